Background: an optimization exercise with open tools, aiming at small area. Do not read the settings as production practice. Where RTL was checked, it was by simulation tests only, not by an equivalence proof against the original. The runs stand in the order in which they began. Some may have run side by side, so a run need not build on the results above it, and the first need not be the original design. The series may have gaps, and a smaller design here may also do less where the tests do not look. Only the layout flow was run in run 17; the RTL was not checked for function there.

<file path="flow/design.v">
`timescale 1ns/10ps
`default_nettype none
package nn_pkg;
	localparam int DATA_W    = 16;
	localparam int FRAC_BITS = 8;
	localparam int N_IN  = 4;
	localparam int N_HID = 3;
	localparam int N_OUT = 1;
	localparam int CNT_W = $clog2(N_IN);
	typedef logic signed [DATA_W-1:0]   data_t;
	typedef logic signed [2*DATA_W-1:0] prod_t;
	function automatic data_t fx_mul(input data_t a, input data_t b);
		logic signed [2*DATA_W-1:0] p;
		p = $signed(a) * $signed(b);
		fx_mul = p[FRAC_BITS +: DATA_W];
	endfunction
	function automatic data_t fx_add(input data_t a, input data_t b);
		fx_add = a + b;
	endfunction
	function automatic data_t fx_relu(input data_t s);
		fx_relu = s[DATA_W-1] ? {DATA_W{1'b0}} : s;
	endfunction
endpackage
`default_nettype wire
`timescale 1ns/10ps
`default_nettype none
module input_loader (
	input  logic                                 clk,
	input  logic                                 rst_n,
	input  logic                                 in_valid,
	input  nn_pkg::data_t                        word,
	output logic                                 x_valid,
	output logic [nn_pkg::N_IN-1:0][nn_pkg::DATA_W-1:0] x
);
	localparam int DATA_W = nn_pkg::DATA_W;
	localparam int N_IN   = nn_pkg::N_IN;
	localparam int CNT_W  = nn_pkg::CNT_W;
	logic [N_IN-1:0][DATA_W-1:0] sh;
	logic [CNT_W-1:0]            cnt;
	logic                        last_word;
	assign last_word = in_valid && (cnt == CNT_W'(N_IN - 1));
	always_ff @(posedge clk or negedge rst_n) begin
		if (!rst_n) begin
			cnt     <= '0;
			x_valid <= 1'b0;
		end else begin
			x_valid <= last_word;
			if (last_word)
				cnt <= '0;
			else if (in_valid)
				cnt <= cnt + 1'b1;
		end
	end
	always_ff @(posedge clk) begin
		if (in_valid) begin
			sh[N_IN-1] <= word;
			for (int i = 0; i < N_IN - 1; i++)
				sh[i] <= sh[i+1];
		end
	end
	always_ff @(posedge clk) begin
		if (last_word) begin
			x[N_IN-1] <= word;
			for (int i = 0; i < N_IN - 1; i++)
				x[i] <= sh[i+1];
		end
	end
endmodule
`default_nettype wire
`timescale 1ns/10ps
`default_nettype none
module dense_layer #(
	parameter int N_X  = 4,
	parameter int N_Y  = 3,
	parameter bit RELU = 1'b1
) (
	input  logic                            clk,
	input  logic                            rst_n,
	input  logic                            w_valid,
	input  nn_pkg::data_t                   w_word,
	input  logic                            x_valid,
	input  logic [N_X-1:0][nn_pkg::DATA_W-1:0] x,
	output logic                            y_valid,
	output logic [N_Y-1:0][nn_pkg::DATA_W-1:0] y
);
	localparam int DATA_W = nn_pkg::DATA_W;
	logic [N_X*N_Y-1:0][DATA_W-1:0] w;
	logic [N_X*N_Y-1:0][DATA_W-1:0] prod;
	logic                           p_valid;
	logic [N_Y-1:0][DATA_W-1:0]     sum;
	logic [N_Y-1:0][DATA_W-1:0]     act;
	always_ff @(posedge clk or negedge rst_n) begin
		if (!rst_n) begin
			w <= '0;
		end else if (w_valid) begin
			w[N_X*N_Y-1] <= w_word;
			for (int k = 0; k < N_X*N_Y - 1; k++)
				w[k] <= w[k+1];
		end
	end
	always_ff @(posedge clk or negedge rst_n) begin
		if (!rst_n)
			p_valid <= 1'b0;
		else
			p_valid <= x_valid;
	end
	always_ff @(posedge clk) begin
		if (x_valid) begin
			for (int j = 0; j < N_Y; j++) begin
				for (int i = 0; i < N_X; i++)
					prod[j*N_X+i] <= nn_pkg::fx_mul(w[j*N_X+i], x[i]);
			end
		end
	end
	always_comb begin
		for (int j = 0; j < N_Y; j++) begin
			sum[j] = prod[j*N_X];
			for (int i = 1; i < N_X; i++)
				sum[j] = nn_pkg::fx_add(sum[j], prod[j*N_X+i]);
			act[j] = RELU ? nn_pkg::fx_relu(sum[j]) : sum[j];
		end
	end
	always_ff @(posedge clk or negedge rst_n) begin
		if (!rst_n) begin
			y_valid <= 1'b0;
			y       <= '0;
		end else begin
			y_valid <= p_valid;
			for (int j = 0; j < N_Y; j++)
				y[j] <= p_valid ? act[j] : {DATA_W{1'b0}};
		end
	end
endmodule
`default_nettype wire
`timescale 1ns/10ps
`default_nettype none
module nn_top (
	input  logic          clk,
	input  logic          rst_n,
	input  logic          in_valid_d,
	input  nn_pkg::data_t data_point,
	input  logic          in_valid_w1,
	input  nn_pkg::data_t weight1,
	input  logic          in_valid_w2,
	input  nn_pkg::data_t weight2,
	output logic          out_valid,
	output nn_pkg::data_t out
);
	localparam int DATA_W = nn_pkg::DATA_W;
	localparam int N_IN   = nn_pkg::N_IN;
	localparam int N_HID  = nn_pkg::N_HID;
	localparam int N_OUT  = nn_pkg::N_OUT;
	logic  x_valid;
	logic [N_IN-1:0][DATA_W-1:0] x;
	logic  h_valid;
	logic [N_HID-1:0][DATA_W-1:0] h;
	logic [N_OUT-1:0][DATA_W-1:0] y2;
	input_loader u_loader (
		.clk      (clk),
		.rst_n    (rst_n),
		.in_valid (in_valid_d),
		.word     (data_point),
		.x_valid  (x_valid),
		.x        (x)
	);
	dense_layer #(
		.N_X  (N_IN),
		.N_Y  (N_HID),
		.RELU (1'b1)
	) u_hidden (
		.clk     (clk),
		.rst_n   (rst_n),
		.w_valid (in_valid_w1),
		.w_word  (weight1),
		.x_valid (x_valid),
		.x       (x),
		.y_valid (h_valid),
		.y       (h)
	);
	dense_layer #(
		.N_X  (N_HID),
		.N_Y  (N_OUT),
		.RELU (1'b0)
	) u_output (
		.clk     (clk),
		.rst_n   (rst_n),
		.w_valid (in_valid_w2),
		.w_word  (weight2),
		.x_valid (h_valid),
		.x       (h),
		.y_valid (out_valid),
		.y       (y2)
	);
	assign out = y2[0];
endmodule
`default_nettype wire
</file>
<file path="flow/config.mk">
export PLATFORM = sky130hd
export DESIGN_NAME = nn_top
export DESIGN_NICKNAME = nn_top
export VERILOG_FILES = /design/flow/design.v
export SDC_FILE = /design/flow/constraint.sdc
export NUM_CORES = 4
export LEC_CHECK = 0
export CAP_MARGIN = 20
export CORE_MARGIN = 2
export CORE_UTILIZATION = 40
export SLEW_MARGIN = 20
</file>
<file path="flow/constraint.sdc">
create_clock -name core_clock -period 8.0 [get_ports {clk}]
set_input_delay 1.6000 -clock core_clock [delete_from_list [all_inputs] [get_ports {clk}]]
set_output_delay 1.6000 -clock core_clock [all_outputs]
set_load 0.01 [all_outputs]
</file>
<file path="flow/run.sh">
#!/bin/bash
# synth_recipe.tcl (not shown) runs the flow's synth.tcl, then flattens the netlist and writes it again
# the make line also repeats each setting of config.mk as NAME=value (left out here)
make -C /OpenROAD-flow-scripts/flow DESIGN_CONFIG=/design/flow/config.mk WORK_HOME=/design/flow/orfs CLKGATE_MAP_FILE= SYNTH_SCRIPT=/design/flow/synth_recipe.tcl finish
</file>
==> metrics.md, run 1 <==
| Metric | Value |
|---|---|
| Number of buffers added on ports | `between 60 and 70` |
| R2R depth | `19` |
| Final hold vios | `0` |
| Synthesis Warnings | `3` |
| # clock sinks | `660` |
| Crit end category | `register` |
| Antenna Nets Post-Route | `0` |
| Launching point of the worst reg2reg path | `u_loader.x[34]` |
| Fin nets | `approximately 18000` |
| CTS tree | `done` |
| Fillers | `around 33000` |
| Hold_buf cts | `0` |
| Vias in the first global route | `slightly below 100k` |
| CP max stage delay | `~1.1 ns` |
| Xor and xnor area share after synthesis | `3.750%` |
| Share of cells above drive strength 1 | `4.883%` |
| Syn Inst Count | `between 10000 and 15000` |
| Resize count post-CTS | `0` |
| Crit path cell chain | `buf_4, nand2_1, fa_1, fa_1, fa_1, inv_1, fa_1, fa_1, inv_1, fa_1, inv_1, ha_1, and4_1, a21oi_1, a211o_1, a31oi_1, a21o_1, a21oi_1, xnor2_1` |
| DRT Pass-1 Iters | `8` |
| Post-CTS Setup Repair Bufs | `0` |
| Setup violators final | `0` |
| Starting Density | `40.21%` |
| Die Area | `between 300000 and 400000 sq um` |
| Clock Path Buffers | `3` |
| Post-synth top flop | `edfxtp_1` |
| Mux cell area share after synthesis | `under 10%` |
| Clock Pin Slew Worst Setup and Hold Paths | `0.07 ns` |
| Adder-Cell Fraction of Synth Area | `between 50% and 60%` |
| Cts bufs inserted | `84` |
| Post-synthesis compound-gate area fraction | `2.411%` |
| Final GP Congestion | `0.9179` |
| Worst Hold Path EP | `u_loader.x[4]` |
| Status | `no timing/DRC/antenna violations` |
| Initial antenna violation count | `between 40 and 50` |
| Worst-Skew Late Latency | `between 0.7 and 0.8 ns` |
| Avg WL per Cell | `between 20 and 25 microns` |
| FP Rows | `around 210` |
| Post-synth ARST share | `46.67%` |
| Max-cap viol count | `0` |
| Min Tclk post-route | `6.808 ns` |
| Area share of the largest cell type after synthesis | `between 40% and 50%` |
| Area leader, netlist | `fa_1` |
| Total grt overflow | `0` |
| Synth Register Bits | `660` |
| Hold Path Class | `register to register` |
| DRC Markers | `0` |
| CP startpoint | `u_loader.x[34]` |
| Hold path startpoint | `u_loader.sh[20]` |
| Main combinational cell family by area after synthesis | `adder cells` |
| DRT Wirelength | `around 380 mm` |
| All-Layer GR Usage | `22.79%` |
| Max FO, Critical Path | `21` |
| Vias per inst | `between 4 and 5` |
| Critical Path RT | `around 8.5 ns` |
| Final period util | `between 80% and 90%` |
| Setup crit start kind | `register` |
| EDFF count, synth | `roughly 350` |
| DR iter-0 viols | `5930` |
| Synthesized cell area | `roughly 140000 sq um` |
| Tightest Pin Transition | `~1.2 ns` |
| Slowest library cell on the worst path | `edfxtp_1` |
| Slew headroom | `between 10% and 20%` |
| Worst Hold Path Cells | `0` |
| Setup TNS | `0 ns` |
| Crit path top cell by count | `fa_1` |
| Worst path bufs/invs | `4` |
| RSZ-0062 raised after global routing | `no` |
| Synth area leaders | `fa_1 (42%), ha_1 (10%), inv_1 (9.8%)` |
| First-pass GRT wire length | `approximately 590 mm` |
| Detail Placement HPWL | `300.2 mm` |
| R2R Setup Slk | `1.19 ns` |
| Worst Path Arrival | `around 7.3 ns` |
| Kind of critical path | `register to register` |
| Core area | `336900 sq um` |
| Top-level I/O count | `70` |
| H-tree depth | `3` |
| Max-slew violations | `0` |
| P&R area growth vs syn | `6.713%` |
| Vias | `around 91000` |
| Die height | `a little under 600 microns` |
| Simple-Gate Fraction of Synth Area | `14.40%` |
| Synth cell types | `between 80 and 90` |
| FF-to-FF End | `u_hidden.prod[111]` |
| Die span in x | `about 600 microns` |
| Pin count of the biggest net entering global routing | `between 100 and 150` |
| Syn Area/Cell | `9.713 sq um` |
| Clock root buffer | `clkbuf_16` |
| Seq/Total Area, Yosys | `between 10% and 20%` |
| Max Fclk | `approximately 0.15 GHz` |
| Skew final | `around 0.065 ns` |
| CP top delay family | `adder cells` |
through the flow:
stage	utilization [%]	hold slack, ns	area, sq um	setup WS, ns	std cells
2_1_floorplan	-	0.4003	135500	1.817	13946
3_3_place_gp	42.00	0.4015	141500	1.337	18159
3_5_place_dp	42.00	0.4045	141500	1.189	18160
4_1_cts	42.90	0.4198	144500	1.193	18318
5_1_grt	42.90	0.4230	144500	0.8228	18319
6_report	42.91	0.4212	144600	1.192	18330
worst reg2reg max path: cells and delay by family, from the launching register on:
family | cells | cell delay (ns)
AND/OR/NAND/NOR | 2 | 0.32
XOR/XNOR | 1 | 0.09
adder cells (fa/ha/maj) | 7 | 3.33
AO/OA/AOI/OAI | 5 | 1.22
buffers and inverters | 4 | 0.53
flip-flops | 1 | 1.05
synth_stat cells, types with 52 or more instances:
master	count
inv_1	3525
fa_1	2872
nand2_1	1708
and2_1	1619
ha_1	1086
clkbuf_1	586
xnor2_1	468
edfxtp_1	352
dfrtp_1	308
nor2_1	243
mux2_2	241
a21oi_1	134
xor2_1	112
nor3_1	75
o21ai_0	64
nand2b_1	62
a21o_1	55
o21a_1	52
sequential cells by signal, indices dropped and copies added (netlist names):
register          count
u_hidden.prod       192
u_output.p_valid      1
u_output.prod        48
u_hidden.y           45
u_loader.x           64
u_hidden.y_valid      1
u_hidden.w          192
u_output.w           48
u_output.y           16
u_loader.sh          48
u_output.y_valid      1
u_loader.x_valid      1
u_loader.cnt          2
u_hidden.p_valid      1
per-layer routing:
layer,wire length (microns),track usage (%),vias to the layer above
li1,-,-,40141
met1,158500,30.47,47490
met2,177900,37.65,2589
met3,26670,3.998,465
met4,12730,7.031,20
met5,132,0,-
how the worst max path moves through the flow:
stage                         end  slack [ns]  cells after the start
3_5_place_dp    u_hidden.prod[31]        1.19                     20
3_3_place_gp    u_hidden.prod[46]        1.34                     20
6_report       u_hidden.prod[111]        1.19                     19
4_1_cts        u_hidden.prod[111]        1.19                     19
5_1_grt         u_hidden.prod[31]        0.82                     20
2_1_floorplan  u_hidden.prod[158]        1.82                     22
cells by family (layout without fill, tap and decap cells):
kind of cell               count (synthesis)  count (layout)
buffers and inverters                   4124            3982
xor gates and xnor gates                 580             580
other                                      0              11
DFF                                      660             660
and+or+nand+nor                         3911            3911
muxes                                    244             244
adders and majority gates               3958            3958
AOI/OAI and AO/OA                        469             469
cell usage in the layout, fill, tap and decap left out, types with 10 or more instances in the layout:
cell type and count:
nor2_1 243, nand3_1 33, o21bai_1 23, inv_1 3524, or2_2 13, nand4_1 33, mux2_2 241, xor2_1 112
a21oi_1 134, xnor2_1 466, o21ai_1 13, nor3_1 75, a21o_1 55, o21ai_0 64, or3_1 17, edfxtp_1 352
nand2_1 1708, clkbuf_16 88, and3_1 48, and2_1 1618, clkdlybuf4s50_1 65, o21a_1 52, dfrtp_1 306, clkbuf_1 10
buf_12 17, nor2b_1 33, inv_6 13, diode_2 11, nand2b_1 62, fa_1 2872, a31oi_1 15, buf_4 209
a211oi_1 15, ha_1 1086
layout make-up:
class,count,area (sq um),share of cell area (%)
diodes,11,27.53,0.01904
clock buffers,100,2267,1.568
clock inverters,58,760.7,0.5263
inverters,3527,13240,9.158
multi-input cells,9162,101700,70.35
flip-flops and latches,660,18290,12.65
well taps,4515,5649,3.908
repair buffers,297,2629,1.819
Power of run 1 is left out: the tool's default activity adds up to more than one toggle a clock period on the data nets, which glitch-free logic cannot reach.
==> run 2: changes to the inputs <==
==> flow/design.v (replaced) <==
`timescale 1ns/10ps
`default_nettype none
package nn_pkg;
	localparam int DATA_W    = 16;
	localparam int FRAC_BITS = 8;
	localparam int N_IN  = 4;
	localparam int N_HID = 3;
	localparam int N_OUT = 1;
	localparam int N_W1 = N_IN * N_HID;
	localparam int N_W2 = N_HID;
	typedef logic signed [DATA_W-1:0] data_t;
endpackage
`default_nettype wire
`timescale 1ns/10ps
`default_nettype none
module input_loader (
	input  wire        en,
	input  wire [15:0] word,
	output wire [15:0] gated
);
	assign gated = word & {16{en}};
endmodule
`default_nettype wire
`timescale 1ns/10ps
`default_nettype none
module nn_fa (input wire a, input wire b, input wire c, output wire s, output wire co);
	assign s  = a ^ b ^ c;
	assign co = (a & b) | (a & c) | (b & c);
endmodule
module nn_ha (input wire a, input wire b, output wire s, output wire co);
	assign s  = a ^ b;
	assign co = a & b;
endmodule
module mac_ss (
	input  wire [15:0] a,
	input  wire [15:0] b,
	input  wire [15:0] acc,
	output wire [15:0] y
);
	wire p1;
	wire p2;
	wire p3;
	wire p4;
	wire p5;
	wire p6;
	wire p7;
	wire p8;
	wire p9;
	wire p10;
	wire p11;
	wire p12;
	wire p13;
	wire p14;
	wire p15;
	wire p16;
	wire p17;
	wire p18;
	wire p19;
	wire p20;
	wire p21;
	wire p22;
	wire p23;
	wire p24;
	wire p25;
	wire p26;
	wire p27;
	wire p28;
	wire p29;
	wire p30;
	wire p31;
	wire p32;
	wire p33;
	wire p34;
	wire p35;
	wire p36;
	wire p37;
	wire p38;
	wire p39;
	wire p40;
	wire p41;
	wire p42;
	wire p43;
	wire p44;
	wire p45;
	wire p46;
	wire p47;
	wire p48;
	wire p49;
	wire p50;
	wire p51;
	wire p52;
	wire p53;
	wire p54;
	wire p55;
	wire p56;
	wire p57;
	wire p58;
	wire p59;
	wire p60;
	wire p61;
	wire p62;
	wire p63;
	wire p64;
	wire p65;
	wire p66;
	wire p67;
	wire p68;
	wire p69;
	wire p70;
	wire p71;
	wire p72;
	wire p73;
	wire p74;
	wire p75;
	wire p76;
	wire p77;
	wire p78;
	wire p79;
	wire p80;
	wire p81;
	wire p82;
	wire p83;
	wire p84;
	wire p85;
	wire p86;
	wire p87;
	wire p88;
	wire p89;
	wire p90;
	wire p91;
	wire p92;
	wire p93;
	wire p94;
	wire p95;
	wire p96;
	wire p97;
	wire p98;
	wire p99;
	wire p100;
	wire p101;
	wire p102;
	wire p103;
	wire p104;
	wire p105;
	wire p106;
	wire p107;
	wire p108;
	wire p109;
	wire p110;
	wire p111;
	wire p112;
	wire p113;
	wire p114;
	wire p115;
	wire p116;
	wire p117;
	wire p118;
	wire p119;
	wire p120;
	wire p121;
	wire p122;
	wire p123;
	wire p124;
	wire p125;
	wire p126;
	wire p127;
	wire p128;
	wire p129;
	wire p130;
	wire p131;
	wire p132;
	wire p133;
	wire p134;
	wire p135;
	wire p136;
	wire p137;
	wire p138;
	wire p139;
	wire p140;
	wire p141;
	wire p142;
	wire p143;
	wire p144;
	wire p145;
	wire p146;
	wire p147;
	wire p148;
	wire p149;
	wire p150;
	wire p151;
	wire p152;
	wire p153;
	wire p154;
	wire p155;
	wire p156;
	wire p157;
	wire p158;
	wire p159;
	wire p160;
	wire p161;
	wire p162;
	wire p163;
	wire p164;
	wire p165;
	wire p166;
	wire p167;
	wire p168;
	wire p169;
	wire p170;
	wire p171;
	wire p172;
	wire p173;
	wire p174;
	wire p175;
	wire p176;
	wire p177;
	wire p178;
	wire p179;
	wire p180;
	wire p181;
	wire p182;
	wire p183;
	wire p184;
	wire p185;
	wire p186;
	wire p187;
	wire p188;
	wire p189;
	wire p190;
	wire p191;
	wire p192;
	wire p193;
	wire p194;
	wire p195;
	wire p196;
	wire p197;
	wire p198;
	wire p199;
	wire p200;
	wire p201;
	wire p202;
	wire p203;
	wire p204;
	wire p205;
	wire p206;
	wire p207;
	wire p208;
	wire p209;
	wire p210;
	wire p211;
	wire p212;
	wire p213;
	wire p214;
	wire p215;
	wire p216;
	wire p217;
	wire p218;
	wire p219;
	wire p220;
	wire p221;
	wire p222;
	wire p223;
	wire p224;
	wire p225;
	wire p226;
	wire p227;
	wire p228;
	wire s229;
	wire c230;
	wire s231;
	wire c232;
	wire s233;
	wire c234;
	wire s235;
	wire c236;
	wire s237;
	wire c238;
	wire s239;
	wire c240;
	wire s241;
	wire c242;
	wire s243;
	wire c244;
	wire s245;
	wire c246;
	wire s247;
	wire c248;
	wire s249;
	wire c250;
	wire s251;
	wire c252;
	wire s253;
	wire c254;
	wire s255;
	wire c256;
	wire s257;
	wire c258;
	wire s259;
	wire c260;
	wire s261;
	wire c262;
	wire s263;
	wire c264;
	wire s265;
	wire c266;
	wire s267;
	wire c268;
	wire s269;
	wire c270;
	wire s271;
	wire c272;
	wire s273;
	wire c274;
	wire s275;
	wire c276;
	wire s277;
	wire c278;
	wire i279;
	wire s280;
	wire c281;
	wire s282;
	wire c283;
	wire s284;
	wire c285;
	wire s286;
	wire c287;
	wire s288;
	wire c289;
	wire s290;
	wire c291;
	wire s292;
	wire c293;
	wire s294;
	wire c295;
	wire s296;
	wire c297;
	wire i298;
	wire s299;
	wire c300;
	wire s301;
	wire c302;
	wire s303;
	wire c304;
	wire s305;
	wire c306;
	wire s307;
	wire c308;
	wire i309;
	wire s310;
	wire c311;
	wire s312;
	wire c313;
	wire s314;
	wire c315;
	wire s316;
	wire c317;
	wire s318;
	wire c319;
	wire s320;
	wire c321;
	wire s322;
	wire c323;
	wire s324;
	wire c325;
	wire s326;
	wire c327;
	wire s328;
	wire c329;
	wire s330;
	wire c331;
	wire s332;
	wire c333;
	wire s334;
	wire c335;
	wire s336;
	wire c337;
	wire s338;
	wire c339;
	wire s340;
	wire c341;
	wire s342;
	wire c343;
	wire s344;
	wire c345;
	wire s346;
	wire c347;
	wire s348;
	wire c349;
	wire s350;
	wire c351;
	wire s352;
	wire c353;
	wire s354;
	wire c355;
	wire s356;
	wire c357;
	wire s358;
	wire c359;
	wire i360;
	wire s361;
	wire c362;
	wire s363;
	wire c364;
	wire s365;
	wire c366;
	wire s367;
	wire c368;
	wire s369;
	wire c370;
	wire s371;
	wire c372;
	wire i373;
	wire s374;
	wire c375;
	wire s376;
	wire c377;
	wire s378;
	wire c379;
	wire s380;
	wire c381;
	wire s382;
	wire c383;
	wire s384;
	wire c385;
	wire s386;
	wire c387;
	wire s388;
	wire c389;
	wire s390;
	wire c391;
	wire s392;
	wire c393;
	wire s394;
	wire c395;
	wire s396;
	wire c397;
	wire s398;
	wire c399;
	wire s400;
	wire c401;
	wire s402;
	wire c403;
	wire s404;
	wire c405;
	wire s406;
	wire c407;
	wire s408;
	wire c409;
	wire s410;
	wire c411;
	wire i412;
	wire s413;
	wire c414;
	wire s415;
	wire c416;
	wire s417;
	wire c418;
	wire s419;
	wire c420;
	wire s421;
	wire c422;
	wire s423;
	wire c424;
	wire s425;
	wire c426;
	wire s427;
	wire c428;
	wire s429;
	wire c430;
	wire s431;
	wire c432;
	wire s433;
	wire c434;
	wire s435;
	wire c436;
	wire i437;
	wire s438;
	wire c439;
	wire s440;
	wire c441;
	wire s442;
	wire c443;
	wire s444;
	wire c445;
	wire s446;
	wire c447;
	wire s448;
	wire c449;
	wire s450;
	wire c451;
	wire s452;
	wire c453;
	wire s454;
	wire c455;
	wire s456;
	wire c457;
	wire s458;
	wire c459;
	wire s460;
	wire c461;
	wire s462;
	wire c463;
	wire s464;
	wire c465;
	wire i466;
	wire s467;
	wire c468;
	wire s469;
	wire c470;
	wire s471;
	wire c472;
	wire s473;
	wire c474;
	wire i475;
	wire s476;
	wire c477;
	wire s478;
	wire c479;
	wire s480;
	wire c481;
	wire s482;
	wire c483;
	wire s484;
	wire c485;
	wire s486;
	wire c487;
	wire s488;
	wire c489;
	wire s490;
	wire c491;
	wire i492;
	wire s493;
	wire c494;
	wire s495;
	wire c496;
	wire s497;
	wire c498;
	wire s499;
	wire c500;
	wire i501;
	wire s502;
	wire c503;
	wire s504;
	wire c505;
	wire i506;
	wire s507;
	wire c508;
	wire s509;
	wire c510;
	wire s511;
	wire c512;
	wire s513;
	wire c514;
	wire s515;
	wire c516;
	wire s517;
	wire c518;
	wire s519;
	wire c520;
	wire s521;
	wire c522;
	wire s523;
	wire c524;
	wire s525;
	wire c526;
	wire s527;
	wire c528;
	wire i529;
	wire s530;
	wire c531;
	wire i532;
	wire s533;
	wire c534;
	wire i535;
	wire s536;
	wire c537;
	wire s538;
	wire c539;
	wire s540;
	wire c541;
	wire s542;
	wire c543;
	wire s544;
	wire c545;
	wire s546;
	wire c547;
	wire s548;
	wire c549;
	wire s550;
	wire c551;
	wire s552;
	wire c553;
	wire s554;
	wire c555;
	wire i556;
	wire s557;
	wire c558;
	wire i559;
	wire s560;
	wire c561;
	wire i562;
	wire s563;
	wire c564;
	wire s565;
	wire c566;
	wire s567;
	wire c568;
	wire s569;
	wire c570;
	wire s571;
	wire c572;
	wire s573;
	wire c574;
	wire s575;
	wire c576;
	wire s577;
	wire c578;
	wire i579;
	wire s580;
	wire c581;
	wire s582;
	wire c583;
	wire i584;
	wire s585;
	wire c586;
	wire i587;
	wire s588;
	wire c589;
	wire s590;
	wire c591;
	wire s592;
	wire c593;
	wire s594;
	wire c595;
	wire s596;
	wire c597;
	wire s598;
	wire c599;
	wire i600;
	wire s601;
	wire c602;
	wire s603;
	wire c604;
	wire s605;
	wire c606;
	wire i607;
	wire s608;
	wire c609;
	wire i610;
	wire s611;
	wire c612;
	wire s613;
	wire c614;
	wire s615;
	wire c616;
	wire s617;
	wire c618;
	wire s619;
	wire c620;
	wire i621;
	wire s622;
	wire c623;
	wire s624;
	wire c625;
	wire i626;
	wire s627;
	wire c628;
	wire s629;
	wire c630;
	wire i631;
	wire s632;
	wire c633;
	wire s634;
	wire c635;
	wire s636;
	wire c637;
	wire s638;
	wire c639;
	wire s640;
	wire c641;
	wire i642;
	wire s643;
	wire c644;
	wire s645;
	wire c646;
	wire i647;
	wire s648;
	wire c649;
	wire i650;
	wire s651;
	wire c652;
	wire [23:0] r0, r1, s;
	assign p1 = ~(a[0] & b[0]);
	assign p2 = ~(a[0] & b[1]);
	assign p3 = ~(a[0] & b[2]);
	assign p4 = ~(a[0] & b[3]);
	assign p5 = ~(a[0] & b[4]);
	assign p6 = ~(a[0] & b[5]);
	assign p7 = ~(a[0] & b[6]);
	assign p8 = ~(a[0] & b[7]);
	assign p9 = ~(a[0] & b[8]);
	assign p10 = ~(a[0] & b[9]);
	assign p11 = ~(a[0] & b[10]);
	assign p12 = ~(a[0] & b[11]);
	assign p13 = ~(a[0] & b[12]);
	assign p14 = ~(a[0] & b[13]);
	assign p15 = ~(a[0] & b[14]);
	assign p16 = ~(a[0] & b[15]);
	assign p17 = ~(a[1] & b[0]);
	assign p18 = ~(a[1] & b[1]);
	assign p19 = ~(a[1] & b[2]);
	assign p20 = ~(a[1] & b[3]);
	assign p21 = ~(a[1] & b[4]);
	assign p22 = ~(a[1] & b[5]);
	assign p23 = ~(a[1] & b[6]);
	assign p24 = ~(a[1] & b[7]);
	assign p25 = ~(a[1] & b[8]);
	assign p26 = ~(a[1] & b[9]);
	assign p27 = ~(a[1] & b[10]);
	assign p28 = ~(a[1] & b[11]);
	assign p29 = ~(a[1] & b[12]);
	assign p30 = ~(a[1] & b[13]);
	assign p31 = ~(a[1] & b[14]);
	assign p32 = ~(a[1] & b[15]);
	assign p33 = ~(a[2] & b[0]);
	assign p34 = ~(a[2] & b[1]);
	assign p35 = ~(a[2] & b[2]);
	assign p36 = ~(a[2] & b[3]);
	assign p37 = ~(a[2] & b[4]);
	assign p38 = ~(a[2] & b[5]);
	assign p39 = ~(a[2] & b[6]);
	assign p40 = ~(a[2] & b[7]);
	assign p41 = ~(a[2] & b[8]);
	assign p42 = ~(a[2] & b[9]);
	assign p43 = ~(a[2] & b[10]);
	assign p44 = ~(a[2] & b[11]);
	assign p45 = ~(a[2] & b[12]);
	assign p46 = ~(a[2] & b[13]);
	assign p47 = ~(a[2] & b[14]);
	assign p48 = ~(a[2] & b[15]);
	assign p49 = ~(a[3] & b[0]);
	assign p50 = ~(a[3] & b[1]);
	assign p51 = ~(a[3] & b[2]);
	assign p52 = ~(a[3] & b[3]);
	assign p53 = ~(a[3] & b[4]);
	assign p54 = ~(a[3] & b[5]);
	assign p55 = ~(a[3] & b[6]);
	assign p56 = ~(a[3] & b[7]);
	assign p57 = ~(a[3] & b[8]);
	assign p58 = ~(a[3] & b[9]);
	assign p59 = ~(a[3] & b[10]);
	assign p60 = ~(a[3] & b[11]);
	assign p61 = ~(a[3] & b[12]);
	assign p62 = ~(a[3] & b[13]);
	assign p63 = ~(a[3] & b[14]);
	assign p64 = ~(a[3] & b[15]);
	assign p65 = ~(a[4] & b[0]);
	assign p66 = ~(a[4] & b[1]);
	assign p67 = ~(a[4] & b[2]);
	assign p68 = ~(a[4] & b[3]);
	assign p69 = ~(a[4] & b[4]);
	assign p70 = ~(a[4] & b[5]);
	assign p71 = ~(a[4] & b[6]);
	assign p72 = ~(a[4] & b[7]);
	assign p73 = ~(a[4] & b[8]);
	assign p74 = ~(a[4] & b[9]);
	assign p75 = ~(a[4] & b[10]);
	assign p76 = ~(a[4] & b[11]);
	assign p77 = ~(a[4] & b[12]);
	assign p78 = ~(a[4] & b[13]);
	assign p79 = ~(a[4] & b[14]);
	assign p80 = ~(a[4] & b[15]);
	assign p81 = ~(a[5] & b[0]);
	assign p82 = ~(a[5] & b[1]);
	assign p83 = ~(a[5] & b[2]);
	assign p84 = ~(a[5] & b[3]);
	assign p85 = ~(a[5] & b[4]);
	assign p86 = ~(a[5] & b[5]);
	assign p87 = ~(a[5] & b[6]);
	assign p88 = ~(a[5] & b[7]);
	assign p89 = ~(a[5] & b[8]);
	assign p90 = ~(a[5] & b[9]);
	assign p91 = ~(a[5] & b[10]);
	assign p92 = ~(a[5] & b[11]);
	assign p93 = ~(a[5] & b[12]);
	assign p94 = ~(a[5] & b[13]);
	assign p95 = ~(a[5] & b[14]);
	assign p96 = ~(a[5] & b[15]);
	assign p97 = ~(a[6] & b[0]);
	assign p98 = ~(a[6] & b[1]);
	assign p99 = ~(a[6] & b[2]);
	assign p100 = ~(a[6] & b[3]);
	assign p101 = ~(a[6] & b[4]);
	assign p102 = ~(a[6] & b[5]);
	assign p103 = ~(a[6] & b[6]);
	assign p104 = ~(a[6] & b[7]);
	assign p105 = ~(a[6] & b[8]);
	assign p106 = ~(a[6] & b[9]);
	assign p107 = ~(a[6] & b[10]);
	assign p108 = ~(a[6] & b[11]);
	assign p109 = ~(a[6] & b[12]);
	assign p110 = ~(a[6] & b[13]);
	assign p111 = ~(a[6] & b[14]);
	assign p112 = ~(a[6] & b[15]);
	assign p113 = ~(a[7] & b[0]);
	assign p114 = ~(a[7] & b[1]);
	assign p115 = ~(a[7] & b[2]);
	assign p116 = ~(a[7] & b[3]);
	assign p117 = ~(a[7] & b[4]);
	assign p118 = ~(a[7] & b[5]);
	assign p119 = ~(a[7] & b[6]);
	assign p120 = ~(a[7] & b[7]);
	assign p121 = ~(a[7] & b[8]);
	assign p122 = ~(a[7] & b[9]);
	assign p123 = ~(a[7] & b[10]);
	assign p124 = ~(a[7] & b[11]);
	assign p125 = ~(a[7] & b[12]);
	assign p126 = ~(a[7] & b[13]);
	assign p127 = ~(a[7] & b[14]);
	assign p128 = ~(a[7] & b[15]);
	assign p129 = ~(a[8] & b[0]);
	assign p130 = ~(a[8] & b[1]);
	assign p131 = ~(a[8] & b[2]);
	assign p132 = ~(a[8] & b[3]);
	assign p133 = ~(a[8] & b[4]);
	assign p134 = ~(a[8] & b[5]);
	assign p135 = ~(a[8] & b[6]);
	assign p136 = ~(a[8] & b[7]);
	assign p137 = ~(a[8] & b[8]);
	assign p138 = ~(a[8] & b[9]);
	assign p139 = ~(a[8] & b[10]);
	assign p140 = ~(a[8] & b[11]);
	assign p141 = ~(a[8] & b[12]);
	assign p142 = ~(a[8] & b[13]);
	assign p143 = ~(a[8] & b[14]);
	assign p144 = ~(a[8] & b[15]);
	assign p145 = ~(a[9] & b[0]);
	assign p146 = ~(a[9] & b[1]);
	assign p147 = ~(a[9] & b[2]);
	assign p148 = ~(a[9] & b[3]);
	assign p149 = ~(a[9] & b[4]);
	assign p150 = ~(a[9] & b[5]);
	assign p151 = ~(a[9] & b[6]);
	assign p152 = ~(a[9] & b[7]);
	assign p153 = ~(a[9] & b[8]);
	assign p154 = ~(a[9] & b[9]);
	assign p155 = ~(a[9] & b[10]);
	assign p156 = ~(a[9] & b[11]);
	assign p157 = ~(a[9] & b[12]);
	assign p158 = ~(a[9] & b[13]);
	assign p159 = ~(a[9] & b[14]);
	assign p160 = ~(a[10] & b[0]);
	assign p161 = ~(a[10] & b[1]);
	assign p162 = ~(a[10] & b[2]);
	assign p163 = ~(a[10] & b[3]);
	assign p164 = ~(a[10] & b[4]);
	assign p165 = ~(a[10] & b[5]);
	assign p166 = ~(a[10] & b[6]);
	assign p167 = ~(a[10] & b[7]);
	assign p168 = ~(a[10] & b[8]);
	assign p169 = ~(a[10] & b[9]);
	assign p170 = ~(a[10] & b[10]);
	assign p171 = ~(a[10] & b[11]);
	assign p172 = ~(a[10] & b[12]);
	assign p173 = ~(a[10] & b[13]);
	assign p174 = ~(a[11] & b[0]);
	assign p175 = ~(a[11] & b[1]);
	assign p176 = ~(a[11] & b[2]);
	assign p177 = ~(a[11] & b[3]);
	assign p178 = ~(a[11] & b[4]);
	assign p179 = ~(a[11] & b[5]);
	assign p180 = ~(a[11] & b[6]);
	assign p181 = ~(a[11] & b[7]);
	assign p182 = ~(a[11] & b[8]);
	assign p183 = ~(a[11] & b[9]);
	assign p184 = ~(a[11] & b[10]);
	assign p185 = ~(a[11] & b[11]);
	assign p186 = ~(a[11] & b[12]);
	assign p187 = ~(a[12] & b[0]);
	assign p188 = ~(a[12] & b[1]);
	assign p189 = ~(a[12] & b[2]);
	assign p190 = ~(a[12] & b[3]);
	assign p191 = ~(a[12] & b[4]);
	assign p192 = ~(a[12] & b[5]);
	assign p193 = ~(a[12] & b[6]);
	assign p194 = ~(a[12] & b[7]);
	assign p195 = ~(a[12] & b[8]);
	assign p196 = ~(a[12] & b[9]);
	assign p197 = ~(a[12] & b[10]);
	assign p198 = ~(a[12] & b[11]);
	assign p199 = ~(a[13] & b[0]);
	assign p200 = ~(a[13] & b[1]);
	assign p201 = ~(a[13] & b[2]);
	assign p202 = ~(a[13] & b[3]);
	assign p203 = ~(a[13] & b[4]);
	assign p204 = ~(a[13] & b[5]);
	assign p205 = ~(a[13] & b[6]);
	assign p206 = ~(a[13] & b[7]);
	assign p207 = ~(a[13] & b[8]);
	assign p208 = ~(a[13] & b[9]);
	assign p209 = ~(a[13] & b[10]);
	assign p210 = ~(a[14] & b[0]);
	assign p211 = ~(a[14] & b[1]);
	assign p212 = ~(a[14] & b[2]);
	assign p213 = ~(a[14] & b[3]);
	assign p214 = ~(a[14] & b[4]);
	assign p215 = ~(a[14] & b[5]);
	assign p216 = ~(a[14] & b[6]);
	assign p217 = ~(a[14] & b[7]);
	assign p218 = ~(a[14] & b[8]);
	assign p219 = ~(a[14] & b[9]);
	assign p220 = ~(a[15] & b[0]);
	assign p221 = ~(a[15] & b[1]);
	assign p222 = ~(a[15] & b[2]);
	assign p223 = ~(a[15] & b[3]);
	assign p224 = ~(a[15] & b[4]);
	assign p225 = ~(a[15] & b[5]);
	assign p226 = ~(a[15] & b[6]);
	assign p227 = ~(a[15] & b[7]);
	assign p228 = ~(a[15] & b[8]);
	nn_fa us229 (.a(p3), .b(p18), .c(p33), .s(s229), .co(c230));
	nn_fa us231 (.a(p4), .b(p19), .c(p34), .s(s231), .co(c232));
	nn_fa us233 (.a(p49), .b(c230), .c(s231), .s(s233), .co(c234));
	nn_fa us235 (.a(p5), .b(p20), .c(p35), .s(s235), .co(c236));
	nn_fa us237 (.a(p50), .b(p65), .c(c232), .s(s237), .co(c238));
	nn_fa us239 (.a(s235), .b(c234), .c(s237), .s(s239), .co(c240));
	nn_fa us241 (.a(p6), .b(p21), .c(p36), .s(s241), .co(c242));
	nn_fa us243 (.a(p51), .b(p66), .c(p81), .s(s243), .co(c244));
	nn_fa us245 (.a(c236), .b(s241), .c(s243), .s(s245), .co(c246));
	nn_fa us247 (.a(c238), .b(s245), .c(c240), .s(s247), .co(c248));
	nn_fa us249 (.a(p7), .b(p22), .c(p37), .s(s249), .co(c250));
	nn_fa us251 (.a(p52), .b(p67), .c(p82), .s(s251), .co(c252));
	nn_fa us253 (.a(p97), .b(c242), .c(c244), .s(s253), .co(c254));
	nn_fa us255 (.a(s249), .b(s251), .c(c246), .s(s255), .co(c256));
	nn_fa us257 (.a(s253), .b(s255), .c(c248), .s(s257), .co(c258));
	nn_fa us259 (.a(p8), .b(p23), .c(p38), .s(s259), .co(c260));
	nn_fa us261 (.a(p53), .b(p68), .c(p83), .s(s261), .co(c262));
	nn_fa us263 (.a(p98), .b(p113), .c(c250), .s(s263), .co(c264));
	nn_fa us265 (.a(c252), .b(s259), .c(s261), .s(s265), .co(c266));
	nn_fa us267 (.a(c254), .b(s263), .c(s265), .s(s267), .co(c268));
	nn_fa us269 (.a(c256), .b(s267), .c(c258), .s(s269), .co(c270));
	nn_fa us271 (.a(p9), .b(p24), .c(p39), .s(s271), .co(c272));
	nn_fa us273 (.a(p54), .b(p69), .c(p84), .s(s273), .co(c274));
	nn_fa us275 (.a(p99), .b(p114), .c(p129), .s(s275), .co(c276));
	nn_fa us277 (.a(c260), .b(c262), .c(s271), .s(s277), .co(c278));
	assign i279 = ~acc[0];
	nn_fa us280 (.a(s273), .b(s275), .c(i279), .s(s280), .co(c281));
	nn_fa us282 (.a(c264), .b(c266), .c(s277), .s(s282), .co(c283));
	nn_fa us284 (.a(s280), .b(c268), .c(s282), .s(s284), .co(c285));
	nn_fa us286 (.a(p10), .b(p25), .c(p40), .s(s286), .co(c287));
	nn_fa us288 (.a(p55), .b(p70), .c(p85), .s(s288), .co(c289));
	nn_fa us290 (.a(p100), .b(p115), .c(p130), .s(s290), .co(c291));
	nn_fa us292 (.a(p145), .b(c272), .c(c274), .s(s292), .co(c293));
	nn_fa us294 (.a(c276), .b(s286), .c(s288), .s(s294), .co(c295));
	nn_fa us296 (.a(s290), .b(c278), .c(c281), .s(s296), .co(c297));
	assign i298 = ~acc[1];
	nn_fa us299 (.a(s292), .b(s294), .c(i298), .s(s299), .co(c300));
	nn_fa us301 (.a(c283), .b(s296), .c(s299), .s(s301), .co(c302));
	nn_fa us303 (.a(p11), .b(p26), .c(p41), .s(s303), .co(c304));
	nn_fa us305 (.a(p56), .b(p71), .c(p86), .s(s305), .co(c306));
	nn_fa us307 (.a(p101), .b(p116), .c(p131), .s(s307), .co(c308));
	assign i309 = ~acc[2];
	nn_fa us310 (.a(p146), .b(p160), .c(i309), .s(s310), .co(c311));
	nn_fa us312 (.a(c287), .b(c289), .c(c291), .s(s312), .co(c313));
	nn_fa us314 (.a(s303), .b(s305), .c(s307), .s(s314), .co(c315));
	nn_fa us316 (.a(s310), .b(c293), .c(c295), .s(s316), .co(c317));
	nn_fa us318 (.a(s312), .b(s314), .c(c297), .s(s318), .co(c319));
	nn_fa us320 (.a(c300), .b(s316), .c(s318), .s(s320), .co(c321));
	nn_fa us322 (.a(p12), .b(p27), .c(p42), .s(s322), .co(c323));
	nn_fa us324 (.a(p57), .b(p72), .c(p87), .s(s324), .co(c325));
	nn_fa us326 (.a(p102), .b(p117), .c(p132), .s(s326), .co(c327));
	nn_fa us328 (.a(p147), .b(p161), .c(p174), .s(s328), .co(c329));
	nn_fa us330 (.a(c304), .b(c306), .c(c308), .s(s330), .co(c331));
	nn_fa us332 (.a(s322), .b(s324), .c(s326), .s(s332), .co(c333));
	nn_fa us334 (.a(s328), .b(c311), .c(c313), .s(s334), .co(c335));
	nn_fa us336 (.a(c315), .b(s330), .c(s332), .s(s336), .co(c337));
	nn_fa us338 (.a(c317), .b(s334), .c(s336), .s(s338), .co(c339));
	nn_fa us340 (.a(c319), .b(s338), .c(c321), .s(s340), .co(c341));
	nn_fa us342 (.a(p13), .b(p28), .c(p43), .s(s342), .co(c343));
	nn_fa us344 (.a(p58), .b(p73), .c(p88), .s(s344), .co(c345));
	nn_fa us346 (.a(p103), .b(p118), .c(p133), .s(s346), .co(c347));
	nn_fa us348 (.a(p148), .b(p162), .c(p175), .s(s348), .co(c349));
	nn_fa us350 (.a(p187), .b(c323), .c(c325), .s(s350), .co(c351));
	nn_fa us352 (.a(c327), .b(c329), .c(s342), .s(s352), .co(c353));
	nn_fa us354 (.a(s344), .b(s346), .c(s348), .s(s354), .co(c355));
	nn_fa us356 (.a(c331), .b(c333), .c(s350), .s(s356), .co(c357));
	nn_fa us358 (.a(s352), .b(s354), .c(c335), .s(s358), .co(c359));
	assign i360 = ~acc[4];
	nn_fa us361 (.a(c337), .b(s356), .c(i360), .s(s361), .co(c362));
	nn_fa us363 (.a(s358), .b(c339), .c(s361), .s(s363), .co(c364));
	nn_fa us365 (.a(p14), .b(p29), .c(p44), .s(s365), .co(c366));
	nn_fa us367 (.a(p59), .b(p74), .c(p89), .s(s367), .co(c368));
	nn_fa us369 (.a(p104), .b(p119), .c(p134), .s(s369), .co(c370));
	nn_fa us371 (.a(p149), .b(p163), .c(p176), .s(s371), .co(c372));
	assign i373 = ~acc[5];
	nn_fa us374 (.a(p188), .b(p199), .c(i373), .s(s374), .co(c375));
	nn_fa us376 (.a(c343), .b(c345), .c(c347), .s(s376), .co(c377));
	nn_fa us378 (.a(c349), .b(s365), .c(s367), .s(s378), .co(c379));
	nn_fa us380 (.a(s369), .b(s371), .c(s374), .s(s380), .co(c381));
	nn_fa us382 (.a(c351), .b(c353), .c(c355), .s(s382), .co(c383));
	nn_fa us384 (.a(s376), .b(s378), .c(s380), .s(s384), .co(c385));
	nn_fa us386 (.a(c357), .b(s382), .c(c359), .s(s386), .co(c387));
	nn_fa us388 (.a(s384), .b(c362), .c(s386), .s(s388), .co(c389));
	nn_fa us390 (.a(p15), .b(p30), .c(p45), .s(s390), .co(c391));
	nn_fa us392 (.a(p60), .b(p75), .c(p90), .s(s392), .co(c393));
	nn_fa us394 (.a(p105), .b(p120), .c(p135), .s(s394), .co(c395));
	nn_fa us396 (.a(p150), .b(p164), .c(p177), .s(s396), .co(c397));
	nn_fa us398 (.a(p189), .b(p200), .c(p210), .s(s398), .co(c399));
	nn_fa us400 (.a(c366), .b(c368), .c(c370), .s(s400), .co(c401));
	nn_fa us402 (.a(c372), .b(s390), .c(s392), .s(s402), .co(c403));
	nn_fa us404 (.a(s394), .b(s396), .c(s398), .s(s404), .co(c405));
	nn_fa us406 (.a(c375), .b(c377), .c(c379), .s(s406), .co(c407));
	nn_fa us408 (.a(s400), .b(s402), .c(s404), .s(s408), .co(c409));
	nn_fa us410 (.a(c381), .b(c383), .c(s406), .s(s410), .co(c411));
	assign i412 = ~acc[6];
	nn_fa us413 (.a(s408), .b(c385), .c(i412), .s(s413), .co(c414));
	nn_fa us415 (.a(s410), .b(c387), .c(s413), .s(s415), .co(c416));
	nn_fa us417 (.a(p31), .b(p46), .c(p61), .s(s417), .co(c418));
	nn_fa us419 (.a(p76), .b(p91), .c(p106), .s(s419), .co(c420));
	nn_fa us421 (.a(p121), .b(p136), .c(p151), .s(s421), .co(c422));
	nn_fa us423 (.a(p165), .b(p178), .c(p190), .s(s423), .co(c424));
	nn_fa us425 (.a(p16), .b(p220), .c(acc[7]), .s(s425), .co(c426));
	nn_fa us427 (.a(p201), .b(p211), .c(c391), .s(s427), .co(c428));
	nn_fa us429 (.a(c393), .b(c395), .c(c397), .s(s429), .co(c430));
	nn_fa us431 (.a(c399), .b(s417), .c(s419), .s(s431), .co(c432));
	nn_fa us433 (.a(s421), .b(s423), .c(c401), .s(s433), .co(c434));
	nn_fa us435 (.a(c403), .b(c405), .c(s427), .s(s435), .co(c436));
	assign i437 = ~s425;
	nn_fa us438 (.a(s429), .b(s431), .c(i437), .s(s438), .co(c439));
	nn_fa us440 (.a(c407), .b(s433), .c(c409), .s(s440), .co(c441));
	nn_fa us442 (.a(s435), .b(s438), .c(c411), .s(s442), .co(c443));
	nn_fa us444 (.a(s440), .b(c414), .c(s442), .s(s444), .co(c445));
	nn_ha us446 (.a(p47), .b(p62), .s(s446), .co(c447));
	nn_fa us448 (.a(p77), .b(p92), .c(p107), .s(s448), .co(c449));
	nn_fa us450 (.a(p122), .b(p137), .c(p152), .s(s450), .co(c451));
	nn_fa us452 (.a(p166), .b(p179), .c(p191), .s(s452), .co(c453));
	nn_fa us454 (.a(p32), .b(p221), .c(acc[8]), .s(s454), .co(c455));
	nn_fa us456 (.a(p202), .b(p212), .c(c418), .s(s456), .co(c457));
	nn_fa us458 (.a(c420), .b(c422), .c(c424), .s(s458), .co(c459));
	nn_fa us460 (.a(s446), .b(s448), .c(s450), .s(s460), .co(c461));
	nn_fa us462 (.a(s452), .b(c428), .c(c430), .s(s462), .co(c463));
	nn_fa us464 (.a(c432), .b(s456), .c(s458), .s(s464), .co(c465));
	assign i466 = ~s460;
	nn_fa us467 (.a(c426), .b(s454), .c(i466), .s(s467), .co(c468));
	nn_fa us469 (.a(c434), .b(c436), .c(s462), .s(s469), .co(c470));
	nn_fa us471 (.a(c439), .b(s464), .c(c441), .s(s471), .co(c472));
	nn_fa us473 (.a(s469), .b(c443), .c(s471), .s(s473), .co(c474));
	assign i475 = ~s467;
	nn_fa us476 (.a(c445), .b(s473), .c(i475), .s(s476), .co(c477));
	nn_fa us478 (.a(p63), .b(p78), .c(p93), .s(s478), .co(c479));
	nn_fa us480 (.a(p108), .b(p123), .c(p138), .s(s480), .co(c481));
	nn_fa us482 (.a(p153), .b(p167), .c(p180), .s(s482), .co(c483));
	nn_fa us484 (.a(p192), .b(p203), .c(p213), .s(s484), .co(c485));
	nn_fa us486 (.a(p48), .b(p222), .c(acc[9]), .s(s486), .co(c487));
	nn_fa us488 (.a(c447), .b(c449), .c(c451), .s(s488), .co(c489));
	nn_fa us490 (.a(c453), .b(s478), .c(s480), .s(s490), .co(c491));
	assign i492 = ~c455;
	nn_fa us493 (.a(s482), .b(s484), .c(i492), .s(s493), .co(c494));
	nn_fa us495 (.a(c457), .b(c459), .c(c461), .s(s495), .co(c496));
	nn_fa us497 (.a(s488), .b(s490), .c(s493), .s(s497), .co(c498));
	nn_fa us499 (.a(c463), .b(c465), .c(s495), .s(s499), .co(c500));
	assign i501 = ~s497;
	nn_fa us502 (.a(s486), .b(c468), .c(i501), .s(s502), .co(c503));
	nn_fa us504 (.a(c470), .b(s499), .c(c472), .s(s504), .co(c505));
	assign i506 = ~s502;
	nn_fa us507 (.a(c474), .b(s504), .c(i506), .s(s507), .co(c508));
	nn_fa us509 (.a(p79), .b(p94), .c(p109), .s(s509), .co(c510));
	nn_fa us511 (.a(p124), .b(p139), .c(p154), .s(s511), .co(c512));
	nn_fa us513 (.a(p168), .b(p181), .c(p193), .s(s513), .co(c514));
	nn_fa us515 (.a(p64), .b(p223), .c(acc[10]), .s(s515), .co(c516));
	nn_fa us517 (.a(p204), .b(p214), .c(c479), .s(s517), .co(c518));
	nn_fa us519 (.a(c481), .b(c483), .c(c485), .s(s519), .co(c520));
	nn_fa us521 (.a(s509), .b(s511), .c(s513), .s(s521), .co(c522));
	nn_fa us523 (.a(c489), .b(c491), .c(s517), .s(s523), .co(c524));
	nn_fa us525 (.a(s519), .b(c494), .c(s521), .s(s525), .co(c526));
	nn_fa us527 (.a(c496), .b(s523), .c(c498), .s(s527), .co(c528));
	assign i529 = ~s525;
	nn_fa us530 (.a(c487), .b(s515), .c(i529), .s(s530), .co(c531));
	assign i532 = ~c503;
	nn_fa us533 (.a(c500), .b(s527), .c(i532), .s(s533), .co(c534));
	assign i535 = ~s530;
	nn_fa us536 (.a(c505), .b(s533), .c(i535), .s(s536), .co(c537));
	nn_fa us538 (.a(p95), .b(p110), .c(p125), .s(s538), .co(c539));
	nn_fa us540 (.a(p140), .b(p155), .c(p169), .s(s540), .co(c541));
	nn_fa us542 (.a(p182), .b(p194), .c(p205), .s(s542), .co(c543));
	nn_fa us544 (.a(p80), .b(p224), .c(acc[11]), .s(s544), .co(c545));
	nn_fa us546 (.a(p215), .b(c510), .c(c512), .s(s546), .co(c547));
	nn_fa us548 (.a(c514), .b(s538), .c(s540), .s(s548), .co(c549));
	nn_fa us550 (.a(s542), .b(c518), .c(c520), .s(s550), .co(c551));
	nn_fa us552 (.a(c522), .b(s546), .c(s548), .s(s552), .co(c553));
	nn_fa us554 (.a(c524), .b(s550), .c(c526), .s(s554), .co(c555));
	assign i556 = ~s552;
	nn_fa us557 (.a(c516), .b(s544), .c(i556), .s(s557), .co(c558));
	assign i559 = ~c531;
	nn_fa us560 (.a(c528), .b(s554), .c(i559), .s(s560), .co(c561));
	assign i562 = ~s557;
	nn_fa us563 (.a(c534), .b(s560), .c(i562), .s(s563), .co(c564));
	nn_fa us565 (.a(p111), .b(p126), .c(p141), .s(s565), .co(c566));
	nn_fa us567 (.a(p156), .b(p170), .c(p183), .s(s567), .co(c568));
	nn_fa us569 (.a(p195), .b(p206), .c(p216), .s(s569), .co(c570));
	nn_fa us571 (.a(p96), .b(p225), .c(acc[12]), .s(s571), .co(c572));
	nn_fa us573 (.a(c539), .b(c541), .c(c543), .s(s573), .co(c574));
	nn_fa us575 (.a(s565), .b(s567), .c(s569), .s(s575), .co(c576));
	nn_fa us577 (.a(c547), .b(c549), .c(s573), .s(s577), .co(c578));
	assign i579 = ~s575;
	nn_fa us580 (.a(c545), .b(s571), .c(i579), .s(s580), .co(c581));
	nn_fa us582 (.a(c551), .b(c553), .c(s577), .s(s582), .co(c583));
	assign i584 = ~s580;
	nn_fa us585 (.a(c555), .b(s582), .c(i584), .s(s585), .co(c586));
	assign i587 = ~c558;
	nn_fa us588 (.a(s585), .b(c561), .c(i587), .s(s588), .co(c589));
	nn_fa us590 (.a(p127), .b(p142), .c(p157), .s(s590), .co(c591));
	nn_fa us592 (.a(p171), .b(p184), .c(p196), .s(s592), .co(c593));
	nn_fa us594 (.a(p112), .b(p226), .c(acc[13]), .s(s594), .co(c595));
	nn_fa us596 (.a(p207), .b(p217), .c(c566), .s(s596), .co(c597));
	nn_fa us598 (.a(c568), .b(c570), .c(s590), .s(s598), .co(c599));
	assign i600 = ~s592;
	nn_fa us601 (.a(c572), .b(s594), .c(i600), .s(s601), .co(c602));
	nn_fa us603 (.a(c574), .b(c576), .c(s596), .s(s603), .co(c604));
	nn_fa us605 (.a(s598), .b(c578), .c(s603), .s(s605), .co(c606));
	assign i607 = ~c583;
	nn_fa us608 (.a(s601), .b(c581), .c(i607), .s(s608), .co(c609));
	assign i610 = ~s608;
	nn_fa us611 (.a(s605), .b(c586), .c(i610), .s(s611), .co(c612));
	nn_fa us613 (.a(p143), .b(p158), .c(p172), .s(s613), .co(c614));
	nn_fa us615 (.a(p185), .b(p197), .c(p208), .s(s615), .co(c616));
	nn_fa us617 (.a(p128), .b(p227), .c(acc[14]), .s(s617), .co(c618));
	nn_fa us619 (.a(p218), .b(c591), .c(c593), .s(s619), .co(c620));
	assign i621 = ~c595;
	nn_fa us622 (.a(s613), .b(s615), .c(i621), .s(s622), .co(c623));
	nn_fa us624 (.a(c597), .b(c599), .c(s619), .s(s624), .co(c625));
	assign i626 = ~s622;
	nn_fa us627 (.a(s617), .b(c602), .c(i626), .s(s627), .co(c628));
	nn_fa us629 (.a(c604), .b(s624), .c(c606), .s(s629), .co(c630));
	assign i631 = ~s629;
	nn_fa us632 (.a(s627), .b(c609), .c(i631), .s(s632), .co(c633));
	assign s634 = p159 ^ p173 ^ p186;
	assign s636 = p198 ^ p209 ^ p219;
	assign s638 = p144 ^ p228 ^ acc[15];
	assign s640 = c614 ^ c616 ^ s634;
	assign i642 = ~s636;
	assign s643 = c618 ^ s638 ^ i642;
	assign s645 = c620 ^ c623 ^ s640;
	assign i647 = ~s643;
	assign s648 = c625 ^ s645 ^ i647;
	assign i650 = ~c628;
	assign s651 = s648 ^ c630 ^ i650;
	assign r0 = {c633, ~c612, ~c589, ~c564, ~c537, ~c508, ~c477, ~s476, ~c416, ~c389, ~c364, ~c341, acc[3], ~c302, ~c285, ~c270, ~s269, ~s257, ~s247, ~s239, ~s233, ~s229, ~p2, ~p1};
	assign r1 = {~s651, s632, ~s611, ~s588, ~s563, ~s536, ~s507, 1'b0, ~s444, ~s415, ~s388, ~s363, ~s340, ~s320, ~s301, ~s284, 1'b0, 1'b0, 1'b0, 1'b0, 1'b0, 1'b0, ~p17, 1'b0};
	assign s = r0 + r1;
	assign y = s[23:8];
endmodule
module mac_su (
	input  wire [15:0] a,
	input  wire [14:0] b,
	input  wire [15:0] acc,
	output wire [15:0] y
);
	wire p1;
	wire p2;
	wire p3;
	wire p4;
	wire p5;
	wire p6;
	wire p7;
	wire p8;
	wire p9;
	wire p10;
	wire p11;
	wire p12;
	wire p13;
	wire p14;
	wire p15;
	wire p16;
	wire p17;
	wire p18;
	wire p19;
	wire p20;
	wire p21;
	wire p22;
	wire p23;
	wire p24;
	wire p25;
	wire p26;
	wire p27;
	wire p28;
	wire p29;
	wire p30;
	wire p31;
	wire p32;
	wire p33;
	wire p34;
	wire p35;
	wire p36;
	wire p37;
	wire p38;
	wire p39;
	wire p40;
	wire p41;
	wire p42;
	wire p43;
	wire p44;
	wire p45;
	wire p46;
	wire p47;
	wire p48;
	wire p49;
	wire p50;
	wire p51;
	wire p52;
	wire p53;
	wire p54;
	wire p55;
	wire p56;
	wire p57;
	wire p58;
	wire p59;
	wire p60;
	wire p61;
	wire p62;
	wire p63;
	wire p64;
	wire p65;
	wire p66;
	wire p67;
	wire p68;
	wire p69;
	wire p70;
	wire p71;
	wire p72;
	wire p73;
	wire p74;
	wire p75;
	wire p76;
	wire p77;
	wire p78;
	wire p79;
	wire p80;
	wire p81;
	wire p82;
	wire p83;
	wire p84;
	wire p85;
	wire p86;
	wire p87;
	wire p88;
	wire p89;
	wire p90;
	wire p91;
	wire p92;
	wire p93;
	wire p94;
	wire p95;
	wire p96;
	wire p97;
	wire p98;
	wire p99;
	wire p100;
	wire p101;
	wire p102;
	wire p103;
	wire p104;
	wire p105;
	wire p106;
	wire p107;
	wire p108;
	wire p109;
	wire p110;
	wire p111;
	wire p112;
	wire p113;
	wire p114;
	wire p115;
	wire p116;
	wire p117;
	wire p118;
	wire p119;
	wire p120;
	wire p121;
	wire p122;
	wire p123;
	wire p124;
	wire p125;
	wire p126;
	wire p127;
	wire p128;
	wire p129;
	wire p130;
	wire p131;
	wire p132;
	wire p133;
	wire p134;
	wire p135;
	wire p136;
	wire p137;
	wire p138;
	wire p139;
	wire p140;
	wire p141;
	wire p142;
	wire p143;
	wire p144;
	wire p145;
	wire p146;
	wire p147;
	wire p148;
	wire p149;
	wire p150;
	wire p151;
	wire p152;
	wire p153;
	wire p154;
	wire p155;
	wire p156;
	wire p157;
	wire p158;
	wire p159;
	wire p160;
	wire p161;
	wire p162;
	wire p163;
	wire p164;
	wire p165;
	wire p166;
	wire p167;
	wire p168;
	wire p169;
	wire p170;
	wire p171;
	wire p172;
	wire p173;
	wire p174;
	wire p175;
	wire p176;
	wire p177;
	wire p178;
	wire p179;
	wire p180;
	wire p181;
	wire p182;
	wire p183;
	wire p184;
	wire p185;
	wire p186;
	wire p187;
	wire p188;
	wire p189;
	wire p190;
	wire p191;
	wire p192;
	wire p193;
	wire p194;
	wire p195;
	wire p196;
	wire p197;
	wire p198;
	wire p199;
	wire p200;
	wire p201;
	wire p202;
	wire p203;
	wire p204;
	wire p205;
	wire p206;
	wire p207;
	wire p208;
	wire p209;
	wire p210;
	wire p211;
	wire p212;
	wire p213;
	wire p214;
	wire p215;
	wire p216;
	wire p217;
	wire p218;
	wire p219;
	wire s220;
	wire c221;
	wire s222;
	wire c223;
	wire s224;
	wire c225;
	wire s226;
	wire c227;
	wire s228;
	wire c229;
	wire s230;
	wire c231;
	wire s232;
	wire c233;
	wire s234;
	wire c235;
	wire s236;
	wire c237;
	wire s238;
	wire c239;
	wire s240;
	wire c241;
	wire s242;
	wire c243;
	wire s244;
	wire c245;
	wire s246;
	wire c247;
	wire s248;
	wire c249;
	wire s250;
	wire c251;
	wire s252;
	wire c253;
	wire s254;
	wire c255;
	wire s256;
	wire c257;
	wire s258;
	wire c259;
	wire s260;
	wire c261;
	wire s262;
	wire c263;
	wire s264;
	wire c265;
	wire s266;
	wire c267;
	wire s268;
	wire c269;
	wire i270;
	wire s271;
	wire c272;
	wire s273;
	wire c274;
	wire s275;
	wire c276;
	wire s277;
	wire c278;
	wire s279;
	wire c280;
	wire s281;
	wire c282;
	wire s283;
	wire c284;
	wire s285;
	wire c286;
	wire s287;
	wire c288;
	wire i289;
	wire s290;
	wire c291;
	wire s292;
	wire c293;
	wire s294;
	wire c295;
	wire s296;
	wire c297;
	wire s298;
	wire c299;
	wire i300;
	wire s301;
	wire c302;
	wire s303;
	wire c304;
	wire s305;
	wire c306;
	wire s307;
	wire c308;
	wire s309;
	wire c310;
	wire s311;
	wire c312;
	wire s313;
	wire c314;
	wire s315;
	wire c316;
	wire s317;
	wire c318;
	wire s319;
	wire c320;
	wire s321;
	wire c322;
	wire s323;
	wire c324;
	wire s325;
	wire c326;
	wire s327;
	wire c328;
	wire s329;
	wire c330;
	wire s331;
	wire c332;
	wire s333;
	wire c334;
	wire s335;
	wire c336;
	wire s337;
	wire c338;
	wire s339;
	wire c340;
	wire s341;
	wire c342;
	wire s343;
	wire c344;
	wire s345;
	wire c346;
	wire s347;
	wire c348;
	wire s349;
	wire c350;
	wire i351;
	wire s352;
	wire c353;
	wire s354;
	wire c355;
	wire s356;
	wire c357;
	wire s358;
	wire c359;
	wire s360;
	wire c361;
	wire s362;
	wire c363;
	wire i364;
	wire s365;
	wire c366;
	wire s367;
	wire c368;
	wire s369;
	wire c370;
	wire s371;
	wire c372;
	wire s373;
	wire c374;
	wire s375;
	wire c376;
	wire s377;
	wire c378;
	wire s379;
	wire c380;
	wire s381;
	wire c382;
	wire s383;
	wire c384;
	wire s385;
	wire c386;
	wire s387;
	wire c388;
	wire s389;
	wire c390;
	wire s391;
	wire c392;
	wire s393;
	wire c394;
	wire s395;
	wire c396;
	wire s397;
	wire c398;
	wire s399;
	wire c400;
	wire s401;
	wire c402;
	wire i403;
	wire s404;
	wire c405;
	wire s406;
	wire c407;
	wire s408;
	wire c409;
	wire s410;
	wire c411;
	wire s412;
	wire c413;
	wire s414;
	wire c415;
	wire s416;
	wire c417;
	wire s418;
	wire c419;
	wire s420;
	wire c421;
	wire s422;
	wire c423;
	wire i424;
	wire s425;
	wire c426;
	wire s427;
	wire c428;
	wire s429;
	wire c430;
	wire s431;
	wire c432;
	wire s433;
	wire c434;
	wire s435;
	wire c436;
	wire s437;
	wire c438;
	wire s439;
	wire c440;
	wire s441;
	wire c442;
	wire s443;
	wire c444;
	wire i445;
	wire s446;
	wire c447;
	wire s448;
	wire c449;
	wire s450;
	wire c451;
	wire s452;
	wire c453;
	wire s454;
	wire c455;
	wire s456;
	wire c457;
	wire s458;
	wire c459;
	wire i460;
	wire s461;
	wire c462;
	wire s463;
	wire c464;
	wire i465;
	wire s466;
	wire c467;
	wire s468;
	wire c469;
	wire s470;
	wire c471;
	wire s472;
	wire c473;
	wire s474;
	wire c475;
	wire s476;
	wire c477;
	wire s478;
	wire c479;
	wire s480;
	wire c481;
	wire s482;
	wire c483;
	wire s484;
	wire c485;
	wire s486;
	wire c487;
	wire i488;
	wire s489;
	wire c490;
	wire s491;
	wire c492;
	wire i493;
	wire s494;
	wire c495;
	wire s496;
	wire c497;
	wire s498;
	wire c499;
	wire s500;
	wire c501;
	wire i502;
	wire s503;
	wire c504;
	wire s505;
	wire c506;
	wire s507;
	wire c508;
	wire s509;
	wire c510;
	wire s511;
	wire c512;
	wire s513;
	wire c514;
	wire i515;
	wire s516;
	wire c517;
	wire s518;
	wire c519;
	wire i520;
	wire s521;
	wire c522;
	wire s523;
	wire c524;
	wire s525;
	wire c526;
	wire s527;
	wire c528;
	wire i529;
	wire s530;
	wire c531;
	wire s532;
	wire c533;
	wire s534;
	wire c535;
	wire s536;
	wire c537;
	wire s538;
	wire c539;
	wire i540;
	wire s541;
	wire c542;
	wire s543;
	wire c544;
	wire i545;
	wire s546;
	wire c547;
	wire s548;
	wire c549;
	wire s550;
	wire c551;
	wire s552;
	wire c553;
	wire s554;
	wire c555;
	wire s556;
	wire c557;
	wire s558;
	wire c559;
	wire s560;
	wire c561;
	wire s562;
	wire c563;
	wire s564;
	wire c565;
	wire i566;
	wire s567;
	wire c568;
	wire s569;
	wire c570;
	wire s571;
	wire c572;
	wire i573;
	wire s574;
	wire c575;
	wire s576;
	wire c577;
	wire s578;
	wire c579;
	wire s580;
	wire c581;
	wire i582;
	wire s583;
	wire c584;
	wire s585;
	wire c586;
	wire i587;
	wire s588;
	wire c589;
	wire s590;
	wire c591;
	wire s592;
	wire c593;
	wire i594;
	wire s595;
	wire c596;
	wire s597;
	wire c598;
	wire s599;
	wire c600;
	wire i601;
	wire s602;
	wire c603;
	wire s604;
	wire c605;
	wire i606;
	wire s607;
	wire c608;
	wire s609;
	wire c610;
	wire s611;
	wire c612;
	wire s613;
	wire c614;
	wire s615;
	wire c616;
	wire s617;
	wire c618;
	wire s619;
	wire c620;
	wire i621;
	wire s622;
	wire c623;
	wire [23:0] r0, r1, s;
	assign p1 = ~(a[0] & b[0]);
	assign p2 = ~(a[0] & b[1]);
	assign p3 = ~(a[0] & b[2]);
	assign p4 = ~(a[0] & b[3]);
	assign p5 = ~(a[0] & b[4]);
	assign p6 = ~(a[0] & b[5]);
	assign p7 = ~(a[0] & b[6]);
	assign p8 = ~(a[0] & b[7]);
	assign p9 = ~(a[0] & b[8]);
	assign p10 = ~(a[0] & b[9]);
	assign p11 = ~(a[0] & b[10]);
	assign p12 = ~(a[0] & b[11]);
	assign p13 = ~(a[0] & b[12]);
	assign p14 = ~(a[0] & b[13]);
	assign p15 = ~(a[0] & b[14]);
	assign p16 = ~(a[1] & b[0]);
	assign p17 = ~(a[1] & b[1]);
	assign p18 = ~(a[1] & b[2]);
	assign p19 = ~(a[1] & b[3]);
	assign p20 = ~(a[1] & b[4]);
	assign p21 = ~(a[1] & b[5]);
	assign p22 = ~(a[1] & b[6]);
	assign p23 = ~(a[1] & b[7]);
	assign p24 = ~(a[1] & b[8]);
	assign p25 = ~(a[1] & b[9]);
	assign p26 = ~(a[1] & b[10]);
	assign p27 = ~(a[1] & b[11]);
	assign p28 = ~(a[1] & b[12]);
	assign p29 = ~(a[1] & b[13]);
	assign p30 = ~(a[1] & b[14]);
	assign p31 = ~(a[2] & b[0]);
	assign p32 = ~(a[2] & b[1]);
	assign p33 = ~(a[2] & b[2]);
	assign p34 = ~(a[2] & b[3]);
	assign p35 = ~(a[2] & b[4]);
	assign p36 = ~(a[2] & b[5]);
	assign p37 = ~(a[2] & b[6]);
	assign p38 = ~(a[2] & b[7]);
	assign p39 = ~(a[2] & b[8]);
	assign p40 = ~(a[2] & b[9]);
	assign p41 = ~(a[2] & b[10]);
	assign p42 = ~(a[2] & b[11]);
	assign p43 = ~(a[2] & b[12]);
	assign p44 = ~(a[2] & b[13]);
	assign p45 = ~(a[2] & b[14]);
	assign p46 = ~(a[3] & b[0]);
	assign p47 = ~(a[3] & b[1]);
	assign p48 = ~(a[3] & b[2]);
	assign p49 = ~(a[3] & b[3]);
	assign p50 = ~(a[3] & b[4]);
	assign p51 = ~(a[3] & b[5]);
	assign p52 = ~(a[3] & b[6]);
	assign p53 = ~(a[3] & b[7]);
	assign p54 = ~(a[3] & b[8]);
	assign p55 = ~(a[3] & b[9]);
	assign p56 = ~(a[3] & b[10]);
	assign p57 = ~(a[3] & b[11]);
	assign p58 = ~(a[3] & b[12]);
	assign p59 = ~(a[3] & b[13]);
	assign p60 = ~(a[3] & b[14]);
	assign p61 = ~(a[4] & b[0]);
	assign p62 = ~(a[4] & b[1]);
	assign p63 = ~(a[4] & b[2]);
	assign p64 = ~(a[4] & b[3]);
	assign p65 = ~(a[4] & b[4]);
	assign p66 = ~(a[4] & b[5]);
	assign p67 = ~(a[4] & b[6]);
	assign p68 = ~(a[4] & b[7]);
	assign p69 = ~(a[4] & b[8]);
	assign p70 = ~(a[4] & b[9]);
	assign p71 = ~(a[4] & b[10]);
	assign p72 = ~(a[4] & b[11]);
	assign p73 = ~(a[4] & b[12]);
	assign p74 = ~(a[4] & b[13]);
	assign p75 = ~(a[4] & b[14]);
	assign p76 = ~(a[5] & b[0]);
	assign p77 = ~(a[5] & b[1]);
	assign p78 = ~(a[5] & b[2]);
	assign p79 = ~(a[5] & b[3]);
	assign p80 = ~(a[5] & b[4]);
	assign p81 = ~(a[5] & b[5]);
	assign p82 = ~(a[5] & b[6]);
	assign p83 = ~(a[5] & b[7]);
	assign p84 = ~(a[5] & b[8]);
	assign p85 = ~(a[5] & b[9]);
	assign p86 = ~(a[5] & b[10]);
	assign p87 = ~(a[5] & b[11]);
	assign p88 = ~(a[5] & b[12]);
	assign p89 = ~(a[5] & b[13]);
	assign p90 = ~(a[5] & b[14]);
	assign p91 = ~(a[6] & b[0]);
	assign p92 = ~(a[6] & b[1]);
	assign p93 = ~(a[6] & b[2]);
	assign p94 = ~(a[6] & b[3]);
	assign p95 = ~(a[6] & b[4]);
	assign p96 = ~(a[6] & b[5]);
	assign p97 = ~(a[6] & b[6]);
	assign p98 = ~(a[6] & b[7]);
	assign p99 = ~(a[6] & b[8]);
	assign p100 = ~(a[6] & b[9]);
	assign p101 = ~(a[6] & b[10]);
	assign p102 = ~(a[6] & b[11]);
	assign p103 = ~(a[6] & b[12]);
	assign p104 = ~(a[6] & b[13]);
	assign p105 = ~(a[6] & b[14]);
	assign p106 = ~(a[7] & b[0]);
	assign p107 = ~(a[7] & b[1]);
	assign p108 = ~(a[7] & b[2]);
	assign p109 = ~(a[7] & b[3]);
	assign p110 = ~(a[7] & b[4]);
	assign p111 = ~(a[7] & b[5]);
	assign p112 = ~(a[7] & b[6]);
	assign p113 = ~(a[7] & b[7]);
	assign p114 = ~(a[7] & b[8]);
	assign p115 = ~(a[7] & b[9]);
	assign p116 = ~(a[7] & b[10]);
	assign p117 = ~(a[7] & b[11]);
	assign p118 = ~(a[7] & b[12]);
	assign p119 = ~(a[7] & b[13]);
	assign p120 = ~(a[7] & b[14]);
	assign p121 = ~(a[8] & b[0]);
	assign p122 = ~(a[8] & b[1]);
	assign p123 = ~(a[8] & b[2]);
	assign p124 = ~(a[8] & b[3]);
	assign p125 = ~(a[8] & b[4]);
	assign p126 = ~(a[8] & b[5]);
	assign p127 = ~(a[8] & b[6]);
	assign p128 = ~(a[8] & b[7]);
	assign p129 = ~(a[8] & b[8]);
	assign p130 = ~(a[8] & b[9]);
	assign p131 = ~(a[8] & b[10]);
	assign p132 = ~(a[8] & b[11]);
	assign p133 = ~(a[8] & b[12]);
	assign p134 = ~(a[8] & b[13]);
	assign p135 = ~(a[8] & b[14]);
	assign p136 = ~(a[9] & b[0]);
	assign p137 = ~(a[9] & b[1]);
	assign p138 = ~(a[9] & b[2]);
	assign p139 = ~(a[9] & b[3]);
	assign p140 = ~(a[9] & b[4]);
	assign p141 = ~(a[9] & b[5]);
	assign p142 = ~(a[9] & b[6]);
	assign p143 = ~(a[9] & b[7]);
	assign p144 = ~(a[9] & b[8]);
	assign p145 = ~(a[9] & b[9]);
	assign p146 = ~(a[9] & b[10]);
	assign p147 = ~(a[9] & b[11]);
	assign p148 = ~(a[9] & b[12]);
	assign p149 = ~(a[9] & b[13]);
	assign p150 = ~(a[9] & b[14]);
	assign p151 = ~(a[10] & b[0]);
	assign p152 = ~(a[10] & b[1]);
	assign p153 = ~(a[10] & b[2]);
	assign p154 = ~(a[10] & b[3]);
	assign p155 = ~(a[10] & b[4]);
	assign p156 = ~(a[10] & b[5]);
	assign p157 = ~(a[10] & b[6]);
	assign p158 = ~(a[10] & b[7]);
	assign p159 = ~(a[10] & b[8]);
	assign p160 = ~(a[10] & b[9]);
	assign p161 = ~(a[10] & b[10]);
	assign p162 = ~(a[10] & b[11]);
	assign p163 = ~(a[10] & b[12]);
	assign p164 = ~(a[10] & b[13]);
	assign p165 = ~(a[11] & b[0]);
	assign p166 = ~(a[11] & b[1]);
	assign p167 = ~(a[11] & b[2]);
	assign p168 = ~(a[11] & b[3]);
	assign p169 = ~(a[11] & b[4]);
	assign p170 = ~(a[11] & b[5]);
	assign p171 = ~(a[11] & b[6]);
	assign p172 = ~(a[11] & b[7]);
	assign p173 = ~(a[11] & b[8]);
	assign p174 = ~(a[11] & b[9]);
	assign p175 = ~(a[11] & b[10]);
	assign p176 = ~(a[11] & b[11]);
	assign p177 = ~(a[11] & b[12]);
	assign p178 = ~(a[12] & b[0]);
	assign p179 = ~(a[12] & b[1]);
	assign p180 = ~(a[12] & b[2]);
	assign p181 = ~(a[12] & b[3]);
	assign p182 = ~(a[12] & b[4]);
	assign p183 = ~(a[12] & b[5]);
	assign p184 = ~(a[12] & b[6]);
	assign p185 = ~(a[12] & b[7]);
	assign p186 = ~(a[12] & b[8]);
	assign p187 = ~(a[12] & b[9]);
	assign p188 = ~(a[12] & b[10]);
	assign p189 = ~(a[12] & b[11]);
	assign p190 = ~(a[13] & b[0]);
	assign p191 = ~(a[13] & b[1]);
	assign p192 = ~(a[13] & b[2]);
	assign p193 = ~(a[13] & b[3]);
	assign p194 = ~(a[13] & b[4]);
	assign p195 = ~(a[13] & b[5]);
	assign p196 = ~(a[13] & b[6]);
	assign p197 = ~(a[13] & b[7]);
	assign p198 = ~(a[13] & b[8]);
	assign p199 = ~(a[13] & b[9]);
	assign p200 = ~(a[13] & b[10]);
	assign p201 = ~(a[14] & b[0]);
	assign p202 = ~(a[14] & b[1]);
	assign p203 = ~(a[14] & b[2]);
	assign p204 = ~(a[14] & b[3]);
	assign p205 = ~(a[14] & b[4]);
	assign p206 = ~(a[14] & b[5]);
	assign p207 = ~(a[14] & b[6]);
	assign p208 = ~(a[14] & b[7]);
	assign p209 = ~(a[14] & b[8]);
	assign p210 = ~(a[14] & b[9]);
	assign p211 = ~(a[15] & b[0]);
	assign p212 = ~(a[15] & b[1]);
	assign p213 = ~(a[15] & b[2]);
	assign p214 = ~(a[15] & b[3]);
	assign p215 = ~(a[15] & b[4]);
	assign p216 = ~(a[15] & b[5]);
	assign p217 = ~(a[15] & b[6]);
	assign p218 = ~(a[15] & b[7]);
	assign p219 = ~(a[15] & b[8]);
	nn_fa us220 (.a(p3), .b(p17), .c(p31), .s(s220), .co(c221));
	nn_fa us222 (.a(p4), .b(p18), .c(p32), .s(s222), .co(c223));
	nn_fa us224 (.a(p46), .b(c221), .c(s222), .s(s224), .co(c225));
	nn_fa us226 (.a(p5), .b(p19), .c(p33), .s(s226), .co(c227));
	nn_fa us228 (.a(p47), .b(p61), .c(c223), .s(s228), .co(c229));
	nn_fa us230 (.a(s226), .b(c225), .c(s228), .s(s230), .co(c231));
	nn_fa us232 (.a(p6), .b(p20), .c(p34), .s(s232), .co(c233));
	nn_fa us234 (.a(p48), .b(p62), .c(p76), .s(s234), .co(c235));
	nn_fa us236 (.a(c227), .b(s232), .c(s234), .s(s236), .co(c237));
	nn_fa us238 (.a(c229), .b(s236), .c(c231), .s(s238), .co(c239));
	nn_fa us240 (.a(p7), .b(p21), .c(p35), .s(s240), .co(c241));
	nn_fa us242 (.a(p49), .b(p63), .c(p77), .s(s242), .co(c243));
	nn_fa us244 (.a(p91), .b(c233), .c(c235), .s(s244), .co(c245));
	nn_fa us246 (.a(s240), .b(s242), .c(c237), .s(s246), .co(c247));
	nn_fa us248 (.a(s244), .b(s246), .c(c239), .s(s248), .co(c249));
	nn_fa us250 (.a(p8), .b(p22), .c(p36), .s(s250), .co(c251));
	nn_fa us252 (.a(p50), .b(p64), .c(p78), .s(s252), .co(c253));
	nn_fa us254 (.a(p92), .b(p106), .c(c241), .s(s254), .co(c255));
	nn_fa us256 (.a(c243), .b(s250), .c(s252), .s(s256), .co(c257));
	nn_fa us258 (.a(c245), .b(s254), .c(s256), .s(s258), .co(c259));
	nn_fa us260 (.a(c247), .b(s258), .c(c249), .s(s260), .co(c261));
	nn_fa us262 (.a(p9), .b(p23), .c(p37), .s(s262), .co(c263));
	nn_fa us264 (.a(p51), .b(p65), .c(p79), .s(s264), .co(c265));
	nn_fa us266 (.a(p93), .b(p107), .c(p121), .s(s266), .co(c267));
	nn_fa us268 (.a(c251), .b(c253), .c(s262), .s(s268), .co(c269));
	assign i270 = ~acc[0];
	nn_fa us271 (.a(s264), .b(s266), .c(i270), .s(s271), .co(c272));
	nn_fa us273 (.a(c255), .b(c257), .c(s268), .s(s273), .co(c274));
	nn_fa us275 (.a(s271), .b(c259), .c(s273), .s(s275), .co(c276));
	nn_fa us277 (.a(p10), .b(p24), .c(p38), .s(s277), .co(c278));
	nn_fa us279 (.a(p52), .b(p66), .c(p80), .s(s279), .co(c280));
	nn_fa us281 (.a(p94), .b(p108), .c(p122), .s(s281), .co(c282));
	nn_fa us283 (.a(p136), .b(c263), .c(c265), .s(s283), .co(c284));
	nn_fa us285 (.a(c267), .b(s277), .c(s279), .s(s285), .co(c286));
	nn_fa us287 (.a(s281), .b(c269), .c(c272), .s(s287), .co(c288));
	assign i289 = ~acc[1];
	nn_fa us290 (.a(s283), .b(s285), .c(i289), .s(s290), .co(c291));
	nn_fa us292 (.a(c274), .b(s287), .c(s290), .s(s292), .co(c293));
	nn_fa us294 (.a(p11), .b(p25), .c(p39), .s(s294), .co(c295));
	nn_fa us296 (.a(p53), .b(p67), .c(p81), .s(s296), .co(c297));
	nn_fa us298 (.a(p95), .b(p109), .c(p123), .s(s298), .co(c299));
	assign i300 = ~acc[2];
	nn_fa us301 (.a(p137), .b(p151), .c(i300), .s(s301), .co(c302));
	nn_fa us303 (.a(c278), .b(c280), .c(c282), .s(s303), .co(c304));
	nn_fa us305 (.a(s294), .b(s296), .c(s298), .s(s305), .co(c306));
	nn_fa us307 (.a(s301), .b(c284), .c(c286), .s(s307), .co(c308));
	nn_fa us309 (.a(s303), .b(s305), .c(c288), .s(s309), .co(c310));
	nn_fa us311 (.a(c291), .b(s307), .c(s309), .s(s311), .co(c312));
	nn_fa us313 (.a(p12), .b(p26), .c(p40), .s(s313), .co(c314));
	nn_fa us315 (.a(p54), .b(p68), .c(p82), .s(s315), .co(c316));
	nn_fa us317 (.a(p96), .b(p110), .c(p124), .s(s317), .co(c318));
	nn_fa us319 (.a(p138), .b(p152), .c(p165), .s(s319), .co(c320));
	nn_fa us321 (.a(c295), .b(c297), .c(c299), .s(s321), .co(c322));
	nn_fa us323 (.a(s313), .b(s315), .c(s317), .s(s323), .co(c324));
	nn_fa us325 (.a(s319), .b(c302), .c(c304), .s(s325), .co(c326));
	nn_fa us327 (.a(c306), .b(s321), .c(s323), .s(s327), .co(c328));
	nn_fa us329 (.a(c308), .b(s325), .c(s327), .s(s329), .co(c330));
	nn_fa us331 (.a(c310), .b(s329), .c(c312), .s(s331), .co(c332));
	nn_fa us333 (.a(p13), .b(p27), .c(p41), .s(s333), .co(c334));
	nn_fa us335 (.a(p55), .b(p69), .c(p83), .s(s335), .co(c336));
	nn_fa us337 (.a(p97), .b(p111), .c(p125), .s(s337), .co(c338));
	nn_fa us339 (.a(p139), .b(p153), .c(p166), .s(s339), .co(c340));
	nn_fa us341 (.a(p178), .b(c314), .c(c316), .s(s341), .co(c342));
	nn_fa us343 (.a(c318), .b(c320), .c(s333), .s(s343), .co(c344));
	nn_fa us345 (.a(s335), .b(s337), .c(s339), .s(s345), .co(c346));
	nn_fa us347 (.a(c322), .b(c324), .c(s341), .s(s347), .co(c348));
	nn_fa us349 (.a(s343), .b(s345), .c(c326), .s(s349), .co(c350));
	assign i351 = ~acc[4];
	nn_fa us352 (.a(c328), .b(s347), .c(i351), .s(s352), .co(c353));
	nn_fa us354 (.a(s349), .b(c330), .c(s352), .s(s354), .co(c355));
	nn_fa us356 (.a(p14), .b(p28), .c(p42), .s(s356), .co(c357));
	nn_fa us358 (.a(p56), .b(p70), .c(p84), .s(s358), .co(c359));
	nn_fa us360 (.a(p98), .b(p112), .c(p126), .s(s360), .co(c361));
	nn_fa us362 (.a(p140), .b(p154), .c(p167), .s(s362), .co(c363));
	assign i364 = ~acc[5];
	nn_fa us365 (.a(p179), .b(p190), .c(i364), .s(s365), .co(c366));
	nn_fa us367 (.a(c334), .b(c336), .c(c338), .s(s367), .co(c368));
	nn_fa us369 (.a(c340), .b(s356), .c(s358), .s(s369), .co(c370));
	nn_fa us371 (.a(s360), .b(s362), .c(s365), .s(s371), .co(c372));
	nn_fa us373 (.a(c342), .b(c344), .c(c346), .s(s373), .co(c374));
	nn_fa us375 (.a(s367), .b(s369), .c(s371), .s(s375), .co(c376));
	nn_fa us377 (.a(c348), .b(s373), .c(c350), .s(s377), .co(c378));
	nn_fa us379 (.a(s375), .b(c353), .c(s377), .s(s379), .co(c380));
	nn_fa us381 (.a(p15), .b(p29), .c(p43), .s(s381), .co(c382));
	nn_fa us383 (.a(p57), .b(p71), .c(p85), .s(s383), .co(c384));
	nn_fa us385 (.a(p99), .b(p113), .c(p127), .s(s385), .co(c386));
	nn_fa us387 (.a(p141), .b(p155), .c(p168), .s(s387), .co(c388));
	nn_fa us389 (.a(p180), .b(p191), .c(p201), .s(s389), .co(c390));
	nn_fa us391 (.a(c357), .b(c359), .c(c361), .s(s391), .co(c392));
	nn_fa us393 (.a(c363), .b(s381), .c(s383), .s(s393), .co(c394));
	nn_fa us395 (.a(s385), .b(s387), .c(s389), .s(s395), .co(c396));
	nn_fa us397 (.a(c366), .b(c368), .c(c370), .s(s397), .co(c398));
	nn_fa us399 (.a(s391), .b(s393), .c(s395), .s(s399), .co(c400));
	nn_fa us401 (.a(c372), .b(c374), .c(s397), .s(s401), .co(c402));
	assign i403 = ~acc[6];
	nn_fa us404 (.a(s399), .b(c376), .c(i403), .s(s404), .co(c405));
	nn_fa us406 (.a(s401), .b(c378), .c(s404), .s(s406), .co(c407));
	nn_ha us408 (.a(p30), .b(p44), .s(s408), .co(c409));
	nn_fa us410 (.a(p58), .b(p72), .c(p86), .s(s410), .co(c411));
	nn_fa us412 (.a(p100), .b(p114), .c(p128), .s(s412), .co(c413));
	nn_fa us414 (.a(p142), .b(p156), .c(p169), .s(s414), .co(c415));
	nn_fa us416 (.a(p181), .b(p192), .c(p202), .s(s416), .co(c417));
	nn_fa us418 (.a(c382), .b(c384), .c(c386), .s(s418), .co(c419));
	nn_fa us420 (.a(c388), .b(c390), .c(s408), .s(s420), .co(c421));
	nn_fa us422 (.a(s410), .b(s412), .c(s414), .s(s422), .co(c423));
	assign i424 = ~s416;
	nn_fa us425 (.a(p211), .b(acc[7]), .c(i424), .s(s425), .co(c426));
	nn_fa us427 (.a(c392), .b(c394), .c(c396), .s(s427), .co(c428));
	nn_fa us429 (.a(s418), .b(s420), .c(s422), .s(s429), .co(c430));
	nn_fa us431 (.a(c398), .b(c400), .c(s427), .s(s431), .co(c432));
	nn_fa us433 (.a(s429), .b(c402), .c(s431), .s(s433), .co(c434));
	nn_fa us435 (.a(c405), .b(s433), .c(c407), .s(s435), .co(c436));
	nn_fa us437 (.a(p45), .b(p59), .c(p73), .s(s437), .co(c438));
	nn_fa us439 (.a(p87), .b(p101), .c(p115), .s(s439), .co(c440));
	nn_fa us441 (.a(p129), .b(p143), .c(p157), .s(s441), .co(c442));
	nn_fa us443 (.a(p170), .b(p182), .c(p193), .s(s443), .co(c444));
	assign i445 = ~p203;
	nn_fa us446 (.a(p212), .b(acc[8]), .c(i445), .s(s446), .co(c447));
	nn_fa us448 (.a(c409), .b(c411), .c(c413), .s(s448), .co(c449));
	nn_fa us450 (.a(c415), .b(c417), .c(s437), .s(s450), .co(c451));
	nn_fa us452 (.a(s439), .b(s441), .c(s443), .s(s452), .co(c453));
	nn_fa us454 (.a(c419), .b(c421), .c(c423), .s(s454), .co(c455));
	nn_fa us456 (.a(s448), .b(s450), .c(s452), .s(s456), .co(c457));
	nn_fa us458 (.a(c428), .b(c430), .c(s454), .s(s458), .co(c459));
	assign i460 = ~s456;
	nn_fa us461 (.a(s446), .b(c426), .c(i460), .s(s461), .co(c462));
	nn_fa us463 (.a(c432), .b(s458), .c(c434), .s(s463), .co(c464));
	assign i465 = ~s461;
	nn_fa us466 (.a(s463), .b(c436), .c(i465), .s(s466), .co(c467));
	nn_fa us468 (.a(p60), .b(p74), .c(p88), .s(s468), .co(c469));
	nn_fa us470 (.a(p102), .b(p116), .c(p130), .s(s470), .co(c471));
	nn_fa us472 (.a(p144), .b(p158), .c(p171), .s(s472), .co(c473));
	nn_fa us474 (.a(p183), .b(p194), .c(p204), .s(s474), .co(c475));
	nn_fa us476 (.a(c438), .b(c440), .c(c442), .s(s476), .co(c477));
	nn_fa us478 (.a(c444), .b(s468), .c(s470), .s(s478), .co(c479));
	nn_fa us480 (.a(p213), .b(acc[9]), .c(c447), .s(s480), .co(c481));
	nn_fa us482 (.a(s472), .b(s474), .c(c449), .s(s482), .co(c483));
	nn_fa us484 (.a(c451), .b(c453), .c(s476), .s(s484), .co(c485));
	nn_fa us486 (.a(s478), .b(c455), .c(s482), .s(s486), .co(c487));
	assign i488 = ~s480;
	nn_fa us489 (.a(c457), .b(s484), .c(i488), .s(s489), .co(c490));
	nn_fa us491 (.a(c459), .b(s486), .c(s489), .s(s491), .co(c492));
	assign i493 = ~c462;
	nn_fa us494 (.a(s491), .b(c464), .c(i493), .s(s494), .co(c495));
	nn_fa us496 (.a(p75), .b(p89), .c(p103), .s(s496), .co(c497));
	nn_fa us498 (.a(p117), .b(p131), .c(p145), .s(s498), .co(c499));
	nn_fa us500 (.a(p159), .b(p172), .c(p184), .s(s500), .co(c501));
	assign i502 = ~p214;
	nn_fa us503 (.a(p195), .b(p205), .c(i502), .s(s503), .co(c504));
	nn_fa us505 (.a(c469), .b(c471), .c(c473), .s(s505), .co(c506));
	nn_fa us507 (.a(c475), .b(s496), .c(s498), .s(s507), .co(c508));
	nn_fa us509 (.a(s500), .b(s503), .c(c477), .s(s509), .co(c510));
	nn_fa us511 (.a(c479), .b(s505), .c(s507), .s(s511), .co(c512));
	nn_fa us513 (.a(c483), .b(c485), .c(s509), .s(s513), .co(c514));
	assign i515 = ~s511;
	nn_fa us516 (.a(acc[10]), .b(c481), .c(i515), .s(s516), .co(c517));
	nn_fa us518 (.a(c487), .b(c490), .c(s513), .s(s518), .co(c519));
	assign i520 = ~s516;
	nn_fa us521 (.a(c492), .b(s518), .c(i520), .s(s521), .co(c522));
	nn_fa us523 (.a(p90), .b(p104), .c(p118), .s(s523), .co(c524));
	nn_fa us525 (.a(p132), .b(p146), .c(p160), .s(s525), .co(c526));
	nn_fa us527 (.a(p173), .b(p185), .c(p196), .s(s527), .co(c528));
	assign i529 = ~p206;
	nn_fa us530 (.a(p215), .b(acc[11]), .c(i529), .s(s530), .co(c531));
	nn_fa us532 (.a(c497), .b(c499), .c(c501), .s(s532), .co(c533));
	nn_fa us534 (.a(s523), .b(s525), .c(s527), .s(s534), .co(c535));
	nn_fa us536 (.a(c504), .b(c506), .c(c508), .s(s536), .co(c537));
	nn_fa us538 (.a(s532), .b(s534), .c(c510), .s(s538), .co(c539));
	assign i540 = ~s530;
	nn_fa us541 (.a(c512), .b(s536), .c(i540), .s(s541), .co(c542));
	nn_fa us543 (.a(c514), .b(s538), .c(s541), .s(s543), .co(c544));
	assign i545 = ~c517;
	nn_fa us546 (.a(c519), .b(s543), .c(i545), .s(s546), .co(c547));
	nn_fa us548 (.a(p105), .b(p119), .c(p133), .s(s548), .co(c549));
	nn_fa us550 (.a(p147), .b(p161), .c(p174), .s(s550), .co(c551));
	nn_fa us552 (.a(p186), .b(p197), .c(p207), .s(s552), .co(c553));
	nn_fa us554 (.a(c524), .b(c526), .c(c528), .s(s554), .co(c555));
	nn_fa us556 (.a(s548), .b(s550), .c(s552), .s(s556), .co(c557));
	nn_fa us558 (.a(p216), .b(acc[12]), .c(c531), .s(s558), .co(c559));
	nn_fa us560 (.a(c533), .b(c535), .c(s554), .s(s560), .co(c561));
	nn_fa us562 (.a(s556), .b(c537), .c(s560), .s(s562), .co(c563));
	nn_fa us564 (.a(c539), .b(c542), .c(s562), .s(s564), .co(c565));
	assign i566 = ~s558;
	nn_fa us567 (.a(c544), .b(s564), .c(i566), .s(s567), .co(c568));
	nn_fa us569 (.a(p120), .b(p134), .c(p148), .s(s569), .co(c570));
	nn_fa us571 (.a(p162), .b(p175), .c(p187), .s(s571), .co(c572));
	assign i573 = ~p217;
	nn_fa us574 (.a(p198), .b(p208), .c(i573), .s(s574), .co(c575));
	nn_fa us576 (.a(c549), .b(c551), .c(c553), .s(s576), .co(c577));
	nn_fa us578 (.a(s569), .b(s571), .c(s574), .s(s578), .co(c579));
	nn_fa us580 (.a(c555), .b(c557), .c(s576), .s(s580), .co(c581));
	assign i582 = ~s578;
	nn_fa us583 (.a(acc[13]), .b(c559), .c(i582), .s(s583), .co(c584));
	nn_fa us585 (.a(c561), .b(s580), .c(c563), .s(s585), .co(c586));
	assign i587 = ~s583;
	nn_fa us588 (.a(c565), .b(s585), .c(i587), .s(s588), .co(c589));
	nn_fa us590 (.a(p135), .b(p149), .c(p163), .s(s590), .co(c591));
	nn_fa us592 (.a(p176), .b(p188), .c(p199), .s(s592), .co(c593));
	assign i594 = ~p209;
	nn_fa us595 (.a(p218), .b(acc[14]), .c(i594), .s(s595), .co(c596));
	nn_fa us597 (.a(c570), .b(c572), .c(s590), .s(s597), .co(c598));
	nn_fa us599 (.a(s592), .b(c575), .c(c577), .s(s599), .co(c600));
	assign i601 = ~s595;
	nn_fa us602 (.a(s597), .b(c579), .c(i601), .s(s602), .co(c603));
	nn_fa us604 (.a(c581), .b(s599), .c(s602), .s(s604), .co(c605));
	assign i606 = ~c584;
	nn_fa us607 (.a(s604), .b(c586), .c(i606), .s(s607), .co(c608));
	assign s609 = p150 ^ p164 ^ p177;
	assign s611 = p189 ^ p200 ^ p210;
	assign s613 = c591 ^ c593 ^ s609;
	assign s615 = p219 ^ acc[15] ^ c596;
	assign s617 = s611 ^ c598 ^ s613;
	assign s619 = c600 ^ c603 ^ s617;
	assign i621 = ~s615;
	assign s622 = c605 ^ s619 ^ i621;
	assign r0 = {~c608, ~c589, ~c568, ~c547, ~c522, ~c495, ~c467, ~s466, s425, ~c380, ~c355, ~c332, acc[3], ~c293, ~c276, ~c261, ~s260, ~s248, ~s238, ~s230, ~s224, ~s220, ~p2, ~p1};
	assign r1 = {~s622, ~s607, ~s588, ~s567, ~s546, ~s521, ~s494, 1'b0, ~s435, ~s406, ~s379, ~s354, ~s331, ~s311, ~s292, ~s275, 1'b0, 1'b0, 1'b0, 1'b0, 1'b0, 1'b0, ~p16, 1'b0};
	assign s = r0 + r1;
	assign y = s[23:8];
endmodule
`default_nettype wire
`timescale 1ns/10ps
`default_nettype none
module nn_top (
	input  logic          clk,
	input  logic          rst_n,
	input  logic          in_valid_d,
	input  nn_pkg::data_t data_point,
	input  logic          in_valid_w1,
	input  nn_pkg::data_t weight1,
	input  logic          in_valid_w2,
	input  nn_pkg::data_t weight2,
	output logic          out_valid,
	output nn_pkg::data_t out
);
	localparam int DATA_W = nn_pkg::DATA_W;
	localparam int N_W1   = nn_pkg::N_W1;
	localparam int N_W2   = nn_pkg::N_W2;
	logic [1:0]                     cnt;
	logic [3:0]                     m1;
	logic [1:0]                     m2;
	logic [N_W1-1:0][DATA_W-1:0]    w1;
	logic [N_W2-1:0][DATA_W-1:0]    w2;
	logic [DATA_W-1:0]              x1, x2;
	logic                           v1, v2;
	logic [1:0]                     i1, i2;
	logic [2:0][DATA_W-1:0]         acc;
	logic                           r2;
	logic [DATA_W-1:0]              oacc;
	always_ff @(posedge clk or negedge rst_n) begin
		if (!rst_n) begin
			cnt <= '0;
			v1  <= 1'b0;
			v2  <= 1'b0;
			r2  <= 1'b0;
		end else begin
			if (in_valid_d)
				cnt <= cnt + 2'd1;
			v1 <= in_valid_d;
			v2 <= v1;
			r2 <= v2 && (i2 == 2'd3);
		end
	end
	always_ff @(posedge clk) begin
		x1 <= data_point;
		x2 <= x1;
		i1 <= cnt;
		i2 <= i1;
	end
	always_ff @(posedge clk or negedge rst_n) begin
		if (!rst_n) begin
			m1 <= '0;
			m2 <= '0;
		end else begin
			if (in_valid_w1 && m1 != 4'(N_W1))
				m1 <= m1 + 4'd1;
			if (in_valid_w2 && m2 != 2'(N_W2))
				m2 <= m2 + 2'd1;
		end
	end
	logic [2:0] vx;
	assign vx = {v2, v1, in_valid_d};
	always_ff @(posedge clk) begin
		for (int j = 0; j < 3; j++) begin
			if (in_valid_w1 || vx[j]) begin
				for (int i = 0; i < 3; i++)
					w1[4*j+i] <= w1[4*j+i+1];
				if (!in_valid_w1)
					w1[4*j+3] <= w1[4*j];
				else if (j == 2)
					w1[4*j+3] <= weight1;
				else
					w1[4*j+3] <= w1[(4*j+4) % N_W1];
			end
		end
	end
	always_ff @(posedge clk) begin
		if (in_valid_w2) begin
			w2[N_W2-1] <= weight2;
			for (int k = 0; k < N_W2 - 1; k++)
				w2[k] <= w2[k+1];
		end
	end
	logic [2:0][DATA_W-1:0] xs;
	logic [2:0][1:0]        ix;
	logic [2:0]             ok;
	logic [2:0][DATA_W-1:0] xg;
	logic [2:0][DATA_W-1:0] acc_in;
	logic [2:0][DATA_W-1:0] acc_nx;
	assign xs = {x2, x1, data_point};
	assign ix = {i2, i1, cnt};
	genvar gj;
	generate
		for (gj = 0; gj < 3; gj++) begin : g_hid
			assign ok[gj] = vx[gj] && ({1'b0, m1} + 5'(4*gj) + {3'b0, ix[gj]} >= 5'(N_W1));
			input_loader u_gate (
				.en    (ok[gj]),
				.word  (xs[gj]),
				.gated (xg[gj])
			);
			assign acc_in[gj] = (vx[gj] && ix[gj] == 2'd0) ? '0 : acc[gj];
			mac_ss u_mac (
				.a   (w1[4*gj]),
				.b   (xg[gj]),
				.acc (acc_in[gj]),
				.y   (acc_nx[gj])
			);
		end
	endgenerate
	always_ff @(posedge clk)
		acc <= acc_nx;
	logic [2:0]        hd;
	logic [2:0]        hs;
	logic [14:0]       h;
	logic [DATA_W-1:0] wsel;
	logic [DATA_W-1:0] oacc_in;
	logic [DATA_W-1:0] oacc_nx;
	assign hd = {r2, v2 && (i2 == 2'd3), v1 && (i1 == 2'd3)};
	assign hs[0] = hd[0] && !acc[0][DATA_W-1] && (m2 >= 2'd3);
	assign hs[1] = hd[1] && !acc[1][DATA_W-1] && (m2 >= 2'd2);
	assign hs[2] = hd[2] && !acc[2][DATA_W-1] && (m2 >= 2'd1);
	assign h    = (acc[0][14:0] & {15{hs[0]}})
	            | (acc[1][14:0] & {15{hs[1]}})
	            | (acc[2][14:0] & {15{hs[2]}});
	assign wsel = (w2[0] & {DATA_W{hd[0]}})
	            | (w2[1] & {DATA_W{hd[1]}})
	            | (w2[2] & {DATA_W{hd[2]}});
	assign oacc_in = hd[0] ? '0 : oacc;
	mac_su u_omac (
		.a   (wsel),
		.b   (h),
		.acc (oacc_in),
		.y   (oacc_nx)
	);
	always_ff @(posedge clk)
		oacc <= oacc_nx;
	always_ff @(posedge clk or negedge rst_n) begin
		if (!rst_n)
			out_valid <= 1'b0;
		else
			out_valid <= r2;
	end
	assign out = oacc;
endmodule
`default_nettype wire
--- a/flow/config.mk
+++ b/flow/config.mk
@@ -9,3 +9,4 @@
 export CORE_MARGIN = 2
 export CORE_UTILIZATION = 40
 export SLEW_MARGIN = 20
+export SYNTH_HIERARCHICAL = 1
==> run 2 against run 1 <==
Against the previous run:
- utilization increased by 1.6 points
- count of clock-buffer cells in the layout fell by 47
- via count fell by 75%
- non-clock buffer count fell by 119
- wire length shrank 75%
- critical path depth up 2
- worst setup slack worse by 0.70 ns
- cell area shrank 73%
- critical endpoint is now acc[31]
- die area fell by 74%
- global-route usage shrank 1.5 points
- clock skew decreased by 0.030 ns
- first-iteration DRC count fell by 72%
==> metrics.md, run 2 <==
| Metric | Value |
|---|---|
| Skew final | `0.03484 ns (-0.03000 ns)` |
| Clock root buffer | `clkbuf_16` |
| Synth area leaders | `fa_1 (43%), edfxtp_1 (21%), nand2_1 (9.7%)` |
| Post-synth ARST share | `3.409% (-43 points)` |
| Min Tclk post-route | `7.510 ns (+0.7015 ns)` |
| Post-synth top flop | `edfxtp_1` |
| Number of flip-flops in the largest register | `192` |
| Core area | `86890 sq um (-74%)` |
| Worst-Skew Late Latency | `0.59 ns (-0.17 ns)` |
| Crit end category | `register` |
| Max FO, Critical Path | `16 (-24%)` |
| Worst Path Arrival | `7.97 ns (+0.68 ns)` |
| Tightest Pin Transition | `1.049 ns (-0.1583 ns)` |
| # clock sinks | `352 (-47%)` |
| Slew headroom | `30.09% (+11 points)` |
| Die span in x | `300.3 microns (-49%)` |
| RSZ-0062 raised after global routing | `no` |
| Vias | `22706 (-75%)` |
| Most common cell after layout, fill and taps aside | `nand2_1` |
| Seq/Total Area, Yosys | `27.08% (+14 points)` |
| Post-CTS Setup Repair Bufs | `0 (unchanged)` |
| Biggest regs | `w1 (192), acc (48), w2 (48)` |
| Vias per inst | `5.251 (+6.1%)` |
| Hold Path Class | `register to register` |
| Final period util | `93.87% (+8.8 points)` |
| FP Rows | `108 (-49%)` |
| Clock Path Buffers | `3 (unchanged)` |
| Starting Density | `40.41% (+0.19 points)` |
| Top-count cell post-synth | `nand2_1` |
| Number of buffers added on ports | `69 (unchanged)` |
| Top-level I/O count | `70 (unchanged)` |
| Synth cell types | `62 (-27%)` |
| R2R Setup Slk | `0.49 ns (-0.70 ns)` |
| Synthesized cell area | `35110 sq um (-74%)` |
| Die height | `300.3 microns (-49%)` |
| Critical Path RT | `8.46 ns (-0.03 ns)` |
| Die Area | `90160 sq um (-74%)` |
| Area share of the largest cell type after synthesis | `42.65% (+0.21 points)` |
| Syn Area/Cell | `11.27 sq um (+16%)` |
| Avg WL per Cell | `21.46 microns (+4.6%)` |
| Ant. Diodes | `0 (-11)` |
| Initial antenna violation count | `3 (-93%)` |
| Kind of critical path | `register to register` |
| Antenna Nets Post-Route | `0 (unchanged)` |
| Status | `no timing/DRC/antenna violations` |
| DRT Pass-1 Iters | `6 (-2)` |
| Setup crit start kind | `register` |
| Vias in the first global route | `24771 (-75%)` |
| Most flops, register | `w1` |
| Setup violators final | `0 (unchanged)` |
| Area leader, netlist | `fa_1` |
| Total grt overflow | `0 (unchanged)` |
| Detail Placement HPWL | `72.01 mm (-76%)` |
| DRC Markers | `0 (unchanged)` |
| H-tree depth | `2 (-1)` |
| Hold_buf cts | `0 (unchanged)` |
| Final GP Congestion | `0.8770 (-4.5%)` |
| Max-slew violations | `0 (unchanged)` |
| Resize count post-CTS | `0 (unchanged)` |
| DR iter-0 viols | `1675 (-72%)` |
| All-Layer GR Usage | `21.31% (-1.5 points)` |
| Commonest cells in the netlist | `nand2_1 (907), fa_1 (748), inv_1 (257)` |
| Final hold vios | `0 (unchanged)` |
| Setup TNS | `0 ns (unchanged)` |
| Max-cap viol count | `0 (unchanged)` |
| Most frequent cells in the layout | `nand2_1 (907), fa_1 (748), inv_1 (257)` |
| Gr busiest metal | `met2` |
| Fin util | `44.47% (+1.6 points)` |
| Met3 Use GR | `4.386% (+0.39 points)` |
| Cts bufs inserted | `40 (-52%)` |
| Synthesis Warnings | `7 (+4)` |
| Pin count of the biggest net entering global routing | `65 (-44%)` |
| P&R area growth vs syn | `10.06%` |
| Met2 Track Usage GR | `34.23% (-3.4 points)` |
| Share of cells above drive strength 1 | `9.309% (+4.4 points)` |
| Fin nets | `4010 (-77%)` |
| Syn Inst Count | `3114 (-78%)` |
| M1 GR Usage | `29.13% (-1.3 points)` |
| Synth Register Bits | `352 (-47%)` |
| DRT Wirelength | `92.81 mm (-75%)` |
| CTS tree | `done` |
| Clock Pin Slew Worst Setup and Hold Paths | `0.06 ns (about the same)` |
| Max Fclk | `0.1332 GHz (-9.3%)` |
| First-pass GRT wire length | `146.1 mm (-75%)` |
| EDFF count, synth | `240 (-32%)` |
## run 2: cell types whose count changed after synthesis, moves of 377 or more
cell / before / now
and2_1: 1619 / 40
clkbuf_1: 586 / 178
fa_1: 2872 / 748
ha_1: 1086 / 72
inv_1: 3525 / 257
nand2_1: 1708 / 907
xnor2_1: 468 / 91
## run 2: worst paths after layout
| path | startpoint | depth (start not counted) | endpoint |
|---|---|---|---|
| worst min-delay path | x1[5] | 0 | x2[5] |
| worst min register to register | x1[5] | 0 | x2[5] |
| worst max-delay path | m1[1] | 21 | acc[31] |
| max in group asynchronous | rst_n | 1 | v1 |
| min in group asynchronous | rst_n | 1 | m1[3] |
| worst max register to register | m1[1] | 21 | acc[31] |
## run 2: through the flow
stage	setup slack, ns	instances	hold WS [ns]	instance area, sq um
floorplan	0.3141	3114	0.3235	35110
global placement	0.1343	4250	0.3337	37260
detailed placement	0.08617	4250	0.3319	37260
CTS	0.5564	4324	0.3275	38640
global route	0.2203	4324	0.3260	38640
finish	0.4902	4324	0.3323	38640
## run 2: per-module statistics from Yosys (local to each module, per instance)
module / cells inside / flops+latches / cell area (sq um) / times used
mac_su: 412 / 0 / 2019 / 1
nn_fa: 1 / 0 / 20.02 / 745
nn_top: 621 / 352 / 11600 / 1
nn_ha: 1 / 0 / 12.51 / 4
mac_ss: 427 / 0 / 2048 / 3
input_loader: 17 / 0 / 126.4 / 3
## run 2: worst max-delay path, stage by stage, from the launching register on
cell	delay, ns
dfrtp_1	0.49
inv_1	0.21
fa_1	0.50
nor4b_1	0.17
a211oi_2	0.21
buf_4	0.27
and2_2	0.50
nand2_1	0.16
fa_1	0.62
fa_1	0.45
fa_1	0.41
fa_1	0.39
fa_1	0.46
fa_1	0.48
fa_1	0.56
inv_1	0.04
ha_1	0.31
and4b_1	0.27
nand2_1	0.10
nor4b_1	0.48
a2111oi_1	0.13
xnor2_1	0.15
## run 2: cells by family after synthesis
group                      Yosys count  synth area share [%]
buffers and inverters              454                 5.011
xor gates and xnor gates           126                 3.143
DFF                                352                 27.08
adders and majority gates          820                 45.22
and+or+nand+nor                   1145                 14.36
muxes                               50                 1.604
AOI/OAI and AO/OA                  167                 3.578
## run 2: layout make-up
cell class | count | area (sq um)
flip-flops and latches | 352 | 9509
repair buffers | 178 | 1499
fillers | 8087 | 48250
clock inverters | 21 | 272.8
inverters | 257 | 964.7
multi-input cells | 2308 | 23850
clock buffers | 53 | 1106
well taps | 1155 | 1445
## run 2: routing by layer
metal | vias up | part of all wire (%)
li1 | 9775 | -
met1 | 11862 | 42
met2 | 903 | 47
met3 | 164 | 8.0
met4 | 2 | 3.1
met5 | - | 0.0075
Power of run 2 is left out for the same reason.
==> run 3: changes to the inputs <==
==> flow/design.v (replaced) <==
`timescale 1ns/10ps
`default_nettype none
package nn_pkg;
	localparam int DATA_W    = 16;
	localparam int FRAC_BITS = 8;
	localparam int N_IN  = 4;
	localparam int N_HID = 3;
	localparam int N_OUT = 1;
	localparam int N_W1 = N_IN * N_HID;
	localparam int N_W2 = N_HID;
	typedef logic signed [DATA_W-1:0] data_t;
endpackage
`default_nettype wire
`timescale 1ns/10ps
`default_nettype none
module input_loader (
	input  wire        en,
	input  wire [15:0] word,
	output wire [15:0] gated
);
	assign gated = word & {16{en}};
endmodule
`default_nettype wire
`timescale 1ns/10ps
`default_nettype none
module nn_fa (input wire a, input wire b, input wire c, output wire s, output wire co);
	assign s  = a ^ b ^ c;
	assign co = (a & b) | (a & c) | (b & c);
endmodule
module nn_fa1 (input wire a, input wire b, output wire s, output wire co);
	assign s  = ~(a ^ b);
	assign co = a | b;
endmodule
module nn_ha (input wire a, input wire b, output wire s, output wire co);
	assign s  = a ^ b;
	assign co = a & b;
endmodule
module nn_benc (input wire b2, input wire b1, input wire b0, output wire one, output wire two, output wire neg);
	assign one = b1 ^ b0;
	assign two = (b2 & ~b1 & ~b0) | (~b2 & b1 & b0);
	assign neg = b2;
endmodule
module nn_bsel (input wire one, input wire two, input wire neg, input wire ak, input wire akm1, output wire p);
	assign p = ((one & ak) | (two & akm1)) ^ neg;
endmodule
module nn_bsel0 (input wire one, input wire neg, input wire a0, output wire p);
	assign p = (one & a0) ^ neg;
endmodule
module mac_b (
	input  wire [15:0] a,
	input  wire [15:0] b,
	input  wire [15:0] acc,
	output wire [15:0] y
);
	wire one0;
	wire two0;
	wire neg0;
	wire p1;
	wire p2;
	wire p3;
	wire p4;
	wire p5;
	wire p6;
	wire p7;
	wire p8;
	wire p9;
	wire p10;
	wire p11;
	wire p12;
	wire p13;
	wire p14;
	wire p15;
	wire p16;
	wire p17;
	wire ns18;
	wire one1;
	wire two1;
	wire neg1;
	wire p19;
	wire p20;
	wire p21;
	wire p22;
	wire p23;
	wire p24;
	wire p25;
	wire p26;
	wire p27;
	wire p28;
	wire p29;
	wire p30;
	wire p31;
	wire p32;
	wire p33;
	wire p34;
	wire p35;
	wire ns36;
	wire one2;
	wire two2;
	wire neg2;
	wire p37;
	wire p38;
	wire p39;
	wire p40;
	wire p41;
	wire p42;
	wire p43;
	wire p44;
	wire p45;
	wire p46;
	wire p47;
	wire p48;
	wire p49;
	wire p50;
	wire p51;
	wire p52;
	wire p53;
	wire ns54;
	wire one3;
	wire two3;
	wire neg3;
	wire p55;
	wire p56;
	wire p57;
	wire p58;
	wire p59;
	wire p60;
	wire p61;
	wire p62;
	wire p63;
	wire p64;
	wire p65;
	wire p66;
	wire p67;
	wire p68;
	wire p69;
	wire p70;
	wire p71;
	wire ns72;
	wire one4;
	wire two4;
	wire neg4;
	wire p73;
	wire p74;
	wire p75;
	wire p76;
	wire p77;
	wire p78;
	wire p79;
	wire p80;
	wire p81;
	wire p82;
	wire p83;
	wire p84;
	wire p85;
	wire p86;
	wire p87;
	wire p88;
	wire one5;
	wire two5;
	wire neg5;
	wire p89;
	wire p90;
	wire p91;
	wire p92;
	wire p93;
	wire p94;
	wire p95;
	wire p96;
	wire p97;
	wire p98;
	wire p99;
	wire p100;
	wire p101;
	wire p102;
	wire one6;
	wire two6;
	wire neg6;
	wire p103;
	wire p104;
	wire p105;
	wire p106;
	wire p107;
	wire p108;
	wire p109;
	wire p110;
	wire p111;
	wire p112;
	wire p113;
	wire p114;
	wire one7;
	wire two7;
	wire neg7;
	wire p115;
	wire p116;
	wire p117;
	wire p118;
	wire p119;
	wire p120;
	wire p121;
	wire p122;
	wire p123;
	wire p124;
	wire s125;
	wire c126;
	wire s127;
	wire c128;
	wire s129;
	wire c130;
	wire s131;
	wire c132;
	wire s133;
	wire c134;
	wire s135;
	wire c136;
	wire s137;
	wire c138;
	wire s139;
	wire c140;
	wire s141;
	wire c142;
	wire s143;
	wire c144;
	wire s145;
	wire c146;
	wire s147;
	wire c148;
	wire s149;
	wire c150;
	wire s151;
	wire c152;
	wire s153;
	wire c154;
	wire s155;
	wire c156;
	wire s157;
	wire c158;
	wire s159;
	wire c160;
	wire s161;
	wire c162;
	wire s163;
	wire c164;
	wire s165;
	wire c166;
	wire s167;
	wire c168;
	wire s169;
	wire c170;
	wire s171;
	wire c172;
	wire s173;
	wire c174;
	wire s175;
	wire c176;
	wire s177;
	wire c178;
	wire s179;
	wire c180;
	wire s181;
	wire c182;
	wire s183;
	wire c184;
	wire s185;
	wire c186;
	wire s187;
	wire c188;
	wire s189;
	wire c190;
	wire s191;
	wire c192;
	wire s193;
	wire c194;
	wire s195;
	wire c196;
	wire s197;
	wire c198;
	wire s199;
	wire c200;
	wire s201;
	wire c202;
	wire s203;
	wire c204;
	wire s205;
	wire c206;
	wire s207;
	wire c208;
	wire s209;
	wire c210;
	wire s211;
	wire c212;
	wire s213;
	wire c214;
	wire s215;
	wire c216;
	wire s217;
	wire c218;
	wire s219;
	wire c220;
	wire s221;
	wire c222;
	wire s223;
	wire c224;
	wire s225;
	wire c226;
	wire s227;
	wire c228;
	wire s229;
	wire c230;
	wire s231;
	wire c232;
	wire s233;
	wire c234;
	wire s235;
	wire c236;
	wire s237;
	wire c238;
	wire s239;
	wire c240;
	wire s241;
	wire c242;
	wire s243;
	wire c244;
	wire s245;
	wire c246;
	wire s247;
	wire c248;
	wire s249;
	wire c250;
	wire s251;
	wire c252;
	wire s253;
	wire c254;
	wire s255;
	wire c256;
	wire s257;
	wire c258;
	wire s259;
	wire c260;
	wire s261;
	wire c262;
	wire s263;
	wire c264;
	wire s265;
	wire c266;
	wire s267;
	wire c268;
	wire s269;
	wire c270;
	wire s271;
	wire c272;
	wire s273;
	wire c274;
	wire s275;
	wire c276;
	wire s277;
	wire c278;
	wire s279;
	wire c280;
	wire s281;
	wire c282;
	wire s283;
	wire c284;
	wire s285;
	wire c286;
	wire s287;
	wire c288;
	wire s289;
	wire c290;
	wire s291;
	wire c292;
	wire s293;
	wire c294;
	wire s295;
	wire c296;
	wire s297;
	wire c298;
	wire s299;
	wire c300;
	wire s301;
	wire c302;
	wire s303;
	wire c304;
	wire s305;
	wire c306;
	wire s307;
	wire c308;
	wire s309;
	wire c310;
	wire s311;
	wire c312;
	wire s313;
	wire c314;
	wire s315;
	wire c316;
	wire s317;
	wire c318;
	wire s319;
	wire c320;
	wire s321;
	wire c322;
	wire s323;
	wire c324;
	wire s325;
	wire c326;
	wire s327;
	wire s328;
	wire s329;
	wire s330;
	wire s331;
	wire [23:0] r0, r1, s;
	nn_benc ue0 (.b2(b[1]), .b1(b[0]), .b0(1'b0), .one(one0), .two(two0), .neg(neg0));
	nn_bsel0 up1 (.one(one0), .neg(neg0), .a0(a[0]), .p(p1));
	nn_bsel up2 (.one(one0), .two(two0), .neg(neg0), .ak(a[1]), .akm1(a[0]), .p(p2));
	nn_bsel up3 (.one(one0), .two(two0), .neg(neg0), .ak(a[2]), .akm1(a[1]), .p(p3));
	nn_bsel up4 (.one(one0), .two(two0), .neg(neg0), .ak(a[3]), .akm1(a[2]), .p(p4));
	nn_bsel up5 (.one(one0), .two(two0), .neg(neg0), .ak(a[4]), .akm1(a[3]), .p(p5));
	nn_bsel up6 (.one(one0), .two(two0), .neg(neg0), .ak(a[5]), .akm1(a[4]), .p(p6));
	nn_bsel up7 (.one(one0), .two(two0), .neg(neg0), .ak(a[6]), .akm1(a[5]), .p(p7));
	nn_bsel up8 (.one(one0), .two(two0), .neg(neg0), .ak(a[7]), .akm1(a[6]), .p(p8));
	nn_bsel up9 (.one(one0), .two(two0), .neg(neg0), .ak(a[8]), .akm1(a[7]), .p(p9));
	nn_bsel up10 (.one(one0), .two(two0), .neg(neg0), .ak(a[9]), .akm1(a[8]), .p(p10));
	nn_bsel up11 (.one(one0), .two(two0), .neg(neg0), .ak(a[10]), .akm1(a[9]), .p(p11));
	nn_bsel up12 (.one(one0), .two(two0), .neg(neg0), .ak(a[11]), .akm1(a[10]), .p(p12));
	nn_bsel up13 (.one(one0), .two(two0), .neg(neg0), .ak(a[12]), .akm1(a[11]), .p(p13));
	nn_bsel up14 (.one(one0), .two(two0), .neg(neg0), .ak(a[13]), .akm1(a[12]), .p(p14));
	nn_bsel up15 (.one(one0), .two(two0), .neg(neg0), .ak(a[14]), .akm1(a[13]), .p(p15));
	nn_bsel up16 (.one(one0), .two(two0), .neg(neg0), .ak(a[15]), .akm1(a[14]), .p(p16));
	nn_bsel up17 (.one(one0), .two(two0), .neg(neg0), .ak(a[15]), .akm1(a[15]), .p(p17));
	assign ns18 = ~p17;
	nn_benc ue1 (.b2(b[3]), .b1(b[2]), .b0(b[1]), .one(one1), .two(two1), .neg(neg1));
	nn_bsel0 up19 (.one(one1), .neg(neg1), .a0(a[0]), .p(p19));
	nn_bsel up20 (.one(one1), .two(two1), .neg(neg1), .ak(a[1]), .akm1(a[0]), .p(p20));
	nn_bsel up21 (.one(one1), .two(two1), .neg(neg1), .ak(a[2]), .akm1(a[1]), .p(p21));
	nn_bsel up22 (.one(one1), .two(two1), .neg(neg1), .ak(a[3]), .akm1(a[2]), .p(p22));
	nn_bsel up23 (.one(one1), .two(two1), .neg(neg1), .ak(a[4]), .akm1(a[3]), .p(p23));
	nn_bsel up24 (.one(one1), .two(two1), .neg(neg1), .ak(a[5]), .akm1(a[4]), .p(p24));
	nn_bsel up25 (.one(one1), .two(two1), .neg(neg1), .ak(a[6]), .akm1(a[5]), .p(p25));
	nn_bsel up26 (.one(one1), .two(two1), .neg(neg1), .ak(a[7]), .akm1(a[6]), .p(p26));
	nn_bsel up27 (.one(one1), .two(two1), .neg(neg1), .ak(a[8]), .akm1(a[7]), .p(p27));
	nn_bsel up28 (.one(one1), .two(two1), .neg(neg1), .ak(a[9]), .akm1(a[8]), .p(p28));
	nn_bsel up29 (.one(one1), .two(two1), .neg(neg1), .ak(a[10]), .akm1(a[9]), .p(p29));
	nn_bsel up30 (.one(one1), .two(two1), .neg(neg1), .ak(a[11]), .akm1(a[10]), .p(p30));
	nn_bsel up31 (.one(one1), .two(two1), .neg(neg1), .ak(a[12]), .akm1(a[11]), .p(p31));
	nn_bsel up32 (.one(one1), .two(two1), .neg(neg1), .ak(a[13]), .akm1(a[12]), .p(p32));
	nn_bsel up33 (.one(one1), .two(two1), .neg(neg1), .ak(a[14]), .akm1(a[13]), .p(p33));
	nn_bsel up34 (.one(one1), .two(two1), .neg(neg1), .ak(a[15]), .akm1(a[14]), .p(p34));
	nn_bsel up35 (.one(one1), .two(two1), .neg(neg1), .ak(a[15]), .akm1(a[15]), .p(p35));
	assign ns36 = ~p35;
	nn_benc ue2 (.b2(b[5]), .b1(b[4]), .b0(b[3]), .one(one2), .two(two2), .neg(neg2));
	nn_bsel0 up37 (.one(one2), .neg(neg2), .a0(a[0]), .p(p37));
	nn_bsel up38 (.one(one2), .two(two2), .neg(neg2), .ak(a[1]), .akm1(a[0]), .p(p38));
	nn_bsel up39 (.one(one2), .two(two2), .neg(neg2), .ak(a[2]), .akm1(a[1]), .p(p39));
	nn_bsel up40 (.one(one2), .two(two2), .neg(neg2), .ak(a[3]), .akm1(a[2]), .p(p40));
	nn_bsel up41 (.one(one2), .two(two2), .neg(neg2), .ak(a[4]), .akm1(a[3]), .p(p41));
	nn_bsel up42 (.one(one2), .two(two2), .neg(neg2), .ak(a[5]), .akm1(a[4]), .p(p42));
	nn_bsel up43 (.one(one2), .two(two2), .neg(neg2), .ak(a[6]), .akm1(a[5]), .p(p43));
	nn_bsel up44 (.one(one2), .two(two2), .neg(neg2), .ak(a[7]), .akm1(a[6]), .p(p44));
	nn_bsel up45 (.one(one2), .two(two2), .neg(neg2), .ak(a[8]), .akm1(a[7]), .p(p45));
	nn_bsel up46 (.one(one2), .two(two2), .neg(neg2), .ak(a[9]), .akm1(a[8]), .p(p46));
	nn_bsel up47 (.one(one2), .two(two2), .neg(neg2), .ak(a[10]), .akm1(a[9]), .p(p47));
	nn_bsel up48 (.one(one2), .two(two2), .neg(neg2), .ak(a[11]), .akm1(a[10]), .p(p48));
	nn_bsel up49 (.one(one2), .two(two2), .neg(neg2), .ak(a[12]), .akm1(a[11]), .p(p49));
	nn_bsel up50 (.one(one2), .two(two2), .neg(neg2), .ak(a[13]), .akm1(a[12]), .p(p50));
	nn_bsel up51 (.one(one2), .two(two2), .neg(neg2), .ak(a[14]), .akm1(a[13]), .p(p51));
	nn_bsel up52 (.one(one2), .two(two2), .neg(neg2), .ak(a[15]), .akm1(a[14]), .p(p52));
	nn_bsel up53 (.one(one2), .two(two2), .neg(neg2), .ak(a[15]), .akm1(a[15]), .p(p53));
	assign ns54 = ~p53;
	nn_benc ue3 (.b2(b[7]), .b1(b[6]), .b0(b[5]), .one(one3), .two(two3), .neg(neg3));
	nn_bsel0 up55 (.one(one3), .neg(neg3), .a0(a[0]), .p(p55));
	nn_bsel up56 (.one(one3), .two(two3), .neg(neg3), .ak(a[1]), .akm1(a[0]), .p(p56));
	nn_bsel up57 (.one(one3), .two(two3), .neg(neg3), .ak(a[2]), .akm1(a[1]), .p(p57));
	nn_bsel up58 (.one(one3), .two(two3), .neg(neg3), .ak(a[3]), .akm1(a[2]), .p(p58));
	nn_bsel up59 (.one(one3), .two(two3), .neg(neg3), .ak(a[4]), .akm1(a[3]), .p(p59));
	nn_bsel up60 (.one(one3), .two(two3), .neg(neg3), .ak(a[5]), .akm1(a[4]), .p(p60));
	nn_bsel up61 (.one(one3), .two(two3), .neg(neg3), .ak(a[6]), .akm1(a[5]), .p(p61));
	nn_bsel up62 (.one(one3), .two(two3), .neg(neg3), .ak(a[7]), .akm1(a[6]), .p(p62));
	nn_bsel up63 (.one(one3), .two(two3), .neg(neg3), .ak(a[8]), .akm1(a[7]), .p(p63));
	nn_bsel up64 (.one(one3), .two(two3), .neg(neg3), .ak(a[9]), .akm1(a[8]), .p(p64));
	nn_bsel up65 (.one(one3), .two(two3), .neg(neg3), .ak(a[10]), .akm1(a[9]), .p(p65));
	nn_bsel up66 (.one(one3), .two(two3), .neg(neg3), .ak(a[11]), .akm1(a[10]), .p(p66));
	nn_bsel up67 (.one(one3), .two(two3), .neg(neg3), .ak(a[12]), .akm1(a[11]), .p(p67));
	nn_bsel up68 (.one(one3), .two(two3), .neg(neg3), .ak(a[13]), .akm1(a[12]), .p(p68));
	nn_bsel up69 (.one(one3), .two(two3), .neg(neg3), .ak(a[14]), .akm1(a[13]), .p(p69));
	nn_bsel up70 (.one(one3), .two(two3), .neg(neg3), .ak(a[15]), .akm1(a[14]), .p(p70));
	nn_bsel up71 (.one(one3), .two(two3), .neg(neg3), .ak(a[15]), .akm1(a[15]), .p(p71));
	assign ns72 = ~p71;
	nn_benc ue4 (.b2(b[9]), .b1(b[8]), .b0(b[7]), .one(one4), .two(two4), .neg(neg4));
	nn_bsel0 up73 (.one(one4), .neg(neg4), .a0(a[0]), .p(p73));
	nn_bsel up74 (.one(one4), .two(two4), .neg(neg4), .ak(a[1]), .akm1(a[0]), .p(p74));
	nn_bsel up75 (.one(one4), .two(two4), .neg(neg4), .ak(a[2]), .akm1(a[1]), .p(p75));
	nn_bsel up76 (.one(one4), .two(two4), .neg(neg4), .ak(a[3]), .akm1(a[2]), .p(p76));
	nn_bsel up77 (.one(one4), .two(two4), .neg(neg4), .ak(a[4]), .akm1(a[3]), .p(p77));
	nn_bsel up78 (.one(one4), .two(two4), .neg(neg4), .ak(a[5]), .akm1(a[4]), .p(p78));
	nn_bsel up79 (.one(one4), .two(two4), .neg(neg4), .ak(a[6]), .akm1(a[5]), .p(p79));
	nn_bsel up80 (.one(one4), .two(two4), .neg(neg4), .ak(a[7]), .akm1(a[6]), .p(p80));
	nn_bsel up81 (.one(one4), .two(two4), .neg(neg4), .ak(a[8]), .akm1(a[7]), .p(p81));
	nn_bsel up82 (.one(one4), .two(two4), .neg(neg4), .ak(a[9]), .akm1(a[8]), .p(p82));
	nn_bsel up83 (.one(one4), .two(two4), .neg(neg4), .ak(a[10]), .akm1(a[9]), .p(p83));
	nn_bsel up84 (.one(one4), .two(two4), .neg(neg4), .ak(a[11]), .akm1(a[10]), .p(p84));
	nn_bsel up85 (.one(one4), .two(two4), .neg(neg4), .ak(a[12]), .akm1(a[11]), .p(p85));
	nn_bsel up86 (.one(one4), .two(two4), .neg(neg4), .ak(a[13]), .akm1(a[12]), .p(p86));
	nn_bsel up87 (.one(one4), .two(two4), .neg(neg4), .ak(a[14]), .akm1(a[13]), .p(p87));
	nn_bsel up88 (.one(one4), .two(two4), .neg(neg4), .ak(a[15]), .akm1(a[14]), .p(p88));
	nn_benc ue5 (.b2(b[11]), .b1(b[10]), .b0(b[9]), .one(one5), .two(two5), .neg(neg5));
	nn_bsel0 up89 (.one(one5), .neg(neg5), .a0(a[0]), .p(p89));
	nn_bsel up90 (.one(one5), .two(two5), .neg(neg5), .ak(a[1]), .akm1(a[0]), .p(p90));
	nn_bsel up91 (.one(one5), .two(two5), .neg(neg5), .ak(a[2]), .akm1(a[1]), .p(p91));
	nn_bsel up92 (.one(one5), .two(two5), .neg(neg5), .ak(a[3]), .akm1(a[2]), .p(p92));
	nn_bsel up93 (.one(one5), .two(two5), .neg(neg5), .ak(a[4]), .akm1(a[3]), .p(p93));
	nn_bsel up94 (.one(one5), .two(two5), .neg(neg5), .ak(a[5]), .akm1(a[4]), .p(p94));
	nn_bsel up95 (.one(one5), .two(two5), .neg(neg5), .ak(a[6]), .akm1(a[5]), .p(p95));
	nn_bsel up96 (.one(one5), .two(two5), .neg(neg5), .ak(a[7]), .akm1(a[6]), .p(p96));
	nn_bsel up97 (.one(one5), .two(two5), .neg(neg5), .ak(a[8]), .akm1(a[7]), .p(p97));
	nn_bsel up98 (.one(one5), .two(two5), .neg(neg5), .ak(a[9]), .akm1(a[8]), .p(p98));
	nn_bsel up99 (.one(one5), .two(two5), .neg(neg5), .ak(a[10]), .akm1(a[9]), .p(p99));
	nn_bsel up100 (.one(one5), .two(two5), .neg(neg5), .ak(a[11]), .akm1(a[10]), .p(p100));
	nn_bsel up101 (.one(one5), .two(two5), .neg(neg5), .ak(a[12]), .akm1(a[11]), .p(p101));
	nn_bsel up102 (.one(one5), .two(two5), .neg(neg5), .ak(a[13]), .akm1(a[12]), .p(p102));
	nn_benc ue6 (.b2(b[13]), .b1(b[12]), .b0(b[11]), .one(one6), .two(two6), .neg(neg6));
	nn_bsel0 up103 (.one(one6), .neg(neg6), .a0(a[0]), .p(p103));
	nn_bsel up104 (.one(one6), .two(two6), .neg(neg6), .ak(a[1]), .akm1(a[0]), .p(p104));
	nn_bsel up105 (.one(one6), .two(two6), .neg(neg6), .ak(a[2]), .akm1(a[1]), .p(p105));
	nn_bsel up106 (.one(one6), .two(two6), .neg(neg6), .ak(a[3]), .akm1(a[2]), .p(p106));
	nn_bsel up107 (.one(one6), .two(two6), .neg(neg6), .ak(a[4]), .akm1(a[3]), .p(p107));
	nn_bsel up108 (.one(one6), .two(two6), .neg(neg6), .ak(a[5]), .akm1(a[4]), .p(p108));
	nn_bsel up109 (.one(one6), .two(two6), .neg(neg6), .ak(a[6]), .akm1(a[5]), .p(p109));
	nn_bsel up110 (.one(one6), .two(two6), .neg(neg6), .ak(a[7]), .akm1(a[6]), .p(p110));
	nn_bsel up111 (.one(one6), .two(two6), .neg(neg6), .ak(a[8]), .akm1(a[7]), .p(p111));
	nn_bsel up112 (.one(one6), .two(two6), .neg(neg6), .ak(a[9]), .akm1(a[8]), .p(p112));
	nn_bsel up113 (.one(one6), .two(two6), .neg(neg6), .ak(a[10]), .akm1(a[9]), .p(p113));
	nn_bsel up114 (.one(one6), .two(two6), .neg(neg6), .ak(a[11]), .akm1(a[10]), .p(p114));
	nn_benc ue7 (.b2(b[15]), .b1(b[14]), .b0(b[13]), .one(one7), .two(two7), .neg(neg7));
	nn_bsel0 up115 (.one(one7), .neg(neg7), .a0(a[0]), .p(p115));
	nn_bsel up116 (.one(one7), .two(two7), .neg(neg7), .ak(a[1]), .akm1(a[0]), .p(p116));
	nn_bsel up117 (.one(one7), .two(two7), .neg(neg7), .ak(a[2]), .akm1(a[1]), .p(p117));
	nn_bsel up118 (.one(one7), .two(two7), .neg(neg7), .ak(a[3]), .akm1(a[2]), .p(p118));
	nn_bsel up119 (.one(one7), .two(two7), .neg(neg7), .ak(a[4]), .akm1(a[3]), .p(p119));
	nn_bsel up120 (.one(one7), .two(two7), .neg(neg7), .ak(a[5]), .akm1(a[4]), .p(p120));
	nn_bsel up121 (.one(one7), .two(two7), .neg(neg7), .ak(a[6]), .akm1(a[5]), .p(p121));
	nn_bsel up122 (.one(one7), .two(two7), .neg(neg7), .ak(a[7]), .akm1(a[6]), .p(p122));
	nn_bsel up123 (.one(one7), .two(two7), .neg(neg7), .ak(a[8]), .akm1(a[7]), .p(p123));
	nn_bsel up124 (.one(one7), .two(two7), .neg(neg7), .ak(a[9]), .akm1(a[8]), .p(p124));
	nn_fa us125 (.a(neg1), .b(p3), .c(p19), .s(s125), .co(c126));
	nn_fa us127 (.a(p4), .b(p20), .c(c126), .s(s127), .co(c128));
	nn_fa us129 (.a(neg2), .b(p5), .c(p21), .s(s129), .co(c130));
	nn_fa us131 (.a(p37), .b(s129), .c(c128), .s(s131), .co(c132));
	nn_fa us133 (.a(p6), .b(p22), .c(p38), .s(s133), .co(c134));
	nn_fa us135 (.a(c130), .b(s133), .c(c132), .s(s135), .co(c136));
	nn_fa us137 (.a(neg3), .b(p7), .c(p23), .s(s137), .co(c138));
	nn_fa us139 (.a(p39), .b(p55), .c(c134), .s(s139), .co(c140));
	nn_fa us141 (.a(s137), .b(s139), .c(c136), .s(s141), .co(c142));
	nn_fa us143 (.a(p8), .b(p24), .c(p40), .s(s143), .co(c144));
	nn_fa us145 (.a(p56), .b(c138), .c(s143), .s(s145), .co(c146));
	nn_fa us147 (.a(c140), .b(s145), .c(c142), .s(s147), .co(c148));
	nn_fa us149 (.a(acc[0]), .b(neg4), .c(p9), .s(s149), .co(c150));
	nn_fa us151 (.a(p25), .b(p41), .c(p57), .s(s151), .co(c152));
	nn_fa us153 (.a(p73), .b(c144), .c(s149), .s(s153), .co(c154));
	nn_fa us155 (.a(s151), .b(c146), .c(s153), .s(s155), .co(c156));
	nn_fa us157 (.a(acc[1]), .b(p10), .c(p26), .s(s157), .co(c158));
	nn_fa us159 (.a(p42), .b(p58), .c(p74), .s(s159), .co(c160));
	nn_fa us161 (.a(c150), .b(c152), .c(s157), .s(s161), .co(c162));
	nn_fa us163 (.a(s159), .b(c154), .c(s161), .s(s163), .co(c164));
	nn_fa us165 (.a(acc[2]), .b(neg5), .c(p11), .s(s165), .co(c166));
	nn_fa us167 (.a(p27), .b(p43), .c(p59), .s(s167), .co(c168));
	nn_fa us169 (.a(p75), .b(p89), .c(c158), .s(s169), .co(c170));
	nn_fa us171 (.a(c160), .b(s165), .c(s167), .s(s171), .co(c172));
	nn_fa us173 (.a(c162), .b(s169), .c(s171), .s(s173), .co(c174));
	nn_fa us175 (.a(acc[3]), .b(p12), .c(p28), .s(s175), .co(c176));
	nn_fa us177 (.a(p44), .b(p60), .c(p76), .s(s177), .co(c178));
	nn_fa us179 (.a(p90), .b(c166), .c(c168), .s(s179), .co(c180));
	nn_fa us181 (.a(s175), .b(s177), .c(c170), .s(s181), .co(c182));
	nn_fa us183 (.a(c172), .b(s179), .c(s181), .s(s183), .co(c184));
	nn_fa us185 (.a(acc[4]), .b(neg6), .c(p13), .s(s185), .co(c186));
	nn_fa us187 (.a(p29), .b(p45), .c(p61), .s(s187), .co(c188));
	nn_fa us189 (.a(p77), .b(p91), .c(p103), .s(s189), .co(c190));
	nn_fa us191 (.a(c176), .b(c178), .c(s185), .s(s191), .co(c192));
	nn_fa us193 (.a(s187), .b(s189), .c(c180), .s(s193), .co(c194));
	nn_fa us195 (.a(s191), .b(c182), .c(s193), .s(s195), .co(c196));
	nn_fa us197 (.a(acc[5]), .b(p14), .c(p30), .s(s197), .co(c198));
	nn_fa us199 (.a(p46), .b(p62), .c(p78), .s(s199), .co(c200));
	nn_fa us201 (.a(p92), .b(p104), .c(c186), .s(s201), .co(c202));
	nn_fa us203 (.a(c188), .b(c190), .c(s197), .s(s203), .co(c204));
	nn_fa us205 (.a(s199), .b(c192), .c(s201), .s(s205), .co(c206));
	nn_fa us207 (.a(s203), .b(c194), .c(s205), .s(s207), .co(c208));
	nn_fa us209 (.a(acc[6]), .b(neg7), .c(p15), .s(s209), .co(c210));
	nn_fa us211 (.a(p31), .b(p47), .c(p63), .s(s211), .co(c212));
	nn_fa us213 (.a(p79), .b(p93), .c(p105), .s(s213), .co(c214));
	nn_fa us215 (.a(p115), .b(c198), .c(c200), .s(s215), .co(c216));
	nn_fa us217 (.a(s209), .b(s211), .c(s213), .s(s217), .co(c218));
	nn_fa us219 (.a(c202), .b(c204), .c(s215), .s(s219), .co(c220));
	nn_fa us221 (.a(s217), .b(c206), .c(s219), .s(s221), .co(c222));
	nn_fa us223 (.a(acc[7]), .b(p16), .c(p32), .s(s223), .co(c224));
	nn_fa us225 (.a(p48), .b(p64), .c(p80), .s(s225), .co(c226));
	nn_fa us227 (.a(p94), .b(p106), .c(p116), .s(s227), .co(c228));
	nn_fa us229 (.a(c210), .b(c212), .c(c214), .s(s229), .co(c230));
	nn_fa us231 (.a(s223), .b(s225), .c(s227), .s(s231), .co(c232));
	nn_fa us233 (.a(c216), .b(c218), .c(s229), .s(s233), .co(c234));
	nn_fa us235 (.a(s231), .b(c220), .c(s233), .s(s235), .co(c236));
	nn_fa us237 (.a(acc[8]), .b(p17), .c(p33), .s(s237), .co(c238));
	nn_fa us239 (.a(p49), .b(p65), .c(p81), .s(s239), .co(c240));
	nn_fa us241 (.a(p95), .b(p107), .c(p117), .s(s241), .co(c242));
	nn_fa us243 (.a(c224), .b(c226), .c(c228), .s(s243), .co(c244));
	nn_fa us245 (.a(s237), .b(s239), .c(s241), .s(s245), .co(c246));
	nn_fa us247 (.a(c230), .b(c232), .c(s243), .s(s247), .co(c248));
	nn_fa us249 (.a(s245), .b(c234), .c(s247), .s(s249), .co(c250));
	nn_fa us251 (.a(acc[9]), .b(p17), .c(p34), .s(s251), .co(c252));
	nn_fa us253 (.a(p50), .b(p66), .c(p82), .s(s253), .co(c254));
	nn_fa us255 (.a(p96), .b(p108), .c(p118), .s(s255), .co(c256));
	nn_fa us257 (.a(c238), .b(c240), .c(c242), .s(s257), .co(c258));
	nn_fa us259 (.a(s251), .b(s253), .c(s255), .s(s259), .co(c260));
	nn_fa us261 (.a(c244), .b(c246), .c(s257), .s(s261), .co(c262));
	nn_fa us263 (.a(s259), .b(c248), .c(s261), .s(s263), .co(c264));
	nn_fa us265 (.a(acc[10]), .b(p51), .c(p67), .s(s265), .co(c266));
	nn_fa us267 (.a(p83), .b(p97), .c(p109), .s(s267), .co(c268));
	nn_fa us269 (.a(p119), .b(ns18), .c(ns36), .s(s269), .co(c270));
	nn_fa us271 (.a(c252), .b(c254), .c(c256), .s(s271), .co(c272));
	nn_fa us273 (.a(s265), .b(s267), .c(s269), .s(s273), .co(c274));
	nn_fa us275 (.a(c258), .b(c260), .c(s271), .s(s275), .co(c276));
	nn_fa us277 (.a(s273), .b(c262), .c(s275), .s(s277), .co(c278));
	nn_fa1 us279 (.a(acc[11]), .b(p52), .s(s279), .co(c280));
	nn_fa us281 (.a(p68), .b(p84), .c(p98), .s(s281), .co(c282));
	nn_fa us283 (.a(p110), .b(p120), .c(c266), .s(s283), .co(c284));
	nn_fa us285 (.a(c268), .b(s279), .c(s281), .s(s285), .co(c286));
	nn_fa us287 (.a(c270), .b(c272), .c(s283), .s(s287), .co(c288));
	nn_fa us289 (.a(s285), .b(c274), .c(c276), .s(s289), .co(c290));
	nn_fa us291 (.a(s287), .b(c278), .c(s289), .s(s291), .co(c292));
	nn_fa us293 (.a(acc[12]), .b(p69), .c(p85), .s(s293), .co(c294));
	nn_fa us295 (.a(p99), .b(p111), .c(p121), .s(s295), .co(c296));
	nn_fa us297 (.a(ns54), .b(c280), .c(c282), .s(s297), .co(c298));
	nn_fa us299 (.a(s293), .b(s295), .c(c284), .s(s299), .co(c300));
	nn_fa us301 (.a(c286), .b(s297), .c(c288), .s(s301), .co(c302));
	nn_fa us303 (.a(s299), .b(c290), .c(s301), .s(s303), .co(c304));
	nn_fa1 us305 (.a(acc[13]), .b(p70), .s(s305), .co(c306));
	nn_fa us307 (.a(p86), .b(p100), .c(p112), .s(s307), .co(c308));
	nn_fa us309 (.a(p122), .b(c294), .c(c296), .s(s309), .co(c310));
	nn_fa us311 (.a(s305), .b(s307), .c(c298), .s(s311), .co(c312));
	nn_fa us313 (.a(s309), .b(c300), .c(s311), .s(s313), .co(c314));
	nn_fa us315 (.a(c302), .b(s313), .c(c304), .s(s315), .co(c316));
	nn_fa us317 (.a(acc[14]), .b(p87), .c(p101), .s(s317), .co(c318));
	nn_fa us319 (.a(p113), .b(p123), .c(ns72), .s(s319), .co(c320));
	nn_fa us321 (.a(c306), .b(c308), .c(s317), .s(s321), .co(c322));
	nn_fa us323 (.a(s319), .b(c310), .c(s321), .s(s323), .co(c324));
	nn_fa us325 (.a(c312), .b(s323), .c(c314), .s(s325), .co(c326));
	assign s327 = ~acc[15];
	assign s328 = s327 ^ p88 ^ p102;
	assign s329 = p114 ^ p124 ^ c318;
	assign s330 = s328 ^ c320 ^ c322;
	assign s331 = s329 ^ c324 ^ s330;
	assign r0 = {c326, c316, s315, c292, s291, c264, c250, c236, c222, c208, c196, c184, c174, c164, c156, c148, s147, s141, s135, s131, s127, s125, p2, p1};
	assign r1 = {s331, s325, 1'b0, s303, 1'b0, s277, s263, s249, s235, s221, s207, s195, s183, s173, s163, s155, 1'b0, 1'b0, 1'b0, 1'b0, 1'b0, 1'b0, 1'b0, neg0};
	assign s = r0 + r1;
	assign y = s[23:8];
endmodule
`default_nettype wire
`timescale 1ns/10ps
`default_nettype none
module nn_top (
	input  logic          clk,
	input  logic          rst_n,
	input  logic          in_valid_d,
	input  nn_pkg::data_t data_point,
	input  logic          in_valid_w1,
	input  nn_pkg::data_t weight1,
	input  logic          in_valid_w2,
	input  nn_pkg::data_t weight2,
	output logic          out_valid,
	output nn_pkg::data_t out
);
	localparam int DATA_W = nn_pkg::DATA_W;
	localparam int N_W1   = nn_pkg::N_W1;
	localparam int N_W2   = nn_pkg::N_W2;
	logic [1:0]                     cnt;
	logic [3:0]                     m1;
	logic [1:0]                     m2;
	logic [N_W1-1:0][DATA_W-1:0]    w1;
	logic [N_W2-1:0][DATA_W-1:0]    w2;
	logic [DATA_W-1:0]              x1, x2;
	logic                           v1, v2;
	logic [1:0]                     i1, i2;
	logic [2:0][DATA_W-1:0]         acc;
	logic                           r2;
	logic [DATA_W-1:0]              oacc;
	always_ff @(posedge clk or negedge rst_n) begin
		if (!rst_n) begin
			cnt <= '0;
			v1  <= 1'b0;
			v2  <= 1'b0;
			r2  <= 1'b0;
		end else begin
			if (in_valid_d)
				cnt <= cnt + 2'd1;
			v1 <= in_valid_d;
			v2 <= v1;
			r2 <= v2 && (i2 == 2'd3);
		end
	end
	always_ff @(posedge clk) begin
		x1 <= data_point;
		x2 <= x1;
		i1 <= cnt;
		i2 <= i1;
	end
	always_ff @(posedge clk or negedge rst_n) begin
		if (!rst_n) begin
			m1 <= '0;
			m2 <= '0;
		end else begin
			if (in_valid_w1 && m1 != 4'(N_W1))
				m1 <= m1 + 4'd1;
			if (in_valid_w2 && m2 != 2'(N_W2))
				m2 <= m2 + 2'd1;
		end
	end
	logic [2:0] vx;
	assign vx = {v2, v1, in_valid_d};
	always_ff @(posedge clk) begin
		for (int j = 0; j < 3; j++) begin
			if (in_valid_w1 || vx[j]) begin
				for (int i = 0; i < 3; i++)
					w1[4*j+i] <= w1[4*j+i+1];
				if (!in_valid_w1)
					w1[4*j+3] <= w1[4*j];
				else if (j == 2)
					w1[4*j+3] <= weight1;
				else
					w1[4*j+3] <= w1[(4*j+4) % N_W1];
			end
		end
	end
	always_ff @(posedge clk) begin
		if (in_valid_w2) begin
			w2[N_W2-1] <= weight2;
			for (int k = 0; k < N_W2 - 1; k++)
				w2[k] <= w2[k+1];
		end
	end
	logic [2:0][DATA_W-1:0] xs;
	logic [2:0][1:0]        ix;
	logic [2:0]             ok;
	logic [2:0][DATA_W-1:0] xg;
	logic [2:0][DATA_W-1:0] acc_in;
	logic [2:0][DATA_W-1:0] acc_nx;
	logic [N_W1-1:0] sv;
	always_comb
		for (int k = 0; k < N_W1; k++)
			sv[k] = (m1 >= 4'(N_W1 - k));
	assign xs = {x2, x1, data_point};
	assign ix = {i2, i1, cnt};
	genvar gj;
	generate
		for (gj = 0; gj < 3; gj++) begin : g_hid
			assign ok[gj] = vx[gj] && sv[4*gj + ix[gj]];
			input_loader u_gate (
				.en    (ok[gj]),
				.word  (xs[gj]),
				.gated (xg[gj])
			);
			assign acc_in[gj] = (vx[gj] && ix[gj] == 2'd0) ? '0 : acc[gj];
			mac_b u_mac (
				.a   (xg[gj]),
				.b   (w1[4*gj]),
				.acc (acc_in[gj]),
				.y   (acc_nx[gj])
			);
		end
	endgenerate
	always_ff @(posedge clk)
		acc <= acc_nx;
	logic [2:0]        hd;
	logic [2:0]        hs;
	logic [14:0]       h;
	logic [DATA_W-1:0] wsel;
	logic [DATA_W-1:0] oacc_in;
	logic [DATA_W-1:0] oacc_nx;
	assign hd = {r2, v2 && (i2 == 2'd3), v1 && (i1 == 2'd3)};
	assign hs[0] = hd[0] && !acc[0][DATA_W-1] && (m2 >= 2'd3);
	assign hs[1] = hd[1] && !acc[1][DATA_W-1] && (m2 >= 2'd2);
	assign hs[2] = hd[2] && !acc[2][DATA_W-1] && (m2 >= 2'd1);
	assign h    = (acc[0][14:0] & {15{hs[0]}})
	            | (acc[1][14:0] & {15{hs[1]}})
	            | (acc[2][14:0] & {15{hs[2]}});
	assign wsel = (w2[0] & {DATA_W{hd[0]}})
	            | (w2[1] & {DATA_W{hd[1]}})
	            | (w2[2] & {DATA_W{hd[2]}});
	assign oacc_in = hd[0] ? '0 : oacc;
	mac_b u_omac (
		.a   (wsel),
		.b   ({1'b0, h}),
		.acc (oacc_in),
		.y   (oacc_nx)
	);
	always_ff @(posedge clk)
		oacc <= oacc_nx;
	always_ff @(posedge clk or negedge rst_n) begin
		if (!rst_n)
			out_valid <= 1'b0;
		else
			out_valid <= r2;
	end
	assign out = oacc;
endmodule
`default_nettype wire
--- a/flow/config.mk
+++ b/flow/config.mk
@@ -8,5 +8,6 @@
 export CAP_MARGIN = 20
 export CORE_MARGIN = 2
 export CORE_UTILIZATION = 40
+export CTS_BUF_LIST = sky130_fd_sc_hd__clkbuf_4 sky130_fd_sc_hd__clkbuf_8
 export SLEW_MARGIN = 20
 export SYNTH_HIERARCHICAL = 1
==> run 3 against run 2 <==
Against the previous run:
- fmax rose by 7.3%
- hold slack gained 0.021 ns
- clock skew is 0.018 ns higher
- non-clock buffer count is 8 lower
- via count barely moved
- utilization is 0.72 points higher
- first-iteration DRC count is 9.9% lower
- global-route usage is 0.35 points higher
- cell area fell by 0.25%
- final cell count is 6.4% lower
- synthesized cell count shrank 14%
- critical path type unchanged
==> metrics.md, run 3 <==
| Metric | Value |
|---|---|
| Status | `no timing/DRC/antenna violations` |
| DRT Pass-1 Iters | `7 (+1)` |
| Die height | `297.3 microns (-0.97%)` |
| Number of flip-flops in the largest register | `192 (unchanged)` |
| Max-cap viol count | `0 (unchanged)` |
| Critical Path RT | `8.53 ns (+0.07 ns)` |
| FP Rows | `107 (-0.93%)` |
| Number of buffers added on ports | `69 (unchanged)` |
| Top-count cell post-synth | `xnor2_1` |
| All-Layer GR Usage | `21.66% (+0.35 points)` |
| Crit end category | `register` |
| CTS tree | `done` |
| Syn Inst Count | `2666 (-14%)` |
| Area share of the largest cell type after synthesis | `23.03% (-20 points)` |
| Total grt overflow | `0 (unchanged)` |
| Synthesis Warnings | `7 (unchanged)` |
| CP top delay family | `adder cells` |
| Vias | `22712 (+0.026%)` |
| Clock Pin Slew Worst Setup and Hold Paths | `0.06 ns (about the same)` |
| Most frequent cells in the layout | `xnor2_1 (554), a22oi_2 (452), fa_1 (396)` |
| First-pass GRT wire length | `149.4 mm (+2.3%)` |
| Crit path top cell by count | `fa_1` |
| Commonest cells in the netlist | `xnor2_1 (554), a22oi_2 (452), fa_1 (396)` |
| Core area | `85280 sq um (-1.9%)` |
| Hold_buf cts | `0 (unchanged)` |
| Clock root buffer | `clkbuf_8` |
| DRC Markers | `0 (unchanged)` |
| RSZ-0062 raised after global routing | `no` |
| Hold Path Class | `register to register` |
| Antenna Nets Post-Route | `0 (unchanged)` |
| Tightest Pin Transition | `1.133 ns (+0.08439 ns)` |
| Slew headroom | `24.46% (-5.6 points)` |
| Avg WL per Cell | `23.35 microns (+8.8%)` |
| Max-slew violations | `0 (unchanged)` |
| Synth cell types | `57 (-8.1%)` |
| Initial antenna violation count | `2 (-1)` |
| Setup crit start kind | `register` |
| Vias per inst | `5.609 (+6.8%)` |
| Die span in x | `297.3 microns (-0.97%)` |
| Worst Hold Path Cells | `0 (unchanged)` |
| Slowest library cell on the worst path | `o22ai_2` |
| Synth Register Bits | `352 (unchanged)` |
| Worst Path Arrival | `7.53 ns (-0.44 ns)` |
| Share of cells above drive strength 1 | `29.00% (+20 points)` |
| H-tree depth | `3 (+1)` |
| Max Fclk | `0.1429 GHz (+7.3%)` |
| Seq/Total Area, Yosys | `27.63% (+0.54 points)` |
| # clock sinks | `352 (unchanged)` |
| Final hold vios | `0 (unchanged)` |
| Most flops, register | `w1` |
| Worst-Skew Late Latency | `0.66 ns (+0.07 ns)` |
| Skew final | `0.05304 ns (+0.01820 ns)` |
| M1 GR Usage | `29.77% (+0.64 points)` |
| DRT Wirelength | `94.55 mm (+1.9%)` |
| Crit path cell chain | `inv_1, ha_1, nor2_1, nor3b_4, a221o_1, nand2b_1, o22ai_2, buf_4, a22oi_2, xnor2_1, fa_1, fa_1, fa_1, fa_1, fa_1, fa_1, ha_1, a31o_2, a31oi_1, xnor2_1` |
| Die Area | `88410 sq um (-1.9%)` |
| Vias in the first global route | `24729 (-0.17%)` |
| Kind of critical path | `register to register` |
| Setup TNS | `0 ns (unchanged)` |
| P&R area growth vs syn | `11.99%` |
| Post-synth top flop | `edfxtp_1` |
| Top-level I/O count | `70 (unchanged)` |
| Syn Area/Cell | `12.91 sq um (+15%)` |
| Synthesized cell area | `34420 sq um (-2.0%)` |
| Biggest regs | `w1 (192), acc (48), w2 (48)` |
| DR iter-0 viols | `1510 (-9.9%)` |
| Fin nets | `3364 (-16%)` |
| Resize count post-CTS | `0 (unchanged)` |
| Synth area leaders | `fa_1 (23%), edfxtp_1 (21%), a22oi_2 (16%)` |
| Clock Path Buffers | `3 (unchanged)` |
| Area leader, netlist | `fa_1` |
| Final period util | `87.47% (-6.4 points)` |
| Setup violators final | `0 (unchanged)` |
| CP max stage delay | `0.78 ns (+0.16 ns)` |
| CP Depth | `20 (-4.8%)` |
| Gr busiest metal | `met2` |
| R2R depth | `20 (-4.8%)` |
| Max FO, Critical Path | `15 (-1)` |
| Post-CTS Setup Repair Bufs | `0 (unchanged)` |
| Final GP Congestion | `0.8652 (-1.3%)` |
| EDFF count, synth | `240 (unchanged)` |
| Min Tclk post-route | `6.998 ns (-0.5121 ns)` |
| Met3 Use GR | `3.396% (-0.99 points)` |
| Met2 Track Usage GR | `35.06% (+0.83 points)` |
| Post-synth ARST share | `3.409% (unchanged)` |
| Pin count of the biggest net entering global routing | `65 (unchanged)` |
| Most common cell after layout, fill and taps aside | `xnor2_1` |
| Starting Density | `40.36% (-0.048 points)` |
| Worst path bufs/invs | `2 (-1)` |
| Detail Placement HPWL | `70.12 mm (-2.6%)` |
| Cts bufs inserted | `67 (+68%)` |
## run 3: cell count changes after synthesis, moves of 11 or more
cell	change
fa_1	-352
xor2_1	+14
buf_4	+38
nand2_1	-798
inv_1	-177
clkbuf_1	-160
xnor2_1	+463
a22oi_2	+452
o21ai_0	+11
nand2b_1	+28
o22ai_2	+32
## run 3: layer usage
layer / wire [microns] / up-vias
met1: 42390 / 11857
met4: 2823 / 2
met2: 44360 / 711
li1: - / 9990
met3: 4965 / 152
met5: 13 / -
## run 3: layout make-up
| cell class | instances | area [sq um] |
|---|---|---|
| tap | 1144 | 1431 |
| sequential | 352 | 9509 |
| inverter | 80 | 300.3 |
| antenna | 5 | 12.51 |
| clock buffer | 95 | 1176 |
| fill | 7793 | 46740 |
| timing repair buffer | 170 | 1446 |
| clock inverter | 27 | 269.0 |
| multi-input combinational | 2176 | 24400 |
## run 3: cell families after synthesis
family	count (synthesis)	share of synthesized area, %
buffers and inverters	148	2.181
other	5	0.05454
adder cells (fa/ha/maj)	464	25.51
XOR/XNOR	603	15.34
flip-flops	352	27.63
multiplexers	54	1.752
AO/OA/AOI/OAI	666	21.34
AND/OR/NAND/NOR	374	6.198
## run 3: per-stage QoR
| step | utilization (%) | hold WS (ns) | cells | worst slack, ns | area, sq um |
|---|---|---|---|---|---|
| 6_report | 45.20 | 0.3528 | 4049 | 1.002 | 38540 |
| 2_1_floorplan | - | 0.3235 | 2676 | 1.300 | 34460 |
| 4_1_cts | 45.13 | 0.3431 | 4043 | 0.9471 | 38490 |
| 3_3_place_gp | 43.41 | 0.3359 | 3921 | 0.5759 | 37020 |
| 3_5_place_dp | 43.44 | 0.3454 | 3921 | 0.5003 | 37040 |
| 5_1_grt | 45.20 | 0.3534 | 4049 | 0.5710 | 38540 |
## run 3: worst paths after layout
kind	slack, ns	start	end
worst max-delay path	1.00	m2[0]	oacc[15]
worst min-delay path	0.35	x1[0]	x2[0]
max in group asynchronous	6.24	rst_n	m1[1]
worst min register to register	0.35	x1[0]	x2[0]
min in group asynchronous	1.35	rst_n	out_valid
worst max register to register	1.00	m2[0]	oacc[15]
## run 3: Yosys stat by module (local to each module, per instance)
module | cell area (sq um) | flip-flops and latches | cells inside | times used
nn_bsel | 21.27 | 0 | 2 | 448
mac_b | 813.3 | 0 | 113 | 4
nn_fa | 20.02 | 0 | 1 | 396
input_loader | 126.4 | 0 | 17 | 3
nn_bsel0 | 12.51 | 0 | 2 | 32
nn_fa1 | 27.53 | 0 | 5 | 8
nn_top | 11470 | 352 | 607 | 1
nn_benc | 38.79 | 0 | 5 | 32
Power of run 3 is left out for the same reason.
==> run 4: changes to the inputs <==
==> flow/flow/run.sh (new file) <==
#!/bin/bash
# Standard layout, plus power recovery (downsizing of gates with slack) at global routing.
set -euo pipefail
bash standard.sh RECOVER_POWER=100 finish > flow_standard.log 2>&1
==> flow/standard.sh (new file) <==
#!/bin/bash
# synth_recipe.tcl (not shown) runs the flow's synth.tcl, then flattens the netlist and writes it again
# the make line also repeats each setting of config.mk as NAME=value (left out here)
make -C /OpenROAD-flow-scripts/flow DESIGN_CONFIG=/design/flow/config.mk WORK_HOME=/design/flow/orfs CLKGATE_MAP_FILE= SYNTH_SCRIPT=/design/flow/synth_recipe.tcl "${@:-finish}"
removed: flow/run.sh
==> run 4 against run 3 <==
Against the previous run:
- now fails the layout checks on max-capacitance violations, max-slew violations
- clock skew grew 0.0018 ns
- cell area shrank 0.24%
- utilization decreased by 0.11 points
- non-clock buffer count is the same
- register-to-register slack got worse by 0.37 ns
- highest routed layer unchanged
- wire length increased by 0.19%
- global-route usage unchanged
- worst setup slack got worse by 0.45 ns
- synthesized cell count did not move
==> metrics.md, run 4 <==
| Metric | Value |
|---|---|
| Status | `finished with violations` |
| Layout check fault list | `max-capacitance violations, max-slew violations` |
| Avg WL per Cell | `23.40 microns (+0.19%)` |
| Synthesized cell area | `34420 sq um (unchanged)` |
| Resize count post-CTS | `0 (unchanged)` |
| Launching point of the worst reg2reg path | `m1[1]` |
| Clock Path Buffers | `3 (unchanged)` |
| Top-level I/O count | `70 (unchanged)` |
| Syn Inst Count | `2666 (unchanged)` |
| Post-synth ARST share | `3.409% (unchanged)` |
| Post-synth top flop | `edfxtp_1` |
| Number of flip-flops in the largest register | `192 (unchanged)` |
| Most frequent cells in the layout | `xnor2_1 (554), a22oi_2 (447), fa_1 (396)` |
| Setup TNS | `0 ns (unchanged)` |
| Seq/Total Area, Yosys | `27.63% (unchanged)` |
| Critical Path RT | `8.51 ns (-0.02 ns)` |
| P&R area growth vs syn | `11.72%` |
| Gr busiest metal | `met2` |
| DRC Markers | `0 (unchanged)` |
| CTS tree | `done` |
| Vias | `22730 (+0.079%)` |
| Synth cell types | `57 (unchanged)` |
| DRT Wirelength | `94.74 mm (+0.19%)` |
| Core area | `85280 sq um (unchanged)` |
| All-Layer GR Usage | `21.66% (unchanged)` |
| Vias per inst | `5.614 (about the same)` |
| Synthesis Warnings | `7 (unchanged)` |
| DR iter-0 viols | `1494 (-1.1%)` |
| Top-count cell post-synth | `xnor2_1` |
| RSZ-0062 raised after global routing | `no` |
| Kind of critical path | `input pin to register` |
| Max-cap viol count | `5 (+5)` |
| Slew headroom | `-166.8% (-190 points)` |
| Die Area | `88410 sq um (unchanged)` |
| Met3 Use GR | `3.396% (unchanged)` |
| Setup violators final | `0 (unchanged)` |
| EDFF count, synth | `240 (unchanged)` |
| DRT Pass-1 Iters | `8 (+1)` |
| First-pass GRT wire length | `149.4 mm (unchanged)` |
| Crit end category | `register` |
| Worst Path Arrival | `7.95 ns (+0.42 ns)` |
| Final period util | `93.09% (+5.6 points)` |
| # clock sinks | `352 (unchanged)` |
| Max-slew violations | `301 (+301)` |
| Xor and xnor area share after synthesis | `15.34% (unchanged)` |
| Tightest Pin Transition | `4.001 ns (+2.868 ns)` |
| Vias in the first global route | `24729 (unchanged)` |
| Clock root buffer | `clkbuf_8` |
| Die span in x | `297.3 microns (unchanged)` |
| H-tree depth | `3 (unchanged)` |
| Post-synthesis compound-gate area fraction | `21.34% (unchanged)` |
| Synth Register Bits | `352 (unchanged)` |
| Mux cell area share after synthesis | `1.752% (unchanged)` |
| Adder-Cell Fraction of Synth Area | `25.51% (unchanged)` |
| Clock Pin Slew Worst Setup and Hold Paths | `0.06 ns (about the same)` |
| Max FO, Critical Path | `16 (+1)` |
| Antenna Nets Post-Route | `0 (unchanged)` |
| Starting Density | `40.36% (unchanged)` |
| Share of cells above drive strength 1 | `28.17% (-0.83 points)` |
| Synth area leaders | `fa_1 (23%), edfxtp_1 (21%), a22oi_2 (16%)` |
| Main combinational cell family by area after synthesis | `adder cells` |
| Met2 Track Usage GR | `35.06% (unchanged)` |
| CP startpoint | `in_valid_d` |
| Most flops, register | `w1` |
| Area share of the largest cell type after synthesis | `23.03% (unchanged)` |
| Pin count of the biggest net entering global routing | `65 (unchanged)` |
| Syn Area/Cell | `12.91 sq um (unchanged)` |
| Commonest cells in the netlist | `xnor2_1 (554), a22oi_2 (452), fa_1 (396)` |
| Detail Placement HPWL | `70.12 mm (unchanged)` |
| Min Tclk post-route | `7.448 ns (+0.4498 ns)` |
| Post-CTS Setup Repair Bufs | `0 (unchanged)` |
| Simple-Gate Fraction of Synth Area | `6.198% (unchanged)` |
| Total grt overflow | `0 (unchanged)` |
| Cts bufs inserted | `67 (unchanged)` |
| Final hold vios | `0 (unchanged)` |
| Hold Path Class | `register to register` |
| Most common cell after layout, fill and taps aside | `xnor2_1` |
| M1 GR Usage | `29.77% (unchanged)` |
| Max Fclk | `0.1343 GHz (-6.0%)` |
| Initial antenna violation count | `2 (unchanged)` |
| Number of buffers added on ports | `69 (unchanged)` |
| Biggest regs | `w1 (192), acc (48), w2 (48)` |
| Final GP Congestion | `0.8652 (unchanged)` |
| Area leader, netlist | `fa_1` |
| Fin nets | `3364 (unchanged)` |
| Hold path startpoint | `x1[0]` |
| Setup crit start kind | `input pin` |
| Die height | `297.3 microns (unchanged)` |
| FP Rows | `107 (unchanged)` |
| Skew final | `0.05479 ns (+0.001751 ns)` |
| Worst-Skew Late Latency | `0.67 ns (about the same)` |
| Fillers | `7810 (+0.22%)` |
| Hold_buf cts | `0 (unchanged)` |
-- run 4: Yosys stat by module, one instance, submodules excluded --
| module | flops+latches | cells inside | copies in the design |
|---|---|---|---|
| nn_top | 352 | 607 | 1 |
| nn_fa | 0 | 1 | 396 |
| input_loader | 0 | 17 | 3 |
| nn_benc | 0 | 5 | 32 |
| mac_b | 0 | 113 | 4 |
| nn_bsel | 0 | 2 | 448 |
| nn_fa1 | 0 | 5 | 8 |
| nn_bsel0 | 0 | 2 | 32 |
-- run 4: through the flow --
step	worst slack, ns	std cells	utilization [%]	hold slack, ns	instance area (sq um)
floorplan	1.300	2676	-	0.3235	34460
global placement	0.5759	3921	43.41	0.3359	37020
detailed placement	0.5003	3921	43.44	0.3454	37040
CTS	0.9471	4043	45.13	0.3431	38490
global route	0.3004	4049	45.09	0.3534	38450
finish	0.5525	4049	45.09	0.3531	38450
-- run 4: logic make-up after synthesis --
| kind of cell | after synthesis |
|---|---|
| xor+xnor | 603 |
| fa+ha+maj | 464 |
| flops | 352 |
| simple gates | 374 |
| mux | 54 |
| buf+inv | 148 |
| compound gates | 666 |
| other cells | 5 |
-- run 4: per-layer routing --
metal	vias to the layer above	wire length, microns
met5	-	13
met1	11894	42700
met3	163	4645
li1	9982	-
met2	689	44450
met4	2	2924
-- run 4: area by class of cell --
| type | count | area, sq um | share of cell area, % |
|---|---|---|---|
| diodes | 5 | 12.51 | 0.03254 |
| flip-flops and latches | 352 | 9509 | 24.73 |
| clock inverters | 27 | 269.0 | 0.6996 |
| well taps | 1144 | 1431 | 3.722 |
| repair buffers | 170 | 1420 | 3.693 |
| multi-input cells | 2176 | 24330 | 63.28 |
| inverters | 80 | 300.3 | 0.7809 |
| clock buffers | 95 | 1176 | 3.059 |
-- run 4: final timing paths --
kind                                   to  slack, ns  depth (start not counted)
worst max-delay path              acc[15]       0.55                         19
worst min-delay path                x2[0]       0.35                          0
worst max register to register    acc[47]       0.63                         23
worst min register to register      x2[0]       0.35                          0
max in group asynchronous           m1[1]       6.16                          1
min in group asynchronous       out_valid       1.42                          1
-- run 4: critical path: stages --
cell	delay, ns
dlygate4sd3_1	0.67
o311a_1	0.22
buf_4	0.24
and2_0	0.72
a22oi_2	0.11
xnor2_1	0.21
fa_1	0.44
fa_1	0.40
fa_1	0.40
fa_1	0.40
fa_1	0.40
fa_1	0.39
ha_1	0.36
nand3_1	0.09
or4_1	0.51
a211oi_2	0.34
o21a_2	0.19
a31oi_1	0.10
xnor2_1	0.14
Power of run 4 is left out for the same reason.
==> run 5: changes to the inputs <==
==> flow/flow/run.sh (replaced) <==
#!/bin/bash
# Standard synthesis; then every combinational cell of the netlist is set to
# its smallest drive strength before the standard layout steps, whose timing
# and design repair size up what needs it.
set -euo pipefail
bash standard.sh synth > synth_stage.log 2>&1
NET=orfs/results/sky130hd/nn_top/base/1_2_yosys.v
python3 flow/downsize.py $NET > downsize.log 2>&1
bash standard.sh finish > layout_stage.log 2>&1
==> flow/flow/downsize.py (new file) <==
#!/usr/bin/env python3
"""Swap each combinational cell of the synthesized netlist for the smallest
drive strength of the same cell (same function and pins).  Timing repair in
the later steps sizes up what needs it."""
import re, sys
LIB = "/OpenROAD-flow-scripts/flow/platforms/sky130hd/lib/sky130_fd_sc_hd__tt_025C_1v80.lib"
txt = open(LIB).read()
area = {}
for c in re.split(r'\n\s*cell\s*\(', txt)[1:]:
    n = re.match(r'\s*"?(\w+)"?', c).group(1)
    a = re.search(r'area\s*:\s*([\d.]+)', c)
    if a:
        area[n] = float(a.group(1))
SKIP = re.compile(r'__(df|edf|sdf|dl|clk|conb|tap|fill|decap|buf|inv|probe|lpflow|mux2i|ebuf|einv)')
def target(cell):
    if SKIP.search(cell):
        return cell
    m = re.match(r'(sky130_fd_sc_hd__\w+?)_(\d+)$', cell)
    if not m:
        return cell
    best = cell
    for d in ("0", "1"):
        cand = f"{m.group(1)}_{d}"
        if cand in area and area[cand] < area[best]:
            best = cand
    return best
path = sys.argv[1]
net = open(path).read()
swaps = {}
def sub(m):
    t = target(m.group(1))
    if t != m.group(1):
        swaps[(m.group(1), t)] = swaps.get((m.group(1), t), 0) + 1
    return m.group(0).replace(m.group(1), t, 1)
net = re.sub(r'^(\s*sky130_fd_sc_hd__\w+)(?=\s)', lambda m: sub2(m), net, flags=re.M) if False else \
      re.sub(r'(?m)^\s*(sky130_fd_sc_hd__\w+)\s', sub, net)
open(path, "w").write(net)
for (a, b), n in sorted(swaps.items()):
    print(f"{n:5d} {a} -> {b}")
--- a/flow/config.mk
+++ b/flow/config.mk
@@ -8,6 +8,5 @@
 export CAP_MARGIN = 20
 export CORE_MARGIN = 2
 export CORE_UTILIZATION = 40
-export CTS_BUF_LIST = sky130_fd_sc_hd__clkbuf_4 sky130_fd_sc_hd__clkbuf_8
 export SLEW_MARGIN = 20
 export SYNTH_HIERARCHICAL = 1
==> run 5 against run 4 <==
Against the previous run:
- now clean on timing, DRC and antenna
- clock skew down 0.011 ns
- global-route usage increased by 0.65 points
- first-iteration DRC count is 77% higher
- cell area down 7.0%
- largest cell class unchanged
- highest routed layer is now met4
==> metrics.md, run 5 <==
| Metric | Value |
|---|---|
| Status | `no timing/DRC/antenna violations` |
| Vias in the first global route | `23692 (-4.2%)` |
| Max-cap viol count | `0 (-5)` |
| Die height | `285.9 microns (-3.9%)` |
| Cts bufs inserted | `40 (-40%)` |
| Pin count of the biggest net entering global routing | `65 (unchanged)` |
| Final period util | `90.87% (-2.2 points)` |
| Design Area, Final | `35760 sq um (-7.0%)` |
| H-tree depth | `2 (-1)` |
| Final GP Congestion | `0.9497 (+9.8%)` |
| Detail Placement HPWL | `66.29 mm (-5.5%)` |
| Post-CTS Setup Repair Bufs | `0 (unchanged)` |
| Most flops, register | `w1` |
| Clock Path Buffers | `3 (unchanged)` |
| Max-slew violations | `0 (-100%)` |
| Fin nets | `3363 (-0.030%)` |
| DRT Pass-1 Iters | `8 (unchanged)` |
| Avg WL per Cell | `23.09 microns (-1.3%)` |
| FP Rows | `103 (-3.7%)` |
| Synthesized cell area | `31780 sq um (-7.7%)` |
| P&R area growth vs syn | `12.51%` |
| Worst Path Arrival | `7.71 ns (-0.24 ns)` |
| Setup TNS | `0 ns (unchanged)` |
| DR iter-0 viols | `2639 (+77%)` |
| Total grt overflow | `0 (unchanged)` |
| Syn Area/Cell | `11.92 sq um (-7.7%)` |
| Vias | `22676 (-0.24%)` |
| DRT Wirelength | `90.71 mm (-4.3%)` |
| Critical Path RT | `8.44 ns (-0.07 ns)` |
| Max Fclk | `0.1376 GHz (+2.5%)` |
| Clock root buffer | `clkbuf_16` |
| Syn Inst Count | `2666 (unchanged)` |
| Slew headroom | `25.70% (+190 points)` |
| Setup crit start kind | `register` |
| All-Layer GR Usage | `22.31% (+0.65 points)` |
| Share of cells above drive strength 1 | `8.794% (-19 points)` |
| Setup violators final | `0 (unchanged)` |
| Vias per inst | `5.773 (+2.8%)` |
| # clock sinks | `352 (unchanged)` |
| Die Area | `81730 sq um (-7.6%)` |
| First-pass GRT wire length | `141.6 mm (-5.2%)` |
| Number of flip-flops in the largest register | `192 (unchanged)` |
| Starting Density | `40.30% (-0.059 points)` |
| CTS tree | `done` |
| Placed cell area | `34330 sq um (-7.3%)` |
| Number of buffers added on ports | `69 (unchanged)` |
| DRC Markers | `0 (unchanged)` |
| Kind of critical path | `register to register` |
| Max FO, Critical Path | `17 (+1)` |
| RSZ-0062 raised after global routing | `no` |
| Initial antenna violation count | `1 (-1)` |
| Most common cell after layout, fill and taps aside | `xnor2_1` |
| Crit end category | `register` |
| Most frequent cells in the layout | `xnor2_1 (554), a22oi_1 (452), fa_1 (396)` |
| Worst-Skew Late Latency | `0.59 ns (-0.08 ns)` |
| Final hold vios | `0 (unchanged)` |
| Synthesis Warnings | `7 (unchanged)` |
| Resize count post-CTS | `0 (unchanged)` |
| Hold Path Class | `register to register` |
| Top-level I/O count | `70 (unchanged)` |
| Biggest regs | `w1 (192), acc (48), w2 (48)` |
| Skew final | `0.04421 ns (-0.01058 ns)` |
| Hold_buf cts | `0 (unchanged)` |
| Tightest Pin Transition | `1.114 ns (-2.887 ns)` |
| Clock Pin Slew Worst Setup and Hold Paths | `0.06 ns (about the same)` |
| Antenna Nets Post-Route | `0 (unchanged)` |
| Die span in x | `285.9 microns (-3.9%)` |
| Core area | `78870 sq um (-7.5%)` |
| Min Tclk post-route | `7.269 ns (-0.1783 ns)` |
## run 5: cell count changes in the layout (fill, tap and decap cells not counted), sizes merged
cell           previous run  this run
buf                      95       129
bufinv                    4         5
clkbuf                  103        54
clkdlybuf4s50            16        67
clkinv                   15        10
clkinvlp                  3         0
diode                     5         1
dlygate4sd3              51         0
inv                      85        84
## run 5: cell type report
cell class,instances,area [sq um]
Clock buffer,54,1124
Tap cell,1050,1314
Antenna cell,1,2.502
Sequential cell,352,9509
Timing Repair Buffer,196,1642
Multi-Input combinational cell,2176,21580
Inverter,80,300.3
Clock inverter,19,292.8
Fill cell,7295,43110
## run 5: path summary, 6_finish.rpt
check	startpoint	slack (ns)	end	depth (start not counted)
worst max register to register	i2[0]	0.73	oacc[15]	21
min in group asynchronous	rst_n	1.51	m1[0]	1
worst min-delay path	x1[6]	0.34	x2[6]	0
worst max-delay path	i2[0]	0.73	oacc[15]	21
max in group asynchronous	rst_n	5.96	out_valid	1
worst min register to register	x1[6]	0.34	x2[6]	0
## run 5: critical path: stages, from the launching register on
cell      delay [ns]
dfxtp_1         0.40
and3_1          0.38
nor3b_1         0.59
buf_4           0.28
a221o_1         0.27
xor2_1          0.16
buf_4           0.26
nand2_1         0.10
xnor2_1         0.17
fa_1            0.41
fa_1            0.39
fa_1            0.39
fa_1            0.39
fa_1            0.39
fa_1            0.43
ha_1            0.37
nand3_1         0.09
or4_1           0.54
a211oi_1        0.60
o21a_1          0.24
a31oi_1         0.12
xnor2_1         0.14
## run 5: metrics by stage
| stage | utilization, % | cells | setup WS, ns | hold slack [ns] |
|---|---|---|---|---|
| after CTS | 45.32 | 3926 | 0.8381 | 0.3407 |
| after detailed placement | 43.52 | 3853 | 0.5118 | 0.3395 |
| final | 45.34 | 3928 | 0.7308 | 0.3407 |
| after floorplan | - | 2676 | 1.350 | 0.3236 |
| after global routing | 45.34 | 3927 | 0.4328 | 0.3506 |
| after global placement | 43.52 | 3853 | 0.6074 | 0.3383 |
## run 5: layer usage
| metal | track usage (%) | routed length, microns | vias to the layer above |
|---|---|---|---|
| met5 | 0 | 0 | - |
| met4 | 8.102 | 3402 | 0 |
| met3 | 3.198 | 6699 | 177 |
| met2 | 35.30 | 41640 | 1058 |
| met1 | 31.23 | 38970 | 11442 |
| li1 | - | - | 9999 |
Power of run 5 is left out for the same reason.
==> run 6: changes to the inputs <==
==> flow/flow/run.sh (replaced) <==
#!/bin/bash
# Standard synthesis; then every combinational cell of the netlist is set to
# its smallest drive strength before the standard layout steps, whose timing
# and design repair size up what needs it.  Ports get the smallest buffer.
set -euo pipefail
bash standard.sh synth > synth_stage.log 2>&1
NET=orfs/results/sky130hd/nn_top/base/1_2_yosys.v
python3 flow/downsize.py $NET > downsize.log 2>&1
bash standard.sh "BUFFER_PORTS_ARGS=-buffer_cell sky130_fd_sc_hd__buf_1" finish > layout_stage.log 2>&1
--- a/flow/config.mk
+++ b/flow/config.mk
@@ -8,5 +8,7 @@
 export CAP_MARGIN = 20
 export CORE_MARGIN = 2
 export CORE_UTILIZATION = 40
+export CTS_CLUSTER_DIAMETER = 100
+export CTS_CLUSTER_SIZE = 24
 export SLEW_MARGIN = 20
 export SYNTH_HIERARCHICAL = 1
==> run 6 against run 5 <==
Against the previous run:
- sequential share of layout area increased by 0.83 points
- synthesized cell count unchanged
- hold slack better by 0.0081 ns
- register-to-register slack improved by 0.14 ns
- via count shrank 0.14%
- clock skew rose by 0.0040 ns
- non-clock buffer count is 1 lower
- synthesized area unchanged
- final cell count is 0.89% lower
- first-iteration DRC count shrank 0.57%
==> metrics.md, run 6 <==
| Metric | Value |
|---|---|
| Status | `no timing/DRC/antenna violations` |
| Share of cells above drive strength 1 | `7.703% (-1.1 points)` |
| Hold path startpoint | `x1[1]` |
| Tightest Pin Transition | `1.135 ns (+0.02159 ns)` |
| Detail Placement HPWL | `66.83 mm (+0.82%)` |
| Final hold vios | `0 (unchanged)` |
| Fillers | `7420 (+1.7%)` |
| Register Area | `9509 sq um (unchanged)` |
| Resize count post-CTS | `0 (unchanged)` |
| Synthesis Warnings | `7 (unchanged)` |
| Fin nets | `3344 (-0.56%)` |
| Die span in x | `285.9 microns (unchanged)` |
| Starting Density | `40.30% (unchanged)` |
| Skew final | `0.04820 ns (+0.003990 ns)` |
| Most frequent cells in the layout | `xnor2_1 (554), a22oi_1 (452), fa_1 (396)` |
| Min Tclk post-route | `7.124 ns (-0.1450 ns)` |
| Final period util | `89.05% (-1.8 points)` |
| Clock Pin Slew Worst Setup and Hold Paths | `0.10 ns (+0.04 ns)` |
| DRC Markers | `0 (unchanged)` |
| Setup TNS | `0 ns (unchanged)` |
| H-tree depth | `1 (-1)` |
| Clock root buffer | `clkbuf_16` |
| Vias in the first global route | `23636 (-0.24%)` |
| Max Fclk | `0.1404 GHz (+2.0%)` |
| DRT Pass-1 Iters | `8 (unchanged)` |
| Critical Path RT | `8.46 ns (+0.02 ns)` |
| Number of flip-flops in the largest register | `192 (unchanged)` |
| Most common cell after layout, fill and taps aside | `xnor2_1` |
| Most flops, register | `w1` |
| Hold Path Class | `register to register` |
| Total grt overflow | `0 (unchanged)` |
| Met3 Wirelength | `5.885 mm (-12%)` |
| Syn Inst Count | `2666 (unchanged)` |
| Multi-input gate area | `21570 sq um (about the same)` |
| Metal2 WL | `41.03 mm (-1.4%)` |
| Top routing layer in use | `met5` |
| Vias per inst | `5.817 (+0.76%)` |
| Kind of critical path | `register to register` |
| FP Rows | `103 (unchanged)` |
| Pin count of the biggest net entering global routing | `65 (unchanged)` |
| CP startpoint | `i1[0]` |
| Vias | `22644 (-0.14%)` |
| Die height | `285.9 microns (unchanged)` |
| Final GP Congestion | `0.9540 (+0.45%)` |
| Worst-Skew Late Latency | `0.60 ns (about the same)` |
| Top-level I/O count | `70 (unchanged)` |
| Design Area, Final | `34680 sq um (-3.0%)` |
| RSZ-0062 raised after global routing | `no` |
| Launching point of the worst reg2reg path | `i1[0]` |
| Post-CTS Setup Repair Bufs | `0 (unchanged)` |
| All-Layer GR Usage | `21.81% (-0.50 points)` |
| WL met1 | `39.26 mm (+0.74%)` |
| Avg WL per Cell | `22.86 microns (-0.99%)` |
| DR iter-0 viols | `2624 (-0.57%)` |
| Worst Path Arrival | `7.58 ns (-0.13 ns)` |
| # clock sinks | `352 (unchanged)` |
| Ant. Diodes | `0 (-1)` |
| First-pass GRT wire length | `139.8 mm (-1.3%)` |
| Crit end category | `register` |
| Cts bufs inserted | `22 (-45%)` |
| Biggest regs | `w1 (192), acc (48), w2 (48)` |
| Antenna Nets Post-Route | `0 (unchanged)` |
| Slew headroom | `24.26% (-1.4 points)` |
| Setup violators final | `0 (unchanged)` |
| Core area | `78870 sq um (unchanged)` |
| Die Area | `81730 sq um (unchanged)` |
| Placed cell area | `33890 sq um (-1.3%)` |
| Max-cap viol count | `0 (unchanged)` |
| DRT Wirelength | `89.01 mm (-1.9%)` |
| Synthesized cell area | `31780 sq um (unchanged)` |
| Initial antenna violation count | `1 (unchanged)` |
| Syn Area/Cell | `11.92 sq um (unchanged)` |
| Max FO, Critical Path | `22 (+5)` |
| Number of buffers added on ports | `69 (unchanged)` |
| Max-slew violations | `0 (unchanged)` |
| Hold_buf cts | `0 (unchanged)` |
| Worst hold slack | `0.3488 ns (+0.008059 ns)` |
| Clock Path Buffers | `3 (unchanged)` |
| CTS tree | `done` |
| P&R area growth vs syn | `9.105%` |
| Setup crit start kind | `register` |
## run 6: cell types whose count changed in the layout (fill, tap and decap cells not counted), moves of 3 or more
| cell | previous run | this run |
|---|---|---|
| clkdlybuf4s50_1 | 67 | 0 |
| buf_1 | 0 | 67 |
| clkbuf_8 | 7 | 1 |
| bufinv_16 | 5 | 0 |
| clkinv_2 | 3 | 0 |
| clkbuf_16 | 40 | 23 |
## run 6: stage by stage
step / std cells / utilization, % / setup slack, ns
floorplan: 2676 / - / 1.350
global placement: 3852 / 42.96 / 0.6661
detailed placement: 3852 / 42.96 / 0.6782
CTS: 3892 / 43.94 / 0.9627
global route: 3893 / 43.97 / 0.4953
finish: 3893 / 43.97 / 0.8757
## run 6: critical path: stages, from the launching register on
cell and delay (ns):
dfxtp_1 0.42, and3_1 0.31, and3b_1 0.51, a221o_1 0.30
buf_4 0.35, xor2_1 0.18, buf_4 0.22, nand2_1 0.09
xnor2_1 0.18, fa_1 0.39, fa_1 0.41, fa_1 0.40
fa_1 0.41, fa_1 0.41, fa_1 0.40, ha_1 0.36
nand3_1 0.08, or4_1 0.53, a211oi_1 0.51, o21a_1 0.26
a31oi_1 0.12, xnor2_1 0.14
## run 6: final cells by class
type                    count  share of cell area, %
multi-input cells        2176                  62.20
flip-flops and latches    352                  27.42
well taps                1050                  3.788
repair buffers            195                  3.503
clock buffers              32                  1.786
inverters                  80                 0.8659
clock inverters             8                 0.4366
## run 6: worst paths after layout
kind	depth (start not counted)	slack (ns)	endpoint
setup reg to reg	21	0.88	oacc[15]
min in group asynchronous	1	1.13	v1
setup / recovery	21	0.88	oacc[15]
hold / removal	0	0.35	x2[1]
max in group asynchronous	1	6.21	r2
hold reg to reg	0	0.35	x2[1]
## run 6: per-layer routing
layer	GRT usage, %	vias to the layer above
li1	-	9932
met1	31.03	11619
met2	34.75	937
met3	2.751	154
met4	6.741	2
met5	0	-
Power of run 6 is left out for the same reason.
==> run 7: changes to the inputs <==
--- a/flow/config.mk
+++ b/flow/config.mk
@@ -10,5 +10,6 @@
 export CORE_UTILIZATION = 40
 export CTS_CLUSTER_DIAMETER = 100
 export CTS_CLUSTER_SIZE = 24
+export GPL_TIMING_DRIVEN = 0
 export SLEW_MARGIN = 20
 export SYNTH_HIERARCHICAL = 1
==> run 7 against run 6 <==
Against the previous run:
- still clean
- final cell count shrank 1.0%
- hold slack improved by 0.0057 ns
- sequential share of layout area is 0.091 points lower
- first-iteration DRC count up 15%
- flip-flop and latch count is the same
- register-to-register slack got worse by 0.55 ns
- largest cell class unchanged
==> metrics.md, run 7 <==
| Metric | Value |
|---|---|
| Max FO, Critical Path | `16 (-27%)` |
| Most common cell after layout, fill and taps aside | `xnor2_1` |
| CP max stage delay | `0.66 ns (+0.13 ns)` |
| Total grt overflow | `0 (unchanged)` |
| Share of cells above drive strength 1 | `7.703% (about the same)` |
| R2R Setup Slk | `0.32 ns (-0.55 ns)` |
| Design Area, Final | `34790 sq um (+0.33%)` |
| Slew headroom | `18.40% (-5.9 points)` |
| Most frequent cells in the layout | `xnor2_1 (554), a22oi_1 (452), fa_1 (396)` |
| Final GP Congestion | `0.9369 (-1.8%)` |
| Die Area | `81730 sq um (unchanged)` |
| Critical Path RT | `8.48 ns (+0.02 ns)` |
| Vias per inst | `5.848 (+0.54%)` |
| Setup crit start kind | `register` |
| Min Tclk post-route | `7.679 ns (+0.5544 ns)` |
| Avg WL per Cell | `23.04 microns (+0.77%)` |
| Tightest Pin Transition | `1.223 ns (+0.08784 ns)` |
| First-pass GRT wire length | `140.1 mm (+0.17%)` |
| Worst Hold Path EP | `x2[0]` |
| Fin util | `44.11% (+0.15 points)` |
| Number of buffers added on ports | `68 (-1.4%)` |
| DRC Markers | `0 (unchanged)` |
| Crit path top cell by count | `fa_1` |
| DR iter-0 viols | `3021 (+15%)` |
| Slowest library cell on the worst path | `o22ai_2` |
| DRT Wirelength | `88.80 mm (-0.24%)` |
| Number of flip-flops in the largest register | `192 (unchanged)` |
| FP Rows | `103 (unchanged)` |
| Max-cap viol count | `0 (unchanged)` |
| Placed cell area | `33920 sq um (about the same)` |
| CTS tree | `done` |
| Clock root buffer | `clkbuf_16` |
| Fin nets | `3303 (-1.2%)` |
| Worst Path Arrival | `8.16 ns (+0.58 ns)` |
| Crit path cell chain | `and3_1, buf_4, nor3b_2, a221o_1, nand2b_1, o22ai_2, a22oi_1, xnor2_1, fa_1, fa_1, fa_1, fa_1, fa_1, fa_1, ha_1, nand3_1, or4_1, a211oi_1, o21a_1, a31oi_1, xnor2_1` |
| Final period util | `95.98% (+6.9 points)` |
| Cts bufs inserted | `24 (+9.1%)` |
| Hold path startpoint | `x1[0]` |
| Antenna Nets Post-Route | `0 (unchanged)` |
| P&R area growth vs syn | `9.467%` |
| H-tree depth | `1 (unchanged)` |
| Syn Area/Cell | `11.92 sq um (unchanged)` |
| Placed Cells | `3810 (-1.1%)` |
| Skew final | `0.02460 ns (-0.02360 ns)` |
| Vias in the first global route | `23502 (-0.57%)` |
| Syn Inst Count | `2666 (unchanged)` |
| Crit end category | `register` |
| Clock Path Buffers | `3 (unchanged)` |
| Hold Path Class | `register to register` |
| Detail Placement HPWL | `66.52 mm (-0.46%)` |
| Vias | `22538 (-0.47%)` |
| Starting Density | `40.30% (unchanged)` |
| Worst hold slack | `0.3545 ns (+0.005714 ns)` |
| Max-slew violations | `0 (unchanged)` |
| Pin count of the biggest net entering global routing | `65 (unchanged)` |
| Kind of critical path | `register to register` |
| Max Fclk | `0.1302 GHz (-7.2%)` |
| Launching point of the worst reg2reg path | `i2[0]` |
| Worst Hold Path Cells | `0 (unchanged)` |
| Synthesized cell area | `31780 sq um (unchanged)` |
| Ant. Diodes | `0 (unchanged)` |
| Setup violators final | `0 (unchanged)` |
| Finished Layout Cells | `3854 (-1.0%)` |
| Top-level I/O count | `70 (unchanged)` |
| Die height | `285.9 microns (unchanged)` |
| Status | `no timing/DRC/antenna violations` |
| Worst-Skew Late Latency | `0.59 ns (about the same)` |
| Final hold vios | `0 (unchanged)` |
| Initial antenna violation count | `0 (-1)` |
| RSZ-0062 raised after global routing | `no` |
| Clock Pin Slew Worst Setup and Hold Paths | `0.09 ns (about the same)` |
| Biggest regs | `w1 (192), acc (48), w2 (48)` |
| R2R depth | `21 (unchanged)` |
| # clock sinks | `352 (unchanged)` |
| Core area | `78870 sq um (unchanged)` |
| Die span in x | `285.9 microns (unchanged)` |
| Most flops, register | `w1` |
| All-Layer GR Usage | `21.82% (about the same)` |
| DRT Pass-1 Iters | `9 (+1)` |
| Synthesis Warnings | `7 (unchanged)` |
| FF-to-FF End | `oacc[15]` |
run 7: repair_timing:
item,4_1_cts,5_1_grt
setup buffers,0,0
gates resized for setup,0,4
endpoints found under the setup margin,0,12
endpoints found under the hold margin,0,0
hold buffers,0,0
run 7: through the flow:
| step | setup slack, ns | TNS [ns] |
|---|---|---|
| final | 0.3213 | 0 |
| after global routing | 0.01344 | 0 |
| after CTS | 0.1211 | 0 |
| after detailed placement | -0.07355 | -0.09906 |
| after global placement | -0.1750 | -0.5369 |
| after floorplan | 1.350 | 0 |
run 7: critical path, delay by kind of cell (launching register included):
kind                       cells  cell delay, ns
and+or+nand+nor                5            1.57
AOI/OAI and AO/OA              6            2.17
DFF                            1            0.42
buffers and inverters          1            0.25
adders and majority gates      7            2.80
xor gates and xnor gates       2            0.33
run 7: cell type report:
cell class	instances	area [sq um]
Tap cell	1050	1314
Sequential cell	352	9509
Inverter	80	300.3
Clock buffer	32	640.6
Clock inverter	12	190.2
Timing Repair Buffer	84	462.9
Buffer	68	450.4
Multi-Input combinational cell	2176	21930
Fill cell	7414	44080
run 7: worst max-delay path by stage:
stage | from | to | cells past startpoint
floorplan | in_valid_d | acc[9] | 16
global placement | i2[0] | oacc[15] | 21
detailed placement | in_valid_d | acc[15] | 18
CTS | i2[0] | oacc[15] | 21
global route | m1[1] | acc[47] | 21
finish | i2[0] | oacc[15] | 21
run 7: metal layers:
metal / global-route usage (%) / wire [microns] / share of wire, %
met3: 2.935 / 6108 / 6.9
met5: 0 / 0 / 0
met4: 7.068 / 3099 / 3.5
met1: 30.68 / 38200 / 43
met2: 34.93 / 41390 / 47
Power of run 7 is left out for the same reason.
==> run 8: changes to the inputs <==
--- a/flow/design.v
+++ b/flow/design.v
@@ -40,6 +40,11 @@
 	assign two = (b2 & ~b1 & ~b0) | (~b2 & b1 & b0);
 	assign neg = b2;
 endmodule
+module nn_benc0 (input wire b2, input wire b1, output wire one, output wire two, output wire neg);
+	assign one = b1;
+	assign two = b2 & ~b1;
+	assign neg = b2;
+endmodule
 module nn_bsel (input wire one, input wire two, input wire neg, input wire ak, input wire akm1, output wire p);
 	assign p = ((one & ak) | (two & akm1)) ^ neg;
 endmodule
@@ -408,7 +413,7 @@
 	wire s330;
 	wire s331;
 	wire [23:0] r0, r1, s;
-	nn_benc ue0 (.b2(b[1]), .b1(b[0]), .b0(1'b0), .one(one0), .two(two0), .neg(neg0));
+	nn_benc0 ue0 (.b2(b[1]), .b1(b[0]), .one(one0), .two(two0), .neg(neg0));
 	nn_bsel0 up1 (.one(one0), .neg(neg0), .a0(a[0]), .p(p1));
 	nn_bsel up2 (.one(one0), .two(two0), .neg(neg0), .ak(a[1]), .akm1(a[0]), .p(p2));
 	nn_bsel up3 (.one(one0), .two(two0), .neg(neg0), .ak(a[2]), .akm1(a[1]), .p(p3));
@@ -648,7 +653,133 @@
 	assign s331 = s329 ^ c324 ^ s330;
 	assign r0 = {c326, c316, s315, c292, s291, c264, c250, c236, c222, c208, c196, c184, c174, c164, c156, c148, s147, s141, s135, s131, s127, s125, p2, p1};
 	assign r1 = {s331, s325, 1'b0, s303, 1'b0, s277, s263, s249, s235, s221, s207, s195, s183, s173, s163, s155, 1'b0, 1'b0, 1'b0, 1'b0, 1'b0, 1'b0, 1'b0, neg0};
-	assign s = r0 + r1;
+	wire [23:0] g0, p0;
+	assign g0 = r0 & r1;
+	assign p0 = r0 ^ r1;
+	wire bg1, bp1;
+	assign bg1 = g0[1] | (p0[1] & g0[0]);
+	assign bp1 = p0[1] & p0[0];
+	wire bg2, bp2;
+	assign bg2 = g0[3] | (p0[3] & g0[2]);
+	assign bp2 = p0[3] & p0[2];
+	wire bg3, bp3;
+	assign bg3 = g0[5] | (p0[5] & g0[4]);
+	assign bp3 = p0[5] & p0[4];
+	wire bg4, bp4;
+	assign bg4 = g0[7] | (p0[7] & g0[6]);
+	assign bp4 = p0[7] & p0[6];
+	wire bg5, bp5;
+	assign bg5 = g0[9] | (p0[9] & g0[8]);
+	assign bp5 = p0[9] & p0[8];
+	wire bg6, bp6;
+	assign bg6 = g0[11] | (p0[11] & g0[10]);
+	assign bp6 = p0[11] & p0[10];
+	wire bg7, bp7;
+	assign bg7 = g0[13] | (p0[13] & g0[12]);
+	assign bp7 = p0[13] & p0[12];
+	wire bg8, bp8;
+	assign bg8 = g0[15] | (p0[15] & g0[14]);
+	assign bp8 = p0[15] & p0[14];
+	wire bg9, bp9;
+	assign bg9 = g0[17] | (p0[17] & g0[16]);
+	assign bp9 = p0[17] & p0[16];
+	wire bg10, bp10;
+	assign bg10 = g0[19] | (p0[19] & g0[18]);
+	assign bp10 = p0[19] & p0[18];
+	wire bg11, bp11;
+	assign bg11 = g0[21] | (p0[21] & g0[20]);
+	assign bp11 = p0[21] & p0[20];
+	wire bg12, bp12;
+	assign bg12 = g0[23] | (p0[23] & g0[22]);
+	assign bp12 = p0[23] & p0[22];
+	wire bg13, bp13;
+	assign bg13 = bg2 | (bp2 & bg1);
+	assign bp13 = bp2 & bp1;
+	wire bg14, bp14;
+	assign bg14 = bg4 | (bp4 & bg3);
+	assign bp14 = bp4 & bp3;
+	wire bg15, bp15;
+	assign bg15 = bg6 | (bp6 & bg5);
+	assign bp15 = bp6 & bp5;
+	wire bg16, bp16;
+	assign bg16 = bg8 | (bp8 & bg7);
+	assign bp16 = bp8 & bp7;
+	wire bg17, bp17;
+	assign bg17 = bg10 | (bp10 & bg9);
+	assign bp17 = bp10 & bp9;
+	wire bg18, bp18;
+	assign bg18 = bg12 | (bp12 & bg11);
+	assign bp18 = bp12 & bp11;
+	wire bg19, bp19;
+	assign bg19 = bg14 | (bp14 & bg13);
+	assign bp19 = bp14 & bp13;
+	wire bg20, bp20;
+	assign bg20 = bg16 | (bp16 & bg15);
+	assign bp20 = bp16 & bp15;
+	wire bg21, bp21;
+	assign bg21 = bg18 | (bp18 & bg17);
+	assign bp21 = bp18 & bp17;
+	wire bg22, bp22;
+	assign bg22 = bg20 | (bp20 & bg19);
+	assign bp22 = bp20 & bp19;
+	wire bg23, bp23;
+	assign bg23 = bg21 | (bp21 & bg22);
+	assign bp23 = bp21 & bp22;
+	wire bg24, bp24;
+	assign bg24 = bg15 | (bp15 & bg19);
+	assign bp24 = bp15 & bp19;
+	wire bg25, bp25;
+	assign bg25 = bg17 | (bp17 & bg22);
+	assign bp25 = bp17 & bp22;
+	wire bg26, bp26;
+	assign bg26 = bg3 | (bp3 & bg13);
+	assign bp26 = bp3 & bp13;
+	wire bg27, bp27;
+	assign bg27 = bg5 | (bp5 & bg19);
+	assign bp27 = bp5 & bp19;
+	wire bg28, bp28;
+	assign bg28 = bg7 | (bp7 & bg24);
+	assign bp28 = bp7 & bp24;
+	wire bg29, bp29;
+	assign bg29 = bg9 | (bp9 & bg22);
+	assign bp29 = bp9 & bp22;
+	wire bg30, bp30;
+	assign bg30 = bg11 | (bp11 & bg25);
+	assign bp30 = bp11 & bp25;
+	wire bg31, bp31;
+	assign bg31 = g0[2] | (p0[2] & bg1);
+	assign bp31 = p0[2] & bp1;
+	wire bg32, bp32;
+	assign bg32 = g0[4] | (p0[4] & bg13);
+	assign bp32 = p0[4] & bp13;
+	wire bg33, bp33;
+	assign bg33 = g0[6] | (p0[6] & bg26);
+	assign bp33 = p0[6] & bp26;
+	wire bg34, bp34;
+	assign bg34 = g0[8] | (p0[8] & bg19);
+	assign bp34 = p0[8] & bp19;
+	wire bg35, bp35;
+	assign bg35 = g0[10] | (p0[10] & bg27);
+	assign bp35 = p0[10] & bp27;
+	wire bg36, bp36;
+	assign bg36 = g0[12] | (p0[12] & bg24);
+	assign bp36 = p0[12] & bp24;
+	wire bg37, bp37;
+	assign bg37 = g0[14] | (p0[14] & bg28);
+	assign bp37 = p0[14] & bp28;
+	wire bg38, bp38;
+	assign bg38 = g0[16] | (p0[16] & bg22);
+	assign bp38 = p0[16] & bp22;
+	wire bg39, bp39;
+	assign bg39 = g0[18] | (p0[18] & bg29);
+	assign bp39 = p0[18] & bp29;
+	wire bg40, bp40;
+	assign bg40 = g0[20] | (p0[20] & bg25);
+	assign bp40 = p0[20] & bp25;
+	wire bg41, bp41;
+	assign bg41 = g0[22] | (p0[22] & bg30);
+	assign bp41 = p0[22] & bp30;
+	assign s = p0 ^ {bg41, bg30, bg40, bg25, bg39, bg29, bg38, bg22, bg37, bg28, bg36, bg24, bg35, bg27, bg34, bg19, bg33, bg26, bg32, bg13, bg31, bg1, g0[0], 1'b0};
 	assign y = s[23:8];
 endmodule
 `default_nettype wire
==> flow/flow/run.sh (replaced) <==
#!/bin/bash
# Standard synthesis; then every combinational cell of the netlist is set to
# its smallest drive strength before the standard layout steps, whose timing
# and design repair size up what needs it.  Ports get the smallest buffer;
# the clock tree is built without dummy loads.
set -euo pipefail
bash standard.sh synth > synth_stage.log 2>&1
NET=orfs/results/sky130hd/nn_top/base/1_2_yosys.v
python3 flow/downsize.py $NET > downsize.log 2>&1
bash standard.sh "BUFFER_PORTS_ARGS=-buffer_cell sky130_fd_sc_hd__buf_1" \
  "CTS_ARGS=-sink_clustering_enable -repair_clock_nets -sink_clustering_size 24 -sink_clustering_max_diameter 100 -buf_list sky130_fd_sc_hd__clkbuf_16 -dont_use_dummy_load" \
  finish > layout_stage.log 2>&1
--- a/flow/config.mk
+++ b/flow/config.mk
@@ -10,6 +10,5 @@
 export CORE_UTILIZATION = 40
 export CTS_CLUSTER_DIAMETER = 100
 export CTS_CLUSTER_SIZE = 24
-export GPL_TIMING_DRIVEN = 0
 export SLEW_MARGIN = 20
 export SYNTH_HIERARCHICAL = 1
==> run 8 against run 7 <==
Against the previous run:
- still clean on timing, DRC and antenna
- register-to-register slack better by 0.11 ns
- die area fell by 1.0%
- cell area is 1.4% lower
- highest routed layer is now met5
==> metrics.md, run 8 <==
| Metric | Value |
|---|---|
| Hold_buf cts | `0 (unchanged)` |
| P&R area growth vs syn | `9.089%` |
| Critical Path RT | `8.41 ns (-0.07 ns)` |
| Met3 Use GR | `2.608% (-0.33 points)` |
| Initial antenna violation count | `4 (+4)` |
| Setup crit start kind | `register` |
| DRT Pass-1 Iters | `8 (-1)` |
| Cts bufs inserted | `24 (unchanged)` |
| Worst hold slack | `0.3722 ns (+0.01772 ns)` |
| Multi-input gate area | `21100 sq um (-3.8%)` |
| Final hold vios | `0 (unchanged)` |
| Final period util | `94.55% (-1.4 points)` |
| M1 GR Usage | `30.38% (-0.30 points)` |
| Max Fclk | `0.1322 GHz (+1.5%)` |
| Max-cap viol count | `0 (unchanged)` |
| Max FO, Critical Path | `16 (unchanged)` |
| Crit end category | `register` |
| Resize count post-CTS | `0 (unchanged)` |
| Syn Inst Count | `2550 (-4.4%)` |
| Gr busiest metal | `met2` |
| Kind of critical path | `register to register` |
| Core area | `77590 sq um (-1.6%)` |
| Starting Density | `40.54% (+0.24 points)` |
| Fin nets | `3277 (-0.79%)` |
| RSZ-0062 raised after global routing | `no` |
| Total grt overflow | `0 (unchanged)` |
| DRT Wirelength | `88.40 mm (-0.45%)` |
| Vias | `21750 (-3.5%)` |
| Die span in x | `284.4 microns (-0.51%)` |
| Syn Area/Cell | `12.33 sq um (+3.5%)` |
| H-tree depth | `1 (unchanged)` |
| # clock sinks | `352 (unchanged)` |
| Vias in the first global route | `22731 (-3.3%)` |
| CTS tree | `done` |
| Synthesis Warnings | `7 (unchanged)` |
| Detail Placement HPWL | `66.08 mm (-0.66%)` |
| R2R depth | `24 (+14%)` |
| Clock root buffer | `clkbuf_16` |
| Pin count of the biggest net entering global routing | `65 (unchanged)` |
| Slew headroom | `27.98% (+9.6 points)` |
| DRC Markers | `0 (unchanged)` |
| DR iter-0 viols | `2228 (-26%)` |
| Worst Hold Path Cells | `0 (unchanged)` |
| Antenna Nets Post-Route | `0 (unchanged)` |
| Avg WL per Cell | `23.44 microns (+1.7%)` |
| Final GP Congestion | `0.9295 (-0.79%)` |
| Clock Path Buffers | `3 (unchanged)` |
| Tightest Pin Transition | `1.080 ns (-0.1430 ns)` |
| Clock Pin Slew Worst Setup and Hold Paths | `0.09 ns (about the same)` |
| Synthesized cell area | `31450 sq um (-1.0%)` |
| Die Area | `80890 sq um (-1.0%)` |
| Most frequent cells in the layout | `xnor2_1 (534), a22oi_1 (448), fa_1 (428)` |
| All-Layer GR Usage | `21.67% (-0.15 points)` |
| Biggest regs | `w1 (192), acc (48), w2 (48)` |
| FP Rows | `102 (-0.97%)` |
| Placed cell area | `33710 sq um (-0.62%)` |
| Most flops, register | `w1` |
| Min Tclk post-route | `7.564 ns (-0.1150 ns)` |
| Register Area | `9509 sq um (unchanged)` |
| Worst-Skew Late Latency | `0.60 ns (about the same)` |
| Post-CTS Setup Repair Bufs | `0 (unchanged)` |
| Met2 Track Usage GR | `35.67% (+0.74 points)` |
| First-pass GRT wire length | `137.6 mm (-1.7%)` |
| Design Area, Final | `34310 sq um (-1.4%)` |
| Worst Path Arrival | `7.98 ns (-0.18 ns)` |
| Most common cell after layout, fill and taps aside | `xnor2_1` |
| Die height | `284.4 microns (-0.51%)` |
| Setup violators final | `0 (unchanged)` |
| Skew final | `0.07299 ns (+0.04839 ns)` |
| Fillers | `7271 (-1.9%)` |
| Hold Path Class | `register to register` |
| Vias per inst | `5.768 (-1.4%)` |
| Status | `no timing/DRC/antenna violations` |
| Max-slew violations | `0 (unchanged)` |
| Setup TNS | `0 ns (unchanged)` |
| Share of cells above drive strength 1 | `8.352% (+0.65 points)` |
| Top-level I/O count | `70 (unchanged)` |
| Number of buffers added on ports | `69 (+1.5%)` |
| Number of flip-flops in the largest register | `192 (unchanged)` |
## run 8: area by class of cell
class / instances / area share (%)
Tap cell: 1040 / 3.792
Timing Repair Buffer: 214 / 3.938
Inverter: 120 / 1.313
Antenna cell: 1 / 0.007293
Clock buffer: 24 / 1.750
Multi-Input combinational cell: 2020 / 61.49
Sequential cell: 352 / 27.71
## run 8: worst max-delay path, cell delays in order (launching register included)
cell	delay (ns)
dfrtp_1	0.45
inv_1	0.13
ha_1	0.19
nor2b_1	0.16
a211o_1	0.30
a21boi_0	0.22
buf_4	0.23
and2_0	0.48
a22oi_1	0.17
xnor2_1	0.24
fa_1	0.48
fa_1	0.43
fa_1	0.43
fa_1	0.40
fa_1	0.46
ha_1	0.34
nand4_1	0.08
nor4_1	0.57
o21ai_0	0.36
a31oi_1	0.43
fa_1	0.29
xnor2_1	0.15
xnor2_1	0.16
xnor2_1	0.15
xnor2_1	0.09
## run 8: metal layers
layer  wire length [microns]  up-vias
met4                    2487        2
met2                   41780      910
met1                   38320    11227
met5                      14        -
li1                        -     9486
met3                    5799      125
## run 8: through the flow
stage          setup slack, ns  util [%]  std cells
2_1_floorplan            1.064         -       2552
3_3_place_gp            0.4370     43.44       3746
3_5_place_dp            0.5040     43.44       3746
4_1_cts                 0.4989     44.22       3770
5_1_grt                0.05182     44.22       3770
6_report                0.4363     44.22       3771
## run 8: final timing paths
kind	from	endpoint	slack [ns]
worst min register to register	x1[3]	x2[3]	0.37
min in group asynchronous	rst_n	m1[2]	0.96
max in group asynchronous	rst_n	out_valid	6.63
worst min-delay path	x1[3]	x2[3]	0.37
worst max register to register	m1[1]	acc[47]	0.44
worst max-delay path	m1[1]	acc[47]	0.44
Power of run 8 is left out for the same reason.
==> run 9: changes to the inputs <==
--- a/flow/flow/run.sh
+++ b/flow/flow/run.sh
@@ -8,5 +8,5 @@
 NET=orfs/results/sky130hd/nn_top/base/1_2_yosys.v
 python3 flow/downsize.py $NET > downsize.log 2>&1
 bash standard.sh "BUFFER_PORTS_ARGS=-buffer_cell sky130_fd_sc_hd__buf_1" \
-  "CTS_ARGS=-sink_clustering_enable -repair_clock_nets -sink_clustering_size 24 -sink_clustering_max_diameter 100 -buf_list sky130_fd_sc_hd__clkbuf_16 -dont_use_dummy_load" \
+  "CTS_ARGS=-sink_clustering_enable -repair_clock_nets -sink_clustering_size 16 -sink_clustering_max_diameter 80 -buf_list sky130_fd_sc_hd__clkbuf_8 -dont_use_dummy_load" \
   finish > layout_stage.log 2>&1
==> run 9 against run 8 <==
Against the previous run:
- utilization decreased by 0.17 points
- largest cell class unchanged
- non-clock buffer count unchanged
- final cell count increased by 0.24%
- still clean
- register-to-register slack improved by 0.03 ns
- first-iteration DRC count decreased by 4.8%
- fmax increased by 0.38%
==> metrics.md, run 9 <==
| Metric | Value |
|---|---|
| Slew headroom | `28.96% (+0.98 points)` |
| Fin nets | `3287 (+0.31%)` |
| Vias in the first global route | `22722 (-0.040%)` |
| Launching point of the worst reg2reg path | `m1[1]` |
| CP max stage delay | `0.57 ns (about the same)` |
| Vias | `21811 (+0.28%)` |
| Crit path top cell by count | `fa_1` |
| Pin count of the biggest net entering global routing | `65 (unchanged)` |
| Clock root buffer | `clkbuf_8` |
| Clock Pin Slew Worst Setup and Hold Paths | `0.11 ns (+0.02 ns)` |
| Hold Path Class | `register to register` |
| DR iter-0 viols | `2122 (-4.8%)` |
| Antenna Nets Post-Route | `0 (unchanged)` |
| Top routing layer in use | `met5` |
| Initial antenna violation count | `4 (unchanged)` |
| Resize count post-CTS | `0 (unchanged)` |
| FP Rows | `102 (unchanged)` |
| H-tree depth | `2 (+1)` |
| Die height | `284.4 microns (unchanged)` |
| Synthesis Warnings | `7 (unchanged)` |
| Worst Hold Path Cells | `0 (unchanged)` |
| Final hold vios | `0 (unchanged)` |
| DRT Wirelength | `88.29 mm (-0.12%)` |
| Post-CTS Setup Repair Bufs | `0 (unchanged)` |
| Crit path cell chain | `inv_1, ha_1, nor2b_1, a211o_1, a21boi_0, buf_4, and2_0, a22oi_1, xnor2_1, fa_1, fa_1, fa_1, fa_1, fa_1, ha_1, nand4_1, nor4_1, o21ai_0, a31oi_1, fa_1, xnor2_1, xnor2_1, xnor2_1, xnor2_1` |
| Met3 Wirelength | `5.784 mm (-0.26%)` |
| Number of buffers added on ports | `69 (unchanged)` |
| Core area | `77590 sq um (unchanged)` |
| Worst Hold Path EP | `x2[3]` |
| WL met1 | `38.09 mm (-0.59%)` |
| Cts bufs inserted | `34 (+42%)` |
| # clock sinks | `352 (unchanged)` |
| Hold path startpoint | `x1[3]` |
| All-Layer GR Usage | `21.76% (+0.095 points)` |
| Final period util | `94.19% (-0.35 points)` |
| Max Fclk | `0.1327 GHz (+0.38%)` |
| Metal2 WL | `42.15 mm (+0.87%)` |
| Dpl ws | `0.5040 ns (unchanged)` |
| Fillers | `7312 (+0.56%)` |
| DRC Markers | `0 (unchanged)` |
| CTS tree | `done` |
| Setup TNS | `0 ns (unchanged)` |
| FF-to-FF End | `acc[47]` |
| Most flops, register | `w1` |
| Kind of critical path | `register to register` |
| Most frequent cells in the layout | `xnor2_1 (534), a22oi_1 (448), fa_1 (428)` |
| Avg WL per Cell | `23.36 microns (-0.36%)` |
| Biggest regs | `w1 (192), acc (48), w2 (48)` |
| DRT Pass-1 Iters | `8 (unchanged)` |
| R2R Setup Slk | `0.46 ns (+0.03 ns)` |
| Min Tclk post-route | `7.535 ns (-0.02829 ns)` |
| Ant. Diodes | `0 (-1)` |
| Crit end category | `register` |
| Syn Inst Count | `2550 (unchanged)` |
| Fin util | `44.05% (-0.17 points)` |
| Status | `no timing/DRC/antenna violations` |
| Worst Path Arrival | `7.98 ns (about the same)` |
| Setup crit start kind | `register` |
| Critical Path RT | `8.45 ns (+0.04 ns)` |
| Syn Area/Cell | `12.33 sq um (unchanged)` |
| Die span in x | `284.4 microns (unchanged)` |
| Clock Path Buffers | `3 (unchanged)` |
| Worst hold slack | `0.3517 ns (-0.02044 ns)` |
| Top-level I/O count | `70 (unchanged)` |
| RSZ-0062 raised after global routing | `no` |
| First-pass GRT wire length | `137.8 mm (+0.14%)` |
| Max-slew violations | `0 (unchanged)` |
| Hold_buf cts | `0 (unchanged)` |
| Number of flip-flops in the largest register | `192 (unchanged)` |
| Max-cap viol count | `0 (unchanged)` |
| Total grt overflow | `0 (unchanged)` |
| Max FO, Critical Path | `16 (unchanged)` |
| R2R depth | `24 (unchanged)` |
| Skew final | `0.09739 ns (+0.02440 ns)` |
| Share of cells above drive strength 1 | `8.686% (+0.33 points)` |
| Slowest library cell on the worst path | `nor4_1` |
| Tightest Pin Transition | `1.066 ns (-0.01464 ns)` |
| Worst-Skew Late Latency | `0.64 ns (+0.04 ns)` |
| Starting Density | `40.54% (unchanged)` |
| Setup violators final | `0 (unchanged)` |
| Vias per inst | `5.770 (about the same)` |
| Detail Placement HPWL | `66.08 mm (unchanged)` |
| Fin worst setup slack | `0.4646 ns (+0.02829 ns)` |
| P&R area growth vs syn | `8.660%` |
| Synthesized cell area | `31450 sq um (unchanged)` |
| Final GP Congestion | `0.9295 (unchanged)` |
| Most common cell after layout, fill and taps aside | `xnor2_1` |
| Die Area | `80890 sq um (unchanged)` |
[run 9: cell count changes in the layout (fill, tap and decap cells not counted), sizes merged]
cell / before / now
clkbuf: 27 / 37
diode: 1 / 0
[run 9: how the worst max path moves through the flow]
stage,cells after the start,startpoint,end,slack [ns]
5_1_grt,24,m1[1],acc[47],0.09
3_5_place_dp,21,in_valid_d,acc[15],0.50
4_1_cts,24,m1[1],acc[47],0.52
3_3_place_gp,21,in_valid_d,acc[15],0.44
2_1_floorplan,20,in_valid_d,acc[15],1.06
6_report,24,m1[1],acc[47],0.46
[run 9: final cells by class]
cell class / count / area (sq um) / share of cell area, %
multi-input combinational: 2020 / 21100 / 61.73
timing repair buffer: 214 / 1351 / 3.954
clock buffer: 34 / 467.9 / 1.369
inverter: 120 / 450.4 / 1.318
tap: 1040 / 1301 / 3.807
sequential: 352 / 9509 / 27.82
[run 9: through the flow]
| stage | area (sq um) | std cells |
|---|---|---|
| 2_1_floorplan | 31460 | 2552 |
| 3_3_place_gp | 33710 | 3746 |
| 4_1_cts | 34180 | 3780 |
| 6_report | 34180 | 3780 |
| 5_1_grt | 34180 | 3780 |
| 3_5_place_dp | 33710 | 3746 |
[run 9: routing by layer]
metal | up-vias | GRT usage [%]
met4 | 2 | 5.408
met3 | 142 | 3.066
li1 | 9494 | -
met1 | 11261 | 30.33
met2 | 912 | 35.79
met5 | - | 0
[run 9: worst max-delay path, delay by kind of cell (launching register included)]
family,cells,cell delay (ns)
flip-flops,1,0.45
XOR/XNOR,5,0.80
AND/OR/NAND/NOR,4,1.29
AO/OA/AOI/OAI,5,1.46
adder cells (fa/ha/maj),8,3.02
buffers and inverters,2,0.35
Power of run 9 is left out for the same reason.
==> run 10: changes to the inputs <==
--- a/flow/config.mk
+++ b/flow/config.mk
@@ -7,8 +7,6 @@
 export LEC_CHECK = 0
 export CAP_MARGIN = 20
 export CORE_MARGIN = 2
-export CORE_UTILIZATION = 40
-export CTS_CLUSTER_DIAMETER = 100
-export CTS_CLUSTER_SIZE = 24
+export CORE_UTILIZATION = 60
 export SLEW_MARGIN = 20
 export SYNTH_HIERARCHICAL = 1
==> run 10 against run 9 <==
Against the previous run:
- critical path depth did not move
- hold slack improved by 0.00088 ns
- first-iteration DRC count rose by 15%
- via count fell by 1.2%
- register-to-register slack improved by 0.24 ns
- non-clock buffer count fell by 7
- sequential share of layout area rose by 0.45 points
- synthesized area did not move
- global-route usage rose by 9.7 points
- highest routed layer unchanged
- cell area fell by 1.6%
- still clean
- final cell count fell by 9.8%
==> metrics.md, run 10 <==
| Metric | Value |
|---|---|
| Status | `no timing/DRC/antenna violations` |
| Fin nets | `3277 (-0.30%)` |
| Top-level I/O count | `70 (unchanged)` |
| R2R Setup Slk | `0.70 ns (+0.24 ns)` |
| Number of flip-flops in the largest register | `192 (unchanged)` |
| Final period util | `91.20% (-3.0 points)` |
| Biggest regs | `w1 (192), acc (48), w2 (48)` |
| Number of buffers added on ports | `69 (unchanged)` |
| Max-slew violations | `0 (unchanged)` |
| Worst Hold Path Cells | `0 (unchanged)` |
| FF-to-FF End | `oacc[15]` |
| Final GP Congestion | `0.9702 (+4.4%)` |
| RSZ-0062 raised after global routing | `no` |
| Share of cells above drive strength 1 | `8.278% (-0.41 points)` |
| Hold path startpoint | `x1[12]` |
| Critical Path RT | `8.56 ns (+0.11 ns)` |
| CTS tree | `done` |
| Die span in x | `233.0 microns (-18%)` |
| Skew final | `0.07180 ns (-0.02559 ns)` |
| Clock root buffer | `clkbuf_8` |
| Tightest Pin Transition | `1.035 ns (-0.03047 ns)` |
| Most common cell after layout, fill and taps aside | `xnor2_1` |
| Total grt overflow | `0 (unchanged)` |
| Synthesis Warnings | `7 (unchanged)` |
| Initial antenna violation count | `4 (unchanged)` |
| Setup crit start kind | `register` |
| Worst Hold Path EP | `x2[12]` |
| DRT Pass-1 Iters | `7 (-1)` |
| Syn Inst Count | `2550 (unchanged)` |
| Pin count of the biggest net entering global routing | `65 (unchanged)` |
| Max-cap viol count | `0 (unchanged)` |
| H-tree depth | `1 (-1)` |
| Launching point of the worst reg2reg path | `m2[1]` |
| Max Fclk | `0.1371 GHz (+3.3%)` |
| Clock Path Buffers | `3 (unchanged)` |
| DR iter-0 viols | `2445 (+15%)` |
| Detail Placement HPWL | `62.80 mm (-5.0%)` |
| Max FO, Critical Path | `21 (+5)` |
| Most flops, register | `w1` |
| Starting Density | `60.94% (+20 points)` |
| Clock Pin Slew Worst Setup and Hold Paths | `0.09 ns (-0.02 ns)` |
| Hold_buf cts | `0 (unchanged)` |
| Setup violators final | `0 (unchanged)` |
| R2R depth | `24 (unchanged)` |
| Vias per inst | `6.320 (+9.5%)` |
| DRC Markers | `0 (unchanged)` |
| # clock sinks | `352 (unchanged)` |
| Core area | `51610 sq um (-33%)` |
| Worst-Skew Late Latency | `0.67 ns (+0.03 ns)` |
| Min Tclk post-route | `7.296 ns (-0.2390 ns)` |
| Resize count post-CTS | `0 (unchanged)` |
| Crit end category | `register` |
| All-Layer GR Usage | `31.51% (+9.7 points)` |
| Worst Path Arrival | `7.86 ns (-0.12 ns)` |
| Syn Area/Cell | `12.33 sq um (unchanged)` |
| Antenna Nets Post-Route | `0 (unchanged)` |
| Synthesized cell area | `31450 sq um (unchanged)` |
| Final hold vios | `0 (unchanged)` |
| Setup TNS | `0 ns (unchanged)` |
| DRT Wirelength | `83.08 mm (-5.9%)` |
| Hold Path Class | `register to register` |
| P&R area growth vs syn | `6.929%` |
| Cts bufs inserted | `31 (-8.8%)` |
| Kind of critical path | `register to register` |
| Die Area | `54270 sq um (-33%)` |
| First-pass GRT wire length | `131.3 mm (-4.8%)` |
| Slew headroom | `30.75% (+1.8 points)` |
| Vias | `21559 (-1.2%)` |
| Die height | `233.0 microns (-18%)` |
| Post-CTS Setup Repair Bufs | `0 (unchanged)` |
| Most frequent cells in the layout | `xnor2_1 (534), a22oi_1 (448), fa_1 (428)` |
| Vias in the first global route | `22550 (-0.76%)` |
| Avg WL per Cell | `24.36 microns (+4.3%)` |
| FP Rows | `83 (-19%)` |
## run 10: worst max-delay path by stage
| stage | end | from | slack (ns) | cells past startpoint |
|---|---|---|---|---|
| floorplan | acc[15] | in_valid_d | 1.06 | 20 |
| global placement | acc[15] | in_valid_d | 0.50 | 18 |
| detailed placement | acc[15] | in_valid_d | 0.33 | 18 |
| CTS | oacc[15] | m2[1] | 0.74 | 24 |
| global route | oacc[15] | m2[1] | 0.30 | 24 |
| finish | oacc[15] | m2[1] | 0.70 | 24 |
## run 10: stage by stage
stage / hold slack (ns) / cell area, sq um / utilization [%] / setup slack [ns] / cells
5_1_grt: 0.3596 / 33630 / 65.16 / 0.2953 / 3411
4_1_cts: 0.3545 / 33630 / 65.16 / 0.7408 / 3410
3_3_place_gp: 0.3374 / 33200 / 64.33 / 0.4961 / 3379
6_report: 0.3526 / 33630 / 65.16 / 0.7036 / 3411
2_1_floorplan: 0.3236 / 31460 / - / 1.064 / 2552
3_5_place_dp: 0.3363 / 33200 / 64.33 / 0.3284 / 3379
## run 10: cell type report
type,instances,area [sq um]
Multi-Input combinational cell,2020,21100
Fill cell,3988,17980
Sequential cell,352,9509
Timing Repair Buffer,207,1297
Tap cell,680,850.8
Inverter,120,450.4
Clock buffer,31,426.7
Antenna cell,1,2.502
## run 10: layer usage
metal	vias to the layer above	routed length, microns	global-route usage, %	share of wire [%]
met2	925	39740	51.47	48
met3	129	5954	4.559	7.2
met4	4	2456	9.375	3.0
met1	11031	34900	43.98	42
met5	-	23	0	0.028
li1	9470	-	-	-
## run 10: critical path, stage by stage (launching register included)
cell     delay, ns
dfrtp_1       0.42
ha_1          0.19
nor2b_1       0.50
and3_1        0.24
a221o_1       0.14
buf_4         0.34
nor2b_1       0.22
a22oi_1       0.10
xnor2_1       0.17
fa_1          0.43
fa_1          0.41
fa_1          0.39
fa_1          0.41
fa_1          0.40
fa_1          0.49
ha_1          0.27
a21oi_1       0.15
o21ai_0       0.12
o21ai_0       0.58
a31oi_1       0.22
fa_1          0.42
xnor2_1       0.20
xnor2_1       0.15
xnor2_1       0.15
xnor2_1       0.09
Power of run 10 is left out for the same reason.
==> run 11: changes to the inputs <==
--- a/flow/design.v
+++ b/flow/design.v
@@ -48,6 +48,13 @@
 module nn_bsel (input wire one, input wire two, input wire neg, input wire ak, input wire akm1, output wire p);
 	assign p = ((one & ak) | (two & akm1)) ^ neg;
 endmodule
+module nn_bselp (input wire one, input wire two, input wire ak, input wire akm1, output wire p);
+	assign p = (one & ak) | (two & akm1);
+endmodule
+module nn_benc7u (input wire b1, input wire b0, output wire one, output wire two);
+	assign one = b1 ^ b0;
+	assign two = b1 & b0;
+endmodule
 module nn_bsel0 (input wire one, input wire neg, input wire a0, output wire p);
 	assign p = (one & a0) ^ neg;
 endmodule
@@ -782,6 +789,736 @@
 	assign s = p0 ^ {bg41, bg30, bg40, bg25, bg39, bg29, bg38, bg22, bg37, bg28, bg36, bg24, bg35, bg27, bg34, bg19, bg33, bg26, bg32, bg13, bg31, bg1, g0[0], 1'b0};
 	assign y = s[23:8];
 endmodule
+module mac_bu (
+	input  wire [15:0] a,
+	input  wire [15:0] b,
+	input  wire [15:0] acc,
+	output wire [15:0] y
+);
+	wire one0;
+	wire two0;
+	wire neg0;
+	wire p1;
+	wire p2;
+	wire p3;
+	wire p4;
+	wire p5;
+	wire p6;
+	wire p7;
+	wire p8;
+	wire p9;
+	wire p10;
+	wire p11;
+	wire p12;
+	wire p13;
+	wire p14;
+	wire p15;
+	wire p16;
+	wire p17;
+	wire ns18;
+	wire one1;
+	wire two1;
+	wire neg1;
+	wire p19;
+	wire p20;
+	wire p21;
+	wire p22;
+	wire p23;
+	wire p24;
+	wire p25;
+	wire p26;
+	wire p27;
+	wire p28;
+	wire p29;
+	wire p30;
+	wire p31;
+	wire p32;
+	wire p33;
+	wire p34;
+	wire p35;
+	wire ns36;
+	wire one2;
+	wire two2;
+	wire neg2;
+	wire p37;
+	wire p38;
+	wire p39;
+	wire p40;
+	wire p41;
+	wire p42;
+	wire p43;
+	wire p44;
+	wire p45;
+	wire p46;
+	wire p47;
+	wire p48;
+	wire p49;
+	wire p50;
+	wire p51;
+	wire p52;
+	wire p53;
+	wire ns54;
+	wire one3;
+	wire two3;
+	wire neg3;
+	wire p55;
+	wire p56;
+	wire p57;
+	wire p58;
+	wire p59;
+	wire p60;
+	wire p61;
+	wire p62;
+	wire p63;
+	wire p64;
+	wire p65;
+	wire p66;
+	wire p67;
+	wire p68;
+	wire p69;
+	wire p70;
+	wire p71;
+	wire ns72;
+	wire one4;
+	wire two4;
+	wire neg4;
+	wire p73;
+	wire p74;
+	wire p75;
+	wire p76;
+	wire p77;
+	wire p78;
+	wire p79;
+	wire p80;
+	wire p81;
+	wire p82;
+	wire p83;
+	wire p84;
+	wire p85;
+	wire p86;
+	wire p87;
+	wire p88;
+	wire one5;
+	wire two5;
+	wire neg5;
+	wire p89;
+	wire p90;
+	wire p91;
+	wire p92;
+	wire p93;
+	wire p94;
+	wire p95;
+	wire p96;
+	wire p97;
+	wire p98;
+	wire p99;
+	wire p100;
+	wire p101;
+	wire p102;
+	wire one6;
+	wire two6;
+	wire neg6;
+	wire p103;
+	wire p104;
+	wire p105;
+	wire p106;
+	wire p107;
+	wire p108;
+	wire p109;
+	wire p110;
+	wire p111;
+	wire p112;
+	wire p113;
+	wire p114;
+	wire one7;
+	wire two7;
+	wire p115;
+	wire p116;
+	wire p117;
+	wire p118;
+	wire p119;
+	wire p120;
+	wire p121;
+	wire p122;
+	wire p123;
+	wire p124;
+	wire s125;
+	wire c126;
+	wire s127;
+	wire c128;
+	wire s129;
+	wire c130;
+	wire s131;
+	wire c132;
+	wire s133;
+	wire c134;
+	wire s135;
+	wire c136;
+	wire s137;
+	wire c138;
+	wire s139;
+	wire c140;
+	wire s141;
+	wire c142;
+	wire s143;
+	wire c144;
+	wire s145;
+	wire c146;
+	wire s147;
+	wire c148;
+	wire s149;
+	wire c150;
+	wire s151;
+	wire c152;
+	wire s153;
+	wire c154;
+	wire s155;
+	wire c156;
+	wire s157;
+	wire c158;
+	wire s159;
+	wire c160;
+	wire s161;
+	wire c162;
+	wire s163;
+	wire c164;
+	wire s165;
+	wire c166;
+	wire s167;
+	wire c168;
+	wire s169;
+	wire c170;
+	wire s171;
+	wire c172;
+	wire s173;
+	wire c174;
+	wire s175;
+	wire c176;
+	wire s177;
+	wire c178;
+	wire s179;
+	wire c180;
+	wire s181;
+	wire c182;
+	wire s183;
+	wire c184;
+	wire s185;
+	wire c186;
+	wire s187;
+	wire c188;
+	wire s189;
+	wire c190;
+	wire s191;
+	wire c192;
+	wire s193;
+	wire c194;
+	wire s195;
+	wire c196;
+	wire s197;
+	wire c198;
+	wire s199;
+	wire c200;
+	wire s201;
+	wire c202;
+	wire s203;
+	wire c204;
+	wire s205;
+	wire c206;
+	wire s207;
+	wire c208;
+	wire s209;
+	wire c210;
+	wire s211;
+	wire c212;
+	wire s213;
+	wire c214;
+	wire s215;
+	wire c216;
+	wire s217;
+	wire c218;
+	wire s219;
+	wire c220;
+	wire s221;
+	wire c222;
+	wire s223;
+	wire c224;
+	wire s225;
+	wire c226;
+	wire s227;
+	wire c228;
+	wire s229;
+	wire c230;
+	wire s231;
+	wire c232;
+	wire s233;
+	wire c234;
+	wire s235;
+	wire c236;
+	wire s237;
+	wire c238;
+	wire s239;
+	wire c240;
+	wire s241;
+	wire c242;
+	wire s243;
+	wire c244;
+	wire s245;
+	wire c246;
+	wire s247;
+	wire c248;
+	wire s249;
+	wire c250;
+	wire s251;
+	wire c252;
+	wire s253;
+	wire c254;
+	wire s255;
+	wire c256;
+	wire s257;
+	wire c258;
+	wire s259;
+	wire c260;
+	wire s261;
+	wire c262;
+	wire s263;
+	wire c264;
+	wire s265;
+	wire c266;
+	wire s267;
+	wire c268;
+	wire s269;
+	wire c270;
+	wire s271;
+	wire c272;
+	wire s273;
+	wire c274;
+	wire s275;
+	wire c276;
+	wire s277;
+	wire c278;
+	wire s279;
+	wire c280;
+	wire s281;
+	wire c282;
+	wire s283;
+	wire c284;
+	wire s285;
+	wire c286;
+	wire s287;
+	wire c288;
+	wire s289;
+	wire c290;
+	wire s291;
+	wire c292;
+	wire s293;
+	wire c294;
+	wire s295;
+	wire c296;
+	wire s297;
+	wire c298;
+	wire s299;
+	wire c300;
+	wire s301;
+	wire c302;
+	wire s303;
+	wire c304;
+	wire s305;
+	wire c306;
+	wire s307;
+	wire c308;
+	wire s309;
+	wire c310;
+	wire s311;
+	wire c312;
+	wire s313;
+	wire c314;
+	wire s315;
+	wire c316;
+	wire s317;
+	wire c318;
+	wire s319;
+	wire c320;
+	wire s321;
+	wire c322;
+	wire s323;
+	wire c324;
+	wire s325;
+	wire c326;
+	wire s327;
+	wire s328;
+	wire s329;
+	wire s330;
+	wire s331;
+	wire [23:0] r0, r1, s;
+	nn_benc0 ue0 (.b2(b[1]), .b1(b[0]), .one(one0), .two(two0), .neg(neg0));
+	nn_bsel0 up1 (.one(one0), .neg(neg0), .a0(a[0]), .p(p1));
+	nn_bsel up2 (.one(one0), .two(two0), .neg(neg0), .ak(a[1]), .akm1(a[0]), .p(p2));
+	nn_bsel up3 (.one(one0), .two(two0), .neg(neg0), .ak(a[2]), .akm1(a[1]), .p(p3));
+	nn_bsel up4 (.one(one0), .two(two0), .neg(neg0), .ak(a[3]), .akm1(a[2]), .p(p4));
+	nn_bsel up5 (.one(one0), .two(two0), .neg(neg0), .ak(a[4]), .akm1(a[3]), .p(p5));
+	nn_bsel up6 (.one(one0), .two(two0), .neg(neg0), .ak(a[5]), .akm1(a[4]), .p(p6));
+	nn_bsel up7 (.one(one0), .two(two0), .neg(neg0), .ak(a[6]), .akm1(a[5]), .p(p7));
+	nn_bsel up8 (.one(one0), .two(two0), .neg(neg0), .ak(a[7]), .akm1(a[6]), .p(p8));
+	nn_bsel up9 (.one(one0), .two(two0), .neg(neg0), .ak(a[8]), .akm1(a[7]), .p(p9));
+	nn_bsel up10 (.one(one0), .two(two0), .neg(neg0), .ak(a[9]), .akm1(a[8]), .p(p10));
+	nn_bsel up11 (.one(one0), .two(two0), .neg(neg0), .ak(a[10]), .akm1(a[9]), .p(p11));
+	nn_bsel up12 (.one(one0), .two(two0), .neg(neg0), .ak(a[11]), .akm1(a[10]), .p(p12));
+	nn_bsel up13 (.one(one0), .two(two0), .neg(neg0), .ak(a[12]), .akm1(a[11]), .p(p13));
+	nn_bsel up14 (.one(one0), .two(two0), .neg(neg0), .ak(a[13]), .akm1(a[12]), .p(p14));
+	nn_bsel up15 (.one(one0), .two(two0), .neg(neg0), .ak(a[14]), .akm1(a[13]), .p(p15));
+	nn_bsel up16 (.one(one0), .two(two0), .neg(neg0), .ak(a[15]), .akm1(a[14]), .p(p16));
+	nn_bsel up17 (.one(one0), .two(two0), .neg(neg0), .ak(a[15]), .akm1(a[15]), .p(p17));
+	assign ns18 = ~p17;
+	nn_benc ue1 (.b2(b[3]), .b1(b[2]), .b0(b[1]), .one(one1), .two(two1), .neg(neg1));
+	nn_bsel0 up19 (.one(one1), .neg(neg1), .a0(a[0]), .p(p19));
+	nn_bsel up20 (.one(one1), .two(two1), .neg(neg1), .ak(a[1]), .akm1(a[0]), .p(p20));
+	nn_bsel up21 (.one(one1), .two(two1), .neg(neg1), .ak(a[2]), .akm1(a[1]), .p(p21));
+	nn_bsel up22 (.one(one1), .two(two1), .neg(neg1), .ak(a[3]), .akm1(a[2]), .p(p22));
+	nn_bsel up23 (.one(one1), .two(two1), .neg(neg1), .ak(a[4]), .akm1(a[3]), .p(p23));
+	nn_bsel up24 (.one(one1), .two(two1), .neg(neg1), .ak(a[5]), .akm1(a[4]), .p(p24));
+	nn_bsel up25 (.one(one1), .two(two1), .neg(neg1), .ak(a[6]), .akm1(a[5]), .p(p25));
+	nn_bsel up26 (.one(one1), .two(two1), .neg(neg1), .ak(a[7]), .akm1(a[6]), .p(p26));
+	nn_bsel up27 (.one(one1), .two(two1), .neg(neg1), .ak(a[8]), .akm1(a[7]), .p(p27));
+	nn_bsel up28 (.one(one1), .two(two1), .neg(neg1), .ak(a[9]), .akm1(a[8]), .p(p28));
+	nn_bsel up29 (.one(one1), .two(two1), .neg(neg1), .ak(a[10]), .akm1(a[9]), .p(p29));
+	nn_bsel up30 (.one(one1), .two(two1), .neg(neg1), .ak(a[11]), .akm1(a[10]), .p(p30));
+	nn_bsel up31 (.one(one1), .two(two1), .neg(neg1), .ak(a[12]), .akm1(a[11]), .p(p31));
+	nn_bsel up32 (.one(one1), .two(two1), .neg(neg1), .ak(a[13]), .akm1(a[12]), .p(p32));
+	nn_bsel up33 (.one(one1), .two(two1), .neg(neg1), .ak(a[14]), .akm1(a[13]), .p(p33));
+	nn_bsel up34 (.one(one1), .two(two1), .neg(neg1), .ak(a[15]), .akm1(a[14]), .p(p34));
+	nn_bsel up35 (.one(one1), .two(two1), .neg(neg1), .ak(a[15]), .akm1(a[15]), .p(p35));
+	assign ns36 = ~p35;
+	nn_benc ue2 (.b2(b[5]), .b1(b[4]), .b0(b[3]), .one(one2), .two(two2), .neg(neg2));
+	nn_bsel0 up37 (.one(one2), .neg(neg2), .a0(a[0]), .p(p37));
+	nn_bsel up38 (.one(one2), .two(two2), .neg(neg2), .ak(a[1]), .akm1(a[0]), .p(p38));
+	nn_bsel up39 (.one(one2), .two(two2), .neg(neg2), .ak(a[2]), .akm1(a[1]), .p(p39));
+	nn_bsel up40 (.one(one2), .two(two2), .neg(neg2), .ak(a[3]), .akm1(a[2]), .p(p40));
+	nn_bsel up41 (.one(one2), .two(two2), .neg(neg2), .ak(a[4]), .akm1(a[3]), .p(p41));
+	nn_bsel up42 (.one(one2), .two(two2), .neg(neg2), .ak(a[5]), .akm1(a[4]), .p(p42));
+	nn_bsel up43 (.one(one2), .two(two2), .neg(neg2), .ak(a[6]), .akm1(a[5]), .p(p43));
+	nn_bsel up44 (.one(one2), .two(two2), .neg(neg2), .ak(a[7]), .akm1(a[6]), .p(p44));
+	nn_bsel up45 (.one(one2), .two(two2), .neg(neg2), .ak(a[8]), .akm1(a[7]), .p(p45));
+	nn_bsel up46 (.one(one2), .two(two2), .neg(neg2), .ak(a[9]), .akm1(a[8]), .p(p46));
+	nn_bsel up47 (.one(one2), .two(two2), .neg(neg2), .ak(a[10]), .akm1(a[9]), .p(p47));
+	nn_bsel up48 (.one(one2), .two(two2), .neg(neg2), .ak(a[11]), .akm1(a[10]), .p(p48));
+	nn_bsel up49 (.one(one2), .two(two2), .neg(neg2), .ak(a[12]), .akm1(a[11]), .p(p49));
+	nn_bsel up50 (.one(one2), .two(two2), .neg(neg2), .ak(a[13]), .akm1(a[12]), .p(p50));
+	nn_bsel up51 (.one(one2), .two(two2), .neg(neg2), .ak(a[14]), .akm1(a[13]), .p(p51));
+	nn_bsel up52 (.one(one2), .two(two2), .neg(neg2), .ak(a[15]), .akm1(a[14]), .p(p52));
+	nn_bsel up53 (.one(one2), .two(two2), .neg(neg2), .ak(a[15]), .akm1(a[15]), .p(p53));
+	assign ns54 = ~p53;
+	nn_benc ue3 (.b2(b[7]), .b1(b[6]), .b0(b[5]), .one(one3), .two(two3), .neg(neg3));
+	nn_bsel0 up55 (.one(one3), .neg(neg3), .a0(a[0]), .p(p55));
+	nn_bsel up56 (.one(one3), .two(two3), .neg(neg3), .ak(a[1]), .akm1(a[0]), .p(p56));
+	nn_bsel up57 (.one(one3), .two(two3), .neg(neg3), .ak(a[2]), .akm1(a[1]), .p(p57));
+	nn_bsel up58 (.one(one3), .two(two3), .neg(neg3), .ak(a[3]), .akm1(a[2]), .p(p58));
+	nn_bsel up59 (.one(one3), .two(two3), .neg(neg3), .ak(a[4]), .akm1(a[3]), .p(p59));
+	nn_bsel up60 (.one(one3), .two(two3), .neg(neg3), .ak(a[5]), .akm1(a[4]), .p(p60));
+	nn_bsel up61 (.one(one3), .two(two3), .neg(neg3), .ak(a[6]), .akm1(a[5]), .p(p61));
+	nn_bsel up62 (.one(one3), .two(two3), .neg(neg3), .ak(a[7]), .akm1(a[6]), .p(p62));
+	nn_bsel up63 (.one(one3), .two(two3), .neg(neg3), .ak(a[8]), .akm1(a[7]), .p(p63));
+	nn_bsel up64 (.one(one3), .two(two3), .neg(neg3), .ak(a[9]), .akm1(a[8]), .p(p64));
+	nn_bsel up65 (.one(one3), .two(two3), .neg(neg3), .ak(a[10]), .akm1(a[9]), .p(p65));
+	nn_bsel up66 (.one(one3), .two(two3), .neg(neg3), .ak(a[11]), .akm1(a[10]), .p(p66));
+	nn_bsel up67 (.one(one3), .two(two3), .neg(neg3), .ak(a[12]), .akm1(a[11]), .p(p67));
+	nn_bsel up68 (.one(one3), .two(two3), .neg(neg3), .ak(a[13]), .akm1(a[12]), .p(p68));
+	nn_bsel up69 (.one(one3), .two(two3), .neg(neg3), .ak(a[14]), .akm1(a[13]), .p(p69));
+	nn_bsel up70 (.one(one3), .two(two3), .neg(neg3), .ak(a[15]), .akm1(a[14]), .p(p70));
+	nn_bsel up71 (.one(one3), .two(two3), .neg(neg3), .ak(a[15]), .akm1(a[15]), .p(p71));
+	assign ns72 = ~p71;
+	nn_benc ue4 (.b2(b[9]), .b1(b[8]), .b0(b[7]), .one(one4), .two(two4), .neg(neg4));
+	nn_bsel0 up73 (.one(one4), .neg(neg4), .a0(a[0]), .p(p73));
+	nn_bsel up74 (.one(one4), .two(two4), .neg(neg4), .ak(a[1]), .akm1(a[0]), .p(p74));
+	nn_bsel up75 (.one(one4), .two(two4), .neg(neg4), .ak(a[2]), .akm1(a[1]), .p(p75));
+	nn_bsel up76 (.one(one4), .two(two4), .neg(neg4), .ak(a[3]), .akm1(a[2]), .p(p76));
+	nn_bsel up77 (.one(one4), .two(two4), .neg(neg4), .ak(a[4]), .akm1(a[3]), .p(p77));
+	nn_bsel up78 (.one(one4), .two(two4), .neg(neg4), .ak(a[5]), .akm1(a[4]), .p(p78));
+	nn_bsel up79 (.one(one4), .two(two4), .neg(neg4), .ak(a[6]), .akm1(a[5]), .p(p79));
+	nn_bsel up80 (.one(one4), .two(two4), .neg(neg4), .ak(a[7]), .akm1(a[6]), .p(p80));
+	nn_bsel up81 (.one(one4), .two(two4), .neg(neg4), .ak(a[8]), .akm1(a[7]), .p(p81));
+	nn_bsel up82 (.one(one4), .two(two4), .neg(neg4), .ak(a[9]), .akm1(a[8]), .p(p82));
+	nn_bsel up83 (.one(one4), .two(two4), .neg(neg4), .ak(a[10]), .akm1(a[9]), .p(p83));
+	nn_bsel up84 (.one(one4), .two(two4), .neg(neg4), .ak(a[11]), .akm1(a[10]), .p(p84));
+	nn_bsel up85 (.one(one4), .two(two4), .neg(neg4), .ak(a[12]), .akm1(a[11]), .p(p85));
+	nn_bsel up86 (.one(one4), .two(two4), .neg(neg4), .ak(a[13]), .akm1(a[12]), .p(p86));
+	nn_bsel up87 (.one(one4), .two(two4), .neg(neg4), .ak(a[14]), .akm1(a[13]), .p(p87));
+	nn_bsel up88 (.one(one4), .two(two4), .neg(neg4), .ak(a[15]), .akm1(a[14]), .p(p88));
+	nn_benc ue5 (.b2(b[11]), .b1(b[10]), .b0(b[9]), .one(one5), .two(two5), .neg(neg5));
+	nn_bsel0 up89 (.one(one5), .neg(neg5), .a0(a[0]), .p(p89));
+	nn_bsel up90 (.one(one5), .two(two5), .neg(neg5), .ak(a[1]), .akm1(a[0]), .p(p90));
+	nn_bsel up91 (.one(one5), .two(two5), .neg(neg5), .ak(a[2]), .akm1(a[1]), .p(p91));
+	nn_bsel up92 (.one(one5), .two(two5), .neg(neg5), .ak(a[3]), .akm1(a[2]), .p(p92));
+	nn_bsel up93 (.one(one5), .two(two5), .neg(neg5), .ak(a[4]), .akm1(a[3]), .p(p93));
+	nn_bsel up94 (.one(one5), .two(two5), .neg(neg5), .ak(a[5]), .akm1(a[4]), .p(p94));
+	nn_bsel up95 (.one(one5), .two(two5), .neg(neg5), .ak(a[6]), .akm1(a[5]), .p(p95));
+	nn_bsel up96 (.one(one5), .two(two5), .neg(neg5), .ak(a[7]), .akm1(a[6]), .p(p96));
+	nn_bsel up97 (.one(one5), .two(two5), .neg(neg5), .ak(a[8]), .akm1(a[7]), .p(p97));
+	nn_bsel up98 (.one(one5), .two(two5), .neg(neg5), .ak(a[9]), .akm1(a[8]), .p(p98));
+	nn_bsel up99 (.one(one5), .two(two5), .neg(neg5), .ak(a[10]), .akm1(a[9]), .p(p99));
+	nn_bsel up100 (.one(one5), .two(two5), .neg(neg5), .ak(a[11]), .akm1(a[10]), .p(p100));
+	nn_bsel up101 (.one(one5), .two(two5), .neg(neg5), .ak(a[12]), .akm1(a[11]), .p(p101));
+	nn_bsel up102 (.one(one5), .two(two5), .neg(neg5), .ak(a[13]), .akm1(a[12]), .p(p102));
+	nn_benc ue6 (.b2(b[13]), .b1(b[12]), .b0(b[11]), .one(one6), .two(two6), .neg(neg6));
+	nn_bsel0 up103 (.one(one6), .neg(neg6), .a0(a[0]), .p(p103));
+	nn_bsel up104 (.one(one6), .two(two6), .neg(neg6), .ak(a[1]), .akm1(a[0]), .p(p104));
+	nn_bsel up105 (.one(one6), .two(two6), .neg(neg6), .ak(a[2]), .akm1(a[1]), .p(p105));
+	nn_bsel up106 (.one(one6), .two(two6), .neg(neg6), .ak(a[3]), .akm1(a[2]), .p(p106));
+	nn_bsel up107 (.one(one6), .two(two6), .neg(neg6), .ak(a[4]), .akm1(a[3]), .p(p107));
+	nn_bsel up108 (.one(one6), .two(two6), .neg(neg6), .ak(a[5]), .akm1(a[4]), .p(p108));
+	nn_bsel up109 (.one(one6), .two(two6), .neg(neg6), .ak(a[6]), .akm1(a[5]), .p(p109));
+	nn_bsel up110 (.one(one6), .two(two6), .neg(neg6), .ak(a[7]), .akm1(a[6]), .p(p110));
+	nn_bsel up111 (.one(one6), .two(two6), .neg(neg6), .ak(a[8]), .akm1(a[7]), .p(p111));
+	nn_bsel up112 (.one(one6), .two(two6), .neg(neg6), .ak(a[9]), .akm1(a[8]), .p(p112));
+	nn_bsel up113 (.one(one6), .two(two6), .neg(neg6), .ak(a[10]), .akm1(a[9]), .p(p113));
+	nn_bsel up114 (.one(one6), .two(two6), .neg(neg6), .ak(a[11]), .akm1(a[10]), .p(p114));
+	nn_benc7u ue7 (.b1(b[14]), .b0(b[13]), .one(one7), .two(two7));
+	nn_bselp up115 (.one(one7), .two(two7), .ak(a[0]), .akm1(1'b0), .p(p115));
+	nn_bselp up116 (.one(one7), .two(two7), .ak(a[1]), .akm1(a[0]), .p(p116));
+	nn_bselp up117 (.one(one7), .two(two7), .ak(a[2]), .akm1(a[1]), .p(p117));
+	nn_bselp up118 (.one(one7), .two(two7), .ak(a[3]), .akm1(a[2]), .p(p118));
+	nn_bselp up119 (.one(one7), .two(two7), .ak(a[4]), .akm1(a[3]), .p(p119));
+	nn_bselp up120 (.one(one7), .two(two7), .ak(a[5]), .akm1(a[4]), .p(p120));
+	nn_bselp up121 (.one(one7), .two(two7), .ak(a[6]), .akm1(a[5]), .p(p121));
+	nn_bselp up122 (.one(one7), .two(two7), .ak(a[7]), .akm1(a[6]), .p(p122));
+	nn_bselp up123 (.one(one7), .two(two7), .ak(a[8]), .akm1(a[7]), .p(p123));
+	nn_bselp up124 (.one(one7), .two(two7), .ak(a[9]), .akm1(a[8]), .p(p124));
+	nn_fa us125 (.a(neg1), .b(p3), .c(p19), .s(s125), .co(c126));
+	nn_fa us127 (.a(p4), .b(p20), .c(c126), .s(s127), .co(c128));
+	nn_fa us129 (.a(neg2), .b(p5), .c(p21), .s(s129), .co(c130));
+	nn_fa us131 (.a(p37), .b(s129), .c(c128), .s(s131), .co(c132));
+	nn_fa us133 (.a(p6), .b(p22), .c(p38), .s(s133), .co(c134));
+	nn_fa us135 (.a(c130), .b(s133), .c(c132), .s(s135), .co(c136));
+	nn_fa us137 (.a(neg3), .b(p7), .c(p23), .s(s137), .co(c138));
+	nn_fa us139 (.a(p39), .b(p55), .c(c134), .s(s139), .co(c140));
+	nn_fa us141 (.a(s137), .b(s139), .c(c136), .s(s141), .co(c142));
+	nn_fa us143 (.a(p8), .b(p24), .c(p40), .s(s143), .co(c144));
+	nn_fa us145 (.a(p56), .b(c138), .c(s143), .s(s145), .co(c146));
+	nn_fa us147 (.a(c140), .b(s145), .c(c142), .s(s147), .co(c148));
+	nn_fa us149 (.a(acc[0]), .b(neg4), .c(p9), .s(s149), .co(c150));
+	nn_fa us151 (.a(p25), .b(p41), .c(p57), .s(s151), .co(c152));
+	nn_fa us153 (.a(p73), .b(c144), .c(s149), .s(s153), .co(c154));
+	nn_fa us155 (.a(s151), .b(c146), .c(s153), .s(s155), .co(c156));
+	nn_fa us157 (.a(acc[1]), .b(p10), .c(p26), .s(s157), .co(c158));
+	nn_fa us159 (.a(p42), .b(p58), .c(p74), .s(s159), .co(c160));
+	nn_fa us161 (.a(c150), .b(c152), .c(s157), .s(s161), .co(c162));
+	nn_fa us163 (.a(s159), .b(c154), .c(s161), .s(s163), .co(c164));
+	nn_fa us165 (.a(acc[2]), .b(neg5), .c(p11), .s(s165), .co(c166));
+	nn_fa us167 (.a(p27), .b(p43), .c(p59), .s(s167), .co(c168));
+	nn_fa us169 (.a(p75), .b(p89), .c(c158), .s(s169), .co(c170));
+	nn_fa us171 (.a(c160), .b(s165), .c(s167), .s(s171), .co(c172));
+	nn_fa us173 (.a(c162), .b(s169), .c(s171), .s(s173), .co(c174));
+	nn_fa us175 (.a(acc[3]), .b(p12), .c(p28), .s(s175), .co(c176));
+	nn_fa us177 (.a(p44), .b(p60), .c(p76), .s(s177), .co(c178));
+	nn_fa us179 (.a(p90), .b(c166), .c(c168), .s(s179), .co(c180));
+	nn_fa us181 (.a(s175), .b(s177), .c(c170), .s(s181), .co(c182));
+	nn_fa us183 (.a(c172), .b(s179), .c(s181), .s(s183), .co(c184));
+	nn_fa us185 (.a(acc[4]), .b(neg6), .c(p13), .s(s185), .co(c186));
+	nn_fa us187 (.a(p29), .b(p45), .c(p61), .s(s187), .co(c188));
+	nn_fa us189 (.a(p77), .b(p91), .c(p103), .s(s189), .co(c190));
+	nn_fa us191 (.a(c176), .b(c178), .c(s185), .s(s191), .co(c192));
+	nn_fa us193 (.a(s187), .b(s189), .c(c180), .s(s193), .co(c194));
+	nn_fa us195 (.a(s191), .b(c182), .c(s193), .s(s195), .co(c196));
+	nn_fa us197 (.a(acc[5]), .b(p14), .c(p30), .s(s197), .co(c198));
+	nn_fa us199 (.a(p46), .b(p62), .c(p78), .s(s199), .co(c200));
+	nn_fa us201 (.a(p92), .b(p104), .c(c186), .s(s201), .co(c202));
+	nn_fa us203 (.a(c188), .b(c190), .c(s197), .s(s203), .co(c204));
+	nn_fa us205 (.a(s199), .b(c192), .c(s201), .s(s205), .co(c206));
+	nn_fa us207 (.a(s203), .b(c194), .c(s205), .s(s207), .co(c208));
+	nn_fa us209 (.a(acc[6]), .b(p15), .c(p31), .s(s209), .co(c210));
+	nn_fa us211 (.a(p47), .b(p63), .c(p79), .s(s211), .co(c212));
+	nn_fa us213 (.a(p93), .b(p105), .c(p115), .s(s213), .co(c214));
+	nn_fa us215 (.a(c198), .b(c200), .c(s209), .s(s215), .co(c216));
+	nn_fa us217 (.a(s211), .b(s213), .c(c202), .s(s217), .co(c218));
+	nn_fa us219 (.a(c204), .b(s215), .c(c206), .s(s219), .co(c220));
+	nn_fa us221 (.a(s217), .b(c208), .c(s219), .s(s221), .co(c222));
+	nn_fa us223 (.a(acc[7]), .b(p16), .c(p32), .s(s223), .co(c224));
+	nn_fa us225 (.a(p48), .b(p64), .c(p80), .s(s225), .co(c226));
+	nn_fa us227 (.a(p94), .b(p106), .c(p116), .s(s227), .co(c228));
+	nn_fa us229 (.a(c210), .b(c212), .c(c214), .s(s229), .co(c230));
+	nn_fa us231 (.a(s223), .b(s225), .c(s227), .s(s231), .co(c232));
+	nn_fa us233 (.a(c216), .b(s229), .c(s231), .s(s233), .co(c234));
+	nn_fa us235 (.a(c218), .b(s233), .c(c220), .s(s235), .co(c236));
+	nn_fa us237 (.a(acc[8]), .b(p17), .c(p33), .s(s237), .co(c238));
+	nn_fa us239 (.a(p49), .b(p65), .c(p81), .s(s239), .co(c240));
+	nn_fa us241 (.a(p95), .b(p107), .c(p117), .s(s241), .co(c242));
+	nn_fa us243 (.a(c224), .b(c226), .c(c228), .s(s243), .co(c244));
+	nn_fa us245 (.a(s237), .b(s239), .c(s241), .s(s245), .co(c246));
+	nn_fa us247 (.a(c230), .b(c232), .c(s243), .s(s247), .co(c248));
+	nn_fa us249 (.a(s245), .b(c234), .c(s247), .s(s249), .co(c250));
+	nn_fa us251 (.a(acc[9]), .b(p17), .c(p34), .s(s251), .co(c252));
+	nn_fa us253 (.a(p50), .b(p66), .c(p82), .s(s253), .co(c254));
+	nn_fa us255 (.a(p96), .b(p108), .c(p118), .s(s255), .co(c256));
+	nn_fa us257 (.a(c238), .b(c240), .c(c242), .s(s257), .co(c258));
+	nn_fa us259 (.a(s251), .b(s253), .c(s255), .s(s259), .co(c260));
+	nn_fa us261 (.a(c244), .b(c246), .c(s257), .s(s261), .co(c262));
+	nn_fa us263 (.a(s259), .b(c248), .c(s261), .s(s263), .co(c264));
+	nn_fa us265 (.a(acc[10]), .b(p51), .c(p67), .s(s265), .co(c266));
+	nn_fa us267 (.a(p83), .b(p97), .c(p109), .s(s267), .co(c268));
+	nn_fa us269 (.a(p119), .b(ns18), .c(ns36), .s(s269), .co(c270));
+	nn_fa us271 (.a(c252), .b(c254), .c(c256), .s(s271), .co(c272));
+	nn_fa us273 (.a(s265), .b(s267), .c(s269), .s(s273), .co(c274));
+	nn_fa us275 (.a(c258), .b(c260), .c(s271), .s(s275), .co(c276));
+	nn_fa us277 (.a(s273), .b(c262), .c(s275), .s(s277), .co(c278));
+	nn_fa1 us279 (.a(acc[11]), .b(p52), .s(s279), .co(c280));
+	nn_fa us281 (.a(p68), .b(p84), .c(p98), .s(s281), .co(c282));
+	nn_fa us283 (.a(p110), .b(p120), .c(c266), .s(s283), .co(c284));
+	nn_fa us285 (.a(c268), .b(s279), .c(s281), .s(s285), .co(c286));
+	nn_fa us287 (.a(c270), .b(c272), .c(s283), .s(s287), .co(c288));
+	nn_fa us289 (.a(s285), .b(c274), .c(c276), .s(s289), .co(c290));
+	nn_fa us291 (.a(s287), .b(c278), .c(s289), .s(s291), .co(c292));
+	nn_fa us293 (.a(acc[12]), .b(p69), .c(p85), .s(s293), .co(c294));
+	nn_fa us295 (.a(p99), .b(p111), .c(p121), .s(s295), .co(c296));
+	nn_fa us297 (.a(ns54), .b(c280), .c(c282), .s(s297), .co(c298));
+	nn_fa us299 (.a(s293), .b(s295), .c(c284), .s(s299), .co(c300));
+	nn_fa us301 (.a(c286), .b(s297), .c(c288), .s(s301), .co(c302));
+	nn_fa us303 (.a(s299), .b(c290), .c(s301), .s(s303), .co(c304));
+	nn_fa1 us305 (.a(acc[13]), .b(p70), .s(s305), .co(c306));
+	nn_fa us307 (.a(p86), .b(p100), .c(p112), .s(s307), .co(c308));
+	nn_fa us309 (.a(p122), .b(c294), .c(c296), .s(s309), .co(c310));
+	nn_fa us311 (.a(s305), .b(s307), .c(c298), .s(s311), .co(c312));
+	nn_fa us313 (.a(s309), .b(c300), .c(s311), .s(s313), .co(c314));
+	nn_fa us315 (.a(c302), .b(s313), .c(c304), .s(s315), .co(c316));
+	nn_fa us317 (.a(acc[14]), .b(p87), .c(p101), .s(s317), .co(c318));
+	nn_fa us319 (.a(p113), .b(p123), .c(ns72), .s(s319), .co(c320));
+	nn_fa us321 (.a(c306), .b(c308), .c(s317), .s(s321), .co(c322));
+	nn_fa us323 (.a(s319), .b(c310), .c(s321), .s(s323), .co(c324));
+	nn_fa us325 (.a(c312), .b(s323), .c(c314), .s(s325), .co(c326));
+	assign s327 = ~acc[15];
+	assign s328 = s327 ^ p88 ^ p102;
+	assign s329 = p114 ^ p124 ^ c318;
+	assign s330 = s328 ^ c320 ^ c322;
+	assign s331 = s329 ^ c324 ^ s330;
+	assign r0 = {c326, c316, s315, c292, s291, c264, c250, c236, c222, s221, c196, c184, c174, c164, c156, c148, s147, s141, s135, s131, s127, s125, p2, p1};
+	assign r1 = {s331, s325, 1'b0, s303, 1'b0, s277, s263, s249, s235, 1'b0, s207, s195, s183, s173, s163, s155, 1'b0, 1'b0, 1'b0, 1'b0, 1'b0, 1'b0, 1'b0, neg0};
+	wire [23:0] g0, p0;
+	assign g0 = r0 & r1;
+	assign p0 = r0 ^ r1;
+	wire bg1, bp1;
+	assign bg1 = g0[1] | (p0[1] & g0[0]);
+	assign bp1 = p0[1] & p0[0];
+	wire bg2, bp2;
+	assign bg2 = g0[3] | (p0[3] & g0[2]);
+	assign bp2 = p0[3] & p0[2];
+	wire bg3, bp3;
+	assign bg3 = g0[5] | (p0[5] & g0[4]);
+	assign bp3 = p0[5] & p0[4];
+	wire bg4, bp4;
+	assign bg4 = g0[7] | (p0[7] & g0[6]);
+	assign bp4 = p0[7] & p0[6];
+	wire bg5, bp5;
+	assign bg5 = g0[9] | (p0[9] & g0[8]);
+	assign bp5 = p0[9] & p0[8];
+	wire bg6, bp6;
+	assign bg6 = g0[11] | (p0[11] & g0[10]);
+	assign bp6 = p0[11] & p0[10];
+	wire bg7, bp7;
+	assign bg7 = g0[13] | (p0[13] & g0[12]);
+	assign bp7 = p0[13] & p0[12];
+	wire bg8, bp8;
+	assign bg8 = g0[15] | (p0[15] & g0[14]);
+	assign bp8 = p0[15] & p0[14];
+	wire bg9, bp9;
+	assign bg9 = g0[17] | (p0[17] & g0[16]);
+	assign bp9 = p0[17] & p0[16];
+	wire bg10, bp10;
+	assign bg10 = g0[19] | (p0[19] & g0[18]);
+	assign bp10 = p0[19] & p0[18];
+	wire bg11, bp11;
+	assign bg11 = g0[21] | (p0[21] & g0[20]);
+	assign bp11 = p0[21] & p0[20];
+	wire bg12, bp12;
+	assign bg12 = g0[23] | (p0[23] & g0[22]);
+	assign bp12 = p0[23] & p0[22];
+	wire bg13, bp13;
+	assign bg13 = bg2 | (bp2 & bg1);
+	assign bp13 = bp2 & bp1;
+	wire bg14, bp14;
+	assign bg14 = bg4 | (bp4 & bg3);
+	assign bp14 = bp4 & bp3;
+	wire bg15, bp15;
+	assign bg15 = bg6 | (bp6 & bg5);
+	assign bp15 = bp6 & bp5;
+	wire bg16, bp16;
+	assign bg16 = bg8 | (bp8 & bg7);
+	assign bp16 = bp8 & bp7;
+	wire bg17, bp17;
+	assign bg17 = bg10 | (bp10 & bg9);
+	assign bp17 = bp10 & bp9;
+	wire bg18, bp18;
+	assign bg18 = bg12 | (bp12 & bg11);
+	assign bp18 = bp12 & bp11;
+	wire bg19, bp19;
+	assign bg19 = bg14 | (bp14 & bg13);
+	assign bp19 = bp14 & bp13;
+	wire bg20, bp20;
+	assign bg20 = bg16 | (bp16 & bg15);
+	assign bp20 = bp16 & bp15;
+	wire bg21, bp21;
+	assign bg21 = bg18 | (bp18 & bg17);
+	assign bp21 = bp18 & bp17;
+	wire bg22, bp22;
+	assign bg22 = bg20 | (bp20 & bg19);
+	assign bp22 = bp20 & bp19;
+	wire bg23, bp23;
+	assign bg23 = bg21 | (bp21 & bg22);
+	assign bp23 = bp21 & bp22;
+	wire bg24, bp24;
+	assign bg24 = bg15 | (bp15 & bg19);
+	assign bp24 = bp15 & bp19;
+	wire bg25, bp25;
+	assign bg25 = bg17 | (bp17 & bg22);
+	assign bp25 = bp17 & bp22;
+	wire bg26, bp26;
+	assign bg26 = bg3 | (bp3 & bg13);
+	assign bp26 = bp3 & bp13;
+	wire bg27, bp27;
+	assign bg27 = bg5 | (bp5 & bg19);
+	assign bp27 = bp5 & bp19;
+	wire bg28, bp28;
+	assign bg28 = bg7 | (bp7 & bg24);
+	assign bp28 = bp7 & bp24;
+	wire bg29, bp29;
+	assign bg29 = bg9 | (bp9 & bg22);
+	assign bp29 = bp9 & bp22;
+	wire bg30, bp30;
+	assign bg30 = bg11 | (bp11 & bg25);
+	assign bp30 = bp11 & bp25;
+	wire bg31, bp31;
+	assign bg31 = g0[2] | (p0[2] & bg1);
+	assign bp31 = p0[2] & bp1;
+	wire bg32, bp32;
+	assign bg32 = g0[4] | (p0[4] & bg13);
+	assign bp32 = p0[4] & bp13;
+	wire bg33, bp33;
+	assign bg33 = g0[6] | (p0[6] & bg26);
+	assign bp33 = p0[6] & bp26;
+	wire bg34, bp34;
+	assign bg34 = g0[8] | (p0[8] & bg19);
+	assign bp34 = p0[8] & bp19;
+	wire bg35, bp35;
+	assign bg35 = g0[10] | (p0[10] & bg27);
+	assign bp35 = p0[10] & bp27;
+	wire bg36, bp36;
+	assign bg36 = g0[12] | (p0[12] & bg24);
+	assign bp36 = p0[12] & bp24;
+	wire bg37, bp37;
+	assign bg37 = g0[14] | (p0[14] & bg28);
+	assign bp37 = p0[14] & bp28;
+	wire bg38, bp38;
+	assign bg38 = g0[16] | (p0[16] & bg22);
+	assign bp38 = p0[16] & bp22;
+	wire bg39, bp39;
+	assign bg39 = g0[18] | (p0[18] & bg29);
+	assign bp39 = p0[18] & bp29;
+	wire bg40, bp40;
+	assign bg40 = g0[20] | (p0[20] & bg25);
+	assign bp40 = p0[20] & bp25;
+	wire bg41, bp41;
+	assign bg41 = g0[22] | (p0[22] & bg30);
+	assign bp41 = p0[22] & bp30;
+	assign s = p0 ^ {bg41, bg30, bg40, bg25, bg39, bg29, bg38, bg22, bg37, bg28, bg36, bg24, bg35, bg27, bg34, bg19, bg33, bg26, bg32, bg13, bg31, bg1, g0[0], 1'b0};
+	assign y = s[23:8];
+endmodule
 `default_nettype wire
 `timescale 1ns/10ps
 `default_nettype none
@@ -914,7 +1651,7 @@
 	            | (w2[1] & {DATA_W{hd[1]}})
 	            | (w2[2] & {DATA_W{hd[2]}});
 	assign oacc_in = hd[0] ? '0 : oacc;
-	mac_b u_omac (
+	mac_bu u_omac (
 		.a   (wsel),
 		.b   ({1'b0, h}),
 		.acc (oacc_in),
==> run 11 against run 10 <==
Against the previous run:
- clock skew grew 0.030 ns
- global-route usage grew 1.7 points
- utilization is essentially flat
- final cell count shrank 0.32%
- largest cell class unchanged
==> metrics.md, run 11 <==
| Metric | Value |
|---|---|
| Max-cap viol count | `0 (unchanged)` |
| Top-level I/O count | `70 (unchanged)` |
| Syn Inst Count | `2535 (-0.59%)` |
| Die Area | `54100 sq um (-0.32%)` |
| CP max stage delay | `0.56 ns (-0.02 ns)` |
| P&R area growth vs syn | `7.119%` |
| Critical Path RT | `8.47 ns (-0.09 ns)` |
| Most flops, register | `w1` |
| Max FO, Critical Path | `16 (-24%)` |
| Crit end category | `register` |
| Vias in the first global route | `22541 (-0.040%)` |
| Share of cells above drive strength 1 | `8.683% (+0.40 points)` |
| H-tree depth | `1 (unchanged)` |
| Cts bufs inserted | `30 (-3.2%)` |
| R2R Setup Slk | `0.53 ns (-0.18 ns)` |
| Synthesis Warnings | `7 (unchanged)` |
| Vias per inst | `6.403 (+1.3%)` |
| Setup violators final | `0 (unchanged)` |
| Max-slew violations | `0 (unchanged)` |
| Slowest library cell on the worst path | `o41a_1` |
| DRT Pass-1 Iters | `7 (unchanged)` |
| Final GP Congestion | `0.9248 (-4.7%)` |
| Detail Placement HPWL | `66.05 mm (+5.2%)` |
| Die span in x | `232.6 microns (-0.16%)` |
| Met3 Wirelength | `7.824 mm (+31%)` |
| Setup TNS | `0 ns (unchanged)` |
| Vias | `21770 (+0.98%)` |
| Number of flip-flops in the largest register | `192 (unchanged)` |
| CTS tree | `done` |
| Min Tclk post-route | `7.472 ns (+0.1757 ns)` |
| Resize count post-CTS | `0 (unchanged)` |
| DRC Markers | `0 (unchanged)` |
| Max Fclk | `0.1338 GHz (-2.4%)` |
| First-pass GRT wire length | `136.7 mm (+4.1%)` |
| Antenna Nets Post-Route | `0 (unchanged)` |
| Total grt overflow | `0 (unchanged)` |
| Clock Pin Slew Worst Setup and Hold Paths | `0.10 ns (about the same)` |
| Hold_buf cts | `0 (unchanged)` |
| Biggest regs | `w1 (192), acc (48), w2 (48)` |
| Tightest Pin Transition | `1.060 ns (+0.02462 ns)` |
| Synthesized cell area | `31350 sq um (-0.32%)` |
| Final period util | `93.40% (+2.2 points)` |
| Kind of critical path | `register to register` |
| Fin nets | `3265 (-0.37%)` |
| Hold Path Class | `register to register` |
| Final hold vios | `0 (unchanged)` |
| DRT Wirelength | `87.60 mm (+5.4%)` |
| Status | `no timing/DRC/antenna violations` |
| Starting Density | `60.87% (-0.074 points)` |
| Post-CTS Setup Repair Bufs | `0 (unchanged)` |
| Worst Path Arrival | `7.94 ns (+0.08 ns)` |
| Skew final | `0.1022 ns (+0.03038 ns)` |
| Crit path top cell by count | `fa_1` |
| RSZ-0062 raised after global routing | `no` |
| Worst-Skew Late Latency | `0.68 ns (about the same)` |
| Syn Area/Cell | `12.37 sq um (+0.27%)` |
| Most common cell after layout, fill and taps aside | `xnor2_1` |
| Metal2 WL | `39.40 mm (-0.86%)` |
| Top routing layer in use | `met4` |
| Worst path bufs/invs | `3 (+2)` |
| Setup crit start kind | `register` |
| Number of buffers added on ports | `69 (unchanged)` |
| Avg WL per Cell | `25.77 microns (+5.8%)` |
| Most frequent cells in the layout | `xnor2_1 (523), a22oi_1 (440), fa_1 (427)` |
| CP top delay family | `adder cells` |
| Slew headroom | `29.35% (-1.4 points)` |
| All-Layer GR Usage | `33.25% (+1.7 points)` |
| Fillers | `4052 (+1.6%)` |
| Die height | `232.6 microns (-0.16%)` |
| Clock Path Buffers | `3 (unchanged)` |
| WL met1 | `37.18 mm (+6.5%)` |
| # clock sinks | `352 (unchanged)` |
| Initial antenna violation count | `0 (-4)` |
| FP Rows | `83 (unchanged)` |
| DR iter-0 viols | `2608 (+6.7%)` |
| Pin count of the biggest net entering global routing | `65 (unchanged)` |
| Clock root buffer | `clkbuf_8` |
| Core area | `51510 sq um (-0.20%)` |
==> run 11: stage by stage <==
stage	worst slack, ns	hold slack (ns)	area, sq um	util [%]	cells
global placement	0.5733	0.3414	33150	64.36	3367
floorplan	1.082	0.3236	31350	-	2535
finish	0.5279	0.3622	33580	65.20	3400
detailed placement	0.4579	0.3509	33160	64.38	3368
global route	0.1433	0.3461	33580	65.19	3398
CTS	0.3941	0.3567	33570	65.18	3398
==> run 11: layout make-up <==
class	count	area, sq um	area share [%]
multi-input cells	2008	21030	62.63
flip-flops and latches	352	9509	28.31
repair buffers	212	1339	3.986
well taps	680	850.8	2.533
inverters	116	435.4	1.296
clock buffers	30	412.9	1.229
diodes	2	5.005	0.01490
==> run 11: metal layers <==
metal | track usage (%) | vias up
li1 | - | 9440
met1 | 48.15 | 11071
met2 | 51.42 | 1108
met3 | 5.699 | 151
met4 | 10.49 | 0
met5 | 0 | -
==> run 11: path summary, 6_finish.rpt <==
check / from / end / cells after the start
hold reg to reg: x1[12] / x2[12] / 0
setup / recovery: m1[1] / acc[47] / 26
max in group asynchronous: rst_n / m2[1] / 2
setup reg to reg: m1[1] / acc[47] / 26
hold / removal: x1[12] / x2[12] / 0
min in group asynchronous: rst_n / out_valid / 1
Power of run 11 is left out for the same reason.
==> run 12: changes to the inputs <==
==> flow/flow/run.sh (replaced) <==
#!/bin/bash
# Standard synthesis; then every combinational cell of the netlist is set to
# its smallest drive strength before the standard layout steps, whose timing
# and design repair size up what needs it.  Ports get the smallest buffer;
# the clock tree is built without dummy loads.
set -euo pipefail
bash standard.sh synth > synth_stage.log 2>&1
NET=orfs/results/sky130hd/nn_top/base/1_2_yosys.v
python3 flow/downsize.py $NET > downsize.log 2>&1
bash standard.sh REMOVE_ABC_BUFFERS=1 "BUFFER_PORTS_ARGS=-buffer_cell sky130_fd_sc_hd__buf_1" \
  "CTS_ARGS=-sink_clustering_enable -repair_clock_nets -sink_clustering_size 20 -sink_clustering_max_diameter 90 -buf_list sky130_fd_sc_hd__clkbuf_8 -dont_use_dummy_load" \
  finish > layout_stage.log 2>&1
--- a/flow/config.mk
+++ b/flow/config.mk
@@ -7,6 +7,6 @@
 export LEC_CHECK = 0
 export CAP_MARGIN = 20
 export CORE_MARGIN = 2
-export CORE_UTILIZATION = 60
+export CORE_UTILIZATION = 70
 export SLEW_MARGIN = 20
 export SYNTH_HIERARCHICAL = 1
==> run 12 against run 11 <==
Against the previous run:
- global-route usage up 2.2 points
- via count up 0.48%
- cell area down 0.95%
- first-iteration DRC count down 7.4%
- utilization up 10 points
- wire length down 7.8%
- synthesized cell count unchanged
- critical endpoint unchanged
==> metrics.md, run 12 <==
| Metric | Value |
|---|---|
| Status | `no timing/DRC/antenna violations` |
| Antenna Nets Post-Route | `0 (unchanged)` |
| Placed cell area | `32920 sq um (-0.72%)` |
| P&R area growth vs syn | `6.102%` |
| Synthesized cell area | `31350 sq um (unchanged)` |
| Final period util | `92.47% (-0.93 points)` |
| Number of flip-flops in the largest register | `192 (unchanged)` |
| Die span in x | `215.6 microns (-7.3%)` |
| Synthesis Warnings | `7 (unchanged)` |
| First-pass GRT wire length | `128.1 mm (-6.2%)` |
| Max FO, Critical Path | `16 (unchanged)` |
| Clock Pin Slew Worst Setup and Hold Paths | `0.11 ns (about the same)` |
| Vias in the first global route | `22653 (+0.50%)` |
| Cts bufs inserted | `25 (-17%)` |
| Hold Path Class | `register to register` |
| Syn Area/Cell | `12.37 sq um (unchanged)` |
| Max Fclk | `0.1352 GHz (+1.0%)` |
| Worst Hold Path Cells | `0 (unchanged)` |
| Most common cell after layout, fill and taps aside | `xnor2_1` |
| All-Layer GR Usage | `35.49% (+2.2 points)` |
| Die height | `215.6 microns (-7.3%)` |
| Tightest Pin Transition | `1.030 ns (-0.03025 ns)` |
| Avg WL per Cell | `24.54 microns (-4.8%)` |
| DRT Wirelength | `80.76 mm (-7.8%)` |
| Setup TNS | `0 ns (unchanged)` |
| Design Area, Final | `33270 sq um (-0.95%)` |
| Most frequent cells in the layout | `xnor2_1 (523), a22oi_1 (440), fa_1 (427)` |
| DRT Pass-1 Iters | `10 (+3)` |
| FF-to-FF End | `acc[47]` |
| DR iter-0 viols | `2414 (-7.4%)` |
| Core area | `44220 sq um (-14%)` |
| R2R depth | `24 (-7.7%)` |
| Critical Path RT | `8.49 ns (+0.02 ns)` |
| Max-slew violations | `0 (unchanged)` |
| Min Tclk post-route | `7.398 ns (-0.07421 ns)` |
| Max-cap viol count | `0 (unchanged)` |
| DRC Markers | `0 (unchanged)` |
| Setup violators final | `0 (unchanged)` |
| Worst Hold Path EP | `x2[15]` |
| Crit end category | `register` |
| Syn Inst Count | `2535 (unchanged)` |
| Clock Path Buffers | `3 (unchanged)` |
| Total grt overflow | `0 (unchanged)` |
| Vias per inst | `6.647 (+3.8%)` |
| Fillers | `2960 (-27%)` |
| Detail Placement HPWL | `60.46 mm (-8.5%)` |
| Resize count post-CTS | `0 (unchanged)` |
| Number of buffers added on ports | `69 (unchanged)` |
| Starting Density | `70.90% (+10 points)` |
| Vias | `21875 (+0.48%)` |
| Share of cells above drive strength 1 | `7.892% (-0.79 points)` |
| Slew headroom | `31.13% (+1.8 points)` |
| Die Area | `46500 sq um (-14%)` |
| Top-level I/O count | `70 (unchanged)` |
| # clock sinks | `352 (unchanged)` |
| Biggest regs | `w1 (192), acc (48), w2 (48)` |
| CTS tree | `done` |
| H-tree depth | `1 (unchanged)` |
| Launching point of the worst reg2reg path | `m1[1]` |
| Pin count of the biggest net entering global routing | `65 (unchanged)` |
| Post-CTS Setup Repair Bufs | `0 (unchanged)` |
| Skew final | `0.08724 ns (-0.01494 ns)` |
| FP Rows | `77 (-7.2%)` |
| Fin nets | `3246 (-0.58%)` |
| Ant. Diodes | `0 (-2)` |
| Worst-Skew Late Latency | `0.67 ns (about the same)` |
| RSZ-0062 raised after global routing | `no` |
| Kind of critical path | `register to register` |
| Hold_buf cts | `0 (unchanged)` |
| Clock root buffer | `clkbuf_8` |
| Setup crit start kind | `register` |
| Most flops, register | `w1` |
| Final GP Congestion | `0.9534 (+3.1%)` |
| R2R Setup Slk | `0.60 ns (+0.07 ns)` |
| Hold path startpoint | `x1[15]` |
| Final hold vios | `0 (unchanged)` |
| Initial antenna violation count | `3 (+3)` |
| Worst Path Arrival | `7.89 ns (-0.05 ns)` |
## run 12: critical path, stage by stage, from the launching register on
cell     delay, ns
dfrtp_1       0.44
inv_1         0.18
ha_1          0.18
nor2b_1       0.25
a21oi_1       0.11
o41a_1        0.49
and2_0        0.28
a22oi_1       0.36
xnor2_1       0.15
fa_1          0.42
fa_1          0.38
fa_1          0.39
fa_1          0.38
fa_1          0.40
fa_1          0.50
ha_1          0.35
nand4_1       0.09
nor4_1        0.41
o21ai_0       0.28
a31oi_1       0.32
fa_1          0.27
xnor2_1       0.14
xnor2_1       0.15
xnor2_1       0.15
xnor2_1       0.16
## run 12: metrics by stage
step	setup slack, ns	util [%]	hold slack [ns]	instances
after floorplan	0.04926	-	0.3236	2476
after global placement	0.6320	74.45	0.3395	3266
after detailed placement	0.4922	74.45	0.3332	3266
after CTS	0.6264	75.23	0.2791	3291
after global routing	0.1595	75.23	0.2785	3291
final	0.6022	75.23	0.2807	3291
## run 12: area by class of cell
class / instances / area, sq um / share of cell area (%)
repair buffers: 198 / 1230 / 3.697
flip-flops and latches: 352 / 9509 / 28.59
well taps: 592 / 740.7 / 2.227
multi-input cells: 2008 / 21010 / 63.15
inverters: 116 / 435.4 / 1.309
clock buffers: 25 / 344.1 / 1.034
## run 12: metal layers
layer	vias up	GRT usage [%]	wire length (microns)
met3	173	5.962	7228
met1	11110	50.04	32320
li1	9405	-	-
met2	1183	55.66	37650
met5	-	0	32
met4	4	14.07	3531
## run 12: how the worst max path moves through the flow
stage	start	endpoint	slack, ns	cells past startpoint
after floorplan	i2[1]	oacc[15]	0.05	20
after global placement	in_valid_d	acc[15]	0.63	22
after detailed placement	in_valid_d	acc[15]	0.49	22
after CTS	m1[1]	acc[47]	0.63	24
after global routing	i2[1]	oacc[12]	0.16	20
final	m1[1]	acc[47]	0.60	24
Power of run 12 is left out for the same reason.
==> run 13: changes to the inputs <==
==> flow/flow/run.sh (replaced) <==
#!/bin/bash
# Standard synthesis; then every combinational cell of the netlist is set to
# its smallest drive strength before the standard layout steps, whose timing
# and design repair size up what needs it.  Ports get the smallest buffer;
# the clock tree is built without dummy loads.
set -euo pipefail
bash standard.sh synth > synth_stage.log 2>&1
NET=orfs/results/sky130hd/nn_top/base/1_2_yosys.v
python3 flow/downsize.py $NET > downsize.log 2>&1
bash standard.sh "BUFFER_PORTS_ARGS=-buffer_cell sky130_fd_sc_hd__buf_1" \
  "CTS_ARGS=-sink_clustering_enable -repair_clock_nets -sink_clustering_size 12 -sink_clustering_max_diameter 60 -buf_list {sky130_fd_sc_hd__clkbuf_4 sky130_fd_sc_hd__clkbuf_8} -dont_use_dummy_load" \
  finish > layout_stage.log 2>&1
--- a/flow/config.mk
+++ b/flow/config.mk
@@ -7,6 +7,6 @@
 export LEC_CHECK = 0
 export CAP_MARGIN = 20
 export CORE_MARGIN = 2
-export CORE_UTILIZATION = 70
+export CORE_UTILIZATION = 60
 export SLEW_MARGIN = 20
 export SYNTH_HIERARCHICAL = 1
==> run 13 against run 12 <==
Against the previous run:
- still clean
- synthesized area did not move
- hold slack improved by 0.066 ns
- sequential share of layout area fell by 0.37 points
- clock skew rose by 0.0071 ns
- utilization fell by 9.8 points
- critical path type unchanged
- largest cell class unchanged
==> metrics.md, run 13 <==
| Metric | Value |
|---|---|
| CP max stage delay | `0.58 ns (+0.08 ns)` |
| # clock sinks | `352 (unchanged)` |
| Biggest regs | `w1 (192), acc (48), w2 (48)` |
| Hold_buf cts | `0 (unchanged)` |
| Worst-Skew Late Latency | `0.63 ns (-0.04 ns)` |
| Clock Path Buffers | `3 (unchanged)` |
| Fin nets | `3274 (+0.86%)` |
| DRT Wirelength | `87.91 mm (+8.8%)` |
| RSZ-0062 raised after global routing | `no` |
| Max Fclk | `0.1333 GHz (-1.4%)` |
| Die span in x | `232.6 microns (+7.9%)` |
| Share of cells above drive strength 1 | `8.948% (+1.1 points)` |
| Status | `no timing/DRC/antenna violations` |
| CP top delay family | `adder cells` |
| Tightest Pin Transition | `1.056 ns (+0.02671 ns)` |
| Setup violators final | `0 (unchanged)` |
| Max-cap viol count | `0 (unchanged)` |
| Clock root buffer | `clkbuf_8` |
| Antenna Nets Post-Route | `0 (unchanged)` |
| Most flops, register | `w1` |
| All-Layer GR Usage | `33.49% (-2.0 points)` |
| Vias per inst | `6.406 (-3.6%)` |
| Setup TNS | `0 ns (unchanged)` |
| Most common cell after layout, fill and taps aside | `xnor2_1` |
| P&R area growth vs syn | `7.495%` |
| Cts bufs inserted | `39 (+56%)` |
| Max-slew violations | `0 (unchanged)` |
| Clock Pin Slew Worst Setup and Hold Paths | `0.08 ns (-0.03 ns)` |
| Starting Density | `60.87% (-10 points)` |
| Number of flip-flops in the largest register | `192 (unchanged)` |
| Worst Path Arrival | `7.95 ns (+0.06 ns)` |
| Vias in the first global route | `22677 (+0.11%)` |
| Crit path top cell by count | `fa_1` |
| Slowest library cell on the worst path | `o41a_1` |
| Design Area, Final | `33700 sq um (+1.3%)` |
| Worst Hold Path Cells | `0 (unchanged)` |
| R2R depth | `26 (+8.3%)` |
| Kind of critical path | `register to register` |
| Finished Layout Cells | `3409 (+3.6%)` |
| Worst path bufs/invs | `3 (+2)` |
| Syn Inst Count | `2535 (unchanged)` |
| Total grt overflow | `0 (unchanged)` |
| Synthesis Warnings | `7 (unchanged)` |
| Hold Path Class | `register to register` |
| H-tree depth | `2 (+1)` |
| Placed cell area | `33160 sq um (+0.73%)` |
| Critical Path RT | `8.45 ns (-0.04 ns)` |
| Hold path startpoint | `x1[9]` |
| Avg WL per Cell | `25.79 microns (+5.1%)` |
| DRC Markers | `0 (unchanged)` |
| Final GP Congestion | `0.9248 (-3.0%)` |
| Skew final | `0.09429 ns (+0.007052 ns)` |
| Placed Cells | `3368 (+3.1%)` |
| CTS tree | `done` |
| Min Tclk post-route | `7.499 ns (+0.1013 ns)` |
| DRT Pass-1 Iters | `7 (-3)` |
| Final period util | `93.74% (+1.3 points)` |
| FP Rows | `83 (+7.8%)` |
| Resize count post-CTS | `0 (unchanged)` |
| Pin count of the biggest net entering global routing | `65 (unchanged)` |
| Most frequent cells in the layout | `xnor2_1 (523), a22oi_1 (440), fa_1 (427)` |
| Launching point of the worst reg2reg path | `m1[1]` |
| FF-to-FF End | `acc[47]` |
| Slew headroom | `29.58% (-1.5 points)` |
| Synthesized cell area | `31350 sq um (unchanged)` |
| Worst hold slack | `0.3467 ns (+0.06595 ns)` |
| Vias | `21839 (-0.16%)` |
| R2R Setup Slk | `0.50 ns (-0.10 ns)` |
| Initial antenna violation count | `2 (-1)` |
| Setup crit start kind | `register` |
| Number of buffers added on ports | `69 (unchanged)` |
| Die Area | `54100 sq um (+16%)` |
| Final hold vios | `0 (unchanged)` |
| Worst Hold Path EP | `x2[9]` |
| Crit end category | `register` |
| First-pass GRT wire length | `137.1 mm (+7.0%)` |
| DR iter-0 viols | `2414 (unchanged)` |
| Detail Placement HPWL | `66.05 mm (+9.3%)` |
| Post-CTS Setup Repair Bufs | `0 (unchanged)` |
| Die height | `232.6 microns (+7.9%)` |
| Max FO, Critical Path | `16 (unchanged)` |
| Core area | `51510 sq um (+16%)` |
| Top-level I/O count | `70 (unchanged)` |
| Syn Area/Cell | `12.37 sq um (unchanged)` |
-- run 13: changes by cell type in the layout (fill, tap and decap cells not counted) --
| cell | delta |
|---|---|
| o22ai_1 | -2 |
| diode_2 | +2 |
| clkbuf_8 | +14 |
| buf_6 | +1 |
| xor2_2 | +1 |
| o22ai_2 | +2 |
| buf_4 | +13 |
| xor2_1 | -1 |
-- run 13: final cells by class --
class                   count  area, sq um
flip-flops and latches    352         9509
diodes                      2        5.005
multi-input cells        2008        21030
repair buffers            212         1339
well taps                 680        850.8
inverters                 116        435.4
fillers                  4048        17810
clock buffers              39        536.8
-- run 13: how the worst max path moves through the flow --
stage,start,end,slack (ns),cells after the start
global placement,in_valid_d,acc[15],0.57,19
CTS,m1[1],acc[47],0.50,26
floorplan,in_valid_d,acc[15],1.08,20
detailed placement,in_valid_d,acc[15],0.46,19
global route,m1[1],acc[47],0.10,26
finish,m1[1],acc[47],0.50,26
-- run 13: routing by layer --
metal  part of all wire (%)  wire (microns)  vias to the layer above  GRT usage, %
met5                      0               0                        -             0
met3                    8.9            7854                      155         6.471
met2                     45           39500                     1147         51.49
li1                       -               -                     9466             -
met1                     43           37390                    11071         48.05
met4                    3.6            3163                        0         11.15
-- run 13: metrics by stage --
| step | util [%] | setup slack [ns] |
|---|---|---|
| 3_3_place_gp | 64.36 | 0.5733 |
| 3_5_place_dp | 64.38 | 0.4579 |
| 5_1_grt | 65.42 | 0.1005 |
| 2_1_floorplan | - | 1.082 |
| 4_1_cts | 65.42 | 0.4982 |
| 6_report | 65.43 | 0.5008 |
Power of run 13 is left out for the same reason.
==> run 14: changes to the inputs <==
==> flow/flow/run.sh (replaced) <==
#!/bin/bash
# Standard synthesis; then every combinational cell of the netlist is set to
# its smallest drive strength before the standard layout steps, whose timing
# and design repair size up what needs it.  Ports get the smallest buffer;
# the clock tree is built without dummy loads.
set -euo pipefail
bash standard.sh synth > synth_stage.log 2>&1
NET=orfs/results/sky130hd/nn_top/base/1_2_yosys.v
python3 flow/downsize.py $NET > downsize.log 2>&1
bash standard.sh REMOVE_ABC_BUFFERS=1 "BUFFER_PORTS_ARGS=-buffer_cell sky130_fd_sc_hd__buf_1" \
  "CTS_ARGS=-sink_clustering_enable -repair_clock_nets -sink_clustering_size 16 -sink_clustering_max_diameter 80 -buf_list sky130_fd_sc_hd__clkbuf_8 -dont_use_dummy_load" \
  finish > layout_stage.log 2>&1
--- a/flow/config.mk
+++ b/flow/config.mk
@@ -7,6 +7,6 @@
 export LEC_CHECK = 0
 export CAP_MARGIN = 20
 export CORE_MARGIN = 2
-export CORE_UTILIZATION = 60
+export CORE_UTILIZATION = 80
 export SLEW_MARGIN = 20
 export SYNTH_HIERARCHICAL = 1
==> run 14 against run 13 <==
Against the previous run:
- global-route usage up 11 points
- utilization grew 21 points
- clock skew grew 0.033 ns
- hold slack worse by 0.066 ns
==> metrics.md, run 14 <==
| Metric | Value |
|---|---|
| Most frequent cells in the layout | `xnor2_1 (523), a22oi_1 (440), fa_1 (427)` |
| R2R Setup Slk | `0.34 ns (-0.16 ns)` |
| P&R area growth vs syn | `5.946%` |
| Number of buffers added on ports | `69 (unchanged)` |
| Skew final | `0.1270 ns (+0.03268 ns)` |
| Kind of critical path | `register to register` |
| Clock root buffer | `clkbuf_8` |
| Detail Placement HPWL | `63.16 mm (-4.4%)` |
| Syn Inst Count | `2535 (unchanged)` |
| Initial antenna violation count | `1 (-1)` |
| Vias | `23423 (+7.3%)` |
| FP Rows | `72 (-13%)` |
| Die Area | `40790 sq um (-25%)` |
| CTS tree | `done` |
| Vias per inst | `7.281 (+14%)` |
| Most flops, register | `w1` |
| Final hold vios | `0 (unchanged)` |
| Worst-Skew Late Latency | `0.69 ns (+0.06 ns)` |
| Design Area, Final | `33220 sq um (-1.4%)` |
| Hold_buf cts | `0 (unchanged)` |
| Pin count of the biggest net entering global routing | `65 (unchanged)` |
| Share of cells above drive strength 1 | `7.858% (-1.1 points)` |
| Core area | `38650 sq um (-25%)` |
| Max-slew violations | `0 (unchanged)` |
| Starting Density | `81.13% (+20 points)` |
| Placed cell area | `32780 sq um (-1.2%)` |
| Crit path cell chain | `inv_1, ha_1, nor2b_1, a31o_2, o21ai_0, buf_4, and2_0, a22oi_1, xnor2_1, fa_1, fa_1, fa_1, fa_1, fa_1, ha_1, o211a_1, o21ai_0, a31oi_1, fa_1, xnor2_1, xnor2_1, xnor2_1, xnor2_1` |
| Crit end category | `register` |
| Worst Path Arrival | `8.27 ns (+0.32 ns)` |
| Setup TNS | `0 ns (unchanged)` |
| Die height | `202.0 microns (-13%)` |
| Max FO, Critical Path | `16 (unchanged)` |
| Biggest regs | `w1 (192), acc (48), w2 (48)` |
| Antenna Nets Post-Route | `0 (unchanged)` |
| All-Layer GR Usage | `44.19% (+11 points)` |
| Top-level I/O count | `70 (unchanged)` |
| Clock Pin Slew Worst Setup and Hold Paths | `0.10 ns (+0.02 ns)` |
| Synthesized cell area | `31350 sq um (unchanged)` |
| Clock Path Buffers | `3 (unchanged)` |
| Final GP Congestion | `0.9760 (+5.5%)` |
| R2R depth | `23 (-12%)` |
| Critical Path RT | `8.60 ns (+0.15 ns)` |
| Hold Path Class | `register to register` |
| Max Fclk | `0.1305 GHz (-2.1%)` |
| First-pass GRT wire length | `137.6 mm (+0.41%)` |
| DRT Pass-1 Iters | `7 (unchanged)` |
| RSZ-0062 raised after global routing | `no` |
| Total grt overflow | `0 (unchanged)` |
| FF-to-FF End | `acc[31]` |
| Tightest Pin Transition | `1.146 ns (+0.08950 ns)` |
| Avg WL per Cell | `27.58 microns (+6.9%)` |
| Setup crit start kind | `register` |
| Final period util | `95.77% (+2.0 points)` |
| DRC Markers | `0 (unchanged)` |
| Resize count post-CTS | `0 (unchanged)` |
| Most common cell after layout, fill and taps aside | `xnor2_1` |
| Crit path top cell by count | `fa_1` |
| Status | `no timing/DRC/antenna violations` |
| Slowest library cell on the worst path | `and2_0` |
| Setup violators final | `0 (unchanged)` |
| # clock sinks | `352 (unchanged)` |
| Worst hold slack | `0.2808 ns (-0.06591 ns)` |
| DRT Wirelength | `88.72 mm (+0.93%)` |
| Min Tclk post-route | `7.661 ns (+0.1620 ns)` |
| Post-CTS Setup Repair Bufs | `0 (unchanged)` |
| CP Capture Point | `acc[31]` |
| Fin nets | `3245 (-0.89%)` |
| Slew headroom | `23.57% (-6.0 points)` |
| CP startpoint | `m1[0]` |
| Die span in x | `202.0 microns (-13%)` |
| CP max stage delay | `0.66 ns (+0.08 ns)` |
| H-tree depth | `1 (-1)` |
| Syn Area/Cell | `12.37 sq um (unchanged)` |
| DR iter-0 viols | `3826 (+58%)` |
| Cts bufs inserted | `28 (-28%)` |
| Max-cap viol count | `0 (unchanged)` |
| Number of flip-flops in the largest register | `192 (unchanged)` |
| Launching point of the worst reg2reg path | `m1[0]` |
| Vias in the first global route | `24410 (+7.6%)` |
| Synthesis Warnings | `7 (unchanged)` |
==> run 14: cell type report <==
type / instances / area [sq um]
Fill cell: 1860 / 5430
Inverter: 116 / 435.4
Sequential cell: 352 / 9509
Multi-Input combinational cell: 2008 / 21010
Tap cell: 518 / 648.1
Clock buffer: 28 / 385.4
Antenna cell: 1 / 2.502
Timing Repair Buffer: 194 / 1227
==> run 14: worst max-delay path: cells and delay by family (launching register included) <==
| family | cells | cell delay [ns] |
|---|---|---|
| fa+ha+maj | 8 | 3.43 |
| compound gates | 6 | 1.23 |
| flops | 1 | 0.48 |
| buf+inv | 2 | 0.36 |
| xor+xnor | 5 | 1.26 |
| simple gates | 2 | 0.83 |
==> run 14: stage by stage <==
stage	utilization, %	std cells	setup WS [ns]
detailed placement	84.82	3186	0.4221
global route	85.94	3216	0.09935
CTS	85.81	3214	0.5549
finish	85.95	3217	0.3388
global placement	84.82	3186	0.5455
floorplan	-	2476	0.04926
==> run 14: worst min-delay path by stage <==
stage / startpoint / depth (start not counted) / end / slack (ns)
final: x1[9] / 0 / x2[9] / 0.28
after global routing: x1[14] / 0 / x2[14] / 0.28
after CTS: x1[14] / 0 / x2[14] / 0.28
after detailed placement: x1[9] / 0 / x2[9] / 0.34
after global placement: x1[14] / 0 / x2[14] / 0.33
after floorplan: x1[10] / 0 / x2[10] / 0.32
==> run 14: layer usage <==
layer / global-route usage, % / wire, microns
met1: 57.60 / 30580
met2: 69.86 / 41160
met3: 10.42 / 11050
met4: 23.21 / 5877
met5: 0 / 57
Power of run 14 is left out for the same reason.
==> run 15: changes to the inputs <==
--- a/flow/config.mk
+++ b/flow/config.mk
@@ -7,6 +7,6 @@
 export LEC_CHECK = 0
 export CAP_MARGIN = 20
 export CORE_MARGIN = 2
-export CORE_UTILIZATION = 80
+export CORE_UTILIZATION = 70
 export SLEW_MARGIN = 20
 export SYNTH_HIERARCHICAL = 1
==> run 15 against run 14 <==
Against the previous run:
- final cell count grew 2.5%
- register-to-register slack better by 0.30 ns
- global-route usage shrank 8.7 points
- flip-flop and latch count unchanged
- still clean on timing, DRC and antenna
- wire length decreased by 9.2%
- largest cell class unchanged
- worst setup slack improved by 0.30 ns
- fmax grew 4.1%
- die area is 14% higher
- cell area up 0.32%
==> metrics.md, run 15 <==
| Metric | Value |
|---|---|
| Cts bufs inserted | `29 (+3.6%)` |
| Worst hold slack | `0.3107 ns (+0.02995 ns)` |
| FF-to-FF End | `acc[31]` |
| Post-CTS Setup Repair Bufs | `0 (unchanged)` |
| M1 GR Usage | `50.03% (-7.6 points)` |
| Tightest Pin Transition | `1.088 ns (-0.05777 ns)` |
| Synthesis Warnings | `7 (unchanged)` |
| Kind of critical path | `register to register` |
| Initial antenna violation count | `3 (+2)` |
| Max-slew violations | `0 (unchanged)` |
| Number of flip-flops in the largest register | `192 (unchanged)` |
| RSZ-0062 raised after global routing | `no` |
| Die Area | `46500 sq um (+14%)` |
| Final period util | `92.01% (-3.8 points)` |
| Fillers | `2970 (+60%)` |
| Core area | `44220 sq um (+14%)` |
| Pin count of the biggest net entering global routing | `65 (unchanged)` |
| Slew headroom | `27.43% (+3.9 points)` |
| Most flops, register | `w1` |
| Setup crit start kind | `register` |
| Clock root buffer | `clkbuf_8` |
| First-pass GRT wire length | `127.9 mm (-7.1%)` |
| Worst Path Arrival | `7.90 ns (-0.37 ns)` |
| Detail Placement HPWL | `60.46 mm (-4.3%)` |
| All-Layer GR Usage | `35.44% (-8.7 points)` |
| Clock Pin Slew Worst Setup and Hold Paths | `0.10 ns (about the same)` |
| Vias per inst | `6.671 (-8.4%)` |
| Final hold vios | `0 (unchanged)` |
| Hold_buf cts | `0 (unchanged)` |
| Resize count post-CTS | `0 (unchanged)` |
| Skew final | `0.05263 ns (-0.07434 ns)` |
| R2R depth | `23 (unchanged)` |
| # clock sinks | `352 (unchanged)` |
| Clock Path Buffers | `3 (unchanged)` |
| Number of buffers added on ports | `69 (unchanged)` |
| CP startpoint | `m1[1]` |
| Hold Path Class | `register to register` |
| Met2 Track Usage GR | `56.09% (-14 points)` |
| Die height | `215.6 microns (+6.8%)` |
| Antenna Nets Post-Route | `0 (unchanged)` |
| Avg WL per Cell | `24.44 microns (-11%)` |
| Biggest regs | `w1 (192), acc (48), w2 (48)` |
| R2R Setup Slk | `0.64 ns (+0.30 ns)` |
| Most frequent cells in the layout | `xnor2_1 (523), a22oi_1 (440), fa_1 (427)` |
| Critical Path RT | `8.53 ns (-0.07 ns)` |
| DRT Pass-1 Iters | `9 (+2)` |
| Worst-Skew Late Latency | `0.65 ns (-0.04 ns)` |
| Vias | `21988 (-6.1%)` |
| Setup TNS | `0 ns (unchanged)` |
| Starting Density | `70.90% (-10 points)` |
| Max Fclk | `0.1359 GHz (+4.1%)` |
| Max-cap viol count | `0 (unchanged)` |
| Met3 Use GR | `5.666% (-4.8 points)` |
| Vias in the first global route | `22646 (-7.2%)` |
| DR iter-0 viols | `2502 (-35%)` |
| H-tree depth | `1 (unchanged)` |
| Max FO, Critical Path | `16 (unchanged)` |
| CTS tree | `done` |
| Fin nets | `3250 (+0.15%)` |
| Crit end category | `register` |
| FP Rows | `77 (+6.9%)` |
| DRC Markers | `0 (unchanged)` |
| Total grt overflow | `0 (unchanged)` |
| Launching point of the worst reg2reg path | `m1[1]` |
| Syn Area/Cell | `12.37 sq um (unchanged)` |
| Top-level I/O count | `70 (unchanged)` |
| Most common cell after layout, fill and taps aside | `xnor2_1` |
| DRT Wirelength | `80.56 mm (-9.2%)` |
| Status | `no timing/DRC/antenna violations` |
| CP Capture Point | `acc[31]` |
| P&R area growth vs syn | `6.285%` |
| Share of cells above drive strength 1 | `8.028% (+0.17 points)` |
| Final GP Congestion | `0.9534 (-2.3%)` |
| Min Tclk post-route | `7.361 ns (-0.3002 ns)` |
| Synthesized cell area | `31350 sq um (unchanged)` |
| Syn Inst Count | `2535 (unchanged)` |
| Setup violators final | `0 (unchanged)` |
| Gr busiest metal | `met2` |
| Die span in x | `215.6 microns (+6.8%)` |
[run 15: worst max-delay path, cell delays in order (launching register included)]
cell and delay, ns:
dfrtp_1 0.42, inv_1 0.13, ha_1 0.19, nor2b_1 0.15
a31o_2 0.24, o21ai_0 0.21, buf_4 0.25, and2_0 0.87
a22oi_1 0.26, xnor2_1 0.20, fa_1 0.39, fa_1 0.40
fa_1 0.51, fa_1 0.43, ha_1 0.35, a21oi_1 0.17
o21ai_0 0.18, o21ai_0 0.56, a31oi_1 0.26, fa_1 0.44
xnor2_1 0.21, xnor2_1 0.16, xnor2_1 0.16, xnor2_1 0.09
[run 15: layout make-up]
| class | instances | area (sq um) | share of cell area [%] |
|---|---|---|---|
| timing repair buffer | 198 | 1230 | 3.691 |
| clock buffer | 29 | 399.1 | 1.198 |
| multi-input combinational | 2008 | 21010 | 63.04 |
| tap | 592 | 740.7 | 2.223 |
| antenna | 1 | 2.502 | 0.007509 |
| sequential | 352 | 9509 | 28.54 |
| inverter | 116 | 435.4 | 1.307 |
[run 15: worst min path at each step]
stage | startpoint | to | slack [ns] | cells past startpoint
after global routing | x1[14] | x2[14] | 0.31 | 0
after detailed placement | x1[15] | x2[15] | 0.33 | 0
after floorplan | x1[10] | x2[10] | 0.32 | 0
after global placement | x1[13] | x2[13] | 0.34 | 0
final | x1[14] | x2[14] | 0.31 | 0
after CTS | x1[14] | x2[14] | 0.31 | 0
[run 15: layer usage]
layer	share of wire (%)	routed length, microns	vias to the layer above
li1	-	-	9417
met1	39	31690	11157
met2	47	37790	1221
met3	9.3	7502	189
met4	4.4	3548	4
met5	0.034	27	-
[run 15: per-stage QoR]
| stage | setup WS [ns] | utilization [%] | std cells | instance area (sq um) |
|---|---|---|---|---|
| 2_1_floorplan | 0.04926 | - | 2476 | 30950 |
| 3_3_place_gp | 0.6320 | 74.45 | 3266 | 32920 |
| 3_5_place_dp | 0.4922 | 74.45 | 3266 | 32920 |
| 4_1_cts | 0.6940 | 75.35 | 3295 | 33320 |
| 5_1_grt | 0.2523 | 75.35 | 3295 | 33320 |
| 6_report | 0.6390 | 75.36 | 3296 | 33320 |
Power of run 15 is left out for the same reason.
==> run 16: changes to the inputs <==
--- a/flow/config.mk
+++ b/flow/config.mk
@@ -8,5 +8,6 @@
 export CAP_MARGIN = 20
 export CORE_MARGIN = 2
 export CORE_UTILIZATION = 70
+export PLACE_DENSITY = 0.85
 export SLEW_MARGIN = 20
 export SYNTH_HIERARCHICAL = 1
==> run 16 against run 15 <==
Against the previous run:
- hold slack gained 0.065 ns
- still clean
- final cell count increased by 0.27%
- non-clock buffer count rose by 9
- die area unchanged
- synthesized area unchanged
- highest routed layer is now met4
- clock skew grew 0.067 ns
- first-iteration DRC count up 9.4%
- wire length increased by 4.9%
- fmax shrank 4.1%
==> metrics.md, run 16 <==
| Metric | Value |
|---|---|
| Launching point of the worst reg2reg path | `m1[1]` |
| Worst-Skew Late Latency | `0.67 ns (+0.02 ns)` |
| Worst path bufs/invs | `1 (-1)` |
| RSZ-0062 raised after global routing | `no` |
| Setup crit start kind | `register` |
| Total grt overflow | `0 (unchanged)` |
| Number of buffers added on ports | `69 (unchanged)` |
| Share of cells above drive strength 1 | `8.404% (+0.38 points)` |
| Syn Area/Cell | `12.37 sq um (unchanged)` |
| Biggest regs | `w1 (192), acc (48), w2 (48)` |
| Vias | `22458 (+2.1%)` |
| Slowest library cell on the worst path | `o21ai_0` |
| Multi-input gate area | `21010 sq um (about the same)` |
| First-pass GRT wire length | `132.5 mm (+3.5%)` |
| Worst Hold Path Cells | `0 (unchanged)` |
| Register Area | `9509 sq um (unchanged)` |
| Crit end category | `register` |
| Synthesis Warnings | `7 (unchanged)` |
| # clock sinks | `352 (unchanged)` |
| Clock Path Buffers | `3 (unchanged)` |
| Worst Hold Path EP | `w1[28]` |
| Crit path top cell by count | `fa_1` |
| Worst Path Arrival | `8.14 ns (+0.24 ns)` |
| Clock Pin Slew Worst Setup and Hold Paths | `0.09 ns (about the same)` |
| Die span in x | `215.6 microns (unchanged)` |
| Core area | `44220 sq um (unchanged)` |
| Synthesized cell area | `31350 sq um (unchanged)` |
| Pin count of the biggest net entering global routing | `65 (unchanged)` |
| DRC Markers | `0 (unchanged)` |
| CP top delay family | `adder cells` |
| R2R Setup Slk | `0.32 ns (-0.31 ns)` |
| Crit path cell chain | `inv_1, ha_1, nor2b_1, a21oi_1, o41a_1, and2_0, a22oi_1, xnor2_1, fa_1, fa_1, fa_1, fa_1, fa_1, fa_1, ha_1, a21oi_1, o21ai_0, o21ai_0, a31oi_1, fa_1, xnor2_1, xnor2_1, xnor2_1, xnor2_1` |
| FF-to-FF End | `acc[47]` |
| Syn Inst Count | `2535 (unchanged)` |
| DRT Pass-1 Iters | `9 (unchanged)` |
| Number of flip-flops in the largest register | `192 (unchanged)` |
| H-tree depth | `1 (unchanged)` |
| Setup TNS | `0 ns (unchanged)` |
| Min Tclk post-route | `7.676 ns (+0.3147 ns)` |
| Status | `no timing/DRC/antenna violations` |
| Setup violators final | `0 (unchanged)` |
| Top-level I/O count | `70 (unchanged)` |
| Initial antenna violation count | `0 (-3)` |
| Detail Placement HPWL | `62.82 mm (+3.9%)` |
| Vias per inst | `6.795 (+1.9%)` |
| Die height | `215.6 microns (unchanged)` |
| All-Layer GR Usage | `36.80% (+1.4 points)` |
| Max Fclk | `0.1303 GHz (-4.1%)` |
| Max-cap viol count | `0 (unchanged)` |
| CP max stage delay | `0.56 ns (-0.31 ns)` |
| Max-slew violations | `0 (unchanged)` |
| Final period util | `95.95% (+3.9 points)` |
| Hold path startpoint | `w1[44]` |
| Final GP Congestion | `0.9577 (+0.45%)` |
| Cts bufs inserted | `30 (+3.4%)` |
| Fillers | `2924 (-1.5%)` |
| Kind of critical path | `register to register` |
| R2R depth | `24 (+4.3%)` |
| DRT Wirelength | `84.48 mm (+4.9%)` |
| Skew final | `0.1193 ns (+0.06666 ns)` |
| Post-CTS Setup Repair Bufs | `0 (unchanged)` |
| FP Rows | `77 (unchanged)` |
| CTS tree | `done` |
| Slew headroom | `26.60% (-0.83 points)` |
| Starting Density | `70.90% (unchanged)` |
| Tightest Pin Transition | `1.101 ns (+0.01304 ns)` |
| Most common cell after layout, fill and taps aside | `xnor2_1` |
| Vias in the first global route | `23300 (+2.9%)` |
| P&R area growth vs syn | `6.557%` |
| Antenna Nets Post-Route | `0 (unchanged)` |
| Avg WL per Cell | `25.56 microns (+4.6%)` |
| Most flops, register | `w1` |
| Critical Path RT | `8.47 ns (-0.06 ns)` |
| Most frequent cells in the layout | `xnor2_1 (523), a22oi_1 (440), fa_1 (427)` |
| Ant. Diodes | `0 (-1)` |
| Clock root buffer | `clkbuf_8` |
| Fin nets | `3260 (+0.31%)` |
| Max FO, Critical Path | `16 (unchanged)` |
| Hold Path Class | `register to register` |
| Die Area | `46500 sq um (unchanged)` |
| Final hold vios | `0 (unchanged)` |
| DR iter-0 viols | `2736 (+9.4%)` |
==> run 16: metal layers <==
layer	track usage, %	routed length, microns	up-vias	part of all wire, %
met5	0.5208	0	-	0
met4	14.85	4163	0	4.9
met3	7.061	9409	309	11
met2	58.23	39020	1541	46
met1	50.64	31890	11173	38
li1	-	-	9435	-
==> run 16: stage by stage <==
stage          instances  hold slack [ns]  area (sq um)  util (%)  worst slack (ns)
6_report            3305           0.3757         33410     75.55            0.3243
5_1_grt             3305           0.3828         33410     75.55           0.01586
4_1_cts             3304           0.3719         33390     75.52            0.2887
3_5_place_dp        3274           0.3758         32980     74.58            0.4670
3_3_place_gp        3274           0.3760         32980     74.58            0.5392
2_1_floorplan       2476           0.3236         30950         -           0.04926
==> run 16: worst max-delay path by stage <==
stage,cells after the start,from,end
CTS,24,m1[1],acc[47]
global route,24,m1[1],acc[47]
finish,24,m1[1],acc[47]
detailed placement,24,m1[1],acc[47]
floorplan,20,i2[1],oacc[15]
global placement,21,in_valid_d,acc[15]
==> run 16: layout make-up <==
type | instances | area share (%)
clock buffer | 30 | 1.236
inverter | 116 | 1.303
multi-input combinational | 2008 | 62.90
sequential | 352 | 28.46
tap | 592 | 2.217
timing repair buffer | 207 | 3.884
==> run 16: what timing repair did <==
item,CTS,global route
hold endpoints to repair,0,0
hold buffers,0,0
endpoints found under the setup margin,0,1
gates resized for setup,0,1
==> run 16: worst reg2reg max path: stages (launching register included) <==
cell     delay (ns)
dfrtp_1        0.45
inv_1          0.21
ha_1           0.17
nor2b_1        0.24
a21oi_1        0.11
o41a_1         0.53
and2_0         0.33
a22oi_1        0.32
xnor2_1        0.14
fa_1           0.42
fa_1           0.41
fa_1           0.42
fa_1           0.43
fa_1           0.41
fa_1           0.47
ha_1           0.26
a21oi_1        0.12
o21ai_0        0.19
o21ai_0        0.56
a31oi_1        0.24
fa_1           0.42
xnor2_1        0.22
xnor2_1        0.16
xnor2_1        0.16
xnor2_1        0.09
Power of run 16 is left out for the same reason.
==> run 17: changes to the inputs <==
==> flow/design.v (replaced) <==
`timescale 1ns/10ps
`default_nettype none
package nn_pkg;
	localparam int DATA_W    = 16;
	localparam int FRAC_BITS = 8;
	localparam int N_IN  = 4;
	localparam int N_HID = 3;
	localparam int N_OUT = 1;
	localparam int N_W1 = N_IN * N_HID;
	localparam int N_W2 = N_HID;
	typedef logic signed [DATA_W-1:0] data_t;
endpackage
`default_nettype wire
`timescale 1ns/10ps
`default_nettype none
module input_loader (
	input  wire        en,
	input  wire [15:0] word,
	output wire [15:0] gated
);
	assign gated = word & {16{en}};
endmodule
`default_nettype wire
`timescale 1ns/10ps
`default_nettype none
module nn_fa (input wire a, input wire b, input wire c, output wire s, output wire co);
	assign s  = a ^ b ^ c;
	assign co = (a & b) | (a & c) | (b & c);
endmodule
module nn_fa1 (input wire a, input wire b, output wire s, output wire co);
	assign s  = ~(a ^ b);
	assign co = a | b;
endmodule
module nn_ha (input wire a, input wire b, output wire s, output wire co);
	assign s  = a ^ b;
	assign co = a & b;
endmodule
module nn_benc (input wire b2, input wire b1, input wire b0, output wire one, output wire two);
	assign one = b1 ^ b0;
	assign two = (b2 & ~b1 & ~b0) | (~b2 & b1 & b0);
endmodule
module nn_benc0 (input wire b2, input wire b1, output wire two);
	assign two = b2 & ~b1;
endmodule
module nn_bsel (input wire one, input wire two, input wire neg, input wire ak, input wire akm1, output wire p);
	assign p = ((one & ak) | (two & akm1)) ^ neg;
endmodule
module nn_bselp (input wire one, input wire two, input wire ak, input wire akm1, output wire p);
	assign p = (one & ak) | (two & akm1);
endmodule
module nn_benc7u (input wire b1, input wire b0, output wire one, output wire two);
	assign one = b1 ^ b0;
	assign two = b1 & b0;
endmodule
module nn_bseln (input wire one, input wire two, input wire neg, input wire ak, input wire akm1, output wire p);
	assign p = ~(((one & ak) | (two & akm1)) ^ neg);
endmodule
module nn_bsel0 (input wire one, input wire neg, input wire a0, output wire p);
	assign p = (one & a0) ^ neg;
endmodule
module mac_b (
	input  wire [15:0] a,
	input  wire [15:0] b,
	input  wire [15:0] acc,
	output wire [15:0] y
);
	wire one0;
	wire two0;
	wire neg0;
	wire p1;
	wire p2;
	wire p3;
	wire p4;
	wire p5;
	wire p6;
	wire p7;
	wire p8;
	wire p9;
	wire p10;
	wire p11;
	wire p12;
	wire p13;
	wire p14;
	wire p15;
	wire p16;
	wire p17;
	wire ns18;
	wire one1;
	wire two1;
	wire neg1;
	wire p19;
	wire p20;
	wire p21;
	wire p22;
	wire p23;
	wire p24;
	wire p25;
	wire p26;
	wire p27;
	wire p28;
	wire p29;
	wire p30;
	wire p31;
	wire p32;
	wire p33;
	wire p34;
	wire p35;
	wire one2;
	wire two2;
	wire neg2;
	wire p36;
	wire p37;
	wire p38;
	wire p39;
	wire p40;
	wire p41;
	wire p42;
	wire p43;
	wire p44;
	wire p45;
	wire p46;
	wire p47;
	wire p48;
	wire p49;
	wire p50;
	wire p51;
	wire p52;
	wire one3;
	wire two3;
	wire neg3;
	wire p53;
	wire p54;
	wire p55;
	wire p56;
	wire p57;
	wire p58;
	wire p59;
	wire p60;
	wire p61;
	wire p62;
	wire p63;
	wire p64;
	wire p65;
	wire p66;
	wire p67;
	wire p68;
	wire p69;
	wire one4;
	wire two4;
	wire neg4;
	wire p70;
	wire p71;
	wire p72;
	wire p73;
	wire p74;
	wire p75;
	wire p76;
	wire p77;
	wire p78;
	wire p79;
	wire p80;
	wire p81;
	wire p82;
	wire p83;
	wire p84;
	wire p85;
	wire one5;
	wire two5;
	wire neg5;
	wire p86;
	wire p87;
	wire p88;
	wire p89;
	wire p90;
	wire p91;
	wire p92;
	wire p93;
	wire p94;
	wire p95;
	wire p96;
	wire p97;
	wire p98;
	wire p99;
	wire one6;
	wire two6;
	wire neg6;
	wire p100;
	wire p101;
	wire p102;
	wire p103;
	wire p104;
	wire p105;
	wire p106;
	wire p107;
	wire p108;
	wire p109;
	wire p110;
	wire p111;
	wire one7;
	wire two7;
	wire neg7;
	wire p112;
	wire p113;
	wire p114;
	wire p115;
	wire p116;
	wire p117;
	wire p118;
	wire p119;
	wire p120;
	wire p121;
	wire s122;
	wire c123;
	wire s124;
	wire c125;
	wire s126;
	wire c127;
	wire s128;
	wire c129;
	wire s130;
	wire c131;
	wire s132;
	wire c133;
	wire s134;
	wire c135;
	wire s136;
	wire c137;
	wire s138;
	wire c139;
	wire s140;
	wire c141;
	wire s142;
	wire c143;
	wire s144;
	wire c145;
	wire s146;
	wire c147;
	wire s148;
	wire c149;
	wire s150;
	wire c151;
	wire s152;
	wire c153;
	wire s154;
	wire c155;
	wire s156;
	wire c157;
	wire s158;
	wire c159;
	wire s160;
	wire c161;
	wire s162;
	wire c163;
	wire s164;
	wire c165;
	wire s166;
	wire c167;
	wire s168;
	wire c169;
	wire s170;
	wire c171;
	wire s172;
	wire c173;
	wire s174;
	wire c175;
	wire s176;
	wire c177;
	wire s178;
	wire c179;
	wire s180;
	wire c181;
	wire s182;
	wire c183;
	wire s184;
	wire c185;
	wire s186;
	wire c187;
	wire s188;
	wire c189;
	wire s190;
	wire c191;
	wire s192;
	wire c193;
	wire s194;
	wire c195;
	wire s196;
	wire c197;
	wire s198;
	wire c199;
	wire s200;
	wire c201;
	wire s202;
	wire c203;
	wire s204;
	wire c205;
	wire s206;
	wire c207;
	wire s208;
	wire c209;
	wire s210;
	wire c211;
	wire s212;
	wire c213;
	wire s214;
	wire c215;
	wire s216;
	wire c217;
	wire s218;
	wire c219;
	wire s220;
	wire c221;
	wire s222;
	wire c223;
	wire s224;
	wire c225;
	wire s226;
	wire c227;
	wire s228;
	wire c229;
	wire s230;
	wire c231;
	wire s232;
	wire c233;
	wire s234;
	wire c235;
	wire s236;
	wire c237;
	wire s238;
	wire c239;
	wire s240;
	wire c241;
	wire s242;
	wire c243;
	wire s244;
	wire c245;
	wire s246;
	wire c247;
	wire s248;
	wire c249;
	wire s250;
	wire c251;
	wire s252;
	wire c253;
	wire s254;
	wire c255;
	wire s256;
	wire c257;
	wire s258;
	wire c259;
	wire s260;
	wire c261;
	wire s262;
	wire c263;
	wire s264;
	wire c265;
	wire s266;
	wire c267;
	wire s268;
	wire c269;
	wire s270;
	wire c271;
	wire s272;
	wire c273;
	wire s274;
	wire c275;
	wire s276;
	wire c277;
	wire s278;
	wire c279;
	wire s280;
	wire c281;
	wire s282;
	wire c283;
	wire s284;
	wire c285;
	wire s286;
	wire c287;
	wire s288;
	wire c289;
	wire s290;
	wire c291;
	wire s292;
	wire c293;
	wire s294;
	wire c295;
	wire s296;
	wire c297;
	wire s298;
	wire c299;
	wire s300;
	wire c301;
	wire s302;
	wire c303;
	wire s304;
	wire c305;
	wire s306;
	wire c307;
	wire s308;
	wire c309;
	wire s310;
	wire c311;
	wire s312;
	wire c313;
	wire s314;
	wire c315;
	wire s316;
	wire c317;
	wire s318;
	wire c319;
	wire s320;
	wire c321;
	wire s322;
	wire c323;
	wire s324;
	wire s325;
	wire s326;
	wire s327;
	wire s328;
	assign one0 = b[0];
	assign neg0 = b[1];
	nn_benc0 ue0 (.b2(b[1]), .b1(b[0]), .two(two0));
	nn_bsel0 up1 (.one(one0), .neg(neg0), .a0(a[0]), .p(p1));
	nn_bsel up2 (.one(one0), .two(two0), .neg(neg0), .ak(a[1]), .akm1(a[0]), .p(p2));
	nn_bsel up3 (.one(one0), .two(two0), .neg(neg0), .ak(a[2]), .akm1(a[1]), .p(p3));
	nn_bsel up4 (.one(one0), .two(two0), .neg(neg0), .ak(a[3]), .akm1(a[2]), .p(p4));
	nn_bsel up5 (.one(one0), .two(two0), .neg(neg0), .ak(a[4]), .akm1(a[3]), .p(p5));
	nn_bsel up6 (.one(one0), .two(two0), .neg(neg0), .ak(a[5]), .akm1(a[4]), .p(p6));
	nn_bsel up7 (.one(one0), .two(two0), .neg(neg0), .ak(a[6]), .akm1(a[5]), .p(p7));
	nn_bsel up8 (.one(one0), .two(two0), .neg(neg0), .ak(a[7]), .akm1(a[6]), .p(p8));
	nn_bsel up9 (.one(one0), .two(two0), .neg(neg0), .ak(a[8]), .akm1(a[7]), .p(p9));
	nn_bsel up10 (.one(one0), .two(two0), .neg(neg0), .ak(a[9]), .akm1(a[8]), .p(p10));
	nn_bsel up11 (.one(one0), .two(two0), .neg(neg0), .ak(a[10]), .akm1(a[9]), .p(p11));
	nn_bsel up12 (.one(one0), .two(two0), .neg(neg0), .ak(a[11]), .akm1(a[10]), .p(p12));
	nn_bsel up13 (.one(one0), .two(two0), .neg(neg0), .ak(a[12]), .akm1(a[11]), .p(p13));
	nn_bsel up14 (.one(one0), .two(two0), .neg(neg0), .ak(a[13]), .akm1(a[12]), .p(p14));
	nn_bsel up15 (.one(one0), .two(two0), .neg(neg0), .ak(a[14]), .akm1(a[13]), .p(p15));
	nn_bsel up16 (.one(one0), .two(two0), .neg(neg0), .ak(a[15]), .akm1(a[14]), .p(p16));
	nn_bsel up17 (.one(one0), .two(two0), .neg(neg0), .ak(a[15]), .akm1(a[15]), .p(p17));
	assign ns18 = ~p17;
	assign neg1 = b[3];
	nn_benc ue1 (.b2(b[3]), .b1(b[2]), .b0(b[1]), .one(one1), .two(two1));
	nn_bsel0 up19 (.one(one1), .neg(neg1), .a0(a[0]), .p(p19));
	nn_bsel up20 (.one(one1), .two(two1), .neg(neg1), .ak(a[1]), .akm1(a[0]), .p(p20));
	nn_bsel up21 (.one(one1), .two(two1), .neg(neg1), .ak(a[2]), .akm1(a[1]), .p(p21));
	nn_bsel up22 (.one(one1), .two(two1), .neg(neg1), .ak(a[3]), .akm1(a[2]), .p(p22));
	nn_bsel up23 (.one(one1), .two(two1), .neg(neg1), .ak(a[4]), .akm1(a[3]), .p(p23));
	nn_bsel up24 (.one(one1), .two(two1), .neg(neg1), .ak(a[5]), .akm1(a[4]), .p(p24));
	nn_bsel up25 (.one(one1), .two(two1), .neg(neg1), .ak(a[6]), .akm1(a[5]), .p(p25));
	nn_bsel up26 (.one(one1), .two(two1), .neg(neg1), .ak(a[7]), .akm1(a[6]), .p(p26));
	nn_bsel up27 (.one(one1), .two(two1), .neg(neg1), .ak(a[8]), .akm1(a[7]), .p(p27));
	nn_bsel up28 (.one(one1), .two(two1), .neg(neg1), .ak(a[9]), .akm1(a[8]), .p(p28));
	nn_bsel up29 (.one(one1), .two(two1), .neg(neg1), .ak(a[10]), .akm1(a[9]), .p(p29));
	nn_bsel up30 (.one(one1), .two(two1), .neg(neg1), .ak(a[11]), .akm1(a[10]), .p(p30));
	nn_bsel up31 (.one(one1), .two(two1), .neg(neg1), .ak(a[12]), .akm1(a[11]), .p(p31));
	nn_bsel up32 (.one(one1), .two(two1), .neg(neg1), .ak(a[13]), .akm1(a[12]), .p(p32));
	nn_bsel up33 (.one(one1), .two(two1), .neg(neg1), .ak(a[14]), .akm1(a[13]), .p(p33));
	nn_bsel up34 (.one(one1), .two(two1), .neg(neg1), .ak(a[15]), .akm1(a[14]), .p(p34));
	nn_bseln up35 (.one(one1), .two(two1), .neg(neg1), .ak(a[15]), .akm1(a[15]), .p(p35));
	assign neg2 = b[5];
	nn_benc ue2 (.b2(b[5]), .b1(b[4]), .b0(b[3]), .one(one2), .two(two2));
	nn_bsel0 up36 (.one(one2), .neg(neg2), .a0(a[0]), .p(p36));
	nn_bsel up37 (.one(one2), .two(two2), .neg(neg2), .ak(a[1]), .akm1(a[0]), .p(p37));
	nn_bsel up38 (.one(one2), .two(two2), .neg(neg2), .ak(a[2]), .akm1(a[1]), .p(p38));
	nn_bsel up39 (.one(one2), .two(two2), .neg(neg2), .ak(a[3]), .akm1(a[2]), .p(p39));
	nn_bsel up40 (.one(one2), .two(two2), .neg(neg2), .ak(a[4]), .akm1(a[3]), .p(p40));
	nn_bsel up41 (.one(one2), .two(two2), .neg(neg2), .ak(a[5]), .akm1(a[4]), .p(p41));
	nn_bsel up42 (.one(one2), .two(two2), .neg(neg2), .ak(a[6]), .akm1(a[5]), .p(p42));
	nn_bsel up43 (.one(one2), .two(two2), .neg(neg2), .ak(a[7]), .akm1(a[6]), .p(p43));
	nn_bsel up44 (.one(one2), .two(two2), .neg(neg2), .ak(a[8]), .akm1(a[7]), .p(p44));
	nn_bsel up45 (.one(one2), .two(two2), .neg(neg2), .ak(a[9]), .akm1(a[8]), .p(p45));
	nn_bsel up46 (.one(one2), .two(two2), .neg(neg2), .ak(a[10]), .akm1(a[9]), .p(p46));
	nn_bsel up47 (.one(one2), .two(two2), .neg(neg2), .ak(a[11]), .akm1(a[10]), .p(p47));
	nn_bsel up48 (.one(one2), .two(two2), .neg(neg2), .ak(a[12]), .akm1(a[11]), .p(p48));
	nn_bsel up49 (.one(one2), .two(two2), .neg(neg2), .ak(a[13]), .akm1(a[12]), .p(p49));
	nn_bsel up50 (.one(one2), .two(two2), .neg(neg2), .ak(a[14]), .akm1(a[13]), .p(p50));
	nn_bsel up51 (.one(one2), .two(two2), .neg(neg2), .ak(a[15]), .akm1(a[14]), .p(p51));
	nn_bseln up52 (.one(one2), .two(two2), .neg(neg2), .ak(a[15]), .akm1(a[15]), .p(p52));
	assign neg3 = b[7];
	nn_benc ue3 (.b2(b[7]), .b1(b[6]), .b0(b[5]), .one(one3), .two(two3));
	nn_bsel0 up53 (.one(one3), .neg(neg3), .a0(a[0]), .p(p53));
	nn_bsel up54 (.one(one3), .two(two3), .neg(neg3), .ak(a[1]), .akm1(a[0]), .p(p54));
	nn_bsel up55 (.one(one3), .two(two3), .neg(neg3), .ak(a[2]), .akm1(a[1]), .p(p55));
	nn_bsel up56 (.one(one3), .two(two3), .neg(neg3), .ak(a[3]), .akm1(a[2]), .p(p56));
	nn_bsel up57 (.one(one3), .two(two3), .neg(neg3), .ak(a[4]), .akm1(a[3]), .p(p57));
	nn_bsel up58 (.one(one3), .two(two3), .neg(neg3), .ak(a[5]), .akm1(a[4]), .p(p58));
	nn_bsel up59 (.one(one3), .two(two3), .neg(neg3), .ak(a[6]), .akm1(a[5]), .p(p59));
	nn_bsel up60 (.one(one3), .two(two3), .neg(neg3), .ak(a[7]), .akm1(a[6]), .p(p60));
	nn_bsel up61 (.one(one3), .two(two3), .neg(neg3), .ak(a[8]), .akm1(a[7]), .p(p61));
	nn_bsel up62 (.one(one3), .two(two3), .neg(neg3), .ak(a[9]), .akm1(a[8]), .p(p62));
	nn_bsel up63 (.one(one3), .two(two3), .neg(neg3), .ak(a[10]), .akm1(a[9]), .p(p63));
	nn_bsel up64 (.one(one3), .two(two3), .neg(neg3), .ak(a[11]), .akm1(a[10]), .p(p64));
	nn_bsel up65 (.one(one3), .two(two3), .neg(neg3), .ak(a[12]), .akm1(a[11]), .p(p65));
	nn_bsel up66 (.one(one3), .two(two3), .neg(neg3), .ak(a[13]), .akm1(a[12]), .p(p66));
	nn_bsel up67 (.one(one3), .two(two3), .neg(neg3), .ak(a[14]), .akm1(a[13]), .p(p67));
	nn_bsel up68 (.one(one3), .two(two3), .neg(neg3), .ak(a[15]), .akm1(a[14]), .p(p68));
	nn_bseln up69 (.one(one3), .two(two3), .neg(neg3), .ak(a[15]), .akm1(a[15]), .p(p69));
	assign neg4 = b[9];
	nn_benc ue4 (.b2(b[9]), .b1(b[8]), .b0(b[7]), .one(one4), .two(two4));
	nn_bsel0 up70 (.one(one4), .neg(neg4), .a0(a[0]), .p(p70));
	nn_bsel up71 (.one(one4), .two(two4), .neg(neg4), .ak(a[1]), .akm1(a[0]), .p(p71));
	nn_bsel up72 (.one(one4), .two(two4), .neg(neg4), .ak(a[2]), .akm1(a[1]), .p(p72));
	nn_bsel up73 (.one(one4), .two(two4), .neg(neg4), .ak(a[3]), .akm1(a[2]), .p(p73));
	nn_bsel up74 (.one(one4), .two(two4), .neg(neg4), .ak(a[4]), .akm1(a[3]), .p(p74));
	nn_bsel up75 (.one(one4), .two(two4), .neg(neg4), .ak(a[5]), .akm1(a[4]), .p(p75));
	nn_bsel up76 (.one(one4), .two(two4), .neg(neg4), .ak(a[6]), .akm1(a[5]), .p(p76));
	nn_bsel up77 (.one(one4), .two(two4), .neg(neg4), .ak(a[7]), .akm1(a[6]), .p(p77));
	nn_bsel up78 (.one(one4), .two(two4), .neg(neg4), .ak(a[8]), .akm1(a[7]), .p(p78));
	nn_bsel up79 (.one(one4), .two(two4), .neg(neg4), .ak(a[9]), .akm1(a[8]), .p(p79));
	nn_bsel up80 (.one(one4), .two(two4), .neg(neg4), .ak(a[10]), .akm1(a[9]), .p(p80));
	nn_bsel up81 (.one(one4), .two(two4), .neg(neg4), .ak(a[11]), .akm1(a[10]), .p(p81));
	nn_bsel up82 (.one(one4), .two(two4), .neg(neg4), .ak(a[12]), .akm1(a[11]), .p(p82));
	nn_bsel up83 (.one(one4), .two(two4), .neg(neg4), .ak(a[13]), .akm1(a[12]), .p(p83));
	nn_bsel up84 (.one(one4), .two(two4), .neg(neg4), .ak(a[14]), .akm1(a[13]), .p(p84));
	nn_bsel up85 (.one(one4), .two(two4), .neg(neg4), .ak(a[15]), .akm1(a[14]), .p(p85));
	assign neg5 = b[11];
	nn_benc ue5 (.b2(b[11]), .b1(b[10]), .b0(b[9]), .one(one5), .two(two5));
	nn_bsel0 up86 (.one(one5), .neg(neg5), .a0(a[0]), .p(p86));
	nn_bsel up87 (.one(one5), .two(two5), .neg(neg5), .ak(a[1]), .akm1(a[0]), .p(p87));
	nn_bsel up88 (.one(one5), .two(two5), .neg(neg5), .ak(a[2]), .akm1(a[1]), .p(p88));
	nn_bsel up89 (.one(one5), .two(two5), .neg(neg5), .ak(a[3]), .akm1(a[2]), .p(p89));
	nn_bsel up90 (.one(one5), .two(two5), .neg(neg5), .ak(a[4]), .akm1(a[3]), .p(p90));
	nn_bsel up91 (.one(one5), .two(two5), .neg(neg5), .ak(a[5]), .akm1(a[4]), .p(p91));
	nn_bsel up92 (.one(one5), .two(two5), .neg(neg5), .ak(a[6]), .akm1(a[5]), .p(p92));
	nn_bsel up93 (.one(one5), .two(two5), .neg(neg5), .ak(a[7]), .akm1(a[6]), .p(p93));
	nn_bsel up94 (.one(one5), .two(two5), .neg(neg5), .ak(a[8]), .akm1(a[7]), .p(p94));
	nn_bsel up95 (.one(one5), .two(two5), .neg(neg5), .ak(a[9]), .akm1(a[8]), .p(p95));
	nn_bsel up96 (.one(one5), .two(two5), .neg(neg5), .ak(a[10]), .akm1(a[9]), .p(p96));
	nn_bsel up97 (.one(one5), .two(two5), .neg(neg5), .ak(a[11]), .akm1(a[10]), .p(p97));
	nn_bsel up98 (.one(one5), .two(two5), .neg(neg5), .ak(a[12]), .akm1(a[11]), .p(p98));
	nn_bsel up99 (.one(one5), .two(two5), .neg(neg5), .ak(a[13]), .akm1(a[12]), .p(p99));
	assign neg6 = b[13];
	nn_benc ue6 (.b2(b[13]), .b1(b[12]), .b0(b[11]), .one(one6), .two(two6));
	nn_bsel0 up100 (.one(one6), .neg(neg6), .a0(a[0]), .p(p100));
	nn_bsel up101 (.one(one6), .two(two6), .neg(neg6), .ak(a[1]), .akm1(a[0]), .p(p101));
	nn_bsel up102 (.one(one6), .two(two6), .neg(neg6), .ak(a[2]), .akm1(a[1]), .p(p102));
	nn_bsel up103 (.one(one6), .two(two6), .neg(neg6), .ak(a[3]), .akm1(a[2]), .p(p103));
	nn_bsel up104 (.one(one6), .two(two6), .neg(neg6), .ak(a[4]), .akm1(a[3]), .p(p104));
	nn_bsel up105 (.one(one6), .two(two6), .neg(neg6), .ak(a[5]), .akm1(a[4]), .p(p105));
	nn_bsel up106 (.one(one6), .two(two6), .neg(neg6), .ak(a[6]), .akm1(a[5]), .p(p106));
	nn_bsel up107 (.one(one6), .two(two6), .neg(neg6), .ak(a[7]), .akm1(a[6]), .p(p107));
	nn_bsel up108 (.one(one6), .two(two6), .neg(neg6), .ak(a[8]), .akm1(a[7]), .p(p108));
	nn_bsel up109 (.one(one6), .two(two6), .neg(neg6), .ak(a[9]), .akm1(a[8]), .p(p109));
	nn_bsel up110 (.one(one6), .two(two6), .neg(neg6), .ak(a[10]), .akm1(a[9]), .p(p110));
	nn_bsel up111 (.one(one6), .two(two6), .neg(neg6), .ak(a[11]), .akm1(a[10]), .p(p111));
	assign neg7 = b[15];
	nn_benc ue7 (.b2(b[15]), .b1(b[14]), .b0(b[13]), .one(one7), .two(two7));
	nn_bsel0 up112 (.one(one7), .neg(neg7), .a0(a[0]), .p(p112));
	nn_bsel up113 (.one(one7), .two(two7), .neg(neg7), .ak(a[1]), .akm1(a[0]), .p(p113));
	nn_bsel up114 (.one(one7), .two(two7), .neg(neg7), .ak(a[2]), .akm1(a[1]), .p(p114));
	nn_bsel up115 (.one(one7), .two(two7), .neg(neg7), .ak(a[3]), .akm1(a[2]), .p(p115));
	nn_bsel up116 (.one(one7), .two(two7), .neg(neg7), .ak(a[4]), .akm1(a[3]), .p(p116));
	nn_bsel up117 (.one(one7), .two(two7), .neg(neg7), .ak(a[5]), .akm1(a[4]), .p(p117));
	nn_bsel up118 (.one(one7), .two(two7), .neg(neg7), .ak(a[6]), .akm1(a[5]), .p(p118));
	nn_bsel up119 (.one(one7), .two(two7), .neg(neg7), .ak(a[7]), .akm1(a[6]), .p(p119));
	nn_bsel up120 (.one(one7), .two(two7), .neg(neg7), .ak(a[8]), .akm1(a[7]), .p(p120));
	nn_bsel up121 (.one(one7), .two(two7), .neg(neg7), .ak(a[9]), .akm1(a[8]), .p(p121));
	nn_fa us122 (.a(neg1), .b(p3), .c(p19), .s(s122), .co(c123));
	nn_fa us124 (.a(p4), .b(p20), .c(c123), .s(s124), .co(c125));
	nn_fa us126 (.a(neg2), .b(p5), .c(p21), .s(s126), .co(c127));
	nn_fa us128 (.a(p36), .b(s126), .c(c125), .s(s128), .co(c129));
	nn_fa us130 (.a(p6), .b(p22), .c(p37), .s(s130), .co(c131));
	nn_fa us132 (.a(c127), .b(s130), .c(c129), .s(s132), .co(c133));
	nn_fa us134 (.a(neg3), .b(p7), .c(p23), .s(s134), .co(c135));
	nn_fa us136 (.a(p38), .b(p53), .c(c131), .s(s136), .co(c137));
	nn_fa us138 (.a(s134), .b(s136), .c(c133), .s(s138), .co(c139));
	nn_fa us140 (.a(p8), .b(p24), .c(p39), .s(s140), .co(c141));
	nn_fa us142 (.a(p54), .b(c135), .c(s140), .s(s142), .co(c143));
	nn_fa us144 (.a(c137), .b(s142), .c(c139), .s(s144), .co(c145));
	nn_fa us146 (.a(acc[0]), .b(neg4), .c(p9), .s(s146), .co(c147));
	nn_fa us148 (.a(p25), .b(p40), .c(p55), .s(s148), .co(c149));
	nn_fa us150 (.a(p70), .b(c141), .c(s146), .s(s150), .co(c151));
	nn_fa us152 (.a(s148), .b(c143), .c(s150), .s(s152), .co(c153));
	nn_fa us154 (.a(acc[1]), .b(p10), .c(p26), .s(s154), .co(c155));
	nn_fa us156 (.a(p41), .b(p56), .c(p71), .s(s156), .co(c157));
	nn_fa us158 (.a(c147), .b(c149), .c(s154), .s(s158), .co(c159));
	nn_fa us160 (.a(s156), .b(c151), .c(s158), .s(s160), .co(c161));
	nn_fa us162 (.a(acc[2]), .b(neg5), .c(p11), .s(s162), .co(c163));
	nn_fa us164 (.a(p27), .b(p42), .c(p57), .s(s164), .co(c165));
	nn_fa us166 (.a(p72), .b(p86), .c(c155), .s(s166), .co(c167));
	nn_fa us168 (.a(c157), .b(s162), .c(s164), .s(s168), .co(c169));
	nn_fa us170 (.a(c159), .b(s166), .c(s168), .s(s170), .co(c171));
	nn_fa us172 (.a(acc[3]), .b(p12), .c(p28), .s(s172), .co(c173));
	nn_fa us174 (.a(p43), .b(p58), .c(p73), .s(s174), .co(c175));
	nn_fa us176 (.a(p87), .b(c163), .c(c165), .s(s176), .co(c177));
	nn_fa us178 (.a(s172), .b(s174), .c(c167), .s(s178), .co(c179));
	nn_fa us180 (.a(c169), .b(s176), .c(s178), .s(s180), .co(c181));
	nn_fa us182 (.a(acc[4]), .b(neg6), .c(p13), .s(s182), .co(c183));
	nn_fa us184 (.a(p29), .b(p44), .c(p59), .s(s184), .co(c185));
	nn_fa us186 (.a(p74), .b(p88), .c(p100), .s(s186), .co(c187));
	nn_fa us188 (.a(c173), .b(c175), .c(s182), .s(s188), .co(c189));
	nn_fa us190 (.a(s184), .b(s186), .c(c177), .s(s190), .co(c191));
	nn_fa us192 (.a(s188), .b(c179), .c(s190), .s(s192), .co(c193));
	nn_fa us194 (.a(acc[5]), .b(p14), .c(p30), .s(s194), .co(c195));
	nn_fa us196 (.a(p45), .b(p60), .c(p75), .s(s196), .co(c197));
	nn_fa us198 (.a(p89), .b(p101), .c(c183), .s(s198), .co(c199));
	nn_fa us200 (.a(c185), .b(c187), .c(s194), .s(s200), .co(c201));
	nn_fa us202 (.a(s196), .b(c189), .c(s198), .s(s202), .co(c203));
	nn_fa us204 (.a(s200), .b(c191), .c(s202), .s(s204), .co(c205));
	nn_fa us206 (.a(acc[6]), .b(neg7), .c(p15), .s(s206), .co(c207));
	nn_fa us208 (.a(p31), .b(p46), .c(p61), .s(s208), .co(c209));
	nn_fa us210 (.a(p76), .b(p90), .c(p102), .s(s210), .co(c211));
	nn_fa us212 (.a(p112), .b(c195), .c(c197), .s(s212), .co(c213));
	nn_fa us214 (.a(s206), .b(s208), .c(s210), .s(s214), .co(c215));
	nn_fa us216 (.a(c199), .b(c201), .c(s212), .s(s216), .co(c217));
	nn_fa us218 (.a(s214), .b(c203), .c(s216), .s(s218), .co(c219));
	nn_fa us220 (.a(acc[7]), .b(p16), .c(p32), .s(s220), .co(c221));
	nn_fa us222 (.a(p47), .b(p62), .c(p77), .s(s222), .co(c223));
	nn_fa us224 (.a(p91), .b(p103), .c(p113), .s(s224), .co(c225));
	nn_fa us226 (.a(c207), .b(c209), .c(c211), .s(s226), .co(c227));
	nn_fa us228 (.a(s220), .b(s222), .c(s224), .s(s228), .co(c229));
	nn_fa us230 (.a(c213), .b(c215), .c(s226), .s(s230), .co(c231));
	nn_fa us232 (.a(s228), .b(c217), .c(s230), .s(s232), .co(c233));
	nn_fa us234 (.a(acc[8]), .b(p17), .c(p33), .s(s234), .co(c235));
	nn_fa us236 (.a(p48), .b(p63), .c(p78), .s(s236), .co(c237));
	nn_fa us238 (.a(p92), .b(p104), .c(p114), .s(s238), .co(c239));
	nn_fa us240 (.a(c221), .b(c223), .c(c225), .s(s240), .co(c241));
	nn_fa us242 (.a(s234), .b(s236), .c(s238), .s(s242), .co(c243));
	nn_fa us244 (.a(c227), .b(c229), .c(s240), .s(s244), .co(c245));
	nn_fa us246 (.a(s242), .b(c231), .c(s244), .s(s246), .co(c247));
	nn_fa us248 (.a(acc[9]), .b(p17), .c(p34), .s(s248), .co(c249));
	nn_fa us250 (.a(p49), .b(p64), .c(p79), .s(s250), .co(c251));
	nn_fa us252 (.a(p93), .b(p105), .c(p115), .s(s252), .co(c253));
	nn_fa us254 (.a(c235), .b(c237), .c(c239), .s(s254), .co(c255));
	nn_fa us256 (.a(s248), .b(s250), .c(s252), .s(s256), .co(c257));
	nn_fa us258 (.a(c241), .b(c243), .c(s254), .s(s258), .co(c259));
	nn_fa us260 (.a(s256), .b(c245), .c(s258), .s(s260), .co(c261));
	nn_fa us262 (.a(acc[10]), .b(p35), .c(p50), .s(s262), .co(c263));
	nn_fa us264 (.a(p65), .b(p80), .c(p94), .s(s264), .co(c265));
	nn_fa us266 (.a(p106), .b(p116), .c(ns18), .s(s266), .co(c267));
	nn_fa us268 (.a(c249), .b(c251), .c(c253), .s(s268), .co(c269));
	nn_fa us270 (.a(s262), .b(s264), .c(s266), .s(s270), .co(c271));
	nn_fa us272 (.a(c255), .b(c257), .c(s268), .s(s272), .co(c273));
	nn_fa us274 (.a(s270), .b(c259), .c(s272), .s(s274), .co(c275));
	nn_fa1 us276 (.a(acc[11]), .b(p51), .s(s276), .co(c277));
	nn_fa us278 (.a(p66), .b(p81), .c(p95), .s(s278), .co(c279));
	nn_fa us280 (.a(p107), .b(p117), .c(c263), .s(s280), .co(c281));
	nn_fa us282 (.a(c265), .b(s276), .c(s278), .s(s282), .co(c283));
	nn_fa us284 (.a(c267), .b(c269), .c(s280), .s(s284), .co(c285));
	nn_fa us286 (.a(s282), .b(c271), .c(c273), .s(s286), .co(c287));
	nn_fa us288 (.a(s284), .b(c275), .c(s286), .s(s288), .co(c289));
	nn_fa us290 (.a(acc[12]), .b(p52), .c(p67), .s(s290), .co(c291));
	nn_fa us292 (.a(p82), .b(p96), .c(p108), .s(s292), .co(c293));
	nn_fa us294 (.a(p118), .b(c277), .c(c279), .s(s294), .co(c295));
	nn_fa us296 (.a(s290), .b(s292), .c(c281), .s(s296), .co(c297));
	nn_fa us298 (.a(c283), .b(s294), .c(c285), .s(s298), .co(c299));
	nn_fa us300 (.a(s296), .b(c287), .c(s298), .s(s300), .co(c301));
	nn_fa1 us302 (.a(acc[13]), .b(p68), .s(s302), .co(c303));
	nn_fa us304 (.a(p83), .b(p97), .c(p109), .s(s304), .co(c305));
	nn_fa us306 (.a(p119), .b(c291), .c(c293), .s(s306), .co(c307));
	nn_fa us308 (.a(s302), .b(s304), .c(c295), .s(s308), .co(c309));
	nn_fa us310 (.a(s306), .b(c297), .c(s308), .s(s310), .co(c311));
	nn_fa us312 (.a(c299), .b(s310), .c(c301), .s(s312), .co(c313));
	nn_fa us314 (.a(acc[14]), .b(p69), .c(p84), .s(s314), .co(c315));
	nn_fa us316 (.a(p98), .b(p110), .c(p120), .s(s316), .co(c317));
	nn_fa us318 (.a(c303), .b(c305), .c(s314), .s(s318), .co(c319));
	nn_fa us320 (.a(s316), .b(c307), .c(s318), .s(s320), .co(c321));
	nn_fa us322 (.a(c309), .b(s320), .c(c311), .s(s322), .co(c323));
	assign s324 = ~acc[15];
	assign s325 = s324 ^ p85 ^ p99;
	assign s326 = p111 ^ p121 ^ c315;
	assign s327 = c317 ^ s325 ^ c319;
	assign s328 = s326 ^ c321 ^ s327;
	wire cp0, cg0;
	nn_ha uh0 (.a(p1), .b(neg0), .s(cp0), .co(cg0));
	wire cp8, cg8;
	nn_ha uh8 (.a(c145), .b(s152), .s(cp8), .co(cg8));
	wire cp9, cg9;
	nn_ha uh9 (.a(c153), .b(s160), .s(cp9), .co(cg9));
	wire cp10, cg10;
	nn_ha uh10 (.a(c161), .b(s170), .s(cp10), .co(cg10));
	wire cp11, cg11;
	nn_ha uh11 (.a(c171), .b(s180), .s(cp11), .co(cg11));
	wire cp12, cg12;
	nn_ha uh12 (.a(c181), .b(s192), .s(cp12), .co(cg12));
	wire cp13, cg13;
	nn_ha uh13 (.a(c193), .b(s204), .s(cp13), .co(cg13));
	wire cp14, cg14;
	nn_ha uh14 (.a(c205), .b(s218), .s(cp14), .co(cg14));
	wire cp15, cg15;
	nn_ha uh15 (.a(c219), .b(s232), .s(cp15), .co(cg15));
	wire cp16, cg16;
	nn_ha uh16 (.a(c233), .b(s246), .s(cp16), .co(cg16));
	wire cp17, cg17;
	nn_ha uh17 (.a(c247), .b(s260), .s(cp17), .co(cg17));
	wire cp18, cg18;
	nn_ha uh18 (.a(c261), .b(s274), .s(cp18), .co(cg18));
	wire cp20, cg20;
	nn_ha uh20 (.a(c289), .b(s300), .s(cp20), .co(cg20));
	wire cp22, cg22;
	nn_ha uh22 (.a(c313), .b(s322), .s(cp22), .co(cg22));
	wire cp23, cg23;
	assign cp23 = c323 ^ s328;
	nn_cpa_mac_b u_cpa (.p0(cp0), .g0(cg0), .p1(p2), .p2(s122), .p3(s124), .p4(s128), .p5(s132), .p6(s138), .p7(s144), .p8(cp8), .g8(cg8), .p9(cp9), .g9(cg9), .p10(cp10), .g10(cg10), .p11(cp11), .g11(cg11), .p12(cp12), .g12(cg12), .p13(cp13), .g13(cg13), .p14(cp14), .g14(cg14), .p15(cp15), .g15(cg15), .p16(cp16), .g16(cg16), .p17(cp17), .g17(cg17), .p18(cp18), .g18(cg18), .p19(s288), .p20(cp20), .g20(cg20), .p21(s312), .p22(cp22), .g22(cg22), .p23(cp23), .y(y));
endmodule
module nn_cpa_mac_b (input wire p0, input wire g0, input wire p1, input wire p2, input wire p3, input wire p4, input wire p5, input wire p6, input wire p7, input wire p8, input wire g8, input wire p9, input wire g9, input wire p10, input wire g10, input wire p11, input wire g11, input wire p12, input wire g12, input wire p13, input wire g13, input wire p14, input wire g14, input wire p15, input wire g15, input wire p16, input wire g16, input wire p17, input wire g17, input wire p18, input wire g18, input wire p19, input wire p20, input wire g20, input wire p21, input wire p22, input wire g22, input wire p23, output wire [15:0] y);
	wire bg1, bp1;
	assign bg1 = 1'b0 | (p1 & g0);
	assign bp1 = p1 & p0;
	wire bg2, bp2;
	assign bg2 = 1'b0 | (p3 & 1'b0);
	assign bp2 = p3 & p2;
	wire bg3, bp3;
	assign bg3 = 1'b0 | (p5 & 1'b0);
	assign bp3 = p5 & p4;
	wire bg4, bp4;
	assign bg4 = 1'b0 | (p7 & 1'b0);
	assign bp4 = p7 & p6;
	wire bg5, bp5;
	assign bg5 = g9 | (p9 & g8);
	assign bp5 = p9 & p8;
	wire bg6, bp6;
	assign bg6 = g11 | (p11 & g10);
	assign bp6 = p11 & p10;
	wire bg7, bp7;
	assign bg7 = g13 | (p13 & g12);
	assign bp7 = p13 & p12;
	wire bg8, bp8;
	assign bg8 = g15 | (p15 & g14);
	assign bp8 = p15 & p14;
	wire bg9, bp9;
	assign bg9 = g17 | (p17 & g16);
	assign bp9 = p17 & p16;
	wire bg10, bp10;
	assign bg10 = 1'b0 | (p19 & g18);
	assign bp10 = p19 & p18;
	wire bg11, bp11;
	assign bg11 = 1'b0 | (p21 & g20);
	assign bp11 = p21 & p20;
	wire bg12, bp12;
	assign bg12 = 1'b0 | (p23 & g22);
	assign bp12 = p23 & p22;
	wire bg13, bp13;
	assign bg13 = bg2 | (bp2 & bg1);
	assign bp13 = bp2 & bp1;
	wire bg14, bp14;
	assign bg14 = bg4 | (bp4 & bg3);
	assign bp14 = bp4 & bp3;
	wire bg15, bp15;
	assign bg15 = bg6 | (bp6 & bg5);
	assign bp15 = bp6 & bp5;
	wire bg16, bp16;
	assign bg16 = bg8 | (bp8 & bg7);
	assign bp16 = bp8 & bp7;
	wire bg17, bp17;
	assign bg17 = bg10 | (bp10 & bg9);
	assign bp17 = bp10 & bp9;
	wire bg18, bp18;
	assign bg18 = bg12 | (bp12 & bg11);
	assign bp18 = bp12 & bp11;
	wire bg19, bp19;
	assign bg19 = bg14 | (bp14 & bg13);
	assign bp19 = bp14 & bp13;
	wire bg20, bp20;
	assign bg20 = bg16 | (bp16 & bg15);
	assign bp20 = bp16 & bp15;
	wire bg21, bp21;
	assign bg21 = bg18 | (bp18 & bg17);
	assign bp21 = bp18 & bp17;
	wire bg22, bp22;
	assign bg22 = bg20 | (bp20 & bg19);
	assign bp22 = bp20 & bp19;
	wire bg23, bp23;
	assign bg23 = bg21 | (bp21 & bg22);
	assign bp23 = bp21 & bp22;
	wire bg24, bp24;
	assign bg24 = bg15 | (bp15 & bg19);
	assign bp24 = bp15 & bp19;
	wire bg25, bp25;
	assign bg25 = bg17 | (bp17 & bg22);
	assign bp25 = bp17 & bp22;
	wire bg26, bp26;
	assign bg26 = bg3 | (bp3 & bg13);
	assign bp26 = bp3 & bp13;
	wire bg27, bp27;
	assign bg27 = bg5 | (bp5 & bg19);
	assign bp27 = bp5 & bp19;
	wire bg28, bp28;
	assign bg28 = bg7 | (bp7 & bg24);
	assign bp28 = bp7 & bp24;
	wire bg29, bp29;
	assign bg29 = bg9 | (bp9 & bg22);
	assign bp29 = bp9 & bp22;
	wire bg30, bp30;
	assign bg30 = bg11 | (bp11 & bg25);
	assign bp30 = bp11 & bp25;
	wire bg31, bp31;
	assign bg31 = 1'b0 | (p2 & bg1);
	assign bp31 = p2 & bp1;
	wire bg32, bp32;
	assign bg32 = 1'b0 | (p4 & bg13);
	assign bp32 = p4 & bp13;
	wire bg33, bp33;
	assign bg33 = 1'b0 | (p6 & bg26);
	assign bp33 = p6 & bp26;
	wire bg34, bp34;
	assign bg34 = g8 | (p8 & bg19);
	assign bp34 = p8 & bp19;
	wire bg35, bp35;
	assign bg35 = g10 | (p10 & bg27);
	assign bp35 = p10 & bp27;
	wire bg36, bp36;
	assign bg36 = g12 | (p12 & bg24);
	assign bp36 = p12 & bp24;
	wire bg37, bp37;
	assign bg37 = g14 | (p14 & bg28);
	assign bp37 = p14 & bp28;
	wire bg38, bp38;
	assign bg38 = g16 | (p16 & bg22);
	assign bp38 = p16 & bp22;
	wire bg39, bp39;
	assign bg39 = g18 | (p18 & bg29);
	assign bp39 = p18 & bp29;
	wire bg40, bp40;
	assign bg40 = g20 | (p20 & bg25);
	assign bp40 = p20 & bp25;
	wire bg41, bp41;
	assign bg41 = g22 | (p22 & bg30);
	assign bp41 = p22 & bp30;
	assign y[0] = p8 ^ bg19;
	assign y[1] = p9 ^ bg34;
	assign y[2] = p10 ^ bg27;
	assign y[3] = p11 ^ bg35;
	assign y[4] = p12 ^ bg24;
	assign y[5] = p13 ^ bg36;
	assign y[6] = p14 ^ bg28;
	assign y[7] = p15 ^ bg37;
	assign y[8] = p16 ^ bg22;
	assign y[9] = p17 ^ bg38;
	assign y[10] = p18 ^ bg29;
	assign y[11] = p19 ^ bg39;
	assign y[12] = p20 ^ bg25;
	assign y[13] = p21 ^ bg40;
	assign y[14] = p22 ^ bg30;
	assign y[15] = p23 ^ bg41;
endmodule
module mac_bu (
	input  wire [15:0] a,
	input  wire [15:0] b,
	input  wire [15:0] acc,
	output wire [15:0] y
);
	wire one0;
	wire two0;
	wire neg0;
	wire p1;
	wire p2;
	wire p3;
	wire p4;
	wire p5;
	wire p6;
	wire p7;
	wire p8;
	wire p9;
	wire p10;
	wire p11;
	wire p12;
	wire p13;
	wire p14;
	wire p15;
	wire p16;
	wire p17;
	wire ns18;
	wire one1;
	wire two1;
	wire neg1;
	wire p19;
	wire p20;
	wire p21;
	wire p22;
	wire p23;
	wire p24;
	wire p25;
	wire p26;
	wire p27;
	wire p28;
	wire p29;
	wire p30;
	wire p31;
	wire p32;
	wire p33;
	wire p34;
	wire p35;
	wire one2;
	wire two2;
	wire neg2;
	wire p36;
	wire p37;
	wire p38;
	wire p39;
	wire p40;
	wire p41;
	wire p42;
	wire p43;
	wire p44;
	wire p45;
	wire p46;
	wire p47;
	wire p48;
	wire p49;
	wire p50;
	wire p51;
	wire p52;
	wire one3;
	wire two3;
	wire neg3;
	wire p53;
	wire p54;
	wire p55;
	wire p56;
	wire p57;
	wire p58;
	wire p59;
	wire p60;
	wire p61;
	wire p62;
	wire p63;
	wire p64;
	wire p65;
	wire p66;
	wire p67;
	wire p68;
	wire p69;
	wire one4;
	wire two4;
	wire neg4;
	wire p70;
	wire p71;
	wire p72;
	wire p73;
	wire p74;
	wire p75;
	wire p76;
	wire p77;
	wire p78;
	wire p79;
	wire p80;
	wire p81;
	wire p82;
	wire p83;
	wire p84;
	wire p85;
	wire one5;
	wire two5;
	wire neg5;
	wire p86;
	wire p87;
	wire p88;
	wire p89;
	wire p90;
	wire p91;
	wire p92;
	wire p93;
	wire p94;
	wire p95;
	wire p96;
	wire p97;
	wire p98;
	wire p99;
	wire one6;
	wire two6;
	wire neg6;
	wire p100;
	wire p101;
	wire p102;
	wire p103;
	wire p104;
	wire p105;
	wire p106;
	wire p107;
	wire p108;
	wire p109;
	wire p110;
	wire p111;
	wire one7;
	wire two7;
	wire p112;
	wire p113;
	wire p114;
	wire p115;
	wire p116;
	wire p117;
	wire p118;
	wire p119;
	wire p120;
	wire p121;
	wire s122;
	wire c123;
	wire s124;
	wire c125;
	wire s126;
	wire c127;
	wire s128;
	wire c129;
	wire s130;
	wire c131;
	wire s132;
	wire c133;
	wire s134;
	wire c135;
	wire s136;
	wire c137;
	wire s138;
	wire c139;
	wire s140;
	wire c141;
	wire s142;
	wire c143;
	wire s144;
	wire c145;
	wire s146;
	wire c147;
	wire s148;
	wire c149;
	wire s150;
	wire c151;
	wire s152;
	wire c153;
	wire s154;
	wire c155;
	wire s156;
	wire c157;
	wire s158;
	wire c159;
	wire s160;
	wire c161;
	wire s162;
	wire c163;
	wire s164;
	wire c165;
	wire s166;
	wire c167;
	wire s168;
	wire c169;
	wire s170;
	wire c171;
	wire s172;
	wire c173;
	wire s174;
	wire c175;
	wire s176;
	wire c177;
	wire s178;
	wire c179;
	wire s180;
	wire c181;
	wire s182;
	wire c183;
	wire s184;
	wire c185;
	wire s186;
	wire c187;
	wire s188;
	wire c189;
	wire s190;
	wire c191;
	wire s192;
	wire c193;
	wire s194;
	wire c195;
	wire s196;
	wire c197;
	wire s198;
	wire c199;
	wire s200;
	wire c201;
	wire s202;
	wire c203;
	wire s204;
	wire c205;
	wire s206;
	wire c207;
	wire s208;
	wire c209;
	wire s210;
	wire c211;
	wire s212;
	wire c213;
	wire s214;
	wire c215;
	wire s216;
	wire c217;
	wire s218;
	wire c219;
	wire s220;
	wire c221;
	wire s222;
	wire c223;
	wire s224;
	wire c225;
	wire s226;
	wire c227;
	wire s228;
	wire c229;
	wire s230;
	wire c231;
	wire s232;
	wire c233;
	wire s234;
	wire c235;
	wire s236;
	wire c237;
	wire s238;
	wire c239;
	wire s240;
	wire c241;
	wire s242;
	wire c243;
	wire s244;
	wire c245;
	wire s246;
	wire c247;
	wire s248;
	wire c249;
	wire s250;
	wire c251;
	wire s252;
	wire c253;
	wire s254;
	wire c255;
	wire s256;
	wire c257;
	wire s258;
	wire c259;
	wire s260;
	wire c261;
	wire s262;
	wire c263;
	wire s264;
	wire c265;
	wire s266;
	wire c267;
	wire s268;
	wire c269;
	wire s270;
	wire c271;
	wire s272;
	wire c273;
	wire s274;
	wire c275;
	wire s276;
	wire c277;
	wire s278;
	wire c279;
	wire s280;
	wire c281;
	wire s282;
	wire c283;
	wire s284;
	wire c285;
	wire s286;
	wire c287;
	wire s288;
	wire c289;
	wire s290;
	wire c291;
	wire s292;
	wire c293;
	wire s294;
	wire c295;
	wire s296;
	wire c297;
	wire s298;
	wire c299;
	wire s300;
	wire c301;
	wire s302;
	wire c303;
	wire s304;
	wire c305;
	wire s306;
	wire c307;
	wire s308;
	wire c309;
	wire s310;
	wire c311;
	wire s312;
	wire c313;
	wire s314;
	wire c315;
	wire s316;
	wire c317;
	wire s318;
	wire c319;
	wire s320;
	wire c321;
	wire s322;
	wire c323;
	wire s324;
	wire s325;
	wire s326;
	wire s327;
	wire s328;
	assign one0 = b[0];
	assign neg0 = b[1];
	nn_benc0 ue0 (.b2(b[1]), .b1(b[0]), .two(two0));
	nn_bsel0 up1 (.one(one0), .neg(neg0), .a0(a[0]), .p(p1));
	nn_bsel up2 (.one(one0), .two(two0), .neg(neg0), .ak(a[1]), .akm1(a[0]), .p(p2));
	nn_bsel up3 (.one(one0), .two(two0), .neg(neg0), .ak(a[2]), .akm1(a[1]), .p(p3));
	nn_bsel up4 (.one(one0), .two(two0), .neg(neg0), .ak(a[3]), .akm1(a[2]), .p(p4));
	nn_bsel up5 (.one(one0), .two(two0), .neg(neg0), .ak(a[4]), .akm1(a[3]), .p(p5));
	nn_bsel up6 (.one(one0), .two(two0), .neg(neg0), .ak(a[5]), .akm1(a[4]), .p(p6));
	nn_bsel up7 (.one(one0), .two(two0), .neg(neg0), .ak(a[6]), .akm1(a[5]), .p(p7));
	nn_bsel up8 (.one(one0), .two(two0), .neg(neg0), .ak(a[7]), .akm1(a[6]), .p(p8));
	nn_bsel up9 (.one(one0), .two(two0), .neg(neg0), .ak(a[8]), .akm1(a[7]), .p(p9));
	nn_bsel up10 (.one(one0), .two(two0), .neg(neg0), .ak(a[9]), .akm1(a[8]), .p(p10));
	nn_bsel up11 (.one(one0), .two(two0), .neg(neg0), .ak(a[10]), .akm1(a[9]), .p(p11));
	nn_bsel up12 (.one(one0), .two(two0), .neg(neg0), .ak(a[11]), .akm1(a[10]), .p(p12));
	nn_bsel up13 (.one(one0), .two(two0), .neg(neg0), .ak(a[12]), .akm1(a[11]), .p(p13));
	nn_bsel up14 (.one(one0), .two(two0), .neg(neg0), .ak(a[13]), .akm1(a[12]), .p(p14));
	nn_bsel up15 (.one(one0), .two(two0), .neg(neg0), .ak(a[14]), .akm1(a[13]), .p(p15));
	nn_bsel up16 (.one(one0), .two(two0), .neg(neg0), .ak(a[15]), .akm1(a[14]), .p(p16));
	nn_bsel up17 (.one(one0), .two(two0), .neg(neg0), .ak(a[15]), .akm1(a[15]), .p(p17));
	assign ns18 = ~p17;
	assign neg1 = b[3];
	nn_benc ue1 (.b2(b[3]), .b1(b[2]), .b0(b[1]), .one(one1), .two(two1));
	nn_bsel0 up19 (.one(one1), .neg(neg1), .a0(a[0]), .p(p19));
	nn_bsel up20 (.one(one1), .two(two1), .neg(neg1), .ak(a[1]), .akm1(a[0]), .p(p20));
	nn_bsel up21 (.one(one1), .two(two1), .neg(neg1), .ak(a[2]), .akm1(a[1]), .p(p21));
	nn_bsel up22 (.one(one1), .two(two1), .neg(neg1), .ak(a[3]), .akm1(a[2]), .p(p22));
	nn_bsel up23 (.one(one1), .two(two1), .neg(neg1), .ak(a[4]), .akm1(a[3]), .p(p23));
	nn_bsel up24 (.one(one1), .two(two1), .neg(neg1), .ak(a[5]), .akm1(a[4]), .p(p24));
	nn_bsel up25 (.one(one1), .two(two1), .neg(neg1), .ak(a[6]), .akm1(a[5]), .p(p25));
	nn_bsel up26 (.one(one1), .two(two1), .neg(neg1), .ak(a[7]), .akm1(a[6]), .p(p26));
	nn_bsel up27 (.one(one1), .two(two1), .neg(neg1), .ak(a[8]), .akm1(a[7]), .p(p27));
	nn_bsel up28 (.one(one1), .two(two1), .neg(neg1), .ak(a[9]), .akm1(a[8]), .p(p28));
	nn_bsel up29 (.one(one1), .two(two1), .neg(neg1), .ak(a[10]), .akm1(a[9]), .p(p29));
	nn_bsel up30 (.one(one1), .two(two1), .neg(neg1), .ak(a[11]), .akm1(a[10]), .p(p30));
	nn_bsel up31 (.one(one1), .two(two1), .neg(neg1), .ak(a[12]), .akm1(a[11]), .p(p31));
	nn_bsel up32 (.one(one1), .two(two1), .neg(neg1), .ak(a[13]), .akm1(a[12]), .p(p32));
	nn_bsel up33 (.one(one1), .two(two1), .neg(neg1), .ak(a[14]), .akm1(a[13]), .p(p33));
	nn_bsel up34 (.one(one1), .two(two1), .neg(neg1), .ak(a[15]), .akm1(a[14]), .p(p34));
	nn_bseln up35 (.one(one1), .two(two1), .neg(neg1), .ak(a[15]), .akm1(a[15]), .p(p35));
	assign neg2 = b[5];
	nn_benc ue2 (.b2(b[5]), .b1(b[4]), .b0(b[3]), .one(one2), .two(two2));
	nn_bsel0 up36 (.one(one2), .neg(neg2), .a0(a[0]), .p(p36));
	nn_bsel up37 (.one(one2), .two(two2), .neg(neg2), .ak(a[1]), .akm1(a[0]), .p(p37));
	nn_bsel up38 (.one(one2), .two(two2), .neg(neg2), .ak(a[2]), .akm1(a[1]), .p(p38));
	nn_bsel up39 (.one(one2), .two(two2), .neg(neg2), .ak(a[3]), .akm1(a[2]), .p(p39));
	nn_bsel up40 (.one(one2), .two(two2), .neg(neg2), .ak(a[4]), .akm1(a[3]), .p(p40));
	nn_bsel up41 (.one(one2), .two(two2), .neg(neg2), .ak(a[5]), .akm1(a[4]), .p(p41));
	nn_bsel up42 (.one(one2), .two(two2), .neg(neg2), .ak(a[6]), .akm1(a[5]), .p(p42));
	nn_bsel up43 (.one(one2), .two(two2), .neg(neg2), .ak(a[7]), .akm1(a[6]), .p(p43));
	nn_bsel up44 (.one(one2), .two(two2), .neg(neg2), .ak(a[8]), .akm1(a[7]), .p(p44));
	nn_bsel up45 (.one(one2), .two(two2), .neg(neg2), .ak(a[9]), .akm1(a[8]), .p(p45));
	nn_bsel up46 (.one(one2), .two(two2), .neg(neg2), .ak(a[10]), .akm1(a[9]), .p(p46));
	nn_bsel up47 (.one(one2), .two(two2), .neg(neg2), .ak(a[11]), .akm1(a[10]), .p(p47));
	nn_bsel up48 (.one(one2), .two(two2), .neg(neg2), .ak(a[12]), .akm1(a[11]), .p(p48));
	nn_bsel up49 (.one(one2), .two(two2), .neg(neg2), .ak(a[13]), .akm1(a[12]), .p(p49));
	nn_bsel up50 (.one(one2), .two(two2), .neg(neg2), .ak(a[14]), .akm1(a[13]), .p(p50));
	nn_bsel up51 (.one(one2), .two(two2), .neg(neg2), .ak(a[15]), .akm1(a[14]), .p(p51));
	nn_bseln up52 (.one(one2), .two(two2), .neg(neg2), .ak(a[15]), .akm1(a[15]), .p(p52));
	assign neg3 = b[7];
	nn_benc ue3 (.b2(b[7]), .b1(b[6]), .b0(b[5]), .one(one3), .two(two3));
	nn_bsel0 up53 (.one(one3), .neg(neg3), .a0(a[0]), .p(p53));
	nn_bsel up54 (.one(one3), .two(two3), .neg(neg3), .ak(a[1]), .akm1(a[0]), .p(p54));
	nn_bsel up55 (.one(one3), .two(two3), .neg(neg3), .ak(a[2]), .akm1(a[1]), .p(p55));
	nn_bsel up56 (.one(one3), .two(two3), .neg(neg3), .ak(a[3]), .akm1(a[2]), .p(p56));
	nn_bsel up57 (.one(one3), .two(two3), .neg(neg3), .ak(a[4]), .akm1(a[3]), .p(p57));
	nn_bsel up58 (.one(one3), .two(two3), .neg(neg3), .ak(a[5]), .akm1(a[4]), .p(p58));
	nn_bsel up59 (.one(one3), .two(two3), .neg(neg3), .ak(a[6]), .akm1(a[5]), .p(p59));
	nn_bsel up60 (.one(one3), .two(two3), .neg(neg3), .ak(a[7]), .akm1(a[6]), .p(p60));
	nn_bsel up61 (.one(one3), .two(two3), .neg(neg3), .ak(a[8]), .akm1(a[7]), .p(p61));
	nn_bsel up62 (.one(one3), .two(two3), .neg(neg3), .ak(a[9]), .akm1(a[8]), .p(p62));
	nn_bsel up63 (.one(one3), .two(two3), .neg(neg3), .ak(a[10]), .akm1(a[9]), .p(p63));
	nn_bsel up64 (.one(one3), .two(two3), .neg(neg3), .ak(a[11]), .akm1(a[10]), .p(p64));
	nn_bsel up65 (.one(one3), .two(two3), .neg(neg3), .ak(a[12]), .akm1(a[11]), .p(p65));
	nn_bsel up66 (.one(one3), .two(two3), .neg(neg3), .ak(a[13]), .akm1(a[12]), .p(p66));
	nn_bsel up67 (.one(one3), .two(two3), .neg(neg3), .ak(a[14]), .akm1(a[13]), .p(p67));
	nn_bsel up68 (.one(one3), .two(two3), .neg(neg3), .ak(a[15]), .akm1(a[14]), .p(p68));
	nn_bseln up69 (.one(one3), .two(two3), .neg(neg3), .ak(a[15]), .akm1(a[15]), .p(p69));
	assign neg4 = b[9];
	nn_benc ue4 (.b2(b[9]), .b1(b[8]), .b0(b[7]), .one(one4), .two(two4));
	nn_bsel0 up70 (.one(one4), .neg(neg4), .a0(a[0]), .p(p70));
	nn_bsel up71 (.one(one4), .two(two4), .neg(neg4), .ak(a[1]), .akm1(a[0]), .p(p71));
	nn_bsel up72 (.one(one4), .two(two4), .neg(neg4), .ak(a[2]), .akm1(a[1]), .p(p72));
	nn_bsel up73 (.one(one4), .two(two4), .neg(neg4), .ak(a[3]), .akm1(a[2]), .p(p73));
	nn_bsel up74 (.one(one4), .two(two4), .neg(neg4), .ak(a[4]), .akm1(a[3]), .p(p74));
	nn_bsel up75 (.one(one4), .two(two4), .neg(neg4), .ak(a[5]), .akm1(a[4]), .p(p75));
	nn_bsel up76 (.one(one4), .two(two4), .neg(neg4), .ak(a[6]), .akm1(a[5]), .p(p76));
	nn_bsel up77 (.one(one4), .two(two4), .neg(neg4), .ak(a[7]), .akm1(a[6]), .p(p77));
	nn_bsel up78 (.one(one4), .two(two4), .neg(neg4), .ak(a[8]), .akm1(a[7]), .p(p78));
	nn_bsel up79 (.one(one4), .two(two4), .neg(neg4), .ak(a[9]), .akm1(a[8]), .p(p79));
	nn_bsel up80 (.one(one4), .two(two4), .neg(neg4), .ak(a[10]), .akm1(a[9]), .p(p80));
	nn_bsel up81 (.one(one4), .two(two4), .neg(neg4), .ak(a[11]), .akm1(a[10]), .p(p81));
	nn_bsel up82 (.one(one4), .two(two4), .neg(neg4), .ak(a[12]), .akm1(a[11]), .p(p82));
	nn_bsel up83 (.one(one4), .two(two4), .neg(neg4), .ak(a[13]), .akm1(a[12]), .p(p83));
	nn_bsel up84 (.one(one4), .two(two4), .neg(neg4), .ak(a[14]), .akm1(a[13]), .p(p84));
	nn_bsel up85 (.one(one4), .two(two4), .neg(neg4), .ak(a[15]), .akm1(a[14]), .p(p85));
	assign neg5 = b[11];
	nn_benc ue5 (.b2(b[11]), .b1(b[10]), .b0(b[9]), .one(one5), .two(two5));
	nn_bsel0 up86 (.one(one5), .neg(neg5), .a0(a[0]), .p(p86));
	nn_bsel up87 (.one(one5), .two(two5), .neg(neg5), .ak(a[1]), .akm1(a[0]), .p(p87));
	nn_bsel up88 (.one(one5), .two(two5), .neg(neg5), .ak(a[2]), .akm1(a[1]), .p(p88));
	nn_bsel up89 (.one(one5), .two(two5), .neg(neg5), .ak(a[3]), .akm1(a[2]), .p(p89));
	nn_bsel up90 (.one(one5), .two(two5), .neg(neg5), .ak(a[4]), .akm1(a[3]), .p(p90));
	nn_bsel up91 (.one(one5), .two(two5), .neg(neg5), .ak(a[5]), .akm1(a[4]), .p(p91));
	nn_bsel up92 (.one(one5), .two(two5), .neg(neg5), .ak(a[6]), .akm1(a[5]), .p(p92));
	nn_bsel up93 (.one(one5), .two(two5), .neg(neg5), .ak(a[7]), .akm1(a[6]), .p(p93));
	nn_bsel up94 (.one(one5), .two(two5), .neg(neg5), .ak(a[8]), .akm1(a[7]), .p(p94));
	nn_bsel up95 (.one(one5), .two(two5), .neg(neg5), .ak(a[9]), .akm1(a[8]), .p(p95));
	nn_bsel up96 (.one(one5), .two(two5), .neg(neg5), .ak(a[10]), .akm1(a[9]), .p(p96));
	nn_bsel up97 (.one(one5), .two(two5), .neg(neg5), .ak(a[11]), .akm1(a[10]), .p(p97));
	nn_bsel up98 (.one(one5), .two(two5), .neg(neg5), .ak(a[12]), .akm1(a[11]), .p(p98));
	nn_bsel up99 (.one(one5), .two(two5), .neg(neg5), .ak(a[13]), .akm1(a[12]), .p(p99));
	assign neg6 = b[13];
	nn_benc ue6 (.b2(b[13]), .b1(b[12]), .b0(b[11]), .one(one6), .two(two6));
	nn_bsel0 up100 (.one(one6), .neg(neg6), .a0(a[0]), .p(p100));
	nn_bsel up101 (.one(one6), .two(two6), .neg(neg6), .ak(a[1]), .akm1(a[0]), .p(p101));
	nn_bsel up102 (.one(one6), .two(two6), .neg(neg6), .ak(a[2]), .akm1(a[1]), .p(p102));
	nn_bsel up103 (.one(one6), .two(two6), .neg(neg6), .ak(a[3]), .akm1(a[2]), .p(p103));
	nn_bsel up104 (.one(one6), .two(two6), .neg(neg6), .ak(a[4]), .akm1(a[3]), .p(p104));
	nn_bsel up105 (.one(one6), .two(two6), .neg(neg6), .ak(a[5]), .akm1(a[4]), .p(p105));
	nn_bsel up106 (.one(one6), .two(two6), .neg(neg6), .ak(a[6]), .akm1(a[5]), .p(p106));
	nn_bsel up107 (.one(one6), .two(two6), .neg(neg6), .ak(a[7]), .akm1(a[6]), .p(p107));
	nn_bsel up108 (.one(one6), .two(two6), .neg(neg6), .ak(a[8]), .akm1(a[7]), .p(p108));
	nn_bsel up109 (.one(one6), .two(two6), .neg(neg6), .ak(a[9]), .akm1(a[8]), .p(p109));
	nn_bsel up110 (.one(one6), .two(two6), .neg(neg6), .ak(a[10]), .akm1(a[9]), .p(p110));
	nn_bsel up111 (.one(one6), .two(two6), .neg(neg6), .ak(a[11]), .akm1(a[10]), .p(p111));
	nn_benc7u ue7 (.b1(b[14]), .b0(b[13]), .one(one7), .two(two7));
	nn_bselp up112 (.one(one7), .two(two7), .ak(a[0]), .akm1(1'b0), .p(p112));
	nn_bselp up113 (.one(one7), .two(two7), .ak(a[1]), .akm1(a[0]), .p(p113));
	nn_bselp up114 (.one(one7), .two(two7), .ak(a[2]), .akm1(a[1]), .p(p114));
	nn_bselp up115 (.one(one7), .two(two7), .ak(a[3]), .akm1(a[2]), .p(p115));
	nn_bselp up116 (.one(one7), .two(two7), .ak(a[4]), .akm1(a[3]), .p(p116));
	nn_bselp up117 (.one(one7), .two(two7), .ak(a[5]), .akm1(a[4]), .p(p117));
	nn_bselp up118 (.one(one7), .two(two7), .ak(a[6]), .akm1(a[5]), .p(p118));
	nn_bselp up119 (.one(one7), .two(two7), .ak(a[7]), .akm1(a[6]), .p(p119));
	nn_bselp up120 (.one(one7), .two(two7), .ak(a[8]), .akm1(a[7]), .p(p120));
	nn_bselp up121 (.one(one7), .two(two7), .ak(a[9]), .akm1(a[8]), .p(p121));
	nn_fa us122 (.a(neg1), .b(p3), .c(p19), .s(s122), .co(c123));
	nn_fa us124 (.a(p4), .b(p20), .c(c123), .s(s124), .co(c125));
	nn_fa us126 (.a(neg2), .b(p5), .c(p21), .s(s126), .co(c127));
	nn_fa us128 (.a(p36), .b(s126), .c(c125), .s(s128), .co(c129));
	nn_fa us130 (.a(p6), .b(p22), .c(p37), .s(s130), .co(c131));
	nn_fa us132 (.a(c127), .b(s130), .c(c129), .s(s132), .co(c133));
	nn_fa us134 (.a(neg3), .b(p7), .c(p23), .s(s134), .co(c135));
	nn_fa us136 (.a(p38), .b(p53), .c(c131), .s(s136), .co(c137));
	nn_fa us138 (.a(s134), .b(s136), .c(c133), .s(s138), .co(c139));
	nn_fa us140 (.a(p8), .b(p24), .c(p39), .s(s140), .co(c141));
	nn_fa us142 (.a(p54), .b(c135), .c(s140), .s(s142), .co(c143));
	nn_fa us144 (.a(c137), .b(s142), .c(c139), .s(s144), .co(c145));
	nn_fa us146 (.a(acc[0]), .b(neg4), .c(p9), .s(s146), .co(c147));
	nn_fa us148 (.a(p25), .b(p40), .c(p55), .s(s148), .co(c149));
	nn_fa us150 (.a(p70), .b(c141), .c(s146), .s(s150), .co(c151));
	nn_fa us152 (.a(s148), .b(c143), .c(s150), .s(s152), .co(c153));
	nn_fa us154 (.a(acc[1]), .b(p10), .c(p26), .s(s154), .co(c155));
	nn_fa us156 (.a(p41), .b(p56), .c(p71), .s(s156), .co(c157));
	nn_fa us158 (.a(c147), .b(c149), .c(s154), .s(s158), .co(c159));
	nn_fa us160 (.a(s156), .b(c151), .c(s158), .s(s160), .co(c161));
	nn_fa us162 (.a(acc[2]), .b(neg5), .c(p11), .s(s162), .co(c163));
	nn_fa us164 (.a(p27), .b(p42), .c(p57), .s(s164), .co(c165));
	nn_fa us166 (.a(p72), .b(p86), .c(c155), .s(s166), .co(c167));
	nn_fa us168 (.a(c157), .b(s162), .c(s164), .s(s168), .co(c169));
	nn_fa us170 (.a(c159), .b(s166), .c(s168), .s(s170), .co(c171));
	nn_fa us172 (.a(acc[3]), .b(p12), .c(p28), .s(s172), .co(c173));
	nn_fa us174 (.a(p43), .b(p58), .c(p73), .s(s174), .co(c175));
	nn_fa us176 (.a(p87), .b(c163), .c(c165), .s(s176), .co(c177));
	nn_fa us178 (.a(s172), .b(s174), .c(c167), .s(s178), .co(c179));
	nn_fa us180 (.a(c169), .b(s176), .c(s178), .s(s180), .co(c181));
	nn_fa us182 (.a(acc[4]), .b(neg6), .c(p13), .s(s182), .co(c183));
	nn_fa us184 (.a(p29), .b(p44), .c(p59), .s(s184), .co(c185));
	nn_fa us186 (.a(p74), .b(p88), .c(p100), .s(s186), .co(c187));
	nn_fa us188 (.a(c173), .b(c175), .c(s182), .s(s188), .co(c189));
	nn_fa us190 (.a(s184), .b(s186), .c(c177), .s(s190), .co(c191));
	nn_fa us192 (.a(s188), .b(c179), .c(s190), .s(s192), .co(c193));
	nn_fa us194 (.a(acc[5]), .b(p14), .c(p30), .s(s194), .co(c195));
	nn_fa us196 (.a(p45), .b(p60), .c(p75), .s(s196), .co(c197));
	nn_fa us198 (.a(p89), .b(p101), .c(c183), .s(s198), .co(c199));
	nn_fa us200 (.a(c185), .b(c187), .c(s194), .s(s200), .co(c201));
	nn_fa us202 (.a(s196), .b(c189), .c(s198), .s(s202), .co(c203));
	nn_fa us204 (.a(s200), .b(c191), .c(s202), .s(s204), .co(c205));
	nn_fa us206 (.a(acc[6]), .b(p15), .c(p31), .s(s206), .co(c207));
	nn_fa us208 (.a(p46), .b(p61), .c(p76), .s(s208), .co(c209));
	nn_fa us210 (.a(p90), .b(p102), .c(p112), .s(s210), .co(c211));
	nn_fa us212 (.a(c195), .b(c197), .c(s206), .s(s212), .co(c213));
	nn_fa us214 (.a(s208), .b(s210), .c(c199), .s(s214), .co(c215));
	nn_fa us216 (.a(c201), .b(s212), .c(c203), .s(s216), .co(c217));
	nn_fa us218 (.a(s214), .b(c205), .c(s216), .s(s218), .co(c219));
	nn_fa us220 (.a(acc[7]), .b(p16), .c(p32), .s(s220), .co(c221));
	nn_fa us222 (.a(p47), .b(p62), .c(p77), .s(s222), .co(c223));
	nn_fa us224 (.a(p91), .b(p103), .c(p113), .s(s224), .co(c225));
	nn_fa us226 (.a(c207), .b(c209), .c(c211), .s(s226), .co(c227));
	nn_fa us228 (.a(s220), .b(s222), .c(s224), .s(s228), .co(c229));
	nn_fa us230 (.a(c213), .b(s226), .c(s228), .s(s230), .co(c231));
	nn_fa us232 (.a(c215), .b(s230), .c(c217), .s(s232), .co(c233));
	nn_fa us234 (.a(acc[8]), .b(p17), .c(p33), .s(s234), .co(c235));
	nn_fa us236 (.a(p48), .b(p63), .c(p78), .s(s236), .co(c237));
	nn_fa us238 (.a(p92), .b(p104), .c(p114), .s(s238), .co(c239));
	nn_fa us240 (.a(c221), .b(c223), .c(c225), .s(s240), .co(c241));
	nn_fa us242 (.a(s234), .b(s236), .c(s238), .s(s242), .co(c243));
	nn_fa us244 (.a(c227), .b(c229), .c(s240), .s(s244), .co(c245));
	nn_fa us246 (.a(s242), .b(c231), .c(s244), .s(s246), .co(c247));
	nn_fa us248 (.a(acc[9]), .b(p17), .c(p34), .s(s248), .co(c249));
	nn_fa us250 (.a(p49), .b(p64), .c(p79), .s(s250), .co(c251));
	nn_fa us252 (.a(p93), .b(p105), .c(p115), .s(s252), .co(c253));
	nn_fa us254 (.a(c235), .b(c237), .c(c239), .s(s254), .co(c255));
	nn_fa us256 (.a(s248), .b(s250), .c(s252), .s(s256), .co(c257));
	nn_fa us258 (.a(c241), .b(c243), .c(s254), .s(s258), .co(c259));
	nn_fa us260 (.a(s256), .b(c245), .c(s258), .s(s260), .co(c261));
	nn_fa us262 (.a(acc[10]), .b(p35), .c(p50), .s(s262), .co(c263));
	nn_fa us264 (.a(p65), .b(p80), .c(p94), .s(s264), .co(c265));
	nn_fa us266 (.a(p106), .b(p116), .c(ns18), .s(s266), .co(c267));
	nn_fa us268 (.a(c249), .b(c251), .c(c253), .s(s268), .co(c269));
	nn_fa us270 (.a(s262), .b(s264), .c(s266), .s(s270), .co(c271));
	nn_fa us272 (.a(c255), .b(c257), .c(s268), .s(s272), .co(c273));
	nn_fa us274 (.a(s270), .b(c259), .c(s272), .s(s274), .co(c275));
	nn_fa1 us276 (.a(acc[11]), .b(p51), .s(s276), .co(c277));
	nn_fa us278 (.a(p66), .b(p81), .c(p95), .s(s278), .co(c279));
	nn_fa us280 (.a(p107), .b(p117), .c(c263), .s(s280), .co(c281));
	nn_fa us282 (.a(c265), .b(s276), .c(s278), .s(s282), .co(c283));
	nn_fa us284 (.a(c267), .b(c269), .c(s280), .s(s284), .co(c285));
	nn_fa us286 (.a(s282), .b(c271), .c(c273), .s(s286), .co(c287));
	nn_fa us288 (.a(s284), .b(c275), .c(s286), .s(s288), .co(c289));
	nn_fa us290 (.a(acc[12]), .b(p52), .c(p67), .s(s290), .co(c291));
	nn_fa us292 (.a(p82), .b(p96), .c(p108), .s(s292), .co(c293));
	nn_fa us294 (.a(p118), .b(c277), .c(c279), .s(s294), .co(c295));
	nn_fa us296 (.a(s290), .b(s292), .c(c281), .s(s296), .co(c297));
	nn_fa us298 (.a(c283), .b(s294), .c(c285), .s(s298), .co(c299));
	nn_fa us300 (.a(s296), .b(c287), .c(s298), .s(s300), .co(c301));
	nn_fa1 us302 (.a(acc[13]), .b(p68), .s(s302), .co(c303));
	nn_fa us304 (.a(p83), .b(p97), .c(p109), .s(s304), .co(c305));
	nn_fa us306 (.a(p119), .b(c291), .c(c293), .s(s306), .co(c307));
	nn_fa us308 (.a(s302), .b(s304), .c(c295), .s(s308), .co(c309));
	nn_fa us310 (.a(s306), .b(c297), .c(s308), .s(s310), .co(c311));
	nn_fa us312 (.a(c299), .b(s310), .c(c301), .s(s312), .co(c313));
	nn_fa us314 (.a(acc[14]), .b(p69), .c(p84), .s(s314), .co(c315));
	nn_fa us316 (.a(p98), .b(p110), .c(p120), .s(s316), .co(c317));
	nn_fa us318 (.a(c303), .b(c305), .c(s314), .s(s318), .co(c319));
	nn_fa us320 (.a(s316), .b(c307), .c(s318), .s(s320), .co(c321));
	nn_fa us322 (.a(c309), .b(s320), .c(c311), .s(s322), .co(c323));
	assign s324 = ~acc[15];
	assign s325 = s324 ^ p85 ^ p99;
	assign s326 = p111 ^ p121 ^ c315;
	assign s327 = c317 ^ s325 ^ c319;
	assign s328 = s326 ^ c321 ^ s327;
	wire cp0, cg0;
	nn_ha uh0 (.a(p1), .b(neg0), .s(cp0), .co(cg0));
	wire cp8, cg8;
	nn_ha uh8 (.a(c145), .b(s152), .s(cp8), .co(cg8));
	wire cp9, cg9;
	nn_ha uh9 (.a(c153), .b(s160), .s(cp9), .co(cg9));
	wire cp10, cg10;
	nn_ha uh10 (.a(c161), .b(s170), .s(cp10), .co(cg10));
	wire cp11, cg11;
	nn_ha uh11 (.a(c171), .b(s180), .s(cp11), .co(cg11));
	wire cp12, cg12;
	nn_ha uh12 (.a(c181), .b(s192), .s(cp12), .co(cg12));
	wire cp13, cg13;
	nn_ha uh13 (.a(c193), .b(s204), .s(cp13), .co(cg13));
	wire cp15, cg15;
	nn_ha uh15 (.a(c219), .b(s232), .s(cp15), .co(cg15));
	wire cp16, cg16;
	nn_ha uh16 (.a(c233), .b(s246), .s(cp16), .co(cg16));
	wire cp17, cg17;
	nn_ha uh17 (.a(c247), .b(s260), .s(cp17), .co(cg17));
	wire cp18, cg18;
	nn_ha uh18 (.a(c261), .b(s274), .s(cp18), .co(cg18));
	wire cp20, cg20;
	nn_ha uh20 (.a(c289), .b(s300), .s(cp20), .co(cg20));
	wire cp22, cg22;
	nn_ha uh22 (.a(c313), .b(s322), .s(cp22), .co(cg22));
	wire cp23, cg23;
	assign cp23 = c323 ^ s328;
	nn_cpa_mac_bu u_cpa (.p0(cp0), .g0(cg0), .p1(p2), .p2(s122), .p3(s124), .p4(s128), .p5(s132), .p6(s138), .p7(s144), .p8(cp8), .g8(cg8), .p9(cp9), .g9(cg9), .p10(cp10), .g10(cg10), .p11(cp11), .g11(cg11), .p12(cp12), .g12(cg12), .p13(cp13), .g13(cg13), .p14(s218), .p15(cp15), .g15(cg15), .p16(cp16), .g16(cg16), .p17(cp17), .g17(cg17), .p18(cp18), .g18(cg18), .p19(s288), .p20(cp20), .g20(cg20), .p21(s312), .p22(cp22), .g22(cg22), .p23(cp23), .y(y));
endmodule
module nn_cpa_mac_bu (input wire p0, input wire g0, input wire p1, input wire p2, input wire p3, input wire p4, input wire p5, input wire p6, input wire p7, input wire p8, input wire g8, input wire p9, input wire g9, input wire p10, input wire g10, input wire p11, input wire g11, input wire p12, input wire g12, input wire p13, input wire g13, input wire p14, input wire p15, input wire g15, input wire p16, input wire g16, input wire p17, input wire g17, input wire p18, input wire g18, input wire p19, input wire p20, input wire g20, input wire p21, input wire p22, input wire g22, input wire p23, output wire [15:0] y);
	wire bg1, bp1;
	assign bg1 = 1'b0 | (p1 & g0);
	assign bp1 = p1 & p0;
	wire bg2, bp2;
	assign bg2 = 1'b0 | (p3 & 1'b0);
	assign bp2 = p3 & p2;
	wire bg3, bp3;
	assign bg3 = 1'b0 | (p5 & 1'b0);
	assign bp3 = p5 & p4;
	wire bg4, bp4;
	assign bg4 = 1'b0 | (p7 & 1'b0);
	assign bp4 = p7 & p6;
	wire bg5, bp5;
	assign bg5 = g9 | (p9 & g8);
	assign bp5 = p9 & p8;
	wire bg6, bp6;
	assign bg6 = g11 | (p11 & g10);
	assign bp6 = p11 & p10;
	wire bg7, bp7;
	assign bg7 = g13 | (p13 & g12);
	assign bp7 = p13 & p12;
	wire bg8, bp8;
	assign bg8 = g15 | (p15 & 1'b0);
	assign bp8 = p15 & p14;
	wire bg9, bp9;
	assign bg9 = g17 | (p17 & g16);
	assign bp9 = p17 & p16;
	wire bg10, bp10;
	assign bg10 = 1'b0 | (p19 & g18);
	assign bp10 = p19 & p18;
	wire bg11, bp11;
	assign bg11 = 1'b0 | (p21 & g20);
	assign bp11 = p21 & p20;
	wire bg12, bp12;
	assign bg12 = 1'b0 | (p23 & g22);
	assign bp12 = p23 & p22;
	wire bg13, bp13;
	assign bg13 = bg2 | (bp2 & bg1);
	assign bp13 = bp2 & bp1;
	wire bg14, bp14;
	assign bg14 = bg4 | (bp4 & bg3);
	assign bp14 = bp4 & bp3;
	wire bg15, bp15;
	assign bg15 = bg6 | (bp6 & bg5);
	assign bp15 = bp6 & bp5;
	wire bg16, bp16;
	assign bg16 = bg8 | (bp8 & bg7);
	assign bp16 = bp8 & bp7;
	wire bg17, bp17;
	assign bg17 = bg10 | (bp10 & bg9);
	assign bp17 = bp10 & bp9;
	wire bg18, bp18;
	assign bg18 = bg12 | (bp12 & bg11);
	assign bp18 = bp12 & bp11;
	wire bg19, bp19;
	assign bg19 = bg14 | (bp14 & bg13);
	assign bp19 = bp14 & bp13;
	wire bg20, bp20;
	assign bg20 = bg16 | (bp16 & bg15);
	assign bp20 = bp16 & bp15;
	wire bg21, bp21;
	assign bg21 = bg18 | (bp18 & bg17);
	assign bp21 = bp18 & bp17;
	wire bg22, bp22;
	assign bg22 = bg20 | (bp20 & bg19);
	assign bp22 = bp20 & bp19;
	wire bg23, bp23;
	assign bg23 = bg21 | (bp21 & bg22);
	assign bp23 = bp21 & bp22;
	wire bg24, bp24;
	assign bg24 = bg15 | (bp15 & bg19);
	assign bp24 = bp15 & bp19;
	wire bg25, bp25;
	assign bg25 = bg17 | (bp17 & bg22);
	assign bp25 = bp17 & bp22;
	wire bg26, bp26;
	assign bg26 = bg3 | (bp3 & bg13);
	assign bp26 = bp3 & bp13;
	wire bg27, bp27;
	assign bg27 = bg5 | (bp5 & bg19);
	assign bp27 = bp5 & bp19;
	wire bg28, bp28;
	assign bg28 = bg7 | (bp7 & bg24);
	assign bp28 = bp7 & bp24;
	wire bg29, bp29;
	assign bg29 = bg9 | (bp9 & bg22);
	assign bp29 = bp9 & bp22;
	wire bg30, bp30;
	assign bg30 = bg11 | (bp11 & bg25);
	assign bp30 = bp11 & bp25;
	wire bg31, bp31;
	assign bg31 = 1'b0 | (p2 & bg1);
	assign bp31 = p2 & bp1;
	wire bg32, bp32;
	assign bg32 = 1'b0 | (p4 & bg13);
	assign bp32 = p4 & bp13;
	wire bg33, bp33;
	assign bg33 = 1'b0 | (p6 & bg26);
	assign bp33 = p6 & bp26;
	wire bg34, bp34;
	assign bg34 = g8 | (p8 & bg19);
	assign bp34 = p8 & bp19;
	wire bg35, bp35;
	assign bg35 = g10 | (p10 & bg27);
	assign bp35 = p10 & bp27;
	wire bg36, bp36;
	assign bg36 = g12 | (p12 & bg24);
	assign bp36 = p12 & bp24;
	wire bg37, bp37;
	assign bg37 = 1'b0 | (p14 & bg28);
	assign bp37 = p14 & bp28;
	wire bg38, bp38;
	assign bg38 = g16 | (p16 & bg22);
	assign bp38 = p16 & bp22;
	wire bg39, bp39;
	assign bg39 = g18 | (p18 & bg29);
	assign bp39 = p18 & bp29;
	wire bg40, bp40;
	assign bg40 = g20 | (p20 & bg25);
	assign bp40 = p20 & bp25;
	wire bg41, bp41;
	assign bg41 = g22 | (p22 & bg30);
	assign bp41 = p22 & bp30;
	assign y[0] = p8 ^ bg19;
	assign y[1] = p9 ^ bg34;
	assign y[2] = p10 ^ bg27;
	assign y[3] = p11 ^ bg35;
	assign y[4] = p12 ^ bg24;
	assign y[5] = p13 ^ bg36;
	assign y[6] = p14 ^ bg28;
	assign y[7] = p15 ^ bg37;
	assign y[8] = p16 ^ bg22;
	assign y[9] = p17 ^ bg38;
	assign y[10] = p18 ^ bg29;
	assign y[11] = p19 ^ bg39;
	assign y[12] = p20 ^ bg25;
	assign y[13] = p21 ^ bg40;
	assign y[14] = p22 ^ bg30;
	assign y[15] = p23 ^ bg41;
endmodule
`default_nettype wire
`timescale 1ns/10ps
`default_nettype none
module nn_top (
	input  logic          clk,
	input  logic          rst_n,
	input  logic          in_valid_d,
	input  nn_pkg::data_t data_point,
	input  logic          in_valid_w1,
	input  nn_pkg::data_t weight1,
	input  logic          in_valid_w2,
	input  nn_pkg::data_t weight2,
	output logic          out_valid,
	output nn_pkg::data_t out
);
	localparam int DATA_W = nn_pkg::DATA_W;
	localparam int N_W1   = nn_pkg::N_W1;
	localparam int N_W2   = nn_pkg::N_W2;
	logic [1:0]                     cnt;
	logic [3:0]                     m1;
	logic [1:0]                     m2;
	logic [N_W1-1:0][DATA_W-1:0]    w1;
	logic [N_W2-1:0][DATA_W-1:0]    w2;
	logic [DATA_W-1:0]              x1, x2;
	logic                           v1, v2;
	logic [1:0]                     i1, i2;
	logic [2:0][DATA_W-1:0]         acc;
	logic                           r2;
	logic [DATA_W-1:0]              oacc;
	always_ff @(posedge clk or negedge rst_n) begin
		if (!rst_n) begin
			cnt <= '0;
			v1  <= 1'b0;
			v2  <= 1'b0;
			r2  <= 1'b0;
		end else begin
			if (in_valid_d)
				cnt <= cnt + 2'd1;
			v1 <= in_valid_d;
			v2 <= v1;
			r2 <= v2 && (i2 == 2'd3);
		end
	end
	always_ff @(posedge clk) begin
		x1 <= data_point;
		x2 <= x1;
		i1 <= cnt;
		i2 <= i1;
	end
	always_ff @(posedge clk or negedge rst_n) begin
		if (!rst_n) begin
			m1 <= '0;
			m2 <= '0;
		end else begin
			if (in_valid_w1 && m1 != 4'(N_W1))
				m1 <= m1 + 4'd1;
			if (in_valid_w2 && m2 != 2'(N_W2))
				m2 <= m2 + 2'd1;
		end
	end
	logic [2:0] vx;
	assign vx = {v2, v1, in_valid_d};
	always_ff @(posedge clk) begin
		for (int j = 0; j < 3; j++) begin
			if (in_valid_w1 || vx[j]) begin
				for (int i = 0; i < 3; i++)
					w1[4*j+i] <= w1[4*j+i+1];
				if (!in_valid_w1)
					w1[4*j+3] <= w1[4*j];
				else if (j == 2)
					w1[4*j+3] <= weight1;
				else
					w1[4*j+3] <= w1[(4*j+4) % N_W1];
			end
		end
	end
	always_ff @(posedge clk) begin
		if (in_valid_w2) begin
			w2[N_W2-1] <= weight2;
			for (int k = 0; k < N_W2 - 1; k++)
				w2[k] <= w2[k+1];
		end
	end
	logic [2:0][DATA_W-1:0] xs;
	logic [2:0][1:0]        ix;
	logic [2:0]             ok;
	logic [2:0][DATA_W-1:0] xg;
	logic [2:0][DATA_W-1:0] acc_in;
	logic [2:0][DATA_W-1:0] acc_nx;
	logic [N_W1-1:0] sv;
	always_comb
		for (int k = 0; k < N_W1; k++)
			sv[k] = (m1 >= 4'(N_W1 - k));
	assign xs = {x2, x1, data_point};
	assign ix = {i2, i1, cnt};
	genvar gj;
	generate
		for (gj = 0; gj < 3; gj++) begin : g_hid
			assign ok[gj] = vx[gj] && sv[4*gj + ix[gj]];
			input_loader u_gate (
				.en    (ok[gj]),
				.word  (xs[gj]),
				.gated (xg[gj])
			);
			assign acc_in[gj] = (vx[gj] && ix[gj] == 2'd0) ? '0 : acc[gj];
			mac_b u_mac (
				.a   (xg[gj]),
				.b   (w1[4*gj]),
				.acc (acc_in[gj]),
				.y   (acc_nx[gj])
			);
		end
	endgenerate
	always_ff @(posedge clk)
		acc <= acc_nx;
	logic [2:0]        hd;
	logic [2:0]        hs;
	logic [14:0]       h;
	logic [DATA_W-1:0] wsel;
	logic [DATA_W-1:0] oacc_in;
	logic [DATA_W-1:0] oacc_nx;
	assign hd = {r2, v2 && (i2 == 2'd3), v1 && (i1 == 2'd3)};
	assign hs[0] = hd[0] && !acc[0][DATA_W-1] && (m2 >= 2'd3);
	assign hs[1] = hd[1] && !acc[1][DATA_W-1] && (m2 >= 2'd2);
	assign hs[2] = hd[2] && !acc[2][DATA_W-1] && (m2 >= 2'd1);
	assign h    = (acc[0][14:0] & {15{hs[0]}})
	            | (acc[1][14:0] & {15{hs[1]}})
	            | (acc[2][14:0] & {15{hs[2]}});
	assign wsel = (w2[0] & {DATA_W{hd[0]}})
	            | (w2[1] & {DATA_W{hd[1]}})
	            | (w2[2] & {DATA_W{hd[2]}});
	assign oacc_in = hd[0] ? '0 : oacc;
	mac_bu u_omac (
		.a   (wsel),
		.b   ({1'b0, h}),
		.acc (oacc_in),
		.y   (oacc_nx)
	);
	always_ff @(posedge clk)
		oacc <= oacc_nx;
	always_ff @(posedge clk or negedge rst_n) begin
		if (!rst_n)
			out_valid <= 1'b0;
		else
			out_valid <= r2;
	end
	assign out = oacc;
endmodule
`default_nettype wire
--- a/flow/config.mk
+++ b/flow/config.mk
@@ -8,6 +8,5 @@
 export CAP_MARGIN = 20
 export CORE_MARGIN = 2
 export CORE_UTILIZATION = 70
-export PLACE_DENSITY = 0.85
 export SLEW_MARGIN = 20
 export SYNTH_HIERARCHICAL = 1
==> run 17 against run 16 <==
Against the previous run:
- synthesized area decreased by 1.6%
- critical endpoint is now oacc[13]
- hold slack got worse by 0.064 ns
- count of clock-buffer cells in the layout decreased by 1
- synthesized cell count decreased by 2.3%
==> metrics.md, run 17 <==
| Metric | Value |
|---|---|
| Status | `no timing/DRC/antenna violations` |
| CP startpoint | `i1[1]` |
| Synthesis Warnings | `7 (unchanged)` |
| Most frequent cells in the layout | `xnor2_1 (515), a22oi_1 (439), fa_1 (396)` |
| Synthesized cell area | `30860 sq um (-1.6%)` |
| Slowest library cell on the worst path | `and3_1` |
| Fillers | `2878 (-1.6%)` |
| CTS tree | `done` |
| Hold_buf cts | `0 (unchanged)` |
| CP max stage delay | `0.69 ns (+0.13 ns)` |
| FP Rows | `76 (-1.3%)` |
| Cts bufs inserted | `29 (-3.3%)` |
| Ant. Diodes | `0 (unchanged)` |
| Setup TNS | `0 ns (unchanged)` |
| All-Layer GR Usage | `35.62% (-1.2 points)` |
| Max-cap viol count | `0 (unchanged)` |
| Setup crit start kind | `register` |
| Antenna Nets Post-Route | `0 (unchanged)` |
| Avg WL per Cell | `24.71 microns (-3.3%)` |
| Clock Path Buffers | `3 (unchanged)` |
| Syn Inst Count | `2476 (-2.3%)` |
| Crit path top cell by count | `fa_1` |
| Min Tclk post-route | `7.084 ns (-0.5917 ns)` |
| DRT Wirelength | `80.21 mm (-5.1%)` |
| RSZ-0062 raised after global routing | `no` |
| Crit path cell chain | `and3_1, and3_1, a221o_1, buf_4, nor2b_1, buf_4, a22oi_1, xnor2_1, fa_1, fa_1, fa_1, fa_1, fa_1, fa_1, ha_1, nand2_1, o31ai_1, a31oi_1, o21ai_0, and2_1, ha_1, nor2_1, xnor2_1` |
| Die Area | `45780 sq um (-1.6%)` |
| Final hold vios | `0 (unchanged)` |
| Detail Placement HPWL | `59.31 mm (-5.6%)` |
| Clock root buffer | `clkbuf_8` |
| Vias | `21906 (-2.5%)` |
| Most common cell after layout, fill and taps aside | `xnor2_1` |
| Hold path startpoint | `x1[13]` |
| Final period util | `88.55% (-7.4 points)` |
| Slew headroom | `22.08% (-4.5 points)` |
| Worst Path Arrival | `7.62 ns (-0.52 ns)` |
| Die span in x | `214.0 microns (-0.78%)` |
| Skew final | `0.08102 ns (-0.03826 ns)` |
| Max-slew violations | `0 (unchanged)` |
| Starting Density | `71.32% (+0.42 points)` |
| Resize count post-CTS | `0 (unchanged)` |
| Fin nets | `3216 (-1.3%)` |
| Worst-Skew Late Latency | `0.67 ns (about the same)` |
| Number of flip-flops in the largest register | `192 (unchanged)` |
| Launching point of the worst reg2reg path | `i1[1]` |
| H-tree depth | `1 (unchanged)` |
| Number of buffers added on ports | `69 (unchanged)` |
| Most flops, register | `w1` |
| Final GP Congestion | `0.9385 (-2.0%)` |
| Core area | `43270 sq um (-2.2%)` |
| Total grt overflow | `0 (unchanged)` |
| First-pass GRT wire length | `127.7 mm (-3.6%)` |
| Post-CTS Setup Repair Bufs | `0 (unchanged)` |
| Kind of critical path | `register to register` |
| Vias per inst | `6.749 (-0.68%)` |
| P&R area growth vs syn | `6.974%` |
| Worst path bufs/invs | `2 (+1)` |
| Biggest regs | `w1 (192), acc (48), w2 (48)` |
| DRC Markers | `0 (unchanged)` |
| Die height | `214.0 microns (-0.78%)` |
| Max FO, Critical Path | `21 (+5)` |
| Initial antenna violation count | `0 (unchanged)` |
| CP top delay family | `adder cells` |
| Clock Pin Slew Worst Setup and Hold Paths | `0.10 ns (about the same)` |
| DR iter-0 viols | `2548 (-6.9%)` |
| Share of cells above drive strength 1 | `7.554% (-0.85 points)` |
| Setup violators final | `0 (unchanged)` |
| Critical Path RT | `8.53 ns (+0.06 ns)` |
| DRT Pass-1 Iters | `9 (unchanged)` |
| # clock sinks | `352 (unchanged)` |
| Pin count of the biggest net entering global routing | `65 (unchanged)` |
| Max Fclk | `0.1412 GHz (+8.4%)` |
| Crit end category | `register` |
| Vias in the first global route | `22665 (-2.7%)` |
| Hold Path Class | `register to register` |
| Top-level I/O count | `70 (unchanged)` |
| Tightest Pin Transition | `1.168 ns (+0.06715 ns)` |
| Syn Area/Cell | `12.46 sq um (+0.76%)` |
[run 17: metal layers]
layer | part of all wire (%) | vias up | track usage, %
met2 | 47 | 1284 | 56.36
met1 | 39 | 11028 | 50.09
met5 | 0 | - | 0
li1 | - | 9362 | -
met4 | 4.5 | 0 | 14.24
met3 | 9.2 | 232 | 5.382
[run 17: area by class of cell]
class	instances	area, sq um	share of cell area, %
multi-input cells	2040	21020	63.68
flip-flops and latches	352	9509	28.81
clock buffers	29	399.1	1.209
repair buffers	180	1122	3.400
inverters	60	225.2	0.6823
well taps	585	732.0	2.217
[run 17: final timing paths]
| path | cells past startpoint | endpoint | slack, ns |
|---|---|---|---|
| worst max-delay path | 23 | oacc[13] | 0.92 |
| worst min-delay path | 0 | x2[13] | 0.31 |
| worst max register to register | 23 | oacc[13] | 0.92 |
| worst min register to register | 0 | x2[13] | 0.31 |
| max in group asynchronous | 1 | m2[0] | 6.38 |
| min in group asynchronous | 1 | m1[2] | 1.04 |
[run 17: metrics by stage]
| step | hold WS (ns) | worst slack (ns) | utilization (%) | instance area [sq um] | cells |
|---|---|---|---|---|---|
| global route | 0.3126 | 0.5107 | 76.29 | 33010 | 3246 |
| floorplan | 0.3236 | 0.4368 | - | 30720 | 2452 |
| detailed placement | 0.3379 | 0.7910 | 75.19 | 32530 | 3215 |
| finish | 0.3114 | 0.9160 | 76.29 | 33010 | 3246 |
| global placement | 0.3401 | 0.8234 | 75.19 | 32530 | 3215 |
| CTS | 0.3118 | 1.021 | 76.12 | 32930 | 3244 |
Power of run 17 is left out for the same reason.
==> run 18: changes to the inputs <==
--- a/flow/design.v
+++ b/flow/design.v
@@ -35,12 +35,15 @@
 	assign s  = a ^ b;
 	assign co = a & b;
 endmodule
-module nn_benc (input wire b2, input wire b1, input wire b0, output wire one, output wire two);
+module nn_benc (input wire b2, input wire b1, input wire b0, output wire one, output wire two, output wire neg);
 	assign one = b1 ^ b0;
 	assign two = (b2 & ~b1 & ~b0) | (~b2 & b1 & b0);
+	assign neg = b2;
 endmodule
-module nn_benc0 (input wire b2, input wire b1, output wire two);
+module nn_benc0 (input wire b2, input wire b1, output wire one, output wire two, output wire neg);
+	assign one = b1;
 	assign two = b2 & ~b1;
+	assign neg = b2;
 endmodule
 module nn_bsel (input wire one, input wire two, input wire neg, input wire ak, input wire akm1, output wire p);
 	assign p = ((one & ak) | (two & akm1)) ^ neg;
@@ -416,9 +419,7 @@
 	wire s326;
 	wire s327;
 	wire s328;
-	assign one0 = b[0];
-	assign neg0 = b[1];
-	nn_benc0 ue0 (.b2(b[1]), .b1(b[0]), .two(two0));
+	nn_benc0 ue0 (.b2(b[1]), .b1(b[0]), .one(one0), .two(two0), .neg(neg0));
 	nn_bsel0 up1 (.one(one0), .neg(neg0), .a0(a[0]), .p(p1));
 	nn_bsel up2 (.one(one0), .two(two0), .neg(neg0), .ak(a[1]), .akm1(a[0]), .p(p2));
 	nn_bsel up3 (.one(one0), .two(two0), .neg(neg0), .ak(a[2]), .akm1(a[1]), .p(p3));
@@ -437,8 +438,7 @@
 	nn_bsel up16 (.one(one0), .two(two0), .neg(neg0), .ak(a[15]), .akm1(a[14]), .p(p16));
 	nn_bsel up17 (.one(one0), .two(two0), .neg(neg0), .ak(a[15]), .akm1(a[15]), .p(p17));
 	assign ns18 = ~p17;
-	assign neg1 = b[3];
-	nn_benc ue1 (.b2(b[3]), .b1(b[2]), .b0(b[1]), .one(one1), .two(two1));
+	nn_benc ue1 (.b2(b[3]), .b1(b[2]), .b0(b[1]), .one(one1), .two(two1), .neg(neg1));
 	nn_bsel0 up19 (.one(one1), .neg(neg1), .a0(a[0]), .p(p19));
 	nn_bsel up20 (.one(one1), .two(two1), .neg(neg1), .ak(a[1]), .akm1(a[0]), .p(p20));
 	nn_bsel up21 (.one(one1), .two(two1), .neg(neg1), .ak(a[2]), .akm1(a[1]), .p(p21));
@@ -456,8 +456,7 @@
 	nn_bsel up33 (.one(one1), .two(two1), .neg(neg1), .ak(a[14]), .akm1(a[13]), .p(p33));
 	nn_bsel up34 (.one(one1), .two(two1), .neg(neg1), .ak(a[15]), .akm1(a[14]), .p(p34));
 	nn_bseln up35 (.one(one1), .two(two1), .neg(neg1), .ak(a[15]), .akm1(a[15]), .p(p35));
-	assign neg2 = b[5];
-	nn_benc ue2 (.b2(b[5]), .b1(b[4]), .b0(b[3]), .one(one2), .two(two2));
+	nn_benc ue2 (.b2(b[5]), .b1(b[4]), .b0(b[3]), .one(one2), .two(two2), .neg(neg2));
 	nn_bsel0 up36 (.one(one2), .neg(neg2), .a0(a[0]), .p(p36));
 	nn_bsel up37 (.one(one2), .two(two2), .neg(neg2), .ak(a[1]), .akm1(a[0]), .p(p37));
 	nn_bsel up38 (.one(one2), .two(two2), .neg(neg2), .ak(a[2]), .akm1(a[1]), .p(p38));
@@ -475,8 +474,7 @@
 	nn_bsel up50 (.one(one2), .two(two2), .neg(neg2), .ak(a[14]), .akm1(a[13]), .p(p50));
 	nn_bsel up51 (.one(one2), .two(two2), .neg(neg2), .ak(a[15]), .akm1(a[14]), .p(p51));
 	nn_bseln up52 (.one(one2), .two(two2), .neg(neg2), .ak(a[15]), .akm1(a[15]), .p(p52));
-	assign neg3 = b[7];
-	nn_benc ue3 (.b2(b[7]), .b1(b[6]), .b0(b[5]), .one(one3), .two(two3));
+	nn_benc ue3 (.b2(b[7]), .b1(b[6]), .b0(b[5]), .one(one3), .two(two3), .neg(neg3));
 	nn_bsel0 up53 (.one(one3), .neg(neg3), .a0(a[0]), .p(p53));
 	nn_bsel up54 (.one(one3), .two(two3), .neg(neg3), .ak(a[1]), .akm1(a[0]), .p(p54));
 	nn_bsel up55 (.one(one3), .two(two3), .neg(neg3), .ak(a[2]), .akm1(a[1]), .p(p55));
@@ -494,8 +492,7 @@
 	nn_bsel up67 (.one(one3), .two(two3), .neg(neg3), .ak(a[14]), .akm1(a[13]), .p(p67));
 	nn_bsel up68 (.one(one3), .two(two3), .neg(neg3), .ak(a[15]), .akm1(a[14]), .p(p68));
 	nn_bseln up69 (.one(one3), .two(two3), .neg(neg3), .ak(a[15]), .akm1(a[15]), .p(p69));
-	assign neg4 = b[9];
-	nn_benc ue4 (.b2(b[9]), .b1(b[8]), .b0(b[7]), .one(one4), .two(two4));
+	nn_benc ue4 (.b2(b[9]), .b1(b[8]), .b0(b[7]), .one(one4), .two(two4), .neg(neg4));
 	nn_bsel0 up70 (.one(one4), .neg(neg4), .a0(a[0]), .p(p70));
 	nn_bsel up71 (.one(one4), .two(two4), .neg(neg4), .ak(a[1]), .akm1(a[0]), .p(p71));
 	nn_bsel up72 (.one(one4), .two(two4), .neg(neg4), .ak(a[2]), .akm1(a[1]), .p(p72));
@@ -512,8 +509,7 @@
 	nn_bsel up83 (.one(one4), .two(two4), .neg(neg4), .ak(a[13]), .akm1(a[12]), .p(p83));
 	nn_bsel up84 (.one(one4), .two(two4), .neg(neg4), .ak(a[14]), .akm1(a[13]), .p(p84));
 	nn_bsel up85 (.one(one4), .two(two4), .neg(neg4), .ak(a[15]), .akm1(a[14]), .p(p85));
-	assign neg5 = b[11];
-	nn_benc ue5 (.b2(b[11]), .b1(b[10]), .b0(b[9]), .one(one5), .two(two5));
+	nn_benc ue5 (.b2(b[11]), .b1(b[10]), .b0(b[9]), .one(one5), .two(two5), .neg(neg5));
 	nn_bsel0 up86 (.one(one5), .neg(neg5), .a0(a[0]), .p(p86));
 	nn_bsel up87 (.one(one5), .two(two5), .neg(neg5), .ak(a[1]), .akm1(a[0]), .p(p87));
 	nn_bsel up88 (.one(one5), .two(two5), .neg(neg5), .ak(a[2]), .akm1(a[1]), .p(p88));
@@ -528,8 +524,7 @@
 	nn_bsel up97 (.one(one5), .two(two5), .neg(neg5), .ak(a[11]), .akm1(a[10]), .p(p97));
 	nn_bsel up98 (.one(one5), .two(two5), .neg(neg5), .ak(a[12]), .akm1(a[11]), .p(p98));
 	nn_bsel up99 (.one(one5), .two(two5), .neg(neg5), .ak(a[13]), .akm1(a[12]), .p(p99));
-	assign neg6 = b[13];
-	nn_benc ue6 (.b2(b[13]), .b1(b[12]), .b0(b[11]), .one(one6), .two(two6));
+	nn_benc ue6 (.b2(b[13]), .b1(b[12]), .b0(b[11]), .one(one6), .two(two6), .neg(neg6));
 	nn_bsel0 up100 (.one(one6), .neg(neg6), .a0(a[0]), .p(p100));
 	nn_bsel up101 (.one(one6), .two(two6), .neg(neg6), .ak(a[1]), .akm1(a[0]), .p(p101));
 	nn_bsel up102 (.one(one6), .two(two6), .neg(neg6), .ak(a[2]), .akm1(a[1]), .p(p102));
@@ -542,8 +537,7 @@
 	nn_bsel up109 (.one(one6), .two(two6), .neg(neg6), .ak(a[9]), .akm1(a[8]), .p(p109));
 	nn_bsel up110 (.one(one6), .two(two6), .neg(neg6), .ak(a[10]), .akm1(a[9]), .p(p110));
 	nn_bsel up111 (.one(one6), .two(two6), .neg(neg6), .ak(a[11]), .akm1(a[10]), .p(p111));
-	assign neg7 = b[15];
-	nn_benc ue7 (.b2(b[15]), .b1(b[14]), .b0(b[13]), .one(one7), .two(two7));
+	nn_benc ue7 (.b2(b[15]), .b1(b[14]), .b0(b[13]), .one(one7), .two(two7), .neg(neg7));
 	nn_bsel0 up112 (.one(one7), .neg(neg7), .a0(a[0]), .p(p112));
 	nn_bsel up113 (.one(one7), .two(two7), .neg(neg7), .ak(a[1]), .akm1(a[0]), .p(p113));
 	nn_bsel up114 (.one(one7), .two(two7), .neg(neg7), .ak(a[2]), .akm1(a[1]), .p(p114));
@@ -1190,9 +1184,7 @@
 	wire s326;
 	wire s327;
 	wire s328;
-	assign one0 = b[0];
-	assign neg0 = b[1];
-	nn_benc0 ue0 (.b2(b[1]), .b1(b[0]), .two(two0));
+	nn_benc0 ue0 (.b2(b[1]), .b1(b[0]), .one(one0), .two(two0), .neg(neg0));
 	nn_bsel0 up1 (.one(one0), .neg(neg0), .a0(a[0]), .p(p1));
 	nn_bsel up2 (.one(one0), .two(two0), .neg(neg0), .ak(a[1]), .akm1(a[0]), .p(p2));
 	nn_bsel up3 (.one(one0), .two(two0), .neg(neg0), .ak(a[2]), .akm1(a[1]), .p(p3));
@@ -1211,8 +1203,7 @@
 	nn_bsel up16 (.one(one0), .two(two0), .neg(neg0), .ak(a[15]), .akm1(a[14]), .p(p16));
 	nn_bsel up17 (.one(one0), .two(two0), .neg(neg0), .ak(a[15]), .akm1(a[15]), .p(p17));
 	assign ns18 = ~p17;
-	assign neg1 = b[3];
-	nn_benc ue1 (.b2(b[3]), .b1(b[2]), .b0(b[1]), .one(one1), .two(two1));
+	nn_benc ue1 (.b2(b[3]), .b1(b[2]), .b0(b[1]), .one(one1), .two(two1), .neg(neg1));
 	nn_bsel0 up19 (.one(one1), .neg(neg1), .a0(a[0]), .p(p19));
 	nn_bsel up20 (.one(one1), .two(two1), .neg(neg1), .ak(a[1]), .akm1(a[0]), .p(p20));
 	nn_bsel up21 (.one(one1), .two(two1), .neg(neg1), .ak(a[2]), .akm1(a[1]), .p(p21));
@@ -1230,8 +1221,7 @@
 	nn_bsel up33 (.one(one1), .two(two1), .neg(neg1), .ak(a[14]), .akm1(a[13]), .p(p33));
 	nn_bsel up34 (.one(one1), .two(two1), .neg(neg1), .ak(a[15]), .akm1(a[14]), .p(p34));
 	nn_bseln up35 (.one(one1), .two(two1), .neg(neg1), .ak(a[15]), .akm1(a[15]), .p(p35));
-	assign neg2 = b[5];
-	nn_benc ue2 (.b2(b[5]), .b1(b[4]), .b0(b[3]), .one(one2), .two(two2));
+	nn_benc ue2 (.b2(b[5]), .b1(b[4]), .b0(b[3]), .one(one2), .two(two2), .neg(neg2));
 	nn_bsel0 up36 (.one(one2), .neg(neg2), .a0(a[0]), .p(p36));
 	nn_bsel up37 (.one(one2), .two(two2), .neg(neg2), .ak(a[1]), .akm1(a[0]), .p(p37));
 	nn_bsel up38 (.one(one2), .two(two2), .neg(neg2), .ak(a[2]), .akm1(a[1]), .p(p38));
@@ -1249,8 +1239,7 @@
 	nn_bsel up50 (.one(one2), .two(two2), .neg(neg2), .ak(a[14]), .akm1(a[13]), .p(p50));
 	nn_bsel up51 (.one(one2), .two(two2), .neg(neg2), .ak(a[15]), .akm1(a[14]), .p(p51));
 	nn_bseln up52 (.one(one2), .two(two2), .neg(neg2), .ak(a[15]), .akm1(a[15]), .p(p52));
-	assign neg3 = b[7];
-	nn_benc ue3 (.b2(b[7]), .b1(b[6]), .b0(b[5]), .one(one3), .two(two3));
+	nn_benc ue3 (.b2(b[7]), .b1(b[6]), .b0(b[5]), .one(one3), .two(two3), .neg(neg3));
 	nn_bsel0 up53 (.one(one3), .neg(neg3), .a0(a[0]), .p(p53));
 	nn_bsel up54 (.one(one3), .two(two3), .neg(neg3), .ak(a[1]), .akm1(a[0]), .p(p54));
 	nn_bsel up55 (.one(one3), .two(two3), .neg(neg3), .ak(a[2]), .akm1(a[1]), .p(p55));
@@ -1268,8 +1257,7 @@
 	nn_bsel up67 (.one(one3), .two(two3), .neg(neg3), .ak(a[14]), .akm1(a[13]), .p(p67));
 	nn_bsel up68 (.one(one3), .two(two3), .neg(neg3), .ak(a[15]), .akm1(a[14]), .p(p68));
 	nn_bseln up69 (.one(one3), .two(two3), .neg(neg3), .ak(a[15]), .akm1(a[15]), .p(p69));
-	assign neg4 = b[9];
-	nn_benc ue4 (.b2(b[9]), .b1(b[8]), .b0(b[7]), .one(one4), .two(two4));
+	nn_benc ue4 (.b2(b[9]), .b1(b[8]), .b0(b[7]), .one(one4), .two(two4), .neg(neg4));
 	nn_bsel0 up70 (.one(one4), .neg(neg4), .a0(a[0]), .p(p70));
 	nn_bsel up71 (.one(one4), .two(two4), .neg(neg4), .ak(a[1]), .akm1(a[0]), .p(p71));
 	nn_bsel up72 (.one(one4), .two(two4), .neg(neg4), .ak(a[2]), .akm1(a[1]), .p(p72));
@@ -1286,8 +1274,7 @@
 	nn_bsel up83 (.one(one4), .two(two4), .neg(neg4), .ak(a[13]), .akm1(a[12]), .p(p83));
 	nn_bsel up84 (.one(one4), .two(two4), .neg(neg4), .ak(a[14]), .akm1(a[13]), .p(p84));
 	nn_bsel up85 (.one(one4), .two(two4), .neg(neg4), .ak(a[15]), .akm1(a[14]), .p(p85));
-	assign neg5 = b[11];
-	nn_benc ue5 (.b2(b[11]), .b1(b[10]), .b0(b[9]), .one(one5), .two(two5));
+	nn_benc ue5 (.b2(b[11]), .b1(b[10]), .b0(b[9]), .one(one5), .two(two5), .neg(neg5));
 	nn_bsel0 up86 (.one(one5), .neg(neg5), .a0(a[0]), .p(p86));
 	nn_bsel up87 (.one(one5), .two(two5), .neg(neg5), .ak(a[1]), .akm1(a[0]), .p(p87));
 	nn_bsel up88 (.one(one5), .two(two5), .neg(neg5), .ak(a[2]), .akm1(a[1]), .p(p88));
@@ -1302,8 +1289,7 @@
 	nn_bsel up97 (.one(one5), .two(two5), .neg(neg5), .ak(a[11]), .akm1(a[10]), .p(p97));
 	nn_bsel up98 (.one(one5), .two(two5), .neg(neg5), .ak(a[12]), .akm1(a[11]), .p(p98));
 	nn_bsel up99 (.one(one5), .two(two5), .neg(neg5), .ak(a[13]), .akm1(a[12]), .p(p99));
-	assign neg6 = b[13];
-	nn_benc ue6 (.b2(b[13]), .b1(b[12]), .b0(b[11]), .one(one6), .two(two6));
+	nn_benc ue6 (.b2(b[13]), .b1(b[12]), .b0(b[11]), .one(one6), .two(two6), .neg(neg6));
 	nn_bsel0 up100 (.one(one6), .neg(neg6), .a0(a[0]), .p(p100));
 	nn_bsel up101 (.one(one6), .two(two6), .neg(neg6), .ak(a[1]), .akm1(a[0]), .p(p101));
 	nn_bsel up102 (.one(one6), .two(two6), .neg(neg6), .ak(a[2]), .akm1(a[1]), .p(p102));
==> run 18 against run 17 <==
Against the previous run:
- clock skew decreased by 0.0060 ns
- flip-flop and latch count unchanged
- synthesized cell count increased by 1.4%
- critical path type unchanged
- critical endpoint is now oacc[15]
==> metrics.md, run 18 <==
| Metric | Value |
|---|---|
| Synthesis Warnings | `7 (unchanged)` |
| FF-to-FF End | `oacc[15]` |
| Cts bufs inserted | `29 (unchanged)` |
| Number of buffers added on ports | `69 (unchanged)` |
| Multi-input gate area | `21000 sq um (about the same)` |
| Setup violators final | `0 (unchanged)` |
| Hold path startpoint | `x1[10]` |
| Clock Path Buffers | `3 (unchanged)` |
| RSZ-0062 raised after global routing | `no` |
| Final GP Congestion | `0.9351 (-0.36%)` |
| Starting Density | `70.68% (-0.64 points)` |
| FP Rows | `77 (+1.3%)` |
| Fillers | `3075 (+6.8%)` |
| Most common cell after layout, fill and taps aside | `xnor2_1` |
| Most flops, register | `w1` |
| Die span in x | `214.9 microns (+0.42%)` |
| Setup crit start kind | `register` |
| Crit end category | `register` |
| H-tree depth | `1 (unchanged)` |
| CP top delay family | `adder cells` |
| Tightest Pin Transition | `1.175 ns (+0.006365 ns)` |
| Antenna Nets Post-Route | `0 (unchanged)` |
| CP max stage delay | `0.89 ns (+0.20 ns)` |
| CTS tree | `done` |
| CP Depth | `21 (-8.7%)` |
| Worst-Skew Late Latency | `0.68 ns (about the same)` |
| Pin count of the biggest net entering global routing | `65 (unchanged)` |
| Max-slew violations | `0 (unchanged)` |
| Clock Pin Slew Worst Setup and Hold Paths | `0.10 ns (about the same)` |
| DR iter-0 viols | `2328 (-8.6%)` |
| Slowest library cell on the worst path | `xor2_1` |
| Vias | `21789 (-0.53%)` |
| # clock sinks | `352 (unchanged)` |
| Hold_buf cts | `0 (unchanged)` |
| Syn Inst Count | `2511 (+1.4%)` |
| DRC Markers | `0 (unchanged)` |
| Vias per inst | `6.696 (-0.78%)` |
| Ant. Diodes | `0 (unchanged)` |
| Skew final | `0.07506 ns (-0.005958 ns)` |
| Final period util | `90.27% (+1.7 points)` |
| Crit path cell chain | `ha_1, nor2b_1, and3_1, a221o_1, buf_4, xor2_1, a22oi_1, xnor2_1, fa_1, fa_1, fa_1, fa_1, ha_1, nand2_1, o21bai_1, a221oi_1, o21ai_0, a22o_1, ha_1, nor2_1, xnor2_1` |
| Crit path top cell by count | `fa_1` |
| Max Fclk | `0.1385 GHz (-1.9%)` |
| First-pass GRT wire length | `127.4 mm (-0.23%)` |
| Finished Layout Cells | `3254 (+0.25%)` |
| Post-CTS Setup Repair Bufs | `0 (unchanged)` |
| Total grt overflow | `0 (unchanged)` |
| Critical Path RT | `8.55 ns (+0.02 ns)` |
| DRT Pass-1 Iters | `10 (+1)` |
| Status | `no timing/DRC/antenna violations` |
| Resize count post-CTS | `0 (unchanged)` |
| Setup TNS | `0 ns (unchanged)` |
| Syn Area/Cell | `12.39 sq um (-0.55%)` |
| Worst Hold Path Cells | `0 (unchanged)` |
| Die Area | `46160 sq um (+0.84%)` |
| P&R area growth vs syn | `5.995%` |
| Worst Path Arrival | `7.77 ns (+0.15 ns)` |
| Most frequent cells in the layout | `xnor2_1 (515), a22oi_1 (439), fa_1 (396)` |
| Max-cap viol count | `0 (unchanged)` |
| Avg WL per Cell | `24.65 microns (-0.25%)` |
| Synthesized cell area | `31120 sq um (+0.85%)` |
| Detail Placement HPWL | `59.07 mm (-0.41%)` |
| R2R Setup Slk | `0.78 ns (-0.14 ns)` |
| Register Area | `9509 sq um (unchanged)` |
| Die height | `214.9 microns (+0.42%)` |
| Placed Cells | `3224 (+0.28%)` |
| Number of flip-flops in the largest register | `192 (unchanged)` |
| Min Tclk post-route | `7.222 ns (+0.1378 ns)` |
| Kind of critical path | `register to register` |
| R2R depth | `21 (-8.7%)` |
| Worst Hold Path EP | `x2[10]` |
| Final hold vios | `0 (unchanged)` |
| Biggest regs | `w1 (192), acc (48), w2 (48)` |
| Fin nets | `3217 (+0.031%)` |
| Slew headroom | `21.43% (-0.65 points)` |
| Vias in the first global route | `22653 (-0.053%)` |
| Initial antenna violation count | `3 (+3)` |
| Clock root buffer | `clkbuf_8` |
| Launching point of the worst reg2reg path | `m2[1]` |
| Hold Path Class | `register to register` |
| Worst path bufs/invs | `1 (-1)` |
| Top-level I/O count | `70 (unchanged)` |
| Max FO, Critical Path | `18 (-14%)` |
| All-Layer GR Usage | `35.40% (-0.22 points)` |
| Share of cells above drive strength 1 | `7.476% (-0.078 points)` |
| DRT Wirelength | `80.21 mm (about the same)` |
| Core area | `44030 sq um (+1.8%)` |
run 18: cell type report:
class,instances,area share (%)
well taps,592,2.246
multi-input cells,2040,63.67
clock buffers,29,1.210
flip-flops and latches,352,28.83
inverters,60,0.6828
repair buffers,181,3.365
run 18: worst max-delay path by stage:
stage                     startpoint        to  slack, ns
after global placement    in_valid_d   acc[15]       0.97
after floorplan                i2[0]  oacc[15]       0.44
after detailed placement  in_valid_d   acc[15]       0.81
after global routing           m2[1]  oacc[15]       0.20
final                          m2[1]  oacc[15]       0.78
after CTS                      m2[1]  oacc[15]       0.87
run 18: metal layers:
layer | vias up | track usage (%) | routed length [microns]
li1 | 9364 | - | -
met1 | 10968 | 48.54 | 31290
met2 | 1238 | 57.02 | 37920
met3 | 215 | 5.648 | 7341
met4 | 4 | 14.51 | 3623
met5 | - | 0 | 32
run 18: worst reg2reg max path, cell delays in order (launching register included):
cell and delay (ns):
dfrtp_1 0.40, ha_1 0.17, nor2b_1 0.62, and3_1 0.27
a221o_1 0.22, buf_4 0.35, xor2_1 0.90, a22oi_1 0.24
xnor2_1 0.21, fa_1 0.58, fa_1 0.45, fa_1 0.52
fa_1 0.42, ha_1 0.33, nand2_1 0.11, o21bai_1 0.12
a221oi_1 0.30, o21ai_0 0.24, a22o_1 0.27, ha_1 0.18
nor2_1 0.13, xnor2_1 0.14
run 18: metrics by stage:
stage | hold WS, ns | setup slack, ns | utilization (%) | cell area [sq um]
2_1_floorplan | 0.3236 | 0.4368 | - | 30720
3_3_place_gp | 0.3331 | 0.9688 | 73.95 | 32560
3_5_place_dp | 0.3328 | 0.8091 | 73.96 | 32560
4_1_cts | 0.3015 | 0.8694 | 74.87 | 32960
5_1_grt | 0.2965 | 0.1995 | 74.92 | 32990
6_report | 0.2923 | 0.7783 | 74.92 | 32990
Power of run 18 is left out for the same reason.
==> run 19: changes to the inputs <==
--- a/flow/config.mk
+++ b/flow/config.mk
@@ -8,5 +8,6 @@
 export CAP_MARGIN = 20
 export CORE_MARGIN = 2
 export CORE_UTILIZATION = 70
+export GPL_ROUTABILITY_DRIVEN = 0
 export SLEW_MARGIN = 20
 export SYNTH_HIERARCHICAL = 1
==> run 19 against run 18 <==
Against the previous run:
- synthesized cell count unchanged
- wire length shrank 2.7%
- worst setup slack gained 0.11 ns
- highest routed layer is now met4
- via count fell by 1.1%
- clock skew is 0.013 ns lower
- hold slack gained 0.033 ns
- fmax increased by 1.6%
- global-route usage fell by 1.2 points
- still clean on timing, DRC and antenna
- die area did not move
- cell area is essentially flat
==> metrics.md, run 19 <==
| Metric | Value |
|---|---|
| Skew final | `0.06172 ns (-0.01335 ns)` |
| Most flops, register | `w1` |
| Fin nets | `3218 (+0.031%)` |
| Detail Placement HPWL | `58.62 mm (-0.76%)` |
| Hold Path Class | `register to register` |
| Core area | `44030 sq um (unchanged)` |
| CP max stage delay | `0.71 ns (-0.18 ns)` |
| Status | `no timing/DRC/antenna violations` |
| DR iter-0 viols | `2286 (-1.8%)` |
| Gr busiest metal | `met2` |
| Die height | `214.9 microns (unchanged)` |
| Final hold vios | `0 (unchanged)` |
| Resize count post-CTS | `0 (unchanged)` |
| Setup crit start kind | `register` |
| Clock root buffer | `clkbuf_8` |
| RSZ-0062 raised after global routing | `no` |
| Worst-Skew Late Latency | `0.66 ns (-0.02 ns)` |
| Vias | `21558 (-1.1%)` |
| Vias in the first global route | `21876 (-3.4%)` |
| Met3 Use GR | `5.761% (+0.11 points)` |
| Most common cell after layout, fill and taps aside | `xnor2_1` |
| Top-level I/O count | `70 (unchanged)` |
| Setup violators final | `0 (unchanged)` |
| Final period util | `88.87% (-1.4 points)` |
| Slew headroom | `24.44% (+3.0 points)` |
| Most frequent cells in the layout | `xnor2_1 (515), a22oi_1 (439), fa_1 (396)` |
| Number of buffers added on ports | `69 (unchanged)` |
| Clock Pin Slew Worst Setup and Hold Paths | `0.10 ns (about the same)` |
| Antenna Nets Post-Route | `0 (unchanged)` |
| Syn Area/Cell | `12.39 sq um (unchanged)` |
| Clock Path Buffers | `3 (unchanged)` |
| Min Tclk post-route | `7.109 ns (-0.1124 ns)` |
| Cts bufs inserted | `28 (-3.4%)` |
| Max-slew violations | `0 (unchanged)` |
| Crit end category | `register` |
| Setup TNS | `0 ns (unchanged)` |
| Max FO, Critical Path | `15 (-3)` |
| Synthesized cell area | `31120 sq um (unchanged)` |
| M1 GR Usage | `48.21% (-0.33 points)` |
| First-pass GRT wire length | `123.6 mm (-3.0%)` |
| Worst Path Arrival | `7.68 ns (-0.09 ns)` |
| Critical Path RT | `8.57 ns (+0.02 ns)` |
| H-tree depth | `1 (unchanged)` |
| CTS tree | `done` |
| Total grt overflow | `0 (unchanged)` |
| Vias per inst | `6.621 (-1.1%)` |
| Slowest library cell on the worst path | `xor2_1` |
| Die Area | `46160 sq um (unchanged)` |
| Pin count of the biggest net entering global routing | `65 (unchanged)` |
| CP top delay family | `adder cells` |
| Max-cap viol count | `0 (unchanged)` |
| DRT Wirelength | `78.03 mm (-2.7%)` |
| Max Fclk | `0.1407 GHz (+1.6%)` |
| Crit path cell chain | `ha_1, nor2b_1, and3_1, a221o_1, buf_4, xor2_1, a22oi_1, xnor2_1, fa_1, fa_1, fa_1, fa_1, ha_1, nand2_1, o21bai_1, a221oi_1, o21ai_0, a22o_1, ha_1, nor2_1, xnor2_1` |
| DRT Pass-1 Iters | `7 (-3)` |
| FP Rows | `77 (unchanged)` |
| Syn Inst Count | `2511 (unchanged)` |
| P&R area growth vs syn | `6.027% (about the same)` |
| Biggest regs | `w1 (192), acc (48), w2 (48)` |
| Met2 Track Usage GR | `54.82% (-2.2 points)` |
| Kind of critical path | `register to register` |
| Crit path top cell by count | `fa_1` |
| Avg WL per Cell | `23.97 microns (-2.8%)` |
| DRC Markers | `0 (unchanged)` |
| Number of flip-flops in the largest register | `192 (unchanged)` |
| Worst path bufs/invs | `1 (unchanged)` |
| Synthesis Warnings | `7 (unchanged)` |
| Hold_buf cts | `0 (unchanged)` |
| Post-CTS Setup Repair Bufs | `0 (unchanged)` |
| All-Layer GR Usage | `34.20% (-1.2 points)` |
| Initial antenna violation count | `2 (-1)` |
| Share of cells above drive strength 1 | `7.548% (+0.072 points)` |
| Starting Density | `70.68% (unchanged)` |
| Tightest Pin Transition | `1.133 ns (-0.04112 ns)` |
| # clock sinks | `352 (unchanged)` |
| Die span in x | `214.9 microns (unchanged)` |
-- run 19: changes by cell type in the layout (fill, tap and decap cells not counted), sizes merged --
| cell | delta |
|---|---|
| buf | +2 |
| clkbuf | -1 |
| diode | +1 |
-- run 19: layer usage --
| metal | part of all wire (%) | up-vias |
|---|---|---|
| met3 | 9.2 | 168 |
| li1 | - | 9366 |
| met1 | 40 | 10880 |
| met4 | 3.8 | 0 |
| met2 | 47 | 1144 |
| met5 | 0 | - |
-- run 19: cell type report --
cell class | instances | area (sq um)
tap | 592 | 740.7
antenna | 1 | 2.502
timing repair buffer | 183 | 1125
sequential | 352 | 9509
multi-input combinational | 2040 | 21010
fill | 3011 | 11030
clock buffer | 28 | 385.4
inverter | 60 | 225.2
-- run 19: worst register-to-register path: cells and delay by family (launching register included) --
kind | cells | cell delay, ns
AND/OR/NAND/NOR | 4 | 1.09
XOR/XNOR | 3 | 1.08
adder cells (fa/ha/maj) | 7 | 2.60
flip-flops | 1 | 0.41
AO/OA/AOI/OAI | 6 | 1.57
buffers and inverters | 1 | 0.31
-- run 19: metrics by stage --
step           worst slack (ns)  hold WS [ns]  util [%]  cells  cell area (sq um)
3_3_place_gp             0.9921        0.3344     73.98   3226              32570
5_1_grt                  0.4413        0.3211     74.94   3256              33000
4_1_cts                  0.9993        0.3194     74.86   3254              32960
6_report                 0.8907        0.3248     74.94   3256              33000
2_1_floorplan            0.4368        0.3236         -   2452              30720
3_5_place_dp             0.8652        0.3346     73.98   3226              32570
-- run 19: path summary, 6_finish.rpt --
kind / start / end / slack, ns / depth (start not counted)
max: m2[1] / oacc[15] / 0.89 / 21
min: x1[10] / x2[10] / 0.32 / 0
max reg2reg: m2[1] / oacc[15] / 0.89 / 21
min reg2reg: x1[10] / x2[10] / 0.32 / 0
max in group asynchronous: rst_n / m1[0] / 6.42 / 1
min in group asynchronous: rst_n / cnt[0] / 1.05 / 1
Power of run 19 is left out for the same reason.

## re-timing with driven ports
In the flow no input, the clock included, has a driving cell. The finished layouts below were timed again as built, in two steps.
Step 1 sets driving cells, clkbuf_16 on the clock port and buf_2 on the other inputs (assumed; they add their load-dependent delay and slew).
Step 2, shift: input delay + t, output delay - t, t = (earliest + latest rising clock arrival at the registers) / 2. This alone moves slack from input paths to output paths.
Three values: no drivers, after step 1, after step 2; two values: the first two.
run	t, ns	slack for setup (ns)	worst setup path at the end
run 1	0.832	1.192 / 1.192 / 1.192	register to register
run 2	0.645	0.490 / 0.490 / -0.080	input to register
run 3	0.704	1.002 / 1.002 / 0.330	input to register
run 4	0.709	0.552 / 0.533 / -0.175	input to register
run 5	0.637	0.731 / 0.731 / 0.399	input to register
run 6	0.643	0.876 / 0.876 / 0.571	input to register
run 7	0.641	0.321 / 0.321 / -0.203	input to register
run 8	0.630	0.436 / 0.436 / 0.436	register to register
run 9	0.647	0.465 / 0.465 / 0.465	register to register
run 10	0.693	0.704 / 0.704 / 0.290	input to register
run 11	0.681	0.528 / 0.528 / 0.426	input to register
run 12	0.678	0.602 / 0.602 / 0.327	input to register
run 13	0.650	0.501 / 0.501 / 0.476	input to register
run 14	0.675	0.339 / 0.339 / 0.256	input to register
run 15	0.679	0.639 / 0.639 / 0.338	input to register
run 16	0.668	0.324 / 0.324 / 0.324	register to register
run 17	0.683	0.916 / 0.916 / 0.723	input to register
run 18	0.699	0.778 / 0.778 / 0.739	input to register
run 19	0.680	0.891 / 0.891 / 0.765	input to register
The setup slack of run 4, which loses most, moves by -0.019 ns with the drivers and by -0.727 ns with both steps.
